This is an optimization exercise on Yosys and OpenROAD, whose aim is small area and a short achievable clock period, not a production implementation.
Where RTL was checked, it was by simulation tests only, not by an equivalence proof against the original.
Order is by start time. A run may have started before the one above it ended, and the first run may already hold edits.
Not every run is shown, and edits may drop behaviour that the tests do not exercise.
Function not checked in runs 2 to 11: the RTL went through the layout flow alone.

## flow/constraint.sdc

```tcl
create_clock -name core_clock -period 8.0 [get_ports {clk}]
set_input_delay 1.6000 -clock core_clock [delete_from_list [all_inputs] [get_ports {clk}]]
set_output_delay 1.6000 -clock core_clock [all_outputs]
set_load 0.01 [all_outputs]
```

## flow/design.v

```verilog
package wasm_pkg;
    localparam int addr_w       = 12;
    localparam int window_bytes = 8;
    localparam int func_max     = 16;
    localparam int stack_depth  = 8;
    localparam int func_idx_w   = $clog2(func_max);
    localparam int ret_ptr_w    = $clog2(stack_depth) + 1;
    localparam logic [63:0] wasm_magic_version = 64'h0000_0001_6d73_6100;
    localparam logic [7:0] sec_type  = 8'h01;
    localparam logic [7:0] sec_start = 8'h08;
    localparam logic [7:0] sec_code  = 8'h0a;
    localparam logic [7:0] op_unreachable = 8'h00;
    localparam logic [7:0] op_nop         = 8'h01;
    localparam logic [7:0] op_end         = 8'h0b;
    localparam logic [7:0] op_call        = 8'h10;
    localparam logic [7:0] op_drop        = 8'h1a;
    localparam logic [7:0] op_local_get   = 8'h20;
    localparam logic [7:0] op_local_set   = 8'h21;
    localparam logic [7:0] op_local_tee   = 8'h22;
    localparam logic [7:0] op_i32_const   = 8'h41;
    localparam logic [7:0] op_i32_eqz     = 8'h45;
    localparam logic [7:0] op_i32_eq      = 8'h46;
    localparam logic [7:0] op_i32_ne      = 8'h47;
    localparam logic [7:0] op_i32_lt_s    = 8'h48;
    localparam logic [7:0] op_i32_lt_u    = 8'h49;
    localparam logic [7:0] op_i32_gt_s    = 8'h4a;
    localparam logic [7:0] op_i32_gt_u    = 8'h4b;
    localparam logic [7:0] op_i32_le_s    = 8'h4c;
    localparam logic [7:0] op_i32_le_u    = 8'h4d;
    localparam logic [7:0] op_i32_ge_s    = 8'h4e;
    localparam logic [7:0] op_i32_ge_u    = 8'h4f;
    localparam logic [7:0] op_i32_add     = 8'h6a;
    localparam logic [7:0] op_i32_sub     = 8'h6b;
    localparam logic [7:0] op_i32_and     = 8'h71;
    localparam logic [7:0] op_i32_or      = 8'h72;
    localparam logic [7:0] op_i32_shl     = 8'h74;
    localparam logic [7:0] op_i32_shr_s   = 8'h75;
    localparam logic [7:0] op_i32_shr_u   = 8'h76;
    localparam logic [7:0] op_i32_rotl    = 8'h77;
    localparam logic [7:0] op_i32_rotr    = 8'h78;
    typedef enum logic [4:0] {
        alu_add  = 5'd0,
        alu_sub  = 5'd1,
        alu_and  = 5'd2,
        alu_or   = 5'd3,
        alu_eqz  = 5'd5,  
        alu_eq   = 5'd6,
        alu_lt_u = 5'd7,
        alu_gt_u = 5'd8,
        alu_le_u = 5'd9,
        alu_ge_u = 5'd10,
        alu_lt_s = 5'd11,
        alu_gt_s = 5'd12,
        alu_le_s = 5'd13,
        alu_ge_s = 5'd14,
        alu_ne   = 5'd15,
        alu_shl  = 5'd16,
        alu_shrs = 5'd17,
        alu_shru = 5'd18,
        alu_rotl = 5'd19,
        alu_rotr = 5'd20
    } alu_op_e;
    typedef enum logic [1:0] {
        src_alu   = 2'b00,
        src_imm   = 2'b10,
        src_local = 2'b11
    } push_src_e;
    typedef struct packed {
        logic       push_num;
        logic [3:0] pop_num;
        push_src_e  push_src;
        alu_op_e    alu_op;
    } stack_ctrl_t;
    typedef struct packed {
        logic [3:0] param_num;
        logic       result_num;
    } sig_t;
    typedef struct packed {
        logic [addr_w-1:0] entry_addr;
        logic [7:0]        local_size;
    } func_entry_t;
    typedef struct packed {
        sig_t              sig;
        logic [7:0]        local_size;
        logic [addr_w-1:0] ret_addr;
    } call_frame_t;
endpackage
`timescale 1ns/1ns
import wasm_pkg::*;
module entry_table #(
    parameter int width = 5
) (
    input  logic                  clk,
    input  logic                  wr_en,
    input  logic [func_idx_w-1:0] wr_idx,
    input  logic [width-1:0]      wr_data,
    input  logic [func_idx_w-1:0] rd_idx,
    output logic [width-1:0]      rd_data
);
    logic [width-1:0] mem [func_max];
    always_ff @(posedge clk) begin
        if (wr_en) begin
            mem[wr_idx] <= wr_data;
        end
    end
    assign rd_data = mem[rd_idx];
endmodule
`timescale 1ns/1ns
import wasm_pkg::*;
module opcode_decode (
    input  logic [7:0]            opcode,
    output wasm_pkg::stack_ctrl_t ctrl,
    output logic                  has_leb  
);
    always_comb begin
        ctrl    = '0;
        has_leb = 1'b0;
        case (opcode)
            op_drop: ctrl.pop_num = 4'd1;
            op_i32_eqz: begin
                ctrl.pop_num  = 4'd1;
                ctrl.push_num = 1'b1;
                ctrl.alu_op   = alu_eqz;
            end
            op_i32_const: begin
                ctrl.push_num = 1'b1;
                ctrl.push_src = src_imm;
                has_leb       = 1'b1;
            end
            op_local_get: begin
                ctrl.push_num = 1'b1;
                ctrl.push_src = src_local;
                has_leb       = 1'b1;
            end
            op_local_set: begin
                ctrl.pop_num = 4'd1;
                has_leb      = 1'b1;
            end
            op_local_tee: has_leb = 1'b1;
            op_i32_eq:    begin ctrl.pop_num = 4'd2; ctrl.push_num = 1'b1; ctrl.alu_op = alu_eq;   end
            op_i32_ne:    begin ctrl.pop_num = 4'd2; ctrl.push_num = 1'b1; ctrl.alu_op = alu_ne;   end
            op_i32_lt_s:  begin ctrl.pop_num = 4'd2; ctrl.push_num = 1'b1; ctrl.alu_op = alu_lt_s; end
            op_i32_lt_u:  begin ctrl.pop_num = 4'd2; ctrl.push_num = 1'b1; ctrl.alu_op = alu_lt_u; end
            op_i32_gt_s:  begin ctrl.pop_num = 4'd2; ctrl.push_num = 1'b1; ctrl.alu_op = alu_gt_s; end
            op_i32_gt_u:  begin ctrl.pop_num = 4'd2; ctrl.push_num = 1'b1; ctrl.alu_op = alu_gt_u; end
            op_i32_le_s:  begin ctrl.pop_num = 4'd2; ctrl.push_num = 1'b1; ctrl.alu_op = alu_le_s; end
            op_i32_le_u:  begin ctrl.pop_num = 4'd2; ctrl.push_num = 1'b1; ctrl.alu_op = alu_le_u; end
            op_i32_ge_s:  begin ctrl.pop_num = 4'd2; ctrl.push_num = 1'b1; ctrl.alu_op = alu_ge_s; end
            op_i32_ge_u:  begin ctrl.pop_num = 4'd2; ctrl.push_num = 1'b1; ctrl.alu_op = alu_ge_u; end
            op_i32_add:   begin ctrl.pop_num = 4'd2; ctrl.push_num = 1'b1; ctrl.alu_op = alu_add;  end
            op_i32_sub:   begin ctrl.pop_num = 4'd2; ctrl.push_num = 1'b1; ctrl.alu_op = alu_sub;  end
            op_i32_and:   begin ctrl.pop_num = 4'd2; ctrl.push_num = 1'b1; ctrl.alu_op = alu_and;  end
            op_i32_or:    begin ctrl.pop_num = 4'd2; ctrl.push_num = 1'b1; ctrl.alu_op = alu_or;   end
            op_i32_shl:   begin ctrl.pop_num = 4'd2; ctrl.push_num = 1'b1; ctrl.alu_op = alu_shl;  end
            op_i32_shr_s: begin ctrl.pop_num = 4'd2; ctrl.push_num = 1'b1; ctrl.alu_op = alu_shrs; end
            op_i32_shr_u: begin ctrl.pop_num = 4'd2; ctrl.push_num = 1'b1; ctrl.alu_op = alu_shru; end
            op_i32_rotl:  begin ctrl.pop_num = 4'd2; ctrl.push_num = 1'b1; ctrl.alu_op = alu_rotl; end
            op_i32_rotr:  begin ctrl.pop_num = 4'd2; ctrl.push_num = 1'b1; ctrl.alu_op = alu_rotr; end
            default: ;
        endcase
    end
endmodule
`timescale 1ns/1ns
import wasm_pkg::*;
module return_stack (
    input  logic              clk,
    input  logic              rst_n,
    input  logic              push,
    input  logic [addr_w-1:0] push_addr,
    input  logic              pop,
    output logic [addr_w-1:0] top_addr,
    output logic              last_frame
);
    logic [addr_w-1:0]    stk [stack_depth];
    logic [ret_ptr_w-1:0] depth;
    always_ff @(posedge clk or negedge rst_n) begin
        if (!rst_n) begin
            depth <= '0;
        end else if (push) begin
            depth <= depth + 1'b1;
        end else if (pop) begin
            depth <= depth - 1'b1;
        end
    end
    always_ff @(posedge clk) begin
        if (push) begin
            stk[depth[ret_ptr_w-2:0]] <= push_addr;
        end
    end
    assign top_addr   = stk[(ret_ptr_w-1)'(depth - 1'b1)];
    assign last_frame = (depth == ret_ptr_w'(1));  
endmodule
`timescale 1ns/1ns
import wasm_pkg::*;
module wasm_ctrl_top (
    input  logic                      clk,
    input  logic                      rst_n,
    input  logic [addr_w-1:0]         read_pointer,
    input  logic [window_bytes*8-1:0] window,
    output logic [7:0]                advance,
    output logic                      jump_en,
    output logic [addr_w-1:0]         jump_addr,
    output logic [11:0]               stack_ctrl,  
    output logic [31:0]               imm,
    output logic                      call_en,
    output logic [24:0]               call_frame,  
    output logic                      ret_en,
    output logic                      finish,
    output logic                      instr_error
);
    localparam logic [3:0] st_header    = 4'b0000;
    localparam logic [3:0] st_sec_head  = 4'b0001;
    localparam logic [3:0] st_size_skip = 4'b0010;  
    localparam logic [3:0] st_halt      = 4'b0011;
    localparam logic [3:0] st_type_par  = 4'b0100;
    localparam logic [3:0] st_type_res  = 4'b0101;
    localparam logic [3:0] st_code_loc  = 4'b0110;
    localparam logic [3:0] st_run       = 4'b0111;
    localparam logic [3:0] st_size_type = 4'b1000;
    localparam logic [3:0] st_vec_type  = 4'b1001;
    localparam logic [3:0] st_size_strt = 4'b1010;
    localparam logic [3:0] st_vec_strt  = 4'b1011;
    localparam logic [3:0] st_size_code = 4'b1100;
    localparam logic [3:0] st_vec_code  = 4'b1101;
    localparam logic [3:0] st_code_len  = 4'b1110;
    localparam logic [3:0] st_code_decl = 4'b1111;
    logic [3:0]            state;
    logic                  finish_q;
    logic                  error_q;
    logic [func_idx_w-1:0] vec_cnt;
    logic [func_idx_w-1:0] vec_last;
    logic [func_idx_w-1:0] start_idx;
    logic [func_idx_w:0]   sig_hwm;    
    logic [addr_w-1:0]     body_end;
    logic [7:0]            decl_left;
    logic [7:0]            local_acc;
    logic [7:0] b0, b1;
    assign b0 = window[7:0];
    assign b1 = window[15:8];
    logic       c0, c01, c012, c0123;
    logic [2:0] hd_cnt;
    logic [11:0] hd_val;
    assign c0    = window[7];
    assign c01   = c0 & window[15];
    assign c012  = c01 & window[23];
    assign c0123 = c012 & window[31];
    assign hd_cnt = 3'd1 + {2'b00, c0} + {2'b00, c01} + {2'b00, c012} + {2'b00, c0123};
    assign hd_val = {c0 ? b1[4:0] : 5'd0, b0[6:0]};
    logic       d1, d12, d123, d1234;
    logic [2:0] op_cnt;
    assign d1    = window[15];
    assign d12   = d1 & window[23];
    assign d123  = d12 & window[31];
    assign d1234 = d123 & window[39];
    assign op_cnt = 3'd1 + {2'b00, d1} + {2'b00, d12} + {2'b00, d123} + {2'b00, d1234};
    assign imm = {d1234 ? window[43:40] : 4'd0,
                  d123  ? window[38:32] : 7'd0,
                  d12   ? window[30:24] : 7'd0,
                  d1    ? window[22:16] : 7'd0,
                  window[14:8]};
    logic [addr_w-1:0] leb_end;
    assign leb_end = read_pointer + hd_val + addr_w'(hd_cnt);
    logic [7:0] opcode;
    assign opcode = b0;
    logic       op_is_call, op_is_end, op_is_unr, op_has_leb;
    wasm_pkg::stack_ctrl_t dec_ctrl;
    assign op_is_call = (opcode == op_call);
    assign op_is_end  = (opcode == op_end);
    assign op_is_unr  = (opcode == op_unreachable);
    opcode_decode u_dec (.opcode(opcode), .ctrl(dec_ctrl), .has_leb(op_has_leb));
    logic in_run, in_loc, in_skip, in_header, in_sec_head, in_par, in_res, in_leb;
    assign in_run      = (state == st_run);
    assign in_loc      = (state == st_code_loc);
    assign in_skip     = (state == st_size_skip);
    assign in_header   = (state == st_header);
    assign in_sec_head = (state == st_sec_head);
    assign in_par      = (state == st_type_par);
    assign in_res      = (state == st_type_res);
    assign in_leb      = state[3];
    logic locals_done, vec_at_last;
    assign locals_done = (decl_left == 8'd0);
    assign vec_at_last = (vec_cnt == vec_last);
    logic [func_idx_w-1:0] rd_idx;
    assign rd_idx = in_run ? window[11:8] : start_idx;
    logic [4:0]  sig_rd;
    logic [19:0] ent_rd;
    logic        sig_ok, ent_ok;
    assign sig_ok = {1'b0, rd_idx} < sig_hwm;
    assign ent_ok = rd_idx <= vec_last;
    logic ent_we, par_we, res_we;
    assign par_we = in_par;
    assign res_we = in_res;
    assign ent_we = in_loc & locals_done;
    entry_table #(.width(4)) par_tab (
        .clk, .wr_en(par_we), .wr_idx(vec_cnt), .wr_data(window[11:8]),
        .rd_idx, .rd_data(sig_rd[4:1])
    );
    entry_table #(.width(1)) res_tab (
        .clk, .wr_en(res_we), .wr_idx(vec_cnt), .wr_data(window[0]),
        .rd_idx, .rd_data(sig_rd[0])
    );
    entry_table #(.width(20)) ent_tab (
        .clk, .wr_en(ent_we), .wr_idx(vec_cnt), .wr_data({read_pointer, local_acc}),
        .rd_idx, .rd_data(ent_rd)
    );
    logic [addr_w-1:0] ret_top;
    logic              ret_last;
    logic [addr_w-1:0] ret_addr;
    assign ret_addr = in_run ? read_pointer + addr_w'({op_cnt} + 3'd1) : '0;
    return_stack u_ret (
        .clk, .rst_n, .push(call_en), .push_addr(ret_addr), .pop(ret_en),
        .top_addr(ret_top), .last_frame(ret_last)
    );
    logic launch, bypass;
    assign launch = in_loc & locals_done & vec_at_last;
    assign bypass = (start_idx == vec_cnt);
    always_comb begin
        advance = 8'd0;
        if (in_leb)                      advance = {5'd0, hd_cnt};
        if (in_loc)                      advance = {5'd0, hd_cnt} + 8'd1;
        if (in_sec_head)                 advance = 8'd1;
        if (in_header && window == wasm_magic_version) advance = 8'd8;
        if (in_par)                      advance = b1 + 8'd2;
        if (in_res)                      advance = b0 + 8'd1;
        if (in_run)                      advance = op_has_leb ? {5'd0, op_cnt} + 8'd1 : 8'd1;
    end
    assign jump_en = in_skip | (in_loc & locals_done) | (in_run & (op_is_call | (op_is_end & !ret_last)));
    assign call_en = launch | (in_run & op_is_call);
    assign ret_en  = in_run & op_is_end & !ret_last;
    logic [addr_w-1:0] ent_addr;
    assign ent_addr = ent_ok ? ent_rd[19:8] : '0;
    always_comb begin
        if (in_skip)                    jump_addr = leb_end;
        else if (in_loc && !vec_at_last) jump_addr = body_end;
        else if (in_loc && bypass)      jump_addr = read_pointer;
        else if (in_run && !window[4])  jump_addr = ret_top;  
        else                            jump_addr = ent_addr;
    end
    logic [7:0] frame_ls;
    assign frame_ls = (in_loc && bypass) ? local_acc : (ent_ok ? ent_rd[7:0] : 8'd0);
    assign call_frame = {sig_ok ? sig_rd : 5'd0, frame_ls, ret_addr};
    assign stack_ctrl  = in_run ? dec_ctrl : '0;
    assign finish      = finish_q;
    assign instr_error = error_q;
    always_ff @(posedge clk or negedge rst_n) begin
        if (!rst_n) begin
            state     <= st_header;
            finish_q  <= 1'b0;
            error_q   <= 1'b0;
            start_idx <= '0;
            sig_hwm   <= '0;
        end else begin
            case (state)
                st_header: begin
                    if (window == wasm_magic_version) begin
                        state <= st_sec_head;
                    end else begin
                        error_q <= 1'b1;
                        state   <= st_halt;
                    end
                end
                st_sec_head: begin
                    case (b0)
                        sec_type:  state <= st_size_type;
                        sec_start: state <= st_size_strt;
                        sec_code:  state <= st_size_code;
                        default:   state <= st_size_skip;
                    endcase
                end
                st_size_skip: state <= st_sec_head;
                st_size_type: state <= st_vec_type;
                st_size_strt: state <= st_vec_strt;
                st_size_code: state <= st_vec_code;
                st_vec_type:  state <= st_type_par;
                st_vec_strt: begin
                    start_idx <= b0[3:0];
                    state     <= st_sec_head;
                end
                st_vec_code:  state <= st_code_len;
                st_type_par:  state <= st_type_res;
                st_type_res: begin
                    if ({1'b0, vec_cnt} == sig_hwm) sig_hwm <= sig_hwm + 1'b1;
                    state <= vec_at_last ? st_sec_head : st_type_par;
                end
                st_code_len:  state <= st_code_decl;
                st_code_decl: state <= st_code_loc;
                st_code_loc: begin
                    if (locals_done && vec_at_last) state <= st_run;
                    else if (locals_done)           state <= st_code_len;
                end
                st_run: begin
                    if (op_is_unr) begin
                        error_q  <= 1'b1;
                        finish_q <= 1'b1;
                        state    <= st_halt;
                    end else if (op_is_end && ret_last) begin
                        finish_q <= 1'b1;
                        state    <= st_halt;
                    end
                end
                default: state <= st_halt;
            endcase
        end
    end
    always_ff @(posedge clk) begin
        if (state == st_vec_type || state == st_vec_strt || state == st_vec_code) begin
            vec_cnt  <= '0;
            vec_last <= b0[3:0] - 4'd1;
        end else if (in_res || (in_loc && locals_done)) begin
            vec_cnt <= vec_cnt + 1'b1;
        end
        if (state == st_code_len) begin
            body_end  <= leb_end;
            local_acc <= '0;
        end else if (in_loc && !locals_done) begin
            local_acc <= local_acc + hd_val[7:0];
        end
        if (state == st_code_decl) begin
            decl_left <= hd_val[7:0];
        end else if (in_loc && !locals_done) begin
            decl_left <= decl_left - 8'd1;
        end
    end
endmodule
```

## flow/config.mk

```make
export PLATFORM = sky130hd
export DESIGN_NAME = wasm_ctrl_top
export DESIGN_NICKNAME = wasm_ctrl_top
export VERILOG_FILES = /design/flow/design.v
export SDC_FILE = /design/flow/constraint.sdc
export NUM_CORES = 4
export LEC_CHECK = 0
export CAP_MARGIN = 20
export CORE_MARGIN = 2
export CORE_UTILIZATION = 40
export SLEW_MARGIN = 20
```

## flow/run.sh

```bash
#!/bin/bash
# synth_recipe.tcl (not shown) runs the flow's synth.tcl, then flattens the netlist and writes it again
# the make line also repeats each setting of config.mk as NAME=value (left out here)
make -C /OpenROAD-flow-scripts/flow DESIGN_CONFIG=/design/flow/config.mk WORK_HOME=/design/flow/orfs CLKGATE_MAP_FILE= SYNTH_SCRIPT=/design/flow/synth_recipe.tcl finish
```

==> reports/metrics.yaml, run 1 <==
yosysUniqueCellTypes: 72
viasPerCell: 5.57
start_kind: "input port"
fin_tns_setup_ps: 0
cp_cell_sequence: "clkdlybuf4s50_1 -> and2_1 -> nand2_1 -> ha_1 -> fa_1 -> inv_1 -> ha_2 -> fa_1 -> ha_1 -> inv_1 -> fa_1 -> nor2b_1 -> o31a_1 -> or4_4 -> a31oi_4 -> o21ai_1 -> xnor2_1 -> o32a_1 -> dlygate4sd2_1"
port-buffer-count: 169
synth_seq_cells: 551
holdWs_ps: 469
insertion_delay_ps: 620
hold_buffers: 0
drcViolationCount: 0
grt_pass1_vias: 17179
cts_tree: "done"
grt_pass1_wl_um: 107000
seq_area_frac_synth: 0.641
clock_path_buffers: 3
max_freq_mhz: 128
worst_ep_arrival_time_ps: 6240
place.gp.congestion: 0.874
synthArstFlopShare: 0.0345
final_common_cell: "edfxtp_1"
synth_warnings: 6
post-dp-hpwl_um: 44900
ys_dominant_reg_cell: "edfxtp_1"
drtIter0Drc: 1626
hold_viol: 0
tightest_slew_ps: 1130
min_path_type: "register to register"
post-route-min-period_ps: 7840
route.vias.total: 17235
drive_above_1_share: 0.104
clockRootBuffer: "clkbuf_16"
netlist_instances: 2033
rows: 92
endpoint_kind: "primary output"
cp_top_family: "adder cells"
synth.avg_cell_area_um2: 12.5
place_area_mm2: 0.0284
die_y_um: 256
postLayoutCellArea_mm2: 0.0301
whs_path_depth: 1
fin_crit_sh: 0.980
track_usage: 0.213
core_mm2: 0.0630
relSlewSlack: 0.241
cp_max_fo: 4
setup_viol: 0
diodes: 0
cpMaxStageDelayCell: "clkdlybuf4s50_1"
cpMostUsedCell: "fa_1"
required_ps: 6400
antenna_found_initial: 0
cts_buffers: 55
die_w_um: 256
maxCapViolations: 0
path_class: "input port to primary output"
syn2layout_area_growth_pct: 18.2
ios: 172
syn_area_mm2: 0.0255
crit_cells: 19
cts-htree-levels: 2
routedWlPerCell_um: 23.0
first_pass_iters: 5
clk_pin_slew_ps: 60
final_cell_mix: "edfxtp_1 (520), nand2_1 (371), clkdlybuf4s50_1 (166)"
grt_overflow_total: 0
slowest_delay_ps: 490
skew_ps: 30.0
postCtsSetupRepairBufs: 0
status: "no timing/DRC/antenna violations"
cts.sinks: 551
fp.dieArea_mm2: 0.0657
maxSlewViolCount: 0
fill_cells: 5528
path_buf_inv: 4
synth_edf_count: 520
grt_setup_unrepaired: "false"
fin_nets: 2352
routed_wl_um: 71400
final_antenna_net_count: 0
grt_max_degree: 169
rr_worst_depth: 6
start_util: 0.404
-- metal layers --
layer | share of wire | track usage | wire length (um) | vias to the layer above
met4 | 0.021 | 0.0528 | 1480 | 0
met1 | 0.41 | 0.277 | 29600 | 8679
li1 | - | - | - | 7909
met3 | 0.056 | 0.0271 | 3980 | 99
met5 | 0 | 0 | 0 | -
met2 | 0.51 | 0.377 | 36300 | 548
-- registers in the layout, indices dropped and copies added (netlist names), 4 cells and up --
signal,flops
res_tab.mem,16
par_tab.mem,64
local_acc,8
sig_hwm,5
vec_cnt,4
ent_tab.mem,320
vec_last,4
u_ret.stk,96
u_ret.depth,4
start_idx,4
decl_left,8
body_end,12
state,4
-- Yosys cell counts (14+ instances only) --
library cell,number,share of area
a21o_1,18,0.0053
a21oi_1,79,0.016
a31oi_1,25,0.0061
a32oi_1,30,0.010
and2_1,28,0.0069
and3_1,30,0.0074
buf_1,15,0.0022
buf_2,45,0.0088
buf_4,15,0.0044
clkbuf_1,49,0.0072
dfrtp_1,19,0.019
edfxtp_1,520,0.61
ha_1,54,0.027
inv_1,38,0.0056
mux2i_1,65,0.026
mux4_2,28,0.025
nand2_1,371,0.055
nand3_1,124,0.024
nand4_1,24,0.0059
nor2_1,138,0.020
nor2b_1,14,0.0034
nor4_1,14,0.0034
o21ai_0,49,0.0096
xnor2_1,29,0.010
xor2_1,33,0.011
-- logic make-up (layout without fill, tap and decap cells) --
group | after synthesis | count (layout) | synth area share
other | 1 | 2 | 0.000147
multiplexers | 101 | 101 | 0.0543
AND/OR/NAND/NOR | 797 | 797 | 0.143
buffers and inverters | 168 | 385 | 0.0298
AO/OA/AOI/OAI | 290 | 290 | 0.0764
adder cells (fa/ha/maj) | 63 | 63 | 0.0336
XOR/XNOR | 62 | 62 | 0.0213
flip-flops | 551 | 551 | 0.641
-- metrics by stage --
stage	util	worst slack (ps)	cells
2_1_floorplan	-	1020	2034
3_3_place_gp	0.450	-59.5	2999
3_5_place_dp	0.450	-148	3000
4_1_cts	0.478	0.470	3097
5_1_grt	0.478	2.81	3097
6_report	0.478	163	3097
-- path summary, 6_finish.rpt --
check                                 end  slack, ps  startpoint
min reg2reg                      finish_q        470    finish_q
min in group asynchronous      sig_hwm[3]       1560       rst_n
max                         jump_addr[11]        160  window[15]
min                              finish_q        470    finish_q
max reg2reg                    sig_hwm[3]       4540    state[2]
max in group asynchronous  u_ret.depth[0]       5730       rst_n
-- layout make-up --
type	count	area, um2	area share
tap	846	1060	0.0352
inverter	42	159	0.00528
timing repair buffer	246	2310	0.0769
sequential	551	16300	0.543
clock buffer	69	1450	0.0482
multi-input combinational	1315	8530	0.283
clock inverter	28	248	0.00823
-- what timing repair did --
item	in CTS	in global routing
cloned	0	0
pin swaps	1	1
setup endpoints to repair	3	3
resized for setup	6	4
Power of run 1 is not shown: the default activity estimate is doubtful for this run.
==> run 2: changes to the inputs <==
--- a/flow/design.v
+++ b/flow/design.v
@@ -237,29 +237,35 @@
     logic [7:0] b0, b1;
     assign b0 = window[7:0];
     assign b1 = window[15:8];
-    logic       c0, c01, c012, c0123;
-    logic [2:0] hd_cnt;
+    logic        c0, c01, c012, c0123;
+    logic [2:0]  hd_cnt;      
+    logic [2:0]  hd_cnt_p1;   
     logic [11:0] hd_val;
     assign c0    = window[7];
     assign c01   = c0 & window[15];
     assign c012  = c01 & window[23];
     assign c0123 = c012 & window[31];
-    assign hd_cnt = 3'd1 + {2'b00, c0} + {2'b00, c01} + {2'b00, c012} + {2'b00, c0123};
-    assign hd_val = {c0 ? b1[4:0] : 5'd0, b0[6:0]};
+    assign hd_cnt    = {c012, c0 & !c012, !c0 | (c01 & !c012) | c0123};
+    assign hd_cnt_p1 = {c01, !c01 | c0123, (c0 & !c01) | (c012 & !c0123)};
+    assign hd_val    = {c0 ? b1[4:0] : 5'd0, b0[6:0]};
     logic       d1, d12, d123, d1234;
-    logic [2:0] op_cnt;
+    logic [2:0] op_len;      
     assign d1    = window[15];
     assign d12   = d1 & window[23];
     assign d123  = d12 & window[31];
     assign d1234 = d123 & window[39];
-    assign op_cnt = 3'd1 + {2'b00, d1} + {2'b00, d12} + {2'b00, d123} + {2'b00, d1234};
+    assign op_len = {d12, !d12 | d1234, (d1 & !d12) | (d123 & !d1234)};
     assign imm = {d1234 ? window[43:40] : 4'd0,
                   d123  ? window[38:32] : 7'd0,
                   d12   ? window[30:24] : 7'd0,
                   d1    ? window[22:16] : 7'd0,
                   window[14:8]};
-    logic [addr_w-1:0] leb_end;
-    assign leb_end = read_pointer + hd_val + addr_w'(hd_cnt);
+    logic [11:0] cnt12, csa_s, csa_k, leb_end;
+    assign cnt12   = {9'd0, hd_cnt};
+    assign csa_s   = read_pointer ^ hd_val ^ cnt12;
+    assign csa_k   = {(read_pointer[10:0] & hd_val[10:0]) | (read_pointer[10:0] & cnt12[10:0]) |
+                      (hd_val[10:0] & cnt12[10:0]), 1'b0};
+    assign leb_end = csa_s + csa_k;
     logic [7:0] opcode;
     assign opcode = b0;
     logic       op_is_call, op_is_end, op_is_unr, op_has_leb;
@@ -306,7 +312,7 @@
     logic [addr_w-1:0] ret_top;
     logic              ret_last;
     logic [addr_w-1:0] ret_addr;
-    assign ret_addr = in_run ? read_pointer + addr_w'({op_cnt} + 3'd1) : '0;
+    assign ret_addr = in_run ? read_pointer + addr_w'(op_len) : '0;
     return_stack u_ret (
         .clk, .rst_n, .push(call_en), .push_addr(ret_addr), .pop(ret_en),
         .top_addr(ret_top), .last_frame(ret_last)
@@ -317,12 +323,12 @@
     always_comb begin
         advance = 8'd0;
         if (in_leb)                      advance = {5'd0, hd_cnt};
-        if (in_loc)                      advance = {5'd0, hd_cnt} + 8'd1;
+        if (in_loc)                      advance = {5'd0, hd_cnt_p1};
         if (in_sec_head)                 advance = 8'd1;
         if (in_header && window == wasm_magic_version) advance = 8'd8;
         if (in_par)                      advance = b1 + 8'd2;
         if (in_res)                      advance = b0 + 8'd1;
-        if (in_run)                      advance = op_has_leb ? {5'd0, op_cnt} + 8'd1 : 8'd1;
+        if (in_run)                      advance = op_has_leb ? {5'd0, op_len} : 8'd1;
     end
     assign jump_en = in_skip | (in_loc & locals_done) | (in_run & (op_is_call | (op_is_end & !ret_last)));
     assign call_en = launch | (in_run & op_is_call);
==> reports/metrics.yaml, run 2 <==
die_w_um: 257  # +0.37%
grt_overflow_total: 0  # unchanged
start_util: 0.406  # +0.00156
yosys-top-cells-count: "edfxtp_1 (520), nand2_1 (340), nand3_1 (145)"
cts_tree: "done"
fin_nets: 2349  # -0.13%
placed_cells: 3002  # +0.067%
grt_setup_unrepaired: "false"
clockRootBuffer: "clkbuf_16"
endpoint_kind: "primary output"
routed_wl_um: 73200  # +2.5%
hold_buffers: 0  # unchanged
antenna_found_initial: 0  # unchanged
post-route-min-period_ps: 7510  # -328 ps
diodes: 0  # unchanged
syn2layout_area_growth_pct: 17.4
grtUsageMet2: 0.353  # -0.0240
min_path_type: "register to register"
synth_edf_count: 520  # unchanged
die_y_um: 257  # +0.37%
largest_register_ffs: 320  # unchanged
drcViolationCount: 0  # unchanged
clk_pin_slew_ps: 60  # about the same
syn_area_mm2: 0.0257  # +0.75%
startpoint: "window[31]"
cpMostUsedCell: "inv_1"
cpMaxStageDelayCell: "clkdlybuf4s50_1"
fin_crit_sh: 0.939  # -0.0410
grt_pass1_wl_um: 108000  # +1.1%
synth_warnings: 6  # unchanged
insertion_delay_ps: 620  # about the same
maxCapViolations: 0  # unchanged
fin_tns_setup_ps: 0  # unchanged
post_cts_resized: 0  # -6
r2r-end: "u_ret.stk[3][6]"
grt_util_met3: 0.0344  # +0.00729
post-dp-hpwl_um: 46700  # +4.0%
synth_seq_cells: 551  # unchanged
tightest_slew_ps: 1010  # -122 ps
grt_use_met1: 0.295  # +0.0177
status: "no timing/DRC/antenna violations"
grt_pass1_vias: 17143  # -0.21%
synth_area_leaders: "edfxtp_1 (61%), nand2_1 (5.0%), mux2i_1 (3.7%), nand3_1 (2.8%), ha_1 (2.5%)"
core_mm2: 0.0632  # +0.37%
cts_buffers: 57  # +3.6%
rows: 92  # unchanged
worst_ep_arrival_time_ps: 5910  # -330 ps
ios: 172  # unchanged
regMostFlops: "ent_tab.mem"
cts.sinks: 551  # unchanged
postCtsSetupRepairBufs: 0  # unchanged
setup_viol: 0  # unchanged
final_cell_mix: "edfxtp_1 (520), nand2_1 (340), clkdlybuf4s50_1 (168)"
cp_cell_sequence: "clkdlybuf4s50_1 -> nand2b_1 -> a21boi_0 -> inv_1 -> fa_1 -> ha_1 -> inv_1 -> fa_1 -> inv_1 -> a21o_1 -> a41o_1 -> o41ai_1 -> o21ai_0 -> xnor2_1 -> a211o_1 -> clkdlybuf4s50_1"
final_common_cell: "edfxtp_1"
drtIter0Drc: 1681  # +3.4%
viasPerCell: 5.62  # +0.95%
seq_area_frac_synth: 0.637  # -0.00479
synth.avg_cell_area_um2: 12.6  # +0.50%
relSlewSlack: 0.319  # +0.0779
skew_ps: 31.8  # +1.76 ps
endpoint: "jump_addr[11]"
slowest_delay_ps: 560  # +70 ps
hold_viol: 0  # unchanged
yosysMostFrequentCell: "edfxtp_1"
fp.dieArea_mm2: 0.0662  # +0.74%
stdcell_count: 3109  # +0.39%
cts-htree-levels: 2  # unchanged
start_kind: "input port"
max_freq_mhz: 133  # +4.4%
cp_max_fo: 6  # +2
first_pass_iters: 8  # +3
track_usage: 0.216  # +0.00276
final_antenna_net_count: 0  # unchanged
routedWlPerCell_um: 23.5  # +2.2%
required_ps: 6400  # about the same
ys_dominant_reg_cell: "edfxtp_1"
grt_max_degree: 151  # -11%
route.vias.total: 17466  # +1.3%
maxSlewViolCount: 0  # unchanged
drive_above_1_share: 0.101  # -0.00232
top_usage_layer: "met2"
synthArstFlopShare: 0.0345  # unchanged
rr_worst_depth: 10  # +4
synth_top_area_cell: "edfxtp_1"
port-buffer-count: 169  # unchanged
path_class: "input port to primary output"
clock_path_buffers: 3  # unchanged
netlist_instances: 2038  # +0.25%
r2r-start: "state[1]"
yosysUniqueCellTypes: 82  # +14%
synth_top_area_share: 0.609  # -0.00458
place.gp.congestion: 0.880  # +0.61%
r2r_slack_ps: 4790  # +250 ps
## run 2: cell types whose count changed in the layout (fill, tap and decap cells not counted), sizes merged, moves of 8 or more
cell | previous run | this run
mux2i | 66 | 96
and3 | 30 | 20
inv | 41 | 50
nand2 | 371 | 340
nand3 | 124 | 145
a31oi | 25 | 9
a21oi | 79 | 88
o21ai | 51 | 43
xnor2 | 29 | 41
a311oi | 12 | 0
## run 2: logic make-up after synthesis
logic type	Yosys count	share of synthesized area
fa+ha+maj	56	0.0288
flops	551	0.637
compound gates	271	0.0713
xor+xnor	68	0.0232
simple gates	785	0.141
mux	131	0.0654
other cells	1	0.000146
buf+inv	175	0.0337
## run 2: worst min-delay path by stage
stage | startpoint | endpoint | slack (ps) | cells after the start
4_1_cts | u_ret.depth[3] | u_ret.depth[3] | 470 | 1
2_1_floorplan | u_ret.depth[3] | u_ret.depth[3] | 440 | 1
5_1_grt | u_ret.depth[3] | u_ret.depth[3] | 500 | 1
3_5_place_dp | u_ret.depth[3] | u_ret.depth[3] | 460 | 1
3_3_place_gp | u_ret.depth[3] | u_ret.depth[3] | 460 | 1
6_report | u_ret.depth[3] | u_ret.depth[3] | 480 | 1
## run 2: layout make-up
| cell class | instances | area (um2) |
|---|---|---|
| Clock buffer | 73 | 1490 |
| Clock inverter | 34 | 241 |
| Fill cell | 5580 | 33100 |
| Inverter | 46 | 178 |
| Multi-Input combinational cell | 1313 | 8530 |
| Sequential cell | 551 | 16300 |
| Tap cell | 846 | 1060 |
| Timing Repair Buffer | 246 | 2280 |
## run 2: worst max-delay path: cells and delay by family
kind / cells / cell delay (ps)
xor+xnor: 1 / 220
fa+ha+maj: 3 / 820
compound gates: 6 / 1680
simple gates: 1 / 210
buf+inv: 5 / 1380
## run 2: per-layer routing
metal  vias to the layer above  part of all wire
met2                       696              0.48
met4                         0             0.028
li1                       7903                 -
met3                       123             0.066
met5                         -                 0
met1                      8744              0.43
## run 2: metrics by stage
stage / cell area (um2) / utilization / worst slack, ps / hold slack (ps)
floorplan: 25700 / - / 1770 / 443
global placement: 28400 / 0.449 / 634 / 460
detailed placement: 28400 / 0.449 / 518 / 462
CTS: 30100 / 0.476 / 509 / 474
global route: 30100 / 0.476 / 166 / 500
finish: 30100 / 0.476 / 491 / 475
Power of run 2 is not shown: the default activity estimate is doubtful for this run.
==> run 3: changes to the inputs <==
==> flow/flow/run.sh (new file) <==
#!/bin/bash
set -euo pipefail
export BUFFER_PORTS_ARGS="-buffer_cell sky130_fd_sc_hd__buf_2"
bash standard.sh > standard_flow.log 2>&1
==> flow/standard.sh (new file) <==
#!/bin/bash
# synth_recipe.tcl (not shown) runs the flow's synth.tcl, then flattens the netlist and writes it again
# the make line also repeats each setting of config.mk as NAME=value (left out here)
make -C /OpenROAD-flow-scripts/flow DESIGN_CONFIG=/design/flow/config.mk WORK_HOME=/design/flow/orfs CLKGATE_MAP_FILE= SYNTH_SCRIPT=/design/flow/synth_recipe.tcl "${@:-finish}"
removed: flow/run.sh
==> reports/metrics.yaml, run 3 <==
clk_pin_slew_ps: 60  # about the same
fin_tns_setup_ps: 0  # unchanged
synth_warnings: 6  # unchanged
grt_max_degree: 159  # +5.3%
fill_cells: 5657  # +1.4%
rows: 92  # unchanged
cts_tree: "done"
postCtsSetupRepairBufs: 0  # unchanged
ys_dominant_reg_cell: "edfxtp_1"
largest_register_ffs: 320  # unchanged
drive_above_1_share: 0.169  # +0.0675
hp-start: "u_ret.depth[3]"
tightest_slew_ps: 1210  # +201 ps
grt_use_met1: 0.296  # +0.000987
post_cts_resized: 0  # unchanged
r2r-start: "state[2]"
cts_buffers: 57  # unchanged
relSlewSlack: 0.191  # -0.128
skew_ps: 37.5  # +5.76 ps
yosysMostFrequentCell: "edfxtp_1"
first_pass_iters: 6  # -2
yosysUniqueCellTypes: 82  # unchanged
grt_util_met3: 0.0337  # -0.000690
final_common_cell: "edfxtp_1"
grt_pass1_vias: 16802  # -2.0%
worst_ep_arrival_time_ps: 5560  # -350 ps
fin_nets: 2324  # -1.1%
die_w_um: 257  # unchanged
synth_top_area_share: 0.609  # unchanged
drtIter0Drc: 1731  # +3.0%
cp_max_fo: 44  # +38
routed_wl_um: 70700  # -3.4%
fp.dieArea_mm2: 0.0662  # unchanged
core_mm2: 0.0632  # unchanged
max_freq_mhz: 140  # +4.9%
post-route-min-period_ps: 7160  # -350 ps
antenna_found_initial: 5  # +5
drcViolationCount: 0  # unchanged
required_ps: 6400  # about the same
cts-htree-levels: 2  # unchanged
maxCapViolations: 0  # unchanged
clock_path_buffers: 3  # unchanged
r2r-end: "u_ret.stk[2][5]"
hold_viol: 0  # unchanged
synth_area_leaders: "edfxtp_1 (61%), nand2_1 (5.0%), mux2i_1 (3.7%), nand3_1 (2.8%), ha_1 (2.5%)"
grt_overflow_total: 0  # unchanged
top_usage_layer: "met2"
insertion_delay_ps: 630  # about the same
final_antenna_net_count: 0  # unchanged
min_to: "u_ret.depth[3]"
grt_pass1_wl_um: 106000  # -2.0%
regMostFlops: "ent_tab.mem"
syn_area_mm2: 0.0257  # unchanged
min_path_type: "register to register"
synth_edf_count: 520  # unchanged
post-dp-hpwl_um: 44800  # -4.0%
cts.sinks: 551  # unchanged
synth_top_area_cell: "edfxtp_1"
whs_path_depth: 1  # unchanged
viasPerCell: 5.56  # -0.95%
synth.avg_cell_area_um2: 12.6  # unchanged
ios: 172  # unchanged
grtUsageMet2: 0.342  # -0.0110
hold_buffers: 0  # unchanged
fin_crit_sh: 0.895  # -0.0438
track_usage: 0.210  # -0.00544
yosys-top-cells-count: "edfxtp_1 (520), nand2_1 (340), nand3_1 (145)"
port-buffer-count: 169  # unchanged
netlist_instances: 2038  # unchanged
endpoint_kind: "primary output"
setup_viol: 0  # unchanged
clockRootBuffer: "clkbuf_16"
rr_worst_depth: 10  # unchanged
final_cell_mix: "edfxtp_1 (520), nand2_1 (340), buf_2 (169)"
route.vias.total: 17145  # -1.8%
grt_setup_unrepaired: "false"
diodes: 0  # unchanged
synthArstFlopShare: 0.0345  # unchanged
r2r_slack_ps: 4770  # -20 ps
path_class: "register to primary output"
synth_seq_cells: 551  # unchanged
maxSlewViolCount: 0  # unchanged
start_util: 0.406  # unchanged
routedWlPerCell_um: 23.0  # -2.5%
seq_area_frac_synth: 0.637  # unchanged
die_y_um: 257  # unchanged
start_kind: "register"
syn2layout_area_growth_pct: 13.6
place.gp.congestion: 0.910  # +3.4%
status: "no timing/DRC/antenna violations"
-- run 3: cell counts after synthesis --
Identical to the previous run, type by type.
-- run 3: worst max path at each step --
stage               cells past startpoint       endpoint       start  slack, ps
floorplan                              15  jump_addr[11]   window[7]       1770
global placement                       16  jump_addr[11]  window[23]       1440
detailed placement                     16  jump_addr[11]  window[23]       1380
CTS                                    12   jump_addr[3]    state[2]        870
global route                           12   jump_addr[3]    state[2]        530
finish                                 12   jump_addr[3]    state[2]        840
-- run 3: final cells by class --
type | count | area (um2) | share of cell area
clock inverters | 41 | 357 | 0.0122
flip-flops and latches | 551 | 16300 | 0.560
multi-input cells | 1313 | 8530 | 0.293
inverters | 46 | 178 | 0.00609
repair buffers | 221 | 1250 | 0.0428
clock buffers | 63 | 1450 | 0.0497
well taps | 846 | 1060 | 0.0363
-- run 3: kinds of logic (layout without fill, tap and decap cells) --
kind of cell / after synthesis / after routing / share of synthesized area
and+or+nand+nor: 785 / 785 / 0.141
buffers and inverters: 175 / 371 / 0.0337
DFF: 551 / 551 / 0.637
adders and majority gates: 56 / 56 / 0.0288
xor gates and xnor gates: 68 / 68 / 0.0232
other: 1 / 2 / 0.000146
AOI/OAI and AO/OA: 271 / 271 / 0.0713
muxes: 131 / 131 / 0.0654
-- run 3: worst max-delay path: stages, from the launching register on --
cell      delay (ps)
dfrtp_1          720
nand4b_4         660
mux2_8           690
inv_4            410
ha_1             240
inv_1             40
a21oi_1          120
o21ai_0          210
a221oi_4         530
and2_1           450
a31oi_1          140
o32ai_1          460
buf_2            270
-- run 3: per-layer routing --
layer  wire length (um)  part of all wire
met3               4880             0.069
met2              33300              0.47
met5                 32           0.00045
met4               1550             0.022
met1              31000              0.44
-- run 3: per-stage QoR --
stage	area (um2)	hold WS, ps	setup WS, ps	instances	util
detailed placement	27300	470	1380	2977	0.433
finish	29200	475	841	3081	0.461
global route	29200	513	527	3081	0.461
global placement	27300	463	1440	2977	0.433
floorplan	25700	443	1770	2039	-
CTS	29200	482	874	3081	0.461
Power of run 3 is not shown: the default activity estimate is doubtful for this run.
==> run 4: changes to the inputs <==
--- a/flow/config.mk
+++ b/flow/config.mk
@@ -8,4 +8,5 @@
 export CAP_MARGIN = 20
 export CORE_MARGIN = 2
 export CORE_UTILIZATION = 40
+export SETUP_SLACK_MARGIN = 2.5
 export SLEW_MARGIN = 20
==> reports/metrics.yaml, run 4 <==
status: "no timing/DRC/antenna violations"
cts_buffers: 57  # unchanged
die_w_um: 257  # unchanged
die_y_um: 257  # unchanged
place.gp.congestion: 0.887  # -2.5%
cts_tree: "done"
grt_setup_unrepaired: "true"
drcViolationCount: 0  # unchanged
drtIter0Drc: 1836  # +6.1%
skew_ps: 34.6  # -2.93 ps
fp.dieArea_mm2: 0.0662  # unchanged
viasPerCell: 5.71  # +2.6%
seq_area_frac_synth: 0.637  # unchanged
insertion_delay_ps: 640  # about the same
synth_edf_count: 520  # unchanged
first_pass_iters: 6  # unchanged
synthArstFlopShare: 0.0345  # unchanged
holdWs_ps: 474  # -0.665 ps
r2r_slack_ps: 5050  # +280 ps
synth_top_area_cell: "edfxtp_1"
synth_top_area_share: 0.609  # unchanged
fin_crit_sh: 0.760  # -0.135
diodes: 0  # unchanged
cts-htree-levels: 2  # unchanged
fin_nets: 2390  # +2.8%
clockRootBuffer: "clkbuf_16"
yosysUniqueCellTypes: 82  # unchanged
grt_overflow_total: 0  # unchanged
fin_tns_setup_ps: 0  # unchanged
synth_seq_cells: 551  # unchanged
track_usage: 0.222  # +0.0120
grt_pass1_vias: 17376  # +3.4%
regArea_mm2: 0.0163  # about the same
synth.avg_cell_area_um2: 12.6  # unchanged
grt_pass1_wl_um: 111000  # +4.6%
rows: 92  # unchanged
yosys-top-cells-count: "edfxtp_1 (520), nand2_1 (340), nand3_1 (145)"
hold_viol: 0  # unchanged
routed_wl_um: 75400  # +6.6%
final_cell_mix: "edfxtp_1 (520), nand2_1 (334), buf_2 (152)"
fill_cells: 5514  # -2.5%
syn_area_mm2: 0.0257  # unchanged
required_ps: 6400  # about the same
ios: 172  # unchanged
netlist_instances: 2038  # unchanged
tightest_slew_ps: 1020  # -197 ps
post-dp-hpwl_um: 46100  # +2.9%
max_freq_mhz: 165  # +18%
cp_max_fo: 2  # -95%
antenna_found_initial: 1  # -4
route.vias.total: 17982  # +4.9%
port-buffer-count: 169  # unchanged
clk_pin_slew_ps: 60  # about the same
startpoint: "window[31]"
maxSlewViolCount: 0  # unchanged
regMostFlops: "ent_tab.mem"
endpoint_kind: "primary output"
syn2layout_area_growth_pct: 19.4
core_mm2: 0.0632  # unchanged
multi_input_area_mm2: 0.00917  # +7.5%
synth_area_leaders: "edfxtp_1 (61%), nand2_1 (5.0%), mux2i_1 (3.7%), nand3_1 (2.8%), ha_1 (2.5%)"
relSlewSlack: 0.322  # +0.131
routedWlPerCell_um: 23.9  # +4.3%
path_class: "input port to primary output"
grt_max_degree: 89  # -44%
ys_dominant_reg_cell: "edfxtp_1"
clock_path_buffers: 3  # unchanged
r2r-start: "state[0]"
maxCapViolations: 0  # unchanged
start_util: 0.406  # unchanged
cts.sinks: 551  # unchanged
start_kind: "input port"
hp-start: "u_ret.depth[3]"
final_antenna_net_count: 0  # unchanged
setup_viol: 0  # unchanged
worst_ep_arrival_time_ps: 4480  # -1080 ps
yosysMostFrequentCell: "edfxtp_1"
largest_register_ffs: 320  # unchanged
synth_warnings: 6  # unchanged
post-route-min-period_ps: 6080  # -1080 ps
drive_above_1_share: 0.228  # +0.0597
min_path_type: "register to register"
final_common_cell: "edfxtp_1"
run 4: cell types whose count changed in the layout (fill, tap and decap cells not counted), moves of 6 or more:
cell      change
clkbuf_1      +7
a21oi_2      +10
buf_12        +7
clkinv_2     -10
nor2_4       +11
ha_1         -10
nor2_1        -9
a21oi_1      -15
buf_6        +10
ha_4          +7
buf_4        +46
buf_2        -17
inv_1         -8
nand2_1       -6
run 4: final timing paths:
check	to	cells after the start
max in group asynchronous	state[2]	1
setup reg to reg	u_ret.stk[3][4]	11
min in group asynchronous	u_ret.depth[3]	1
hold / removal	u_ret.depth[3]	1
setup / recovery	jump_addr[11]	16
hold reg to reg	u_ret.depth[3]	1
run 4: kinds of logic (layout without fill, tap and decap cells):
kind of cell,after synthesis,count (layout),share of synthesized area
and+or+nand+nor,785,788,0.141
DFF,551,551,0.637
AOI/OAI and AO/OA,271,271,0.0713
buffers and inverters,175,434,0.0337
muxes,131,133,0.0654
xor gates and xnor gates,68,68,0.0232
adders and majority gates,56,56,0.0288
other,1,2,0.000146
run 4: area by class of cell:
| type | instances | area share |
|---|---|---|
| timing repair inverter | 2 | 0.000572 |
| sequential | 551 | 0.534 |
| clock buffer | 70 | 0.0482 |
| timing repair buffer | 280 | 0.0641 |
| clock inverter | 36 | 0.0127 |
| multi-input combinational | 1318 | 0.299 |
| inverter | 46 | 0.00678 |
| tap | 846 | 0.0346 |
run 4: timing repair:
action	in CTS	in global routing
gates resized for setup	126	66
endpoints found under the hold margin	0	0
endpoints found under the setup margin	43	40
setup buffers	22	29
pin swaps	28	27
hold buffers	0	0
cloned	7	2
run 4: through the flow:
stage,setup slack (ps),util,area [um2],std cells
2_1_floorplan,2300,-,25700,2039
3_3_place_gp,1300,0.434,27400,2983
3_5_place_dp,1310,0.434,27400,2983
4_1_cts,2010,0.475,30000,3118
5_1_grt,1820,0.485,30600,3149
6_report,1920,0.485,30600,3149
run 4: critical path: stages:
cell,delay (ps)
buf_12,110
nand2b_4,140
a21boi_4,140
inv_2,70
fa_2,410
ha_4,170
inv_2,60
fa_2,240
inv_2,40
a21o_1,190
a41o_1,220
o41ai_4,270
o21ai_1,140
xnor2_1,170
a211o_1,340
buf_2,170
run 4: per-layer routing:
metal,GRT usage,wire length (um),share of wire,up-vias
met5,0,9,0.00012,-
met4,0.0715,2240,0.030,2
met3,0.0476,6490,0.086,146
met2,0.355,35700,0.47,818
met1,0.304,31000,0.41,8997
li1,-,-,-,8019
Power of run 4 is not shown: the default activity estimate is doubtful for this run.
==> run 5: changes to the inputs <==
--- a/flow/config.mk
+++ b/flow/config.mk
@@ -8,5 +8,5 @@
 export CAP_MARGIN = 20
 export CORE_MARGIN = 2
 export CORE_UTILIZATION = 40
-export SETUP_SLACK_MARGIN = 2.5
+export SETUP_SLACK_MARGIN = 3.5
 export SLEW_MARGIN = 20
==> reports/metrics.yaml, run 5 <==
status: "no timing/DRC/antenna violations"
route.vias.total: 18366  # +2.1%
clock_path_buffers: 3  # unchanged
clockRootBuffer: "clkbuf_16"
tightest_slew_ps: 1160  # +144 ps
track_usage: 0.230  # +0.00745
path_class: "input port to primary output"
antenna_found_initial: 1  # unchanged
regArea_mm2: 0.0163  # about the same
yosys-top-cells-count: "edfxtp_1 (520), nand2_1 (340), nand3_1 (145)"
fp.dieArea_mm2: 0.0662  # unchanged
start_util: 0.406  # unchanged
fin_tns_setup_ps: 0  # unchanged
cp_max_fo: 2  # unchanged
syn_area_mm2: 0.0257  # unchanged
maxCapViolations: 0  # unchanged
synth.avg_cell_area_um2: 12.6  # unchanged
cpMostUsedCell: "inv_2"
grt_max_degree: 70  # -21%
start_kind: "input port"
yosysMostFrequentCell: "edfxtp_1"
final_cell_mix: "edfxtp_1 (520), nand2_1 (324), nand3_1 (142)"
final_common_cell: "edfxtp_1"
grt_pass1_wl_um: 115000  # +3.3%
yosysUniqueCellTypes: 82  # unchanged
slowest_delay_ps: 370  # -40 ps
synth_edf_count: 520  # unchanged
synth_top_area_cell: "edfxtp_1"
synth_top_area_share: 0.609  # unchanged
relSlewSlack: 0.222  # -0.0999
final_antenna_net_count: 0  # unchanged
rows: 92  # unchanged
cp_cell_sequence: "buf_8 -> nand2b_4 -> a21boi_4 -> inv_2 -> fa_2 -> ha_4 -> inv_2 -> fa_2 -> inv_2 -> a21o_1 -> a41o_1 -> o41ai_4 -> o21ai_2 -> xnor2_2 -> a211o_1 -> buf_2"
fin_nets: 2450  # +2.5%
setup_viol: 0  # unchanged
r2r-start: "state[0]"
cts_buffers: 57  # unchanged
hold_viol: 0  # unchanged
largest_register_ffs: 320  # unchanged
synth_area_leaders: "edfxtp_1 (61%), nand2_1 (5.0%), mux2i_1 (3.7%), nand3_1 (2.8%), ha_1 (2.5%)"
die_y_um: 257  # unchanged
routed_wl_um: 77800  # +3.2%
die_w_um: 257  # unchanged
cts_tree: "done"
maxSlewViolCount: 0  # unchanged
port-buffer-count: 169  # unchanged
drive_above_1_share: 0.286  # +0.0579
synthArstFlopShare: 0.0345  # unchanged
r2r_slack_ps: 5010  # -40 ps
grt_setup_unrepaired: "true"
ios: 172  # unchanged
drtIter0Drc: 1760  # -4.1%
required_ps: 6400  # about the same
synth_seq_cells: 551  # unchanged
whs_path_depth: 1  # unchanged
grt_overflow_total: 0  # unchanged
seq_area_frac_synth: 0.637  # unchanged
fin_crit_sh: 0.744  # -0.0156
post-dp-hpwl_um: 45000  # -2.4%
core_mm2: 0.0632  # unchanged
max_freq_mhz: 168  # +2.1%
place.gp.congestion: 0.881  # -0.69%
rr_worst_depth: 7  # -4
routedWlPerCell_um: 24.2  # +1.2%
insertion_delay_ps: 640  # about the same
min_to: "u_ret.depth[3]"
hp-start: "u_ret.depth[3]"
ys_dominant_reg_cell: "edfxtp_1"
cpMaxStageDelayCell: "fa_2"
grt_pass1_vias: 17767  # +2.3%
regMostFlops: "ent_tab.mem"
hold_buffers: 0  # unchanged
netlist_instances: 2038  # unchanged
worst_ep_arrival_time_ps: 4350  # -130 ps
fill_cells: 5371  # -2.6%
cts.sinks: 551  # unchanged
multi_input_area_mm2: 0.00971  # +5.9%
post-route-min-period_ps: 5950  # -125 ps
min_path_type: "register to register"
drcViolationCount: 0  # unchanged
cts-htree-levels: 2  # unchanged
r2r-end: "ent_tab.mem[11][13]"
clk_pin_slew_ps: 60  # about the same
syn2layout_area_growth_pct: 25.3
endpoint_kind: "primary output"
synth_warnings: 6  # unchanged
viasPerCell: 5.72  # +0.13%
skew_ps: 25.9  # -8.73 ps
first_pass_iters: 5  # -1
run 5: cell counts after synthesis:
Identical to the previous run, type by type.
run 5: cell type report:
type | count | area share
clock inverter | 46 | 0.0179
multi-input combinational | 1318 | 0.302
inverter | 46 | 0.00666
timing repair buffer | 339 | 0.0858
sequential | 551 | 0.509
clock buffer | 62 | 0.0450
timing repair inverter | 3 | 0.00105
tap | 846 | 0.0329
antenna | 1 | 0.0000779
run 5: timing repair:
item / in CTS / in global routing
setup buffers: 94 / 24
pin swaps: 74 / 54
resized for setup: 223 / 74
cloned: 13 / 1
setup endpoints to repair: 58 / 55
run 5: cell families (layout without fill, tap and decap cells):
family,after synthesis,after routing,share of synthesized area
AND/OR/NAND/NOR,785,788,0.141
multiplexers,131,133,0.0654
AO/OA/AOI/OAI,271,271,0.0713
flip-flops,551,551,0.637
buffers and inverters,175,496,0.0337
adder cells (fa/ha/maj),56,56,0.0288
other,1,3,0.000146
XOR/XNOR,68,68,0.0232
run 5: metrics by stage:
stage	cell area [um2]	utilization	cells	hold slack [ps]	setup slack [ps]
after CTS	31600	0.500	3186	478	2110
final	32100	0.509	3212	481	2050
after global placement	27600	0.437	2971	459	1230
after detailed placement	27600	0.437	2971	468	1160
after global routing	32100	0.508	3211	500	1980
after floorplan	26000	-	2039	443	2310
run 5: how the worst max path moves through the flow:
stage	start	endpoint
2_1_floorplan	window[7]	jump_addr[11]
3_3_place_gp	window[11]	jump_addr[3]
3_5_place_dp	window[11]	jump_addr[3]
5_1_grt	window[1]	jump_addr[3]
6_report	window[31]	jump_addr[11]
4_1_cts	window[31]	jump_addr[11]
run 5: metal layers:
| metal | up-vias | global-route usage | part of all wire |
|---|---|---|---|
| li1 | 8144 | - | - |
| met1 | 9273 | 0.321 | 0.42 |
| met2 | 815 | 0.375 | 0.48 |
| met3 | 134 | 0.0333 | 0.075 |
| met4 | 0 | 0.0644 | 0.028 |
| met5 | - | 0 | 0 |
run 5: critical path, delay by kind of cell:
| kind | cells | cell delay (ps) |
|---|---|---|
| and+or+nand+nor | 1 | 130 |
| adders and majority gates | 3 | 760 |
| AOI/OAI and AO/OA | 6 | 1290 |
| xor gates and xnor gates | 1 | 160 |
| buffers and inverters | 5 | 400 |
Power of run 5 is not shown: the default activity estimate is doubtful for this run.
==> run 6: changes to the inputs <==
--- a/flow/design.v
+++ b/flow/design.v
@@ -208,23 +208,10 @@
     output logic                      finish,
     output logic                      instr_error
 );
-    localparam logic [3:0] st_header    = 4'b0000;
-    localparam logic [3:0] st_sec_head  = 4'b0001;
-    localparam logic [3:0] st_size_skip = 4'b0010;  
-    localparam logic [3:0] st_halt      = 4'b0011;
-    localparam logic [3:0] st_type_par  = 4'b0100;
-    localparam logic [3:0] st_type_res  = 4'b0101;
-    localparam logic [3:0] st_code_loc  = 4'b0110;
-    localparam logic [3:0] st_run       = 4'b0111;
-    localparam logic [3:0] st_size_type = 4'b1000;
-    localparam logic [3:0] st_vec_type  = 4'b1001;
-    localparam logic [3:0] st_size_strt = 4'b1010;
-    localparam logic [3:0] st_vec_strt  = 4'b1011;
-    localparam logic [3:0] st_size_code = 4'b1100;
-    localparam logic [3:0] st_vec_code  = 4'b1101;
-    localparam logic [3:0] st_code_len  = 4'b1110;
-    localparam logic [3:0] st_code_decl = 4'b1111;
-    logic [3:0]            state;
+    logic s_header, s_sec_head, s_skip;
+    logic s_size_t, s_size_s, s_size_c, s_vec_t, s_vec_s, s_vec_c;
+    logic s_par, s_res, s_code_len, s_code_decl, s_loc, s_run;
+    logic s_leb;  
     logic                  finish_q;
     logic                  error_q;
     logic [func_idx_w-1:0] vec_cnt;
@@ -233,6 +220,7 @@
     logic [func_idx_w:0]   sig_hwm;    
     logic [addr_w-1:0]     body_end;
     logic [7:0]            decl_left;
+    logic                  locals_done;  
     logic [7:0]            local_acc;
     logic [7:0] b0, b1;
     assign b0 = window[7:0];
@@ -274,157 +262,162 @@
     assign op_is_end  = (opcode == op_end);
     assign op_is_unr  = (opcode == op_unreachable);
     opcode_decode u_dec (.opcode(opcode), .ctrl(dec_ctrl), .has_leb(op_has_leb));
-    logic in_run, in_loc, in_skip, in_header, in_sec_head, in_par, in_res, in_leb;
-    assign in_run      = (state == st_run);
-    assign in_loc      = (state == st_code_loc);
-    assign in_skip     = (state == st_size_skip);
-    assign in_header   = (state == st_header);
-    assign in_sec_head = (state == st_sec_head);
-    assign in_par      = (state == st_type_par);
-    assign in_res      = (state == st_type_res);
-    assign in_leb      = state[3];
-    logic locals_done, vec_at_last;
-    assign locals_done = (decl_left == 8'd0);
+    logic magic, vec_at_last;
+    assign magic       = (window == wasm_magic_version);
     assign vec_at_last = (vec_cnt == vec_last);
     logic [func_idx_w-1:0] rd_idx;
-    assign rd_idx = in_run ? window[11:8] : start_idx;
+    assign rd_idx = s_run ? window[11:8] : start_idx;
+    logic [func_max-1:0] ent_valid, sig_valid;
+    always_comb begin
+        for (int i = 0; i < func_max; i++) begin
+            ent_valid[i] = 1'b0;
+            sig_valid[i] = 1'b0;
+            for (int j = i; j < func_max; j++) begin
+                if (vec_last == func_idx_w'(j)) ent_valid[i] = 1'b1;
+                if (sig_hwm == 5'(j + 1))      sig_valid[i] = 1'b1;
+            end
+            if (sig_hwm[func_idx_w]) sig_valid[i] = 1'b1;
+        end
+    end
     logic [4:0]  sig_rd;
     logic [19:0] ent_rd;
     logic        sig_ok, ent_ok;
-    assign sig_ok = {1'b0, rd_idx} < sig_hwm;
-    assign ent_ok = rd_idx <= vec_last;
-    logic ent_we, par_we, res_we;
-    assign par_we = in_par;
-    assign res_we = in_res;
-    assign ent_we = in_loc & locals_done;
+    assign sig_ok = sig_valid[rd_idx];
+    assign ent_ok = ent_valid[rd_idx];
     entry_table #(.width(4)) par_tab (
-        .clk, .wr_en(par_we), .wr_idx(vec_cnt), .wr_data(window[11:8]),
+        .clk, .wr_en(s_par), .wr_idx(vec_cnt), .wr_data(window[11:8]),
         .rd_idx, .rd_data(sig_rd[4:1])
     );
     entry_table #(.width(1)) res_tab (
-        .clk, .wr_en(res_we), .wr_idx(vec_cnt), .wr_data(window[0]),
+        .clk, .wr_en(s_res), .wr_idx(vec_cnt), .wr_data(window[0]),
         .rd_idx, .rd_data(sig_rd[0])
     );
     entry_table #(.width(20)) ent_tab (
-        .clk, .wr_en(ent_we), .wr_idx(vec_cnt), .wr_data({read_pointer, local_acc}),
+        .clk, .wr_en(s_loc & locals_done), .wr_idx(vec_cnt), .wr_data({read_pointer, local_acc}),
         .rd_idx, .rd_data(ent_rd)
     );
     logic [addr_w-1:0] ret_top;
     logic              ret_last;
-    logic [addr_w-1:0] ret_addr;
-    assign ret_addr = in_run ? read_pointer + addr_w'(op_len) : '0;
+    logic [addr_w-1:0] ret_sum, ret_addr;
+    assign ret_sum  = read_pointer + addr_w'(op_len);
+    assign ret_addr = s_run ? ret_sum : '0;  
     return_stack u_ret (
         .clk, .rst_n, .push(call_en), .push_addr(ret_addr), .pop(ret_en),
         .top_addr(ret_top), .last_frame(ret_last)
     );
     logic launch, bypass;
-    assign launch = in_loc & locals_done & vec_at_last;
+    assign launch = s_loc & locals_done & vec_at_last;
     assign bypass = (start_idx == vec_cnt);
     always_comb begin
         advance = 8'd0;
-        if (in_leb)                      advance = {5'd0, hd_cnt};
-        if (in_loc)                      advance = {5'd0, hd_cnt_p1};
-        if (in_sec_head)                 advance = 8'd1;
-        if (in_header && window == wasm_magic_version) advance = 8'd8;
-        if (in_par)                      advance = b1 + 8'd2;
-        if (in_res)                      advance = b0 + 8'd1;
-        if (in_run)                      advance = op_has_leb ? {5'd0, op_len} : 8'd1;
+        if (s_leb)                advance = {5'd0, hd_cnt};
+        if (s_loc)                advance = {5'd0, hd_cnt_p1};
+        if (s_sec_head)           advance = 8'd1;
+        if (s_header && magic)    advance = 8'd8;
+        if (s_par)                advance = b1 + 8'd2;
+        if (s_res)                advance = b0 + 8'd1;
+        if (s_run)                advance = op_has_leb ? {5'd0, op_len} : 8'd1;
     end
-    assign jump_en = in_skip | (in_loc & locals_done) | (in_run & (op_is_call | (op_is_end & !ret_last)));
-    assign call_en = launch | (in_run & op_is_call);
-    assign ret_en  = in_run & op_is_end & !ret_last;
+    assign jump_en = s_skip | (s_loc & locals_done) | (s_run & (op_is_call | (op_is_end & !ret_last)));
+    assign call_en = launch | (s_run & op_is_call);
+    assign ret_en  = s_run & op_is_end & !ret_last;
     logic [addr_w-1:0] ent_addr;
     assign ent_addr = ent_ok ? ent_rd[19:8] : '0;
     always_comb begin
-        if (in_skip)                    jump_addr = leb_end;
-        else if (in_loc && !vec_at_last) jump_addr = body_end;
-        else if (in_loc && bypass)      jump_addr = read_pointer;
-        else if (in_run && !window[4])  jump_addr = ret_top;  
-        else                            jump_addr = ent_addr;
+        if (s_skip)                      jump_addr = leb_end;
+        else if (s_loc && !vec_at_last)  jump_addr = body_end;
+        else if (s_loc && bypass)        jump_addr = read_pointer;
+        else if (s_run && !window[4])    jump_addr = ret_top;  
+        else                             jump_addr = ent_addr;
     end
     logic [7:0] frame_ls;
-    assign frame_ls = (in_loc && bypass) ? local_acc : (ent_ok ? ent_rd[7:0] : 8'd0);
+    assign frame_ls = (s_loc && bypass) ? local_acc : (ent_ok ? ent_rd[7:0] : 8'd0);
     assign call_frame = {sig_ok ? sig_rd : 5'd0, frame_ls, ret_addr};
-    assign stack_ctrl  = in_run ? dec_ctrl : '0;
+    assign stack_ctrl  = s_run ? dec_ctrl : '0;
     assign finish      = finish_q;
     assign instr_error = error_q;
+    logic known_t, known_s, known_c;
+    assign known_t = (b0 == sec_type);
+    assign known_s = (b0 == sec_start);
+    assign known_c = (b0 == sec_code);
+    logic n_size_t, n_size_s, n_size_c, n_vec_t, n_vec_s, n_vec_c, n_code_len, n_code_decl;
+    assign n_size_t    = s_sec_head & known_t;
+    assign n_size_s    = s_sec_head & known_s;
+    assign n_size_c    = s_sec_head & known_c;
+    assign n_vec_t     = s_size_t;
+    assign n_vec_s     = s_size_s;
+    assign n_vec_c     = s_size_c;
+    assign n_code_len  = s_vec_c | (s_loc & locals_done & !vec_at_last);
+    assign n_code_decl = s_code_len;
     always_ff @(posedge clk or negedge rst_n) begin
         if (!rst_n) begin
-            state     <= st_header;
-            finish_q  <= 1'b0;
-            error_q   <= 1'b0;
-            start_idx <= '0;
-            sig_hwm   <= '0;
+            s_header    <= 1'b1;
+            s_sec_head  <= 1'b0;
+            s_skip      <= 1'b0;
+            s_size_t    <= 1'b0;
+            s_size_s    <= 1'b0;
+            s_size_c    <= 1'b0;
+            s_vec_t     <= 1'b0;
+            s_vec_s     <= 1'b0;
+            s_vec_c     <= 1'b0;
+            s_par       <= 1'b0;
+            s_res       <= 1'b0;
+            s_code_len  <= 1'b0;
+            s_code_decl <= 1'b0;
+            s_loc       <= 1'b0;
+            s_run       <= 1'b0;
+            s_leb       <= 1'b0;
+            finish_q    <= 1'b0;
+            error_q     <= 1'b0;
+            start_idx   <= '0;
+            sig_hwm     <= '0;
         end else begin
-            case (state)
-                st_header: begin
-                    if (window == wasm_magic_version) begin
-                        state <= st_sec_head;
-                    end else begin
-                        error_q <= 1'b1;
-                        state   <= st_halt;
-                    end
-                end
-                st_sec_head: begin
-                    case (b0)
-                        sec_type:  state <= st_size_type;
-                        sec_start: state <= st_size_strt;
-                        sec_code:  state <= st_size_code;
-                        default:   state <= st_size_skip;
-                    endcase
-                end
-                st_size_skip: state <= st_sec_head;
-                st_size_type: state <= st_vec_type;
-                st_size_strt: state <= st_vec_strt;
-                st_size_code: state <= st_vec_code;
-                st_vec_type:  state <= st_type_par;
-                st_vec_strt: begin
-                    start_idx <= b0[3:0];
-                    state     <= st_sec_head;
-                end
-                st_vec_code:  state <= st_code_len;
-                st_type_par:  state <= st_type_res;
-                st_type_res: begin
-                    if ({1'b0, vec_cnt} == sig_hwm) sig_hwm <= sig_hwm + 1'b1;
-                    state <= vec_at_last ? st_sec_head : st_type_par;
-                end
-                st_code_len:  state <= st_code_decl;
-                st_code_decl: state <= st_code_loc;
-                st_code_loc: begin
-                    if (locals_done && vec_at_last) state <= st_run;
-                    else if (locals_done)           state <= st_code_len;
-                end
-                st_run: begin
-                    if (op_is_unr) begin
-                        error_q  <= 1'b1;
-                        finish_q <= 1'b1;
-                        state    <= st_halt;
-                    end else if (op_is_end && ret_last) begin
-                        finish_q <= 1'b1;
-                        state    <= st_halt;
-                    end
-                end
-                default: state <= st_halt;
-            endcase
+            s_header    <= 1'b0;
+            s_sec_head  <= (s_header & magic) | s_skip | s_vec_s | (s_res & vec_at_last);
+            s_skip      <= s_sec_head & !(known_t | known_s | known_c);
+            s_size_t    <= n_size_t;
+            s_size_s    <= n_size_s;
+            s_size_c    <= n_size_c;
+            s_vec_t     <= n_vec_t;
+            s_vec_s     <= n_vec_s;
+            s_vec_c     <= n_vec_c;
+            s_par       <= s_vec_t | (s_res & !vec_at_last);
+            s_res       <= s_par;
+            s_code_len  <= n_code_len;
+            s_code_decl <= n_code_decl;
+            s_loc       <= s_code_decl | (s_loc & !locals_done);
+            s_run       <= launch | (s_run & !op_is_unr & !(op_is_end & ret_last));
+            s_leb       <= n_size_t | n_size_s | n_size_c | n_vec_t | n_vec_s | n_vec_c |
+                           n_code_len | n_code_decl;
+            if (s_header && !magic) error_q <= 1'b1;
+            if (s_run && op_is_unr) begin
+                error_q  <= 1'b1;
+                finish_q <= 1'b1;
+            end
+            if (s_run && op_is_end && ret_last) finish_q <= 1'b1;
+            if (s_vec_s) start_idx <= b0[3:0];
+            if (s_res && {1'b0, vec_cnt} == sig_hwm) sig_hwm <= sig_hwm + 1'b1;
         end
     end
     always_ff @(posedge clk) begin
-        if (state == st_vec_type || state == st_vec_strt || state == st_vec_code) begin
+        if (s_vec_t || s_vec_s || s_vec_c) begin
             vec_cnt  <= '0;
             vec_last <= b0[3:0] - 4'd1;
-        end else if (in_res || (in_loc && locals_done)) begin
+        end else if (s_res || (s_loc && locals_done)) begin
             vec_cnt <= vec_cnt + 1'b1;
         end
-        if (state == st_code_len) begin
+        if (s_code_len) begin
             body_end  <= leb_end;
             local_acc <= '0;
-        end else if (in_loc && !locals_done) begin
+        end else if (s_loc && !locals_done) begin
             local_acc <= local_acc + hd_val[7:0];
         end
-        if (state == st_code_decl) begin
-            decl_left <= hd_val[7:0];
-        end else if (in_loc && !locals_done) begin
-            decl_left <= decl_left - 8'd1;
+        if (s_code_decl) begin
+            decl_left   <= hd_val[7:0];
+            locals_done <= (hd_val[7:0] == 8'd0);
+        end else if (s_loc && !locals_done) begin
+            decl_left   <= decl_left - 8'd1;
+            locals_done <= (decl_left == 8'd1);
         end
     end
 endmodule
--- a/flow/config.mk
+++ b/flow/config.mk
@@ -8,5 +8,5 @@
 export CAP_MARGIN = 20
 export CORE_MARGIN = 2
 export CORE_UTILIZATION = 40
-export SETUP_SLACK_MARGIN = 3.5
+export SETUP_SLACK_MARGIN = 2.5
 export SLEW_MARGIN = 20
==> reports/metrics.yaml, run 6 <==
slowest_delay_ps: 480  # +110 ps
synth_top_area_share: 0.608  # -0.000934
largest_register_ffs: 320  # unchanged
grt_pass1_wl_um: 103000  # -9.8%
antenna_found_initial: 3  # +2
synthArstFlopShare: 0.0550  # +0.0205
ios: 172  # unchanged
start_kind: "input port"
synth_top_area_cell: "edfxtp_1"
clk_pin_slew_ps: 60  # about the same
routedWlPerCell_um: 25.4  # +4.8%
startpoint: "window[23]"
drcViolationCount: 0  # unchanged
final_cell_mix: "edfxtp_1 (521), buf_2 (154), mux4_2 (129)"
clock_path_buffers: 3  # unchanged
post-route-min-period_ps: 6060  # +111 ps
syn2layout_area_growth_pct: 18.5
fp.dieArea_mm2: 0.0664  # +0.34%
required_ps: 8380  # +1980 ps
synth_seq_cells: 564  # +2.4%
yosys-top-cells-count: "edfxtp_1 (521), mux4_2 (129), nor2_1 (99)"
netlist_instances: 1648  # -19%
rows: 92  # unchanged
stdcell_count: 2777  # -14%
core_mm2: 0.0633  # +0.18%
grt_overflow_total: 0  # unchanged
ys_dominant_reg_cell: "edfxtp_1"
clockRootBuffer: "clkbuf_16"
status: "no timing/DRC/antenna violations"
viasPerCell: 5.76  # +0.71%
setup_viol: 0  # unchanged
cp_max_fo: 5  # +3
path_buf_inv: 24  # +19
seq_area_frac_synth: 0.647  # +0.0107
synth_edf_count: 521  # +0.19%
hold_buffers: 0  # unchanged
cts_buffers: 60  # +5.3%
grt_max_degree: 52  # -26%
fin_tns_setup_ps: 0  # unchanged
fin_nets: 2014  # -18%
maxSlewViolCount: 0  # unchanged
die_y_um: 258  # +0.17%
insertion_delay_ps: 620  # -20 ps
cpMostUsedCell: "buf_4"
cpMaxStageDelayCell: "fa_1"
holdWs_ps: 374  # -106 ps
regMostFlops: "ent_tab.mem"
cts_tree: "done"
grt_pass1_vias: 15961  # -10%
final_antenna_net_count: 0  # unchanged
track_usage: 0.209  # -0.0208
yosysMostFrequentCell: "edfxtp_1"
place.gp.congestion: 0.887  # +0.69%
path_class: "input port to register"
skew_ps: 21.6  # -4.27 ps
hp-start: "s_size_s"
start_util: 0.407  # +0.000665
cts.sinks: 564  # +2.4%
die_w_um: 258  # +0.17%
worst_ep_arrival_time_ps: 6440  # +2090 ps
first_pass_iters: 7  # +2
cp_top_family: "buffers and inverters"
maxCapViolations: 0  # unchanged
synth_warnings: 6  # unchanged
yosysUniqueCellTypes: 78  # -4.9%
fin_crit_sh: 0.758  # +0.0139
r2r-start: "vec_cnt[2]"
synth.avg_cell_area_um2: 15.6  # +24%
placed_cells: 2603  # -12%
drive_above_1_share: 0.297  # +0.0106
port-buffer-count: 169  # unchanged
final_common_cell: "edfxtp_1"
max_freq_mhz: 165  # -1.8%
post-dp-hpwl_um: 43400  # -3.6%
min_path_type: "register to register"
route.vias.total: 15991  # -13%
cts-htree-levels: 2  # unchanged
grt_setup_unrepaired: "true"
routed_wl_um: 70500  # -9.4%
endpoint_kind: "register"
syn_area_mm2: 0.0257  # +0.35%
tightest_slew_ps: 947  # -214 ps
drtIter0Drc: 1512  # -14%
relSlewSlack: 0.360  # +0.138
hold_viol: 0  # unchanged
synth_area_leaders: "edfxtp_1 (61%), mux4_2 (11%), dfrtp_1 (2.9%), ha_1 (2.4%), mux2i_1 (2.0%)"
## run 6: cell count changes after synthesis, moves of 11 or more
cell and change:
nor2_1 -34, nand3_1 -112, buf_4 -11, mux4_2 +103
a31oi_1 +11, nand2_1 -246, a21oi_1 -53, mux2i_1 -43
a32oi_1 -26, and3_1 +19, buf_2 -22, dfrtp_1 +11
## run 6: worst register-to-register path, cell delays in order, from the launching register on
cell     delay (ps)
dfxtp_1         700
xnor2_1         250
nand4_1         330
o21ai_1         710
nand2_1         240
nor2_1          660
buf_4           300
## run 6: repair_timing
item | 4_1_cts | 5_1_grt
gates cloned | 5 | 1
resized for setup | 71 | 44
setup buffers | 41 | 15
pin swaps | 16 | 17
setup endpoints to repair | 45 | 39
## run 6: cell families after synthesis
kind of cell               share of synthesized area
DFF                                            0.647
and+or+nand+nor                               0.0861
AOI/OAI and AO/OA                             0.0549
muxes                                          0.138
buffers and inverters                         0.0259
xor gates and xnor gates                      0.0194
adders and majority gates                     0.0285
other                                       0.000146
## run 6: final cells by class
class | count | area [um2]
fillers | 5465 | 32800
well taps | 846 | 1060
multi-input cells | 949 | 8910
diodes | 1 | 2.50
clock inverters | 38 | 373
flip-flops and latches | 564 | 16700
repair buffers | 266 | 1760
inverters | 40 | 160
clock buffers | 73 | 1570
## run 6: stage by stage
stage | utilization | setup WS [ps] | area (um2)
2_1_floorplan | - | 2290 | 25800
3_3_place_gp | 0.434 | 1540 | 27500
3_5_place_dp | 0.434 | 1460 | 27500
4_1_cts | 0.476 | 2030 | 30100
5_1_grt | 0.482 | 1870 | 30500
6_report | 0.482 | 1940 | 30500
## run 6: worst paths after layout
check	end	slack, ps	cells past startpoint
min in group asynchronous	finish_q	1070	1
setup reg to reg	u_ret.stk[1][11]	4540	6
hold reg to reg	s_vec_s	370	0
max in group asynchronous	s_run	6320	1
hold / removal	s_vec_s	370	0
setup / recovery	body_end[9]	1940	34
## run 6: layer usage
metal  track usage  wire, um
met1         0.282     29100
met2         0.349     34600
met3        0.0357      4960
met4        0.0597      1880
met5             0        11
Power of run 6 is not shown: the default activity estimate is doubtful for this run.
==> run 7: changes to the inputs <==
--- a/flow/config.mk
+++ b/flow/config.mk
@@ -5,6 +5,7 @@
 export SDC_FILE = /design/flow/constraint.sdc
 export NUM_CORES = 4
 export LEC_CHECK = 0
+export ABC_AREA = 1
 export CAP_MARGIN = 20
 export CORE_MARGIN = 2
 export CORE_UTILIZATION = 40
==> reports/metrics.yaml, run 7 <==
status: "no timing/DRC/antenna violations"
final_common_cell: "nand2_1"
rows: 94  # +2.2%
cp_cell_sequence: "buf_2 -> fa_1 -> ha_2 -> inv_2 -> fa_2 -> inv_2 -> a211oi_2 -> nor2_1 -> nor2_1 -> xor2_1 -> nand2_1 -> nand2_2 -> buf_6"
track_usage: 0.225  # +0.0161
drtIter0Drc: 2046  # +35%
synth_top_area_share: 0.585  # -0.0230
synth_seq_cells: 564  # unchanged
r2r-start: "vec_cnt[3]"
diodes: 0  # -1
r2r-end: "u_ret.stk[5][4]"
fin_tns_setup_ps: 0  # unchanged
synth_warnings: 6  # unchanged
path_class: "input port to primary output"
ios: 172  # unchanged
max_freq_mhz: 180  # +9.2%
final_cell_mix: "nand2_1 (534), edfxtp_1 (521), nand3_1 (446)"
endpoint_kind: "primary output"
core_mm2: 0.0660  # +4.2%
grt_overflow_total: 0  # unchanged
final_antenna_net_count: 0  # unchanged
tightest_slew_ps: 969  # +22.2 ps
drcViolationCount: 0  # unchanged
setup_viol: 0  # unchanged
port-buffer-count: 169  # unchanged
routed_wl_um: 80000  # +13%
cpMaxStageDelayCell: "fa_1"
post-dp-hpwl_um: 47900  # +10%
largest_register_ffs: 320  # unchanged
synth_edf_count: 521  # unchanged
netlist_instances: 2651  # +61%
die_y_um: 263  # +1.9%
relSlewSlack: 0.353  # -0.00717
regMostFlops: "ent_tab.mem"
synth_area_leaders: "edfxtp_1 (58%), nand3_1 (8.4%), nand2_1 (7.7%), nor2_1 (3.9%), dfrtp_1 (2.8%)"
hold_viol: 0  # unchanged
grt_pass1_vias: 19872  # +25%
insertion_delay_ps: 640  # +20 ps
ys_dominant_reg_cell: "edfxtp_1"
synth_top_area_cell: "edfxtp_1"
viasPerCell: 5.50  # -4.5%
grt_max_degree: 70  # +35%
cts-htree-levels: 2  # unchanged
clockRootBuffer: "clkbuf_16"
start_util: 0.405  # -0.00111
cts_buffers: 57  # -5.0%
grt_setup_unrepaired: "true"
fp.dieArea_mm2: 0.0690  # +3.9%
grt_pass1_wl_um: 120000  # +16%
synth.avg_cell_area_um2: 10.1  # -35%
first_pass_iters: 6  # -1
slowest_delay_ps: 490  # about the same
cts.sinks: 564  # unchanged
hp-start: "s_size_t"
drive_above_1_share: 0.162  # -0.135
route.vias.total: 20589  # +29%
rr_worst_depth: 7  # +1
fin_nets: 2966  # +47%
maxSlewViolCount: 0  # unchanged
yosysUniqueCellTypes: 55  # -29%
yosys-top-cells-count: "nand2_1 (546), edfxtp_1 (521), nand3_1 (450)"
maxCapViolations: 0  # unchanged
synthArstFlopShare: 0.0550  # unchanged
r2r_slack_ps: 4930  # +390 ps
antenna_found_initial: 1  # -2
startpoint: "window[1]"
cp_max_fo: 7  # +2
clock_path_buffers: 3  # unchanged
worst_ep_arrival_time_ps: 3950  # -2490 ps
syn2layout_area_growth_pct: 16.6
place.gp.congestion: 0.923  # +4.1%
yosysMostFrequentCell: "nand2_1"
die_w_um: 263  # +1.9%
seq_area_frac_synth: 0.623  # -0.0245
skew_ps: 26.8  # +5.24 ps
endpoint: "jump_addr[9]"
syn_area_mm2: 0.0268  # +3.9%
required_ps: 6400  # -1980 ps
post-route-min-period_ps: 5550  # -512 ps
min_path_type: "register to register"
clk_pin_slew_ps: 60  # about the same
start_kind: "input port"
fin_crit_sh: 0.694  # -0.0640
cts_tree: "done"
routedWlPerCell_um: 21.4  # -16%
-- run 7: per-stage QoR --
step           hold WS [ps]  std cells  area (um2)  setup slack (ps)  utilization
2_1_floorplan           352       2653       26800              2500            -
3_5_place_dp            371       3590       28400              1090        0.430
5_1_grt                 400       3745       31200              2300        0.473
4_1_cts                 382       3715       30600              2430        0.464
3_3_place_gp            361       3590       28400              1310        0.430
6_report                380       3745       31200              2450        0.473
-- run 7: cell families after synthesis --
kind of cell,count (synthesis),synth area share
simple gates,1347,0.216
flops,564,0.623
other cells,1,0.000140
compound gates,293,0.0628
buf+inv,356,0.0591
fa+ha+maj,55,0.0274
xor+xnor,35,0.0117
-- run 7: worst min-delay path by stage --
stage               to  cells past startpoint
5_1_grt        s_vec_t                      0
4_1_cts        s_vec_t                      0
2_1_floorplan    s_res                      0
3_5_place_dp   s_vec_t                      0
6_report       s_vec_t                      0
3_3_place_gp   s_vec_s                      0
-- run 7: worst max-delay path: cells and delay by family --
| family | cells | cell delay [ps] |
|---|---|---|
| compound gates | 1 | 240 |
| xor+xnor | 1 | 190 |
| fa+ha+maj | 3 | 930 |
| buf+inv | 4 | 540 |
| simple gates | 4 | 430 |
-- run 7: layer usage --
layer / global-route usage / vias up / wire [um]
met5: 0 / - / 0
met4: 0.0659 / 0 / 2380
met1: 0.305 / 10089 / 33800
li1: - / 9540 / -
met2: 0.377 / 806 / 38400
met3: 0.0312 / 154 / 5470
-- run 7: cell type report --
| class | instances | area, um2 |
|---|---|---|
| Inverter | 209 | 845 |
| Timing Repair inverter | 1 | 7.51 |
| Clock buffer | 65 | 1460 |
| Fill cell | 6024 | 34800 |
| Sequential cell | 564 | 16700 |
| Multi-Input combinational cell | 1738 | 9010 |
| Clock inverter | 42 | 305 |
| Timing Repair Buffer | 262 | 1820 |
| Tap cell | 864 | 1080 |
-- run 7: repair_timing --
item	CTS	global route
gates resized for setup	89	74
pin swaps	21	26
cloned	5	2
endpoints found under the setup margin	40	33
setup buffers	13	28
hold endpoints to repair	0	0
hold buffers	0	0
Power of run 7 is not shown: the default activity estimate is doubtful for this run.
==> run 8: changes to the inputs <==
--- a/flow/config.mk
+++ b/flow/config.mk
@@ -9,5 +9,5 @@
 export CAP_MARGIN = 20
 export CORE_MARGIN = 2
 export CORE_UTILIZATION = 40
-export SETUP_SLACK_MARGIN = 2.5
+export SETUP_SLACK_MARGIN = 3.0
 export SLEW_MARGIN = 20
==> reports/metrics.yaml, run 8 <==
regMostFlops: "ent_tab.mem"
cts.sinks: 564  # unchanged
synthArstFlopShare: 0.0550  # unchanged
place.gp.congestion: 0.899  # -2.6%
drcViolationCount: 0  # unchanged
diodes: 0  # unchanged
grt_pass1_wl_um: 128000  # +6.4%
syn_area_mm2: 0.0268  # unchanged
maxSlewViolCount: 0  # unchanged
fin_crit_sh: 0.702  # +0.00850
ios: 172  # unchanged
max_freq_mhz: 178  # -1.2%
maxCapViolations: 0  # unchanged
path_class: "input port to primary output"
synth_top_area_share: 0.585  # unchanged
die_y_um: 263  # unchanged
track_usage: 0.241  # +0.0162
setup_viol: 0  # unchanged
core_mm2: 0.0660  # unchanged
synth_area_leaders: "edfxtp_1 (58%), nand3_1 (8.4%), nand2_1 (7.7%), nor2_1 (3.9%), dfrtp_1 (2.8%)"
post-dp-hpwl_um: 48300  # +0.87%
grt_max_degree: 67  # -4.3%
viasPerCell: 5.63  # +2.5%
yosysUniqueCellTypes: 55  # unchanged
start_util: 0.405  # unchanged
yosys-top-cells-count: "nand2_1 (546), edfxtp_1 (521), nand3_1 (450)"
first_pass_iters: 6  # unchanged
insertion_delay_ps: 620  # -20 ps
antenna_found_initial: 0  # -1
ys_dominant_reg_cell: "edfxtp_1"
synth_warnings: 6  # unchanged
worst_ep_arrival_time_ps: 4020  # +70 ps
final_common_cell: "edfxtp_1"
final_cell_mix: "edfxtp_1 (521), nand2_1 (514), nand3_1 (438)"
rows: 94  # unchanged
largest_register_ffs: 320  # unchanged
clock_path_buffers: 3  # unchanged
synth_edf_count: 521  # unchanged
clk_pin_slew_ps: 60  # about the same
drtIter0Drc: 2568  # +26%
synth_seq_cells: 564  # unchanged
hold_viol: 0  # unchanged
min_path_type: "register to register"
syn2layout_area_growth_pct: 22.8
relSlewSlack: 0.289  # -0.0644
fin_tns_setup_ps: 0  # unchanged
routedWlPerCell_um: 22.9  # +7.3%
endpoint_kind: "primary output"
cts_buffers: 56  # -1.8%
die_w_um: 263  # unchanged
drive_above_1_share: 0.209  # +0.0472
synth_top_area_cell: "edfxtp_1"
routed_wl_um: 87400  # +9.2%
grt_pass1_vias: 20734  # +4.3%
post-route-min-period_ps: 5620  # +68.0 ps
required_ps: 6400  # about the same
route.vias.total: 21475  # +4.3%
final_antenna_net_count: 0  # unchanged
grt_setup_unrepaired: "true"
netlist_instances: 2651  # unchanged
cts-htree-levels: 2  # unchanged
seq_area_frac_synth: 0.623  # unchanged
skew_ps: 37.0  # +10.2 ps
fp.dieArea_mm2: 0.0690  # unchanged
fin_nets: 3035  # +2.3%
start_kind: "input port"
clockRootBuffer: "clkbuf_16"
port-buffer-count: 169  # unchanged
cts_tree: "done"
synth.avg_cell_area_um2: 10.1  # unchanged
grt_overflow_total: 0  # unchanged
yosysMostFrequentCell: "nand2_1"
status: "no timing/DRC/antenna violations"
tightest_slew_ps: 1070  # +97.7 ps
cp_max_fo: 5  # -2
## run 8: kinds of logic after synthesis
kind of cell	count (synthesis)	share of synthesized area
AND/OR/NAND/NOR	1347	0.216
flip-flops	564	0.623
buffers and inverters	356	0.0591
AO/OA/AOI/OAI	293	0.0628
adder cells (fa/ha/maj)	55	0.0274
XOR/XNOR	35	0.0117
other	1	0.000140
## run 8: routing by layer
| metal | global-route usage | vias to the layer above | part of all wire |
|---|---|---|---|
| met1 | 0.330 | 10513 | 0.41 |
| li1 | - | 9701 | - |
| met4 | 0.0756 | 0 | 0.030 |
| met2 | 0.398 | 1084 | 0.47 |
| met5 | 0 | - | 0 |
| met3 | 0.0350 | 177 | 0.089 |
## run 8: path summary, 6_finish.rpt
check	start	cells after the start	end	slack (ps)
worst min-delay path	s_size_s	0	s_vec_s	380
min in group asynchronous	rst_n	1	s_code_decl	1040
max in group asynchronous	rst_n	1	u_ret.depth[0]	6390
worst min register to register	s_size_s	0	s_vec_s	380
worst max-delay path	window[15]	16	call_frame[10]	2380
worst max register to register	vec_cnt[3]	7	u_ret.stk[6][9]	5040
## run 8: repair_timing
action | in CTS | in global routing
pin swaps | 51 | 45
hold endpoints to repair | 0 | 0
resized for setup | 191 | 106
setup buffers | 65 | 27
hold buffers | 0 | 0
endpoints found under the setup margin | 54 | 47
gates cloned | 14 | 13
## run 8: through the flow
step                instances   util  instance area [um2]  setup WS [ps]  hold WS [ps]
floorplan                2653      -                26900           2870           352
global placement         3589  0.432                28500           1570           360
detailed placement       3589  0.432                28500           1500           363
CTS                      3772  0.484                31900           2460           375
global route             3812  0.498                32900           2280           383
finish                   3812  0.498                32900           2380           377
## run 8: final cells by class
class                           instances  area (um2)
Multi-Input combinational cell       1740        9550
Sequential cell                       564       16700
Clock buffer                           66        1440
Tap cell                              864        1080
Timing Repair Buffer                  329        2910
Fill cell                            5872       33100
Clock inverter                         38         309
Inverter                              209         863
Timing Repair inverter                  2        32.5
## run 8: worst max-delay path, cell delays in order
cell and delay [ps]:
buf_12 90, nand2_8 70, nor2_4 150, clkinv_4 90
o21ai_4 240, ha_4 180, inv_2 40, fa_2 370
nor2_4 140, o21ai_4 80, nor3_4 200, nand2_2 110
inv_2 110, a21oi_4 80, nor3_4 270, buf_2 190
Power of run 8 is not shown: the default activity estimate is doubtful for this run.
==> run 9: changes to the inputs <==
--- a/flow/config.mk
+++ b/flow/config.mk
@@ -8,6 +8,6 @@
 export ABC_AREA = 1
 export CAP_MARGIN = 20
 export CORE_MARGIN = 2
-export CORE_UTILIZATION = 40
+export CORE_UTILIZATION = 60
 export SETUP_SLACK_MARGIN = 3.0
 export SLEW_MARGIN = 20
==> reports/metrics.yaml, run 9 <==
status: "no timing/DRC/antenna violations"
syn2layout_area_growth_pct: 21.5
maxCapViolations: 0  # unchanged
drtIter0Drc: 2552  # -0.62%
final_cell_mix: "edfxtp_1 (521), nand2_1 (511), nand3_1 (434)"
yosys-top-cells-count: "nand2_1 (546), edfxtp_1 (521), nand3_1 (450)"
netlist_instances: 2651  # unchanged
synth_edf_count: 521  # unchanged
yosysMostFrequentCell: "nand2_1"
cpMaxStageDelayCell: "fa_2"
clock_path_buffers: 3  # unchanged
cts.sinks: 564  # unchanged
viasPerCell: 6.12  # +8.7%
core_mm2: 0.0441  # -33%
rows: 77  # -18%
min_to: "s_vec_s"
fin_tns_setup_ps: 0  # unchanged
synth_top_area_share: 0.585  # unchanged
clk_pin_slew_ps: 60  # about the same
largest_register_ffs: 320  # unchanged
insertion_delay_ps: 630  # about the same
start_util: 0.606  # +0.201
cts_buffers: 56  # unchanged
antenna_found_initial: 2  # +2
track_usage: 0.347  # +0.106
synth_seq_cells: 564  # unchanged
max_freq_mhz: 178  # -0.18%
rr_worst_depth: 7  # unchanged
fin_nets: 3027  # -0.26%
r2r_slack_ps: 5300  # +260 ps
cp_cell_sequence: "buf_12 -> nand2_8 -> nor2_4 -> clkinv_4 -> o21ai_4 -> ha_2 -> inv_2 -> fa_2 -> nor2_4 -> o21ai_4 -> nor3_4 -> nand2_2 -> inv_2 -> a21oi_2 -> nor3_4 -> buf_2"
synthArstFlopShare: 0.0550  # unchanged
cts-htree-levels: 2  # unchanged
required_ps: 6400  # about the same
hp-start: "s_size_s"
routed_wl_um: 83000  # -5.0%
grt_setup_unrepaired: "true"
grt_overflow_total: 0  # unchanged
relSlewSlack: 0.362  # +0.0731
route.vias.total: 21639  # +0.76%
ys_dominant_reg_cell: "edfxtp_1"
syn_area_mm2: 0.0268  # unchanged
die_y_um: 215  # -18%
drcViolationCount: 0  # unchanged
drive_above_1_share: 0.208  # -0.000792
start_kind: "input port"
synth.avg_cell_area_um2: 10.1  # unchanged
whs_path_depth: 0  # unchanged
r2r-start: "vec_cnt[2]"
yosysUniqueCellTypes: 55  # unchanged
final_antenna_net_count: 0  # unchanged
cp_max_fo: 4  # -1
final_common_cell: "edfxtp_1"
port-buffer-count: 169  # unchanged
ios: 172  # unchanged
grt_pass1_wl_um: 122000  # -4.4%
fp.dieArea_mm2: 0.0463  # -33%
synth_warnings: 6  # unchanged
post-route-min-period_ps: 5630  # +10.2 ps
synth_top_area_cell: "edfxtp_1"
hold_viol: 0  # unchanged
setup_viol: 0  # unchanged
post-dp-hpwl_um: 46600  # -3.5%
cts_tree: "done"
slowest_delay_ps: 430  # +60 ps
regMostFlops: "ent_tab.mem"
fin_crit_sh: 0.704  # +0.00128
min_path_type: "register to register"
place.gp.congestion: 0.891  # -0.95%
cp_top_family: "simple AND/OR/NAND/NOR gates"
tightest_slew_ps: 957  # -110 ps
grt_max_degree: 67  # unchanged
first_pass_iters: 6  # unchanged
clockRootBuffer: "clkbuf_16"
path_class: "input port to primary output"
seq_area_frac_synth: 0.623  # unchanged
synth_area_leaders: "edfxtp_1 (58%), nand3_1 (8.4%), nand2_1 (7.7%), nor2_1 (3.9%), dfrtp_1 (2.8%)"
worst_ep_arrival_time_ps: 4030  # about the same
grt_pass1_vias: 20575  # -0.77%
routedWlPerCell_um: 23.5  # +2.5%
skew_ps: 25.3  # -11.7 ps
r2r-end: "u_ret.stk[4][5]"
endpoint_kind: "primary output"
path_buf_inv: 5  # unchanged
die_w_um: 215  # -18%
maxSlewViolCount: 0  # unchanged
## run 9: cell counts after synthesis
No cell type changed its count.
## run 9: timing repair
item	4_1_cts	5_1_grt
endpoints found under the setup margin	49	49
hold buffers	0	0
gates cloned	14	8
gates resized for setup	185	133
setup buffers	52	35
pin swaps	40	52
## run 9: cell families after synthesis
kind of cell	count (synthesis)	share of synthesized area
adder cells (fa/ha/maj)	55	0.0274
AND/OR/NAND/NOR	1347	0.216
flip-flops	564	0.623
other	1	0.000140
XOR/XNOR	35	0.0117
buffers and inverters	356	0.0591
AO/OA/AOI/OAI	293	0.0628
## run 9: final cells by class
class / count / area (um2)
antenna: 1 / 2.50
clock buffer: 70 / 1460
clock inverter: 34 / 332
fill: 3137 / 11600
inverter: 209 / 838
multi-input combinational: 1742 / 9680
sequential: 564 / 16700
tap: 592 / 741
timing repair buffer: 320 / 2770
timing repair inverter: 1 / 7.51
## run 9: how the worst max path moves through the flow
| stage | start | end | slack (ps) | depth (start not counted) |
|---|---|---|---|---|
| after global routing | window[15] | jump_addr[9] | 2270 | 16 |
| after CTS | window[15] | jump_addr[9] | 2480 | 16 |
| after global placement | window[9] | call_frame[13] | 1830 | 12 |
| after floorplan | window[23] | call_frame[10] | 2870 | 14 |
| after detailed placement | window[15] | call_frame[6] | 1820 | 14 |
| final | window[15] | call_frame[10] | 2370 | 16 |
## run 9: layer usage
metal,share of wire,vias up,global-route usage
li1,-,9675,-
met1,0.39,10435,0.479
met2,0.47,1316,0.556
met3,0.11,213,0.0681
met4,0.034,0,0.120
met5,0,-,0
## run 9: metrics by stage
stage                     utilization  hold WS, ps  setup slack (ps)  cells  area [um2]
after floorplan                     -          352              2870   2653       26900
after global placement          0.638          363              1830   3319       28200
after detailed placement        0.638          367              1820   3319       28200
after CTS                       0.713          384              2480   3489       31500
after global routing            0.737          395              2270   3532       32500
final                           0.737          384              2370   3533       32500
Power of run 9 is not shown: the default activity estimate is doubtful for this run.
==> run 10: changes to the inputs <==
--- a/flow/config.mk
+++ b/flow/config.mk
@@ -8,6 +8,8 @@
 export ABC_AREA = 1
 export CAP_MARGIN = 20
 export CORE_MARGIN = 2
-export CORE_UTILIZATION = 60
-export SETUP_SLACK_MARGIN = 3.0
+export CORE_UTILIZATION = 40
+export CTS_BUF_LIST = sky130_fd_sc_hd__clkbuf_8
+export CTS_CLUSTER_SIZE = 30
+export SETUP_SLACK_MARGIN = 2.5
 export SLEW_MARGIN = 20
==> reports/metrics.yaml, run 10 <==
track_usage: 0.225  # -0.122
rows: 94  # +22%
ys_dominant_reg_cell: "edfxtp_1"
insertion_delay_ps: 680  # +50 ps
placed_cells: 3590  # +8.2%
synth.avg_cell_area_um2: 10.1  # unchanged
antenna_found_initial: 2  # unchanged
maxSlewViolCount: 0  # unchanged
maxCapViolations: 0  # unchanged
fin_nets: 2988  # -1.3%
cts.sinks: 564  # unchanged
grt_overflow_total: 0  # unchanged
skew_ps: 22.9  # -2.42 ps
synth_warnings: 6  # unchanged
drtIter0Drc: 2168  # -15%
cp_cell_sequence: "buf_8 -> nand2_8 -> nor2_4 -> inv_4 -> nand3_4 -> fa_2 -> ha_2 -> inv_2 -> fa_2 -> inv_2 -> a211oi_2 -> nor2_1 -> nor2_1 -> xor2_1 -> nand2_1 -> nand2_2 -> buf_6"
max_freq_mhz: 180  # +1.2%
cpMaxStageDelayCell: "fa_2"
routed_wl_um: 80100  # -3.6%
routedWlPerCell_um: 21.1  # -10%
core_mm2: 0.0660  # +50%
syn2layout_area_growth_pct: 16.0
yosysUniqueCellTypes: 55  # unchanged
yosys-top-cells-count: "nand2_1 (546), edfxtp_1 (521), nand3_1 (450)"
ios: 172  # unchanged
min_path_type: "register to register"
synthArstFlopShare: 0.0550  # unchanged
cts_buffers: 90  # +61%
place_area_mm2: 0.0284  # +0.68%
fin_crit_sh: 0.695  # -0.00868
stdcell_count: 3790  # +7.3%
whs_path_depth: 0  # unchanged
cp_top_family: "adder cells"
place.gp.congestion: 0.923  # +3.6%
drive_above_1_share: 0.170  # -0.0386
cp_max_fo: 4  # unchanged
viasPerCell: 5.50  # -10%
synth_seq_cells: 564  # unchanged
syn_area_mm2: 0.0268  # unchanged
synth_top_area_cell: "edfxtp_1"
drcViolationCount: 0  # unchanged
postLayoutCellArea_mm2: 0.0310  # -4.5%
fp.dieArea_mm2: 0.0690  # +49%
start_util: 0.405  # -0.201
worst_ep_arrival_time_ps: 3960  # -70 ps
rr_worst_depth: 7  # unchanged
slowest_delay_ps: 350  # -80 ps
die_w_um: 263  # +22%
clk_pin_slew_ps: 60  # about the same
path_buf_inv: 5  # unchanged
post-route-min-period_ps: 5560  # -69.4 ps
die_y_um: 263  # +22%
first_pass_iters: 7  # +1
endpoint_kind: "primary output"
final_antenna_net_count: 0  # unchanged
final_common_cell: "nand2_1"
start_kind: "input port"
tightest_slew_ps: 958  # +0.929 ps
grt_pass1_vias: 20216  # -1.7%
setup_viol: 0  # unchanged
largest_register_ffs: 320  # unchanged
cts-htree-levels: 3  # +1
crit_cells: 17  # +1
grt_setup_unrepaired: "true"
synth_area_leaders: "edfxtp_1 (58%), nand3_1 (8.4%), nand2_1 (7.7%), nor2_1 (3.9%), dfrtp_1 (2.8%)"
cts_tree: "done"
port-buffer-count: 169  # unchanged
grt_max_degree: 70  # +4.5%
fin_tns_setup_ps: 0  # unchanged
clockRootBuffer: "clkbuf_8"
post-dp-hpwl_um: 47900  # +2.7%
status: "no timing/DRC/antenna violations"
final_cell_mix: "nand2_1 (533), edfxtp_1 (521), nand3_1 (447)"
hold_viol: 0  # unchanged
regMostFlops: "ent_tab.mem"
route.vias.total: 20835  # -3.7%
netlist_instances: 2651  # unchanged
required_ps: 6400  # about the same
grt_pass1_wl_um: 120000  # -1.7%
synth_edf_count: 521  # unchanged
clock_path_buffers: 3  # unchanged
hold_buffers: 0  # unchanged
relSlewSlack: 0.361  # -0.00131
path_class: "input port to primary output"
yosysMostFrequentCell: "nand2_1"
synth_top_area_share: 0.585  # unchanged
seq_area_frac_synth: 0.623  # unchanged
==> run 10: worst reg2reg max path, delay by kind of cell (launching register included) <==
family / cells / cell delay, ps
xor+xnor: 1 / 180
buf+inv: 1 / 340
simple gates: 5 / 1590
flops: 1 / 690
==> run 10: path summary, 6_finish.rpt <==
check | from | to | slack [ps]
setup / recovery | window[23] | jump_addr[9] | 2440
hold / removal | s_size_t | s_vec_t | 380
setup reg to reg | vec_cnt[2] | u_ret.stk[5][11] | 4890
hold reg to reg | s_size_t | s_vec_t | 380
max in group asynchronous | rst_n | u_ret.depth[1] | 6510
min in group asynchronous | rst_n | sig_hwm[2] | 990
==> run 10: area by class of cell <==
class | instances | area, um2
Clock inverter | 67 | 375
Multi-Input combinational cell | 1738 | 9050
Tap cell | 864 | 1080
Fill cell | 6091 | 34900
Timing Repair Buffer | 252 | 1720
Antenna cell | 1 | 2.50
Inverter | 209 | 835
Sequential cell | 564 | 16700
Clock buffer | 95 | 1310
==> run 10: routing by layer <==
layer	part of all wire	GRT usage	wire length, um	vias up
li1	-	-	-	9589
met1	0.42	0.302	33500	10107
met2	0.47	0.371	37800	988
met3	0.079	0.0335	6330	151
met4	0.031	0.0862	2480	0
met5	0	0	0	-
==> run 10: logic make-up after synthesis <==
kind of cell | Yosys count | synth area share
adders and majority gates | 55 | 0.0274
other | 1 | 0.000140
AOI/OAI and AO/OA | 293 | 0.0628
DFF | 564 | 0.623
xor gates and xnor gates | 35 | 0.0117
buffers and inverters | 356 | 0.0591
and+or+nand+nor | 1347 | 0.216
==> run 10: timing repair <==
item | 4_1_cts | 5_1_grt
resized for setup | 88 | 81
setup buffers | 14 | 17
gates cloned | 3 | 3
endpoints found under the setup margin | 40 | 34
pin swaps | 18 | 33
==> run 10: stage by stage <==
step | setup slack [ps] | utilization | hold WS [ps]
final | 2440 | 0.470 | 376
after global routing | 2330 | 0.470 | 401
after CTS | 2410 | 0.463 | 381
after detailed placement | 1090 | 0.430 | 371
after global placement | 1310 | 0.430 | 361
after floorplan | 2500 | - | 352
Power of run 10 is not shown: the default activity estimate is doubtful for this run.
==> run 11: changes to the inputs <==
--- a/flow/config.mk
+++ b/flow/config.mk
@@ -9,7 +9,6 @@
 export CAP_MARGIN = 20
 export CORE_MARGIN = 2
 export CORE_UTILIZATION = 40
-export CTS_BUF_LIST = sky130_fd_sc_hd__clkbuf_8
-export CTS_CLUSTER_SIZE = 30
+export CTS_BUF_LIST = sky130_fd_sc_hd__clkbuf_4 sky130_fd_sc_hd__clkbuf_8
 export SETUP_SLACK_MARGIN = 2.5
 export SLEW_MARGIN = 20
==> reports/metrics.yaml, run 11 <==
status: "no timing/DRC/antenna violations"
maxSlewViolCount: 0  # unchanged
regArea_mm2: 0.0167  # unchanged
rows: 94  # unchanged
seq_area_frac_synth: 0.623  # unchanged
drive_above_1_share: 0.174  # +0.00479
synthAdderAreaFrac: 0.0274  # unchanged
min_path_type: "register to register"
synth_warnings: 6  # unchanged
cts_buffers: 90  # unchanged
syn_area_mm2: 0.0268  # unchanged
antenna_found_initial: 2  # unchanged
max_freq_mhz: 180  # -0.19%
post-dp-hpwl_um: 47900  # unchanged
start_kind: "input port"
ios: 172  # unchanged
grt_overflow_total: 0  # unchanged
netlist_instances: 2651  # unchanged
fp.dieArea_mm2: 0.0690  # unchanged
clk_pin_slew_ps: 60  # about the same
synth_top_area_share: 0.585  # unchanged
start_util: 0.405  # unchanged
cts-htree-levels: 3  # unchanged
whs_path_depth: 0  # unchanged
clock_path_buffers: 3  # unchanged
track_usage: 0.225  # about the same
final_cell_mix: "nand2_1 (533), edfxtp_1 (521), nand3_1 (447)"
place.gp.congestion: 0.923  # unchanged
clockRootBuffer: "clkbuf_8"
hold_viol: 0  # unchanged
setup_viol: 0  # unchanged
fin_crit_sh: 0.696  # +0.00132
ys_dominant_reg_cell: "edfxtp_1"
r2r_slack_ps: 4880  # about the same
fin_tns_setup_ps: 0  # unchanged
r2r-end: "u_ret.stk[5][11]"
skew_ps: 18.6  # -4.25 ps
r2r-start: "vec_cnt[3]"
yosysUniqueCellTypes: 55  # unchanged
worst_ep_arrival_time_ps: 3970  # about the same
min_to: "s_vec_t"
synth.avg_cell_area_um2: 10.1  # unchanged
cp_max_fo: 4  # unchanged
multi_input_area_mm2: 0.00905  # unchanged
core_mm2: 0.0660  # unchanged
slowest_delay_ps: 350  # about the same
rr_worst_depth: 7  # unchanged
cpMaxStageDelayCell: "fa_2"
hp-start: "s_size_t"
final_common_cell: "nand2_1"
synth_top_area_cell: "edfxtp_1"
viasPerCell: 5.48  # -0.26%
path_class: "input port to primary output"
routed_wl_um: 80000  # about the same
cts_tree: "done"
drtIter0Drc: 2173  # +0.23%
final_antenna_net_count: 0  # unchanged
die_y_um: 263  # unchanged
grt_pass1_vias: 20197  # -0.094%
synth_edf_count: 521  # unchanged
cts.sinks: 564  # unchanged
synthArstFlopShare: 0.0550  # unchanged
synth.area.mux_share: 0  # unchanged
relSlewSlack: 0.358  # -0.00307
route.vias.total: 20781  # -0.26%
syn2layout_area_growth_pct: 16.2
endpoint_kind: "primary output"
yosys-top-cells-count: "nand2_1 (546), edfxtp_1 (521), nand3_1 (450)"
fin_nets: 2988  # unchanged
holdWs_ps: 383  # +6.82 ps
cp_cell_sequence: "buf_8 -> nand2_8 -> nor2_4 -> inv_4 -> nand3_4 -> fa_2 -> ha_2 -> inv_2 -> fa_2 -> inv_2 -> a211oi_2 -> nor2_1 -> nor2_1 -> xor2_1 -> nand2_1 -> nand2_2 -> buf_6"
yosysMostFrequentCell: "nand2_1"
cp_top_family: "adder cells"
insertion_delay_ps: 680  # about the same
required_ps: 6400  # about the same
synthXorXnorAreaFrac: 0.0117  # unchanged
hold_buffers: 0  # unchanged
synthSimpleGateAreaFrac: 0.216  # unchanged
path_buf_inv: 5  # unchanged
port-buffer-count: 169  # unchanged
grt_setup_unrepaired: "true"
synth_compound_area_frac: 0.0628  # unchanged
fill_cells: 6086  # -0.082%
synth_seq_cells: 564  # unchanged
synth_area_leaders: "edfxtp_1 (58%), nand3_1 (8.4%), nand2_1 (7.7%), nor2_1 (3.9%), dfrtp_1 (2.8%)"
die_w_um: 263  # unchanged
largest_register_ffs: 320  # unchanged
place_area_mm2: 0.0284  # unchanged
drcViolationCount: 0  # unchanged
postLayoutCellArea_mm2: 0.0311  # +0.17%
first_pass_iters: 5  # -2
grt_pass1_wl_um: 120000  # about the same
synth_comb_area_leader: "simple AND/OR/NAND/NOR gates"
routedWlPerCell_um: 21.1  # about the same
post-route-min-period_ps: 5570  # +10.6 ps
maxCapViolations: 0  # unchanged
tightest_slew_ps: 963  # +4.60 ps
regMostFlops: "ent_tab.mem"
grt_max_degree: 70  # unchanged
run 11: cell counts after synthesis:
Identical to the previous run, type by type.
run 11: cell families after synthesis:
kind of cell | after synthesis
compound gates | 293
xor+xnor | 35
fa+ha+maj | 55
buf+inv | 356
flops | 564
other cells | 1
simple gates | 1347
run 11: timing repair:
action	4_1_cts	5_1_grt
gates resized for setup	88	81
setup buffers	14	17
cloned	3	3
pin swaps	18	33
endpoints found under the setup margin	40	34
run 11: final cells by class:
type                       instances  area share
antenna                            1   0.0000805
clock buffer                     109      0.0454
clock inverter                    53      0.0104
inverter                         209      0.0268
multi-input combinational       1738       0.291
sequential                       564       0.536
tap                              864      0.0348
timing repair buffer             252      0.0554
run 11: worst max path at each step:
stage	start	end	slack, ps	cells past startpoint
after floorplan	window[23]	call_frame[10]	2500	14
after global placement	window[15]	call_frame[10]	1310	16
after detailed placement	window[15]	call_frame[10]	1090	16
after CTS	window[31]	call_frame[10]	2410	16
after global routing	window[23]	jump_addr[9]	2330	17
final	window[23]	jump_addr[9]	2430	17
run 11: stage by stage:
step	setup WS [ps]	util	instances
finish	2430	0.471	3790
global route	2330	0.471	3790
CTS	2410	0.464	3769
detailed placement	1090	0.430	3590
global placement	1310	0.430	3590
floorplan	2500	-	2653
run 11: per-layer routing:
layer / track usage / wire (um) / up-vias
met2: 0.371 / 37800 / 945
met5: 0 / 0 / -
met4: 0.0865 / 2500 / 0
li1: - / - / 9587
met1: 0.302 / 33800 / 10095
met3: 0.0335 / 5970 / 154
Power of run 11 is not shown: the default activity estimate is doubtful for this run.
==> run 12: changes to the inputs <==
--- a/flow/design.v
+++ b/flow/design.v
@@ -103,7 +103,19 @@
             mem[wr_idx] <= wr_data;
         end
     end
-    assign rd_data = mem[rd_idx];
+    logic [width-1:0] grp [func_max/4];
+    always_comb begin
+        rd_data = '0;
+        for (int g = 0; g < func_max / 4; g++) begin
+            case (rd_idx[1:0])
+                2'd0:    grp[g] = mem[4*g];
+                2'd1:    grp[g] = mem[4*g+1];
+                2'd2:    grp[g] = mem[4*g+2];
+                default: grp[g] = mem[4*g+3];
+            endcase
+            rd_data = rd_data | (grp[g] & {width{rd_idx[3:2] == 2'(g)}});
+        end
+    end
 endmodule
 `timescale 1ns/1ns
 import wasm_pkg::*;
@@ -187,7 +199,21 @@
             stk[depth[ret_ptr_w-2:0]] <= push_addr;
         end
     end
-    assign top_addr   = stk[(ret_ptr_w-1)'(depth - 1'b1)];
+    logic [ret_ptr_w-2:0] top;
+    logic [addr_w-1:0]    half [2];
+    assign top = (ret_ptr_w-1)'(depth - 1'b1);
+    always_comb begin
+        top_addr = '0;
+        for (int h = 0; h < 2; h++) begin
+            case (top[1:0])
+                2'd0:    half[h] = stk[4*h];
+                2'd1:    half[h] = stk[4*h+1];
+                2'd2:    half[h] = stk[4*h+2];
+                default: half[h] = stk[4*h+3];
+            endcase
+            top_addr = top_addr | (half[h] & {addr_w{top[2] == 1'(h)}});
+        end
+    end
     assign last_frame = (depth == ret_ptr_w'(1));  
 endmodule
 `timescale 1ns/1ns
@@ -248,12 +274,8 @@
                   d12   ? window[30:24] : 7'd0,
                   d1    ? window[22:16] : 7'd0,
                   window[14:8]};
-    logic [11:0] cnt12, csa_s, csa_k, leb_end;
-    assign cnt12   = {9'd0, hd_cnt};
-    assign csa_s   = read_pointer ^ hd_val ^ cnt12;
-    assign csa_k   = {(read_pointer[10:0] & hd_val[10:0]) | (read_pointer[10:0] & cnt12[10:0]) |
-                      (hd_val[10:0] & cnt12[10:0]), 1'b0};
-    assign leb_end = csa_s + csa_k;
+    logic [11:0] leb_end;  
+    assign leb_end = read_pointer + hd_val + {9'd0, hd_cnt};
     logic [7:0] opcode;
     assign opcode = b0;
     logic       op_is_call, op_is_end, op_is_unr, op_has_leb;
--- a/flow/config.mk
+++ b/flow/config.mk
@@ -8,7 +8,9 @@
 export ABC_AREA = 1
 export CAP_MARGIN = 20
 export CORE_MARGIN = 2
-export CORE_UTILIZATION = 40
-export CTS_BUF_LIST = sky130_fd_sc_hd__clkbuf_4 sky130_fd_sc_hd__clkbuf_8
+export CORE_UTILIZATION = 60
+export CTS_BUF_LIST = sky130_fd_sc_hd__clkbuf_16
+export CTS_CLUSTER_DIAMETER = 70
+export CTS_CLUSTER_SIZE = 22
 export SETUP_SLACK_MARGIN = 2.5
 export SLEW_MARGIN = 20
==> reports/metrics.yaml, run 12 <==
port-buffer-count: 169  # unchanged
track_usage: 0.337  # +0.112
route.vias.total: 20087  # -3.3%
clock_path_buffers: 3  # unchanged
syn_area_mm2: 0.0261  # -2.6%
start_kind: "input port"
synthSimpleGateAreaFrac: 0.193  # -0.0226
crit_cells: 15  # -2
synth_seq_cells: 564  # unchanged
cpMostUsedCell: "nor2_1"
routed_wl_um: 77400  # -3.2%
viasPerCell: 6.04  # +10%
synthAdderAreaFrac: 0.0296  # +0.00216
cpMaxStageDelayCell: "fa_1"
final_antenna_net_count: 0  # unchanged
fin_tns_setup_ps: 0  # unchanged
die_w_um: 212  # -19%
cts-htree-levels: 2  # -1
synth.avg_cell_area_um2: 10.3  # +2.6%
r2r_slack_ps: 4960  # +80 ps
synthXorXnorAreaFrac: 0.00974  # -0.00200
fp.dieArea_mm2: 0.0451  # -35%
fin_crit_sh: 0.697  # +0.000810
rr_worst_depth: 7  # unchanged
slowest_delay_ps: 540  # +190 ps
placed_cells: 3215  # -10%
synth_area_leaders: "edfxtp_1 (60%), nand2_1 (10%), inv_1 (3.2%), nand3_1 (3.0%), dfrtp_1 (2.9%)"
rows: 76  # -19%
place.gp.congestion: 0.889  # -3.7%
grt_max_degree: 81  # +16%
antenna_found_initial: 2  # unchanged
path_class: "input port to primary output"
grt_setup_unrepaired: "true"
ys_dominant_reg_cell: "edfxtp_1"
insertion_delay_ps: 580  # -100 ps
r2r-end: "u_ret.stk[5][2]"
synth_edf_count: 521  # unchanged
skew_ps: 20.3  # +1.70 ps
yosysMostFrequentCell: "nand2_1"
cp_max_fo: 10  # +6
maxSlewViolCount: 0  # unchanged
routedWlPerCell_um: 23.3  # +10%
synth.area.mux_share: 0  # unchanged
cp_cell_sequence: "buf_8 -> inv_8 -> nor2_4 -> fa_1 -> ha_4 -> inv_2 -> fa_2 -> inv_2 -> a21oi_2 -> nor2_1 -> nor2_1 -> xor2_1 -> nor2_1 -> a21oi_2 -> buf_2"
final_common_cell: "nand2_1"
fin_nets: 2867  # -4.0%
post-dp-hpwl_um: 46300  # -3.2%
yosysUniqueCellTypes: 59  # +7.3%
regMostFlops: "ent_tab.mem"
start_util: 0.607  # +0.201
yosys-top-cells-count: "nand2_1 (721), edfxtp_1 (521), inv_1 (219)"
synth_warnings: 10  # +4
maxCapViolations: 0  # unchanged
status: "no timing/DRC/antenna violations"
die_y_um: 212  # -19%
min_path_type: "register to register"
grt_overflow_total: 0  # unchanged
cts_buffers: 35  # -61%
endpoint: "jump_addr[9]"
drtIter0Drc: 2115  # -2.7%
synth_top_area_share: 0.600  # +0.0153
final_cell_mix: "nand2_1 (706), edfxtp_1 (521), inv_1 (207)"
first_pass_iters: 5  # unchanged
setup_viol: 0  # unchanged
tightest_slew_ps: 900  # -62.9 ps
ios: 172  # unchanged
largest_register_ffs: 320  # unchanged
netlist_instances: 2519  # -5.0%
worst_ep_arrival_time_ps: 3980  # about the same
syn2layout_area_growth_pct: 15.4
stdcell_count: 3328  # -12%
grt_pass1_vias: 19006  # -5.9%
synth_top_area_cell: "edfxtp_1"
synth_comb_area_leader: "simple AND/OR/NAND/NOR gates"
drive_above_1_share: 0.173  # -0.00149
max_freq_mhz: 179  # -0.12%
cp_top_family: "adder cells"
required_ps: 6400  # about the same
clk_pin_slew_ps: 80  # +20 ps
synth_compound_area_frac: 0.0735  # +0.0107
core_mm2: 0.0430  # -35%
cts.sinks: 564  # unchanged
grt_pass1_wl_um: 112000  # -6.8%
cts_tree: "done"
clockRootBuffer: "clkbuf_16"
seq_area_frac_synth: 0.639  # +0.0163
r2r-start: "vec_cnt[2]"
drcViolationCount: 0  # unchanged
path_buf_inv: 5  # unchanged
startpoint: "window[7]"
holdWs_ps: 387  # +4.07 ps
post-route-min-period_ps: 5580  # +6.48 ps
endpoint_kind: "primary output"
synthArstFlopShare: 0.0550  # unchanged
hold_viol: 0  # unchanged
relSlewSlack: 0.400  # +0.0426
[run 12: cell count changes in the layout (fill, tap and decap cells not counted), moves of 14 or more]
cell / change
inv_1: +17
clkbuf_8: -96
a21oi_1: +40
nor2_1: -115
clkinv_2: -16
nand2_1: +173
nor2_4: +20
nand4_1: +46
o211ai_1: -14
o21ai_1: +18
clkbuf_16: +41
clkinv_1: -28
nand3_1: -292
buf_6: +21
[run 12: routing by layer]
layer	part of all wire	track usage	vias to the layer above
li1	-	-	9052
met1	0.39	0.473	9672
met2	0.46	0.529	1175
met3	0.11	0.0626	186
met4	0.038	0.128	2
met5	0.00013	0	-
[run 12: worst min-delay path by stage]
stage,depth (start not counted),startpoint,end,slack (ps)
finish,0,s_size_c,s_vec_c,390
CTS,0,s_size_t,s_vec_t,380
global route,0,s_size_c,s_vec_c,400
global placement,0,s_size_s,s_vec_s,360
floorplan,0,s_size_c,s_vec_c,350
detailed placement,0,s_size_t,s_vec_t,360
[run 12: worst reg2reg max path, delay by kind of cell, from the launching register on]
family,cells,cell delay (ps)
buffers and inverters,1,330
XOR/XNOR,1,180
AND/OR/NAND/NOR,5,1510
flip-flops,1,720
[run 12: cell type report]
class                   count  area, um2
flip-flops and latches    564      16700
fillers                  3224      12900
multi-input cells        1633       8680
repair buffers            274       2090
clock buffers              37        926
inverters                 223        862
well taps                 585        732
clock inverters            11        128
diodes                      1       2.50
[run 12: cell families after synthesis]
logic type      Yosys count
flops                   564
simple gates           1195
buf+inv                 328
other cells               1
compound gates          344
xor+xnor                 29
fa+ha+maj                58
[run 12: per-stage QoR]
| step | util | setup slack [ps] | area [um2] |
|---|---|---|---|
| after CTS | 0.683 | 2340 | 29400 |
| after global routing | 0.700 | 2340 | 30100 |
| final | 0.700 | 2420 | 30100 |
| after detailed placement | 0.640 | 990 | 27500 |
| after floorplan | - | 2540 | 26100 |
| after global placement | 0.640 | 1190 | 27500 |
[run 12: what timing repair did]
action                     4_1_cts  5_1_grt
pin swaps                       24       34
cloned                           4        4
gates resized for setup        113      124
hold buffers                     0        0
setup buffers                   44       12
setup endpoints to repair       39       41
Power of run 12 is not shown: the default activity estimate is doubtful for this run.
==> run 13: changes to the inputs <==
--- a/flow/config.mk
+++ b/flow/config.mk
@@ -9,8 +9,8 @@
 export CAP_MARGIN = 20
 export CORE_MARGIN = 2
 export CORE_UTILIZATION = 60
-export CTS_BUF_LIST = sky130_fd_sc_hd__clkbuf_16
-export CTS_CLUSTER_DIAMETER = 70
-export CTS_CLUSTER_SIZE = 22
+export CTS_BUF_LIST = sky130_fd_sc_hd__clkbuf_8
+export CTS_CLUSTER_DIAMETER = 50
+export CTS_CLUSTER_SIZE = 12
 export SETUP_SLACK_MARGIN = 2.5
 export SLEW_MARGIN = 20
==> reports/metrics.yaml, run 13 <==
status: "no timing/DRC/antenna violations"
yosysMostFrequentCell: "nand2_1"
drtIter0Drc: 2096  # -0.90%
die_y_um: 212  # unchanged
ys_dominant_reg_cell: "edfxtp_1"
track_usage: 0.338  # about the same
yosys-top-cells-count: "nand2_1 (721), edfxtp_1 (521), inv_1 (219)"
synth_edf_count: 521  # unchanged
grt_setup_unrepaired: "true"
cp_cell_sequence: "buf_4 -> fa_1 -> ha_4 -> inv_2 -> fa_2 -> inv_2 -> a21oi_2 -> nor2_1 -> nor2_1 -> xor2_1 -> nor2_1 -> a21oi_2 -> buf_2"
syn2layout_area_growth_pct: 15.0
path_buf_inv: 4  # -1
yosysUniqueCellTypes: 59  # unchanged
start_kind: "input port"
regMostFlops: "ent_tab.mem"
synth.avg_cell_area_um2: 10.3  # unchanged
grt_max_degree: 81  # unchanged
cpMaxStageDelayCell: "fa_1"
cts_tree: "done"
worst_ep_arrival_time_ps: 4050  # +70 ps
syn_area_mm2: 0.0261  # unchanged
post-route-min-period_ps: 5650  # +68.5 ps
hold_buffers: 0  # unchanged
fin_tns_setup_ps: 0  # unchanged
required_ps: 6400  # about the same
clockRootBuffer: "clkbuf_8"
max_freq_mhz: 177  # -1.2%
relSlewSlack: 0.410  # +0.00967
grt_pass1_vias: 19189  # +0.96%
endpoint_kind: "primary output"
largest_register_ffs: 320  # unchanged
synth_warnings: 10  # unchanged
routed_wl_um: 77600  # +0.22%
path_class: "input port to primary output"
final_common_cell: "nand2_1"
grt_overflow_total: 0  # unchanged
fin_nets: 2892  # +0.87%
synthArstFlopShare: 0.0550  # unchanged
cpMostUsedCell: "nor2_1"
cts.sinks: 564  # unchanged
start_util: 0.607  # unchanged
grt_pass1_wl_um: 113000  # +0.73%
cp_top_family: "adder cells"
place.gp.congestion: 0.889  # unchanged
synth_top_area_cell: "edfxtp_1"
skew_ps: 25.7  # +5.35 ps
cts_buffers: 56  # +60%
synth_top_area_share: 0.600  # unchanged
rows: 76  # unchanged
cts-htree-levels: 2  # unchanged
netlist_instances: 2519  # unchanged
setup_viol: 0  # unchanged
routedWlPerCell_um: 23.0  # -1.1%
final_antenna_net_count: 0  # unchanged
insertion_delay_ps: 680  # +100 ps
fin_crit_sh: 0.706  # +0.00856
cp_max_fo: 20  # +10
hold_viol: 0  # unchanged
synth_area_leaders: "edfxtp_1 (60%), nand2_1 (10%), inv_1 (3.2%), nand3_1 (3.0%), dfrtp_1 (2.9%)"
min_path_type: "register to register"
maxSlewViolCount: 0  # unchanged
final_cell_mix: "nand2_1 (704), edfxtp_1 (521), inv_1 (224)"
post-dp-hpwl_um: 46300  # unchanged
antenna_found_initial: 0  # -2
viasPerCell: 5.98  # -0.99%
drcViolationCount: 0  # unchanged
die_w_um: 212  # unchanged
maxCapViolations: 0  # unchanged
core_mm2: 0.0430  # unchanged
clk_pin_slew_ps: 80  # about the same
route.vias.total: 20163  # +0.38%
first_pass_iters: 6  # +1
tightest_slew_ps: 885  # -14.5 ps
clock_path_buffers: 3  # unchanged
seq_area_frac_synth: 0.639  # unchanged
slowest_delay_ps: 610  # +70 ps
fp.dieArea_mm2: 0.0451  # unchanged
diodes: 0  # -1
port-buffer-count: 169  # unchanged
drive_above_1_share: 0.179  # +0.00641
ios: 172  # unchanged
synth_seq_cells: 564  # unchanged
==> run 13: changes by cell type in the layout (fill, tap and decap cells not counted), moves of 5 or more <==
cell       previous run  this run
clkbuf_8              0        56
clkbuf_16            41         3
buf_4                73        81
clkinv_1              1         6
inv_1               207       224
==> run 13: cell type report <==
class                      count  area, um2
sequential                   564      16700
fill                        3273      13000
multi-input combinational   1634       8710
timing repair buffer         277       2030
inverter                     223        860
clock buffer                  56        771
tap                          585        732
clock inverter                35        218
==> run 13: path summary, 6_finish.rpt <==
path | start | to | slack, ps | cells after the start
max in group asynchronous | rst_n | s_par | 6460 | 1
worst min register to register | s_size_c | s_vec_c | 390 | 0
min in group asynchronous | rst_n | u_ret.depth[0] | 1000 | 1
worst min-delay path | s_size_c | s_vec_c | 390 | 0
worst max-delay path | read_pointer[1] | jump_addr[9] | 2350 | 13
worst max register to register | vec_cnt[3] | u_ret.stk[5][5] | 5020 | 7
==> run 13: metrics by stage <==
step                std cells  utilization  hold slack (ps)  setup slack, ps  area (um2)
global placement         3215        0.640              361             1190       27500
CTS                      3346        0.679              381             2360       29200
detailed placement       3215        0.640              362              990       27500
global route             3374        0.697              398             2280       30000
finish                   3374        0.697              386             2350       30000
floorplan                2521            -              355             2540       26100
==> run 13: worst reg2reg max path, delay by kind of cell, from the launching register on <==
family	cells	cell delay (ps)
AND/OR/NAND/NOR	5	1480
buffers and inverters	1	330
XOR/XNOR	1	180
flip-flops	1	700
==> run 13: kinds of logic (layout without fill, tap and decap cells) <==
kind of cell	after synthesis	in the layout	synth area share
AOI/OAI and AO/OA	344	344	0.0735
xor gates and xnor gates	29	29	0.00974
adders and majority gates	58	58	0.0296
buffers and inverters	328	591	0.0545
DFF	564	564	0.639
other	1	3	0.000144
and+or+nand+nor	1195	1200	0.193
==> run 13: repair_timing <==
item	4_1_cts	5_1_grt
gates resized for setup	106	121
setup buffers	37	23
pin swaps	21	50
gates cloned	3	5
setup endpoints to repair	39	42
==> run 13: routing by layer <==
metal  GRT usage  up-vias  share of wire
met5           0        -              0
met4      0.0986        0          0.029
met3      0.0619      157          0.097
met2       0.542     1106           0.47
met1       0.474     9769           0.41
li1            -     9131              -
Power of run 13 is not shown: the default activity estimate is doubtful for this run.
==> run 14: changes to the inputs <==
==> flow/flow/run.sh (replaced) <==
#!/bin/bash
set -euo pipefail
export BUFFER_PORTS_ARGS="-buffer_cell sky130_fd_sc_hd__buf_1"
bash standard.sh > standard_flow.log 2>&1
==> reports/metrics.yaml, run 14 <==
drtIter0Drc: 2135  # +1.9%
ys_dominant_reg_cell: "edfxtp_1"
synthArstFlopShare: 0.0550  # unchanged
syn2layout_area_growth_pct: 15.1
whs_path_depth: 0  # unchanged
post-route-min-period_ps: 5620  # -22.0 ps
status: "no timing/DRC/antenna violations"
synth.avg_cell_area_um2: 10.3  # unchanged
cpMostUsedCell: "nor2_1"
cts_buffers: 56  # unchanged
clock_path_buffers: 3  # unchanged
hold_viol: 0  # unchanged
synth_top_area_share: 0.600  # unchanged
worst_ep_arrival_time_ps: 4020  # -30 ps
cts-htree-levels: 2  # unchanged
cts.sinks: 564  # unchanged
yosysUniqueCellTypes: 59  # unchanged
routedWlPerCell_um: 22.9  # -0.44%
min_path_type: "register to register"
antenna_found_initial: 1  # +1
grt_overflow_total: 0  # unchanged
slowest_delay_ps: 570  # -40 ps
skew_ps: 18.4  # -7.28 ps
fp.dieArea_mm2: 0.0451  # unchanged
die_y_um: 212  # unchanged
ios: 172  # unchanged
synth_warnings: 10  # unchanged
fin_nets: 2925  # +1.1%
netlist_instances: 2519  # unchanged
track_usage: 0.344  # +0.00597
start_util: 0.607  # unchanged
first_pass_iters: 5  # -1
grt_max_degree: 52  # -36%
route.vias.total: 20156  # -0.035%
path_buf_inv: 4  # unchanged
synth_edf_count: 521  # unchanged
grt_setup_unrepaired: "true"
cp_top_family: "adder cells"
cp_cell_sequence: "buf_2 -> fa_1 -> ha_2 -> inv_2 -> fa_2 -> inv_2 -> a21oi_4 -> nor2_1 -> nor2_1 -> xor2_1 -> nor2_1 -> a21oi_2 -> buf_2"
maxCapViolations: 0  # unchanged
grt_pass1_vias: 19086  # -0.54%
final_cell_mix: "nand2_1 (704), edfxtp_1 (521), inv_1 (216)"
clk_pin_slew_ps: 80  # about the same
fin_tns_setup_ps: 0  # unchanged
hold_buffers: 0  # unchanged
viasPerCell: 5.93  # -0.77%
fin_crit_sh: 0.703  # -0.00275
endpoint_kind: "primary output"
synth_area_leaders: "edfxtp_1 (60%), nand2_1 (10%), inv_1 (3.2%), nand3_1 (3.0%), dfrtp_1 (2.9%)"
tightest_slew_ps: 1120  # +238 ps
insertion_delay_ps: 680  # about the same
multi_input_area_mm2: 0.00868  # -0.33%
syn_area_mm2: 0.0261  # unchanged
rr_worst_depth: 7  # unchanged
yosys-top-cells-count: "nand2_1 (721), edfxtp_1 (521), inv_1 (219)"
drcViolationCount: 0  # unchanged
grt_pass1_wl_um: 114000  # +1.2%
post-dp-hpwl_um: 45000  # -2.9%
final_common_cell: "nand2_1"
postLayoutCellArea_mm2: 0.0300  # +0.12%
relSlewSlack: 0.251  # -0.159
place_area_mm2: 0.0274  # -0.50%
post-place-ws_ps: 826  # -164 ps
rows: 76  # unchanged
die_w_um: 212  # unchanged
port-buffer-count: 169  # unchanged
cpMaxStageDelayCell: "fa_1"
setup_viol: 0  # unchanged
cts_tree: "done"
seq_area_frac_synth: 0.639  # unchanged
start_kind: "input port"
cp_max_fo: 4  # -80%
core_mm2: 0.0430  # unchanged
fill_cells: 3277  # +0.12%
routed_wl_um: 77900  # +0.30%
crit_cells: 13  # unchanged
place.gp.congestion: 0.927  # +4.3%
path_class: "input port to primary output"
synth_top_area_cell: "edfxtp_1"
synth_seq_cells: 564  # unchanged
regArea_mm2: 0.0167  # unchanged
regMostFlops: "ent_tab.mem"
yosysMostFrequentCell: "nand2_1"
maxSlewViolCount: 0  # unchanged
worst_slack_ps: 2380  # +22.0 ps
max_freq_mhz: 178  # +0.39%
largest_register_ffs: 320  # unchanged
drive_above_1_share: 0.142  # -0.0371
final_antenna_net_count: 0  # unchanged
required_ps: 6400  # about the same
clockRootBuffer: "clkbuf_8"
run 14: cell counts after synthesis:
No cell type changed its count.
run 14: layout make-up:
class,instances,area share
antenna,1,0.0000834
clock buffer,62,0.0284
clock inverter,20,0.00442
inverter,223,0.0286
multi-input combinational,1636,0.289
sequential,564,0.555
tap,585,0.0244
timing repair buffer,308,0.0697
run 14: per-stage QoR:
stage	hold slack, ps	utilization	instances
final	373	0.698	3399
after global routing	395	0.698	3398
after CTS	367	0.682	3357
after detailed placement	363	0.636	3223
after global placement	359	0.636	3223
after floorplan	355	-	2521
run 14: cells by family after synthesis:
group                    synth area share
other                            0.000144
AND/OR/NAND/NOR                     0.193
AO/OA/AOI/OAI                      0.0735
flip-flops                          0.639
XOR/XNOR                          0.00974
buffers and inverters              0.0545
adder cells (fa/ha/maj)            0.0296
run 14: final timing paths:
kind / from / end / slack (ps)
min in group asynchronous: rst_n / s_skip / 1030
min: s_size_c / s_vec_c / 370
max in group asynchronous: rst_n / error_q / 6410
min reg2reg: s_size_c / s_vec_c / 370
max: read_pointer[1] / jump_addr[9] / 2380
max reg2reg: vec_cnt[3] / u_ret.stk[6][9] / 5170
run 14: repair_timing:
item | in CTS | in global routing
setup buffers | 42 | 38
endpoints found under the setup margin | 43 | 42
pin swaps | 26 | 46
resized for setup | 128 | 88
gates cloned | 10 | 3
run 14: per-layer routing:
layer | GRT usage | vias up | part of all wire
li1 | - | 9184 | -
met1 | 0.478 | 9606 | 0.40
met2 | 0.544 | 1184 | 0.46
met3 | 0.0619 | 182 | 0.10
met4 | 0.130 | 0 | 0.038
met5 | 0 | - | 0
Power of run 14 is not shown: the default activity estimate is doubtful for this run.
==> run 15: changes to the inputs <==
==> flow/flow/run.sh (replaced) <==
#!/bin/bash
set -euo pipefail
export BUFFER_PORTS_ARGS="-buffer_cell sky130_fd_sc_hd__buf_2"
bash standard.sh > standard_flow.log 2>&1
--- a/flow/config.mk
+++ b/flow/config.mk
@@ -12,5 +12,5 @@
 export CTS_BUF_LIST = sky130_fd_sc_hd__clkbuf_8
 export CTS_CLUSTER_DIAMETER = 50
 export CTS_CLUSTER_SIZE = 12
-export SETUP_SLACK_MARGIN = 2.5
+export SETUP_SLACK_MARGIN = 2.25
 export SLEW_MARGIN = 20
==> reports/metrics.yaml, run 15 <==
syn_area_mm2: 0.0261  # unchanged
syn2layout_area_growth_pct: 11.2
post-place-ws_ps: 1070  # +240 ps
start_kind: "input port"
hold_buffers: 0  # unchanged
min_path_type: "register to register"
synth_top_area_share: 0.600  # unchanged
drive_above_1_share: 0.148  # +0.00541
fin_crit_sh: 0.713  # +0.00981
skew_ps: 32.5  # +14.1 ps
synth_top_area_cell: "edfxtp_1"
setup_viol: 0  # unchanged
insertion_delay_ps: 680  # about the same
clock_path_buffers: 3  # unchanged
final_cell_mix: "nand2_1 (713), edfxtp_1 (521), inv_1 (227)"
netlist_instances: 2519  # unchanged
track_usage: 0.328  # -0.0154
worst_ep_arrival_time_ps: 4100  # +80 ps
clk_pin_slew_ps: 80  # about the same
ios: 172  # unchanged
yosys-top-cells-count: "nand2_1 (721), edfxtp_1 (521), inv_1 (219)"
fp.dieArea_mm2: 0.0451  # unchanged
relSlewSlack: 0.276  # +0.0253
routedWlPerCell_um: 22.3  # -2.9%
drcViolationCount: 0  # unchanged
die_w_um: 212  # unchanged
die_y_um: 212  # unchanged
status: "no timing/DRC/antenna violations"
yosysMostFrequentCell: "nand2_1"
worst_slack_ps: 2300  # -78.5 ps
maxCapViolations: 0  # unchanged
tightest_slew_ps: 1090  # -38.0 ps
fin_nets: 2849  # -2.6%
yosysUniqueCellTypes: 59  # unchanged
fill_cells: 3413  # +4.2%
required_ps: 6400  # about the same
fin_tns_setup_ps: 0  # unchanged
cts_tree: "done"
start_util: 0.607  # unchanged
rows: 76  # unchanged
grt_pass1_vias: 18277  # -4.2%
drtIter0Drc: 2102  # -1.5%
endpoint_kind: "primary output"
grt_max_degree: 66  # +27%
cts-htree-levels: 2  # unchanged
hold_viol: 0  # unchanged
synth_area_leaders: "edfxtp_1 (60%), nand2_1 (10%), inv_1 (3.2%), nand3_1 (3.0%), dfrtp_1 (2.9%)"
grt_pass1_wl_um: 108000  # -5.1%
regMostFlops: "ent_tab.mem"
synth.avg_cell_area_um2: 10.3  # unchanged
ys_dominant_reg_cell: "edfxtp_1"
place.gp.congestion: 0.923  # -0.44%
synth_seq_cells: 564  # unchanged
routed_wl_um: 73900  # -5.0%
grt_overflow_total: 0  # unchanged
holdWs_ps: 375  # +2.52 ps
post-dp-hpwl_um: 45400  # +0.81%
grt_setup_unrepaired: "true"
antenna_found_initial: 3  # +2
route.vias.total: 19646  # -2.5%
largest_register_ffs: 320  # unchanged
seq_area_frac_synth: 0.639  # unchanged
clockRootBuffer: "clkbuf_8"
cts_buffers: 55  # -1.8%
synthArstFlopShare: 0.0550  # unchanged
post-route-min-period_ps: 5700  # +78.5 ps
core_mm2: 0.0430  # unchanged
synth_edf_count: 521  # unchanged
port-buffer-count: 169  # unchanged
cts.sinks: 564  # unchanged
final_antenna_net_count: 0  # unchanged
max_freq_mhz: 175  # -1.4%
final_common_cell: "nand2_1"
viasPerCell: 5.91  # -0.30%
maxSlewViolCount: 0  # unchanged
cp_max_fo: 14  # +10
synth_warnings: 10  # unchanged
path_class: "input port to primary output"
first_pass_iters: 6  # +1
==> run 15: cell types whose count changed in the layout (fill, tap and decap cells not counted), moves of 7 or more <==
cell      delta
buf_2      +144
buf_1      -136
buf_4       -45
clkbuf_2    -13
inv_1       +11
buf_12       -9
buf_6        -9
nand2_1      +9
clkbuf_8     -7
==> run 15: cell type report <==
class	count	area, um2	share of cell area
Clock buffer	55	757	0.0261
Sequential cell	564	16700	0.575
Timing Repair Buffer	236	1460	0.0504
Tap cell	585	732	0.0253
Multi-Input combinational cell	1633	8370	0.289
Antenna cell	1	2.50	0.0000863
Inverter	223	846	0.0292
Clock inverter	26	155	0.00535
==> run 15: kinds of logic (layout without fill, tap and decap cells) <==
| family | Yosys count | after routing | synth area share |
|---|---|---|---|
| AO/OA/AOI/OAI | 344 | 344 | 0.0735 |
| XOR/XNOR | 29 | 29 | 0.00974 |
| other | 1 | 4 | 0.000144 |
| adder cells (fa/ha/maj) | 58 | 58 | 0.0296 |
| buffers and inverters | 328 | 540 | 0.0545 |
| AND/OR/NAND/NOR | 1195 | 1199 | 0.193 |
| flip-flops | 564 | 564 | 0.639 |
==> run 15: worst paths after layout <==
check / start / to / slack (ps) / cells after the start
worst max-delay path: window[15] / call_frame[10] / 2300 / 19
worst min-delay path: s_size_s / s_vec_s / 380 / 0
worst max register to register: vec_cnt[3] / u_ret.stk[4][2] / 4930 / 7
worst min register to register: s_size_s / s_vec_s / 380 / 0
max in group asynchronous: rst_n / s_code_len / 6480 / 1
min in group asynchronous: rst_n / finish_q / 990 / 1
==> run 15: metrics by stage <==
stage | cell area, um2 | util | instances
final | 29000 | 0.674 | 3323
after global routing | 29000 | 0.674 | 3323
after global placement | 27500 | 0.639 | 3213
after detailed placement | 27500 | 0.639 | 3213
after CTS | 28700 | 0.667 | 3306
after floorplan | 26100 | - | 2521
==> run 15: layer usage <==
layer | up-vias | routed length, um | part of all wire | track usage
met5 | - | 18 | 0.00024 | 0
met4 | 4 | 2510 | 0.034 | 0.121
met3 | 172 | 7270 | 0.098 | 0.0635
met2 | 1004 | 34400 | 0.46 | 0.521
met1 | 9431 | 29800 | 0.40 | 0.453
li1 | 9035 | - | - | -
==> run 15: repair_timing <==
| action | CTS | global route |
|---|---|---|
| gates cloned | 4 | 1 |
| pin swaps | 7 | 14 |
| setup endpoints to repair | 36 | 31 |
| setup buffers | 8 | 15 |
| resized for setup | 52 | 43 |
==> run 15: worst max-delay path, stage by stage <==
cell	delay (ps)
buf_8	140
nand2_8	90
nor2_2	100
clkinv_2	100
o22ai_4	150
ha_2	220
inv_1	60
fa_2	380
nor2_2	130
o21ai_2	90
nor2_2	120
nand3_1	90
inv_2	110
nand3_1	110
inv_2	100
a21oi_1	60
nor3_1	180
buf_4	150
buf_2	120
Power of run 15 is not shown: the default activity estimate is doubtful for this run.
==> run 16: changes to the inputs <==
==> flow/run.sh (new file) <==
#!/bin/bash
# synth_recipe.tcl (not shown) runs the flow's synth.tcl, then flattens the netlist and writes it again
# the make line also repeats each setting of config.mk as NAME=value (left out here)
make -C /OpenROAD-flow-scripts/flow DESIGN_CONFIG=/design/flow/config.mk WORK_HOME=/design/flow/orfs CLKGATE_MAP_FILE= SYNTH_SCRIPT=/design/flow/synth_recipe.tcl finish
--- a/flow/config.mk
+++ b/flow/config.mk
@@ -12,5 +12,5 @@
 export CTS_BUF_LIST = sky130_fd_sc_hd__clkbuf_8
 export CTS_CLUSTER_DIAMETER = 50
 export CTS_CLUSTER_SIZE = 12
-export SETUP_SLACK_MARGIN = 2.25
+export SETUP_SLACK_MARGIN = 2.5
 export SLEW_MARGIN = 20
removed: flow/flow/run.sh
removed: flow/standard.sh
==> reports/metrics.yaml, run 16 <==
routedWlPerCell_um: 23.4  # +5.0%
insertion_delay_ps: 700  # +20 ps
rows: 76  # unchanged
synth_top_area_share: 0.600  # unchanged
fill_cells: 3064  # -10%
worst_ep_arrival_time_ps: 4030  # -70 ps
synth_warnings: 10  # unchanged
diodes: 0  # -1
antenna_found_initial: 3  # unchanged
viasPerCell: 6.01  # +1.6%
syn_area_mm2: 0.0261  # unchanged
grt_overflow_total: 0  # unchanged
r2r_slack_ps: 5320  # +390 ps
synthXorXnorAreaFrac: 0.00974  # unchanged
cpMaxStageDelayCell: "fa_1"
die_y_um: 212  # unchanged
stdcell_count: 3422  # +3.0%
grt_pass1_vias: 19732  # +8.0%
place.gp.congestion: 0.924  # +0.13%
tightest_slew_ps: 1130  # +48.3 ps
max_freq_mhz: 177  # +1.2%
synth_compound_area_frac: 0.0735  # unchanged
endpoint_kind: "primary output"
cp_max_fo: 3  # -11
final_common_cell: "nand2_1"
startpoint: "window[15]"
routed_wl_um: 79900  # +8.1%
placed_cells: 3238  # +0.78%
port-buffer-count: 169  # unchanged
drcViolationCount: 0  # unchanged
slowest_delay_ps: 430  # +50 ps
clock_path_buffers: 3  # unchanged
setup_viol: 0  # unchanged
maxCapViolations: 0  # unchanged
clockRootBuffer: "clkbuf_8"
fin_tns_setup_ps: 0  # unchanged
fin_crit_sh: 0.704  # -0.00843
ys_dominant_reg_cell: "edfxtp_1"
r2r-start: "vec_cnt[2]"
endpoint: "jump_addr[9]"
first_pass_iters: 5  # -1
synth_top_area_cell: "edfxtp_1"
skew_ps: 27.2  # -5.30 ps
yosys-top-cells-count: "nand2_1 (721), edfxtp_1 (521), inv_1 (219)"
status: "no timing/DRC/antenna violations"
final_cell_mix: "nand2_1 (702), edfxtp_1 (521), inv_1 (206)"
synth_edf_count: 521  # unchanged
hold_viol: 0  # unchanged
core_mm2: 0.0430  # unchanged
grt_max_degree: 37  # -44%
synth_area_leaders: "edfxtp_1 (60%), nand2_1 (10%), inv_1 (3.2%), nand3_1 (3.0%), dfrtp_1 (2.9%)"
post-route-min-period_ps: 5630  # -67.4 ps
drive_above_1_share: 0.163  # +0.0156
post-dp-hpwl_um: 47700  # +5.1%
grt_setup_unrepaired: "true"
seq_area_frac_synth: 0.639  # unchanged
grt_pass1_wl_um: 117000  # +8.3%
start_util: 0.607  # unchanged
yosysUniqueCellTypes: 59  # unchanged
rr_worst_depth: 7  # unchanged
largest_register_ffs: 320  # unchanged
ios: 172  # unchanged
route.vias.total: 20561  # +4.7%
final_antenna_net_count: 0  # unchanged
synthArstFlopShare: 0.0550  # unchanged
maxSlewViolCount: 0  # unchanged
cts_buffers: 55  # unchanged
netlist_instances: 2519  # unchanged
synth_comb_area_leader: "simple AND/OR/NAND/NOR gates"
synth.avg_cell_area_um2: 10.3  # unchanged
cts.sinks: 564  # unchanged
min_path_type: "register to register"
cpMostUsedCell: "nor2_1"
fp.dieArea_mm2: 0.0451  # unchanged
synth_seq_cells: 564  # unchanged
synthSimpleGateAreaFrac: 0.193  # unchanged
cp_cell_sequence: "buf_8 -> nand2_4 -> buf_6 -> inv_6 -> nor2_4 -> fa_1 -> ha_2 -> inv_2 -> fa_2 -> inv_4 -> a21oi_4 -> nor2_1 -> nor2_1 -> xor2_1 -> nor2_1 -> a21oi_2 -> buf_2"
r2r-end: "u_ret.stk[4][2]"
utilization: 0.729  # +0.0544
syn2layout_area_growth_pct: 20.1
clk_pin_slew_ps: 80  # about the same
cts-htree-levels: 2  # unchanged
die_w_um: 212  # unchanged
track_usage: 0.353  # +0.0247
yosysMostFrequentCell: "nand2_1"
required_ps: 6400  # about the same
synthAdderAreaFrac: 0.0296  # unchanged
synth.area.mux_share: 0  # unchanged
path_class: "input port to primary output"
fin_nets: 2956  # +3.8%
start_kind: "input port"
cts_tree: "done"
regMostFlops: "ent_tab.mem"
relSlewSlack: 0.244  # -0.0322
drtIter0Drc: 2232  # +6.2%
-- run 16: cells by family (layout without fill, tap and decap cells) --
family / count (synthesis) / in the layout
AO/OA/AOI/OAI: 344 / 344
XOR/XNOR: 29 / 29
adder cells (fa/ha/maj): 58 / 58
buffers and inverters: 328 / 639
flip-flops: 564 / 564
other: 1 / 3
AND/OR/NAND/NOR: 1195 / 1200
-- run 16: final cells by class --
cell class | instances | area [um2] | share of cell area
clock buffer | 56 | 771 | 0.0246
clock inverter | 18 | 103 | 0.00328
inverter | 223 | 863 | 0.0276
multi-input combinational | 1634 | 8820 | 0.281
sequential | 564 | 16700 | 0.532
tap | 585 | 732 | 0.0234
timing repair buffer | 342 | 3370 | 0.108
-- run 16: repair_timing --
item / in CTS / in global routing
endpoints found under the hold margin: 0 / 0
gates resized for setup: 333 / 99
cloned: 10 / 4
pin swaps: 48 / 34
setup buffers: 69 / 27
setup endpoints to repair: 58 / 39
hold buffers: 0 / 0
-- run 16: worst min-delay path by stage --
stage	startpoint	endpoint	cells after the start
2_1_floorplan	s_size_c	s_vec_c	0
3_3_place_gp	s_size_c	s_vec_c	0
3_5_place_dp	s_size_c	s_vec_c	0
4_1_cts	s_size_c	s_vec_c	0
5_1_grt	s_size_c	s_vec_c	0
6_report	s_size_c	s_vec_c	0
-- run 16: per-stage QoR --
stage | instance area, um2 | hold slack [ps] | worst slack, ps
finish | 31300 | 380 | 2370
global route | 31300 | 405 | 2300
CTS | 30800 | 381 | 2430
detailed placement | 28500 | 369 | 636
global placement | 28500 | 359 | 758
floorplan | 26100 | 355 | 2540
-- run 16: routing by layer --
layer / global-route usage / wire, um / vias to the layer above
met5: 0 / 26 / -
met4: 0.118 / 2630 / 4
met3: 0.0824 / 9730 / 188
met2: 0.560 / 37000 / 1209
met1: 0.484 / 30600 / 9904
li1: - / - / 9256
-- run 16: critical path: cells and delay by family --
family	cells	cell delay, ps
compound gates	2	370
fa+ha+maj	3	880
buf+inv	6	560
xor+xnor	1	200
simple gates	5	440
Power of run 16 is not shown: the default activity estimate is doubtful for this run.
==> run 17: changes to the inputs <==
--- a/flow/design.v
+++ b/flow/design.v
@@ -289,23 +289,17 @@
     assign vec_at_last = (vec_cnt == vec_last);
     logic [func_idx_w-1:0] rd_idx;
     assign rd_idx = s_run ? window[11:8] : start_idx;
-    logic [func_max-1:0] ent_valid, sig_valid;
-    always_comb begin
-        for (int i = 0; i < func_max; i++) begin
-            ent_valid[i] = 1'b0;
-            sig_valid[i] = 1'b0;
-            for (int j = i; j < func_max; j++) begin
-                if (vec_last == func_idx_w'(j)) ent_valid[i] = 1'b1;
-                if (sig_hwm == 5'(j + 1))      sig_valid[i] = 1'b1;
-            end
-            if (sig_hwm[func_idx_w]) sig_valid[i] = 1'b1;
-        end
-    end
+    function automatic logic gt4(input logic [3:0] a, input logic [3:0] b);  
+        gt4 = (a[3] & !b[3]) |
+              (!(a[3] ^ b[3]) & a[2] & !b[2]) |
+              (!(a[3] ^ b[3]) & !(a[2] ^ b[2]) & a[1] & !b[1]) |
+              (!(a[3] ^ b[3]) & !(a[2] ^ b[2]) & !(a[1] ^ b[1]) & a[0] & !b[0]);
+    endfunction
     logic [4:0]  sig_rd;
     logic [19:0] ent_rd;
     logic        sig_ok, ent_ok;
-    assign sig_ok = sig_valid[rd_idx];
-    assign ent_ok = ent_valid[rd_idx];
+    assign ent_ok = !gt4(rd_idx, vec_last);
+    assign sig_ok = sig_hwm[func_idx_w] | gt4(sig_hwm[func_idx_w-1:0], rd_idx);
     entry_table #(.width(4)) par_tab (
         .clk, .wr_en(s_par), .wr_idx(vec_cnt), .wr_data(window[11:8]),
         .rd_idx, .rd_data(sig_rd[4:1])
==> flow/flow/run.sh (new file) <==
#!/bin/bash
set -euo pipefail
export BUFFER_PORTS_ARGS="-buffer_cell sky130_fd_sc_hd__buf_2"
bash standard.sh > standard_flow.log 2>&1
==> flow/standard.sh (new file) <==
#!/bin/bash
# synth_recipe.tcl (not shown) runs the flow's synth.tcl, then flattens the netlist and writes it again
# the make line also repeats each setting of config.mk as NAME=value (left out here)
make -C /OpenROAD-flow-scripts/flow DESIGN_CONFIG=/design/flow/config.mk WORK_HOME=/design/flow/orfs CLKGATE_MAP_FILE= SYNTH_SCRIPT=/design/flow/synth_recipe.tcl "${@:-finish}"
--- a/flow/config.mk
+++ b/flow/config.mk
@@ -12,5 +12,5 @@
 export CTS_BUF_LIST = sky130_fd_sc_hd__clkbuf_8
 export CTS_CLUSTER_DIAMETER = 50
 export CTS_CLUSTER_SIZE = 12
-export SETUP_SLACK_MARGIN = 2.5
+export SETUP_SLACK_MARGIN = 2.0
 export SLEW_MARGIN = 20
removed: flow/run.sh
==> reports/metrics.yaml, run 17 <==
status: "no timing/DRC/antenna violations"
cp_top_family: "buffers and inverters"
maxCapViolations: 0  # unchanged
rr_worst_depth: 6  # -1
clockRootBuffer: "clkbuf_8"
viasPerCell: 5.96  # -0.77%
drtIter0Drc: 2150  # -3.7%
fin_crit_sh: 0.738  # +0.0338
relSlewSlack: 0.251  # +0.00645
path_buf_inv: 4  # -2
seq_area_frac_synth: 0.645  # +0.00544
cpMaxStageDelayCell: "nor2_4"
die_y_um: 212  # -0.41%
route.vias.total: 19019  # -7.5%
routedWlPerCell_um: 22.9  # -2.1%
cp_max_fo: 21  # +18
drive_above_1_share: 0.145  # -0.0186
synth_top_area_cell: "edfxtp_1"
core_mm2: 0.0428  # -0.44%
wl_met3_um: 6670  # -31%
grt_overflow_total: 0  # unchanged
synth_seq_cells: 564  # unchanged
ios: 172  # unchanged
synth_warnings: 10  # unchanged
insertion_delay_ps: 670  # -30 ps
synth_area_leaders: "edfxtp_1 (61%), nand2_1 (9.7%), dfrtp_1 (2.9%), inv_1 (2.9%), nand3_1 (2.8%)"
place.gp.congestion: 0.907  # -1.9%
synthArstFlopShare: 0.0550  # unchanged
worst_ep_arrival_time_ps: 4310  # +280 ps
die_w_um: 212  # -0.41%
synth_top_area_share: 0.605  # +0.00511
required_ps: 6400  # about the same
regMostFlops: "ent_tab.mem"
cts-htree-levels: 2  # unchanged
whs_path_depth: 0  # unchanged
fp.dieArea_mm2: 0.0448  # -0.83%
antenna_found_initial: 2  # -1
path_class: "input port to primary output"
top_layer: "met4"
tightest_slew_ps: 1120  # -9.68 ps
final_cell_mix: "nand2_1 (669), edfxtp_1 (521), inv_1 (201)"
min_to: "s_vec_c"
drcViolationCount: 0  # unchanged
syn2layout_area_growth_pct: 9.97
netlist_instances: 2438  # -3.2%
cts_buffers: 56  # +1.8%
cts_tree: "done"
synth.avg_cell_area_um2: 10.6  # +2.4%
clk_pin_slew_ps: 70  # about the same
port-buffer-count: 169  # unchanged
min_path_type: "register to register"
largest_register_ffs: 320  # unchanged
slowest_delay_ps: 490  # +60 ps
synth_edf_count: 521  # unchanged
max_freq_mhz: 169  # -4.6%
yosysUniqueCellTypes: 58  # -1.7%
track_usage: 0.326  # -0.0271
clock_path_buffers: 3  # unchanged
yosysMostFrequentCell: "nand2_1"
first_pass_iters: 7  # +2
endpoint_kind: "primary output"
hold_viol: 0  # unchanged
cp_cell_sequence: "buf_2 -> inv_1 -> nand2_2 -> nand2_4 -> nor2_4 -> buf_4 -> nand2_1 -> nand4_1 -> a22o_1 -> o21ai_0 -> o21ai_0 -> buf_2"
drt-met1-wl_um: 29400  # -3.9%
grt_pass1_vias: 17818  # -9.7%
fin_tns_setup_ps: 0  # unchanged
fin_nets: 2759  # -6.7%
post-dp-hpwl_um: 44800  # -6.1%
syn_area_mm2: 0.0258  # -0.84%
skew_ps: 31.9  # +4.68 ps
post-route-min-period_ps: 5910  # +271 ps
crit_cells: 12  # -5
met2_length_um: 34700  # -6.3%
final_common_cell: "nand2_1"
yosys-top-cells-count: "nand2_1 (671), edfxtp_1 (521), inv_1 (197)"
final_antenna_net_count: 0  # unchanged
ys_dominant_reg_cell: "edfxtp_1"
r2r-start: "s_loc"
grt_pass1_wl_um: 107000  # -8.5%
grt_setup_unrepaired: "true"
grt_max_degree: 54  # +46%
routed_wl_um: 73000  # -8.7%
r2r_slack_ps: 4990  # -330 ps
hp-start: "s_size_c"
cts.sinks: 564  # unchanged
start_util: 0.604  # -0.00245
rows: 76  # unchanged
r2r-end: "u_ret.stk[5][6]"
setup_viol: 0  # unchanged
maxSlewViolCount: 0  # unchanged
start_kind: "input port"
[run 17: worst max path at each step]
stage,startpoint,to,slack (ps)
final,window[8],call_frame[18],2090
after global routing,window[15],jump_addr[9],1920
after CTS,window[15],jump_addr[9],2000
after detailed placement,window[15],call_frame[8],1390
after global placement,window[15],call_frame[8],1580
after floorplan,window[23],call_frame[10],2490
[run 17: layout make-up]
type	count	area, um2
Sequential cell	564	16700
Fill cell	3335	14400
Multi-Input combinational cell	1570	8060
Timing Repair Buffer	225	1290
Clock buffer	58	798
Inverter	209	795
Tap cell	546	683
Clock inverter	16	134
Antenna cell	2	5.00
[run 17: worst reg2reg max path: stages, from the launching register on]
cell	delay, ps
dfrtp_1	630
nand2_1	700
or2_2	570
nand2_2	170
nand2_1	140
nor3_1	170
buf_4	300
[run 17: routing by layer]
metal  up-vias  track usage
li1       8746            -
met3       137       0.0547
met2       961        0.538
met1      9175        0.445
met4         0        0.103
met5         -            0
[run 17: cells by family after synthesis]
| logic type | count (synthesis) | synth area share |
|---|---|---|
| adder cells (fa/ha/maj) | 55 | 0.0284 |
| AND/OR/NAND/NOR | 1150 | 0.193 |
| XOR/XNOR | 33 | 0.0112 |
| buffers and inverters | 311 | 0.0525 |
| flip-flops | 564 | 0.645 |
| AO/OA/AOI/OAI | 324 | 0.0707 |
| other | 1 | 0.000145 |
[run 17: stage by stage]
step	instances	setup slack [ps]	utilization	cell area, um2	hold WS (ps)
6_report	3190	2090	0.664	28400	379
5_1_grt	3189	1920	0.664	28400	390
3_5_place_dp	3099	1390	0.636	27200	364
3_3_place_gp	3099	1580	0.636	27200	360
4_1_cts	3176	2000	0.660	28200	379
2_1_floorplan	2440	2490	-	25900	352
[run 17: timing repair]
action                     CTS  global route
pin swaps                    2             8
setup buffers                1             9
gates cloned                 2             3
setup endpoints to repair   17            18
hold buffers                 0             0
gates resized for setup     18            25
Power of run 17 is not shown: the default activity estimate is doubtful for this run.
==> run 18: changes to the inputs <==
--- a/flow/config.mk
+++ b/flow/config.mk
@@ -12,5 +12,5 @@
 export CTS_BUF_LIST = sky130_fd_sc_hd__clkbuf_8
 export CTS_CLUSTER_DIAMETER = 50
 export CTS_CLUSTER_SIZE = 12
-export SETUP_SLACK_MARGIN = 2.0
+export SETUP_SLACK_MARGIN = 1.75
 export SLEW_MARGIN = 20
==> reports/metrics.yaml, run 18 <==
synth_edf_count: 521  # unchanged
viasPerCell: 5.94  # -0.43%
start_kind: "input port"
fin_tns_setup_ps: 0  # unchanged
cts.sinks: 564  # unchanged
ios: 172  # unchanged
final_common_cell: "nand2_1"
fp.dieArea_mm2: 0.0448  # unchanged
core_mm2: 0.0428  # unchanged
required_ps: 6400  # about the same
final_antenna_net_count: 0  # unchanged
cp_cell_sequence: "buf_2 -> inv_1 -> nand2_4 -> nand2_4 -> nor2_4 -> buf_4 -> nand2_1 -> nand4_1 -> nand2_1 -> nand2_1 -> o21ai_0 -> o21ai_0 -> buf_2"
seq_area_frac_synth: 0.645  # unchanged
cts_tree: "done"
skew_ps: 37.7  # +5.84 ps
largest_register_ffs: 320  # unchanged
regMostFlops: "ent_tab.mem"
cp_max_fo: 23  # +9.5%
grt_pass1_vias: 17753  # -0.36%
route.vias.total: 18848  # -0.90%
synth_top_area_cell: "edfxtp_1"
slowest_delay_ps: 610  # +120 ps
post-dp-hpwl_um: 44800  # unchanged
endpoint_kind: "primary output"
synth_seq_cells: 564  # unchanged
maxSlewViolCount: 0  # unchanged
yosys-top-cells-count: "nand2_1 (671), edfxtp_1 (521), inv_1 (197)"
cpMostUsedCell: "nand2_1"
clk_pin_slew_ps: 70  # about the same
synth_warnings: 10  # unchanged
min_path_type: "register to register"
placed_cells: 3099  # unchanged
netlist_instances: 2438  # unchanged
syn_area_mm2: 0.0258  # unchanged
first_pass_iters: 5  # -2
relSlewSlack: 0.255  # +0.00460
ys_dominant_reg_cell: "edfxtp_1"
clockRootBuffer: "clkbuf_8"
place_area_mm2: 0.0272  # unchanged
setup_viol: 0  # unchanged
cts_buffers: 56  # unchanged
routedWlPerCell_um: 22.5  # -1.7%
multi_input_area_mm2: 0.00794  # -1.5%
insertion_delay_ps: 670  # about the same
syn2layout_area_growth_pct: 9.23
place.gp.congestion: 0.907  # unchanged
routed_wl_um: 71400  # -2.2%
drive_above_1_share: 0.133  # -0.0117
maxCapViolations: 0  # unchanged
drcViolationCount: 0  # unchanged
grt_overflow_total: 0  # unchanged
drtIter0Drc: 1842  # -14%
synthArstFlopShare: 0.0550  # unchanged
rows: 76  # unchanged
synth.avg_cell_area_um2: 10.6  # unchanged
post-route-min-period_ps: 6110  # +202 ps
final_cell_mix: "nand2_1 (671), edfxtp_1 (521), inv_1 (204)"
worst_ep_arrival_time_ps: 4510  # +200 ps
tightest_slew_ps: 1120  # -6.89 ps
yosysUniqueCellTypes: 58  # unchanged
die_w_um: 212  # unchanged
port-buffer-count: 169  # unchanged
synth_top_area_share: 0.605  # unchanged
postLayoutCellArea_mm2: 0.0282  # -0.68%
regArea_mm2: 0.0167  # unchanged
synth_area_leaders: "edfxtp_1 (61%), nand2_1 (9.7%), dfrtp_1 (2.9%), inv_1 (2.9%), nand3_1 (2.8%)"
fill_cells: 3357  # +0.66%
hold_viol: 0  # unchanged
stdcell_count: 3175  # -0.47%
status: "no timing/DRC/antenna violations"
hold_buffers: 0  # unchanged
clock_path_buffers: 3  # unchanged
cpMaxStageDelayCell: "nor2_4"
antenna_found_initial: 2  # unchanged
yosysMostFrequentCell: "nand2_1"
die_y_um: 212  # unchanged
cts-htree-levels: 2  # unchanged
max_freq_mhz: 164  # -3.3%
fin_nets: 2744  # -0.54%
grt_max_degree: 53  # -1.9%
start_util: 0.604  # unchanged
postCtsSetupRepairBufs: 0  # -1
grt_pass1_wl_um: 106000  # -0.72%
track_usage: 0.323  # -0.00293
grt_setup_unrepaired: "true"
path_class: "input port to primary output"
fin_crit_sh: 0.763  # +0.0252
[run 18: cell type report]
cell class	instances	area share
clock inverter	16	0.00474
clock buffer	58	0.0283
tap	546	0.0242
multi-input combinational	1565	0.281
antenna	2	0.000177
inverter	209	0.0284
timing repair buffer	215	0.0429
sequential	564	0.590
[run 18: cells by family after synthesis]
| family | Yosys count | synth area share |
|---|---|---|
| AOI/OAI and AO/OA | 324 | 0.0707 |
| xor gates and xnor gates | 33 | 0.0112 |
| adders and majority gates | 55 | 0.0284 |
| buffers and inverters | 311 | 0.0525 |
| DFF | 564 | 0.645 |
| other | 1 | 0.000145 |
| and+or+nand+nor | 1150 | 0.193 |
[run 18: per-stage QoR]
step	setup WS (ps)	util	hold WS (ps)
floorplan	2490	-	352
global placement	1580	0.636	360
detailed placement	1390	0.636	364
CTS	1790	0.658	379
global route	1720	0.660	390
finish	1890	0.660	380
[run 18: timing repair]
action | in CTS | in global routing
hold endpoints to repair | 0 | 0
setup endpoints to repair | 8 | 14
gates resized for setup | 7 | 12
[run 18: worst paths after layout]
kind,cells after the start,from,endpoint,slack (ps)
max in group asynchronous,1,rst_n,finish_q,6450
worst min register to register,0,s_size_c,s_vec_c,380
worst max register to register,6,s_loc,u_ret.stk[5][6],4990
worst min-delay path,0,s_size_c,s_vec_c,380
worst max-delay path,13,window[9],call_frame[18],1890
min in group asynchronous,1,rst_n,s_res,1010
[run 18: worst max-delay path, delay by kind of cell]
kind                   cells  cell delay, ps
buffers and inverters      4            1260
AND/OR/NAND/NOR            7            1160
AO/OA/AOI/OAI              2             470
[run 18: layer usage]
metal | global-route usage | wire length (um) | up-vias
met5 | 0 | 0 | -
met4 | 0.104 | 2170 | 0
met3 | 0.0487 | 6140 | 139
met2 | 0.534 | 34000 | 906
met1 | 0.443 | 29000 | 9100
li1 | - | - | 8703
Power of run 18 is not shown: the default activity estimate is doubtful for this run.
==> run 19: changes to the inputs <==
--- a/flow/config.mk
+++ b/flow/config.mk
@@ -5,12 +5,11 @@
 export SDC_FILE = /design/flow/constraint.sdc
 export NUM_CORES = 4
 export LEC_CHECK = 0
-export ABC_AREA = 1
 export CAP_MARGIN = 20
 export CORE_MARGIN = 2
 export CORE_UTILIZATION = 60
 export CTS_BUF_LIST = sky130_fd_sc_hd__clkbuf_8
 export CTS_CLUSTER_DIAMETER = 50
 export CTS_CLUSTER_SIZE = 12
-export SETUP_SLACK_MARGIN = 1.75
+export SETUP_SLACK_MARGIN = 2.25
 export SLEW_MARGIN = 20
==> reports/metrics.yaml, run 19 <==
first_pass_iters: 8  # +3
cpMaxStageDelayCell: "fa_1"
fill_cells: 3018  # -10%
core_mm2: 0.0417  # -2.6%
place.gp.congestion: 0.871  # -4.0%
endpoint_kind: "primary output"
yosysUniqueCellTypes: 78  # +34%
path_buf_inv: 3  # -1
cp_max_fo: 19  # -17%
synth.avg_cell_area_um2: 15.4  # +45%
seq_area_frac_synth: 0.662  # +0.0176
worst_ep_arrival_time_ps: 4240  # -270 ps
utilization: 0.672  # +0.0118
fp.dieArea_mm2: 0.0436  # -2.6%
synthSimpleGateAreaFrac: 0.0772  # -0.115
synthXorXnorAreaFrac: 0.0188  # +0.00761
synthArstFlopShare: 0.0550  # unchanged
syn2layout_area_growth_pct: 11.2
drtIter0Drc: 1450  # -21%
ios: 172  # unchanged
fin_tns_setup_ps: 0  # unchanged
track_usage: 0.292  # -0.0309
yosysMostFrequentCell: "edfxtp_1"
maxSlewViolCount: 0  # unchanged
synth.area.mux_share: 0.103  # +0.103
hold_viol: 0  # unchanged
synth_top_area_cell: "edfxtp_1"
largest_register_ffs: 320  # unchanged
yosys-top-cells-count: "edfxtp_1 (521), mux4_2 (107), nand2_1 (106)"
synth_area_leaders: "edfxtp_1 (62%), mux4_2 (9.6%), dfrtp_1 (3.0%), ha_1 (2.4%), a22oi_1 (1.8%)"
tightest_slew_ps: 1000  # -116 ps
routedWlPerCell_um: 26.5  # +18%
synth_comb_area_leader: "multiplexers"
cts.sinks: 564  # unchanged
synth_edf_count: 521  # unchanged
start_util: 0.604  # about the same
post-dp-hpwl_um: 39300  # -12%
path_class: "input port to primary output"
required_ps: 6400  # about the same
relSlewSlack: 0.333  # +0.0776
clock_path_buffers: 3  # unchanged
clk_pin_slew_ps: 80  # about the same
ys_dominant_reg_cell: "edfxtp_1"
route.vias.total: 15340  # -19%
start_kind: "input port"
slowest_delay_ps: 480  # -130 ps
hold_buffers: 0  # unchanged
drcViolationCount: 0  # unchanged
setup_viol: 0  # unchanged
status: "no timing/DRC/antenna violations"
skew_ps: 41.2  # +3.49 ps
cts_tree: "done"
regArea_mm2: 0.0167  # about the same
port-buffer-count: 169  # unchanged
post-route-min-period_ps: 5840  # -272 ps
stdcell_count: 2391  # -25%
worst_slack_ps: 2160  # +272 ps
antenna_found_initial: 1  # -1
placed_cells: 2286  # -26%
final_antenna_net_count: 0  # unchanged
cts_buffers: 58  # +3.6%
synth_warnings: 10  # unchanged
post-place-ws_ps: 1670  # +277 ps
viasPerCell: 6.42  # +8.1%
grt_overflow_total: 0  # unchanged
die_w_um: 209  # -1.3%
clockRootBuffer: "clkbuf_8"
grt_pass1_vias: 15038  # -15%
final_cell_mix: "edfxtp_1 (521), buf_2 (160), mux4_2 (107)"
max_freq_mhz: 171  # +4.7%
grt_setup_unrepaired: "true"
netlist_instances: 1634  # -33%
synth_seq_cells: 564  # unchanged
insertion_delay_ps: 690  # +20 ps
cp_top_family: "adder cells"
cts-htree-levels: 2  # unchanged
routed_wl_um: 63400  # -11%
cp_cell_sequence: "buf_6 -> and2_4 -> fa_1 -> ha_2 -> inv_2 -> fa_2 -> nor2b_2 -> o2111a_2 -> nor3_4 -> or3_1 -> a31oi_1 -> nand3_1 -> buf_2"
die_y_um: 209  # -1.3%
fin_crit_sh: 0.729  # -0.0340
multi_input_area_mm2: 0.00801  # +0.84%
synth_compound_area_frac: 0.0813  # +0.0107
grt_max_degree: 50  # -5.7%
maxCapViolations: 0  # unchanged
fin_nets: 1953  # -29%
synth_top_area_share: 0.622  # +0.0165
grt_pass1_wl_um: 93800  # -12%
min_path_type: "register to register"
regMostFlops: "ent_tab.mem"
drive_above_1_share: 0.255  # +0.122
final_common_cell: "edfxtp_1"
synthAdderAreaFrac: 0.0291  # +0.000773
rows: 75  # -1.3%
syn_area_mm2: 0.0252  # -2.7%
## run 19: cell count changes after synthesis, moves of 20 or more
cell	delta
mux4_2	+107
and2_1	+31
a21oi_1	-50
nand2_1	-565
o21ai_1	-22
a22oi_1	+58
nor2_1	-67
o21ai_0	-92
nand3_1	-124
nand4_1	-58
clkbuf_1	+20
xnor2_1	+24
and3_1	+20
inv_1	-140
## run 19: logic make-up after synthesis
kind of cell,after synthesis
xor gates and xnor gates,54
DFF,564
buffers and inverters,158
muxes,122
and+or+nand+nor,393
AOI/OAI and AO/OA,287
other,1
adders and majority gates,55
## run 19: worst reg2reg max path, cell delays in order, from the launching register on
cell      delay (ps)
dfxtp_1          590
xor2_1           200
nor4_2           730
a21boi_0         420
inv_1            250
nand2_1          150
nor2_1           210
buf_4            260
## run 19: per-stage QoR
stage          hold WS, ps  area (um2)
2_1_floorplan          346       25200
3_3_place_gp           355       26600
3_5_place_dp           362       26600
4_1_cts                366       27800
5_1_grt                374       28000
6_report               369       28000
## run 19: layout make-up
| type | count | share of cell area |
|---|---|---|
| inverters | 57 | 0.00765 |
| repair buffers | 225 | 0.0500 |
| flip-flops and latches | 564 | 0.596 |
| well taps | 539 | 0.0241 |
| diodes | 2 | 0.000179 |
| clock inverters | 30 | 0.00684 |
| clock buffers | 60 | 0.0295 |
| multi-input cells | 914 | 0.286 |
## run 19: metal layers
layer | wire length, um | track usage
met5 | 0 | 0
met4 | 1460 | 0.0882
met3 | 4560 | 0.0490
met1 | 26100 | 0.410
met2 | 31300 | 0.476
## run 19: repair_timing
| action | CTS | global route |
|---|---|---|
| resized for setup | 31 | 25 |
| cloned | 0 | 2 |
| setup buffers | 4 | 7 |
| endpoints found under the setup margin | 24 | 25 |
| pin swaps | 7 | 5 |
## run 19: final timing paths
path / to / cells after the start / start / slack, ps
max: jump_addr[9] / 13 / window[7] / 2160
min: s_vec_c / 0 / s_size_c / 370
max reg2reg: u_ret.stk[4][9] / 7 / vec_cnt[2] / 4880
min reg2reg: s_vec_c / 0 / s_size_c / 370
max in group asynchronous: s_run / 1 / rst_n / 6460
min in group asynchronous: sig_hwm[0] / 1 / rst_n / 980
Power of run 19 is not shown: the default activity estimate is doubtful for this run.
==> run 20: changes to the inputs <==
--- a/flow/config.mk
+++ b/flow/config.mk
@@ -5,6 +5,7 @@
 export SDC_FILE = /design/flow/constraint.sdc
 export NUM_CORES = 4
 export LEC_CHECK = 0
+export ABC_AREA = 1
 export CAP_MARGIN = 20
 export CORE_MARGIN = 2
 export CORE_UTILIZATION = 60
==> reports/metrics.yaml, run 20 <==
path_class: "input port to primary output"
hold_viol: 0  # unchanged
syn2layout_area_growth_pct: 11.1  # about the same
syn_area_mm2: 0.0258  # +2.7%
setup_viol: 0  # unchanged
fin_tns_setup_ps: 0  # unchanged
ys_dominant_reg_cell: "edfxtp_1"
rows: 76  # +1.3%
max_freq_mhz: 177  # +3.3%
required_ps: 6400  # about the same
antenna_found_initial: 1  # unchanged
synth_area_leaders: "edfxtp_1 (61%), nand2_1 (9.7%), dfrtp_1 (2.9%), inv_1 (2.9%), nand3_1 (2.8%)"
viasPerCell: 5.94  # -7.4%
clock_path_buffers: 3  # unchanged
hold_buffers: 0  # unchanged
maxCapViolations: 0  # unchanged
route.vias.total: 19047  # +24%
cts_buffers: 56  # -3.4%
cp_top_family: "simple AND/OR/NAND/NOR gates"
synth.avg_cell_area_um2: 10.6  # -31%
stdcell_count: 3206  # +34%
die_w_um: 212  # +1.3%
track_usage: 0.333  # +0.0408
post-route-min-period_ps: 5650  # -187 ps
relSlewSlack: 0.245  # -0.0881
final_common_cell: "nand2_1"
grt_max_degree: 48  # -4.0%
clockRootBuffer: "clkbuf_8"
cts_tree: "done"
grt_overflow_total: 0  # unchanged
synth_edf_count: 521  # unchanged
insertion_delay_ps: 670  # -20 ps
die_y_um: 212  # +1.3%
synth_seq_cells: 564  # unchanged
maxSlewViolCount: 0  # unchanged
regMostFlops: "ent_tab.mem"
largest_register_ffs: 320  # unchanged
first_pass_iters: 5  # -3
ios: 172  # unchanged
slowest_delay_ps: 460  # -20 ps
drtIter0Drc: 2005  # +38%
synthArstFlopShare: 0.0550  # unchanged
fp.dieArea_mm2: 0.0448  # +2.7%
worst_ep_arrival_time_ps: 4050  # -190 ps
drive_above_1_share: 0.157  # -0.0977
clk_pin_slew_ps: 80  # about the same
grt_pass1_vias: 17987  # +20%
synth_top_area_cell: "edfxtp_1"
fin_crit_sh: 0.706  # -0.0234
min_path_type: "register to register"
core_mm2: 0.0428  # +2.7%
start_util: 0.604  # about the same
status: "no timing/DRC/antenna violations"
cpMaxStageDelayCell: "buf_4"
endpoint_kind: "primary output"
cts-htree-levels: 2  # unchanged
place.gp.congestion: 0.907  # +4.1%
final_antenna_net_count: 0  # unchanged
start_kind: "input port"
drcViolationCount: 0  # unchanged
synth_warnings: 10  # unchanged
placed_cells: 3099  # +36%
cp_cell_sequence: "buf_4 -> nand2_2 -> nand2_8 -> nor2_4 -> buf_4 -> nand2_1 -> nand4_1 -> nand2_1 -> nand3_1 -> a21oi_1 -> o21ai_1 -> buf_2"
post-dp-hpwl_um: 44800  # +14%
yosysMostFrequentCell: "nand2_1"
seq_area_frac_synth: 0.645  # -0.0176
netlist_instances: 2438  # +49%
routedWlPerCell_um: 23.1  # -13%
cp_max_fo: 41  # +22
cts.sinks: 564  # unchanged
fin_nets: 2775  # +42%
final_cell_mix: "nand2_1 (666), edfxtp_1 (521), inv_1 (197)"
grt_pass1_wl_um: 109000  # +16%
routed_wl_um: 74000  # +17%
tightest_slew_ps: 1130  # +132 ps
yosysUniqueCellTypes: 58  # -26%
fill_cells: 3325  # +10%
synth_top_area_share: 0.605  # -0.0165
path_buf_inv: 3  # unchanged
port-buffer-count: 169  # unchanged
grt_setup_unrepaired: "true"
skew_ps: 29.9  # -11.3 ps
yosys-top-cells-count: "nand2_1 (671), edfxtp_1 (521), inv_1 (197)"
-- run 20: cell count changes in the layout (fill, tap and decap cells not counted), moves of 24 or more --
cell	change
a21oi_1	+46
a22oi_1	-58
and2_1	-30
inv_1	+124
mux4_2	-107
nand2_1	+561
nand3_1	+122
nand4_1	+58
nor2_1	+60
o21ai_0	+91
xnor2_1	-24
-- run 20: final timing paths --
check                               start          endpoint  slack (ps)  depth (start not counted)
worst max-delay path            window[8]    call_frame[12]        2350                         12
min in group asynchronous           rst_n             s_res        1010                          1
max in group asynchronous           rst_n    u_ret.depth[0]        6440                          1
worst min register to register   s_size_s           s_vec_s         380                          0
worst max register to register      s_loc  u_ret.stk[5][11]        5080                          6
worst min-delay path             s_size_s           s_vec_s         380                          0
-- run 20: repair_timing --
| item | 4_1_cts | 5_1_grt |
|---|---|---|
| endpoints found under the setup margin | 32 | 27 |
| resized for setup | 33 | 51 |
| gates cloned | 7 | 2 |
| setup buffers | 5 | 17 |
| pin swaps | 8 | 18 |
-- run 20: layout make-up --
| type | instances | area [um2] | share of cell area |
|---|---|---|---|
| repair buffers | 237 | 1450 | 0.0503 |
| multi-input cells | 1574 | 8190 | 0.285 |
| well taps | 546 | 683 | 0.0238 |
| inverters | 209 | 801 | 0.0279 |
| clock inverters | 16 | 134 | 0.00466 |
| clock buffers | 58 | 798 | 0.0278 |
| diodes | 2 | 5.00 | 0.000174 |
| flip-flops and latches | 564 | 16700 | 0.580 |
-- run 20: cell families (layout without fill, tap and decap cells) --
group           after synthesis  in the layout  synth area share
other cells                   1              5          0.000145
compound gates              324            324            0.0707
buf+inv                     311            520            0.0525
flops                       564            564             0.645
simple gates               1150           1159             0.193
xor+xnor                     33             33            0.0112
fa+ha+maj                    55             55            0.0284
-- run 20: worst reg2reg max path: cells and delay by family (launching register included) --
family | cells | cell delay (ps)
and+or+nand+nor | 5 | 1720
DFF | 1 | 570
buffers and inverters | 1 | 300
-- run 20: layer usage --
layer	part of all wire	GRT usage	up-vias	routed length (um)
li1	-	-	8788	-
met1	0.40	0.454	9192	29500
met2	0.48	0.547	915	35300
met3	0.092	0.0565	152	6790
met4	0.032	0.112	0	2340
met5	0	0	-	0
-- run 20: stage by stage --
step	area (um2)	setup slack, ps	hold slack (ps)	utilization
floorplan	25900	2490	352	-
global route	28700	2220	390	0.671
CTS	28400	2220	379	0.663
global placement	27200	1580	360	0.636
finish	28700	2350	380	0.671
detailed placement	27200	1390	364	0.636
Power of run 20 is not shown: the default activity estimate is doubtful for this run.
==> run 21: changes to the inputs <==
--- a/flow/config.mk
+++ b/flow/config.mk
@@ -5,12 +5,11 @@
 export SDC_FILE = /design/flow/constraint.sdc
 export NUM_CORES = 4
 export LEC_CHECK = 0
-export ABC_AREA = 1
 export CAP_MARGIN = 20
 export CORE_MARGIN = 2
 export CORE_UTILIZATION = 60
 export CTS_BUF_LIST = sky130_fd_sc_hd__clkbuf_8
 export CTS_CLUSTER_DIAMETER = 50
 export CTS_CLUSTER_SIZE = 12
-export SETUP_SLACK_MARGIN = 2.25
+export SETUP_SLACK_MARGIN = 2.5
 export SLEW_MARGIN = 20
==> reports/metrics.yaml, run 21 <==
relSlewSlack: 0.327  # +0.0824
place.gp.congestion: 0.888  # -2.0%
antenna_found_initial: 1  # unchanged
post-place-ws_ps: 1710  # +321 ps
fp.dieArea_mm2: 0.0436  # -2.6%
start_util: 0.604  # about the same
clockRootBuffer: "clkbuf_8"
die_w_um: 209  # -1.3%
synth_edf_count: 521  # unchanged
grt_overflow_total: 0  # unchanged
min_path_type: "register to register"
start_kind: "input port"
route.vias.total: 15781  # -17%
status: "no timing/DRC/antenna violations"
syn_area_mm2: 0.0252  # -2.7%
cts-htree-levels: 2  # unchanged
grt_max_degree: 52  # +8.3%
core_mm2: 0.0417  # -2.6%
skew_ps: 24.9  # -5.00 ps
post-dp-hpwl_um: 39000  # -13%
hp-start: "s_size_c"
fin_crit_sh: 0.738  # +0.0316
path_class: "input port to register"
routedWlPerCell_um: 26.7  # +15%
final_antenna_net_count: 0  # unchanged
worst_ep_arrival_time_ps: 6340  # +2290 ps
synth_top_area_share: 0.622  # +0.0165
insertion_delay_ps: 670  # about the same
hold_viol: 0  # unchanged
first_pass_iters: 5  # unchanged
rr_worst_depth: 6  # unchanged
routed_wl_um: 65400  # -12%
whs_path_depth: 0  # unchanged
fin_nets: 2016  # -27%
cpMaxStageDelayCell: "fa_1"
cpMostUsedCell: "buf_4"
diodes: 0  # -2
cts.sinks: 564  # unchanged
synth_top_area_cell: "edfxtp_1"
drcViolationCount: 0  # unchanged
maxSlewViolCount: 0  # unchanged
final_cell_mix: "edfxtp_1 (521), buf_2 (159), mux4_2 (107)"
clk_pin_slew_ps: 90  # about the same
min_to: "s_vec_c"
yosys-top-cells-count: "edfxtp_1 (521), mux4_2 (107), nand2_1 (106)"
synthArstFlopShare: 0.0550  # unchanged
endpoint_kind: "register"
maxCapViolations: 0  # unchanged
regMostFlops: "ent_tab.mem"
r2r-end: "u_ret.stk[3][1]"
required_ps: 8440  # +2040 ps
synth_warnings: 10  # unchanged
synth_area_leaders: "edfxtp_1 (62%), mux4_2 (9.6%), dfrtp_1 (3.0%), ha_1 (2.4%), a22oi_1 (1.8%)"
hold_buffers: 0  # unchanged
ios: 172  # unchanged
clock_path_buffers: 3  # unchanged
fill_cells: 2921  # -12%
post-route-min-period_ps: 5900  # +252 ps
syn2layout_area_growth_pct: 14.1
grt_pass1_wl_um: 96800  # -11%
setup_viol: 0  # unchanged
yosysUniqueCellTypes: 78  # +34%
rows: 75  # -1.3%
track_usage: 0.301  # -0.0315
drive_above_1_share: 0.288  # +0.131
fin_tns_setup_ps: 0  # unchanged
max_freq_mhz: 169  # -4.3%
largest_register_ffs: 320  # unchanged
grt_setup_unrepaired: "true"
port-buffer-count: 169  # unchanged
r2r-start: "s_run"
cts_tree: "done"
drtIter0Drc: 1505  # -25%
slowest_delay_ps: 490  # +30 ps
viasPerCell: 6.44  # +8.3%
seq_area_frac_synth: 0.662  # +0.0176
tightest_slew_ps: 1010  # -124 ps
final_common_cell: "edfxtp_1"
die_y_um: 209  # -1.3%
cp_max_fo: 7  # -83%
ys_dominant_reg_cell: "edfxtp_1"
yosysMostFrequentCell: "edfxtp_1"
grt_pass1_vias: 15599  # -13%
worst_slack_ps: 2100  # -252 ps
synth.avg_cell_area_um2: 15.4  # +45%
r2r_slack_ps: 5000  # -80 ps
netlist_instances: 1634  # -33%
synth_seq_cells: 564  # unchanged
cts_buffers: 57  # +1.8%
-- run 21: changes by cell type after synthesis, sizes merged, moves of 24 or more --
cell and delta:
nand4 -58, nor2 -79, nand2 -579, o21ai -116
nand3 -124, a21oi -50, and2 +31, inv -143
mux4 +108, xnor2 +24, a22oi +58
-- run 21: kinds of logic after synthesis --
family,after synthesis,synth area share
buffers and inverters,158,0.0285
xor gates and xnor gates,54,0.0188
DFF,564,0.662
muxes,122,0.103
other,1,0.000149
adders and majority gates,55,0.0291
and+or+nand+nor,393,0.0772
AOI/OAI and AO/OA,287,0.0813
-- run 21: routing by layer --
layer  track usage  part of all wire
met1         0.416              0.40
met4        0.0921             0.030
met5             0           0.00020
met2         0.503              0.50
met3        0.0454             0.073
-- run 21: through the flow --
step                      cells  area, um2  hold WS [ps]  utilization
after global routing       2452      28700           395        0.689
after global placement     2287      26700           353        0.640
after floorplan            1636      25200           346            -
final                      2452      28700           362        0.689
after detailed placement   2287      26700           355        0.640
after CTS                  2420      28300           364        0.679
-- run 21: worst max-delay path by stage --
stage               startpoint       endpoint  slack [ps]  depth (start not counted)
floorplan            window[7]  jump_addr[11]        2300                         13
global placement    window[15]  jump_addr[11]        1780                         14
detailed placement  window[15]  jump_addr[11]        1710                         14
CTS                 window[23]  jump_addr[11]        2080                         14
global route        window[23]   body_end[11]        2060                         34
finish              window[23]   body_end[11]        2100                         34
-- run 21: layout make-up --
cell class	instances	area (um2)	share of cell area
Clock buffer	60	826	0.0288
Clock inverter	29	173	0.00601
Timing Repair Buffer	289	2040	0.0710
Sequential cell	564	16700	0.580
Multi-Input combinational cell	914	8120	0.283
Inverter	57	225	0.00784
Tap cell	539	674	0.0235
-- run 21: worst max-delay path, delay by kind of cell --
family	cells	cell delay, ps
buffers and inverters	24	2680
adders and majority gates	3	1050
AOI/OAI and AO/OA	2	470
and+or+nand+nor	4	390
xor gates and xnor gates	1	120
-- run 21: timing repair --
item | in CTS | in global routing
cloned | 4 | 0
resized for setup | 56 | 38
pin swaps | 14 | 12
endpoints found under the setup margin | 40 | 31
hold endpoints to repair | 0 | 0
setup buffers | 40 | 32
Power of run 21 is not shown: the default activity estimate is doubtful for this run.
==> run 22: changes to the inputs <==
==> flow/config.mk (replaced) <==
export PLATFORM = sky130hd
export DESIGN_NAME = wasm_ctrl_top
export DESIGN_NICKNAME = wasm_ctrl_top
export VERILOG_FILES = /design/flow/design.v
export SDC_FILE = /design/flow/constraint.sdc
export NUM_CORES = 4
export LEC_CHECK = 0
export ABC_AREA = 1
export CAP_MARGIN = 20
export CORE_MARGIN = 2
export CORE_UTILIZATION = 60
export CTS_BUF_LIST = sky130_fd_sc_hd__clkbuf_8
export CTS_CLUSTER_DIAMETER = 60
export CTS_CLUSTER_SIZE = 16
export SETUP_SLACK_MARGIN = 2.25
export SLEW_MARGIN = 20
==> reports/metrics.yaml, run 22 <==
cpMaxStageDelayCell: "nor4_4"
fill_cells: 3360  # +15%
synth_top_area_cell: "edfxtp_1"
ys_dominant_reg_cell: "edfxtp_1"
status: "no timing/DRC/antenna violations"
synth_warnings: 10  # unchanged
hold_viol: 0  # unchanged
final_antenna_net_count: 0  # unchanged
synth_edf_count: 521  # unchanged
syn_area_mm2: 0.0258  # +2.7%
port-buffer-count: 169  # unchanged
regMostFlops: "ent_tab.mem"
yosys-top-cells-count: "nand2_1 (671), edfxtp_1 (521), inv_1 (197)"
skew_ps: 20.8  # -4.12 ps
place.gp.congestion: 0.907  # +2.0%
grt_pass1_wl_um: 109000  # +12%
slowest_delay_ps: 350  # -140 ps
start_util: 0.604  # about the same
min_path_type: "register to register"
grt_max_degree: 48  # -7.7%
synth_top_area_share: 0.605  # -0.0165
insertion_delay_ps: 660  # about the same
netlist_instances: 2438  # +49%
viasPerCell: 5.98  # -7.1%
tightest_slew_ps: 1100  # +95.1 ps
cp_cell_sequence: "buf_6 -> nand2_2 -> buf_8 -> nor2_4 -> nand2_2 -> nand2_2 -> ha_1 -> nand3_1 -> nand2_1 -> nand2_1 -> nor4_4 -> nand2_1 -> nor4_2 -> nor2_1 -> nor2_4 -> buf_2"
fin_nets: 2763  # +37%
grt_overflow_total: 0  # unchanged
worst_ep_arrival_time_ps: 4090  # -2250 ps
die_w_um: 212  # +1.3%
grt_use_met1: 0.458  # +0.0424
yosysMostFrequentCell: "nand2_1"
cts.sinks: 564  # unchanged
rr_worst_depth: 6  # unchanged
final_common_cell: "nand2_1"
fp.dieArea_mm2: 0.0448  # +2.7%
synth_area_leaders: "edfxtp_1 (61%), nand2_1 (9.7%), dfrtp_1 (2.9%), inv_1 (2.9%), nand3_1 (2.8%)"
cp_max_fo: 9  # +2
fin_crit_sh: 0.712  # -0.0259
drcViolationCount: 0  # unchanged
rows: 76  # +1.3%
fin_tns_setup_ps: 0  # unchanged
start_kind: "input port"
top_usage_layer: "met2"
track_usage: 0.332  # +0.0307
ios: 172  # unchanged
core_mm2: 0.0428  # +2.7%
route.vias.total: 19117  # +21%
clockRootBuffer: "clkbuf_8"
grt_setup_unrepaired: "true"
routed_wl_um: 74000  # +13%
clock_path_buffers: 3  # unchanged
required_ps: 6400  # -2040 ps
syn2layout_area_growth_pct: 10.5
clk_pin_slew_ps: 100  # about the same
post-dp-hpwl_um: 44800  # +15%
yosysUniqueCellTypes: 58  # -26%
drive_above_1_share: 0.154  # -0.133
max_freq_mhz: 176  # +3.6%
first_pass_iters: 5  # unchanged
post-route-min-period_ps: 5690  # -207 ps
antenna_found_initial: 2  # +1
cts_buffers: 45  # -21%
setup_viol: 0  # unchanged
routedWlPerCell_um: 23.2  # -13%
post-place-ws_ps: 1390  # -321 ps
synth_seq_cells: 564  # unchanged
synthArstFlopShare: 0.0550  # unchanged
endpoint_kind: "primary output"
maxCapViolations: 0  # unchanged
die_y_um: 212  # +1.3%
seq_area_frac_synth: 0.645  # -0.0176
path_class: "input port to primary output"
drtIter0Drc: 2004  # +33%
grt_util_met3: 0.0524  # +0.00698
maxSlewViolCount: 0  # unchanged
synth.avg_cell_area_um2: 10.6  # -31%
grt_pass1_vias: 17810  # +14%
largest_register_ffs: 320  # unchanged
relSlewSlack: 0.264  # -0.0634
worst_slack_ps: 2310  # +207 ps
final_cell_mix: "nand2_1 (666), edfxtp_1 (521), inv_1 (196)"
cts-htree-levels: 2  # unchanged
cts_tree: "done"
grtUsageMet2: 0.547  # +0.0439
whs_path_depth: 0  # unchanged
==> run 22: cell count changes after synthesis, moves of 67 or more <==
cell / change
nand2_1: +565
inv_1: +140
nand3_1: +124
mux4_2: -107
o21ai_0: +92
nor2_1: +67
==> run 22: area by class of cell <==
type / count / area [um2] / share of cell area
diodes: 3 / 7.51 / 0.000263
inverters: 209 / 801 / 0.0280
clock inverters: 18 / 126 / 0.00442
clock buffers: 47 / 647 / 0.0226
well taps: 546 / 683 / 0.0239
flip-flops and latches: 564 / 16700 / 0.583
multi-input cells: 1574 / 8190 / 0.287
repair buffers: 236 / 1450 / 0.0508
==> run 22: per-stage QoR <==
step                      utilization  cells  hold WS [ps]  area (um2)
final                           0.668   3197           374       28600
after floorplan                     -   2440           352       25900
after global placement          0.636   3099           360       27200
after CTS                       0.658   3173           376       28200
after detailed placement        0.636   3099           364       27200
after global routing            0.668   3195           378       28600
==> run 22: cell families (layout without fill, tap and decap cells) <==
family	after synthesis	in the layout	share of synthesized area
other	1	6	0.000145
adders and majority gates	55	55	0.0284
AOI/OAI and AO/OA	324	324	0.0707
xor gates and xnor gates	33	33	0.0112
and+or+nand+nor	1150	1159	0.193
DFF	564	564	0.645
buffers and inverters	311	510	0.0525
==> run 22: timing repair <==
action                                  4_1_cts  5_1_grt
setup buffers                                 2       19
pin swaps                                     7       19
hold buffers                                  0        0
resized for setup                            33       51
cloned                                        7        2
hold endpoints to repair                      0        0
endpoints found under the setup margin       32       26
==> run 22: path summary, 6_finish.rpt <==
kind                             from         endpoint  slack (ps)
setup / recovery           window[23]   call_frame[11]        2310
hold / removal               s_size_c          s_vec_c         370
setup reg to reg                s_loc  u_ret.stk[5][6]        5070
hold reg to reg              s_size_c          s_vec_c         370
max in group asynchronous       rst_n   u_ret.depth[2]        6440
min in group asynchronous       rst_n            s_res        1030
==> run 22: layer usage <==
layer  wire length, um  part of all wire  vias to the layer above
met5                 0                 0                        -
met4              2060             0.028                        0
met3              6750             0.091                      142
met2             35500              0.48                      924
met1             29800              0.40                     9284
li1                  -                 -                     8767
==> run 22: worst max-delay path: cells and delay by family <==
kind          cells  cell delay (ps)
buf+inv           3              430
fa+ha+maj         1              300
simple gates     12             1760
Power of run 22 is not shown: the default activity estimate is doubtful for this run.
==> run 23: changes to the inputs <==
--- a/flow/config.mk
+++ b/flow/config.mk
@@ -8,9 +8,9 @@
 export ABC_AREA = 1
 export CAP_MARGIN = 20
 export CORE_MARGIN = 2
-export CORE_UTILIZATION = 60
+export CORE_UTILIZATION = 75
 export CTS_BUF_LIST = sky130_fd_sc_hd__clkbuf_8
-export CTS_CLUSTER_DIAMETER = 60
-export CTS_CLUSTER_SIZE = 16
+export CTS_CLUSTER_DIAMETER = 50
+export CTS_CLUSTER_SIZE = 12
 export SETUP_SLACK_MARGIN = 2.25
 export SLEW_MARGIN = 20
==> reports/metrics.yaml, run 23 <==
status: "no timing/DRC/antenna violations"
synth_seq_cells: 564  # unchanged
hold_viol: 0  # unchanged
required_ps: 6400  # about the same
routed_wl_um: 74900  # +1.2%
cts_buffers: 55  # +22%
cts-htree-levels: 2  # unchanged
endpoint_kind: "primary output"
rows: 67  # -12%
route.vias.total: 20310  # +6.2%
clk_pin_slew_ps: 80  # -20 ps
path_class: "input port to primary output"
grt_pass1_wl_um: 109000  # about the same
tightest_slew_ps: 1180  # +72.0 ps
cp_max_fo: 45  # +36
yosysMostFrequentCell: "nand2_1"
core_mm2: 0.0337  # -21%
die_y_um: 190  # -10%
place.gp.congestion: 0.978  # +7.9%
synth_edf_count: 521  # unchanged
largest_register_ffs: 320  # unchanged
fin_nets: 2776  # +0.47%
first_pass_iters: 7  # +2
ys_dominant_reg_cell: "edfxtp_1"
track_usage: 0.410  # +0.0784
ios: 172  # unchanged
worst_slack_ps: 2170  # -132 ps
setup_viol: 0  # unchanged
start_kind: "input port"
netlist_instances: 2438  # unchanged
place_area_mm2: 0.0270  # -0.62%
final_cell_mix: "nand2_1 (667), edfxtp_1 (521), inv_1 (206)"
synth.avg_cell_area_um2: 10.6  # unchanged
final_common_cell: "nand2_1"
skew_ps: 21.6  # +0.803 ps
synth_top_area_cell: "edfxtp_1"
cts.sinks: 564  # unchanged
drtIter0Drc: 3038  # +52%
syn2layout_area_growth_pct: 10.7
drcViolationCount: 0  # unchanged
syn_area_mm2: 0.0258  # unchanged
post-place-ws_ps: 1210  # -182 ps
die_w_um: 190  # -10%
synth_warnings: 10  # unchanged
relSlewSlack: 0.213  # -0.0509
grt_pass1_vias: 19860  # +12%
clock_path_buffers: 3  # unchanged
yosysUniqueCellTypes: 58  # unchanged
clockRootBuffer: "clkbuf_8"
insertion_delay_ps: 640  # -20 ps
postLayoutCellArea_mm2: 0.0286  # +0.20%
regMostFlops: "ent_tab.mem"
maxCapViolations: 0  # unchanged
grt_overflow_total: 0  # unchanged
start_util: 0.767  # +0.163
final_antenna_net_count: 0  # unchanged
synth_area_leaders: "edfxtp_1 (61%), nand2_1 (9.7%), dfrtp_1 (2.9%), inv_1 (2.9%), nand3_1 (2.8%)"
fp.dieArea_mm2: 0.0360  # -20%
worst_ep_arrival_time_ps: 4230  # +140 ps
routedWlPerCell_um: 24.0  # +3.7%
yosys-top-cells-count: "nand2_1 (671), edfxtp_1 (521), inv_1 (197)"
fin_crit_sh: 0.728  # +0.0165
min_path_type: "register to register"
post-dp-hpwl_um: 44200  # -1.2%
synthArstFlopShare: 0.0550  # unchanged
max_freq_mhz: 172  # -2.3%
post-route-min-period_ps: 5830  # +132 ps
port-buffer-count: 169  # unchanged
antenna_found_initial: 1  # -1
cts_tree: "done"
synth_top_area_share: 0.605  # unchanged
grt_max_degree: 56  # +17%
grt_setup_unrepaired: "true"
drive_above_1_share: 0.153  # -0.00110
viasPerCell: 6.51  # +8.9%
maxSlewViolCount: 0  # unchanged
hold_buffers: 0  # unchanged
seq_area_frac_synth: 0.645  # unchanged
fin_tns_setup_ps: 0  # unchanged
run 23: cell types whose count changed in the layout (fill, tap and decap cells not counted), sizes merged:
cell,before,now
nor2,190,192
clkbuf,49,58
buf,234,235
inv,209,214
clkinvlp,3,5
run 23: worst max-delay path, cell delays in order:
cell     delay, ps
buf_4          250
nand2_2        270
nand2_8        260
nand2_8        230
o21ai_0        350
inv_1          100
nand2_1         90
nand2_1         80
o21ai_2        320
nand2_1         90
nand2_1        150
nand2_1         70
nand2_1         70
nand2_1         90
buf_2          160
run 23: repair_timing:
action	in CTS	in global routing
pin swaps	11	12
hold endpoints to repair	0	0
setup endpoints to repair	33	23
resized for setup	29	37
cloned	8	3
setup buffers	7	24
run 23: cell type report:
type / instances / area [um2]
sequential: 564 / 16700
timing repair buffer: 237 / 1490
antenna: 3 / 7.51
fill: 1763 / 5070
clock buffer: 56 / 771
tap: 448 / 561
inverter: 209 / 805
clock inverter: 25 / 124
multi-input combinational: 1576 / 8210
run 23: final timing paths:
check,start,to,slack (ps),depth (start not counted)
max in group asynchronous,rst_n,s_res,6480,1
worst max-delay path,window[8],jump_addr[10],2170,15
worst min-delay path,s_size_s,s_vec_s,370,0
worst min register to register,s_size_s,s_vec_s,370,0
worst max register to register,s_loc,u_ret.stk[3][10],4370,6
min in group asynchronous,rst_n,u_ret.depth[3],1010,1
run 23: cell families after synthesis:
family                     Yosys count  share of synthesized area
adders and majority gates           55                     0.0284
AOI/OAI and AO/OA                  324                     0.0707
DFF                                564                      0.645
xor gates and xnor gates            33                     0.0112
and+or+nand+nor                   1150                      0.193
other                                1                   0.000145
buffers and inverters              311                     0.0525
run 23: through the flow:
step	cells	hold slack, ps	util
2_1_floorplan	2440	352	-
3_3_place_gp	2992	359	0.803
3_5_place_dp	2992	366	0.803
4_1_cts	3088	376	0.836
5_1_grt	3115	386	0.849
6_report	3118	373	0.849
run 23: per-layer routing:
metal / vias to the layer above / wire (um) / track usage
met2: 1775 / 35400 / 0.673
met3: 343 / 10800 / 0.0895
met5: - / 0 / 0
met4: 0 / 4880 / 0.256
met1: 9390 / 23800 / 0.502
li1: 8802 / - / -
Power of run 23 is not shown: the default activity estimate is doubtful for this run.
==> run 24: changes to the inputs <==
==> flow/flow/run.sh (replaced) <==
#!/bin/bash
set -euo pipefail
export BUFFER_PORTS_ARGS="-buffer_cell sky130_fd_sc_hd__buf_2"
export RECOVER_POWER=100
bash standard.sh > standard_flow.log 2>&1
--- a/flow/config.mk
+++ b/flow/config.mk
@@ -8,7 +8,7 @@
 export ABC_AREA = 1
 export CAP_MARGIN = 20
 export CORE_MARGIN = 2
-export CORE_UTILIZATION = 75
+export CORE_UTILIZATION = 60
 export CTS_BUF_LIST = sky130_fd_sc_hd__clkbuf_8
 export CTS_CLUSTER_DIAMETER = 50
 export CTS_CLUSTER_SIZE = 12
==> reports/metrics.yaml, run 24 <==
min_path_type: "register to register"
post-place-ws_ps: 1390  # +182 ps
synth_warnings: 10  # unchanged
rows: 76  # +13%
maxSlewViolCount: 326  # +326
placed_cells: 3099  # +3.6%
worst_ep_arrival_time_ps: 5130  # +900 ps
grt_max_degree: 48  # -14%
tightest_slew_ps: 2050  # +874 ps
port-buffer-count: 169  # unchanged
final_common_cell: "nand2_1"
cts.sinks: 564  # unchanged
ys_dominant_reg_cell: "edfxtp_1"
clock_path_buffers: 3  # unchanged
yosys-top-cells-count: "nand2_1 (671), edfxtp_1 (521), inv_1 (197)"
synth.area.mux_share: 0  # unchanged
setup_viol: 0  # unchanged
maxCapViolations: 15  # +15
relSlewSlack: -0.367  # -0.580
routedWlPerCell_um: 23.1  # -3.6%
yosysMostFrequentCell: "nand2_1"
grt_pass1_wl_um: 109000  # +0.30%
cts-htree-levels: 2  # unchanged
endpoint_kind: "primary output"
status: "failed layout checks"
post-dp-hpwl_um: 44800  # +1.3%
post-route-min-period_ps: 6730  # +909 ps
core_mm2: 0.0428  # +27%
place.gp.congestion: 0.907  # -7.3%
synthSimpleGateAreaFrac: 0.193  # unchanged
track_usage: 0.333  # -0.0776
stdcell_count: 3206  # +2.8%
synth.avg_cell_area_um2: 10.6  # unchanged
hold_viol: 0  # unchanged
die_w_um: 212  # +12%
cp_max_fo: 45  # unchanged
fin_crit_sh: 0.842  # +0.114
fin_nets: 2775  # -0.036%
antenna_found_initial: 1  # unchanged
start_util: 0.604  # -0.163
final_antenna_net_count: 0  # unchanged
cts_tree: "done"
clk_pin_slew_ps: 70  # about the same
route.vias.total: 19127  # -5.8%
synth_compound_area_frac: 0.0707  # unchanged
synthAdderAreaFrac: 0.0284  # unchanged
viasPerCell: 5.97  # -8.4%
syn_area_mm2: 0.0258  # unchanged
drive_above_1_share: 0.102  # -0.0518
violations: "capacitance limit, slew limit"
path_class: "input port to primary output"
synth_edf_count: 521  # unchanged
synth_top_area_share: 0.605  # unchanged
insertion_delay_ps: 670  # +30 ps
synth_top_area_cell: "edfxtp_1"
routed_wl_um: 74200  # -0.89%
max_freq_mhz: 148  # -13%
synthArstFlopShare: 0.0550  # unchanged
regMostFlops: "ent_tab.mem"
netlist_instances: 2438  # unchanged
synth_area_leaders: "edfxtp_1 (61%), nand2_1 (9.7%), dfrtp_1 (2.9%), inv_1 (2.9%), nand3_1 (2.8%)"
ios: 172  # unchanged
first_pass_iters: 5  # -2
synthXorXnorAreaFrac: 0.0112  # unchanged
drcViolationCount: 0  # unchanged
largest_register_ffs: 320  # unchanged
drtIter0Drc: 1951  # -36%
synth_seq_cells: 564  # unchanged
grt_overflow_total: 0  # unchanged
worst_slack_ps: 1270  # -909 ps
grt_pass1_vias: 17987  # -9.4%
grt_setup_unrepaired: "true"
syn2layout_area_growth_pct: 9.67
seq_area_frac_synth: 0.645  # unchanged
final_cell_mix: "nand2_1 (668), edfxtp_1 (521), inv_1 (201)"
fp.dieArea_mm2: 0.0448  # +24%
clockRootBuffer: "clkbuf_8"
start_kind: "input port"
required_ps: 6400  # about the same
yosysUniqueCellTypes: 58  # unchanged
cts_buffers: 56  # +1.8%
r2r_slack_ps: 4440  # +70 ps
synth_comb_area_leader: "simple AND/OR/NAND/NOR gates"
fin_tns_setup_ps: 0  # unchanged
die_y_um: 212  # +12%
skew_ps: 32.0  # +10.4 ps
## run 24: path summary, 6_finish.rpt
| kind | start | to | cells past startpoint |
|---|---|---|---|
| hold reg to reg | s_size_s | s_vec_s | 0 |
| max in group asynchronous | rst_n | finish_q | 1 |
| setup reg to reg | s_loc | u_ret.stk[1][5] | 6 |
| setup / recovery | window[9] | jump_addr[6] | 15 |
| hold / removal | s_size_s | s_vec_s | 0 |
| min in group asynchronous | rst_n | s_res | 1 |
## run 24: cell type report
cell class / instances / area [um2]
flip-flops and latches: 564 / 16700
fillers: 3425 / 14400
multi-input cells: 1574 / 8060
repair buffers: 237 / 1210
inverters: 209 / 800
clock buffers: 58 / 798
well taps: 546 / 683
clock inverters: 16 / 134
diodes: 2 / 5.00
## run 24: worst max-delay path, stage by stage
cell,delay (ps)
clkbuf_1,950
nand2_4,340
nand2_8,300
nand2_8,220
o21ai_0,210
inv_1,50
nand2_1,50
nand2_1,50
o21ai_0,690
nand2_1,130
nand2_1,140
nand2_1,60
nand2_1,70
nand2_1,60
buf_2,150
## run 24: metal layers
metal  up-vias  part of all wire  routed length, um  global-route usage
li1       8783                 -                  -                   -
met1      9282              0.40              29600               0.454
met2       917              0.48              35300               0.547
met3       145             0.092               6850              0.0565
met4         0             0.032               2380               0.112
met5         -                 0                  0                   0
## run 24: logic make-up after synthesis
kind of cell	Yosys count
compound gates	324
fa+ha+maj	55
buf+inv	311
xor+xnor	33
other cells	1
flops	564
simple gates	1150
## run 24: stage by stage
step	util	area, um2	hold slack (ps)
floorplan	-	25900	352
global placement	0.636	27200	360
detailed placement	0.636	27200	364
CTS	0.663	28400	379
global route	0.662	28300	390
finish	0.662	28300	379
## run 24: repair_timing
item	4_1_cts	5_1_grt
endpoints found under the setup margin	32	27
hold buffers	0	0
resized for setup	33	51
pin swaps	8	18
setup buffers	5	17
cloned	7	2
Power of run 24 is not shown: the default activity estimate is doubtful for this run.
==> run 25: changes to the inputs <==
--- a/flow/design.v
+++ b/flow/design.v
@@ -315,7 +315,12 @@
     logic [addr_w-1:0] ret_top;
     logic              ret_last;
     logic [addr_w-1:0] ret_sum, ret_addr;
-    assign ret_sum  = read_pointer + addr_w'(op_len);
+    logic [3:0] ret_lo;
+    logic [8:0] rp_hi_inc;
+    assign ret_lo    = {1'b0, read_pointer[2:0]} + {1'b0, op_len};
+    assign rp_hi_inc = read_pointer[11:3] + 9'd1;
+    assign ret_sum   = {(rp_hi_inc & {9{ret_lo[3]}}) | (read_pointer[11:3] & {9{!ret_lo[3]}}),
+                        ret_lo[2:0]};
     assign ret_addr = s_run ? ret_sum : '0;  
     return_stack u_ret (
         .clk, .rst_n, .push(call_en), .push_addr(ret_addr), .pop(ret_en),
==> flow/flow/run.sh (replaced) <==
#!/bin/bash
set -euo pipefail
export BUFFER_PORTS_ARGS="-buffer_cell sky130_fd_sc_hd__buf_2"
bash standard.sh > standard_flow.log 2>&1
==> reports/metrics.yaml, run 25 <==
status: "no timing/DRC/antenna violations"
antenna_found_initial: 2  # +1
post-dp-hpwl_um: 46500  # +3.9%
worst_ep_arrival_time_ps: 4070  # -1060 ps
routedWlPerCell_um: 23.3  # +0.67%
fp.dieArea_mm2: 0.0445  # -0.57%
syn_area_mm2: 0.0257  # -0.58%
synth_top_area_share: 0.609  # +0.00351
fin_tns_setup_ps: 0  # unchanged
rows: 75  # -1.3%
cts-htree-levels: 2  # unchanged
die_w_um: 211  # -0.28%
track_usage: 0.336  # +0.00349
regMostFlops: "ent_tab.mem"
endpoint_kind: "primary output"
cp_max_fo: 8  # -82%
place.gp.congestion: 0.936  # +3.3%
regArea_mm2: 0.0167  # unchanged
final_cell_mix: "nand2_1 (654), edfxtp_1 (521), inv_1 (217)"
min_path_type: "register to register"
skew_ps: 28.6  # -3.48 ps
grt_max_degree: 41  # -15%
cp_top_family: "adder cells"
drcViolationCount: 0  # unchanged
fill_cells: 3270  # -4.5%
max_freq_mhz: 176  # +19%
syn2layout_area_growth_pct: 11.3
cp_cell_sequence: "buf_2 -> fa_1 -> ha_2 -> inv_1 -> fa_2 -> o21ai_4 -> a21oi_1 -> nor2_1 -> nor2_1 -> xnor2_1 -> nor2_1 -> a21oi_2 -> buf_2"
insertion_delay_ps: 700  # +30 ps
routed_wl_um: 74300  # +0.10%
clk_pin_slew_ps: 70  # about the same
yosysUniqueCellTypes: 56  # -3.4%
yosys-top-cells-count: "nand2_1 (666), edfxtp_1 (521), inv_1 (183)"
synthArstFlopShare: 0.0550  # unchanged
start_util: 0.610  # +0.00588
post-route-min-period_ps: 5670  # -1060 ps
drtIter0Drc: 2325  # +19%
multi_input_area_mm2: 0.00808  # +0.36%
synth.avg_cell_area_um2: 10.7  # +0.62%
yosysMostFrequentCell: "nand2_1"
die_y_um: 211  # -0.28%
grt_pass1_wl_um: 110000  # +0.59%
route.vias.total: 19046  # -0.42%
seq_area_frac_synth: 0.648  # +0.00373
hold_buffers: 0  # unchanged
synth_area_leaders: "edfxtp_1 (61%), nand2_1 (9.7%), dfrtp_1 (2.9%), nand3_1 (2.8%), inv_1 (2.7%)"
cts_buffers: 58  # +3.6%
port-buffer-count: 169  # unchanged
ios: 172  # unchanged
path_class: "input port to primary output"
final_antenna_net_count: 0  # unchanged
clockRootBuffer: "clkbuf_8"
synth_seq_cells: 564  # unchanged
synth_top_area_cell: "edfxtp_1"
clock_path_buffers: 3  # unchanged
viasPerCell: 5.97  # +0.14%
slowest_delay_ps: 570  # -380 ps
maxSlewViolCount: 0  # -100%
placed_cells: 3052  # -1.5%
cpMostUsedCell: "nor2_1"
drive_above_1_share: 0.155  # +0.0533
tightest_slew_ps: 1180  # -875 ps
stdcell_count: 3188  # -0.56%
core_mm2: 0.0421  # -1.5%
worst_slack_ps: 2330  # +1060 ps
start_kind: "input port"
holdWs_ps: 385  # +5.39 ps
first_pass_iters: 6  # +1
synth_warnings: 10  # unchanged
grt_pass1_vias: 18253  # +1.5%
required_ps: 6400  # about the same
netlist_instances: 2409  # -1.2%
post-place-ws_ps: 1440  # +54.3 ps
grt_overflow_total: 0  # unchanged
grt_setup_unrepaired: "true"
relSlewSlack: 0.216  # +0.583
cts_tree: "done"
ys_dominant_reg_cell: "edfxtp_1"
cts.sinks: 564  # unchanged
cpMaxStageDelayCell: "fa_1"
hold_viol: 0  # unchanged
synth_edf_count: 521  # unchanged
final_common_cell: "nand2_1"
setup_viol: 0  # unchanged
fin_crit_sh: 0.709  # -0.133
fin_nets: 2731  # -1.6%
largest_register_ffs: 320  # unchanged
maxCapViolations: 0  # -15
path_buf_inv: 3  # unchanged
## run 25: cell count changes in the layout (fill, tap and decap cells not counted), moves of 9 or more
cell      before  now
clkbuf_1     115    0
buf_2         80  160
buf_4         29   65
o21ai_0      131  104
nand4_1       67   84
inv_1        201  217
nor3_1        36   20
nand2_1      668  654
nor2_1       157  147
or2_2          7   17
clkinv_1      11    2
## run 25: worst paths after layout
check	depth (start not counted)	start	slack (ps)	end
worst max-delay path	13	window[1]	2330	jump_addr[7]
worst min-delay path	0	s_size_c	380	s_vec_c
worst max register to register	7	s_loc	4720	u_ret.stk[7][5]
worst min register to register	0	s_size_c	380	s_vec_c
max in group asynchronous	1	rst_n	6440	start_idx[2]
min in group asynchronous	1	rst_n	1000	u_ret.depth[1]
## run 25: worst reg2reg max path: stages (launching register included)
cell     delay [ps]
dfrtp_1         650
nand2_1         740
inv_1           350
nand3_1         220
nand2_2         220
nand2_1         140
nor2_1          350
buf_4           290
## run 25: layout make-up
cell class | instances | area share
Timing Repair Buffer | 233 | 0.0487
Inverter | 188 | 0.0250
Multi-Input combinational cell | 1552 | 0.283
Antenna cell | 2 | 0.000175
Sequential cell | 564 | 0.583
Clock inverter | 49 | 0.00805
Clock buffer | 61 | 0.0294
Tap cell | 539 | 0.0236
## run 25: stage by stage
step | area, um2 | util
6_report | 28600 | 0.679
5_1_grt | 28600 | 0.679
4_1_cts | 28400 | 0.674
3_5_place_dp | 27000 | 0.642
3_3_place_gp | 27000 | 0.642
2_1_floorplan | 25700 | -
## run 25: cell families (layout without fill, tap and decap cells)
kind of cell | after synthesis | after routing | share of synthesized area
DFF | 564 | 564 | 0.648
AOI/OAI and AO/OA | 310 | 310 | 0.0705
other | 1 | 5 | 0.000146
buffers and inverters | 299 | 531 | 0.0501
and+or+nand+nor | 1147 | 1151 | 0.191
adders and majority gates | 56 | 56 | 0.0290
xor gates and xnor gates | 32 | 32 | 0.0109
## run 25: what timing repair did
item                                    4_1_cts  5_1_grt
endpoints found under the setup margin       37       26
setup buffers                                12        8
cloned                                        4        0
pin swaps                                     9       13
gates resized for setup                      43       40
## run 25: layer usage
layer / global-route usage / routed length (um) / vias up / share of wire
met3: 0.0574 / 6670 / 170 / 0.090
li1: - / - / 8724 / -
met5: 0 / 0 / - / 0
met4: 0.143 / 3290 / 0 / 0.044
met1: 0.452 / 29300 / 9185 / 0.39
met2: 0.546 / 35000 / 967 / 0.47
Power of run 25 is not shown: the default activity estimate is doubtful for this run.
==> run 26: changes to the inputs <==
--- a/flow/config.mk
+++ b/flow/config.mk
@@ -5,7 +5,6 @@
 export SDC_FILE = /design/flow/constraint.sdc
 export NUM_CORES = 4
 export LEC_CHECK = 0
-export ABC_AREA = 1
 export CAP_MARGIN = 20
 export CORE_MARGIN = 2
 export CORE_UTILIZATION = 60
==> reports/metrics.yaml, run 26 <==
drcViolationCount: 0  # unchanged
fill_cells: 3077  # -5.9%
synth_top_area_cell: "edfxtp_1"
grt_setup_unrepaired: "true"
fin_nets: 2231  # -18%
setup_viol: 0  # unchanged
diodes: 0  # -2
skew_ps: 28.7  # +0.159 ps
grt_overflow_total: 0  # unchanged
tightest_slew_ps: 1150  # -29.5 ps
hold_viol: 0  # unchanged
r2r_slack_ps: 4850  # +130 ps
maxSlewViolCount: 0  # unchanged
syn_area_mm2: 0.0252  # -1.8%
clockRootBuffer: "clkbuf_8"
yosys-top-cells-count: "edfxtp_1 (521), nand2_1 (254), nor2_1 (128)"
clk_pin_slew_ps: 80  # about the same
cts_buffers: 57  # -1.7%
path_buf_inv: 4  # +1
max_freq_mhz: 168  # -4.5%
synth_top_area_share: 0.620  # +0.0109
grt_pass1_wl_um: 104000  # -5.2%
synth.avg_cell_area_um2: 13.1  # +23%
yosysMostFrequentCell: "edfxtp_1"
relSlewSlack: 0.236  # +0.0196
synth_area_leaders: "edfxtp_1 (62%), nand2_1 (3.8%), o221ai_1 (3.4%), dfrtp_1 (3.0%), ha_1 (2.5%)"
fp.dieArea_mm2: 0.0437  # -1.7%
final_cell_mix: "edfxtp_1 (521), nand2_1 (254), buf_2 (155)"
startpoint: "window[31]"
crit_cells: 16  # +3
viasPerCell: 6.54  # +9.5%
rows: 75  # unchanged
endpoint: "jump_addr[11]"
status: "no timing/DRC/antenna violations"
whs_path_depth: 0  # unchanged
synth_seq_cells: 564  # unchanged
synth_edf_count: 521  # unchanged
start_util: 0.605  # -0.00536
routed_wl_um: 70000  # -5.8%
grt_max_degree: 63  # +54%
routedWlPerCell_um: 26.3  # +13%
r2r-end: "u_ret.stk[7][7]"
r2r-start: "s_run"
endpoint_kind: "primary output"
path_class: "input port to primary output"
final_antenna_net_count: 0  # unchanged
clock_path_buffers: 3  # unchanged
seq_area_frac_synth: 0.660  # +0.0116
cpMaxStageDelayCell: "fa_2"
cts.sinks: 564  # unchanged
synth_warnings: 10  # unchanged
post-dp-hpwl_um: 42100  # -9.6%
cp_cell_sequence: "buf_8 -> nand2b_4 -> a21boi_4 -> inv_2 -> fa_2 -> ha_4 -> inv_2 -> fa_2 -> nor2b_2 -> o21ai_2 -> a21oi_2 -> o41a_1 -> a31oi_1 -> xor2_1 -> a2bb2oi_2 -> buf_2"
synthArstFlopShare: 0.0550  # unchanged
regArea_mm2: 0.0167  # about the same
fin_tns_setup_ps: 0  # unchanged
slowest_delay_ps: 400  # -170 ps
antenna_found_initial: 1  # -1
yosysUniqueCellTypes: 90  # +61%
fin_crit_sh: 0.743  # +0.0337
die_w_um: 209  # -0.87%
ios: 172  # unchanged
track_usage: 0.319  # -0.0172
cp_top_family: "compound AO/OA/AOI/OAI gates"
ys_dominant_reg_cell: "edfxtp_1"
cts_tree: "done"
post-route-min-period_ps: 5940  # +270 ps
required_ps: 6400  # about the same
insertion_delay_ps: 690  # about the same
first_pass_iters: 6  # unchanged
regMostFlops: "ent_tab.mem"
syn2layout_area_growth_pct: 11.5
port-buffer-count: 169  # unchanged
core_mm2: 0.0418  # -0.89%
drive_above_1_share: 0.194  # +0.0396
die_y_um: 209  # -0.87%
largest_register_ffs: 320  # unchanged
route.vias.total: 17418  # -8.5%
min_path_type: "register to register"
rr_worst_depth: 9  # +2
cp_max_fo: 4  # -4
maxCapViolations: 0  # unchanged
start_kind: "input port"
final_common_cell: "edfxtp_1"
place.gp.congestion: 0.862  # -7.9%
worst_ep_arrival_time_ps: 4340  # +270 ps
drtIter0Drc: 2213  # -4.8%
netlist_instances: 1928  # -20%
multi_input_area_mm2: 0.00804  # -0.57%
grt_pass1_vias: 16757  # -8.2%
cts-htree-levels: 2  # unchanged
## run 26: cell types whose count changed in the layout (fill, tap and decap cells not counted), moves of 64 or more
| cell | before | now |
|---|---|---|
| a31oi_1 | 9 | 73 |
| inv_1 | 217 | 65 |
| nand2_1 | 654 | 254 |
| nand3_1 | 144 | 24 |
| nand4_1 | 84 | 10 |
| o221ai_1 | 2 | 97 |
## run 26: layer usage
layer / track usage / part of all wire / vias up
met5: 0 / 0 / -
met4: 0.101 / 0.029 / 0
met3: 0.0514 / 0.084 / 136
met2: 0.509 / 0.47 / 880
met1: 0.455 / 0.42 / 8700
li1: - / - / 7702
## run 26: final cells by class
type                            count  area share
Tap cell                          539      0.0240
Clock buffer                       58      0.0284
Sequential cell                   564       0.592
Inverter                           55     0.00764
Clock inverter                     28     0.00542
Multi-Input combinational cell   1176       0.286
Timing Repair Buffer              243      0.0572
## run 26: how the worst min path moves through the flow
stage / slack, ps / endpoint / from
final: 400 / s_vec_c / s_size_c
after global routing: 430 / s_vec_c / s_size_c
after CTS: 400 / s_vec_c / s_size_c
after detailed placement: 370 / s_vec_s / s_size_s
after global placement: 360 / s_vec_c / s_size_c
after floorplan: 350 / s_res / s_par
## run 26: per-stage QoR
stage | area (um2) | utilization | hold WS [ps] | std cells | worst slack [ps]
2_1_floorplan | 25300 | - | 349 | 1930 | 2260
3_3_place_gp | 26600 | 0.637 | 360 | 2553 | 1420
3_5_place_dp | 26600 | 0.637 | 368 | 2553 | 1340
4_1_cts | 28000 | 0.670 | 402 | 2656 | 1950
5_1_grt | 28200 | 0.674 | 427 | 2663 | 2000
6_report | 28200 | 0.674 | 399 | 2663 | 2060
## run 26: logic make-up after synthesis
group           after synthesis  share of synthesized area
compound gates              409                      0.118
xor+xnor                     62                     0.0215
fa+ha+maj                    56                     0.0295
buf+inv                     191                     0.0341
flops                       564                      0.660
mux                          43                     0.0234
other cells                   1                   0.000149
simple gates                602                      0.113
## run 26: timing repair
action | in CTS | in global routing
hold endpoints to repair | 0 | 0
setup endpoints to repair | 34 | 21
pin swaps | 15 | 15
gates cloned | 3 | 0
hold buffers | 0 | 0
setup buffers | 14 | 7
resized for setup | 61 | 32
Power of run 26 is not shown: the default activity estimate is doubtful for this run.
==> run 27: changes to the inputs <==
--- a/flow/config.mk
+++ b/flow/config.mk
@@ -5,11 +5,13 @@
 export SDC_FILE = /design/flow/constraint.sdc
 export NUM_CORES = 4
 export LEC_CHECK = 0
+export ABC_AREA = 1
 export CAP_MARGIN = 20
 export CORE_MARGIN = 2
 export CORE_UTILIZATION = 60
 export CTS_BUF_LIST = sky130_fd_sc_hd__clkbuf_8
 export CTS_CLUSTER_DIAMETER = 50
 export CTS_CLUSTER_SIZE = 12
+export GPL_TIMING_DRIVEN = 0
 export SETUP_SLACK_MARGIN = 2.25
 export SLEW_MARGIN = 20
==> reports/metrics.yaml, run 27 <==
synth_top_area_cell: "edfxtp_1"
grt_max_degree: 32  # -49%
synth_seq_cells: 564  # unchanged
routed_wl_um: 76200  # +8.9%
antenna_found_initial: 0  # -1
final_antenna_net_count: 0  # unchanged
first_pass_iters: 5  # -1
relSlewSlack: 0.443  # +0.207
insertion_delay_ps: 710  # +20 ps
regMostFlops: "ent_tab.mem"
clk_pin_slew_ps: 90  # about the same
placed_cells: 3140  # +23%
min_path_type: "register to register"
final_common_cell: "nand2_1"
clock_path_buffers: 3  # unchanged
post-dp-hpwl_um: 53600  # +27%
fin_nets: 2819  # +26%
netlist_instances: 2409  # +25%
fin_tns_setup_ps: 0  # unchanged
grt_pass1_vias: 18428  # +10%
synth_warnings: 10  # unchanged
viasPerCell: 5.94  # -9.1%
fp.dieArea_mm2: 0.0445  # +1.8%
endpoint_kind: "primary output"
path_class: "input port to primary output"
cp_max_fo: 6  # +2
cts_tree: "done"
start_util: 0.610  # +0.00536
cts-htree-levels: 2  # unchanged
required_ps: 6400  # about the same
synth_area_leaders: "edfxtp_1 (61%), nand2_1 (9.7%), dfrtp_1 (2.9%), nand3_1 (2.8%), inv_1 (2.7%)"
cts_buffers: 58  # +1.8%
rows: 75  # unchanged
cts.sinks: 564  # unchanged
drcViolationCount: 0  # unchanged
hold_viol: 0  # unchanged
max_freq_mhz: 174  # +3.4%
setup_viol: 0  # unchanged
stdcell_count: 3274  # +23%
diodes: 0  # unchanged
seq_area_frac_synth: 0.648  # -0.0116
yosysMostFrequentCell: "nand2_1"
status: "no timing/DRC/antenna violations"
yosys-top-cells-count: "nand2_1 (666), edfxtp_1 (521), inv_1 (183)"
utilization: 0.698  # +0.0236
die_y_um: 211  # +0.88%
worst_ep_arrival_time_ps: 4150  # -190 ps
synth.avg_cell_area_um2: 10.7  # -19%
skew_ps: 30.6  # +1.92 ps
die_w_um: 211  # +0.88%
start_kind: "input port"
hold_buffers: 0  # unchanged
route.vias.total: 19457  # +12%
synth_edf_count: 521  # unchanged
core_mm2: 0.0421  # +0.90%
syn_area_mm2: 0.0257  # +1.8%
maxSlewViolCount: 0  # unchanged
tightest_slew_ps: 835  # -311 ps
ys_dominant_reg_cell: "edfxtp_1"
post-route-min-period_ps: 5750  # -195 ps
ios: 172  # unchanged
routedWlPerCell_um: 23.3  # -11%
yosysUniqueCellTypes: 56  # -38%
grt_overflow_total: 0  # unchanged
grt_setup_unrepaired: "true"
place.gp.congestion: 0.976  # +13%
grt_pass1_wl_um: 111000  # +7.0%
syn2layout_area_growth_pct: 14.4
fin_crit_sh: 0.719  # -0.0243
port-buffer-count: 169  # unchanged
largest_register_ffs: 320  # unchanged
synthArstFlopShare: 0.0550  # unchanged
synth_top_area_share: 0.609  # -0.0109
maxCapViolations: 0  # unchanged
track_usage: 0.342  # +0.0231
clockRootBuffer: "clkbuf_8"
drive_above_1_share: 0.169  # -0.0259
drtIter0Drc: 2203  # -0.45%
final_cell_mix: "nand2_1 (659), edfxtp_1 (521), inv_1 (216)"
-- run 27: cell types whose count changed after synthesis, moves of 38 or more --
cell	delta
o21ai_0	+60
nor2_1	+47
inv_1	+131
and3_1	-38
nand3_1	+122
nand4_1	+74
a21oi_1	+38
o221ai_1	-95
nand2_1	+412
a31oi_1	-65
-- run 27: final timing paths --
check / slack, ps / end / depth (start not counted) / startpoint
worst min register to register: 380 / s_vec_t / 0 / s_size_t
worst min-delay path: 380 / s_vec_t / 0 / s_size_t
min in group asynchronous: 1000 / s_leb / 1 / rst_n
worst max register to register: 5120 / u_ret.stk[1][1] / 8 / s_loc
worst max-delay path: 2250 / jump_addr[7] / 16 / window[7]
max in group asynchronous: 6460 / start_idx[3] / 1 / rst_n
-- run 27: cells by family (layout without fill, tap and decap cells) --
kind of cell	count (synthesis)	in the layout	synth area share
adders and majority gates	56	56	0.0290
buffers and inverters	299	623	0.0501
and+or+nand+nor	1147	1147	0.191
AOI/OAI and AO/OA	310	310	0.0705
other	1	3	0.000146
xor gates and xnor gates	32	32	0.0109
DFF	564	564	0.648
-- run 27: metrics by stage --
step | cell area [um2] | setup slack [ps] | hold WS, ps
after CTS | 29100 | 2230 | 378
after global routing | 29400 | 2130 | 376
after global placement | 27200 | 1200 | 358
final | 29400 | 2250 | 381
after detailed placement | 27800 | 1080 | 362
after floorplan | 25700 | 2410 | 354
-- run 27: routing by layer --
metal  GRT usage  wire length [um]  up-vias
met4       0.138              3360        0
met1       0.444             29100     9312
met5           0                 0        -
li1            -                 -     8907
met2       0.574             36600     1046
met3      0.0636              7180      192
-- run 27: critical path: stages --
cell     delay (ps)
buf_8           100
buf_8           130
inv_4            60
nor2_4           40
fa_1            500
ha_2            200
inv_2            60
fa_2            410
o21ai_4         190
a21oi_2          70
nor2_1          130
nor2_1           70
xnor2_1         270
nor2_1          100
a21oi_2         100
buf_2           130
-- run 27: cell type report --
class / count / area [um2]
Buffer: 111 / 628
Timing Repair Buffer: 214 / 1550
Sequential cell: 564 / 16700
Multi-Input combinational cell: 1548 / 8090
Clock inverter: 51 / 272
Tap cell: 539 / 674
Fill cell: 3122 / 12700
Inverter: 188 / 711
Clock buffer: 59 / 812
-- run 27: what timing repair did --
item | in CTS | in global routing
setup endpoints to repair | 31 | 24
resized for setup | 43 | 51
pin swaps | 7 | 19
setup buffers | 5 | 18
Power of run 27 is not shown: the default activity estimate is doubtful for this run.
==> run 28: changes to the inputs <==
--- a/flow/config.mk
+++ b/flow/config.mk
@@ -12,6 +12,5 @@
 export CTS_BUF_LIST = sky130_fd_sc_hd__clkbuf_8
 export CTS_CLUSTER_DIAMETER = 50
 export CTS_CLUSTER_SIZE = 12
-export GPL_TIMING_DRIVEN = 0
-export SETUP_SLACK_MARGIN = 2.25
+export SETUP_SLACK_MARGIN = 2.35
 export SLEW_MARGIN = 20
==> reports/metrics.yaml, run 28 <==
insertion_delay_ps: 700  # about the same
grt_pass1_vias: 18272  # -0.85%
grt_pass1_wl_um: 110000  # -1.3%
antenna_found_initial: 2  # +2
path_class: "input port to primary output"
stdcell_count: 3201  # -2.2%
skew_ps: 30.0  # -0.620 ps
fp.dieArea_mm2: 0.0445  # unchanged
largest_register_ffs: 320  # unchanged
final_common_cell: "nand2_1"
synth_warnings: 10  # unchanged
synth.avg_cell_area_um2: 10.7  # unchanged
grt_max_degree: 41  # +28%
viasPerCell: 5.96  # +0.28%
cp_max_fo: 8  # +2
cts_buffers: 58  # unchanged
place.gp.congestion: 0.936  # -4.0%
cpMostUsedCell: "nor2_1"
yosysMostFrequentCell: "nand2_1"
post-route-min-period_ps: 5640  # -107 ps
cts-htree-levels: 2  # unchanged
setup_viol: 0  # unchanged
worst_ep_arrival_time_ps: 4040  # -110 ps
synthArstFlopShare: 0.0550  # unchanged
clk_pin_slew_ps: 80  # about the same
die_y_um: 211  # unchanged
required_ps: 6400  # about the same
status: "no timing/DRC/antenna violations"
fin_crit_sh: 0.705  # -0.0134
fin_nets: 2744  # -2.7%
relSlewSlack: 0.224  # -0.219
routed_wl_um: 74600  # -2.1%
track_usage: 0.337  # -0.00544
cp_cell_sequence: "buf_2 -> fa_1 -> ha_2 -> inv_2 -> fa_2 -> o21ai_4 -> a21oi_1 -> nor2_1 -> nor2_1 -> xnor2_1 -> nor2_1 -> a21oi_2 -> buf_2"
max_freq_mhz: 177  # +1.9%
fill_cells: 3251  # +4.1%
start_kind: "input port"
min_path_type: "register to register"
synth_top_area_share: 0.609  # unchanged
final_cell_mix: "nand2_1 (654), edfxtp_1 (521), inv_1 (216)"
fin_tns_setup_ps: 0  # unchanged
ys_dominant_reg_cell: "edfxtp_1"
placed_cells: 3052  # -2.8%
drive_above_1_share: 0.161  # -0.00765
synth_area_leaders: "edfxtp_1 (61%), nand2_1 (9.7%), dfrtp_1 (2.9%), nand3_1 (2.8%), inv_1 (2.7%)"
core_mm2: 0.0421  # unchanged
synth_edf_count: 521  # unchanged
grt_setup_unrepaired: "true"
start_util: 0.610  # unchanged
die_w_um: 211  # unchanged
cpMaxStageDelayCell: "fa_1"
synth_top_area_cell: "edfxtp_1"
post-dp-hpwl_um: 46500  # -13%
clock_path_buffers: 3  # unchanged
rows: 75  # unchanged
cts_tree: "done"
regMostFlops: "ent_tab.mem"
holdWs_ps: 383  # +2.46 ps
yosys-top-cells-count: "nand2_1 (666), edfxtp_1 (521), inv_1 (183)"
yosysUniqueCellTypes: 56  # unchanged
drcViolationCount: 0  # unchanged
final_antenna_net_count: 0  # unchanged
port-buffer-count: 169  # unchanged
syn2layout_area_growth_pct: 11.9
routedWlPerCell_um: 23.3  # +0.14%
syn_area_mm2: 0.0257  # unchanged
seq_area_frac_synth: 0.648  # unchanged
netlist_instances: 2409  # unchanged
route.vias.total: 19077  # -2.0%
drtIter0Drc: 2365  # +7.4%
clockRootBuffer: "clkbuf_8"
ios: 172  # unchanged
synth_seq_cells: 564  # unchanged
maxCapViolations: 0  # unchanged
maxSlewViolCount: 0  # unchanged
first_pass_iters: 8  # +3
grt_overflow_total: 0  # unchanged
hold_viol: 0  # unchanged
cts.sinks: 564  # unchanged
endpoint_kind: "primary output"
tightest_slew_ps: 1160  # +329 ps
slowest_delay_ps: 570  # +70 ps
## run 28: changes by cell type in the layout (fill, tap and decap cells not counted), moves of 8 or more
cell / delta
clkbuf_1: -33
clkbuf_2: -8
nor2_2: +15
buf_2: -37
nor2_4: -11
buf_16: -14
buf_4: +24
## run 28: final cells by class
class | instances | area [um2] | share of cell area
flip-flops and latches | 564 | 16700 | 0.579
multi-input cells | 1552 | 8110 | 0.282
repair buffers | 246 | 1520 | 0.0528
clock buffers | 61 | 840 | 0.0292
inverters | 188 | 719 | 0.0250
well taps | 539 | 674 | 0.0234
clock inverters | 49 | 230 | 0.00800
diodes | 2 | 5.00 | 0.000174
## run 28: what timing repair did
| item | in CTS | in global routing |
|---|---|---|
| setup endpoints to repair | 39 | 22 |
| setup buffers | 17 | 16 |
| hold buffers | 0 | 0 |
| cloned | 4 | 0 |
| pin swaps | 10 | 18 |
| resized for setup | 51 | 47 |
## run 28: stage by stage
step                       util  area (um2)  worst slack, ps
final                     0.683       28800             2360
after global routing      0.683       28800             2230
after CTS                 0.676       28500             2350
after detailed placement  0.642       27000             1440
after global placement    0.642       27000             1650
after floorplan               -       25700             2410
## run 28: worst max-delay path, delay by kind of cell
kind,cells,cell delay [ps]
adders and majority gates,3,1160
buffers and inverters,3,420
AOI/OAI and AO/OA,3,380
xor gates and xnor gates,1,240
and+or+nand+nor,3,220
## run 28: cell families after synthesis
kind of cell               count (synthesis)  synth area share
DFF                                      564             0.648
xor gates and xnor gates                  32            0.0109
buffers and inverters                    299            0.0501
AOI/OAI and AO/OA                        310            0.0705
adders and majority gates                 56            0.0290
other                                      1          0.000146
and+or+nand+nor                         1147             0.191
## run 28: final timing paths
| path | start | depth (start not counted) | end | slack [ps] |
|---|---|---|---|---|
| worst max-delay path | window[1] | 13 | jump_addr[7] | 2360 |
| worst min-delay path | s_size_s | 0 | s_vec_s | 380 |
| worst max register to register | s_loc | 7 | u_ret.stk[7][5] | 4720 |
| worst min register to register | s_size_s | 0 | s_vec_s | 380 |
| max in group asynchronous | rst_n | 1 | start_idx[2] | 6460 |
| min in group asynchronous | rst_n | 1 | s_loc | 1000 |
## run 28: layer usage
metal / wire length (um) / vias up / global-route usage
met3: 6520 / 175 / 0.0574
met2: 35300 / 934 / 0.545
met4: 3300 / 0 / 0.147
met1: 29500 / 9218 / 0.454
met5: 0 / - / 0
li1: - / 8750 / -
Power of run 28 is not shown: the default activity estimate is doubtful for this run.
==> run 29: changes to the inputs <==
--- a/flow/config.mk
+++ b/flow/config.mk
@@ -8,9 +8,9 @@
 export ABC_AREA = 1
 export CAP_MARGIN = 20
 export CORE_MARGIN = 2
-export CORE_UTILIZATION = 60
+export CORE_UTILIZATION = 50
 export CTS_BUF_LIST = sky130_fd_sc_hd__clkbuf_8
 export CTS_CLUSTER_DIAMETER = 50
 export CTS_CLUSTER_SIZE = 12
-export SETUP_SLACK_MARGIN = 2.35
+export SETUP_SLACK_MARGIN = 2.25
 export SLEW_MARGIN = 20
==> reports/metrics.yaml, run 29 <==
syn2layout_area_growth_pct: 12.8
cpMaxStageDelayCell: "fa_1"
syn_area_mm2: 0.0257  # unchanged
post-route-min-period_ps: 5680  # +37.7 ps
first_pass_iters: 6  # -2
insertion_delay_ps: 700  # about the same
synth_area_leaders: "edfxtp_1 (61%), nand2_1 (9.7%), dfrtp_1 (2.9%), nand3_1 (2.8%), inv_1 (2.7%)"
maxCapViolations: 0  # unchanged
clock_path_buffers: 3  # unchanged
grt_pass1_wl_um: 114000  # +3.6%
track_usage: 0.287  # -0.0499
fp.dieArea_mm2: 0.0532  # +20%
cts-htree-levels: 2  # unchanged
start_util: 0.503  # -0.107
cp_cell_sequence: "buf_4 -> nand2_8 -> inv_4 -> nor2_1 -> fa_1 -> ha_2 -> inv_1 -> fa_2 -> o21ai_4 -> nand2_1 -> nand2_2 -> a31oi_2 -> xor2_1 -> nor2_1 -> a21oi_2 -> buf_2"
drcViolationCount: 0  # unchanged
place.gp.congestion: 0.928  # -0.87%
synthArstFlopShare: 0.0550  # unchanged
max_freq_mhz: 176  # -0.66%
path_class: "input port to primary output"
cpMostUsedCell: "nor2_1"
setup_viol: 0  # unchanged
core_mm2: 0.0511  # +21%
port-buffer-count: 169  # unchanged
start_kind: "input port"
final_common_cell: "nand2_1"
drive_above_1_share: 0.160  # -0.000752
grt_max_degree: 42  # +2.4%
relSlewSlack: 0.234  # +0.00957
synth_top_area_share: 0.609  # unchanged
maxSlewViolCount: 0  # unchanged
seq_area_frac_synth: 0.648  # unchanged
yosysUniqueCellTypes: 56  # unchanged
synth.avg_cell_area_um2: 10.7  # unchanged
synth_edf_count: 521  # unchanged
synth_warnings: 10  # unchanged
synth_seq_cells: 564  # unchanged
worst_ep_arrival_time_ps: 4080  # +40 ps
hold_buffers: 0  # unchanged
netlist_instances: 2409  # unchanged
yosys-top-cells-count: "nand2_1 (666), edfxtp_1 (521), inv_1 (183)"
grt_overflow_total: 0  # unchanged
fin_crit_sh: 0.710  # +0.00471
ys_dominant_reg_cell: "edfxtp_1"
fin_nets: 2747  # +0.11%
slowest_delay_ps: 490  # -80 ps
cts.sinks: 564  # unchanged
grt_setup_unrepaired: "true"
routedWlPerCell_um: 22.8  # -2.0%
rows: 83  # +11%
post-dp-hpwl_um: 47800  # +2.6%
status: "no timing/DRC/antenna violations"
fin_tns_setup_ps: 0  # unchanged
route.vias.total: 19089  # +0.063%
ios: 172  # unchanged
die_y_um: 231  # +9.4%
antenna_found_initial: 0  # -2
hold_viol: 0  # unchanged
skew_ps: 47.5  # +17.5 ps
clockRootBuffer: "clkbuf_8"
drtIter0Drc: 1673  # -29%
final_cell_mix: "nand2_1 (659), edfxtp_1 (521), inv_1 (203)"
cts_tree: "done"
die_w_um: 231  # +9.4%
final_antenna_net_count: 0  # unchanged
cp_max_fo: 11  # +3
tightest_slew_ps: 1150  # -14.4 ps
grt_pass1_vias: 18312  # +0.22%
regMostFlops: "ent_tab.mem"
clk_pin_slew_ps: 80  # about the same
required_ps: 6400  # about the same
routed_wl_um: 76300  # +2.3%
min_path_type: "register to register"
cts_buffers: 61  # +5.2%
viasPerCell: 5.71  # -4.1%
yosysMostFrequentCell: "nand2_1"
synth_top_area_cell: "edfxtp_1"
endpoint_kind: "primary output"
largest_register_ffs: 320  # unchanged
==> run 29: cell counts after synthesis <==
No cell type changed its count.
==> run 29: per-stage QoR <==
stage	utilization	cells	hold WS, ps	setup slack, ps	area [um2]
3_5_place_dp	0.534	3197	367	1420	27300
6_report	0.567	3341	374	2320	29000
4_1_cts	0.561	3320	375	2270	28600
2_1_floorplan	-	2411	354	2410	25700
5_1_grt	0.567	3340	376	2210	29000
3_3_place_gp	0.534	3197	359	1610	27300
==> run 29: final timing paths <==
path | cells after the start | start | end | slack [ps]
setup / recovery | 16 | window[23] | jump_addr[11] | 2320
hold / removal | 0 | s_size_t | s_vec_t | 370
setup reg to reg | 7 | s_loc | u_ret.stk[7][11] | 4940
hold reg to reg | 0 | s_size_t | s_vec_t | 370
max in group asynchronous | 1 | rst_n | sig_hwm[2] | 6450
min in group asynchronous | 1 | rst_n | u_ret.depth[0] | 990
==> run 29: cell families (layout without fill, tap and decap cells) <==
family,Yosys count,in the layout,share of synthesized area
buffers and inverters,299,544,0.0501
XOR/XNOR,32,32,0.0109
AND/OR/NAND/NOR,1147,1151,0.191
flip-flops,564,564,0.648
AO/OA/AOI/OAI,310,310,0.0705
adder cells (fa/ha/maj),56,56,0.0290
other,1,4,0.000146
==> run 29: routing by layer <==
metal  GRT usage  up-vias  share of wire  wire length, um
li1            -     8761              -                -
met1       0.393     9379           0.42            32100
met2       0.466      804           0.47            35800
met3      0.0424      145          0.072             5480
met4       0.108        0          0.038             2930
met5           0        -              0                0
==> run 29: what timing repair did <==
item / in CTS / in global routing
gates cloned: 4 / 0
gates resized for setup: 35 / 30
pin swaps: 8 / 17
endpoints found under the setup margin: 39 / 23
setup buffers: 9 / 20
==> run 29: area by class of cell <==
class	count	area [um2]
fill	4444	22100
sequential	564	16700
multi-input combinational	1552	8030
timing repair buffer	246	1590
clock buffer	62	853
tap	680	851
inverter	188	712
clock inverter	48	280
antenna	1	2.50
==> run 29: critical path, delay by kind of cell <==
kind | cells | cell delay, ps
AOI/OAI and AO/OA | 3 | 410
xor gates and xnor gates | 1 | 180
adders and majority gates | 3 | 1060
buffers and inverters | 4 | 420
and+or+nand+nor | 5 | 410
Power of run 29 is not shown: the default activity estimate is doubtful for this run.
==> run 30: changes to the inputs <==
==> flow/flow/run.sh (replaced) <==
#!/bin/bash
# Layout flow: the standard synthesis, then an area re-mapping of the combinational logic
# (OpenROAD restructure; registers are left as synthesis made them), then the standard
# layout from floorplan on, with the port buffers made of plain buffers instead of the
# delay-cell buffers buffer_ports picks by default. Each tool logs to its own file here.
set -euo pipefail
export BUFFER_PORTS_ARGS="-buffer_cell sky130_fd_sc_hd__buf_2"
bash standard.sh synth > standard_synth.log 2>&1
python3 flow/filter_lib.py "$FLOW_HOME/platforms/$FLOW_PLATFORM/lib/sky130_fd_sc_hd__tt_025C_1v80.lib" \
    abc_cells.lib > filter_lib.log 2>&1
openroad -no_init -exit flow/restructure.tcl > restructure.log 2>&1
bash standard.sh > standard_flow.log 2>&1
==> flow/flow/filter_lib.py (new file) <==
# Copy a liberty file without the cells the platform marks don't-use (lpflow_* and probe*),
# so that the area re-mapping below cannot pick them.
import re
import sys

src, dst = sys.argv[1], sys.argv[2]
text = open(src).read()
out = []
pos = 0
pat = re.compile(r'\n\s*cell\s*\(\s*"?([A-Za-z0-9_]+)"?\s*\)\s*\{')
for m in pat.finditer(text):
    if m.start() < pos:
        continue
    name = m.group(1)
    if 'lpflow' not in name and 'probe' not in name:
        continue
    depth = 0
    i = m.end() - 1
    while True:
        c = text[i]
        if c == '{':
            depth += 1
        elif c == '}':
            depth -= 1
            if depth == 0:
                break
        i += 1
    out.append(text[pos:m.start()])
    pos = i + 1
out.append(text[pos:])
open(dst, 'w').write(''.join(out))
==> flow/flow/restructure.tcl (new file) <==
# Re-map the synthesized combinational logic for area. Registers keep their names and cells.
set plat $::env(FLOW_HOME)/platforms/$::env(FLOW_PLATFORM)
set res orfs/results/$::env(FLOW_PLATFORM)/wasm_ctrl_top/base
read_lef $plat/lef/sky130_fd_sc_hd.tlef
read_lef $plat/lef/sky130_fd_sc_hd_merged.lef
read_liberty $plat/lib/sky130_fd_sc_hd__tt_025C_1v80.lib
read_db $res/1_synth.odb
read_sdc $res/1_synth.sdc
puts "area before [sta::format_area [rsz::design_area] 0]"
file mkdir rmp_work
restructure -target area -liberty_file abc_cells.lib \
    -tielo_port sky130_fd_sc_hd__conb_1/LO -tiehi_port sky130_fd_sc_hd__conb_1/HI \
    -work_dir rmp_work
puts "area after [sta::format_area [rsz::design_area] 0]"
write_db $res/1_synth.odb
--- a/flow/config.mk
+++ b/flow/config.mk
@@ -8,7 +8,7 @@
 export ABC_AREA = 1
 export CAP_MARGIN = 20
 export CORE_MARGIN = 2
-export CORE_UTILIZATION = 50
+export CORE_UTILIZATION = 60
 export CTS_BUF_LIST = sky130_fd_sc_hd__clkbuf_8
 export CTS_CLUSTER_DIAMETER = 50
 export CTS_CLUSTER_SIZE = 12
==> reports/metrics.yaml, run 30 <==
fill_cells: 2610  # -41%
port-buffer-count: 149  # -12%
synth.avg_cell_area_um2: 13.8  # +30%
cpMaxStageDelayCell: "o32ai_2"
route.vias.total: 17552  # -8.1%
holdWs_ps: 362  # -12.0 ps
routedWlPerCell_um: 27.1  # +18%
syn2layout_area_growth_pct: 20.5
cts.sinks: 563  # -0.18%
routed_wl_um: 70200  # -8.1%
maxSlewViolCount: 0  # unchanged
clockRootBuffer: "clkbuf_8"
relSlewSlack: 0.277  # +0.0429
startpoint: "read_pointer[6]"
tightest_slew_ps: 1080  # -64.4 ps
core_mm2: 0.0385  # -25%
grt_max_degree: 55  # +31%
antenna_found_initial: 1  # +1
grt_pass1_wl_um: 103000  # -9.3%
r2r-end: "u_ret.stk[6][7]"
place_area_mm2: 0.0254  # -6.8%
status: "no timing/DRC/antenna violations"
clock_path_buffers: 3  # unchanged
drtIter0Drc: 2301  # +38%
first_pass_iters: 6  # unchanged
synth_warnings: 10  # unchanged
skew_ps: 27.4  # -20.1 ps
postLayoutCellArea_mm2: 0.0280  # -3.3%
fin_nets: 2122  # -23%
rows: 72  # -13%
start_kind: "input port"
cts_tree: "done"
path_class: "input port to primary output"
post-dp-hpwl_um: 41600  # -13%
top_usage_layer: "met2"
maxCapViolations: 0  # unchanged
die_w_um: 201  # -13%
endpoint_kind: "primary output"
grt_use_met1: 0.487  # +0.0943
fin_crit_sh: 0.746  # +0.0359
post-route-min-period_ps: 5970  # +287 ps
cts-htree-levels: 2  # unchanged
final_common_cell: "edfxtp_1"
fp.dieArea_mm2: 0.0403  # -24%
clk_pin_slew_ps: 80  # about the same
cp_max_fo: 18  # +7
worst_ep_arrival_time_ps: 4370  # +290 ps
r2r_slack_ps: 4320  # -620 ps
fin_tns_setup_ps: 0  # unchanged
slowest_delay_ps: 320  # -170 ps
setup_viol: 0  # unchanged
place.gp.congestion: 0.897  # -3.3%
netlist_instances: 1683  # -30%
cts_buffers: 55  # -9.8%
r2r-start: "vec_cnt[2]"
drcViolationCount: 0  # unchanged
grt_util_met3: 0.0524  # +0.0101
final_antenna_net_count: 0  # unchanged
grt_overflow_total: 0  # unchanged
track_usage: 0.343  # +0.0566
grt_pass1_vias: 16682  # -8.9%
min_path_type: "register to register"
final_cell_mix: "edfxtp_1 (521), nor2_1 (154), buf_4 (134)"
hold_viol: 0  # unchanged
grt_setup_unrepaired: "true"
start_util: 0.604  # +0.101
rr_worst_depth: 10  # +3
viasPerCell: 6.77  # +18%
regMostFlops: "ent_tab.mem"
grtUsageMet2: 0.539  # +0.0731
cp_cell_sequence: "clkbuf_4 -> clkinv_2 -> nor2_2 -> clkinv_1 -> o21ai_1 -> nor2_1 -> a21o_1 -> nor4b_4 -> nor3_2 -> o32ai_2 -> xnor2_1 -> o22a_2 -> buf_6"
required_ps: 6400  # about the same
drive_above_1_share: 0.253  # +0.0929
diodes: 0  # -1
insertion_delay_ps: 680  # -20 ps
ios: 172  # unchanged
max_freq_mhz: 168  # -4.8%
largest_register_ffs: 320  # unchanged
die_y_um: 201  # -13%
syn_area_mm2: 0.0233  # -9.5%
endpoint: "jump_addr[11]"
## run 30: cell count changes in the layout (fill, tap and decap cells not counted), moves of 33 or more
cell	before	now
a222oi_1	0	49
a22o_1	22	61
buf_2	160	127
buf_4	69	134
clkinv_1	7	88
ha_1	46	0
inv_1	203	22
nand2_1	659	64
nand3_1	145	13
nand4_1	84	17
o22ai_1	4	63
## run 30: per-layer routing
layer | part of all wire | vias to the layer above
met4 | 0.038 | 2
met3 | 0.10 | 194
met1 | 0.39 | 8733
met2 | 0.47 | 1055
li1 | - | 7568
met5 | 0.00014 | -
## run 30: cell type report
type                    instances  area [um2]  area share
well taps                     518         648      0.0231
flip-flops and latches        563       16600       0.594
clock buffers                  55         757      0.0270
inverters                     122         623      0.0222
clock inverters                33         209     0.00746
multi-input cells             994        6880       0.246
repair inverters                3        22.5    0.000804
repair buffers                305        2250      0.0801
## run 30: timing repair
item                       in CTS  in global routing
gates resized for setup       144                 76
setup buffers                  66                 27
pin swaps                      35                 22
setup endpoints to repair      31                 21
cloned                          7                  1
hold buffers                    0                  0
## run 30: how the worst min path moves through the flow
stage          startpoint      end  slack [ps]  cells after the start
3_5_place_dp     s_size_c  s_vec_c         360                      0
2_1_floorplan    s_size_s  s_vec_s         350                      0
4_1_cts          s_size_c  s_vec_c         370                      0
5_1_grt          s_size_c  s_vec_c         380                      0
3_3_place_gp     s_size_s  s_vec_s         360                      0
6_report         s_size_c  s_vec_c         360                      0
## run 30: worst max-delay path: cells and delay by family
family | cells | cell delay [ps]
AO/OA/AOI/OAI | 4 | 1120
buffers and inverters | 4 | 770
AND/OR/NAND/NOR | 4 | 730
XOR/XNOR | 1 | 130
## run 30: per-stage QoR
stage                      util  instances  setup WS, ps
after detailed placement  0.661       2403           944
final                     0.729       2593          2030
after global routing      0.729       2593          1930
after CTS                 0.716       2564          2080
after global placement    0.661       2403          1060
after floorplan               -       1683          1420
Power of run 30 is not shown: the default activity estimate is doubtful for this run.
==> run 31: changes to the inputs <==
--- a/flow/config.mk
+++ b/flow/config.mk
@@ -12,5 +12,5 @@
 export CTS_BUF_LIST = sky130_fd_sc_hd__clkbuf_8
 export CTS_CLUSTER_DIAMETER = 50
 export CTS_CLUSTER_SIZE = 12
-export SETUP_SLACK_MARGIN = 2.25
+export SETUP_SLACK_MARGIN = 2.6
 export SLEW_MARGIN = 20
==> reports/metrics.yaml, run 31 <==
largest_register_ffs: 320  # unchanged
place_area_mm2: 0.0254  # unchanged
track_usage: 0.353  # +0.00951
grt_setup_unrepaired: "true"
fin_tns_setup_ps: 0  # unchanged
path_class: "input port to primary output"
hold_buffers: 0  # unchanged
port-buffer-count: 149  # unchanged
synth_warnings: 10  # unchanged
synth.avg_cell_area_um2: 13.8  # unchanged
post-place-ws_ps: 955  # +11.6 ps
cts.sinks: 563  # unchanged
setup_viol: 0  # unchanged
final_common_cell: "edfxtp_1"
die_w_um: 201  # unchanged
fin_nets: 2177  # +2.6%
start_kind: "input port"
clock_path_buffers: 3  # unchanged
syn2layout_area_growth_pct: 24.1
min_path_type: "register to register"
rows: 72  # unchanged
syn_area_mm2: 0.0233  # unchanged
required_ps: 6400  # about the same
routed_wl_um: 73600  # +4.9%
drive_above_1_share: 0.276  # +0.0229
maxSlewViolCount: 0  # unchanged
grt_pass1_vias: 16956  # +1.6%
regMostFlops: "ent_tab.mem"
route.vias.total: 17904  # +2.0%
final_cell_mix: "edfxtp_1 (521), buf_4 (173), nor2_1 (156)"
relSlewSlack: 0.260  # -0.0166
postLayoutCellArea_mm2: 0.0289  # +2.9%
antenna_found_initial: 2  # +1
endpoint_kind: "primary output"
die_y_um: 201  # unchanged
grt_max_degree: 55  # unchanged
skew_ps: 42.3  # +14.9 ps
hold_viol: 0  # unchanged
clockRootBuffer: "clkbuf_8"
maxCapViolations: 0  # unchanged
final_antenna_net_count: 0  # unchanged
max_freq_mhz: 165  # -1.8%
place.gp.congestion: 0.895  # -0.31%
viasPerCell: 6.76  # -0.19%
fp.dieArea_mm2: 0.0403  # unchanged
start_util: 0.604  # unchanged
post-route-min-period_ps: 6080  # +111 ps
core_mm2: 0.0385  # unchanged
cts-htree-levels: 2  # unchanged
grt_overflow_total: 0  # unchanged
clk_pin_slew_ps: 80  # about the same
ios: 172  # unchanged
cts_tree: "done"
grt_pass1_wl_um: 105000  # +2.1%
cp_max_fo: 6  # -12
worst_slack_ps: 1920  # -111 ps
insertion_delay_ps: 690  # about the same
worst_ep_arrival_time_ps: 4480  # +110 ps
netlist_instances: 1683  # unchanged
fin_crit_sh: 0.760  # +0.0138
routedWlPerCell_um: 27.8  # +2.6%
tightest_slew_ps: 1110  # +24.9 ps
first_pass_iters: 9  # +3
cts_buffers: 55  # unchanged
status: "no timing/DRC/antenna violations"
drcViolationCount: 0  # unchanged
drtIter0Drc: 2224  # -3.3%
post-dp-hpwl_um: 41400  # -0.39%
-- run 31: changes by cell type in the layout (fill, tap and decap cells not counted), sizes merged --
cell / previous run / this run
clkbuf: 64 / 70
diode: 0 / 1
nor2: 198 / 199
bufbuf: 1 / 4
buf: 295 / 344
bufinv: 2 / 3
clkinvlp: 7 / 3
-- run 31: routing by layer --
metal	up-vias	global-route usage	part of all wire
met2	1160	0.564	0.48
met1	8869	0.497	0.38
li1	7676	-	-
met5	-	0	0.00041
met4	4	0.134	0.038
met3	195	0.0521	0.10
-- run 31: final timing paths --
path                       slack [ps]  cells past startpoint         endpoint       start
setup / recovery                 1920                     25   call_frame[11]  window[15]
hold / removal                    380                      0          s_vec_c    s_size_c
setup reg to reg                 4180                     10  u_ret.stk[6][3]  vec_cnt[2]
hold reg to reg                   380                      0          s_vec_c    s_size_c
max in group asynchronous        6390                      1            s_run       rst_n
min in group asynchronous        1010                      1     start_idx[0]       rst_n
-- run 31: stage by stage --
stage	hold WS (ps)	std cells	utilization
global placement	357	2398	0.660
floorplan	354	1683	-
detailed placement	361	2399	0.661
finish	377	2650	0.750
CTS	378	2616	0.734
global route	393	2649	0.750
-- run 31: timing repair --
action / CTS / global route
setup endpoints to repair: 35 / 42
pin swaps: 49 / 47
gates cloned: 12 / 7
setup buffers: 116 / 26
gates resized for setup: 173 / 71
-- run 31: cell type report --
cell class | count | area (um2)
Sequential cell | 563 | 16600
Fill cell | 2518 | 9620
Multi-Input combinational cell | 995 | 6900
Timing Repair Buffer | 360 | 2980
Clock buffer | 58 | 798
Tap cell | 518 | 648
Inverter | 122 | 633
Clock inverter | 31 | 226
Timing Repair inverter | 2 | 25.0
Antenna cell | 1 | 2.50
-- run 31: worst max-delay path, stage by stage --
cell      delay (ps)
buf_12           100
nand2_8           60
clkinv_8          80
nand3_4           80
nand2_4           90
nor2_1            70
o21a_1           240
o22ai_2          190
nand2_2          130
nor2_4           160
inv_4             50
nor2_4           110
inv_4             50
nor2_4           140
inv_4             50
nor2_4           150
inv_4             50
nor2_4           140
clkinv_4          70
nor2_4           140
clkinv_4          90
nor2_4           160
o21ai_4           90
a21oi_4          230
buf_6            140
Power of run 31 is not shown: the default activity estimate is doubtful for this run.
==> run 32: changes to the inputs <==
==> flow/flow/run.sh (replaced) <==
#!/bin/bash
set -euo pipefail
export BUFFER_PORTS_ARGS="-buffer_cell sky130_fd_sc_hd__buf_2"
bash standard.sh > standard_flow.log 2>&1
--- a/flow/config.mk
+++ b/flow/config.mk
@@ -12,5 +12,6 @@
 export CTS_BUF_LIST = sky130_fd_sc_hd__clkbuf_8
 export CTS_CLUSTER_DIAMETER = 50
 export CTS_CLUSTER_SIZE = 12
-export SETUP_SLACK_MARGIN = 2.6
+export GPL_ROUTABILITY_DRIVEN = 0
+export SETUP_SLACK_MARGIN = 2.25
 export SLEW_MARGIN = 20
removed: flow/flow/filter_lib.py
removed: flow/flow/restructure.tcl
==> reports/metrics.yaml, run 32 <==
hold_buffers: 0  # unchanged
drcViolationCount: 0  # unchanged
antenna_found_initial: 1  # -1
post-route-min-period_ps: 5660  # -414 ps
post-dp-hpwl_um: 46000  # +11%
grt_pass1_wl_um: 110000  # +4.5%
synth_top_area_share: 0.609
die_w_um: 211  # +5.0%
synth.avg_cell_area_um2: 10.7  # -23%
seq_area_frac_synth: 0.648
ys_dominant_reg_cell: "edfxtp_1"
netlist_instances: 2409  # +43%
multi_input_area_mm2: 0.00803  # +16%
core_mm2: 0.0421  # +9.5%
routed_wl_um: 74000  # +0.56%
clk_pin_slew_ps: 80  # about the same
status: "no timing/DRC/antenna violations"
endpoint_kind: "primary output"
first_pass_iters: 6  # -3
setup_viol: 0  # unchanged
final_common_cell: "nand2_1"
synth_warnings: 10  # unchanged
insertion_delay_ps: 690  # about the same
viasPerCell: 6.00  # -11%
post-place-ws_ps: 1490  # +537 ps
route.vias.total: 19108  # +6.7%
synth_top_area_cell: "edfxtp_1"
yosys-top-cells-count: "nand2_1 (666), edfxtp_1 (521), inv_1 (183)"
worst_ep_arrival_time_ps: 4060  # -420 ps
port-buffer-count: 169  # +13%
rr_worst_depth: 3  # -7
start_util: 0.610  # +0.00550
holdWs_ps: 382  # +4.53 ps
cts_buffers: 57  # +3.6%
drive_above_1_share: 0.152  # -0.124
cts.sinks: 564  # +0.18%
rows: 75  # +4.2%
startpoint: "window[23]"
regMostFlops: "ent_tab.mem"
syn_area_mm2: 0.0257  # +11%
fin_crit_sh: 0.708  # -0.0518
cp_max_fo: 4  # -2
synth_edf_count: 521
fin_tns_setup_ps: 0  # unchanged
ios: 172  # unchanged
required_ps: 6400  # about the same
grt_pass1_vias: 18243  # +7.6%
syn2layout_area_growth_pct: 11.3
skew_ps: 17.8  # -24.5 ps
fin_nets: 2728  # +25%
worst_slack_ps: 2340  # +414 ps
min_path_type: "register to register"
yosysUniqueCellTypes: 56
grt_max_degree: 41  # -25%
grt_overflow_total: 0  # unchanged
final_cell_mix: "nand2_1 (658), edfxtp_1 (521), inv_1 (214)"
path_class: "input port to primary output"
drtIter0Drc: 2116  # -4.9%
routedWlPerCell_um: 23.2  # -16%
fill_cells: 3328  # +32%
yosysMostFrequentCell: "nand2_1"
clockRootBuffer: "clkbuf_8"
synth_seq_cells: 564
tightest_slew_ps: 1140  # +30.9 ps
largest_register_ffs: 320  # unchanged
r2r_slack_ps: 4940  # +760 ps
relSlewSlack: 0.240  # -0.0206
start_kind: "input port"
cts_tree: "done"
die_y_um: 211  # +5.0%
hold_viol: 0  # unchanged
hp-start: "s_size_t"
maxSlewViolCount: 0  # unchanged
track_usage: 0.336  # -0.0170
maxCapViolations: 0  # unchanged
final_antenna_net_count: 0  # unchanged
synth_area_leaders: "edfxtp_1 (61%), nand2_1 (9.7%), dfrtp_1 (2.9%), nand3_1 (2.8%), inv_1 (2.7%)"
grt_setup_unrepaired: "true"
synthArstFlopShare: 0.0550
regArea_mm2: 0.0167  # +0.14%
max_freq_mhz: 177  # +7.3%
whs_path_depth: 0  # unchanged
clock_path_buffers: 3  # unchanged
fp.dieArea_mm2: 0.0445  # +10%
cts-htree-levels: 2  # unchanged
r2r-start: "s_loc"
## run 32: metrics by stage
stage / cells / utilization / area [um2]
after detailed placement: 3051 / 0.642 / 27000
after global routing: 3183 / 0.679 / 28600
after CTS: 3170 / 0.673 / 28400
final: 3184 / 0.679 / 28600
after floorplan: 2411 / - / 25700
after global placement: 3051 / 0.642 / 27000
## run 32: cells by family (layout without fill, tap and decap cells)
group                    Yosys count  in the layout  share of synthesized area
other                              1              5                   0.000146
adder cells (fa/ha/maj)           56             56                     0.0290
AO/OA/AOI/OAI                    310            310                     0.0705
XOR/XNOR                          32             32                     0.0109
buffers and inverters            299            528                     0.0501
AND/OR/NAND/NOR                 1147           1150                      0.191
flip-flops                       564            564                      0.648
## run 32: timing repair
item | CTS | global route
setup buffers | 7 | 12
gates cloned | 4 | 0
setup endpoints to repair | 35 | 27
pin swaps | 8 | 16
gates resized for setup | 34 | 42
## run 32: worst max-delay path: stages
cell and delay, ps:
buf_8 90, nand2_8 70, inv_8 60, nor2_4 30, fa_1 520, ha_2 220, inv_2 60, fa_2 400
o21ai_4 200, a21oi_2 80, nor2_1 100, nor2_1 60, xnor2_1 210, nor2_1 100, a21oi_2 110, buf_2 130
## run 32: area by class of cell
cell class,instances,share of cell area
Sequential cell,564,0.582
Clock buffer,60,0.0289
Timing Repair Buffer,232,0.0492
Clock inverter,48,0.00975
Tap cell,539,0.0236
Inverter,188,0.0253
Antenna cell,2,0.000175
Multi-Input combinational cell,1551,0.281
## run 32: routing by layer
layer / vias to the layer above / track usage / wire [um]
met5: - / 0 / 0
met4: 0 / 0.133 / 2930
met3: 156 / 0.0517 / 6790
met2: 997 / 0.546 / 34900
met1: 9231 / 0.460 / 29300
li1: 8724 / - / -
## run 32: final timing paths
check	endpoint
worst max-delay path	jump_addr[7]
worst min-delay path	s_vec_t
worst max register to register	ent_tab.mem[8][10]
worst min register to register	s_vec_t
max in group asynchronous	s_size_t
min in group asynchronous	u_ret.depth[2]
Power of run 32 is not shown: the default activity estimate is doubtful for this run.
==> run 33: changes to the inputs <==
--- a/flow/config.mk
+++ b/flow/config.mk
@@ -13,5 +13,6 @@
 export CTS_CLUSTER_DIAMETER = 50
 export CTS_CLUSTER_SIZE = 12
 export GPL_ROUTABILITY_DRIVEN = 0
+export PLACE_DENSITY = 0.75
 export SETUP_SLACK_MARGIN = 2.25
 export SLEW_MARGIN = 20
==> reports/metrics.yaml, run 33 <==
rr_worst_depth: 8  # +5
required_ps: 6400  # about the same
min_path_type: "register to register"
ios: 172  # unchanged
clk_pin_slew_ps: 80  # about the same
slowest_delay_ps: 540  # +20 ps
viasPerCell: 6.09  # +1.6%
final_common_cell: "nand2_1"
clock_path_buffers: 3  # unchanged
track_usage: 0.318  # -0.0179
first_pass_iters: 8  # +2
grt_pass1_wl_um: 106000  # -3.8%
synth_seq_cells: 564  # unchanged
final_antenna_net_count: 0  # unchanged
worst_ep_arrival_time_ps: 4070  # about the same
synth_area_leaders: "edfxtp_1 (61%), nand2_1 (9.7%), dfrtp_1 (2.9%), nand3_1 (2.8%), inv_1 (2.7%)"
fin_nets: 2739  # +0.40%
seq_area_frac_synth: 0.648  # unchanged
tightest_slew_ps: 1130  # -6.71 ps
fin_tns_setup_ps: 0  # unchanged
startpoint: "window[7]"
route.vias.total: 19374  # +1.4%
start_kind: "input port"
grt_max_degree: 41  # unchanged
cpMostUsedCell: "nor2_1"
routedWlPerCell_um: 22.4  # -3.8%
clockRootBuffer: "clkbuf_8"
start_util: 0.610  # unchanged
cts-htree-levels: 2  # unchanged
relSlewSlack: 0.244  # +0.00447
synth_top_area_cell: "edfxtp_1"
insertion_delay_ps: 680  # about the same
syn_area_mm2: 0.0257  # unchanged
r2r-end: "u_ret.stk[1][3]"
grt_overflow_total: 0  # unchanged
r2r-start: "vec_cnt[2]"
rows: 75  # unchanged
endpoint_kind: "primary output"
max_freq_mhz: 176  # about the same
syn2layout_area_growth_pct: 11.4  # about the same
fin_crit_sh: 0.709  # about the same
status: "no timing/DRC/antenna violations"
core_mm2: 0.0421  # unchanged
path_class: "input port to primary output"
synth_edf_count: 521  # unchanged
endpoint: "jump_addr[7]"
maxSlewViolCount: 0  # unchanged
hold_buffers: 0  # unchanged
die_w_um: 211  # unchanged
grt_pass1_vias: 18489  # +1.3%
ys_dominant_reg_cell: "edfxtp_1"
multi_input_area_mm2: 0.00809  # +0.65%
cp_max_fo: 13  # +9
post-route-min-period_ps: 5670  # +5.60 ps
post-dp-hpwl_um: 43900  # -4.5%
regArea_mm2: 0.0167  # unchanged
synth_top_area_share: 0.609  # unchanged
drcViolationCount: 0  # unchanged
cts_buffers: 55  # -3.5%
regMostFlops: "ent_tab.mem"
fp.dieArea_mm2: 0.0445  # unchanged
cts_tree: "done"
cpMaxStageDelayCell: "fa_1"
synth_warnings: 10  # unchanged
cts.sinks: 564  # unchanged
drtIter0Drc: 2179  # +3.0%
r2r_slack_ps: 4740  # -200 ps
hold_viol: 0  # unchanged
routed_wl_um: 71100  # -3.9%
grt_setup_unrepaired: "true"
skew_ps: 27.5  # +9.78 ps
antenna_found_initial: 0  # -1
die_y_um: 211  # unchanged
yosys-top-cells-count: "nand2_1 (666), edfxtp_1 (521), inv_1 (183)"
port-buffer-count: 169  # unchanged
maxCapViolations: 0  # unchanged
synthArstFlopShare: 0.0550  # unchanged
netlist_instances: 2409  # unchanged
drive_above_1_share: 0.153  # +0.00137
largest_register_ffs: 320  # unchanged
yosysUniqueCellTypes: 56  # unchanged
fill_cells: 3109  # -6.6%
setup_viol: 0  # unchanged
final_cell_mix: "nand2_1 (657), edfxtp_1 (521), inv_1 (206)"
yosysMostFrequentCell: "nand2_1"
cp_cell_sequence: "buf_8 -> inv_4 -> nor2_4 -> fa_1 -> ha_2 -> inv_2 -> fa_2 -> o21ai_4 -> a21oi_2 -> nor2_1 -> nor2_1 -> xnor2_1 -> nor2_1 -> a21oi_2 -> buf_2"
synth.avg_cell_area_um2: 10.7  # unchanged
-- run 33: cells by family (layout without fill, tap and decap cells) --
family,count (synthesis),count (layout),share of synthesized area
other cells,1,4,0.000146
fa+ha+maj,56,56,0.0290
compound gates,310,310,0.0705
buf+inv,299,520,0.0501
xor+xnor,32,32,0.0109
simple gates,1147,1154,0.191
flops,564,564,0.648
-- run 33: worst min path at each step --
stage | from | endpoint | slack, ps | cells past startpoint
6_report | s_size_t | s_vec_t | 380 | 0
5_1_grt | s_size_t | s_vec_t | 390 | 0
4_1_cts | s_size_t | s_vec_t | 380 | 0
3_5_place_dp | s_size_t | s_vec_t | 360 | 0
3_3_place_gp | s_size_t | s_vec_t | 360 | 0
2_1_floorplan | s_size_t | s_vec_t | 350 | 0
-- run 33: what timing repair did --
item	in CTS	in global routing
setup buffers	6	24
pin swaps	8	20
gates cloned	6	2
setup endpoints to repair	36	28
resized for setup	40	40
endpoints found under the hold margin	0	0
-- run 33: critical path, delay by kind of cell --
kind | cells | cell delay [ps]
adder cells (fa/ha/maj) | 3 | 1090
XOR/XNOR | 1 | 190
AND/OR/NAND/NOR | 4 | 320
buffers and inverters | 4 | 430
AO/OA/AOI/OAI | 3 | 440
-- run 33: metal layers --
metal | track usage | up-vias | wire (um)
met2 | 0.506 | 1251 | 32600
met3 | 0.0596 | 185 | 8580
li1 | - | 8729 | -
met4 | 0.111 | 0 | 2550
met1 | 0.445 | 9209 | 27400
met5 | 0 | - | 0
-- run 33: through the flow --
step / cells / worst slack (ps) / hold slack (ps) / utilization / area, um2
after floorplan: 2411 / 2410 / 354 / - / 25700
after global placement: 3049 / 1510 / 359 / 0.642 / 27000
after detailed placement: 3049 / 1380 / 361 / 0.642 / 27000
after CTS: 3152 / 2230 / 379 / 0.671 / 28300
after global routing: 3178 / 2200 / 390 / 0.679 / 28600
final: 3179 / 2330 / 381 / 0.679 / 28600
-- run 33: final cells by class --
cell class                 count  share of cell area
multi-input combinational   1555               0.282
inverter                     188              0.0250
timing repair buffer         241              0.0524
sequential                   564               0.582
antenna                        1           0.0000874
tap                          539              0.0236
clock inverter                33             0.00669
clock buffer                  58              0.0279
Power of run 33 is not shown: the default activity estimate is doubtful for this run.
==> run 34: changes to the inputs <==
==> flow/config.mk (replaced) <==
export PLATFORM = sky130hd
export DESIGN_NAME = wasm_ctrl_top
export DESIGN_NICKNAME = wasm_ctrl_top
export VERILOG_FILES = /design/flow/design.v
export SDC_FILE = /design/flow/constraint.sdc
export NUM_CORES = 4
export LEC_CHECK = 0
export CAP_MARGIN = 20
export CORE_MARGIN = 2
export CORE_UTILIZATION = 60
export CTS_BUF_LIST = sky130_fd_sc_hd__clkbuf_8
export CTS_CLUSTER_DIAMETER = 50
export CTS_CLUSTER_SIZE = 12
export SETUP_SLACK_MARGIN = 2.0
export SLEW_MARGIN = 20
==> reports/metrics.yaml, run 34 <==
regMostFlops: "ent_tab.mem"
cp_cell_sequence: "buf_2 -> nand2b_4 -> a21boi_4 -> inv_1 -> fa_2 -> ha_2 -> inv_1 -> fa_2 -> nor2b_2 -> o21ai_2 -> a21oi_2 -> o41a_1 -> a31oi_1 -> xor2_1 -> a2bb2oi_2 -> buf_2"
required_ps: 6400  # about the same
tightest_slew_ps: 1050  # -86.3 ps
first_pass_iters: 5  # -3
ys_dominant_reg_cell: "edfxtp_1"
fin_tns_setup_ps: 0  # unchanged
drive_above_1_share: 0.188  # +0.0348
synth_top_area_share: 0.620  # +0.0109
maxCapViolations: 0  # unchanged
max_freq_mhz: 168  # -5.0%
grt_pass1_wl_um: 103000  # -2.1%
insertion_delay_ps: 690  # about the same
relSlewSlack: 0.302  # +0.0575
core_mm2: 0.0418  # -0.89%
r2r-start: "s_run"
cp_top_family: "compound AO/OA/AOI/OAI gates"
syn_area_mm2: 0.0252  # -1.8%
final_antenna_net_count: 0  # unchanged
synth_warnings: 10  # unchanged
drtIter0Drc: 1934  # -11%
status: "no timing/DRC/antenna violations"
cts_tree: "done"
clockRootBuffer: "clkbuf_8"
route.vias.total: 17258  # -11%
ios: 172  # unchanged
clock_path_buffers: 3  # unchanged
track_usage: 0.321  # +0.00330
slowest_delay_ps: 410  # -130 ps
grt_max_degree: 106  # +160%
rr_worst_depth: 9  # +1
path_class: "input port to primary output"
skew_ps: 24.1  # -3.50 ps
diodes: 0  # -1
cp_max_fo: 6  # -7
viasPerCell: 6.48  # +6.3%
endpoint_kind: "primary output"
antenna_found_initial: 1  # +1
synth_top_area_cell: "edfxtp_1"
synth_edf_count: 521  # unchanged
syn2layout_area_growth_pct: 10.6
largest_register_ffs: 320  # unchanged
seq_area_frac_synth: 0.660  # +0.0116
cts.sinks: 564  # unchanged
hold_viol: 0  # unchanged
drcViolationCount: 0  # unchanged
start_kind: "input port"
fill_cells: 3068  # -1.3%
yosysMostFrequentCell: "edfxtp_1"
fin_nets: 2224  # -19%
utilization: 0.669  # -0.0109
post-place-ws_ps: 1560  # +178 ps
path_buf_inv: 4  # unchanged
grt_setup_unrepaired: "true"
cts_buffers: 58  # +5.5%
worst_slack_ps: 2040  # -296 ps
place.gp.congestion: 0.888
synth_area_leaders: "edfxtp_1 (62%), nand2_1 (3.8%), o221ai_1 (3.4%), dfrtp_1 (3.0%), ha_1 (2.5%)"
port-buffer-count: 169  # unchanged
rows: 75  # unchanged
die_y_um: 209  # -0.87%
cpMaxStageDelayCell: "o41a_1"
yosys-top-cells-count: "edfxtp_1 (521), nand2_1 (254), nor2_1 (128)"
yosysUniqueCellTypes: 90  # +61%
final_cell_mix: "edfxtp_1 (521), nand2_1 (254), buf_2 (163)"
start_util: 0.605  # -0.00536
die_w_um: 209  # -0.87%
routed_wl_um: 70200  # -1.3%
netlist_instances: 1928  # -20%
cts-htree-levels: 2  # unchanged
r2r_slack_ps: 4570  # -170 ps
post-dp-hpwl_um: 42000  # -4.4%
startpoint: "window[31]"
maxSlewViolCount: 0  # unchanged
min_to: "s_vec_c"
clk_pin_slew_ps: 70  # about the same
routedWlPerCell_um: 26.3  # +18%
final_common_cell: "edfxtp_1"
synth_seq_cells: 564  # unchanged
hold_buffers: 0  # unchanged
hp-start: "s_size_c"
grt_overflow_total: 0  # unchanged
post-route-min-period_ps: 5960  # +296 ps
min_path_type: "register to register"
r2r-end: "u_ret.stk[7][3]"
fp.dieArea_mm2: 0.0437  # -1.7%
setup_viol: 0  # unchanged
grt_pass1_vias: 16658  # -9.9%
synth.avg_cell_area_um2: 13.1  # +23%
whs_path_depth: 0  # unchanged
worst_ep_arrival_time_ps: 4360  # +290 ps
fin_crit_sh: 0.746  # +0.0370
synthArstFlopShare: 0.0550  # unchanged
-- run 34: cell types whose count changed in the layout (fill, tap and decap cells not counted), sizes merged, moves of 22 or more --
cell    before  now
xnor2        8   35
nand3      146   24
nor2       190  129
a21oi       99   57
nand2      671  257
nand4       84   12
o221ai       2   97
mux2i        0   26
o21ai      127   55
a31oi        9   76
and3         0   38
inv        213   80
and2         0   22
-- run 34: cell type report --
type / instances / area [um2] / area share
multi-input combinational: 1177 / 7950 / 0.285
tap: 539 / 674 / 0.0242
clock inverter: 35 / 195 / 0.00699
clock buffer: 60 / 826 / 0.0296
inverter: 55 / 210 / 0.00753
sequential: 564 / 16700 / 0.597
timing repair buffer: 234 / 1410 / 0.0503
-- run 34: logic make-up (layout without fill, tap and decap cells) --
logic type               after synthesis  in the layout  synth area share
AND/OR/NAND/NOR                      602            602             0.113
flip-flops                           564            564             0.660
AO/OA/AOI/OAI                        409            410             0.118
buffers and inverters                191            384            0.0341
XOR/XNOR                              62             62            0.0215
adder cells (fa/ha/maj)               56             56            0.0295
multiplexers                          43             44            0.0234
other                                  1              3          0.000149
-- run 34: stage by stage --
stage                     cell area (um2)  hold slack, ps  instances
final                               27900             384       2664
after global routing                27900             400       2664
after CTS                           27700             385       2656
after detailed placement            26600             365       2556
after global placement              26600             363       2556
after floorplan                     25300             349       1930
-- run 34: routing by layer --
layer	GRT usage	routed length, um	part of all wire
met5	0	11	0.00016
met4	0.104	2240	0.032
met3	0.0640	6600	0.094
met2	0.518	33300	0.47
met1	0.444	28000	0.40
-- run 34: worst max path at each step --
stage	endpoint	slack, ps	cells after the start
6_report	jump_addr[11]	2040	16
5_1_grt	jump_addr[8]	1940	9
4_1_cts	jump_addr[11]	1890	15
3_5_place_dp	jump_addr[11]	1560	15
3_3_place_gp	jump_addr[11]	1630	15
2_1_floorplan	jump_addr[11]	2070	14
-- run 34: repair_timing --
item                                    4_1_cts  5_1_grt
endpoints found under the setup margin       29       20
pin swaps                                     2       11
gates cloned                                  2        0
setup buffers                                 3        8
gates resized for setup                      20       33
Power of run 34 is not shown: the default activity estimate is doubtful for this run.
==> run 35: changes to the inputs <==
==> flow/flow/run.sh (replaced) <==
#!/bin/bash
# Layout flow: the standard synthesis, except that the technology mapping of the
# combinational logic uses ABC's area-oriented mapping (map -a) instead of the default
# delay-first mapping; registers are mapped exactly as in the standard synthesis. Then the standard flow's
# standard layout from floorplan on, with the port buffers made of plain buffers instead of the
# delay-cell buffers buffer_ports picks by default. Each tool logs to its own file here.
set -euo pipefail
rm -rf synth_scripts
cp -r "$FLOW_HOME/scripts" synth_scripts
cp flow/abc_area.script synth_scripts/abc_area.script
SCRIPTS_DIR="$PWD/synth_scripts" bash standard.sh synth > standard_synth.log 2>&1
export BUFFER_PORTS_ARGS="-buffer_cell sky130_fd_sc_hd__buf_2"
bash standard.sh > standard_flow.log 2>&1
==> flow/flow/abc_area.script (new file) <==
strash
dch
map -a
topo
stime -c
buffer -c
upsize -c
dnsize -c
--- a/flow/config.mk
+++ b/flow/config.mk
@@ -5,11 +5,13 @@
 export SDC_FILE = /design/flow/constraint.sdc
 export NUM_CORES = 4
 export LEC_CHECK = 0
+export ABC_AREA = 1
 export CAP_MARGIN = 20
 export CORE_MARGIN = 2
 export CORE_UTILIZATION = 60
 export CTS_BUF_LIST = sky130_fd_sc_hd__clkbuf_8
 export CTS_CLUSTER_DIAMETER = 50
 export CTS_CLUSTER_SIZE = 12
-export SETUP_SLACK_MARGIN = 2.0
+export GPL_ROUTABILITY_DRIVEN = 0
+export SETUP_SLACK_MARGIN = 2.25
 export SLEW_MARGIN = 20
==> reports/metrics.yaml, run 35 <==
r2r-start: "vec_cnt[3]"
endpoint_kind: "primary output"
start_util: 0.605  # about the same
skew_ps: 42.0  # +18.0 ps
core_mm2: 0.0406  # -2.7%
grt_max_degree: 54  # -49%
drive_above_1_share: 0.210  # +0.0218
r2r_slack_ps: 4300  # -270 ps
required_ps: 6400  # about the same
synth_compound_area_frac: 0.133  # +0.0150
final_cell_mix: "edfxtp_1 (521), nand2_1 (268), nor2_1 (170)"
drcViolationCount: 0  # unchanged
fin_nets: 2415  # +8.6%
hold_viol: 0  # unchanged
die_w_um: 206  # -1.3%
synth_area_leaders: "edfxtp_1 (64%), nand2_1 (4.2%), a22oi_1 (3.1%), dfrtp_1 (3.1%), nor2_1 (3.0%)"
maxCapViolations: 0  # unchanged
fin_crit_sh: 0.767  # +0.0214
fill_cells: 2981  # -2.8%
yosysUniqueCellTypes: 51  # -43%
cp_max_fo: 3  # -3
yosys-top-cells-count: "edfxtp_1 (521), nand2_1 (273), nor2_1 (198)"
synth_warnings: 10  # unchanged
routed_wl_um: 72100  # +2.8%
synth_comb_area_leader: "compound AO/OA/AOI/OAI gates"
cts.sinks: 564  # unchanged
syn2layout_area_growth_pct: 15.3
path_class: "input port to primary output"
port-buffer-count: 169  # unchanged
synth.area.mux_share: 0  # -0.0234
fin_tns_setup_ps: 0  # unchanged
regMostFlops: "ent_tab.mem"
cts-htree-levels: 2  # unchanged
seq_area_frac_synth: 0.677  # +0.0174
grt_setup_unrepaired: "true"
min_path_type: "register to register"
syn_area_mm2: 0.0246  # -2.6%
endpoint: "jump_addr[11]"
grt_pass1_vias: 17308  # +3.9%
hold_buffers: 0  # unchanged
worst_slack_ps: 1860  # -171 ps
ios: 172  # unchanged
synthAdderAreaFrac: 0.0303  # +0.000778
worst_ep_arrival_time_ps: 4540  # +180 ps
drtIter0Drc: 1961  # +1.4%
die_y_um: 206  # -1.3%
netlist_instances: 2024  # +5.0%
post-place-ws_ps: 1360  # -196 ps
synth.avg_cell_area_um2: 12.2  # -7.2%
synthXorXnorAreaFrac: 0.0103  # -0.0112
relSlewSlack: 0.241  # -0.0611
synth_top_area_share: 0.636  # +0.0163
max_freq_mhz: 163  # -2.8%
synthArstFlopShare: 0.0550  # unchanged
cts_tree: "done"
multi_input_area_mm2: 0.00735  # -7.5%
routedWlPerCell_um: 25.4  # -3.6%
first_pass_iters: 6  # +1
final_antenna_net_count: 0  # unchanged
route.vias.total: 18089  # +4.8%
antenna_found_initial: 0  # -1
clockRootBuffer: "clkbuf_8"
largest_register_ffs: 320  # unchanged
startpoint: "window[15]"
insertion_delay_ps: 680  # about the same
synth_edf_count: 521  # unchanged
tightest_slew_ps: 1140  # +91.6 ps
setup_viol: 0  # unchanged
rows: 74  # -1.3%
final_common_cell: "edfxtp_1"
maxSlewViolCount: 0  # unchanged
post-route-min-period_ps: 6140  # +171 ps
viasPerCell: 6.36  # -1.7%
status: "no timing/DRC/antenna violations"
grt_overflow_total: 0  # unchanged
synth_top_area_cell: "edfxtp_1"
regArea_mm2: 0.0167  # about the same
clk_pin_slew_ps: 80  # about the same
start_kind: "input port"
post-dp-hpwl_um: 43200  # +2.8%
grt_pass1_wl_um: 103000  # about the same
fp.dieArea_mm2: 0.0426  # -2.5%
track_usage: 0.331  # +0.00989
cts_buffers: 55  # -5.2%
clock_path_buffers: 3  # unchanged
rr_worst_depth: 9  # unchanged
synth_seq_cells: 564  # unchanged
r2r-end: "u_ret.stk[5][6]"
yosysMostFrequentCell: "edfxtp_1"
ys_dominant_reg_cell: "edfxtp_1"
synthSimpleGateAreaFrac: 0.105  # -0.00805
==> run 35: cell count changes in the layout (fill, tap and decap cells not counted), sizes merged, moves of 36 or more <==
cell | before | now
nand3 | 24 | 60
a21oi | 57 | 116
o221ai | 97 | 12
nor2 | 129 | 208
inv | 80 | 173
a22oi | 10 | 101
and3 | 38 | 1
buf | 232 | 280
o21ai | 55 | 92
==> run 35: cell type report <==
cell class / instances / area share
multi-input cells: 1208 / 0.259
diodes: 1 / 0.0000882
inverters: 165 / 0.0237
flip-flops and latches: 564 / 0.587
well taps: 532 / 0.0235
repair buffers: 286 / 0.0714
clock buffers: 56 / 0.0272
clock inverters: 29 / 0.00737
repair inverters: 1 / 0.000176
==> run 35: worst min path at each step <==
| stage | startpoint | endpoint | slack [ps] | depth (start not counted) |
|---|---|---|---|---|
| floorplan | s_par | s_res | 350 | 0 |
| global placement | s_size_t | s_vec_t | 360 | 0 |
| detailed placement | s_size_c | s_vec_c | 370 | 0 |
| CTS | s_size_c | s_vec_c | 390 | 0 |
| global route | s_size_c | s_vec_c | 400 | 0 |
| finish | s_size_t | s_vec_t | 390 | 0 |
==> run 35: critical path, stage by stage <==
cell and delay, ps:
buf_8 100, clkinvlp_4 90, buf_4 130, nor2_4 40, inv_2 90, nor2_4 50, fa_1 530, inv_1 70
fa_2 400, o21ai_2 170, a21oi_2 80, o21ai_2 170, nand2_1 80, nand2_1 100, a21oi_2 70, o21ai_2 140
xor2_1 200, nor2_1 80, a21oi_2 170, buf_2 160
==> run 35: cell families (layout without fill, tap and decap cells) <==
logic type,after synthesis,after routing
AO/OA/AOI/OAI,502,502
XOR/XNOR,29,29
adder cells (fa/ha/maj),56,56
buffers and inverters,256,537
flip-flops,564,564
other,1,4
AND/OR/NAND/NOR,616,618
==> run 35: layer usage <==
metal	share of wire	track usage
met4	0.036	0.124
met2	0.47	0.532
met3	0.098	0.0471
met1	0.40	0.464
met5	0	0
==> run 35: repair_timing <==
item,CTS,global route
pin swaps,21,25
setup buffers,30,30
endpoints found under the setup margin,35,21
gates cloned,3,5
gates resized for setup,77,77
==> run 35: stage by stage <==
step                utilization  hold WS, ps  area (um2)  std cells
floorplan                     -          352       24600       2026
detailed placement        0.644          373       26200       2688
finish                    0.698          391       28400       2842
global placement          0.644          361       26200       2688
global route              0.698          397       28400       2841
CTS                       0.682          390       27700       2806
Power of run 35 is not shown: the default activity estimate is doubtful for this run.
==> run 36: changes to the inputs <==
==> flow/flow/abc_area.script (replaced) <==
strash
dch
map -D 1100
topo
stime -c
buffer -c
upsize -c
dnsize -c
==> reports/metrics.yaml, run 36 <==
status: "no timing/DRC/antenna violations"
cpMaxStageDelayCell: "fa_1"
grt_pass1_vias: 17806  # +2.9%
yosysUniqueCellTypes: 60  # +18%
fill_cells: 3050  # +2.3%
routedWlPerCell_um: 25.0  # -1.5%
maxSlewViolCount: 0  # unchanged
synth_edf_count: 521  # unchanged
fp.dieArea_mm2: 0.0431  # +1.2%
synth_top_area_cell: "edfxtp_1"
largest_register_ffs: 320  # unchanged
hold_buffers: 0  # unchanged
placed_cells: 2767  # +2.9%
route.vias.total: 18210  # +0.67%
seq_area_frac_synth: 0.669  # -0.00813
slowest_delay_ps: 490  # -40 ps
required_ps: 6400  # about the same
routed_wl_um: 72100  # about the same
insertion_delay_ps: 680  # about the same
clock_path_buffers: 3  # unchanged
cp_top_family: "adder cells"
grt_overflow_total: 0  # unchanged
path_buf_inv: 5  # -1
track_usage: 0.330  # -0.00131
fin_tns_setup_ps: 0  # unchanged
grt_setup_unrepaired: "true"
ys_dominant_reg_cell: "edfxtp_1"
setup_viol: 0  # unchanged
viasPerCell: 6.31  # -0.80%
final_cell_mix: "edfxtp_1 (521), nand2_1 (332), buf_2 (166)"
r2r_slack_ps: 5110  # +810 ps
final_common_cell: "edfxtp_1"
multi_input_area_mm2: 0.00755  # +2.7%
synth_seq_cells: 564  # unchanged
synth_area_leaders: "edfxtp_1 (63%), nand2_1 (5.1%), a22oi_1 (3.0%), dfrtp_1 (3.0%), nor2_1 (2.7%)"
start_kind: "input port"
synthArstFlopShare: 0.0550  # unchanged
syn2layout_area_growth_pct: 12.9
grt_pass1_wl_um: 107000  # +3.5%
clockRootBuffer: "clkbuf_8"
tightest_slew_ps: 1120  # -16.1 ps
core_mm2: 0.0409  # +0.68%
drive_above_1_share: 0.181  # -0.0289
cts_buffers: 56  # +1.8%
relSlewSlack: 0.251  # +0.0108
syn_area_mm2: 0.0249  # +1.2%
regMostFlops: "ent_tab.mem"
post-route-min-period_ps: 5830  # -302 ps
diodes: 0  # -1
max_freq_mhz: 171  # +5.2%
min_path_type: "register to register"
regArea_mm2: 0.0167  # about the same
worst_ep_arrival_time_ps: 4230  # -310 ps
stdcell_count: 2884  # +1.5%
antenna_found_initial: 1  # +1
die_y_um: 208  # +0.59%
ios: 172  # unchanged
synth_top_area_share: 0.628  # -0.00764
drtIter0Drc: 2075  # +5.8%
die_w_um: 208  # +0.59%
path_class: "input port to primary output"
drt-met1-wl_um: 28900  # +0.69%
clk_pin_slew_ps: 70  # about the same
final_antenna_net_count: 0  # unchanged
grt_max_degree: 85  # +57%
cp_cell_sequence: "buf_8 -> clkinvlp_4 -> nor2_4 -> nor2_4 -> fa_1 -> ha_2 -> inv_2 -> fa_2 -> inv_2 -> a21o_1 -> nand2_1 -> nand2_1 -> a21oi_2 -> xor2_1 -> nor2_1 -> a21oi_2 -> buf_2"
maxCapViolations: 0  # unchanged
cts.sinks: 564  # unchanged
top_layer: "met4"
cts-htree-levels: 2  # unchanged
skew_ps: 22.1  # -19.9 ps
yosysMostFrequentCell: "edfxtp_1"
start_util: 0.608  # +0.00320
drcViolationCount: 0  # unchanged
fin_nets: 2456  # +1.7%
netlist_instances: 2103  # +3.9%
yosys-top-cells-count: "edfxtp_1 (521), nand2_1 (336), nor2_1 (181)"
synth.avg_cell_area_um2: 11.8  # -2.6%
hold_viol: 0  # unchanged
rows: 74  # unchanged
met2_length_um: 33500  # -0.75%
endpoint_kind: "primary output"
post-dp-hpwl_um: 44600  # +3.4%
fin_crit_sh: 0.729  # -0.0377
synth_warnings: 10  # unchanged
cp_max_fo: 4  # +1
cts_tree: "done"
wl_met3_um: 7240  # +1.9%
first_pass_iters: 5  # -1
port-buffer-count: 169  # unchanged
==> run 36: path summary, 6_finish.rpt <==
path                                  from               to  cells past startpoint
worst max-delay path            window[15]     jump_addr[9]                     17
min in group asynchronous            rst_n   u_ret.depth[0]                      1
worst max register to register  vec_cnt[3]  u_ret.stk[7][9]                      9
worst min-delay path              s_size_t          s_vec_t                      0
max in group asynchronous            rst_n            s_run                      1
worst min register to register    s_size_t          s_vec_t                      0
==> run 36: layout make-up <==
type                       instances  area share
sequential                       564       0.593
multi-input combinational       1291       0.269
timing repair buffer             251      0.0559
clock buffer                      59      0.0289
tap                              532      0.0237
inverter                         158      0.0221
clock inverter                    29     0.00823
==> run 36: through the flow <==
stage	hold slack, ps	utilization	area, um2	setup slack [ps]
finish	384	0.687	28100	2170
global route	389	0.687	28100	2050
CTS	379	0.678	27700	2150
detailed placement	363	0.646	26400	1500
global placement	361	0.646	26400	1620
floorplan	354	-	24900	2470
==> run 36: cell families after synthesis <==
family	after synthesis	synth area share
simple gates	727	0.124
flops	564	0.669
compound gates	473	0.123
buf+inv	252	0.0432
fa+ha+maj	56	0.0299
xor+xnor	30	0.0106
other cells	1	0.000151
==> run 36: what timing repair did <==
action | in CTS | in global routing
endpoints found under the setup margin | 33 | 26
cloned | 2 | 0
gates resized for setup | 50 | 52
pin swaps | 7 | 19
setup buffers | 6 | 21
==> run 36: layer usage <==
metal  track usage  vias to the layer above
met4         0.102                        0
met5             0                        -
met1         0.462                     8850
li1              -                     8120
met2         0.533                     1055
met3        0.0578                      185
Power of run 36 is not shown: the default activity estimate is doubtful for this run.
==> run 37: changes to the inputs <==
==> flow/flow/abc_area.script (replaced) <==
strash
dch
map -D 1150
topo
stime -c
buffer -c
upsize -c
dnsize -c
==> reports/metrics.yaml, run 37 <==
insertion_delay_ps: 670  # about the same
clock_path_buffers: 3  # unchanged
final_common_cell: "edfxtp_1"
synth_area_leaders: "edfxtp_1 (63%), nand2_1 (4.6%), a22oi_1 (3.3%), dfrtp_1 (3.0%), nor2_1 (2.6%)"
post-route-min-period_ps: 5870  # +39.6 ps
slowest_delay_ps: 410  # -80 ps
clk_pin_slew_ps: 80  # about the same
fin_nets: 2425  # -1.3%
grt_pass1_vias: 17509  # -1.7%
grt_pass1_wl_um: 107000  # +0.32%
netlist_instances: 2069  # -1.6%
routedWlPerCell_um: 25.9  # +3.8%
drive_above_1_share: 0.184  # +0.00326
hold_viol: 0  # unchanged
rows: 74  # unchanged
hp-start: "s_size_s"
final_cell_mix: "edfxtp_1 (521), nand2_1 (301), buf_2 (166)"
grt_overflow_total: 0  # unchanged
synth_top_area_cell: "edfxtp_1"
max_freq_mhz: 170  # -0.67%
yosysMostFrequentCell: "edfxtp_1"
synth_edf_count: 521  # unchanged
antenna_found_initial: 0  # -1
drtIter0Drc: 2240  # +8.0%
core_mm2: 0.0408  # -0.23%
r2r-start: "vec_cnt[2]"
cp_top_family: "compound AO/OA/AOI/OAI gates"
required_ps: 6400  # about the same
cp_cell_sequence: "buf_2 -> inv_2 -> nor2_4 -> nand2_4 -> o211ai_1 -> fa_2 -> ha_4 -> buf_4 -> nand3_2 -> nand2_2 -> a21oi_2 -> o21ai_2 -> a31oi_2 -> buf_4 -> xor2_2 -> nor2_1 -> a31oi_1 -> buf_2"
viasPerCell: 6.41  # +1.5%
seq_area_frac_synth: 0.672  # +0.00250
hold_buffers: 0  # unchanged
r2r_slack_ps: 4520  # -590 ps
r2r-end: "u_ret.depth[3]"
placed_cells: 2734  # -1.2%
start_kind: "input port"
port-buffer-count: 169  # unchanged
final_antenna_net_count: 0  # unchanged
min_path_type: "register to register"
synthArstFlopShare: 0.0550  # unchanged
die_y_um: 207  # -0.18%
ys_dominant_reg_cell: "edfxtp_1"
synth.avg_cell_area_um2: 12.0  # +1.3%
yosysUniqueCellTypes: 59  # -1.7%
cts_tree: "done"
tightest_slew_ps: 1010  # -109 ps
first_pass_iters: 7  # +2
route.vias.total: 18175  # -0.19%
syn_area_mm2: 0.0248  # -0.37%
fin_tns_setup_ps: 0  # unchanged
track_usage: 0.333  # +0.00319
cp_max_fo: 5  # +1
clockRootBuffer: "clkbuf_8"
synth_warnings: 10  # unchanged
grt_setup_unrepaired: "true"
fp.dieArea_mm2: 0.0430  # -0.37%
diodes: 0  # unchanged
min_to: "s_vec_s"
worst_ep_arrival_time_ps: 4270  # +40 ps
synth_top_area_share: 0.631  # +0.00235
cts.sinks: 564  # unchanged
maxCapViolations: 0  # unchanged
path_class: "input port to primary output"
fin_crit_sh: 0.734  # +0.00495
die_w_um: 207  # -0.18%
path_buf_inv: 5  # unchanged
largest_register_ffs: 320  # unchanged
syn2layout_area_growth_pct: 12.9  # about the same
relSlewSlack: 0.320  # +0.0686
endpoint_kind: "primary output"
cpMaxStageDelayCell: "fa_2"
synth_seq_cells: 564  # unchanged
setup_viol: 0  # unchanged
yosys-top-cells-count: "edfxtp_1 (521), nand2_1 (305), nor2_1 (173)"
grt_max_degree: 45  # -47%
cts-htree-levels: 2  # unchanged
drcViolationCount: 0  # unchanged
stdcell_count: 2837  # -1.6%
routed_wl_um: 73600  # +2.1%
cts_buffers: 55  # -1.8%
rr_worst_depth: 11  # +2
maxSlewViolCount: 0  # unchanged
ios: 172  # unchanged
post-dp-hpwl_um: 45300  # +1.5%
status: "no timing/DRC/antenna violations"
whs_path_depth: 0  # unchanged
start_util: 0.608  # -0.000888
skew_ps: 37.3  # +15.1 ps
regMostFlops: "ent_tab.mem"
[run 37: cell count changes in the layout (fill, tap and decap cells not counted), moves of 5 or more]
cell | previous run | this run
a21oi_1 | 115 | 121
a22oi_1 | 100 | 107
a31oi_1 | 24 | 33
inv_1 | 153 | 141
nand2_1 | 332 | 301
nand3_1 | 114 | 101
nor2_1 | 154 | 149
o211ai_1 | 21 | 6
o21ai_0 | 86 | 106
o21ai_1 | 20 | 10
o221ai_1 | 11 | 19
xor2_1 | 26 | 19
[run 37: area by class of cell]
cell class,count,area (um2)
clock buffers,56,771
clock inverters,15,125
fillers,2973,12800
inverters,153,599
multi-input cells,1263,7540
flip-flops and latches,564,16700
well taps,532,666
repair buffers,253,1620
repair inverters,1,8.76
[run 37: worst register-to-register path: stages (launching register included)]
cell and delay [ps]:
dfxtp_1 640, clkinv_1 460, nand2_1 150, nand4_1 100
nor2_1 310, nand2_1 260, nand2_2 210, nand2_1 140
nor2_1 530, buf_4 320, o21ai_0 110, xor2_1 160
[run 37: logic make-up after synthesis]
| kind of cell | share of synthesized area |
|---|---|
| buffers and inverters | 0.0428 |
| AND/OR/NAND/NOR | 0.117 |
| adder cells (fa/ha/maj) | 0.0301 |
| other | 0.000151 |
| AO/OA/AOI/OAI | 0.129 |
| XOR/XNOR | 0.00953 |
| flip-flops | 0.672 |
[run 37: per-stage QoR]
| step | hold slack (ps) | cell area, um2 | setup slack [ps] | utilization |
|---|---|---|---|---|
| after global placement | 358 | 26400 | 1650 | 0.646 |
| final | 383 | 28000 | 2130 | 0.686 |
| after CTS | 378 | 27600 | 2050 | 0.675 |
| after floorplan | 354 | 24800 | 2370 | - |
| after detailed placement | 365 | 26400 | 1470 | 0.646 |
| after global routing | 387 | 28000 | 1990 | 0.686 |
[run 37: timing repair]
action / in CTS / in global routing
setup buffers: 10 / 14
gates cloned: 5 / 3
setup endpoints to repair: 38 / 25
resized for setup: 50 / 63
pin swaps: 14 / 26
[run 37: worst max-delay path by stage]
stage	depth (start not counted)	from	endpoint	slack, ps
2_1_floorplan	17	window[15]	jump_addr[10]	2370
3_3_place_gp	15	window[15]	call_frame[11]	1650
3_5_place_dp	15	window[15]	call_frame[11]	1470
4_1_cts	17	window[7]	jump_addr[8]	2050
5_1_grt	17	window[15]	jump_addr[8]	1990
6_report	18	window[23]	jump_addr[8]	2130
[run 37: layer usage]
metal,vias to the layer above,global-route usage,share of wire
met5,-,0,0
met4,0,0.124,0.038
met3,177,0.0549,0.10
met2,1079,0.528,0.47
met1,8864,0.469,0.39
li1,8055,-,-
Power of run 37 is not shown: the default activity estimate is doubtful for this run.
==> run 38: changes to the inputs <==
==> flow/flow/run.sh (replaced) <==
#!/bin/bash
set -euo pipefail
export BUFFER_PORTS_ARGS="-buffer_cell sky130_fd_sc_hd__buf_1"
bash standard.sh > standard_flow.log 2>&1
--- a/flow/config.mk
+++ b/flow/config.mk
@@ -9,9 +9,9 @@
 export CAP_MARGIN = 20
 export CORE_MARGIN = 2
 export CORE_UTILIZATION = 60
-export CTS_BUF_LIST = sky130_fd_sc_hd__clkbuf_8
-export CTS_CLUSTER_DIAMETER = 50
-export CTS_CLUSTER_SIZE = 12
+export CTS_BUF_LIST = sky130_fd_sc_hd__clkbuf_4 sky130_fd_sc_hd__clkbuf_8
+export CTS_CLUSTER_DIAMETER = 45
+export CTS_CLUSTER_SIZE = 10
 export GPL_ROUTABILITY_DRIVEN = 0
 export SETUP_SLACK_MARGIN = 2.25
 export SLEW_MARGIN = 20
removed: flow/flow/abc_area.script
==> reports/metrics.yaml, run 38 <==
status: "no timing/DRC/antenna violations"
start_kind: "input port"
synth_top_area_share: 0.609  # -0.0220
ios: 172  # unchanged
final_antenna_net_count: 0  # unchanged
drive_above_1_share: 0.110  # -0.0739
synthArstFlopShare: 0.0550  # unchanged
netlist_instances: 2409  # +16%
placed_cells: 3065  # +12%
worst_ep_arrival_time_ps: 4040  # -230 ps
setup_viol: 0  # unchanged
path_class: "input port to primary output"
hold_viol: 0  # unchanged
min_path_type: "register to register"
slowest_delay_ps: 430  # +20 ps
relSlewSlack: 0.230  # -0.0897
route.vias.total: 19302  # +6.2%
required_ps: 6400  # about the same
synth_seq_cells: 564  # unchanged
viasPerCell: 6.05  # -5.6%
rows: 75  # +1.4%
drcViolationCount: 0  # unchanged
port-buffer-count: 169  # unchanged
r2r-start: "s_loc"
startpoint: "window[10]"
yosysUniqueCellTypes: 56  # -5.1%
yosysMostFrequentCell: "nand2_1"
maxSlewViolCount: 0  # unchanged
fill_cells: 3196  # +7.5%
postLayoutCellArea_mm2: 0.0287  # +2.5%
start_util: 0.610  # +0.00245
skew_ps: 28.1  # -9.18 ps
post-route-min-period_ps: 5640  # -230 ps
syn_area_mm2: 0.0257  # +3.6%
cts-htree-levels: 3  # +1
fin_crit_sh: 0.705  # -0.0287
cts_buffers: 70  # +27%
core_mm2: 0.0421  # +3.2%
cp_max_fo: 20  # +15
clockRootBuffer: "clkbuf_8"
synth_top_area_cell: "edfxtp_1"
cp_cell_sequence: "buf_2 -> o21ai_2 -> nor2_2 -> buf_4 -> o21ai_0 -> inv_1 -> nand2_1 -> nand4_1 -> nand2_1 -> nand2_1 -> nand2_1 -> nand2_1 -> nand2_1 -> nand2_1 -> buf_1"
drtIter0Drc: 2163  # -3.4%
first_pass_iters: 6  # -1
cts.sinks: 564  # unchanged
yosys-top-cells-count: "nand2_1 (666), edfxtp_1 (521), inv_1 (183)"
diodes: 0  # unchanged
clock_path_buffers: 3  # unchanged
synth_area_leaders: "edfxtp_1 (61%), nand2_1 (9.7%), dfrtp_1 (2.9%), nand3_1 (2.8%), inv_1 (2.7%)"
synth.avg_cell_area_um2: 10.7  # -11%
routed_wl_um: 74600  # +1.5%
ys_dominant_reg_cell: "edfxtp_1"
regMostFlops: "ent_tab.mem"
grt_max_degree: 54  # +20%
final_common_cell: "nand2_1"
place_area_mm2: 0.0269  # +2.2%
routedWlPerCell_um: 23.4  # -9.8%
fp.dieArea_mm2: 0.0445  # +3.5%
insertion_delay_ps: 660  # about the same
final_cell_mix: "nand2_1 (659), edfxtp_1 (521), inv_1 (179)"
endpoint_kind: "primary output"
max_freq_mhz: 177  # +4.1%
grt_setup_unrepaired: "true"
maxCapViolations: 0  # unchanged
synth_warnings: 10  # unchanged
cpMostUsedCell: "nand2_1"
die_y_um: 211  # +1.8%
synth_edf_count: 521  # unchanged
grt_pass1_wl_um: 111000  # +3.4%
largest_register_ffs: 320  # unchanged
hp-start: "s_size_t"
clk_pin_slew_ps: 70  # about the same
grt_overflow_total: 0  # unchanged
tightest_slew_ps: 1150  # +141 ps
track_usage: 0.340  # +0.00669
cts_tree: "done"
hold_buffers: 0  # unchanged
grt_pass1_vias: 18402  # +5.1%
fin_tns_setup_ps: 0  # unchanged
stdcell_count: 3191  # +12%
utilization: 0.681  # -0.00487
cpMaxStageDelayCell: "buf_4"
die_w_um: 211  # +1.8%
seq_area_frac_synth: 0.648  # -0.0234
syn2layout_area_growth_pct: 11.6
post-dp-hpwl_um: 47000  # +3.7%
antenna_found_initial: 1  # +1
fin_nets: 2751  # +13%
-- run 38: cell types whose count changed in the layout (fill, tap and decap cells not counted), moves of 17 or more --
| cell | delta |
|---|---|
| a22oi_1 | -104 |
| clkbuf_8 | +19 |
| a21oi_1 | -29 |
| a221oi_1 | -19 |
| o221ai_1 | -17 |
| buf_2 | -157 |
| nand3_1 | +44 |
| nand2_1 | +358 |
| a31oi_1 | -25 |
| inv_1 | +38 |
| nand4_1 | +56 |
| buf_1 | +150 |
| clkbuf_4 | +21 |
-- run 38: path summary, 6_finish.rpt --
check,end,slack (ps),cells past startpoint
hold reg to reg,s_vec_t,380,0
min in group asynchronous,u_ret.depth[0],1070,1
setup / recovery,jump_addr[4],2360,15
max in group asynchronous,error_q,6340,1
setup reg to reg,decl_left[0],5190,4
hold / removal,s_vec_t,380,0
-- run 38: repair_timing --
action                     4_1_cts  5_1_grt
setup buffers                    9        5
resized for setup               53       39
pin swaps                        8        8
hold endpoints to repair         0        0
setup endpoints to repair       40       19
gates cloned                     4        0
-- run 38: critical path: cells and delay by family --
kind	cells	cell delay, ps
simple gates	9	1060
buf+inv	4	990
compound gates	2	390
-- run 38: area by class of cell --
type	count	area [um2]	share of cell area
Sequential cell	564	16700	0.581
Multi-Input combinational cell	1552	8030	0.280
Timing Repair Buffer	241	1240	0.0433
Clock buffer	96	1190	0.0415
Inverter	188	714	0.0249
Tap cell	539	674	0.0235
Clock inverter	11	174	0.00606
-- run 38: kinds of logic (layout without fill, tap and decap cells) --
logic type	count (synthesis)	count (layout)	share of synthesized area
AO/OA/AOI/OAI	310	310	0.0705
XOR/XNOR	32	32	0.0109
AND/OR/NAND/NOR	1147	1151	0.191
buffers and inverters	299	536	0.0501
flip-flops	564	564	0.648
adder cells (fa/ha/maj)	56	56	0.0290
other	1	3	0.000146
-- run 38: layer usage --
layer / routed length (um) / vias up / GRT usage
li1: - / 8750 / -
met1: 29400 / 9354 / 0.454
met2: 35800 / 1030 / 0.559
met3: 6380 / 166 / 0.0529
met4: 3010 / 2 / 0.146
met5: 13 / - / 0
-- run 38: stage by stage --
stage	setup WS (ps)	hold WS [ps]
2_1_floorplan	2410	354
3_3_place_gp	1390	363
3_5_place_dp	1170	363
4_1_cts	2220	381
5_1_grt	2190	394
6_report	2360	382
Power of run 38 is not shown: the default activity estimate is doubtful for this run.
==> run 39: changes to the inputs <==
==> flow/flow/run.sh (replaced) <==
#!/bin/bash
# Layout flow: the standard synthesis, except that the technology mapping of the
# combinational logic uses ABC's area-oriented mapping (map -a) instead of the default
# delay-first mapping; registers are mapped exactly as in the standard synthesis. Then the standard flow's
# standard layout from floorplan on, with the port buffers made of plain buffers instead of the
# delay-cell buffers buffer_ports picks by default. Each tool logs to its own file here.
set -euo pipefail
rm -rf synth_scripts
cp -r "$FLOW_HOME/scripts" synth_scripts
cp flow/abc_area.script synth_scripts/abc_area.script
SCRIPTS_DIR="$PWD/synth_scripts" bash standard.sh synth > standard_synth.log 2>&1
export BUFFER_PORTS_ARGS="-buffer_cell sky130_fd_sc_hd__buf_2"
bash standard.sh > standard_flow.log 2>&1
==> flow/flow/abc_area.script (new file) <==
strash
dch
map -D 1100
topo
stime -c
buffer -c
upsize -c
dnsize -c
--- a/flow/config.mk
+++ b/flow/config.mk
@@ -9,9 +9,9 @@
 export CAP_MARGIN = 20
 export CORE_MARGIN = 2
 export CORE_UTILIZATION = 60
-export CTS_BUF_LIST = sky130_fd_sc_hd__clkbuf_4 sky130_fd_sc_hd__clkbuf_8
-export CTS_CLUSTER_DIAMETER = 45
-export CTS_CLUSTER_SIZE = 10
+export CTS_BUF_LIST = sky130_fd_sc_hd__clkbuf_8
+export CTS_CLUSTER_DIAMETER = 50
+export CTS_CLUSTER_SIZE = 12
 export GPL_ROUTABILITY_DRIVEN = 0
-export SETUP_SLACK_MARGIN = 2.25
+export SETUP_SLACK_MARGIN = 2.5
 export SLEW_MARGIN = 20
==> reports/metrics.yaml, run 39 <==
status: "no timing/DRC/antenna violations"
seq_area_frac_synth: 0.669  # +0.0209
synth_top_area_share: 0.628  # +0.0196
synthArstFlopShare: 0.0550  # unchanged
largest_register_ffs: 320  # unchanged
clockRootBuffer: "clkbuf_8"
port-buffer-count: 169  # unchanged
tightest_slew_ps: 1060  # -95.4 ps
min_path_type: "register to register"
synth.avg_cell_area_um2: 11.8  # +11%
hold_viol: 0  # unchanged
maxSlewViolCount: 0  # unchanged
maxCapViolations: 0  # unchanged
clk_pin_slew_ps: 70  # about the same
relSlewSlack: 0.289  # +0.0588
slowest_delay_ps: 460  # +30 ps
grt_pass1_vias: 17846  # -3.0%
post-route-min-period_ps: 5840  # +193 ps
final_cell_mix: "edfxtp_1 (521), nand2_1 (327), buf_2 (159)"
post-dp-hpwl_um: 45300  # -3.6%
synth_edf_count: 521  # unchanged
cp_max_fo: 4  # -80%
grt_max_degree: 51  # -5.6%
netlist_instances: 2103  # -13%
regMostFlops: "ent_tab.mem"
max_freq_mhz: 171  # -3.3%
worst_ep_arrival_time_ps: 4240  # +200 ps
route.vias.total: 18650  # -3.4%
start_util: 0.608  # -0.00156
yosysUniqueCellTypes: 60  # +7.1%
antenna_found_initial: 2  # +1
cts_buffers: 55  # -21%
core_mm2: 0.0409  # -2.9%
synth_seq_cells: 564  # unchanged
cp_cell_sequence: "buf_8 -> clkinvlp_4 -> buf_6 -> nor2_4 -> inv_2 -> nor2_4 -> fa_2 -> ha_2 -> nand2_1 -> o21ai_0 -> xor2_1 -> nor2_1 -> a31oi_2 -> buf_2"
fin_tns_setup_ps: 0  # unchanged
first_pass_iters: 5  # -1
hold_buffers: 0  # unchanged
final_common_cell: "edfxtp_1"
viasPerCell: 6.37  # +5.2%
setup_viol: 0  # unchanged
synth_area_leaders: "edfxtp_1 (63%), nand2_1 (5.1%), a22oi_1 (3.0%), dfrtp_1 (3.0%), nor2_1 (2.7%)"
drcViolationCount: 0  # unchanged
grt_setup_unrepaired: "true"
rows: 74  # -1.3%
path_class: "input port to primary output"
clock_path_buffers: 3  # unchanged
cpMaxStageDelayCell: "fa_2"
cts.sinks: 564  # unchanged
routed_wl_um: 74400  # -0.36%
synth_top_area_cell: "edfxtp_1"
drtIter0Drc: 2242  # +3.7%
ys_dominant_reg_cell: "edfxtp_1"
die_y_um: 208  # -1.5%
fin_crit_sh: 0.729  # +0.0241
fin_nets: 2507  # -8.9%
fill_cells: 2968  # -7.1%
grt_pass1_wl_um: 109000  # -1.9%
syn_area_mm2: 0.0249  # -3.1%
cts_tree: "done"
yosys-top-cells-count: "edfxtp_1 (521), nand2_1 (336), nor2_1 (181)"
endpoint_kind: "primary output"
yosysMostFrequentCell: "edfxtp_1"
cts-htree-levels: 2  # -1
fp.dieArea_mm2: 0.0431  # -3.1%
routedWlPerCell_um: 25.4  # +8.5%
grt_overflow_total: 0  # unchanged
die_w_um: 208  # -1.5%
start_kind: "input port"
synth_warnings: 10  # unchanged
track_usage: 0.338  # -0.00230
insertion_delay_ps: 670  # about the same
ios: 172  # unchanged
skew_ps: 23.5  # -4.61 ps
cpMostUsedCell: "nor2_4"
final_antenna_net_count: 0  # unchanged
syn2layout_area_growth_pct: 15.7
drive_above_1_share: 0.217  # +0.107
required_ps: 6400  # about the same
run 39: cell types whose count changed in the layout (fill, tap and decap cells not counted), sizes merged, moves of 24 or more:
cell and delta:
nand4 -55, a22oi +97, a21oi +24, nand3 -27, buf +62, clkbuf -42
nand2 -331
run 39: cell families after synthesis:
kind of cell               synth area share
DFF                                   0.669
buffers and inverters                0.0432
adders and majority gates            0.0299
and+or+nand+nor                       0.124
AOI/OAI and AO/OA                     0.123
xor gates and xnor gates             0.0106
other                              0.000151
run 39: final cells by class:
cell class | count | area [um2] | area share
repair buffers | 300 | 2020 | 0.0700
inverters | 158 | 641 | 0.0222
diodes | 1 | 2.50 | 0.0000869
flip-flops and latches | 564 | 16700 | 0.579
well taps | 532 | 666 | 0.0231
clock inverters | 24 | 135 | 0.00469
clock buffers | 57 | 785 | 0.0272
multi-input cells | 1294 | 7900 | 0.274
run 39: final timing paths:
| path | end | startpoint | slack (ps) | cells after the start |
|---|---|---|---|---|
| worst min-delay path | s_vec_t | s_size_t | 380 | 0 |
| max in group asynchronous | s_run | rst_n | 6450 | 1 |
| worst min register to register | s_vec_t | s_size_t | 380 | 0 |
| min in group asynchronous | u_ret.depth[2] | rst_n | 980 | 1 |
| worst max register to register | ent_tab.mem[3][12] | s_loc | 4850 | 5 |
| worst max-delay path | jump_addr[4] | window[15] | 2160 | 14 |
run 39: metrics by stage:
stage	util	instance area (um2)	hold WS, ps	worst slack [ps]	cells
floorplan	-	24900	354	2500	2105
detailed placement	0.645	26400	361	1620	2766
global placement	0.645	26400	358	1750	2766
global route	0.704	28800	378	2050	2929
CTS	0.688	28200	377	2220	2881
finish	0.704	28800	375	2160	2930
run 39: routing by layer:
metal	wire length, um	vias to the layer above	GRT usage
met5	0	-	0
met4	2940	0	0.119
met3	8170	196	0.0619
met2	34500	1200	0.543
met1	28700	9040	0.468
li1	-	8214	-
run 39: worst max-delay path, delay by kind of cell:
| kind | cells | cell delay, ps |
|---|---|---|
| buf+inv | 5 | 640 |
| compound gates | 2 | 520 |
| simple gates | 4 | 400 |
| fa+ha+maj | 2 | 780 |
| xor+xnor | 1 | 310 |
run 39: what timing repair did:
| action | in CTS | in global routing |
|---|---|---|
| pin swaps | 33 | 43 |
| endpoints found under the setup margin | 39 | 39 |
| gates resized for setup | 127 | 73 |
| setup buffers | 29 | 47 |
| gates cloned | 5 | 1 |
Power of run 39 is not shown: the default activity estimate is doubtful for this run.

-- afterwards: timing with drivers on the ports --
How much do the figures lean on ideal ports? The routed layouts below were timed once more, with nothing changed but the port constraints.
Step 1 sets driving cells, clkbuf_16 on the clock port and buf_2 on the other inputs (assumed; they add their load-dependent delay and slew).
Step 2 moves the port delays by t, midway between the first and last clock arrival at a register: inputs arrive t later, outputs are due t later. That takes back most of the time a late clock gives input paths.
Slacks: ideal / step 1 / step 2; pairs: ideal / step 1.
run	t, ns	slack for setup (ns)	hold slack, ns	worst data-port slew with drivers (ns)
run 1	0.665	0.163 / 0.105 / 0.105	0.469 / 0.469 / 0.469	0.07
run 2	0.668	0.491 / 0.456 / 0.456	0.475 / 0.475 / 0.475	0.08
run 3	0.671	0.841 / 0.781 / 1.273	0.475 / 0.475 / 0.475	0.09
run 4	0.683	1.923 / 1.864 / 1.864	0.474 / 0.474 / 0.474	0.14
run 5	0.685	2.048 / 2.000 / 2.000	0.481 / 0.481 / 0.481	0.22
run 6	0.676	1.937 / 1.871 / 1.231	0.374 / 0.374 / 0.374	0.16
run 7	0.684	2.449 / 2.397 / 2.397	0.380 / 0.380 / 0.380	0.10
run 8	0.671	2.381 / 2.315 / 2.315	0.377 / 0.377 / 0.377	0.16
run 9	0.673	2.370 / 2.274 / 2.274	0.384 / 0.384 / 0.384	0.20
run 10	0.734	2.440 / 2.379 / 2.379	0.376 / 0.376 / 0.376	0.12
run 11	0.732	2.429 / 2.369 / 2.369	0.383 / 0.383 / 0.383	0.12
run 12	0.608	2.423 / 2.366 / 2.366	0.387 / 0.387 / 0.387	0.06
run 13	0.714	2.354 / 2.302 / 2.302	0.386 / 0.386 / 0.386	0.06
run 14	0.716	2.376 / 2.328 / 2.328	0.373 / 0.373 / 0.373	0.06
run 15	0.716	2.298 / 2.241 / 2.241	0.375 / 0.375 / 0.375	0.07
run 16	0.724	2.365 / 2.324 / 2.324	0.380 / 0.380 / 0.380	0.07
run 17	0.717	2.095 / 2.069 / 2.069	0.379 / 0.379 / 0.379	0.10
run 18	0.708	1.893 / 1.862 / 1.862	0.380 / 0.380 / 0.380	0.11
run 19	0.722	2.165 / 2.032 / 2.032	0.369 / 0.369 / 0.369	0.14
run 20	0.712	2.352 / 2.294 / 2.294	0.380 / 0.380 / 0.380	0.10
run 21	0.706	2.099 / 2.046 / 1.345	0.362 / 0.362 / 0.362	0.10
run 22	0.702	2.307 / 2.249 / 2.249	0.374 / 0.374 / 0.374	0.10
run 23	0.685	2.174 / 2.148 / 2.148	0.373 / 0.373 / 0.373	0.11
run 24	0.712	1.266 / 1.226 / 1.226	0.379 / 0.379 / 0.379	0.10
run 25	0.738	2.326 / 2.293 / 2.293	0.385 / 0.385 / 0.385	0.08
run 26	0.724	2.056 / 1.990 / 1.990	0.399 / 0.399 / 0.399	0.11
run 27	0.740	2.251 / 2.206 / 2.206	0.381 / 0.381 / 0.381	0.06
run 28	0.740	2.358 / 2.303 / 2.303	0.383 / 0.383 / 0.383	0.07
run 29	0.734	2.321 / 2.256 / 2.256	0.374 / 0.374 / 0.374	0.07
run 30	0.722	2.034 / 2.003 / 2.003	0.362 / 0.362 / 0.362	0.08
run 31	0.722	1.923 / 1.835 / 1.835	0.377 / 0.377 / 0.377	0.12
run 32	0.728	2.337 / 2.282 / 2.282	0.382 / 0.382 / 0.382	0.06
run 33	0.720	2.332 / 2.222 / 2.222	0.381 / 0.381 / 0.381	0.11
run 34	0.727	2.036 / 1.971 / 1.971	0.384 / 0.384 / 0.384	0.07
run 35	0.708	1.865 / 1.811 / 1.811	0.391 / 0.391 / 0.391	0.06
run 36	0.716	2.167 / 2.114 / 2.114	0.384 / 0.384 / 0.384	0.07
run 37	0.698	2.127 / 2.074 / 2.074	0.383 / 0.383 / 0.383	0.05
run 38	0.697	2.357 / 2.313 / 2.313	0.382 / 0.382 / 0.382	0.07
run 39	0.708	2.164 / 2.108 / 2.108	0.375 / 0.375 / 0.375	0.05
For run 21, which loses most, drivers alone change the setup slack by -0.053 ns; drivers and shift together by -0.754 ns.
